What follows belongs to an exercise in optimizing a design on an open flow for small area, a short achievable clock period and few clock cycles per item; a production flow would make more cautious choices.
RTL that was checked went through simulation tests only; none was proved equivalent to the original.
Runs are listed by start time; runs that overlapped did not see each other's results, and the first one shown may already differ from the original design.
Not every run is shown, and edits may drop behaviour that the tests do not exercise.
No functional check of the RTL was part of runs 5, 10, 16 to 18, 26 to 28, 36 to 38, 42 and 43.
Power is estimated from default activity; no workload was simulated.

File: design/flow/run.sh
#!/bin/bash
# synth_recipe.tcl (not shown) runs the flow's synth.tcl, then flattens the netlist and writes it again
# the make line also repeats each setting of config.mk as NAME=value (left out here)
make -C /OpenROAD-flow-scripts/flow DESIGN_CONFIG=/design/flow/config.mk WORK_HOME=/design/flow/orfs CLKGATE_MAP_FILE= SYNTH_SCRIPT=/design/flow/synth_recipe.tcl finish
File: design/flow/config.mk
export PLATFORM = sky130hd
export DESIGN_NAME = add_seq_ctrl
export DESIGN_NICKNAME = add_seq_ctrl
export VERILOG_FILES = /design/flow/design.v
export SDC_FILE = /design/flow/constraint.sdc
export NUM_CORES = 4
export LEC_CHECK = 0
export CAP_MARGIN = 20
export CORE_MARGIN = 2
export CORE_UTILIZATION = 40
export SLEW_MARGIN = 20
File: design/flow/constraint.sdc
create_clock -name core_clock -period 28.0 [get_ports {clk}]
set_input_delay 5.6000 -clock core_clock [delete_from_list [all_inputs] [get_ports {clk}]]
set_output_delay 5.6000 -clock core_clock [all_outputs]
set_load 0.01 [all_outputs]
File: design/flow/design.v
package add_seq_pkg;
    localparam int unsigned ADDSEQ_N     = 64;
    localparam int unsigned ADDSEQ_WORDS = 4;
endpackage
module cla #(
    parameter int unsigned N = 256
) (
    input  logic [N-1:0] A,
    input  logic [N-1:0] B,
    input  logic         Cin,
    output logic [N-1:0] Sum,
    output logic         Cout
);
    assign {Cout, Sum} = {1'b0, A} + {1'b0, B} + {{N{1'b0}}, Cin};
endmodule
module add_seq_ctrl
#(
    parameter int unsigned N     = add_seq_pkg::ADDSEQ_N,
    parameter int unsigned WORDS = add_seq_pkg::ADDSEQ_WORDS
) (
    input  logic             clk,
    input  logic             rst,
    input  logic             in_valid,
    output logic             in_ready,
    input  logic [N*WORDS-1:0] a,
    input  logic [N*WORDS-1:0] b,
    input  logic             cin,
    input  logic             sub,
    output logic             out_valid,
    input  logic             out_ready,
    output logic [N*WORDS-1:0] sum,
    output logic             cout
);
    localparam int unsigned W = N * WORDS;
    logic [W-1:0] b_eff;
    logic         c_eff;
    logic [W-1:0] add_sum;
    logic         add_cout;
    assign b_eff = sub ? ~b : b;
    assign c_eff = sub | cin;
    cla #(.N(W)) u_cla (
        .A    (a),
        .B    (b_eff),
        .Cin  (c_eff),
        .Sum  (add_sum),
        .Cout (add_cout)
    );
    logic         out_valid_q;    
    logic         skid_valid_q;   
    logic         in_ready_q;     
    logic [W:0]   res_q;          
    logic [W:0]   skid_q;
    logic accept, load_out;
    assign accept   = in_valid & in_ready_q;
    assign load_out = ~out_valid_q | out_ready;
    always_ff @(posedge clk or posedge rst) begin
        if (rst) begin
            out_valid_q  <= 1'b0;
            skid_valid_q <= 1'b0;
            in_ready_q   <= 1'b1;
        end else begin
            if (load_out) begin
                out_valid_q  <= skid_valid_q | accept;
                skid_valid_q <= 1'b0;
                in_ready_q   <= 1'b1;
            end else if (accept) begin
                skid_valid_q <= 1'b1;
                in_ready_q   <= 1'b0;
            end
        end
    end
    always_ff @(posedge clk) begin
        if (load_out) res_q <= skid_valid_q ? skid_q : {add_cout, add_sum};
        if (!skid_valid_q) skid_q <= {add_cout, add_sum};
    end
    assign in_ready  = in_ready_q;
    assign out_valid = out_valid_q;
    assign sum       = res_q[W-1:0];
    assign cout      = res_q[W];
endmodule
==> results of run 1 <==
## final cells by class
| class | count | area share |
|---|---|---|
| Multi-Input combinational cell | 3579 | 0.4750 |
| Clock buffer | 72 | 0.03386 |
| Timing Repair Buffer | 795 | 0.1681 |
| Inverter | 90 | 0.007170 |
| Tap cell | 1176 | 0.03123 |
| Clock inverter | 37 | 0.009613 |
| Sequential cell | 517 | 0.2747 |
| Antenna cell | 7 | 0.0003718 |
## tightest hold or removal path: stages (launching register included)
cell     delay [ns]
dfxtp_1        0.31
nand2_1        0.05
nand2_1        0.07
## final timing paths
check	depth (start not counted)	from	slack (ns)	endpoint
setup reg to reg	4	skid_valid_q	24.61	res_q[152]
max in group asynchronous	2	rst	22.68	in_ready_q
hold / removal	2	skid_q[124]	0.46	skid_q[124]
setup / recovery	18	sub	15.81	res_q[248]
hold reg to reg	2	skid_q[124]	0.46	skid_q[124]
min in group asynchronous	2	rst	5.11	skid_valid_q
## per-layer routing
metal	track usage	wire, um
met2	0.5658	76970
met4	0.1108	6100
met3	0.05965	12970
met1	0.4428	69560
met5	0	164
## logic make-up after synthesis
family | count (synthesis) | share of synthesized area
compound gates | 1468 | 0.2347
xor+xnor | 502 | 0.1203
fa+ha+maj | 257 | 0.08840
buf+inv | 321 | 0.03376
flops | 517 | 0.3540
mux | 12 | 0.003629
simple gates | 1340 | 0.1652
## synth_stat cells, types with 16 or more instances
master	n	area [sq um]
a211oi_1	17	127.6
buf_1	25	93.84
nand3_1	44	220.2
nand4_1	167	1045
o31ai_1	18	135.1
a21o_1	71	533.0
xnor2_1	152	1331
a31oi_1	29	181.4
buf_2	17	85.08
nor3_1	66	330.3
or2_2	16	100.1
nand2_1	630	2365
ha_1	255	3191
a21boi_0	22	165.2
o21bai_1	87	653.1
a21oi_1	490	2452
o21a_1	47	352.8
nor2_1	289	1085
o211ai_1	16	120.1
o21ai_0	528	2643
o21ai_1	30	150.1
dfxtp_1	257	5145
clkbuf_1	187	701.9
and4_1	17	148.9
xor2_1	350	3065
inv_1	90	337.8
a221oi_1	17	148.9
edfxtp_1	257	7717
nor4_1	30	187.7
## registers in the layout, summed over array words and instances, names as in the netlist
register / cells
out_valid_q: 1
skid_q: 257
in_ready_q: 1
res_q: 257
skid_valid_q: 1
## stage by stage
step                hold WS [ns]  power [mW]  worst slack (ns)
floorplan                 0.4117       1.890             15.53
global placement          0.4378       2.545             15.09
detailed placement        0.4360       2.541             15.04
CTS                       0.4513       3.379             15.74
global route              0.4787       3.535             15.61
finish                    0.4570       3.385             15.81
## power breakdown
part / switching, mW / internal, mW
sequential: 0.0923 / 1.09
clock: 0.346 / 0.482
combinational: 0.824 / 0.547
total: 1.26 / 2.12
## placed cells by master (no fill, tap or decap), types with 66 or more instances in the layout
cell	count
nor2_1	288
o21ai_0	528
dfxtp_1	257
nor3_1	66
xnor2_1	152
nand4_1	167
ha_1	255
inv_1	90
nand2_1	630
o21bai_1	87
edfxtp_1	257
clkdlybuf4s50_1	775
a21oi_1	490
xor2_1	350
a21o_1	71
==> flow_metrics.env, run 1 <==
export IMPL_initial_core_util=0.4048
export IMPL_dp_hpwl_mm=138.2
export IMPL_cts_setup_buffers=0
export IMPL_ys_async_sr_fraction=0.005803
export IMPL_synth_seq_cells=517
export IMPL_drtIter0Drc=3391
export IMPL_max_stage_delay_ns=0.84
export IMPL_status="finished clean"
export IMPL_clk_transition_reported_paths_ns=0.07
export IMPL_fin_crit_ns=12.19
export IMPL_clock_path_buffers=3
export IMPL_ant_nets=0
export IMPL_clock_sinks=517
export IMPL_antenna_found_initial=19
export IMPL_synth_edf_count=257
export IMPL_synth_area_sq_mm=0.03655
export IMPL_crit_fanout=83
export IMPL_cts_hold_buffers=0
export IMPL_yosysWarningCount=1
export IMPL_fin_area_sq_mm=0.04712
export IMPL_fin_cells=6273
export IMPL_critical_path_buf_inv_count=3
export IMPL_final_setup_tns_ns=0
export IMPL_finalSetupViolCount=0
export IMPL_cp_start_kind="input port"
export IMPL_ios=777
export IMPL_regArea_sq_mm=0.01294
export IMPL_vdd_ir_drop_max_mv=0.05526
export IMPL_dp_cells=6157
export IMPL_endpoint_kind="flip-flop"
export IMPL_fp_dieArea_sq_mm=0.09380
export IMPL_drive_above_1_share=0.03438
export IMPL_viasPerCell=5.855
export IMPL_die_w_um=306.3
export IMPL_cp_cell_sequence="buf_8 -> buf_4 -> buf_6 -> xor2_1 -> ha_1 -> a21oi_1 -> o21ai_0 -> a21oi_1 -> o21ai_0 -> a221oi_1 -> o21ai_1 -> a21oi_1 -> nor3_2 -> a41oi_1 -> o21ai_1 -> a221oi_1 -> xor2_1 -> o21ai_0"
export IMPL_cap_violations=0
export IMPL_grt_use_total=0.3388
export IMPL_first_pass_iters=6
export IMPL_wl_mm=165.8
export IMPL_critPathArrivalTime_ns=12.57
export IMPL_drcViolationCount=0
export IMPL_cts_tree="done"
export IMPL_dieHeight_um=306.3
export IMPL_synth_cell_type_count=85
export IMPL_crit_type="input port to flip-flop"
export IMPL_avgSynthCellArea_sq_um=8.274
export IMPL_p_leak_nw=17.60
export IMPL_fin_skew_ns=0.01468
export IMPL_io_buffers=776
export IMPL_grt_ovfl_total=0
export IMPL_period_share=0.4355
export IMPL_post_cts_resize_count=0
export IMPL_maxSlewViolCount=0
export IMPL_fillers=8731
export IMPL_critPathRequiredTime_ns=28.37
export IMPL_syn_to_final_growth_pct=28.93
export IMPL_avgRoutedWirePerCell_um=26.43
export IMPL_ctsRootBufferMaster="clkbuf_16"
export IMPL_syn_nets=5192
export IMPL_final_hold_viol_count=0
export IMPL_cpMaxStageDelayCell="a41oi_1"
export IMPL_seq_area_frac_synth=0.3540
export IMPL_routabilityCongestion=1.031
export IMPL_postSynthCellCount=4417
export IMPL_nNetsFinal=5816
export IMPL_critPathTopFamily="compound AO/OA/AOI/OAI gates"
export IMPL_powerDensity_mw_per_mm2=71.84
export IMPL_multi_input_area_sq_mm=0.02238
export IMPL_place_area_sq_mm=0.04505
export IMPL_core_sq_mm=0.09029
export IMPL_final_util=0.5219
export IMPL_tightest_slew_ns=1.127
export IMPL_rsz0062_at_grt="false"
export IMPL_cts_max_level=2
export IMPL_num_vias=36730
export IMPL_clock_latency_ns=0.65
export IMPL_grt_pass1_vias=35489
export IMPL_grt_pass1_wl_mm=237.7
export IMPL_numCtsBuffers=58
export IMPL_fmax_ghz=0.08201
export IMPL_hold_path_class="flip-flop to flip-flop"
export IMPL_rows=110
export IMPL_max_slew_margin=0.2388
export IMPL_ys_flop_type="edfxtp_1"
export IMPL_grt_start_max_net_pins=98
Testbench counts, summed over its fixed seeds: cycles 1,288, items 1,280.
==> run 2: too many edits to list; what changed since run 1 <==
design/flow/design.v: 80 -> 1842 lines; modules unchanged: 1
  cla: edited, 11 -> 1773 lines, shown in part
==> module cla, changes in run 2, first 63 of 1769 lines <==
@@ -7,5 +7,1767 @@
     output logic [N-1:0] Sum,
     output logic         Cout
 );
-    assign {Cout, Sum} = {1'b0, A} + {1'b0, B} + {{N{1'b0}}, Cin};
+    logic [N-1:0] g, p;
+    assign g = A & B;
+    assign p = A ^ B;
+    logic g0c;
+    assign g0c = g[0] | (p[0] & Cin);
+    logic G0_1;
+    assign G0_1 = g[1] | (p[1] & g0c);
+    logic G0_3;
+    assign G0_3 = g[3] | (p[3] & g[2]);
+    logic P0_3;
+    assign P0_3 = p[3] & p[2];
+    logic G0_5;
+    assign G0_5 = g[5] | (p[5] & g[4]);
+    logic P0_5;
+    assign P0_5 = p[5] & p[4];
+    logic G0_7;
+    assign G0_7 = g[7] | (p[7] & g[6]);
+    logic P0_7;
+    assign P0_7 = p[7] & p[6];
+    logic G0_9;
+    assign G0_9 = g[9] | (p[9] & g[8]);
+    logic P0_9;
+    assign P0_9 = p[9] & p[8];
+    logic G0_11;
+    assign G0_11 = g[11] | (p[11] & g[10]);
+    logic P0_11;
+    assign P0_11 = p[11] & p[10];
+    logic G0_13;
+    assign G0_13 = g[13] | (p[13] & g[12]);
+    logic P0_13;
+    assign P0_13 = p[13] & p[12];
+    logic G0_15;
+    assign G0_15 = g[15] | (p[15] & g[14]);
+    logic P0_15;
+    assign P0_15 = p[15] & p[14];
+    logic G0_17;
+    assign G0_17 = g[17] | (p[17] & g[16]);
+    logic P0_17;
+    assign P0_17 = p[17] & p[16];
+    logic G0_19;
+    assign G0_19 = g[19] | (p[19] & g[18]);
+    logic P0_19;
+    assign P0_19 = p[19] & p[18];
+    logic G0_21;
+    assign G0_21 = g[21] | (p[21] & g[20]);
+    logic P0_21;
+    assign P0_21 = p[21] & p[20];
+    logic G0_23;
+    assign G0_23 = g[23] | (p[23] & g[22]);
+    logic P0_23;
+    assign P0_23 = p[23] & p[22];
+    logic G0_25;
+    assign G0_25 = g[25] | (p[25] & g[24]);
+    logic P0_25;
+    assign P0_25 = p[25] & p[24];
+    logic G0_27;
+    assign G0_27 = g[27] | (p[27] & g[26]);
+    logic P0_27;
removed: design/flow/run.sh
==> design/flow/flow/run.sh (new file) <==
#!/bin/bash
# Standard layout, unchanged; logs kept beside it.
bash standard.sh > standard.log 2>&1
==> design/flow/standard.sh (new file) <==
#!/bin/bash
# synth_recipe.tcl (not shown) runs the flow's synth.tcl, then flattens the netlist and writes it again
# the make line also repeats each setting of config.mk as NAME=value (left out here)
make -C /OpenROAD-flow-scripts/flow DESIGN_CONFIG=/design/flow/config.mk WORK_HOME=/design/flow/orfs CLKGATE_MAP_FILE= SYNTH_SCRIPT=/design/flow/synth_recipe.tcl "${@:-finish}"
==> run 2 against run 1 <==
Against the previous run: clock-buffer cell count increased by 7; worst setup slack improved by 0.54 ns; first-iteration DRC count fell by 64%; still clean; non-clock buffer count decreased by 4; via count decreased by 38%; clock skew up 0.0011 ns; final area shrank 14%; sequential power hardly changed; clock power grew 2.8%; routed wire length shrank 40%; largest cell class unchanged; combinational power is 32% lower.
==> flow_metrics.env, run 2 <==
export IMPL_antenna_found_initial=33
export IMPL_yosysWarningCount=1
export IMPL_synth_area_top_cells="edfxtp_1, dfxtp_1, ha_1"
export IMPL_ys_flop_type="edfxtp_1"
export IMPL_cap_violations=0
export IMPL_grtUsageMet3=0.07769
export IMPL_critPathRequiredTime_ns=28.31
export IMPL_clock_path_buffers=3
export IMPL_num_vias=22836
export IMPL_use_met2=0.4551
export IMPL_crit_type="input port to flip-flop"
export IMPL_ys_async_sr_fraction=0.005803
export IMPL_postSynthCellCount=2733
export IMPL_max_slew_margin=0.2898
export IMPL_final_hold_viol_count=0
export IMPL_grt_use_total=0.2543
export IMPL_critPathTopFamily="compound AO/OA/AOI/OAI gates"
export IMPL_final_setup_tns_ns=0
export IMPL_fin_ws_ns=16.35
export IMPL_synth_top_cell_by_area="edfxtp_1"
export IMPL_cp_start_kind="input port"
export IMPL_synth_top_area_frac=0.2616
export IMPL_powerDensity_mw_per_mm2=72.88
export IMPL_maxSlewViolCount=0
export IMPL_cts_tree="done"
export IMPL_synth_fa_ha_area_frac=0.1952
export IMPL_synthMuxAreaShare=0.007633
export IMPL_clock_sinks=517
export IMPL_grt_pass1_wl_mm=144.1
export IMPL_syn_nets=3634
export IMPL_vdd_ir_drop_max_mv=0.05328
export IMPL_drive_above_1_share=0.04565
export IMPL_fin_skew_ns=0.01583
export IMPL_drcViolationCount=0
export IMPL_post_cts_resize_count=0
export IMPL_fin_area_sq_mm=0.04048
export IMPL_core_sq_mm=0.07296
export IMPL_p_leak_nw=17.20
export IMPL_endpoint_kind="flip-flop"
export IMPL_max_stage_delay_ns=0.79
export IMPL_ctsRootBufferMaster="clkbuf_16"
export IMPL_cts_setup_buffers=0
export IMPL_synthTopCellsByCount="xor2_1, nand2_1, o21ai_0, inv_1"
export IMPL_clk_transition_reported_paths_ns=0.06
export IMPL_critical_path_buf_inv_count=3
export IMPL_fin_crit_ns=11.65
export IMPL_cts_max_level=2
export IMPL_wl_mm=99.25
export IMPL_avgRoutedWirePerCell_um=21.94
export IMPL_dp_hpwl_mm=80.87
export IMPL_gr_max_usage_layer="met2"
export IMPL_layout_commonest_cell="clkdlybuf4s50_1"
export IMPL_synth_comb_area_leader="adder cells"
export IMPL_ios=777
export IMPL_synth_cell_type_count=75
export IMPL_power_mw=2.950
export IMPL_hold_path_class="flip-flop to flip-flop"
export IMPL_use_met1=0.2826
export IMPL_rows=99
export IMPL_crit_fanout=69
export IMPL_cp_cell_sequence="buf_8 -> buf_4 -> buf_4 -> xor2_1 -> ha_1 -> and4_1 -> nor2b_1 -> and4bb_2 -> or4bb_1 -> o22a_1 -> o22ai_1 -> o21bai_1 -> o41a_1 -> o21ba_1 -> fa_1 -> xor2_1 -> o21ai_0"
export IMPL_rsz0062_at_grt="false"
export IMPL_synth_area_sq_mm=0.02951
export IMPL_fmax_ghz=0.08580
export IMPL_status="finished clean"
export IMPL_critPathArrivalTime_ns=11.96
export IMPL_first_pass_iters=5
export IMPL_ant_nets=0
export IMPL_io_buffers=776
export IMPL_top_regs="res_q: 257 flops, skid_q: 257 flops"
export IMPL_multi_input_area_sq_mm=0.01526
export IMPL_dieHeight_um=275.6
export IMPL_seq_area_frac_synth=0.4385
export IMPL_avgSynthCellArea_sq_um=10.80
export IMPL_finalSetupViolCount=0
export IMPL_period_share=0.4162
export IMPL_regArea_sq_mm=0.01294
export IMPL_die_w_um=275.6
export IMPL_drtIter0Drc=1227
export IMPL_synth_simple_gate_area_frac=0.07251
export IMPL_hold_slack_ns=0.4595
export IMPL_fillers=6351
export IMPL_grt_start_max_net_pins=104
export IMPL_nNetsFinal=4401
export IMPL_fp_dieArea_sq_mm=0.07595
export IMPL_grt_pass1_vias=23937
export IMPL_synth_xor_area_frac=0.1137
export IMPL_cpMaxStageDelayCell="buf_4"
export IMPL_clock_latency_ns=0.63
export IMPL_synth_compound_area_frac=0.1280
export IMPL_syn_to_final_growth_pct=37.18
export IMPL_initial_core_util=0.4044
export IMPL_synth_seq_cells=517
export IMPL_numCtsBuffers=58
export IMPL_dp_slack_ns=15.79
export IMPL_synth_most_common_cell="xor2_1"
export IMPL_tightest_slew_ns=1.065
export IMPL_place_area_sq_mm=0.03831
export IMPL_final_cell_mix="clkdlybuf4s50_1, xor2_1, nand2_1"
export IMPL_viasPerCell=5.048
export IMPL_synth_edf_count=257
export IMPL_grt_ovfl_total=0
export IMPL_routabilityCongestion=0.9654
export IMPL_cts_hold_buffers=0
-- run 2: worst paths after layout --
path	startpoint	end	slack, ns	depth (start not counted)
setup / recovery	sub	res_q[243]	16.35	17
hold / removal	skid_q[256]	skid_q[256]	0.46	2
setup reg to reg	skid_valid_q	res_q[149]	24.44	4
hold reg to reg	skid_q[256]	skid_q[256]	0.46	2
max in group asynchronous	rst	in_ready_q	22.62	2
min in group asynchronous	rst	out_valid_q	5.17	2
-- run 2: final cells by class --
class / instances / share of cell area
multi-input combinational: 1867 / 0.3771
inverter: 265 / 0.02457
timing repair buffer: 791 / 0.1953
clock buffer: 79 / 0.04031
sequential: 517 / 0.3198
antenna: 16 / 0.0009892
tap: 959 / 0.02964
clock inverter: 30 / 0.01230
-- run 2: metal layers --
metal / part of all wire / vias to the layer above
li1: - / 10962
met1: 0.37 / 10926
met2: 0.51 / 708
met3: 0.083 / 204
met4: 0.036 / 36
met5: 0.0025 / -
-- run 2: power by group --
part	leakage (nW)	switching (mW)	total, mW	internal [mW]
Combinational	11.4	0.487	0.932	0.445
Clock	1.02	0.324	0.851	0.527
Sequential	4.81	0.0808	1.17	1.09
Total	17.2	0.891	2.95	2.06
-- run 2: kinds of logic after synthesis --
family	count (synthesis)
flops	517
mux	20
xor+xnor	383
compound gates	614
fa+ha+maj	383
simple gates	467
buf+inv	349
-- run 2: through the flow --
step,std cells,util
floorplan,2733,-
global route,4522,0.5547
finish,4524,0.5548
detailed placement,4399,0.5250
global placement,4398,0.5247
CTS,4508,0.5542
-- run 2: worst reg2reg max path, delay by kind of cell (launching register included) --
family / cells / cell delay, ns
AOI/OAI and AO/OA: 1 / 0.35
buffers and inverters: 3 / 2.34
DFF: 1 / 0.56
Testbench counts for the RTL of run 2, summed over its fixed seeds: cycles 1,288, items 1,280.
==> run 3, diff against run 2 <==
==> design/flow/flow/run.sh (replaced) <==
#!/bin/bash
# The standard layout (standard.sh), with two changes to how it is made:
#  - ports are buffered with sky130_fd_sc_hd__buf_1 instead of the delay buffer
#    buffer_ports picks by default;
#  - timing repair aims for extra setup slack, so the layout runs faster than
#    the 28 ns the constraints require.
# The constraints (constraint.sdc) are the standard flow's, unchanged. Each tool's log is in
# orfs/logs; this script's own output goes to standard.log.
MARGIN=18
bash standard.sh finish \
  "BUFFER_PORTS_ARGS=-buffer_cell sky130_fd_sc_hd__buf_1" \
  SETUP_SLACK_MARGIN=$MARGIN > standard.log 2>&1
==> run 3 against run 2 <==
Against the previous run: still clean; sequential cell count unchanged; worst setup slack gained 1.8 ns; combinational power fell by about 20%; maximum frequency grew 19%; power down 8.8%; hold slack lost 0.012 ns; clock power decreased by 9.0%; critical path type unchanged; largest power group unchanged.
==> flow_metrics.env, run 3 <==
export IMPL_routabilityCongestion=0.9417
export IMPL_fin_crit_ns=9.828
export IMPL_avgSynthCellArea_sq_um=10.80
export IMPL_status="finished clean"
export IMPL_viasPerCell=4.960
export IMPL_final_setup_tns_ns=0
export IMPL_grt_pass1_wl_mm=132.1
export IMPL_synth_top_area_frac=0.2616
export IMPL_hold_slack_ns=0.4478
export IMPL_synth_area_top_cells="edfxtp_1, dfxtp_1, ha_1"
export IMPL_antenna_found_initial=40
export IMPL_synth_cell_type_count=75
export IMPL_grt_use_total=0.2313
export IMPL_switching_share=0.3226
export IMPL_max_slew_margin=0.3583
export IMPL_crit_fanout=13
export IMPL_initial_core_util=0.4044
export IMPL_grt_ovfl_total=0
export IMPL_io_buffers=776
export IMPL_fmax_ghz=0.1017
export IMPL_cts_tree="done"
export IMPL_maxSlewViolCount=0
export IMPL_endpoint_kind="flip-flop"
export IMPL_r2r_start="skid_valid_q"
export IMPL_rsz0062_at_grt="false"
export IMPL_nNetsFinal=4418
export IMPL_p_clk_frac=0.288
export IMPL_ctsRootBufferMaster="clkbuf_16"
export IMPL_grt_pass1_vias=22316
export IMPL_period_share=0.3510
export IMPL_wl_mm=91.89
export IMPL_syn_nets=3634
export IMPL_final_hold_viol_count=0
export IMPL_clock_latency_ns=0.62
export IMPL_vdd_ir_drop_max_mv=0.05506
export IMPL_drcViolationCount=0
export IMPL_layout_commonest_cell="buf_1"
export IMPL_cpMaxStageDelayCell="fa_1"
export IMPL_drive_above_1_share=0.05552
export IMPL_finalSetupViolCount=0
export IMPL_r2r_end="res_q[8]"
export IMPL_grt_start_max_net_pins=143
export IMPL_syn_to_final_growth_pct=22.09
export IMPL_cp_start_kind="input port"
export IMPL_dp_hpwl_mm=72.28
export IMPL_clock_path_buffers=3
export IMPL_die_w_um=275.6
export IMPL_postSynthCellCount=2733
export IMPL_critPathRequiredTime_ns=28.33
export IMPL_worstHoldStart="skid_q[256]"
export IMPL_first_pass_iters=5
export IMPL_clock_sinks=517
export IMPL_fp_dieArea_sq_mm=0.07595
export IMPL_powerDensity_mw_per_mm2=74.66
export IMPL_rows=99
export IMPL_synth_seq_cells=517
export IMPL_drtIter0Drc=1044
export IMPL_ys_async_sr_fraction=0.005803
export IMPL_synth_most_common_cell="xor2_1"
export IMPL_tightest_slew_ns=0.9625
export IMPL_reg2regPathDepth=3
export IMPL_critPathArrivalTime_ns=10.16
export IMPL_synth_top_cell_by_area="edfxtp_1"
export IMPL_cap_violations=0
export IMPL_seq_area_frac_synth=0.4385
export IMPL_p_int_mw=1.822
export IMPL_cts_max_level=2
export IMPL_fin_cells=4543
export IMPL_dieHeight_um=275.6
export IMPL_dp_cells=4397
export IMPL_hold_path_end="skid_q[256]"
export IMPL_power_mw=2.690
export IMPL_clk_transition_reported_paths_ns=0.06
export IMPL_seqPwrFrac=0.434
export IMPL_numCtsBuffers=58
export IMPL_ios=777
export IMPL_final_cell_mix="buf_1, xor2_1, nand2_1"
export IMPL_switchingPower_mw=0.8675
export IMPL_synthTopCellsByCount="xor2_1, nand2_1, o21ai_0, inv_1"
export IMPL_hold_path_depth=2
export IMPL_ant_nets=0
export IMPL_core_sq_mm=0.07296
export IMPL_fillers=6925
export IMPL_num_vias=22533
export IMPL_ys_flop_type="edfxtp_1"
export IMPL_top_regs="res_q: 257 flops, skid_q: 257 flops"
export IMPL_max_stage_delay_ns=0.41
export IMPL_hold_path_class="flip-flop to flip-flop"
export IMPL_avgRoutedWirePerCell_um=20.23
export IMPL_final_util=0.4938
export IMPL_synth_area_sq_mm=0.02951
export IMPL_p_leak_nw=15.26
export IMPL_cp_cell_sequence="clkbuf_16 -> buf_16 -> xnor2_1 -> fa_2 -> fa_2 -> nor2b_2 -> o211ai_1 -> buf_4 -> a31oi_4 -> a2111oi_4 -> inv_2 -> a31oi_4 -> o22a_4 -> o31a_1 -> o31ai_4 -> a21oi_4 -> o21ai_2 -> inv_2 -> o21a_1 -> o2bb2ai_1 -> fa_1 -> xor2_1 -> o21ai_1"
export IMPL_synth_edf_count=257
export IMPL_yosysWarningCount=1
export IMPL_crit_type="input port to flip-flop"
export IMPL_r2r_setup_slack_ns=24.79
export IMPL_comb_power_share=0.278
export IMPL_fin_skew_ns=0.02266
## run 3: cell counts after synthesis
No cell type changed its count.
## run 3: worst max-delay path: cells and delay by family
family / cells / cell delay [ns]
AO/OA/AOI/OAI: 12 / 2.27
XOR/XNOR: 2 / 0.30
adder cells (fa/ha/maj): 3 / 1.15
buffers and inverters: 5 / 0.69
AND/OR/NAND/NOR: 1 / 0.13
## run 3: final cells by class
type,count,area (sq um),area share
clock inverters,20,207.7,0.005765
flip-flops and latches,517,12940,0.3593
clock buffers,89,1732,0.04807
repair buffers,808,3425,0.09506
well taps,959,1200,0.03331
inverters,265,994.7,0.02761
diodes,18,45.04,0.001250
multi-input cells,1867,15480,0.4297
## run 3: power by group through the flow
stage               clock network [mW]  registers (mW)  logic, mW
global placement                     0            1.18      0.728
detailed placement                   0            1.18      0.734
CTS                              0.790            1.17      0.749
floorplan                            0            1.22      0.405
global route                     0.821            1.19      0.841
finish                           0.774            1.17      0.747
## run 3: how the worst max path moves through the flow
stage	start	endpoint	slack [ns]
after detailed placement	sub	res_q[234]	15.48
after floorplan	sub	res_q[151]	18.02
after CTS	sub	res_q[218]	18.00
after global placement	sub	res_q[234]	15.59
after global routing	sub	res_q[246]	18.00
final	sub	res_q[151]	18.17
## run 3: kinds of logic (layout without fill, tap and decap cells)
logic type | after synthesis | count (layout) | share of synthesized area
AO/OA/AOI/OAI | 614 | 614 | 0.1280
XOR/XNOR | 383 | 383 | 0.1137
adder cells (fa/ha/maj) | 383 | 383 | 0.1952
buffers and inverters | 349 | 1182 | 0.04440
flip-flops | 517 | 517 | 0.4385
multiplexers | 20 | 20 | 0.007633
other | 0 | 18 | 0
AND/OR/NAND/NOR | 467 | 467 | 0.07251
## run 3: per-layer routing
| metal | track usage | up-vias | share of wire |
|---|---|---|---|
| met5 | 0 | - | 0.0031 |
| met4 | 0.07952 | 42 | 0.030 |
| met3 | 0.07690 | 169 | 0.089 |
| met2 | 0.4110 | 699 | 0.50 |
| met1 | 0.2582 | 10616 | 0.37 |
| li1 | - | 11007 | - |
## run 3: repair_timing
item	in CTS	in global routing
pin swaps	3	7
setup endpoints to repair	473	128
hold buffers	0	0
hold endpoints to repair	0	0
gates cloned	5	3
gates resized for setup	36	19
setup buffers	2	9
## run 3: per-stage QoR
step / setup slack [ns] / instance area [sq um]
6_report: 18.17 / 36020
3_5_place_dp: 15.48 / 33430
4_1_cts: 18.00 / 35740
2_1_floorplan: 18.02 / 29540
5_1_grt: 18.00 / 36000
3_3_place_gp: 15.59 / 33430
==> run 4, diff against run 3 <==
--- a/design/flow/flow/run.sh
+++ b/design/flow/flow/run.sh
@@ -6,7 +6,7 @@
 #    the 28 ns the constraints require.
 # The constraints (constraint.sdc) are the standard flow's, unchanged. Each tool's log is in
 # orfs/logs; this script's own output goes to standard.log.
-MARGIN=18
+MARGIN=20
 bash standard.sh finish \
   "BUFFER_PORTS_ARGS=-buffer_cell sky130_fd_sc_hd__buf_1" \
-  SETUP_SLACK_MARGIN=$MARGIN > standard.log 2>&1
+  SETUP_SLACK_MARGIN=$MARGIN  > standard.log 2>&1
==> run 4 against run 3 <==
Against the previous run: still clean on timing, DRC and antenna; cell count grew 2.5%; sequential share of layout area shrank 2.7 points; first-iteration DRC count shrank 1.9%; die area is the same; clock-buffer cell count shrank 13; worst setup slack gained 0.15 ns; sequential cell count is the same; critical path depth shrank 2; non-clock buffer count grew 120; power grew 6.6%; sequential power is essentially flat; utilization grew 4.0 points; highest routed layer unchanged.
==> flow_metrics.env, run 4 <==
export IMPL_rsz0062_at_grt="true"
export IMPL_synth_cell_type_count=75
export IMPL_tightest_slew_ns=1.100
export IMPL_hold_path_depth=2
export IMPL_yosysWarningCount=1
export IMPL_ios=777
export IMPL_ys_flop_type="edfxtp_1"
export IMPL_postSynthCellCount=2733
export IMPL_synth_seq_cells=517
export IMPL_fin_area_sq_mm=0.03897
export IMPL_grt_pass1_vias=22816
export IMPL_antenna_found_initial=26
export IMPL_die_w_um=275.6
export IMPL_grt_use_total=0.2350
export IMPL_wl_met2_mm=46.78
export IMPL_powerDensity_mw_per_mm2=73.59
export IMPL_num_vias=23217
export IMPL_p_clk_frac=0.280
export IMPL_drtIter0Drc=1024
export IMPL_cpMaxStageDelayCell="fa_2"
export IMPL_p_leak_nw=16.34
export IMPL_dp_hpwl_mm=69.77
export IMPL_wl_met1_mm=36.38
export IMPL_synth_edf_count=257
export IMPL_fin_skew_ns=0.008320
export IMPL_synth_top_cell_by_area="edfxtp_1"
export IMPL_max_stage_delay_ns=0.54
export IMPL_switching_share=0.3242
export IMPL_r2r_start="skid_valid_q"
export IMPL_clock_latency_ns=0.61
export IMPL_crit_type="input port to flip-flop"
export IMPL_routabilityCongestion=0.9181
export IMPL_grt_start_max_net_pins=199
export IMPL_clock_path_buffers=3
export IMPL_hold_path_class="flip-flop to flip-flop"
export IMPL_avgRoutedWirePerCell_um=20.15
export IMPL_seq_area_frac_synth=0.4385
export IMPL_cp_cell_sequence="clkbuf_16 -> buf_16 -> xnor2_2 -> fa_2 -> fa_2 -> nor2b_2 -> o211ai_1 -> buf_4 -> a31oi_4 -> a2111oi_4 -> inv_2 -> a31oi_4 -> o22a_4 -> buf_6 -> o22a_4 -> o22ai_4 -> o21bai_4 -> o41a_1 -> o21ba_4 -> fa_2 -> o21ai_2"
export IMPL_crit_fanout=6
export IMPL_r2r_setup_slack_ns=24.60
export IMPL_fin_crit_ns=9.676
export IMPL_final_hold_viol_count=0
export IMPL_status="finished clean"
export IMPL_first_pass_iters=5
export IMPL_hold_path_end="skid_q[256]"
export IMPL_synth_area_sq_mm=0.02951
export IMPL_layout_commonest_cell="buf_1"
export IMPL_met3_length_mm=7.379
export IMPL_clock_sinks=517
export IMPL_dieHeight_um=275.6
export IMPL_syn_nets=3634
export IMPL_period_share=0.3456
export IMPL_critPathTopFamily="compound AO/OA/AOI/OAI gates"
export IMPL_dp_cells=4395
export IMPL_nNetsFinal=4538
export IMPL_drive_above_1_share=0.1795
export IMPL_critical_path_buf_inv_count=5
export IMPL_viasPerCell=4.985
export IMPL_reg2regPathDepth=3
export IMPL_seqPwrFrac=0.406
export IMPL_grt_ovfl_total=0
export IMPL_avgSynthCellArea_sq_um=10.80
export IMPL_fin_cells=4657
export IMPL_p_int_mw=1.938
export IMPL_synth_most_common_cell="xor2_1"
export IMPL_io_buffers=776
export IMPL_final_cell_mix="buf_1, xor2_1, nand2_1"
export IMPL_critPathArrivalTime_ns=10.00
export IMPL_final_setup_tns_ns=0
export IMPL_syn_to_final_growth_pct=32.08
export IMPL_r2r_end="res_q[64]"
export IMPL_grt_pass1_wl_mm=135.1
export IMPL_synth_area_top_cells="edfxtp_1, dfxtp_1, ha_1"
export IMPL_ctsRootBufferMaster="clkbuf_16"
export IMPL_worstHoldStart="skid_q[256]"
export IMPL_crit_start="sub"
export IMPL_cts_hold_buffers=0
export IMPL_clk_transition_reported_paths_ns=0.06
export IMPL_vdd_ir_drop_max_mv=0.05268
export IMPL_core_sq_mm=0.07296
export IMPL_cts_tree="done"
export IMPL_synth_top_area_frac=0.2616
export IMPL_wl_mm=93.86
export IMPL_comb_power_share=0.315
export IMPL_place_area_sq_mm=0.03390
export IMPL_cts_max_level=2
export IMPL_fp_dieArea_sq_mm=0.07595
export IMPL_crit_top_cell="fa_2"
export IMPL_numCtsBuffers=58
export IMPL_top_regs="res_q: 257 flops, skid_q: 257 flops"
export IMPL_ant_nets=0
export IMPL_synthTopCellsByCount="xor2_1, nand2_1, o21ai_0, inv_1"
export IMPL_cp_start_kind="input port"
export IMPL_maxSlewViolCount=0
export IMPL_drcViolationCount=0
export IMPL_ys_async_sr_fraction=0.005803
export IMPL_cap_violations=0
export IMPL_critPathRequiredTime_ns=28.33
export IMPL_topRoutingLayerUsed="met5"
export IMPL_fmax_ghz=0.1033
export IMPL_endpoint_kind="flip-flop"
export IMPL_initial_core_util=0.4044
export IMPL_rows=99
export IMPL_finalSetupViolCount=0
export IMPL_max_slew_margin=0.2665
export IMPL_switchingPower_mw=0.9298
run 4: changes by cell type in the layout (fill, tap and decap cells not counted), sizes merged, moves of 4 or more:
cell      previous run  this run
buf                800       917
bufinv               4         8
clkbuf              93        82
clkinv              13        18
clkinvlp             2         7
diode               18        11
run 4: cells by family after synthesis:
kind of cell / count (synthesis) / share of synthesized area
muxes: 20 / 0.007633
DFF: 517 / 0.4385
xor gates and xnor gates: 383 / 0.1137
buffers and inverters: 349 / 0.04440
and+or+nand+nor: 467 / 0.07251
AOI/OAI and AO/OA: 614 / 0.1280
adders and majority gates: 383 / 0.1952
run 4: metrics by stage:
stage	setup slack [ns]	hold slack, ns	power [mW]	utilization
floorplan	18.08	0.4175	1.648	-
global placement	16.01	0.4360	1.925	0.4647
detailed placement	15.89	0.4413	1.935	0.4647
CTS	18.36	0.4478	2.817	0.5155
global route	18.25	0.4612	3.033	0.5340
finish	18.32	0.4425	2.868	0.5341
run 4: tightest hold or removal path: stages (launching register included):
cell and delay [ns]:
dfxtp_1 0.29, inv_1 0.04, a32oi_1 0.05
run 4: timing repair:
| item | CTS | global route |
|---|---|---|
| pin swaps | 95 | 93 |
| cloned | 11 | 1 |
| setup buffers | 72 | 57 |
| endpoints found under the setup margin | 639 | 565 |
| gates resized for setup | 203 | 252 |
run 4: worst max path at each step:
| stage | to | slack (ns) | cells past startpoint |
|---|---|---|---|
| after floorplan | res_q[123] | 18.08 | 22 |
| after global placement | res_q[118] | 16.01 | 19 |
| after detailed placement | res_q[158] | 15.89 | 18 |
| after CTS | res_q[151] | 18.36 | 23 |
| after global routing | res_q[235] | 18.25 | 24 |
| final | res_q[242] | 18.32 | 21 |
run 4: final cells by class:
cell class | instances | area [sq um]
clock buffer | 76 | 1633
fill | 6602 | 33990
timing repair buffer | 928 | 4594
sequential | 517 | 12940
clock inverter | 34 | 389.1
antenna | 11 | 27.53
multi-input combinational | 1867 | 17190
inverter | 265 | 997.2
tap | 959 | 1200
run 4: power groups by stage:
| stage | logic [mW] | registers [mW] | clock network, mW |
|---|---|---|---|
| 3_3_place_gp | 0.753 | 1.17 | 0 |
| 2_1_floorplan | 0.433 | 1.22 | 0 |
| 4_1_cts | 0.837 | 1.16 | 0.817 |
| 5_1_grt | 0.999 | 1.18 | 0.849 |
| 3_5_place_dp | 0.759 | 1.18 | 0 |
| 6_report | 0.902 | 1.16 | 0.802 |
run 4: layer usage:
metal  global-route usage  up-vias
met5                    0        -
met3              0.06759      179
met2               0.4124      686
met1               0.2753    11043
li1                     -    11281
met4              0.07667       28
==> run 5: too many edits to list; what changed since run 4 <==
design/flow/design.v: 1842 -> 3930 lines; modules unchanged: 1
  cla: edited, 1773 -> 3861 lines, shown in part
==> module cla, changes in run 5, first 62 of 4081 lines <==
@@ -522,1251 +522,3339 @@
     assign G0_255 = g[255] | (p[255] & g[254]);
     logic P0_255;
     assign P0_255 = p[255] & p[254];
+    logic G1_2;
+    assign G1_2 = g[2] | (p[2] & G0_1);
     logic G1_3;
     assign G1_3 = G0_3 | (P0_3 & G0_1);
+    logic G1_6;
+    assign G1_6 = g[6] | (p[6] & G0_5);
+    logic P1_6;
+    assign P1_6 = p[6] & P0_5;
     logic G1_7;
     assign G1_7 = G0_7 | (P0_7 & G0_5);
     logic P1_7;
     assign P1_7 = P0_7 & P0_5;
+    logic G1_10;
+    assign G1_10 = g[10] | (p[10] & G0_9);
+    logic P1_10;
+    assign P1_10 = p[10] & P0_9;
     logic G1_11;
     assign G1_11 = G0_11 | (P0_11 & G0_9);
     logic P1_11;
     assign P1_11 = P0_11 & P0_9;
+    logic G1_14;
+    assign G1_14 = g[14] | (p[14] & G0_13);
+    logic P1_14;
+    assign P1_14 = p[14] & P0_13;
     logic G1_15;
     assign G1_15 = G0_15 | (P0_15 & G0_13);
     logic P1_15;
     assign P1_15 = P0_15 & P0_13;
+    logic G1_18;
+    assign G1_18 = g[18] | (p[18] & G0_17);
+    logic P1_18;
+    assign P1_18 = p[18] & P0_17;
     logic G1_19;
     assign G1_19 = G0_19 | (P0_19 & G0_17);
     logic P1_19;
     assign P1_19 = P0_19 & P0_17;
+    logic G1_22;
+    assign G1_22 = g[22] | (p[22] & G0_21);
+    logic P1_22;
+    assign P1_22 = p[22] & P0_21;
     logic G1_23;
     assign G1_23 = G0_23 | (P0_23 & G0_21);
     logic P1_23;
     assign P1_23 = P0_23 & P0_21;
+    logic G1_26;
+    assign G1_26 = g[26] | (p[26] & G0_25);
+    logic P1_26;
+    assign P1_26 = p[26] & P0_25;
     logic G1_27;
     assign G1_27 = G0_27 | (P0_27 & G0_25);
     logic P1_27;
     assign P1_27 = P0_27 & P0_25;
+    logic G1_30;
+    assign G1_30 = g[30] | (p[30] & G0_29);
+    logic P1_30;
+    assign P1_30 = p[30] & P0_29;
     logic G1_31;
     assign G1_31 = G0_31 | (P0_31 & G0_29);
==> run 5 against run 4 <==
Against the previous run: global-route usage up 1.9 points; hold slack better by 0.00099 ns; register-to-register slack worse by 1.3 ns; non-clock buffer count up 118; utilization up 3.9 points; power up 3.3%; cell count up 2.6%.
==> flow_metrics.env, run 5 <==
export IMPL_antenna_found_initial=19
export IMPL_drtIter0Drc=1545
export IMPL_gr_max_usage_layer="met2"
export IMPL_yosysWarningCount=1
export IMPL_layout_commonest_cell="buf_1"
export IMPL_period_share=0.3278
export IMPL_cts_max_level=2
export IMPL_synth_area_sq_mm=0.02853
export IMPL_crit_type="input port to flip-flop"
export IMPL_use_met1=0.2920
export IMPL_ctsRootBufferMaster="clkbuf_16"
export IMPL_grt_ovfl_total=0
export IMPL_fin_area_sq_mm=0.04030
export IMPL_synth_top_cell_by_area="edfxtp_1"
export IMPL_ys_flop_type="edfxtp_1"
export IMPL_p_int_mw=1.973
export IMPL_comb_power_share=0.347
export IMPL_final_cell_mix="buf_1, xor2_1, nand2_1"
export IMPL_synth_edf_count=257
export IMPL_grtUsageMet3=0.05938
export IMPL_critPathArrivalTime_ns=9.61
export IMPL_endpoint_kind="flip-flop"
export IMPL_grt_pass1_vias=24119
export IMPL_cts_hold_buffers=0
export IMPL_synth_top_area_frac=0.2705
export IMPL_use_met2=0.4593
export IMPL_vdd_ir_drop_max_mv=0.07029
export IMPL_io_buffers=776
export IMPL_ys_async_sr_fraction=0.005803
export IMPL_synth_cell_type_count=82
export IMPL_first_pass_iters=5
export IMPL_max_slew_margin=0.2426
export IMPL_clk_transition_reported_paths_ns=0.06
export IMPL_syn_to_final_growth_pct=41.26
export IMPL_grt_pass1_wl_mm=142.3
export IMPL_final_hold_viol_count=0
export IMPL_die_w_um=271.1
export IMPL_dp_hpwl_mm=68.72
export IMPL_critPathRequiredTime_ns=28.43
export IMPL_cp_cell_sequence="clkbuf_16 -> buf_16 -> buf_16 -> xnor2_4 -> fa_2 -> fa_2 -> nor2b_2 -> o2111a_1 -> o21bai_2 -> a21o_4 -> buf_12 -> a21oi_4 -> o21bai_1 -> a21o_1 -> a21oi_2 -> o21bai_2 -> a211oi_2 -> o221ai_2 -> and3_1 -> o31ai_2"
export IMPL_hold_path_class="flip-flop to flip-flop"
export IMPL_postSynthCellCount=2762
export IMPL_fin_crit_ns=9.180
export IMPL_core_sq_mm=0.07027
export IMPL_numCtsBuffers=57
export IMPL_synth_seq_cells=517
export IMPL_fmax_ghz=0.1089
export IMPL_critPathTopFamily="compound AO/OA/AOI/OAI gates"
export IMPL_clock_latency_ns=0.62
export IMPL_nNetsFinal=4560
export IMPL_p_clk_frac=0.265
export IMPL_routabilityCongestion=0.8813
export IMPL_switchingPower_mw=0.9905
export IMPL_max_stage_delay_ns=0.41
export IMPL_cpMaxStageDelayCell="fa_2"
export IMPL_ios=777
export IMPL_synth_area_top_cells="edfxtp_1, dfxtp_1, ha_1"
export IMPL_switching_share=0.3343
export IMPL_rows=97
export IMPL_top_regs="res_q: 257 flops, skid_q: 257 flops"
export IMPL_clock_path_buffers=3
export IMPL_drive_above_1_share=0.2291
export IMPL_grt_use_total=0.2540
export IMPL_place_area_sq_mm=0.03281
export IMPL_rsz0062_at_grt="true"
export IMPL_fillers=6107
export IMPL_seqPwrFrac=0.389
export IMPL_tightest_slew_ns=1.136
export IMPL_cp_start_kind="input port"
export IMPL_synth_most_common_cell="xor2_1"
export IMPL_status="finished clean"
export IMPL_grt_start_max_net_pins=141
export IMPL_avgRoutedWirePerCell_um=21.04
export IMPL_powerDensity_mw_per_mm2=73.53
export IMPL_cap_violations=0
export IMPL_avgSynthCellArea_sq_um=10.33
export IMPL_p_leak_nw=16.20
export IMPL_num_vias=24971
export IMPL_critical_path_buf_inv_count=4
export IMPL_synthTopCellsByCount="xor2_1, nand2_1, dfxtp_1, edfxtp_1, ha_1"
export IMPL_clock_sinks=517
export IMPL_wl_mm=100.5
export IMPL_cts_tree="done"
export IMPL_maxSlewViolCount=0
export IMPL_drcViolationCount=0
export IMPL_fin_skew_ns=0.03408
export IMPL_ant_nets=0
export IMPL_final_setup_tns_ns=0
export IMPL_fp_dieArea_sq_mm=0.07347
export IMPL_dieHeight_um=271.1
export IMPL_crit_fanout=6
export IMPL_finalSetupViolCount=0
export IMPL_initial_core_util=0.4059
export IMPL_syn_nets=3543
export IMPL_seq_area_frac_synth=0.4536
export IMPL_viasPerCell=5.227
## run 5: tightest hold or removal path, stage by stage (launching register included)
cell	delay (ns)
dfxtp_1	0.30
nand2_1	0.05
o21ai_2	0.05
## run 5: routing by layer
layer  wire, um  vias up
li1           -    12046
met5        126        -
met2      51670      862
met1      37810    11842
met4       3664       20
met3       7217      201
## run 5: final cells by class
cell class                      instances  area (sq um)  share of cell area
Sequential cell                       517         12940              0.3212
Multi-Input combinational cell       2080         18030              0.4474
Clock inverter                         39         387.9            0.009625
Tap cell                              940          1176             0.02919
Inverter                               77         289.0            0.007172
Antenna cell                            9         22.52           0.0005589
Timing Repair Buffer                 1046          5898              0.1464
Clock buffer                           69          1554             0.03856
## run 5: timing repair
| item | 4_1_cts | 5_1_grt |
|---|---|---|
| hold endpoints to repair | 0 | 0 |
| gates cloned | 19 | 2 |
| endpoints found under the setup margin | 514 | 486 |
| pin swaps | 147 | 142 |
| resized for setup | 363 | 305 |
| setup buffers | 156 | 81 |
## run 5: kinds of logic after synthesis
group,after synthesis,synth area share
AO/OA/AOI/OAI,738,0.1663
AND/OR/NAND/NOR,646,0.1072
flip-flops,517,0.4536
XOR/XNOR,427,0.1311
adder cells (fa/ha/maj),263,0.1177
buffers and inverters,165,0.02171
multiplexers,6,0.002368
## run 5: power by group through the flow
| stage | combinational, mW | sequential (mW) | clock (mW) |
|---|---|---|---|
| 2_1_floorplan | 0.465 | 1.20 | 0 |
| 3_3_place_gp | 0.771 | 1.16 | 0 |
| 3_5_place_dp | 0.775 | 1.16 | 0 |
| 4_1_cts | 0.912 | 1.15 | 0.794 |
| 5_1_grt | 1.11 | 1.17 | 0.823 |
| 6_report | 1.03 | 1.15 | 0.784 |
## run 5: metrics by stage
| stage | std cells | setup WS, ns | power [mW] | hold slack [ns] | util |
|---|---|---|---|---|---|
| 2_1_floorplan | 2762 | 18.67 | 1.663 | 0.4117 | - |
| 3_3_place_gp | 4401 | 16.20 | 1.933 | 0.4252 | 0.4669 |
| 3_5_place_dp | 4401 | 16.12 | 1.937 | 0.4280 | 0.4669 |
| 4_1_cts | 4684 | 18.92 | 2.857 | 0.4481 | 0.5417 |
| 5_1_grt | 4776 | 18.71 | 3.105 | 0.4569 | 0.5734 |
| 6_report | 4777 | 18.82 | 2.963 | 0.4434 | 0.5735 |
## run 5: final timing paths
path | start | end | slack, ns | cells after the start
hold / removal | skid_q[184] | skid_q[184] | 0.44 | 2
setup / recovery | sub | res_q[63] | 18.82 | 20
hold reg to reg | skid_q[184] | skid_q[184] | 0.44 | 2
setup reg to reg | skid_valid_q | res_q[242] | 23.32 | 6
min in group asynchronous | rst | out_valid_q | 4.86 | 2
max in group asynchronous | rst | in_ready_q | 22.89 | 2
==> run 6, diff against run 5 <==
==> design/flow/design.v: back to that of run 2 <==
--- a/design/flow/flow/run.sh
+++ b/design/flow/flow/run.sh
@@ -6,7 +6,7 @@
 #    the 28 ns the constraints require.
 # The constraints (constraint.sdc) are the standard flow's, unchanged. Each tool's log is in
 # orfs/logs; this script's own output goes to standard.log.
-MARGIN=20
+MARGIN=19
 bash standard.sh finish \
   "BUFFER_PORTS_ARGS=-buffer_cell sky130_fd_sc_hd__buf_1" \
-  SETUP_SLACK_MARGIN=$MARGIN  > standard.log 2>&1
+  SETUP_SLACK_MARGIN=$MARGIN  "CORE_UTILIZATION=60" "CTS_BUF_LIST=sky130_fd_sc_hd__clkbuf_4 sky130_fd_sc_hd__clkbuf_8" > standard.log 2>&1
==> run 6 against run 5 <==
Against the previous run: highest routed layer unchanged; critical path depth fell by 1; largest power group unchanged; global-route usage is 13 points higher; area after synthesis rose by 3.4%; maximum frequency fell by 3.0%; register-to-register slack improved by 1.1 ns; sequential share of layout area grew 0.70 points; power fell by 2.1%; hold slack gained 0.0020 ns; final area is 2.1% lower; still clean; sequential cell count is the same.
==> flow_metrics.env, run 6 <==
export IMPL_status="finished clean"
export IMPL_synth_edf_count=257
export IMPL_antenna_found_initial=44
export IMPL_rsz0062_at_grt="true"
export IMPL_synth_cell_type_count=75
export IMPL_cap_violations=0
export IMPL_grt_pass1_vias=26067
export IMPL_ys_flop_type="edfxtp_1"
export IMPL_wl_mm=102.5
export IMPL_rows=81
export IMPL_endpoint_kind="flip-flop"
export IMPL_grt_start_max_net_pins=140
export IMPL_viasPerCell=5.629
export IMPL_synth_top_cell_by_area="edfxtp_1"
export IMPL_postSynthCellCount=2733
export IMPL_multi_input_area_sq_mm=0.01729
export IMPL_fillers=3085
export IMPL_layout_commonest_cell="buf_1"
export IMPL_core_sq_mm=0.04875
export IMPL_final_util=0.8090
export IMPL_period_share=0.3381
export IMPL_synthTopCellsByCount="xor2_1, nand2_1, o21ai_0, inv_1"
export IMPL_vdd_ir_drop_max_mv=0.06869
export IMPL_avgRoutedWirePerCell_um=22.70
export IMPL_first_pass_iters=7
export IMPL_cp_start_kind="input port"
export IMPL_p_leak_nw=16.76
export IMPL_syn_nets=3634
export IMPL_regArea_sq_mm=0.01294
export IMPL_seq_area_frac_synth=0.4385
export IMPL_fin_skew_ns=0.04173
export IMPL_num_vias=25413
export IMPL_tightest_slew_ns=1.126
export IMPL_fin_ws_ns=18.53
export IMPL_synth_seq_cells=517
export IMPL_routabilityCongestion=0.9864
export IMPL_powerDensity_mw_per_mm2=73.54
export IMPL_dp_slack_ns=15.74
export IMPL_hold_slack_ns=0.4454
export IMPL_grt_pass1_wl_mm=147.7
export IMPL_final_cell_mix="buf_1, xor2_1, nand2_1"
export IMPL_finalSetupViolCount=0
export IMPL_cts_max_level=3
export IMPL_final_setup_tns_ns=0
export IMPL_top_regs="res_q: 257 flops, skid_q: 257 flops"
export IMPL_ant_nets=0
export IMPL_ios=777
export IMPL_fp_dieArea_sq_mm=0.05097
export IMPL_ys_async_sr_fraction=0.005803
export IMPL_maxSlewViolCount=0
export IMPL_drcViolationCount=0
export IMPL_die_w_um=225.8
export IMPL_drive_above_1_share=0.2091
export IMPL_synth_most_common_cell="xor2_1"
export IMPL_max_slew_margin=0.2495
export IMPL_critPathArrivalTime_ns=9.87
export IMPL_initial_core_util=0.6053
export IMPL_crit_type="input port to flip-flop"
export IMPL_clk_transition_reported_paths_ns=0.06
export IMPL_power_mw=2.900
export IMPL_grt_ovfl_total=0
export IMPL_synth_area_top_cells="edfxtp_1, dfxtp_1, ha_1"
export IMPL_nNetsFinal=4631
export IMPL_clock_sinks=517
export IMPL_drtIter0Drc=1695
export IMPL_ctsRootBufferMaster="clkbuf_8"
export IMPL_clock_latency_ns=0.71
export IMPL_critPathRequiredTime_ns=28.40
export IMPL_final_hold_viol_count=0
export IMPL_dieHeight_um=225.8
export IMPL_io_buffers=776
export IMPL_dp_hpwl_mm=73.21
export IMPL_cts_tree="done"
export IMPL_numCtsBuffers=88
export IMPL_fmax_ghz=0.1056
export IMPL_synth_top_area_frac=0.2616
export IMPL_clock_path_buffers=3
export IMPL_avgSynthCellArea_sq_um=10.80
export IMPL_yosysWarningCount=1
export IMPL_synth_area_sq_mm=0.02951
export IMPL_grt_use_total=0.3881
export IMPL_syn_to_final_growth_pct=33.66
export IMPL_crit_fanout=28
export IMPL_fin_crit_ns=9.466
export IMPL_hold_path_class="flip-flop to flip-flop"
run 6: cell count changes in the layout (fill, tap and decap cells not counted), moves of 53 or more:
cell and change:
clkbuf_16 -61, fa_2 +84, xnor2_2 -53, clkbuf_8 +96
inv_1 +174
run 6: worst paths after layout:
| check | to | start | depth (start not counted) | slack, ns |
|---|---|---|---|---|
| setup / recovery | res_q[174] | sub | 19 | 18.53 |
| min in group asynchronous | skid_valid_q | rst | 2 | 4.76 |
| setup reg to reg | res_q[66] | skid_valid_q | 3 | 24.43 |
| hold reg to reg | skid_q[60] | skid_q[60] | 2 | 0.45 |
| hold / removal | skid_q[60] | skid_q[60] | 2 | 0.45 |
| max in group asynchronous | in_ready_q | rst | 2 | 23.03 |
run 6: area by class of cell:
cell class / instances / share of cell area
antenna: 45 / 0.002855
inverter: 265 / 0.02535
tap: 664 / 0.02107
sequential: 517 / 0.3282
multi-input combinational: 1867 / 0.4384
timing repair buffer: 991 / 0.1331
clock inverter: 34 / 0.009899
clock buffer: 132 / 0.04115
run 6: cell families after synthesis:
kind of cell | count (synthesis) | share of synthesized area
simple gates | 467 | 0.07251
flops | 517 | 0.4385
fa+ha+maj | 383 | 0.1952
buf+inv | 349 | 0.04440
xor+xnor | 383 | 0.1137
mux | 20 | 0.007633
compound gates | 614 | 0.1280
run 6: what timing repair did:
| action | 4_1_cts | 5_1_grt |
|---|---|---|
| gates resized for setup | 305 | 195 |
| setup buffers | 143 | 44 |
| hold buffers | 0 | 0 |
| gates cloned | 18 | 0 |
| setup endpoints to repair | 496 | 382 |
| pin swaps | 156 | 149 |
run 6: critical path, cell delays in order:
cell and delay [ns]:
clkbuf_16 0.16, buf_16 0.20, xor2_1 0.21, ha_1 0.36, and4_4 0.27, nand4_1 0.24, or4_4 0.57, o22a_4 0.28
buf_6 0.14, buf_6 0.10, o211a_4 0.30, nor2_4 0.20, buf_6 0.13, buf_6 0.10, a21boi_4 0.05, o21bai_1 0.21
a21oi_2 0.09, fa_2 0.56, o21ai_2 0.06
run 6: stage by stage:
stage          area (sq um)  std cells
3_5_place_dp          33490       4099
4_1_cts               38300       4426
2_1_floorplan         30050       2733
3_3_place_gp          33490       4099
5_1_grt               39400       4502
6_report              39440       4515
run 6: power breakdown:
group	internal [mW]	leakage (nW)	switching (mW)
logic	0.385	10.9	0.575
registers	1.09	4.81	0.0807
clock network	0.448	1.06	0.325
run 6: routing by layer:
| metal | wire [um] | track usage |
|---|---|---|
| met1 | 36070 | 0.4322 |
| met5 | 99 | 0 |
| met3 | 9548 | 0.1180 |
| met4 | 8757 | 0.2882 |
| met2 | 48030 | 0.6290 |
Testbench counts for the RTL of run 6, summed over its fixed seeds: cycles 1,288, items 1,280.
==> run 7, diff against run 6 <==
--- a/design/flow/flow/run.sh
+++ b/design/flow/flow/run.sh
@@ -9,4 +9,4 @@
 MARGIN=19
 bash standard.sh finish \
   "BUFFER_PORTS_ARGS=-buffer_cell sky130_fd_sc_hd__buf_1" \
-  SETUP_SLACK_MARGIN=$MARGIN  "CORE_UTILIZATION=60" "CTS_BUF_LIST=sky130_fd_sc_hd__clkbuf_4 sky130_fd_sc_hd__clkbuf_8" > standard.log 2>&1
+  SETUP_SLACK_MARGIN=$MARGIN  "ABC_AREA=1" "ADDER_MAP_FILE=" > standard.log 2>&1
==> run 7 against run 6 <==
Against the previous run: sequential share of layout area is 2.1 points higher; cell count grew 32%; clock power is 11% higher; global-route usage shrank 14 points; utilization down 31 points; worst setup slack improved by 0.70 ns; largest cell class unchanged; synthesized cell count is 52% higher; highest routed layer unchanged; sequential cell count unchanged; combinational power is 26% lower; non-clock buffer count shrank 174; largest power group unchanged; maximum frequency up 7.9%; critical path type unchanged; routed wire length is 3.0% lower.
==> flow_metrics.env, run 7 <==
export IMPL_ys_async_sr_fraction=0.005803
export IMPL_synth_edf_count=257
export IMPL_hold_path_class="flip-flop to flip-flop"
export IMPL_initial_core_util=0.4049
export IMPL_viasPerCell=4.768
export IMPL_synth_most_common_cell="nand2_1"
export IMPL_worstSetupEndpoint="res_q[223]"
export IMPL_cpMaxStageDelayCell="or2_2"
export IMPL_finalSetupViolCount=0
export IMPL_wl_mm=99.41
export IMPL_grt_pass1_wl_mm=146.0
export IMPL_final_util=0.4958
export IMPL_period_share=0.3132
export IMPL_grt_start_max_net_pins=131
export IMPL_final_hold_viol_count=0
export IMPL_endpoint_kind="flip-flop"
export IMPL_nNetsFinal=5462
export IMPL_synth_seq_cells=517
export IMPL_powerDensity_mw_per_mm2=71.89
export IMPL_critPathRequiredTime_ns=28.36
export IMPL_crit_start="sub"
export IMPL_max_stage_delay_ns=0.32
export IMPL_reg2regPathDepth=3
export IMPL_final_cell_mix="nand2_1, buf_1, inv_1"
export IMPL_seq_area_frac_synth=0.4278
export IMPL_avgSynthCellArea_sq_um=7.287
export IMPL_power_mw=2.662
export IMPL_grt_ovfl_total=0
export IMPL_r2r_end="res_q[19]"
export IMPL_fmax_ghz=0.1140
export IMPL_final_setup_tns_ns=0
export IMPL_p_clk_frac=0.322
export IMPL_dp_hpwl_mm=76.12
export IMPL_status="finished clean"
export IMPL_cp_start_kind="input port"
export IMPL_dieHeight_um=279.0
export IMPL_num_vias=28453
export IMPL_numCtsBuffers=60
export IMPL_dp_slack_ns=16.32
export IMPL_die_w_um=279.0
export IMPL_yosysWarningCount=1
export IMPL_critPathArrivalTime_ns=9.13
export IMPL_clk_transition_reported_paths_ns=0.06
export IMPL_rsz0062_at_grt="true"
export IMPL_avgRoutedWirePerCell_um=16.66
export IMPL_vdd_ir_drop_max_mv=0.06239
export IMPL_syn_to_final_growth_pct=22.44
export IMPL_maxSlewViolCount=0
export IMPL_clock_path_buffers=3
export IMPL_max_slew_margin=0.3399
export IMPL_r2r_setup_slack_ns=24.91
export IMPL_crit_fanout=13
export IMPL_syn_nets=4669
export IMPL_clock_sinks=517
export IMPL_cts_tree="done"
export IMPL_grt_use_total=0.2437
export IMPL_tightest_slew_ns=0.9902
export IMPL_synth_area_top_cells="edfxtp_1, dfxtp_1, nand2_1"
export IMPL_drive_above_1_share=0.06569
export IMPL_synthTopCellsByCount="nand2_1, inv_1, nor2_1, dfxtp_1, edfxtp_1"
export IMPL_fillers=7656
export IMPL_ios=777
export IMPL_core_sq_mm=0.07470
export IMPL_synth_top_area_frac=0.2551
export IMPL_fin_ws_ns=19.23
export IMPL_p_leak_nw=17.05
export IMPL_fp_dieArea_sq_mm=0.07784
export IMPL_synth_cell_type_count=54
export IMPL_ant_nets=0
export IMPL_antenna_found_initial=12
export IMPL_ctsRootBufferMaster="clkbuf_16"
export IMPL_ys_flop_type="edfxtp_1"
export IMPL_synth_area_sq_mm=0.03025
export IMPL_io_buffers=776
export IMPL_switching_share=0.3284
export IMPL_hold_slack_ns=0.4446
export IMPL_comb_power_share=0.268
export IMPL_r2r_start="skid_valid_q"
export IMPL_crit_type="input port to flip-flop"
export IMPL_cts_max_level=2
export IMPL_postSynthCellCount=4151
export IMPL_clock_latency_ns=0.62
export IMPL_cts_hold_buffers=0
export IMPL_switchingPower_mw=0.8742
export IMPL_fin_skew_ns=0.01716
export IMPL_routabilityCongestion=0.9115
export IMPL_crit_top_cell="nand2_1"
export IMPL_worstHoldStart="skid_q[204]"
export IMPL_rows=100
export IMPL_top_regs="res_q: 257 flops, skid_q: 257 flops"
export IMPL_synth_top_cell_by_area="edfxtp_1"
export IMPL_first_pass_iters=6
export IMPL_fin_crit_ns=8.769
export IMPL_p_int_mw=1.788
export IMPL_layout_commonest_cell="nand2_1"
export IMPL_drcViolationCount=0
export IMPL_grt_pass1_vias=26517
export IMPL_seqPwrFrac=0.410
export IMPL_cap_violations=0
export IMPL_drtIter0Drc=1547
run 7: cell types whose count changed after synthesis, moves of 103 or more:
cell | before | now
xnor2_1 | 22 | 246
fa_1 | 129 | 0
o21ai_0 | 265 | 158
nor2_1 | 45 | 503
xor2_1 | 361 | 60
ha_1 | 254 | 0
inv_1 | 264 | 591
nand2_1 | 289 | 1231
a21o_1 | 108 | 5
nand3_1 | 14 | 195
run 7: kinds of logic after synthesis:
logic type / count (synthesis) / share of synthesized area
xor gates and xnor gates: 310 / 0.09076
DFF: 517 / 0.4278
AOI/OAI and AO/OA: 508 / 0.09907
buffers and inverters: 681 / 0.09216
and+or+nand+nor: 2135 / 0.2903
run 7: worst min-delay path by stage:
stage	to	cells past startpoint	slack, ns
after CTS	skid_q[218]	2	0.45
after global routing	skid_q[133]	1	0.47
final	skid_q[204]	2	0.44
after floorplan	skid_q[255]	2	0.41
after detailed placement	skid_q[214]	2	0.43
after global placement	skid_q[129]	1	0.43
run 7: per-stage QoR:
stage | instances | cell area [sq um]
after global placement | 5824 | 33950
after CTS | 5946 | 36550
after floorplan | 4151 | 30260
after global routing | 5964 | 37020
after detailed placement | 5824 | 33950
final | 5968 | 37030
run 7: per-layer routing:
layer	global-route usage	vias to the layer above	part of all wire
li1	-	14786	-
met1	0.2849	12644	0.41
met2	0.4208	815	0.47
met3	0.06150	196	0.069
met4	0.1092	12	0.044
met5	0	-	0.00078
run 7: layout make-up:
class                      instances  area [sq um]  area share
inverter                         595          2250     0.06075
tap                              969          1212     0.03274
antenna                            6         15.01   0.0004054
multi-input combinational       2953         14900      0.4022
sequential                       517         12940      0.3495
clock buffer                      84          1723     0.04652
timing repair buffer             817          3563     0.09622
clock inverter                    27         432.9     0.01169
run 7: worst max-delay path: cells and delay by family:
kind          cells  cell delay [ns]
buf+inv           2             0.36
simple gates     33             3.14
run 7: power by group through the flow:
stage / logic [mW] / clock network, mW / registers (mW)
final: 0.715 / 0.857 / 1.09
after global routing: 0.802 / 0.903 / 1.11
after CTS: 0.706 / 0.873 / 1.09
after detailed placement: 0.693 / 0 / 1.10
after global placement: 0.687 / 0 / 1.10
after floorplan: 0.418 / 0 / 1.13
run 7: what timing repair did:
action / in CTS / in global routing
resized for setup: 42 / 68
endpoints found under the setup margin: 477 / 117
cloned: 8 / 4
pin swaps: 1 / 10
setup buffers: 3 / 12
==> run 8, diff against run 7 <==
--- a/design/flow/flow/run.sh
+++ b/design/flow/flow/run.sh
@@ -6,7 +6,7 @@
 #    the 28 ns the constraints require.
 # The constraints (constraint.sdc) are the standard flow's, unchanged. Each tool's log is in
 # orfs/logs; this script's own output goes to standard.log.
-MARGIN=19
+MARGIN=19.5
 bash standard.sh finish \
   "BUFFER_PORTS_ARGS=-buffer_cell sky130_fd_sc_hd__buf_1" \
   SETUP_SLACK_MARGIN=$MARGIN  "ABC_AREA=1" "ADDER_MAP_FILE=" > standard.log 2>&1
==> run 8 against run 7 <==
Against the previous run: global-route usage increased by 0.55 points; power increased by 3.1%; hold slack got worse by 0.0031 ns; register-to-register slack got worse by 0.37 ns; highest routed layer unchanged; critical path type unchanged; worst setup slack got worse by 0.016 ns; combinational power increased by 15%; critical path depth decreased by 5; via count increased by 3.4%; non-clock buffer count increased by 108; clock power decreased by 3.2%; routed wire length increased by 4.2%.
==> flow_metrics.env, run 8 <==
export IMPL_status="finished clean"
export IMPL_postSynthCellCount=4151
export IMPL_reg2regPathDepth=6
export IMPL_use_met1=0.3025
export IMPL_crit_cells=30
export IMPL_cp_start_kind="input port"
export IMPL_io_buffers=776
export IMPL_ys_async_sr_fraction=0.005803
export IMPL_layout_commonest_cell="nand2_1"
export IMPL_critical_path_buf_inv_count=8
export IMPL_final_hold_viol_count=0
export IMPL_initial_core_util=0.4049
export IMPL_rsz0062_at_grt="true"
export IMPL_die_w_um=279.0
export IMPL_critPathRequiredTime_ns=28.32
export IMPL_hold_path_depth=2
export IMPL_final_cell_mix="nand2_1, buf_1, inv_1"
export IMPL_synth_top_cell_by_area="edfxtp_1"
export IMPL_core_sq_mm=0.07470
export IMPL_ant_nets=0
export IMPL_avgSynthCellArea_sq_um=7.287
export IMPL_finalSetupViolCount=0
export IMPL_max_slew_margin=0.2719
export IMPL_synth_area_top_cells="edfxtp_1, dfxtp_1, nand2_1"
export IMPL_ctsRootBufferMaster="clkbuf_16"
export IMPL_antenna_found_initial=9
export IMPL_clk_transition_reported_paths_ns=0.06
export IMPL_grt_start_max_net_pins=153
export IMPL_synth_cell_type_count=54
export IMPL_grt_pass1_vias=27086
export IMPL_avgRoutedWirePerCell_um=17.05
export IMPL_dp_slack_ns=17.27
export IMPL_first_pass_iters=6
export IMPL_synth_simple_gate_area_frac=0.2903
export IMPL_ys_flop_type="edfxtp_1"
export IMPL_cts_hold_buffers=0
export IMPL_tightest_slew_ns=1.092
export IMPL_grt_use_total=0.2492
export IMPL_final_setup_tns_ns=0
export IMPL_num_vias=29431
export IMPL_fin_crit_ns=8.786
export IMPL_synth_compound_area_frac=0.09907
export IMPL_ios=777
export IMPL_syn_nets=4669
export IMPL_maxSlewViolCount=0
export IMPL_seq_area_frac_synth=0.4278
export IMPL_routabilityCongestion=0.9222
export IMPL_synth_top_area_frac=0.2551
export IMPL_critPathArrivalTime_ns=9.10
export IMPL_yosysWarningCount=1
export IMPL_clock_latency_ns=0.61
export IMPL_dp_hpwl_mm=74.82
export IMPL_fin_ws_ns=19.21
export IMPL_grtUsageMet3=0.04485
export IMPL_use_met2=0.4315
export IMPL_grt_pass1_wl_mm=150.2
export IMPL_synth_area_sq_mm=0.03025
export IMPL_gr_max_usage_layer="met2"
export IMPL_fin_skew_ns=0.007645
export IMPL_r2r_setup_slack_ns=24.54
export IMPL_synth_comb_area_leader="simple AND/OR/NAND/NOR gates"
export IMPL_drive_above_1_share=0.1462
export IMPL_cpMaxStageDelayCell="or2_1"
export IMPL_powerDensity_mw_per_mm2=69.31
export IMPL_grt_ovfl_total=0
export IMPL_max_stage_delay_ns=0.25
export IMPL_vdd_ir_drop_max_mv=0.04868
export IMPL_fp_dieArea_sq_mm=0.07784
export IMPL_drcViolationCount=0
export IMPL_numCtsBuffers=60
export IMPL_power_mw=2.745
export IMPL_viasPerCell=4.843
export IMPL_synthTopCellsByCount="nand2_1, inv_1, nor2_1, dfxtp_1, edfxtp_1"
export IMPL_hold_path_class="flip-flop to flip-flop"
export IMPL_critPathTopFamily="simple AND/OR/NAND/NOR gates"
export IMPL_p_leak_nw=18.06
export IMPL_crit_fanout=8
export IMPL_fmax_ghz=0.1138
export IMPL_synth_fa_ha_area_frac=0
export IMPL_cts_tree="done"
export IMPL_cts_max_level=2
export IMPL_synthMuxAreaShare=0
export IMPL_clock_sinks=517
export IMPL_synth_edf_count=257
export IMPL_synth_seq_cells=517
export IMPL_synth_xor_area_frac=0.09075
export IMPL_wl_mm=103.6
export IMPL_crit_type="input port to flip-flop"
export IMPL_synth_most_common_cell="nand2_1"
export IMPL_drtIter0Drc=1540
export IMPL_clock_path_buffers=3
export IMPL_nNetsFinal=5570
export IMPL_syn_to_final_growth_pct=30.92
export IMPL_endpoint_kind="flip-flop"
export IMPL_rows=100
export IMPL_top_regs="res_q: 257 flops, skid_q: 257 flops"
export IMPL_period_share=0.3138
export IMPL_cap_violations=0
export IMPL_dieHeight_um=279.0
## run 8: final cells by class
class | instances | area (sq um)
clock buffer | 84 | 1715
inverter | 595 | 2250
clock inverter | 27 | 370.4
antenna | 7 | 17.52
sequential | 517 | 12940
timing repair buffer | 925 | 4573
fill | 7219 | 35100
tap | 969 | 1212
multi-input combinational | 2953 | 16520
## run 8: timing repair
action                                  4_1_cts  5_1_grt
setup buffers                                62       62
resized for setup                           183      329
cloned                                       10        4
pin swaps                                    55      127
endpoints found under the setup margin      460      337
## run 8: routing by layer
metal | wire length, um | share of wire
met1 | 42550 | 0.41
met2 | 49840 | 0.48
met3 | 6286 | 0.061
met4 | 4881 | 0.047
met5 | 41 | 0.00040
## run 8: cells by family after synthesis
kind of cell           Yosys count
XOR/XNOR                       310
buffers and inverters          681
AND/OR/NAND/NOR               2135
AO/OA/AOI/OAI                  508
flip-flops                     517
## run 8: worst paths after layout
kind / startpoint / end
setup reg to reg: out_valid_q / res_q[137]
setup / recovery: sub / res_q[175]
min in group asynchronous: rst / out_valid_q
hold reg to reg: skid_q[191] / skid_q[191]
max in group asynchronous: rst / in_ready_q
hold / removal: skid_q[191] / skid_q[191]
## run 8: report_power, final
| part | internal, mW | total, mW | switching [mW] | leakage [nW] |
|---|---|---|---|---|
| combinational | 0.296 | 0.824 | 0.528 | 12.3 |
| sequential | 1.02 | 1.09 | 0.0682 | 4.79 |
| clock | 0.508 | 0.830 | 0.322 | 1.01 |
| total | 1.83 | 2.74 | 0.918 | 18.1 |
## run 8: metrics by stage
step / instances / hold slack [ns] / utilization / instance area (sq um)
2_1_floorplan: 4151 / 0.4143 / - / 30560
3_3_place_gp: 5821 / 0.4294 / 0.4578 / 34190
3_5_place_dp: 5821 / 0.4341 / 0.4578 / 34190
4_1_cts: 6004 / 0.4438 / 0.5053 / 37750
5_1_grt: 6076 / 0.4612 / 0.5301 / 39600
6_report: 6077 / 0.4415 / 0.5301 / 39600
## run 8: worst reg2reg max path: stages (launching register included)
cell	delay (ns)
dfrtp_1	0.43
inv_1	0.11
nor2_4	0.05
clkinvlp_4	0.07
buf_12	0.57
buf_4	1.01
buf_4	0.80
==> run 9, diff against run 8 <==
--- a/design/flow/flow/run.sh
+++ b/design/flow/flow/run.sh
@@ -6,7 +6,7 @@
 #    the 28 ns the constraints require.
 # The constraints (constraint.sdc) are the standard flow's, unchanged. Each tool's log is in
 # orfs/logs; this script's own output goes to standard.log.
-MARGIN=19.5
+MARGIN=19
 bash standard.sh finish \
   "BUFFER_PORTS_ARGS=-buffer_cell sky130_fd_sc_hd__buf_1" \
-  SETUP_SLACK_MARGIN=$MARGIN  "ABC_AREA=1" "ADDER_MAP_FILE=" > standard.log 2>&1
+  SETUP_SLACK_MARGIN=$MARGIN  "ABC_AREA=1" "DONT_USE_CELLS= sky130_fd_sc_hd__probe_p_8 sky130_fd_sc_hd__probec_p_8 sky130_fd_sc_hd__lpflow_bleeder_1 sky130_fd_sc_hd__lpflow_clkbufkapwr_1 sky130_fd_sc_hd__lpflow_clkbufkapwr_16 sky130_fd_sc_hd__lpflow_clkbufkapwr_2 sky130_fd_sc_hd__lpflow_clkbufkapwr_4 sky130_fd_sc_hd__lpflow_clkbufkapwr_8 sky130_fd_sc_hd__lpflow_clkinvkapwr_1 sky130_fd_sc_hd__lpflow_clkinvkapwr_16 sky130_fd_sc_hd__lpflow_clkinvkapwr_2 sky130_fd_sc_hd__lpflow_clkinvkapwr_4 sky130_fd_sc_hd__lpflow_clkinvkapwr_8 sky130_fd_sc_hd__lpflow_decapkapwr_12 sky130_fd_sc_hd__lpflow_decapkapwr_3 sky130_fd_sc_hd__lpflow_decapkapwr_4 sky130_fd_sc_hd__lpflow_decapkapwr_6 sky130_fd_sc_hd__lpflow_decapkapwr_8 sky130_fd_sc_hd__lpflow_inputiso0n_1 sky130_fd_sc_hd__lpflow_inputiso0p_1 sky130_fd_sc_hd__lpflow_inputiso1n_1 sky130_fd_sc_hd__lpflow_inputiso1p_1 sky130_fd_sc_hd__lpflow_inputisolatch_1 sky130_fd_sc_hd__lpflow_isobufsrc_1 sky130_fd_sc_hd__lpflow_isobufsrc_16 sky130_fd_sc_hd__lpflow_isobufsrc_2 sky130_fd_sc_hd__lpflow_isobufsrc_4 sky130_fd_sc_hd__lpflow_isobufsrc_8 sky130_fd_sc_hd__lpflow_isobufsrckapwr_16 sky130_fd_sc_hd__lpflow_lsbuf_lh_hl_isowell_tap_1 sky130_fd_sc_hd__lpflow_lsbuf_lh_hl_isowell_tap_2 sky130_fd_sc_hd__lpflow_lsbuf_lh_hl_isowell_tap_4 sky130_fd_sc_hd__lpflow_lsbuf_lh_isowell_4 sky130_fd_sc_hd__lpflow_lsbuf_lh_isowell_tap_1 sky130_fd_sc_hd__lpflow_lsbuf_lh_isowell_tap_2 sky130_fd_sc_hd__lpflow_lsbuf_lh_isowell_tap_4  sky130_fd_sc_hd__fa_1 sky130_fd_sc_hd__fa_2 sky130_fd_sc_hd__fa_4" > standard.log 2>&1
==> run 9 against run 8 <==
Against the previous run: still clean on timing, DRC and antenna; clock-buffer cell count is 6 lower; utilization is 2.5 points lower; first-iteration DRC count is 28% lower; register-to-register slack better by 0.54 ns; worst setup slack worse by 0.18 ns; global-route usage is 1.2 points lower; maximum frequency is 2.0% lower; cell count is 21% lower; critical path depth is 2 higher; hold slack better by 0.0039 ns; critical endpoint is now res_q[215].
==> flow_metrics.env, run 9 <==
export IMPL_status="finished clean"
export IMPL_ys_async_sr_fraction=0.005803
export IMPL_synth_top_cell_by_area="edfxtp_1"
export IMPL_max_stage_delay_ns=0.27
export IMPL_fin_skew_ns=0.02011
export IMPL_cp_start_kind="input port"
export IMPL_dieHeight_um=271.6
export IMPL_crit_fanout=7
export IMPL_hold_path_class="flip-flop to flip-flop"
export IMPL_grt_pass1_wl_mm=132.7
export IMPL_maxSlewViolCount=0
export IMPL_crit_type="input port to flip-flop"
export IMPL_hold_slack_ns=0.4453
export IMPL_ctsRootBufferMaster="clkbuf_16"
export IMPL_avgSynthCellArea_sq_um=9.633
export IMPL_max_slew_margin=0.2907
export IMPL_critPathArrivalTime_ns=9.27
export IMPL_top_regs="res_q: 257 flops, skid_q: 257 flops"
export IMPL_final_hold_viol_count=0
export IMPL_fp_dieArea_sq_mm=0.07378
export IMPL_hold_path_depth=2
export IMPL_fillers=6860
export IMPL_synth_cell_type_count=46
export IMPL_nNetsFinal=4695
export IMPL_regArea_sq_mm=0.01294
export IMPL_clock_sinks=517
export IMPL_powerDensity_mw_per_mm2=77.29
export IMPL_cts_hold_buffers=0
export IMPL_numCtsBuffers=58
export IMPL_synth_area_top_cells="edfxtp_1, dfxtp_1, ha_1"
export IMPL_postSynthCellCount=2974
export IMPL_cts_tree="done"
export IMPL_fin_crit_ns=8.961
export IMPL_dp_hpwl_mm=69.47
export IMPL_avgRoutedWirePerCell_um=19.08
export IMPL_synth_edf_count=257
export IMPL_critPathTopFamily="simple AND/OR/NAND/NOR gates"
export IMPL_routabilityCongestion=0.9224
export IMPL_synth_seq_cells=517
export IMPL_finalSetupViolCount=0
export IMPL_rows=98
export IMPL_clk_transition_reported_paths_ns=0.06
export IMPL_synth_most_common_cell="nand2_1"
export IMPL_rsz0062_at_grt="true"
export IMPL_die_w_um=271.6
export IMPL_crit_top_cell="nand2_4"
export IMPL_synth_top_area_frac=0.2694
export IMPL_syn_nets=3877
export IMPL_num_vias=23197
export IMPL_ios=777
export IMPL_ys_flop_type="edfxtp_1"
export IMPL_drtIter0Drc=1107
export IMPL_multi_input_area_sq_mm=0.01557
export IMPL_vdd_ir_drop_max_mv=0.05558
export IMPL_power_mw=2.782
export IMPL_seq_area_frac_synth=0.4516
export IMPL_final_setup_tns_ns=0
export IMPL_reg2regPathDepth=5
export IMPL_drive_above_1_share=0.09761
export IMPL_first_pass_iters=7
export IMPL_yosysWarningCount=1
export IMPL_wl_mm=91.60
export IMPL_p_leak_nw=15.94
export IMPL_period_share=0.3200
export IMPL_layout_commonest_cell="nand2_1"
export IMPL_clock_path_buffers=3
export IMPL_cts_max_level=2
export IMPL_cap_violations=0
export IMPL_fmax_ghz=0.1116
export IMPL_grt_ovfl_total=0
export IMPL_synth_area_sq_mm=0.02865
export IMPL_critPathRequiredTime_ns=28.31
export IMPL_final_cell_mix="nand2_1, buf_1, xor2_1"
export IMPL_endpoint_kind="flip-flop"
export IMPL_cpMaxStageDelayCell="ha_1"
export IMPL_grt_pass1_vias=22574
export IMPL_grt_start_max_net_pins=144
export IMPL_io_buffers=776
export IMPL_clock_latency_ns=0.60
export IMPL_antenna_found_initial=26
export IMPL_tightest_slew_ns=1.064
export IMPL_grt_use_total=0.2368
export IMPL_crit_cells=32
export IMPL_viasPerCell=4.833
export IMPL_synthTopCellsByCount="nand2_1, ha_1, xor2_1, dfxtp_1, edfxtp_1"
export IMPL_critical_path_buf_inv_count=5
export IMPL_syn_to_final_growth_pct=25.65
export IMPL_initial_core_util=0.4022
export IMPL_ant_nets=0
export IMPL_core_sq_mm=0.07124
export IMPL_drcViolationCount=0
[run 9: cell count changes after synthesis, moves of 44 or more]
cell and delta:
a31o_2 +44, xor2_1 +323, inv_1 -478, nand2_1 -430
or2_2 -72, a31oi_1 -96, nor2_1 -316, xnor2_1 -246
nand3_1 -128, ha_1 +385
[run 9: cell families after synthesis]
group / Yosys count / synth area share
adder cells (fa/ha/maj): 385 / 0.1681
AO/OA/AOI/OAI: 345 / 0.07241
AND/OR/NAND/NOR: 1139 / 0.1639
flip-flops: 517 / 0.4516
XOR/XNOR: 383 / 0.1171
buffers and inverters: 205 / 0.02686
[run 9: per-layer routing]
| layer | GRT usage | vias to the layer above | part of all wire |
|---|---|---|---|
| met3 | 0.07377 | 164 | 0.081 |
| li1 | - | 11707 | - |
| met5 | 0 | - | 0.0026 |
| met4 | 0.06940 | 36 | 0.028 |
| met2 | 0.4172 | 751 | 0.49 |
| met1 | 0.2750 | 10539 | 0.40 |
[run 9: worst paths after layout]
path,start,slack [ns],end
worst max-delay path,sub,19.04,res_q[215]
worst min-delay path,skid_q[254],0.45,skid_q[254]
worst max register to register,out_valid_q,25.08,res_q[176]
worst min register to register,skid_q[254],0.45,skid_q[254]
max in group asynchronous,rst,22.95,in_ready_q
min in group asynchronous,rst,4.84,out_valid_q
[run 9: cell type report]
cell class | count | area share
antenna | 8 | 0.0005561
tap | 950 | 0.03302
multi-input combinational | 2252 | 0.4325
clock inverter | 32 | 0.01185
clock buffer | 78 | 0.04435
sequential | 517 | 0.3595
timing repair buffer | 844 | 0.1055
inverter | 119 | 0.01265
[run 9: what timing repair did]
| action | 4_1_cts | 5_1_grt |
|---|---|---|
| setup buffers | 17 | 27 |
| pin swaps | 11 | 38 |
| resized for setup | 37 | 45 |
| endpoints found under the setup margin | 436 | 100 |
| gates cloned | 7 | 4 |
[run 9: per-stage QoR]
stage,cell area [sq um],utilization,cells,setup slack (ns)
2_1_floorplan,29060,-,2974,18.06
3_3_place_gp,32950,0.4625,4627,16.44
3_5_place_dp,32950,0.4625,4627,16.35
4_1_cts,35510,0.4985,4761,19.00
5_1_grt,35990,0.5051,4795,18.89
6_report,36000,0.5053,4800,19.04
[run 9: power breakdown]
| group | internal (mW) | switching [mW] | total [mW] |
|---|---|---|---|
| combinational | 0.298 | 0.519 | 0.816 |
| sequential | 1.09 | 0.0785 | 1.17 |
| clock | 0.484 | 0.317 | 0.801 |
[run 9: worst reg2reg max path: stages (launching register included)]
cell	delay (ns)
dfrtp_1	0.39
inv_1	0.09
nor2_4	0.05
clkinvlp_4	0.58
buf_4	0.66
buf_4	0.73
==> run 10: too many edits to list; what changed since run 9 <==
design/flow/design.v: 1842 -> 2646 lines; modules unchanged: 1
  cla: edited, 1773 -> 2577 lines, shown in part
==> module cla, changes in run 10, first 61 of 2543 lines <==
@@ -776,997 +776,1801 @@
     assign G1_255 = G0_255 | (P0_255 & G0_253);
     logic P1_255;
     assign P1_255 = P0_255 & P0_253;
+    logic G2_5;
+    assign G2_5 = G0_5 | (P0_5 & G1_3);
     logic G2_7;
     assign G2_7 = G1_7 | (P1_7 & G1_3);
+    logic G2_13;
+    assign G2_13 = G0_13 | (P0_13 & G1_11);
+    logic P2_13;
+    assign P2_13 = P0_13 & P1_11;
     logic G2_15;
     assign G2_15 = G1_15 | (P1_15 & G1_11);
     logic P2_15;
     assign P2_15 = P1_15 & P1_11;
+    logic G2_21;
+    assign G2_21 = G0_21 | (P0_21 & G1_19);
+    logic P2_21;
+    assign P2_21 = P0_21 & P1_19;
     logic G2_23;
     assign G2_23 = G1_23 | (P1_23 & G1_19);
     logic P2_23;
     assign P2_23 = P1_23 & P1_19;
+    logic G2_29;
+    assign G2_29 = G0_29 | (P0_29 & G1_27);
+    logic P2_29;
+    assign P2_29 = P0_29 & P1_27;
     logic G2_31;
     assign G2_31 = G1_31 | (P1_31 & G1_27);
     logic P2_31;
     assign P2_31 = P1_31 & P1_27;
+    logic G2_37;
+    assign G2_37 = G0_37 | (P0_37 & G1_35);
+    logic P2_37;
+    assign P2_37 = P0_37 & P1_35;
     logic G2_39;
     assign G2_39 = G1_39 | (P1_39 & G1_35);
     logic P2_39;
     assign P2_39 = P1_39 & P1_35;
+    logic G2_45;
+    assign G2_45 = G0_45 | (P0_45 & G1_43);
+    logic P2_45;
+    assign P2_45 = P0_45 & P1_43;
     logic G2_47;
     assign G2_47 = G1_47 | (P1_47 & G1_43);
     logic P2_47;
     assign P2_47 = P1_47 & P1_43;
+    logic G2_53;
+    assign G2_53 = G0_53 | (P0_53 & G1_51);
+    logic P2_53;
+    assign P2_53 = P0_53 & P1_51;
     logic G2_55;
     assign G2_55 = G1_55 | (P1_55 & G1_51);
     logic P2_55;
     assign P2_55 = P1_55 & P1_51;
+    logic G2_61;
+    assign G2_61 = G0_61 | (P0_61 & G1_59);
+    logic P2_61;
+    assign P2_61 = P0_61 & P1_59;
     logic G2_63;
==> run 10 against run 9 <==
Against the previous run: still clean on timing, DRC and antenna; register-to-register slack worse by 0.02 ns; clock power decreased by 1%; clock skew down 0.0063 ns; utilization down 1.4 points; hold slack worse by 0.00057 ns; sequential power is essentially flat; sequential share of layout area fell by 0.60 points; cell count grew 8.2%; synthesized cell count is 14% higher; global-route usage increased by 1.1 points; critical path type unchanged; largest power group unchanged; highest routed layer unchanged.
==> flow_metrics.env, run 10 <==
export IMPL_fin_cells=5193
export IMPL_avgRoutedWirePerCell_um=19.40
export IMPL_clock_sinks=517
export IMPL_synth_seq_cells=517
export IMPL_avgSynthCellArea_sq_um=8.902
export IMPL_num_vias=25306
export IMPL_final_setup_tns_ns=0
export IMPL_io_buffers=776
export IMPL_numCtsBuffers=61
export IMPL_synth_top_area_frac=0.2566
export IMPL_synth_edf_count=257
export IMPL_period_share=0.3156
export IMPL_initial_core_util=0.4039
export IMPL_maxSlewViolCount=0
export IMPL_final_hold_viol_count=0
export IMPL_nNetsFinal=5065
export IMPL_tightest_slew_ns=1.085
export IMPL_fin_skew_ns=0.01384
export IMPL_cts_hold_buffers=0
export IMPL_layout_commonest_cell="nand2_1"
export IMPL_rsz0062_at_grt="true"
export IMPL_ys_async_sr_fraction=0.005803
export IMPL_synth_cell_type_count=43
export IMPL_dp_hpwl_mm=75.38
export IMPL_cts_max_level=2
export IMPL_drcViolationCount=0
export IMPL_core_sq_mm=0.07445
export IMPL_grt_start_max_net_pins=184
export IMPL_cp_start_kind="input port"
export IMPL_cap_violations=0
export IMPL_synth_area_sq_mm=0.03007
export IMPL_grt_use_total=0.2478
export IMPL_ctsRootBufferMaster="clkbuf_16"
export IMPL_first_pass_iters=5
export IMPL_synth_area_top_cells="edfxtp_1, dfxtp_1, ha_1"
export IMPL_fin_crit_ns=8.835
export IMPL_hold_path_class="flip-flop to flip-flop"
export IMPL_dp_slack_ns=16.89
export IMPL_crit_top_cell="nand2_8"
export IMPL_finalSetupViolCount=0
export IMPL_crit_fanout=8
export IMPL_ant_nets=0
export IMPL_ios=777
export IMPL_drive_above_1_share=0.05409
export IMPL_die_w_um=278.2
export IMPL_syn_to_final_growth_pct=21.74
export IMPL_grt_ovfl_total=0
export IMPL_viasPerCell=4.873
export IMPL_wl_mm=100.8
export IMPL_yosysWarningCount=1
export IMPL_max_stage_delay_ns=0.31
export IMPL_endpoint_kind="flip-flop"
export IMPL_grt_pass1_vias=24442
export IMPL_clk_transition_reported_paths_ns=0.06
export IMPL_cpMaxStageDelayCell="or2_2"
export IMPL_fmax_ghz=0.1132
export IMPL_final_cell_mix="nand2_1, buf_1, ha_1"
export IMPL_fin_ws_ns=19.16
export IMPL_critPathArrivalTime_ns=9.16
export IMPL_synth_top_cell_by_area="edfxtp_1"
export IMPL_routabilityCongestion=0.9313
export IMPL_seq_area_frac_synth=0.4303
export IMPL_clock_path_buffers=3
export IMPL_vdd_ir_drop_max_mv=0.04983
export IMPL_p_leak_nw=16.61
export IMPL_critPathRequiredTime_ns=28.32
export IMPL_top_regs="res_q: 257 flops, skid_q: 257 flops"
export IMPL_fp_dieArea_sq_mm=0.07739
export IMPL_powerDensity_mw_per_mm2=75.73
export IMPL_crit_type="input port to flip-flop"
export IMPL_antenna_found_initial=22
export IMPL_drtIter0Drc=1393
export IMPL_rows=100
export IMPL_max_slew_margin=0.2764
export IMPL_dp_cells=5040
export IMPL_synth_most_common_cell="nand2_1"
export IMPL_postSynthCellCount=3378
export IMPL_clock_latency_ns=0.63
export IMPL_grt_pass1_wl_mm=146.3
export IMPL_ys_flop_type="edfxtp_1"
export IMPL_dieHeight_um=278.2
export IMPL_syn_nets=4281
export IMPL_status="finished clean"
export IMPL_synthTopCellsByCount="nand2_1, ha_1, xor2_1, dfxtp_1, edfxtp_1"
export IMPL_cts_tree="done"
==> run 10: cell types whose count changed in the layout (fill, tap and decap cells not counted), moves of 18 or more <==
cell,before,now
nand2_1,786,1015
nor2_1,150,242
inv_1,109,193
a21oi_1,84,128
a31o_2,43,8
ha_1,353,385
buf_4,49,19
o21ai_0,106,131
o21ai_1,37,12
nand4_1,34,13
nand3_1,62,82
ha_2,18,0
==> run 10: cell families (layout without fill, tap and decap cells) <==
logic type,after synthesis,count (layout),synth area share
compound gates,362,362,0.06836
xor+xnor,383,383,0.1116
fa+ha+maj,385,385,0.1602
buf+inv,296,1128,0.03894
flops,517,517,0.4303
other cells,0,9,0
simple gates,1435,1440,0.1907
==> run 10: layout make-up <==
cell class                      count  area, sq um
Antenna cell                        9        22.52
Clock buffer                       74         1648
Clock inverter                     42        350.3
Fill cell                        7337        37840
Inverter                          202        769.5
Multi-Input combinational cell   2570        16240
Sequential cell                   517        12940
Tap cell                          969         1212
Timing Repair Buffer              810         3427
==> run 10: worst paths after layout <==
kind,from,endpoint,slack [ns],cells after the start
max in group asynchronous,rst,in_ready_q,22.98,2
min reg2reg,skid_q[6],skid_q[6],0.44,2
max,sub,res_q[247],19.16,28
min in group asynchronous,rst,out_valid_q,4.81,2
min,skid_q[6],skid_q[6],0.44,2
max reg2reg,out_valid_q,res_q[93],25.06,5
==> run 10: routing by layer <==
layer	GRT usage	routed length, um
met2	0.4427	50290
met3	0.06565	7514
met1	0.2873	39480
met4	0.07928	3333
met5	0	141
==> run 10: critical path, delay by kind of cell <==
family          cells  cell delay [ns]
buf+inv             3             0.41
simple gates       20             2.28
fa+ha+maj           3             0.55
compound gates      1             0.09
xor+xnor            1             0.16
==> run 10: power breakdown <==
group | leakage (nW) | internal [mW] | switching, mW
registers | 4.81 | 1.09 | 0.0792
clock network | 0.979 | 0.457 | 0.335
logic | 10.8 | 0.277 | 0.538
total | 16.6 | 1.82 | 0.952
==> run 10: timing repair <==
action	4_1_cts	5_1_grt
endpoints found under the setup margin	428	169
endpoints found under the hold margin	0	0
setup buffers	1	15
gates resized for setup	28	40
gates cloned	6	6
pin swaps	2	8
==> run 10: stage by stage <==
stage	hold WS [ns]	area, sq um	util	power (mW)
4_1_cts	0.4485	36210	0.4864	2.786
3_3_place_gp	0.4282	33920	0.4556	1.961
2_1_floorplan	0.4184	30090	-	1.661
3_5_place_dp	0.4340	33920	0.4556	1.971
5_1_grt	0.4639	36600	0.4916	2.942
6_report	0.4448	36610	0.4918	2.772
==> run 11, diff against run 10 <==
==> design/flow/design.v: back to that of run 2 <==
==> design/flow/flow/run.sh (replaced) <==
#!/bin/bash
# The standard layout (standard.sh), with two changes to how it is made:
#  - ports are buffered with sky130_fd_sc_hd__buf_1 instead of the delay buffer
#    buffer_ports picks by default;
#  - timing repair aims for extra setup slack, so the layout runs faster than
#    the 28 ns the constraints require.
# The constraints (constraint.sdc) are the standard flow's, unchanged. Each tool's log is in
# orfs/logs; this script's own output goes to standard.log.
MARGIN=19
bash standard.sh finish \
  "BUFFER_PORTS_ARGS=-buffer_cell sky130_fd_sc_hd__buf_1" \
  SETUP_SLACK_MARGIN=$MARGIN  "ABC_AREA=1" "DONT_USE_CELLS= sky130_fd_sc_hd__probe_p_8 sky130_fd_sc_hd__probec_p_8 sky130_fd_sc_hd__lpflow_bleeder_1 sky130_fd_sc_hd__lpflow_clkbufkapwr_1 sky130_fd_sc_hd__lpflow_clkbufkapwr_16 sky130_fd_sc_hd__lpflow_clkbufkapwr_2 sky130_fd_sc_hd__lpflow_clkbufkapwr_4 sky130_fd_sc_hd__lpflow_clkbufkapwr_8 sky130_fd_sc_hd__lpflow_clkinvkapwr_1 sky130_fd_sc_hd__lpflow_clkinvkapwr_16 sky130_fd_sc_hd__lpflow_clkinvkapwr_2 sky130_fd_sc_hd__lpflow_clkinvkapwr_4 sky130_fd_sc_hd__lpflow_clkinvkapwr_8 sky130_fd_sc_hd__lpflow_decapkapwr_12 sky130_fd_sc_hd__lpflow_decapkapwr_3 sky130_fd_sc_hd__lpflow_decapkapwr_4 sky130_fd_sc_hd__lpflow_decapkapwr_6 sky130_fd_sc_hd__lpflow_decapkapwr_8 sky130_fd_sc_hd__lpflow_inputiso0n_1 sky130_fd_sc_hd__lpflow_inputiso0p_1 sky130_fd_sc_hd__lpflow_inputiso1n_1 sky130_fd_sc_hd__lpflow_inputiso1p_1 sky130_fd_sc_hd__lpflow_inputisolatch_1 sky130_fd_sc_hd__lpflow_isobufsrc_1 sky130_fd_sc_hd__lpflow_isobufsrc_16 sky130_fd_sc_hd__lpflow_isobufsrc_2 sky130_fd_sc_hd__lpflow_isobufsrc_4 sky130_fd_sc_hd__lpflow_isobufsrc_8 sky130_fd_sc_hd__lpflow_isobufsrckapwr_16 sky130_fd_sc_hd__lpflow_lsbuf_lh_hl_isowell_tap_1 sky130_fd_sc_hd__lpflow_lsbuf_lh_hl_isowell_tap_2 sky130_fd_sc_hd__lpflow_lsbuf_lh_hl_isowell_tap_4 sky130_fd_sc_hd__lpflow_lsbuf_lh_isowell_4 sky130_fd_sc_hd__lpflow_lsbuf_lh_isowell_tap_1 sky130_fd_sc_hd__lpflow_lsbuf_lh_isowell_tap_2 sky130_fd_sc_hd__lpflow_lsbuf_lh_isowell_tap_4  sky130_fd_sc_hd__fa_1 sky130_fd_sc_hd__fa_2 sky130_fd_sc_hd__fa_4" "CORE_UTILIZATION=60" "CTS_CLUSTER_SIZE=30" "CTS_CLUSTER_DIAMETER=100" > standard.log 2>&1
==> run 11 against run 10 <==
Against the previous run: register-to-register slack lost 0.44 ns; sequential share of layout area grew 2.6 points; routed wire length shrank 8.2%; clock skew grew 0.026 ns; clock power shrank 47%; sequential power is essentially flat; combinational power grew 1%; critical endpoint is now res_q[207]; power shrank 13%; maximum frequency shrank 1.8%; synthesized cell count shrank 12%; global-route usage grew 11 points; first-iteration DRC count grew 23%; largest cell class unchanged; critical path type unchanged.
==> flow_metrics.env, run 11 <==
export IMPL_avgSynthCellArea_sq_um=9.633
export IMPL_dp_slack_ns=17.06
export IMPL_endpoint_kind="flip-flop"
export IMPL_initial_core_util=0.6039
export IMPL_synth_top_cell_by_area="edfxtp_1"
export IMPL_ios=777
export IMPL_critPathRequiredTime_ns=28.30
export IMPL_final_setup_tns_ns=0
export IMPL_synth_top_area_frac=0.2694
export IMPL_cts_hold_buffers=0
export IMPL_fin_skew_ns=0.03987
export IMPL_fmax_ghz=0.1112
export IMPL_hold_path_class="flip-flop to flip-flop"
export IMPL_routabilityCongestion=0.9987
export IMPL_syn_nets=3877
export IMPL_avgRoutedWirePerCell_um=20.95
export IMPL_critPathArrivalTime_ns=9.30
export IMPL_fp_dieArea_sq_mm=0.04951
export IMPL_cap_violations=0
export IMPL_antenna_found_initial=45
export IMPL_clock_latency_ns=0.59
export IMPL_grt_start_max_net_pins=187
export IMPL_ys_flop_type="edfxtp_1"
export IMPL_rows=80
export IMPL_fin_ws_ns=19.01
export IMPL_period_share=0.3212
export IMPL_final_cell_mix="nand2_1, buf_1, xor2_1"
export IMPL_wl_mm=92.52
export IMPL_max_slew_margin=0.1997
export IMPL_cts_tree="done"
export IMPL_grt_pass1_vias=23225
export IMPL_tightest_slew_ns=1.200
export IMPL_numCtsBuffers=22
export IMPL_dp_hpwl_mm=70.87
export IMPL_clk_transition_reported_paths_ns=0.12
export IMPL_syn_to_final_growth_pct=19.12
export IMPL_synth_area_top_cells="edfxtp_1, dfxtp_1, ha_1"
export IMPL_synthTopCellsByCount="nand2_1, ha_1, xor2_1, dfxtp_1, edfxtp_1"
export IMPL_grt_ovfl_total=0
export IMPL_status="finished clean"
export IMPL_clock_path_buffers=3
export IMPL_drtIter0Drc=1715
export IMPL_hold_path_depth=2
export IMPL_synth_most_common_cell="nand2_1"
export IMPL_layout_commonest_cell="nand2_1"
export IMPL_top_regs="res_q: 257 flops, skid_q: 257 flops"
export IMPL_dieHeight_um=222.5
export IMPL_crit_fanout=7
export IMPL_synth_edf_count=257
export IMPL_grt_pass1_wl_mm=133.8
export IMPL_rsz0062_at_grt="true"
export IMPL_core_sq_mm=0.04745
export IMPL_cts_max_level=1
export IMPL_seq_area_frac_synth=0.4516
export IMPL_dp_cells=4289
export IMPL_ys_async_sr_fraction=0.005803
export IMPL_comb_power_share=0.342
export IMPL_synth_area_sq_mm=0.02865
export IMPL_nNetsFinal=4649
export IMPL_maxSlewViolCount=0
export IMPL_p_leak_nw=15.19
export IMPL_fin_crit_ns=8.994
export IMPL_ctsRootBufferMaster="clkbuf_16"
export IMPL_p_int_mw=1.551
export IMPL_switching_share=0.3553
export IMPL_cpMaxStageDelayCell="ha_1"
export IMPL_switchingPower_mw=0.8550
export IMPL_clock_sinks=517
export IMPL_fin_cells=4416
export IMPL_first_pass_iters=7
export IMPL_viasPerCell=5.418
export IMPL_vdd_ir_drop_max_mv=0.06586
export IMPL_hold_slack_ns=0.4587
export IMPL_io_buffers=776
export IMPL_die_w_um=222.5
export IMPL_drcViolationCount=0
export IMPL_postSynthCellCount=2974
export IMPL_grt_use_total=0.3541
export IMPL_cp_start_kind="input port"
export IMPL_crit_type="input port to flip-flop"
export IMPL_seqPwrFrac=0.483
export IMPL_reg2regPathDepth=5
export IMPL_drive_above_1_share=0.07895
export IMPL_synth_cell_type_count=46
export IMPL_ant_nets=0
export IMPL_final_hold_viol_count=0
export IMPL_finalSetupViolCount=0
export IMPL_yosysWarningCount=1
export IMPL_powerDensity_mw_per_mm2=70.51
export IMPL_crit_top_cell="nand2_4"
export IMPL_power_mw=2.406
export IMPL_max_stage_delay_ns=0.27
export IMPL_num_vias=23927
export IMPL_synth_seq_cells=517
export IMPL_fillers=3730
export IMPL_p_clk_frac=0.175
run 11: changes by cell type in the layout (fill, tap and decap cells not counted), moves of 35 or more:
| cell | delta |
|---|---|
| nand2_1 | -227 |
| nor2_1 | -90 |
| inv_1 | -84 |
| a21oi_1 | -41 |
| clkbuf_16 | -39 |
| a31o_2 | +35 |
run 11: repair_timing:
action | in CTS | in global routing
setup endpoints to repair | 458 | 101
gates resized for setup | 18 | 53
gates cloned | 4 | 3
setup buffers | 12 | 29
pin swaps | 7 | 48
run 11: metrics by stage:
step | instance area [sq um] | utilization
2_1_floorplan | 29060 | -
3_3_place_gp | 32510 | 0.6851
3_5_place_dp | 32510 | 0.6851
4_1_cts | 33560 | 0.7073
5_1_grt | 34110 | 0.7189
6_report | 34130 | 0.7193
run 11: final timing paths:
path	start	endpoint	slack, ns
min in group asynchronous	rst	skid_valid_q	4.83
min	skid_q[118]	skid_q[118]	0.46
max reg2reg	out_valid_q	res_q[256]	24.62
max	sub	res_q[207]	19.01
max in group asynchronous	rst	in_ready_q	22.96
min reg2reg	skid_q[118]	skid_q[118]	0.46
run 11: final cells by class:
| type | count | area [sq um] | share of cell area |
|---|---|---|---|
| antenna | 39 | 97.59 | 0.002860 |
| inverter | 119 | 452.9 | 0.01327 |
| tap | 615 | 769.5 | 0.02255 |
| clock inverter | 4 | 50.05 | 0.001467 |
| timing repair buffer | 834 | 3566 | 0.1045 |
| multi-input combinational | 2252 | 15570 | 0.4563 |
| clock buffer | 36 | 676.9 | 0.01983 |
| sequential | 517 | 12940 | 0.3792 |
run 11: cells by family after synthesis:
family	count (synthesis)	synth area share
and+or+nand+nor	1139	0.1639
buffers and inverters	205	0.02686
xor gates and xnor gates	383	0.1171
DFF	517	0.4516
adders and majority gates	385	0.1681
AOI/OAI and AO/OA	345	0.07241
run 11: layer usage:
| layer | global-route usage | wire, um | vias to the layer above |
|---|---|---|---|
| li1 | - | - | 11585 |
| met1 | 0.4062 | 34950 | 11245 |
| met2 | 0.6041 | 44570 | 855 |
| met3 | 0.09574 | 7559 | 224 |
| met4 | 0.1884 | 5334 | 18 |
| met5 | 0 | 114 | - |
run 11: worst max-delay path: cells and delay by family:
| family | cells | cell delay [ns] |
|---|---|---|
| buffers and inverters | 5 | 0.61 |
| xor gates and xnor gates | 2 | 0.28 |
| and+or+nand+nor | 17 | 1.47 |
| adders and majority gates | 4 | 0.77 |
| AOI/OAI and AO/OA | 4 | 0.53 |
run 11: power groups by stage:
stage	combinational (mW)	sequential (mW)	clock, mW
global placement	0.760	1.17	0
floorplan	0.442	1.22	0
global route	0.908	1.18	0.444
detailed placement	0.781	1.18	0
finish	0.823	1.16	0.421
CTS	0.796	1.16	0.423
Testbench counts for the RTL of run 11, summed over its fixed seeds: cycles 1,288, items 1,280.
==> run 12: too many edits to list; what changed since run 11 <==
design/flow/design.v: 1842 -> 1558 lines; modules unchanged: 1
  cla: edited, 1773 -> 1489 lines, not shown
==> design/flow/flow/run.sh (replaced) <==
#!/bin/bash
# The standard layout (standard.sh), with two changes to how it is made:
#  - ports are buffered with sky130_fd_sc_hd__buf_1 instead of the delay buffer
#    buffer_ports picks by default;
#  - timing repair aims for extra setup slack, so the layout runs faster than
#    the 28 ns the constraints require.
# The constraints (constraint.sdc) are the standard flow's, unchanged. Each tool's log is in
# orfs/logs; this script's own output goes to standard.log.
MARGIN=19
bash standard.sh finish \
  "BUFFER_PORTS_ARGS=-buffer_cell sky130_fd_sc_hd__buf_1" \
  SETUP_SLACK_MARGIN=$MARGIN  "ABC_AREA=1" "DONT_USE_CELLS= sky130_fd_sc_hd__probe_p_8 sky130_fd_sc_hd__probec_p_8 sky130_fd_sc_hd__lpflow_bleeder_1 sky130_fd_sc_hd__lpflow_clkbufkapwr_1 sky130_fd_sc_hd__lpflow_clkbufkapwr_16 sky130_fd_sc_hd__lpflow_clkbufkapwr_2 sky130_fd_sc_hd__lpflow_clkbufkapwr_4 sky130_fd_sc_hd__lpflow_clkbufkapwr_8 sky130_fd_sc_hd__lpflow_clkinvkapwr_1 sky130_fd_sc_hd__lpflow_clkinvkapwr_16 sky130_fd_sc_hd__lpflow_clkinvkapwr_2 sky130_fd_sc_hd__lpflow_clkinvkapwr_4 sky130_fd_sc_hd__lpflow_clkinvkapwr_8 sky130_fd_sc_hd__lpflow_decapkapwr_12 sky130_fd_sc_hd__lpflow_decapkapwr_3 sky130_fd_sc_hd__lpflow_decapkapwr_4 sky130_fd_sc_hd__lpflow_decapkapwr_6 sky130_fd_sc_hd__lpflow_decapkapwr_8 sky130_fd_sc_hd__lpflow_inputiso0n_1 sky130_fd_sc_hd__lpflow_inputiso0p_1 sky130_fd_sc_hd__lpflow_inputiso1n_1 sky130_fd_sc_hd__lpflow_inputiso1p_1 sky130_fd_sc_hd__lpflow_inputisolatch_1 sky130_fd_sc_hd__lpflow_isobufsrc_1 sky130_fd_sc_hd__lpflow_isobufsrc_16 sky130_fd_sc_hd__lpflow_isobufsrc_2 sky130_fd_sc_hd__lpflow_isobufsrc_4 sky130_fd_sc_hd__lpflow_isobufsrc_8 sky130_fd_sc_hd__lpflow_isobufsrckapwr_16 sky130_fd_sc_hd__lpflow_lsbuf_lh_hl_isowell_tap_1 sky130_fd_sc_hd__lpflow_lsbuf_lh_hl_isowell_tap_2 sky130_fd_sc_hd__lpflow_lsbuf_lh_hl_isowell_tap_4 sky130_fd_sc_hd__lpflow_lsbuf_lh_isowell_4 sky130_fd_sc_hd__lpflow_lsbuf_lh_isowell_tap_1 sky130_fd_sc_hd__lpflow_lsbuf_lh_isowell_tap_2 sky130_fd_sc_hd__lpflow_lsbuf_lh_isowell_tap_4  sky130_fd_sc_hd__fa_1 sky130_fd_sc_hd__fa_2 sky130_fd_sc_hd__fa_4" > standard.log 2>&1
==> run 12 against run 11 <==
Against the previous run: still clean on timing, DRC and antenna; register-to-register slack got worse by 0.14 ns; global-route usage is 12 points lower; hold slack got worse by 0.012 ns.
==> flow_metrics.env, run 12 <==
export IMPL_status="finished clean"
export IMPL_layout_commonest_cell="nand2_1"
export IMPL_rsz0062_at_grt="false"
export IMPL_synth_edf_count=257
export IMPL_postSynthCellCount=3455
export IMPL_finalSetupViolCount=0
export IMPL_fin_crit_ns=8.846
export IMPL_seq_area_frac_synth=0.4386
export IMPL_worstSetupEndpoint="res_q[189]"
export IMPL_dp_slack_ns=17.46
export IMPL_numCtsBuffers=58
export IMPL_synth_comb_area_leader="simple AND/OR/NAND/NOR gates"
export IMPL_switchingPower_mw=0.8959
export IMPL_grt_start_max_net_pins=99
export IMPL_period_share=0.3159
export IMPL_crit_start="sub"
export IMPL_drtIter0Drc=1281
export IMPL_critPathArrivalTime_ns=9.18
export IMPL_rows=99
export IMPL_yosysWarningCount=1
export IMPL_ios=777
export IMPL_crit_type="input port to flip-flop"
export IMPL_worstHoldStart="skid_q[164]"
export IMPL_synth_simple_gate_area_frac=0.2134
export IMPL_ys_flop_type="edfxtp_1"
export IMPL_fin_skew_ns=0.02566
export IMPL_hold_slack_ns=0.4471
export IMPL_grt_pass1_vias=23436
export IMPL_p_int_mw=1.813
export IMPL_vdd_ir_drop_max_mv=0.05934
export IMPL_crit_top_cell="nand2_4"
export IMPL_synth_seq_cells=517
export IMPL_max_slew_margin=0.2731
export IMPL_synth_compound_area_frac=0.06299
export IMPL_dp_hpwl_mm=72.08
export IMPL_place_area_sq_mm=0.03341
export IMPL_synth_cell_type_count=42
export IMPL_drcViolationCount=0
export IMPL_grt_pass1_wl_mm=135.1
export IMPL_switching_share=0.3308
export IMPL_fillers=7173
export IMPL_die_w_um=275.6
export IMPL_avgSynthCellArea_sq_um=8.537
export IMPL_dieHeight_um=275.6
export IMPL_synthTopCellsByCount="nand2_1, xor2_1, ha_1, inv_1"
export IMPL_initial_core_util=0.4043
export IMPL_clock_sinks=517
export IMPL_fp_dieArea_sq_mm=0.07593
export IMPL_io_buffers=776
export IMPL_synth_top_area_frac=0.2616
export IMPL_antenna_found_initial=31
export IMPL_p_clk_frac=0.303
export IMPL_cap_violations=0
export IMPL_synth_area_sq_mm=0.02950
export IMPL_critPathRequiredTime_ns=28.34
export IMPL_synth_most_common_cell="nand2_1"
export IMPL_core_sq_mm=0.07296
export IMPL_routabilityCongestion=0.9402
export IMPL_cts_max_level=2
export IMPL_crit_fanout=27
export IMPL_synthMuxAreaShare=0
export IMPL_avgRoutedWirePerCell_um=18.22
export IMPL_comb_power_share=0.279
export IMPL_cpMaxStageDelayCell="ha_1"
export IMPL_seqPwrFrac=0.418
export IMPL_final_hold_viol_count=0
export IMPL_synth_xor_area_frac=0.09680
export IMPL_synth_top_cell_by_area="edfxtp_1"
export IMPL_nNetsFinal=5071
export IMPL_cp_cell_sequence="clkbuf_16 -> clkbuf_16 -> xor2_1 -> ha_1 -> a21oi_1 -> o21ai_0 -> nand2_1 -> nand2_1 -> nand2_1 -> nand2_1 -> a21oi_1 -> nand2_4 -> nand2_4 -> nand2_4 -> buf_4 -> nand2_4 -> nand2_4 -> nand2_2 -> nand2_2 -> ha_1 -> nor2_1 -> xor2_1 -> o21ai_0"
export IMPL_final_setup_tns_ns=0
export IMPL_wl_mm=95.81
export IMPL_ys_async_sr_fraction=0.005803
export IMPL_final_cell_mix="nand2_1, buf_1, xor2_1"
export IMPL_first_pass_iters=5
export IMPL_synth_area_top_cells="edfxtp_1, dfxtp_1, ha_1"
export IMPL_fin_area_sq_mm=0.03587
export IMPL_viasPerCell=4.764
export IMPL_cp_start_kind="input port"
export IMPL_hold_path_class="flip-flop to flip-flop"
export IMPL_clock_latency_ns=0.63
export IMPL_p_leak_nw=16.84
export IMPL_powerDensity_mw_per_mm2=75.51
export IMPL_tightest_slew_ns=1.090
export IMPL_ant_nets=0
export IMPL_syn_nets=4293
export IMPL_fin_ws_ns=19.15
export IMPL_r2r_setup_slack_ns=24.48
export IMPL_top_regs="res_q: 257 flops, skid_q: 257 flops"
export IMPL_ctsRootBufferMaster="clkbuf_16"
export IMPL_synth_fa_ha_area_frac=0.1357
export IMPL_endpoint_kind="flip-flop"
export IMPL_reg2regPathDepth=4
export IMPL_drive_above_1_share=0.04297
export IMPL_syn_to_final_growth_pct=21.59
export IMPL_power_mw=2.708
export IMPL_clk_transition_reported_paths_ns=0.06
export IMPL_fmax_ghz=0.1130
export IMPL_grt_ovfl_total=0
export IMPL_r2r_end="res_q[117]"
export IMPL_cts_tree="done"
export IMPL_maxSlewViolCount=0
export IMPL_r2r_start="skid_valid_q"
export IMPL_num_vias=25049
export IMPL_max_stage_delay_ns=0.35
export IMPL_clock_path_buffers=3
export IMPL_grt_use_total=0.2343
-- run 12: cells by family (layout without fill, tap and decap cells) --
kind of cell    count (synthesis)  after routing
compound gates                339            339
xor+xnor                      326            326
fa+ha+maj                     320            320
buf+inv                       408           1234
flops                         517            517
other cells                     0             17
simple gates                 1545           1546
-- run 12: stage by stage --
step           utilization  std cells
2_1_floorplan            -       3455
3_3_place_gp        0.4579       5117
3_5_place_dp        0.4579       5117
4_1_cts             0.4879       5228
5_1_grt             0.4916       5257
6_report            0.4916       5258
-- run 12: area by class of cell --
| type | instances | area [sq um] | area share |
|---|---|---|---|
| antenna | 17 | 42.54 | 0.001186 |
| clock buffer | 79 | 1643 | 0.04580 |
| clock inverter | 30 | 420.4 | 0.01172 |
| inverter | 322 | 1217 | 0.03394 |
| multi-input combinational | 2531 | 15060 | 0.4199 |
| sequential | 517 | 12940 | 0.3608 |
| tap | 959 | 1200 | 0.03345 |
| timing repair buffer | 803 | 3341 | 0.09314 |
-- run 12: power by group through the flow --
stage                     Clock (mW)  Sequential [mW]  Combinational [mW]
after floorplan                    0             1.18               0.428
after global placement             0             1.14               0.739
after detailed placement           0             1.14               0.744
after CTS                      0.838             1.13               0.752
after global routing           0.867             1.15               0.854
final                          0.821             1.13               0.755
-- run 12: what timing repair did --
| item | 4_1_cts | 5_1_grt |
|---|---|---|
| setup buffers | 0 | 6 |
| pin swaps | 0 | 1 |
| setup endpoints to repair | 355 | 132 |
| hold buffers | 0 | 0 |
| resized for setup | 10 | 12 |
| cloned | 2 | 7 |
-- run 12: how the worst min path moves through the flow --
stage,end,slack (ns),cells after the start
after floorplan,skid_q[255],0.41,2
after global placement,skid_q[16],0.43,2
after detailed placement,skid_q[91],0.43,2
after CTS,skid_q[91],0.45,2
after global routing,skid_q[72],0.46,2
final,skid_q[164],0.45,2
-- run 12: layer usage --
layer / routed length (um) / vias to the layer above / track usage / part of all wire
met5: 181 / - / 0 / 0.0019
met4: 3569 / 28 / 0.09246 / 0.037
met3: 7220 / 189 / 0.06237 / 0.075
met2: 45740 / 717 / 0.3981 / 0.48
met1: 39100 / 11250 / 0.2817 / 0.41
li1: - / 12865 / - / -
-- run 12: worst max-delay path, delay by kind of cell --
family,cells,cell delay (ns)
xor gates and xnor gates,2,0.49
adders and majority gates,2,0.56
AOI/OAI and AO/OA,4,0.59
buffers and inverters,3,0.74
and+or+nand+nor,12,1.06
Testbench counts for the RTL of run 12, summed over its fixed seeds: cycles 1,288, items 1,280.
==> run 13, diff against run 12 <==
==> design/flow/design.v: back to that of run 2 <==
==> design/flow/flow/run.sh (replaced) <==
#!/bin/bash
# The standard layout (standard.sh), with two changes to how it is made:
#  - ports are buffered with sky130_fd_sc_hd__buf_1 instead of the delay buffer
#    buffer_ports picks by default;
#  - timing repair aims for extra setup slack, so the layout runs faster than
#    the 28 ns the constraints require.
# The constraints (constraint.sdc) are the standard flow's, unchanged. Each tool's log is in
# orfs/logs; this script's own output goes to standard.log.
MARGIN=19
bash standard.sh finish \
  "BUFFER_PORTS_ARGS=-buffer_cell sky130_fd_sc_hd__buf_1" \
  SETUP_SLACK_MARGIN=$MARGIN  "ABC_AREA=1" "DONT_USE_CELLS= sky130_fd_sc_hd__probe_p_8 sky130_fd_sc_hd__probec_p_8 sky130_fd_sc_hd__lpflow_bleeder_1 sky130_fd_sc_hd__lpflow_clkbufkapwr_1 sky130_fd_sc_hd__lpflow_clkbufkapwr_16 sky130_fd_sc_hd__lpflow_clkbufkapwr_2 sky130_fd_sc_hd__lpflow_clkbufkapwr_4 sky130_fd_sc_hd__lpflow_clkbufkapwr_8 sky130_fd_sc_hd__lpflow_clkinvkapwr_1 sky130_fd_sc_hd__lpflow_clkinvkapwr_16 sky130_fd_sc_hd__lpflow_clkinvkapwr_2 sky130_fd_sc_hd__lpflow_clkinvkapwr_4 sky130_fd_sc_hd__lpflow_clkinvkapwr_8 sky130_fd_sc_hd__lpflow_decapkapwr_12 sky130_fd_sc_hd__lpflow_decapkapwr_3 sky130_fd_sc_hd__lpflow_decapkapwr_4 sky130_fd_sc_hd__lpflow_decapkapwr_6 sky130_fd_sc_hd__lpflow_decapkapwr_8 sky130_fd_sc_hd__lpflow_inputiso0n_1 sky130_fd_sc_hd__lpflow_inputiso0p_1 sky130_fd_sc_hd__lpflow_inputiso1n_1 sky130_fd_sc_hd__lpflow_inputiso1p_1 sky130_fd_sc_hd__lpflow_inputisolatch_1 sky130_fd_sc_hd__lpflow_isobufsrc_1 sky130_fd_sc_hd__lpflow_isobufsrc_16 sky130_fd_sc_hd__lpflow_isobufsrc_2 sky130_fd_sc_hd__lpflow_isobufsrc_4 sky130_fd_sc_hd__lpflow_isobufsrc_8 sky130_fd_sc_hd__lpflow_isobufsrckapwr_16 sky130_fd_sc_hd__lpflow_lsbuf_lh_hl_isowell_tap_1 sky130_fd_sc_hd__lpflow_lsbuf_lh_hl_isowell_tap_2 sky130_fd_sc_hd__lpflow_lsbuf_lh_hl_isowell_tap_4 sky130_fd_sc_hd__lpflow_lsbuf_lh_isowell_4 sky130_fd_sc_hd__lpflow_lsbuf_lh_isowell_tap_1 sky130_fd_sc_hd__lpflow_lsbuf_lh_isowell_tap_2 sky130_fd_sc_hd__lpflow_lsbuf_lh_isowell_tap_4  sky130_fd_sc_hd__fa_1 sky130_fd_sc_hd__fa_2 sky130_fd_sc_hd__fa_4" "CORE_UTILIZATION=60" "CTS_CLUSTER_SIZE=24" "CTS_CLUSTER_DIAMETER=90" > standard.log 2>&1
==> run 13 against run 12 <==
Against the previous run: sequential cell count unchanged; non-clock buffer count increased by 34; sequential share of layout area increased by 1.6 points; register-to-register slack improved by 0.21 ns; via count decreased by 3.9%; synthesized cell count decreased by 14%; area after synthesis decreased by 2.9%; worst setup slack got worse by 0.16 ns; critical path depth increased by 8; clock power decreased by 44%; largest cell class unchanged.
==> flow_metrics.env, run 13 <==
export IMPL_status="finished clean"
export IMPL_synth_seq_cells=517
export IMPL_synth_compound_area_frac=0.07241
export IMPL_avgSynthCellArea_sq_um=9.633
export IMPL_core_sq_mm=0.04745
export IMPL_synth_fa_ha_area_frac=0.1681
export IMPL_synth_top_cell_by_area="edfxtp_1"
export IMPL_viasPerCell=5.430
export IMPL_clock_sinks=517
export IMPL_crit_fanout=7
export IMPL_syn_to_final_growth_pct=20.03
export IMPL_cpMaxStageDelayCell="ha_1"
export IMPL_crit_type="input port to flip-flop"
export IMPL_r2r_setup_slack_ns=24.69
export IMPL_synth_edf_count=257
export IMPL_grt_use_total=0.3566
export IMPL_synth_cell_type_count=46
export IMPL_cts_tree="done"
export IMPL_fp_dieArea_sq_mm=0.04951
export IMPL_period_share=0.3216
export IMPL_drive_above_1_share=0.08366
export IMPL_antenna_found_initial=45
export IMPL_fmax_ghz=0.1110
export IMPL_nNetsFinal=4658
export IMPL_fin_skew_ns=0.02843
export IMPL_ys_async_sr_fraction=0.005803
export IMPL_ant_nets=0
export IMPL_drcViolationCount=0
export IMPL_dp_hpwl_mm=70.87
export IMPL_use_met2=0.6117
export IMPL_io_buffers=776
export IMPL_routabilityCongestion=0.9987
export IMPL_reg2regPathDepth=5
export IMPL_final_setup_tns_ns=0
export IMPL_critical_path_buf_inv_count=4
export IMPL_grt_start_max_net_pins=187
export IMPL_postSynthCellCount=2974
export IMPL_wl_mm=92.93
export IMPL_hold_path_depth=2
export IMPL_die_w_um=222.5
export IMPL_syn_nets=3877
export IMPL_crit_start="sub"
export IMPL_top_regs="res_q: 257 flops, skid_q: 257 flops"
export IMPL_num_vias=24065
export IMPL_dp_slack_ns=17.06
export IMPL_drtIter0Drc=1639
export IMPL_seq_area_frac_synth=0.4516
export IMPL_synth_area_top_cells="edfxtp_1, dfxtp_1, ha_1"
export IMPL_grtUsageMet3=0.08953
export IMPL_initial_core_util=0.6039
export IMPL_cp_start_kind="input port"
export IMPL_r2r_end="res_q[7]"
export IMPL_critPathTopFamily="simple AND/OR/NAND/NOR gates"
export IMPL_synth_comb_area_leader="adder cells"
export IMPL_final_cell_mix="nand2_1, buf_1, xor2_1"
export IMPL_synth_top_area_frac=0.2694
export IMPL_first_pass_iters=6
export IMPL_rows=80
export IMPL_layout_commonest_cell="nand2_1"
export IMPL_fin_ws_ns=18.99
export IMPL_grt_pass1_vias=23319
export IMPL_cts_max_level=1
export IMPL_critPathArrivalTime_ns=9.33
export IMPL_grt_pass1_wl_mm=134.6
export IMPL_max_stage_delay_ns=0.27
export IMPL_gr_max_usage_layer="met2"
export IMPL_powerDensity_mw_per_mm2=71.40
export IMPL_crit_top_cell="nand2_4"
export IMPL_avgRoutedWirePerCell_um=20.97
export IMPL_synth_most_common_cell="nand2_1"
export IMPL_synth_simple_gate_area_frac=0.1639
export IMPL_endpoint_kind="flip-flop"
export IMPL_synth_area_sq_mm=0.02865
export IMPL_max_slew_margin=0.2137
export IMPL_dieHeight_um=222.5
export IMPL_r2r_start="out_valid_q"
export IMPL_clock_latency_ns=0.62
export IMPL_p_leak_nw=15.30
export IMPL_hold_path_end="skid_q[222]"
export IMPL_fin_crit_ns=9.006
export IMPL_rsz0062_at_grt="true"
export IMPL_tightest_slew_ns=1.179
export IMPL_cap_violations=0
export IMPL_clk_transition_reported_paths_ns=0.09
export IMPL_vdd_ir_drop_max_mv=0.07733
export IMPL_numCtsBuffers=28
export IMPL_use_met1=0.4132
export IMPL_final_hold_viol_count=0
export IMPL_ctsRootBufferMaster="clkbuf_16"
export IMPL_maxSlewViolCount=0
export IMPL_clock_path_buffers=3
export IMPL_fillers=3723
export IMPL_grt_ovfl_total=0
export IMPL_ios=777
export IMPL_critPathRequiredTime_ns=28.32
export IMPL_ys_flop_type="edfxtp_1"
export IMPL_synth_xor_area_frac=0.1171
export IMPL_worstHoldStart="skid_q[222]"
export IMPL_hold_path_class="flip-flop to flip-flop"
export IMPL_synthTopCellsByCount="nand2_1, ha_1, xor2_1, dfxtp_1, edfxtp_1"
export IMPL_finalSetupViolCount=0
export IMPL_synthMuxAreaShare=0
export IMPL_yosysWarningCount=1
==> run 13: changes by cell type in the layout (fill, tap and decap cells not counted), sizes merged, moves of 41 or more <==
| cell | change |
|---|---|
| inv | -204 |
| clkbuf | -41 |
| nand2 | -250 |
| xor2 | +60 |
| nand3 | -132 |
| a31o | +48 |
| ha | +65 |
==> run 13: kinds of logic (layout without fill, tap and decap cells) <==
logic type | Yosys count | count (layout)
buffers and inverters | 205 | 1008
adders and majority gates | 385 | 385
AOI/OAI and AO/OA | 345 | 345
DFF | 517 | 517
xor gates and xnor gates | 383 | 383
and+or+nand+nor | 1139 | 1139
other | 0 | 40
==> run 13: timing repair <==
item	CTS	global route
setup endpoints to repair	458	101
hold buffers	0	0
gates resized for setup	19	72
pin swaps	8	58
gates cloned	4	2
setup buffers	13	32
==> run 13: final cells by class <==
class                           instances  area [sq um]  area share
Antenna cell                           40         100.1    0.002911
Clock buffer                           40         767.0     0.02230
Clock inverter                         12         105.1    0.003056
Inverter                              119         452.9     0.01317
Multi-Input combinational cell       2252         15660      0.4553
Sequential cell                       517         12940      0.3764
Tap cell                              615         769.5     0.02238
Timing Repair Buffer                  837          3596      0.1046
==> run 13: layer usage <==
layer / wire length, um / up-vias
met4: 5702 / 18
li1: - / 11628
met1: 35140 / 11295
met2: 44920 / 881
met5: 120 / -
met3: 7051 / 243
==> run 13: metrics by stage <==
step | instances | utilization | power (mW) | cell area, sq um | hold slack, ns
2_1_floorplan | 2974 | - | 1.661 | 29060 | 0.4117
3_3_place_gp | 4289 | 0.6851 | 1.930 | 32510 | 0.4224
3_5_place_dp | 4289 | 0.6851 | 1.957 | 32510 | 0.4307
4_1_cts | 4358 | 0.7105 | 2.423 | 33710 | 0.4527
5_1_grt | 4425 | 0.7244 | 2.589 | 34370 | 0.4748
6_report | 4432 | 0.7248 | 2.455 | 34390 | 0.4493
==> run 13: worst register-to-register path: cells and delay by family, from the launching register on <==
family / cells / cell delay, ns
buffers and inverters: 4 / 2.21
DFF: 1 / 0.41
and+or+nand+nor: 1 / 0.06
==> run 13: worst max path at each step <==
stage	to	slack (ns)	cells past startpoint
after floorplan	res_q[0]	18.06	2
final	res_q[127]	18.99	31
after global routing	res_q[127]	18.81	31
after global placement	res_q[223]	17.18	34
after CTS	res_q[223]	19.00	34
after detailed placement	res_q[223]	17.06	34
==> run 13: where the power goes <==
group | internal, mW | switching, mW | total [mW]
sequential | 1.08 | 0.0783 | 1.16
combinational | 0.299 | 0.532 | 0.832
clock | 0.198 | 0.263 | 0.461
Testbench counts for the RTL of run 13, summed over its fixed seeds: cycles 1,288, items 1,280.
==> run 14, diff against run 13 <==
==> design/flow/design.v: back to that of run 12 <==
==> run 14 against run 13 <==
Against the previous run: sequential power hardly changed; maximum frequency is 2.9% higher; clock power is 3% higher; power is 3.9% lower; utilization is 2.1 points lower; hold slack better by 0.0070 ns.
==> flow_metrics.env, run 14 <==
export IMPL_ant_nets=0
export IMPL_die_w_um=225.7
export IMPL_cpMaxStageDelayCell="xor2_1"
export IMPL_avgSynthCellArea_sq_um=8.537
export IMPL_dp_cells=4819
export IMPL_final_setup_tns_ns=0
export IMPL_nNetsFinal=5035
export IMPL_status="finished clean"
export IMPL_hold_path_depth=2
export IMPL_io_buffers=776
export IMPL_powerDensity_mw_per_mm2=68.80
export IMPL_r2r_start="skid_valid_q"
export IMPL_cap_violations=0
export IMPL_initial_core_util=0.6051
export IMPL_clock_sinks=517
export IMPL_crit_type="input port to flip-flop"
export IMPL_period_share=0.3125
export IMPL_numCtsBuffers=27
export IMPL_dieHeight_um=225.7
export IMPL_maxSlewViolCount=0
export IMPL_fmax_ghz=0.1143
export IMPL_fp_dieArea_sq_mm=0.05095
export IMPL_crit_top_cell="nor2_1"
export IMPL_hold_path_end="skid_q[56]"
export IMPL_core_sq_mm=0.04875
export IMPL_cp_start_kind="input port"
export IMPL_top_regs="res_q: 257 flops, skid_q: 257 flops"
export IMPL_antenna_found_initial=34
export IMPL_rows=81
export IMPL_cts_hold_buffers=0
export IMPL_clock_latency_ns=0.60
export IMPL_vdd_ir_drop_max_mv=0.06199
export IMPL_synth_top_area_frac=0.2616
export IMPL_grt_pass1_wl_mm=132.5
export IMPL_drcViolationCount=0
export IMPL_dp_hpwl_mm=70.08
export IMPL_synth_seq_cells=517
export IMPL_tightest_slew_ns=0.9100
export IMPL_cp_cell_sequence="clkbuf_16 -> buf_16 -> xor2_1 -> ha_1 -> nand2_1 -> nor2_1 -> nand2_1 -> nor2_1 -> inv_1 -> nor2_1 -> inv_1 -> nor3_2 -> nand2_1 -> nor2_1 -> a21oi_1 -> nand2_2 -> nand2_1 -> nand2_2 -> ha_1 -> nor2_1 -> xor2_1 -> o21ai_0"
export IMPL_critPathArrivalTime_ns=9.06
export IMPL_viasPerCell=5.173
export IMPL_fin_cells=4902
export IMPL_fillers=4176
export IMPL_wl_mm=91.44
export IMPL_synth_most_common_cell="nand2_1"
export IMPL_ctsRootBufferMaster="clkbuf_16"
export IMPL_synth_top_cell_by_area="edfxtp_1"
export IMPL_hold_path_class="flip-flop to flip-flop"
export IMPL_drive_above_1_share=0.02800
export IMPL_ys_flop_type="edfxtp_1"
export IMPL_synthTopCellsByCount="nand2_1, xor2_1, ha_1, inv_1"
export IMPL_crit_fanout=31
export IMPL_r2r_setup_slack_ns=24.95
export IMPL_clk_transition_reported_paths_ns=0.09
export IMPL_syn_nets=4293
export IMPL_place_area_sq_mm=0.03304
export IMPL_p_leak_nw=16.23
export IMPL_critical_path_buf_inv_count=4
export IMPL_final_hold_viol_count=0
export IMPL_drtIter0Drc=1658
export IMPL_endpoint_kind="flip-flop"
export IMPL_grt_ovfl_total=0
export IMPL_finalSetupViolCount=0
export IMPL_cts_max_level=1
export IMPL_grt_use_total=0.3433
export IMPL_fin_crit_ns=8.751
export IMPL_grt_start_max_net_pins=173
export IMPL_ios=777
export IMPL_cts_tree="done"
export IMPL_r2r_end="res_q[185]"
export IMPL_first_pass_iters=5
export IMPL_postSynthCellCount=3455
export IMPL_synth_area_sq_mm=0.02950
export IMPL_synth_cell_type_count=42
export IMPL_power_mw=2.360
export IMPL_layout_commonest_cell="nand2_1"
export IMPL_max_slew_margin=0.3934
export IMPL_critPathTopFamily="simple AND/OR/NAND/NOR gates"
export IMPL_ys_async_sr_fraction=0.005803
export IMPL_clock_path_buffers=3
export IMPL_seq_area_frac_synth=0.4386
export IMPL_max_stage_delay_ns=0.51
export IMPL_final_cell_mix="nand2_1, buf_1, xor2_1"
export IMPL_syn_to_final_growth_pct=16.27
export IMPL_reg2regPathDepth=3
export IMPL_regArea_sq_mm=0.01294
export IMPL_multi_input_area_sq_mm=0.01503
export IMPL_critPathRequiredTime_ns=28.31
export IMPL_fin_skew_ns=0.02453
export IMPL_fin_area_sq_mm=0.03430
export IMPL_rsz0062_at_grt="false"
export IMPL_worstHoldStart="skid_q[56]"
export IMPL_grt_pass1_vias=23527
export IMPL_yosysWarningCount=1
export IMPL_synth_area_top_cells="edfxtp_1, dfxtp_1, ha_1"
export IMPL_num_vias=25357
export IMPL_avgRoutedWirePerCell_um=18.65
export IMPL_routabilityCongestion=0.9378
export IMPL_synth_edf_count=257
-- run 14: cell types whose count changed in the layout (fill, tap and decap cells not counted), moves of 37 or more --
cell     before   now
nand2_1     783  1031
nor2_1      151   228
a31o_2       41     0
nand3_1      58   199
xor2_1      383   323
inv_1       109   319
buf_4        46     9
a21oi_1      87   129
-- run 14: final cells by class --
cell class / instances / area share
diodes: 24 / 0.001751
clock buffers: 37 / 0.02171
clock inverters: 9 / 0.004159
inverters: 322 / 0.03550
multi-input cells: 2530 / 0.4382
flip-flops and latches: 517 / 0.3774
well taps: 664 / 0.02422
repair buffers: 799 / 0.09708
-- run 14: kinds of logic (layout without fill, tap and decap cells) --
logic type      Yosys count  after routing  share of synthesized area
simple gates           1545           1545                     0.2134
fa+ha+maj               320            320                     0.1357
compound gates          339            339                    0.06299
buf+inv                 408           1167                    0.05239
flops                   517            517                     0.4386
other cells               0             24                          0
xor+xnor                326            326                    0.09680
-- run 14: through the flow --
stage,hold slack [ns],utilization,worst slack (ns)
floorplan,0.4143,-,18.06
detailed placement,0.4347,0.6778,16.88
global route,0.4670,0.7032,19.02
finish,0.4563,0.7036,19.25
CTS,0.4576,0.6997,19.05
global placement,0.4295,0.6778,17.01
-- run 14: what timing repair did --
action	CTS	global route
setup buffers	1	4
cloned	3	5
gates resized for setup	11	5
endpoints found under the setup margin	489	94
pin swaps	1	0
-- run 14: tightest hold or removal path: stages, from the launching register on --
cell	delay [ns]
dfxtp_1	0.32
nand2_1	0.05
nand2_1	0.07
-- run 14: worst max path at each step --
stage / depth (start not counted) / end / start
global placement: 25 / res_q[197] / sub
global route: 26 / res_q[197] / sub
floorplan: 2 / res_q[0] / out_ready
finish: 22 / res_q[253] / sub
detailed placement: 25 / res_q[165] / sub
CTS: 26 / res_q[197] / sub
-- run 14: where the power goes --
group | internal [mW] | switching [mW]
combinational | 0.256 | 0.498
clock | 0.218 | 0.257
sequential | 1.06 | 0.0728
-- run 14: layer usage --
layer | share of wire | GRT usage | vias to the layer above | wire length, um
met1 | 0.38 | 0.3949 | 11442 | 34730
met5 | 0.0020 | 0 | - | 184
met3 | 0.083 | 0.09329 | 257 | 7602
met2 | 0.47 | 0.5801 | 872 | 42970
li1 | - | - | 12758 | -
met4 | 0.065 | 0.1884 | 28 | 5946
Testbench counts for the RTL of run 14, summed over its fixed seeds: cycles 1,288, items 1,280.
==> run 15, diff against run 14 <==
--- a/design/flow/flow/run.sh
+++ b/design/flow/flow/run.sh
@@ -6,7 +6,7 @@
 #    the 28 ns the constraints require.
 # The constraints (constraint.sdc) are the standard flow's, unchanged. Each tool's log is in
 # orfs/logs; this script's own output goes to standard.log.
-MARGIN=19
+MARGIN=19.5
 bash standard.sh finish \
   "BUFFER_PORTS_ARGS=-buffer_cell sky130_fd_sc_hd__buf_1" \
   SETUP_SLACK_MARGIN=$MARGIN  "ABC_AREA=1" "DONT_USE_CELLS= sky130_fd_sc_hd__probe_p_8 sky130_fd_sc_hd__probec_p_8 sky130_fd_sc_hd__lpflow_bleeder_1 sky130_fd_sc_hd__lpflow_clkbufkapwr_1 sky130_fd_sc_hd__lpflow_clkbufkapwr_16 sky130_fd_sc_hd__lpflow_clkbufkapwr_2 sky130_fd_sc_hd__lpflow_clkbufkapwr_4 sky130_fd_sc_hd__lpflow_clkbufkapwr_8 sky130_fd_sc_hd__lpflow_clkinvkapwr_1 sky130_fd_sc_hd__lpflow_clkinvkapwr_16 sky130_fd_sc_hd__lpflow_clkinvkapwr_2 sky130_fd_sc_hd__lpflow_clkinvkapwr_4 sky130_fd_sc_hd__lpflow_clkinvkapwr_8 sky130_fd_sc_hd__lpflow_decapkapwr_12 sky130_fd_sc_hd__lpflow_decapkapwr_3 sky130_fd_sc_hd__lpflow_decapkapwr_4 sky130_fd_sc_hd__lpflow_decapkapwr_6 sky130_fd_sc_hd__lpflow_decapkapwr_8 sky130_fd_sc_hd__lpflow_inputiso0n_1 sky130_fd_sc_hd__lpflow_inputiso0p_1 sky130_fd_sc_hd__lpflow_inputiso1n_1 sky130_fd_sc_hd__lpflow_inputiso1p_1 sky130_fd_sc_hd__lpflow_inputisolatch_1 sky130_fd_sc_hd__lpflow_isobufsrc_1 sky130_fd_sc_hd__lpflow_isobufsrc_16 sky130_fd_sc_hd__lpflow_isobufsrc_2 sky130_fd_sc_hd__lpflow_isobufsrc_4 sky130_fd_sc_hd__lpflow_isobufsrc_8 sky130_fd_sc_hd__lpflow_isobufsrckapwr_16 sky130_fd_sc_hd__lpflow_lsbuf_lh_hl_isowell_tap_1 sky130_fd_sc_hd__lpflow_lsbuf_lh_hl_isowell_tap_2 sky130_fd_sc_hd__lpflow_lsbuf_lh_hl_isowell_tap_4 sky130_fd_sc_hd__lpflow_lsbuf_lh_isowell_4 sky130_fd_sc_hd__lpflow_lsbuf_lh_isowell_tap_1 sky130_fd_sc_hd__lpflow_lsbuf_lh_isowell_tap_2 sky130_fd_sc_hd__lpflow_lsbuf_lh_isowell_tap_4  sky130_fd_sc_hd__fa_1 sky130_fd_sc_hd__fa_2 sky130_fd_sc_hd__fa_4" "CORE_UTILIZATION=60" "CTS_CLUSTER_SIZE=24" "CTS_CLUSTER_DIAMETER=90" > standard.log 2>&1
==> run 15 against run 14 <==
Against the previous run: routed wire length rose by 5.5%; critical path depth increased by 3; utilization rose by 3.5 points; sequential share of layout area fell by 1.8 points; register-to-register slack got worse by 0.34 ns; critical endpoint is now res_q[245]; still clean; first-iteration DRC count grew 1.3%; largest power group unchanged; sequential cell count stayed put; clock power down 7.8%; power increased by 1.8%; critical path type unchanged; clock skew is 0.0086 ns lower; maximum frequency rose by 2.4%.
==> flow_metrics.env, run 15 <==
export IMPL_final_hold_viol_count=0
export IMPL_syn_to_final_growth_pct=22.09
export IMPL_status="finished clean"
export IMPL_grt_start_max_net_pins=180
export IMPL_fmax_ghz=0.1170
export IMPL_initial_core_util=0.6051
export IMPL_fp_dieArea_sq_mm=0.05095
export IMPL_synthTopCellsByCount="nand2_1, xor2_1, ha_1, inv_1"
export IMPL_maxSlewViolCount=0
export IMPL_hold_path_class="flip-flop to flip-flop"
export IMPL_period_share=0.3053
export IMPL_drive_above_1_share=0.08859
export IMPL_ios=777
export IMPL_fin_area_sq_mm=0.03601
export IMPL_core_sq_mm=0.04875
export IMPL_rsz0062_at_grt="true"
export IMPL_yosysWarningCount=1
export IMPL_grt_pass1_vias=23813
export IMPL_avgSynthCellArea_sq_um=8.537
export IMPL_drtIter0Drc=1679
export IMPL_synth_top_area_frac=0.2616
export IMPL_met3_length_mm=8.153
export IMPL_critical_path_buf_inv_count=6
export IMPL_avgRoutedWirePerCell_um=19.45
export IMPL_p_leak_nw=16.85
export IMPL_num_vias=26082
export IMPL_final_cell_mix="nand2_1, buf_1, xor2_1"
export IMPL_dieHeight_um=225.7
export IMPL_fillers=3867
export IMPL_nNetsFinal=5085
export IMPL_viasPerCell=5.261
export IMPL_die_w_um=225.7
export IMPL_critPathTopFamily="buffers and inverters"
export IMPL_final_setup_tns_ns=0
export IMPL_ant_nets=0
export IMPL_fin_crit_ns=8.548
export IMPL_seq_area_frac_synth=0.4386
export IMPL_place_area_sq_mm=0.03338
export IMPL_io_buffers=776
export IMPL_antenna_found_initial=30
export IMPL_finalSetupViolCount=0
export IMPL_clock_sinks=517
export IMPL_fin_cells=4958
export IMPL_rows=81
export IMPL_routabilityCongestion=0.9480
export IMPL_numCtsBuffers=27
export IMPL_synth_most_common_cell="nand2_1"
export IMPL_grt_ovfl_total=0
export IMPL_cts_max_level=1
export IMPL_tightest_slew_ns=1.060
export IMPL_postSynthCellCount=3455
export IMPL_fin_skew_ns=0.01589
export IMPL_final_util=0.7387
export IMPL_max_stage_delay_ns=0.35
export IMPL_critPathArrivalTime_ns=8.86
export IMPL_top_regs="res_q: 257 flops, skid_q: 257 flops"
export IMPL_first_pass_iters=6
export IMPL_cp_start_kind="input port"
export IMPL_endpoint_kind="flip-flop"
export IMPL_ctsRootBufferMaster="clkbuf_16"
export IMPL_topRoutingLayerUsed="met5"
export IMPL_cts_hold_buffers=0
export IMPL_wl_met2_mm=45.32
export IMPL_dp_hpwl_mm=70.89
export IMPL_synth_cell_type_count=42
export IMPL_wl_met1_mm=36.63
export IMPL_grt_pass1_wl_mm=135.8
export IMPL_clk_transition_reported_paths_ns=0.09
export IMPL_max_slew_margin=0.2935
export IMPL_layout_commonest_cell="nand2_1"
export IMPL_cpMaxStageDelayCell="ha_1"
export IMPL_critPathRequiredTime_ns=28.31
export IMPL_vdd_ir_drop_max_mv=0.06256
export IMPL_ys_flop_type="edfxtp_1"
export IMPL_synth_top_cell_by_area="edfxtp_1"
export IMPL_ys_async_sr_fraction=0.005803
export IMPL_synth_seq_cells=517
export IMPL_crit_fanout=13
export IMPL_wl_mm=96.44
export IMPL_synth_edf_count=257
export IMPL_drcViolationCount=0
export IMPL_cts_tree="done"
export IMPL_cap_violations=0
export IMPL_synth_area_top_cells="edfxtp_1, dfxtp_1, ha_1"
export IMPL_clock_latency_ns=0.58
export IMPL_powerDensity_mw_per_mm2=66.73
export IMPL_synth_area_sq_mm=0.02950
export IMPL_crit_type="input port to flip-flop"
export IMPL_syn_nets=4293
export IMPL_grt_use_total=0.3547
export IMPL_clock_path_buffers=3
export IMPL_dp_cells=4819
[run 15: metal layers]
layer | track usage | vias to the layer above
met4 | 0.2119 | 16
met5 | 0 | -
met2 | 0.5892 | 993
li1 | - | 12874
met3 | 0.09055 | 264
met1 | 0.4139 | 11935
[run 15: worst register-to-register path, delay by kind of cell (launching register included)]
| kind | cells | cell delay (ns) |
|---|---|---|
| AO/OA/AOI/OAI | 1 | 0.29 |
| buffers and inverters | 2 | 1.85 |
| AND/OR/NAND/NOR | 1 | 0.19 |
| flip-flops | 1 | 0.90 |
[run 15: layout make-up]
cell class | instances | area [sq um] | area share
antenna | 27 | 67.56 | 0.001876
clock buffer | 41 | 728.2 | 0.02022
clock inverter | 8 | 73.82 | 0.002050
inverter | 322 | 1217 | 0.03381
multi-input combinational | 2532 | 16360 | 0.4544
sequential | 517 | 12940 | 0.3594
tap | 664 | 830.8 | 0.02307
timing repair buffer | 847 | 3787 | 0.1052
[run 15: repair_timing]
| action | CTS | global route |
|---|---|---|
| setup buffers | 15 | 35 |
| endpoints found under the hold margin | 0 | 0 |
| endpoints found under the setup margin | 460 | 224 |
| pin swaps | 17 | 127 |
| cloned | 9 | 4 |
| gates resized for setup | 54 | 219 |
[run 15: per-stage QoR]
stage / setup WS, ns / hold WS, ns / power (mW)
finish: 19.45 / 0.4526 / 2.403
global route: 19.36 / 0.4697 / 2.537
CTS: 19.50 / 0.4532 / 2.350
detailed placement: 17.05 / 0.4328 / 1.900
global placement: 17.06 / 0.4292 / 1.889
floorplan: 18.06 / 0.4143 / 1.632
[run 15: kinds of logic (layout without fill, tap and decap cells)]
logic type      count (synthesis)  in the layout  synth area share
other cells                     0             27                 0
flops                         517            517            0.4386
buf+inv                       408           1218           0.05239
fa+ha+maj                     320            320            0.1357
compound gates                339            339           0.06299
simple gates                 1545           1547            0.2134
xor+xnor                      326            326           0.09680
[run 15: final timing paths]
| check | cells after the start | end | slack, ns | from |
|---|---|---|---|---|
| max | 25 | res_q[245] | 19.45 | sub |
| min | 2 | skid_q[255] | 0.45 | skid_q[255] |
| max reg2reg | 4 | res_q[256] | 24.61 | skid_valid_q |
| min reg2reg | 2 | skid_q[255] | 0.45 | skid_q[255] |
| max in group asynchronous | 2 | in_ready_q | 22.96 | rst |
| min in group asynchronous | 2 | skid_valid_q | 4.83 | rst |
[run 15: power by group]
part	leakage, nW	internal (mW)	switching (mW)
sequential	4.80	1.06	0.0783
combinational	11.7	0.292	0.535
clock	0.377	0.186	0.253
total	16.8	1.54	0.866
==> run 16: too many edits to list; what changed since run 15 <==
design/flow/design.v: 1558 -> 2650 lines; modules unchanged: 1
  cla: edited, 1489 -> 2581 lines, not shown
--- a/design/flow/flow/run.sh
+++ b/design/flow/flow/run.sh
@@ -6,7 +6,7 @@
 #    the 28 ns the constraints require.
 # The constraints (constraint.sdc) are the standard flow's, unchanged. Each tool's log is in
 # orfs/logs; this script's own output goes to standard.log.
-MARGIN=19.5
+MARGIN=19
 bash standard.sh finish \
   "BUFFER_PORTS_ARGS=-buffer_cell sky130_fd_sc_hd__buf_1" \
   SETUP_SLACK_MARGIN=$MARGIN  "ABC_AREA=1" "DONT_USE_CELLS= sky130_fd_sc_hd__probe_p_8 sky130_fd_sc_hd__probec_p_8 sky130_fd_sc_hd__lpflow_bleeder_1 sky130_fd_sc_hd__lpflow_clkbufkapwr_1 sky130_fd_sc_hd__lpflow_clkbufkapwr_16 sky130_fd_sc_hd__lpflow_clkbufkapwr_2 sky130_fd_sc_hd__lpflow_clkbufkapwr_4 sky130_fd_sc_hd__lpflow_clkbufkapwr_8 sky130_fd_sc_hd__lpflow_clkinvkapwr_1 sky130_fd_sc_hd__lpflow_clkinvkapwr_16 sky130_fd_sc_hd__lpflow_clkinvkapwr_2 sky130_fd_sc_hd__lpflow_clkinvkapwr_4 sky130_fd_sc_hd__lpflow_clkinvkapwr_8 sky130_fd_sc_hd__lpflow_decapkapwr_12 sky130_fd_sc_hd__lpflow_decapkapwr_3 sky130_fd_sc_hd__lpflow_decapkapwr_4 sky130_fd_sc_hd__lpflow_decapkapwr_6 sky130_fd_sc_hd__lpflow_decapkapwr_8 sky130_fd_sc_hd__lpflow_inputiso0n_1 sky130_fd_sc_hd__lpflow_inputiso0p_1 sky130_fd_sc_hd__lpflow_inputiso1n_1 sky130_fd_sc_hd__lpflow_inputiso1p_1 sky130_fd_sc_hd__lpflow_inputisolatch_1 sky130_fd_sc_hd__lpflow_isobufsrc_1 sky130_fd_sc_hd__lpflow_isobufsrc_16 sky130_fd_sc_hd__lpflow_isobufsrc_2 sky130_fd_sc_hd__lpflow_isobufsrc_4 sky130_fd_sc_hd__lpflow_isobufsrc_8 sky130_fd_sc_hd__lpflow_isobufsrckapwr_16 sky130_fd_sc_hd__lpflow_lsbuf_lh_hl_isowell_tap_1 sky130_fd_sc_hd__lpflow_lsbuf_lh_hl_isowell_tap_2 sky130_fd_sc_hd__lpflow_lsbuf_lh_hl_isowell_tap_4 sky130_fd_sc_hd__lpflow_lsbuf_lh_isowell_4 sky130_fd_sc_hd__lpflow_lsbuf_lh_isowell_tap_1 sky130_fd_sc_hd__lpflow_lsbuf_lh_isowell_tap_2 sky130_fd_sc_hd__lpflow_lsbuf_lh_isowell_tap_4  sky130_fd_sc_hd__fa_1 sky130_fd_sc_hd__fa_2 sky130_fd_sc_hd__fa_4" "CORE_UTILIZATION=60" "CTS_CLUSTER_SIZE=24" "CTS_CLUSTER_DIAMETER=90" > standard.log 2>&1
==> run 16 against run 15 <==
Against the previous run: clock power is 9.6% higher; clock-buffer cell count shrank 3; highest routed layer unchanged; register-to-register slack better by 0.52 ns.
==> flow_metrics.env, run 16 <==
export IMPL_status="finished clean"
export IMPL_vdd_ir_drop_max_mv=0.05449
export IMPL_cts_hold_buffers=0
export IMPL_fillers=3961
export IMPL_postSynthCellCount=3277
export IMPL_avgSynthCellArea_sq_um=9.068
export IMPL_routabilityCongestion=0.9638
export IMPL_power_mw=2.474
export IMPL_hold_path_class="flip-flop to flip-flop"
export IMPL_reg2regPathDepth=4
export IMPL_finalSetupViolCount=0
export IMPL_crit_type="input port to flip-flop"
export IMPL_r2r_start="skid_valid_q"
export IMPL_yosysWarningCount=1
export IMPL_syn_to_final_growth_pct=17.18
export IMPL_cap_violations=0
export IMPL_drtIter0Drc=2019
export IMPL_fin_ws_ns=19.16
export IMPL_grt_use_total=0.3663
export IMPL_r2r_setup_slack_ns=25.13
export IMPL_maxSlewViolCount=0
export IMPL_antenna_found_initial=38
export IMPL_critPathRequiredTime_ns=28.31
export IMPL_synth_cell_type_count=39
export IMPL_ios=777
export IMPL_io_buffers=776
export IMPL_grt_ovfl_total=0
export IMPL_nNetsFinal=4921
export IMPL_rsz0062_at_grt="false"
export IMPL_dieHeight_um=226.5
export IMPL_ctsRootBufferMaster="clkbuf_16"
export IMPL_fin_crit_ns=8.839
export IMPL_hold_path_depth=2
export IMPL_worstHoldStart="skid_q[196]"
export IMPL_ys_flop_type="edfxtp_1"
export IMPL_synth_fa_ha_area_frac=0.1617
export IMPL_synth_most_common_cell="nand2_1"
export IMPL_cts_tree="done"
export IMPL_first_pass_iters=7
export IMPL_synth_edf_count=257
export IMPL_final_hold_viol_count=0
export IMPL_grt_pass1_vias=25207
export IMPL_r2r_end="res_q[112]"
export IMPL_clock_latency_ns=0.61
export IMPL_synth_top_cell_by_area="edfxtp_1"
export IMPL_ys_async_sr_fraction=0.005803
export IMPL_synth_comb_area_leader="simple AND/OR/NAND/NOR gates"
export IMPL_powerDensity_mw_per_mm2=71.04
export IMPL_synth_simple_gate_area_frac=0.1789
export IMPL_cpMaxStageDelayCell="ha_1"
export IMPL_die_w_um=226.5
export IMPL_avgRoutedWirePerCell_um=20.88
export IMPL_period_share=0.3157
export IMPL_drive_above_1_share=0.03293
export IMPL_clock_path_buffers=3
export IMPL_core_sq_mm=0.04895
export IMPL_cts_max_level=1
export IMPL_critPathArrivalTime_ns=9.15
export IMPL_synth_area_sq_mm=0.02972
export IMPL_clock_sinks=517
export IMPL_p_leak_nw=15.74
export IMPL_fp_dieArea_sq_mm=0.05132
export IMPL_wl_mm=98.81
export IMPL_drcViolationCount=0
export IMPL_synth_area_top_cells="edfxtp_1, dfxtp_1, ha_1"
export IMPL_max_slew_margin=0.3078
export IMPL_viasPerCell=5.528
export IMPL_dp_cells=4629
export IMPL_fmax_ghz=0.1131
export IMPL_crit_fanout=18
export IMPL_hold_path_end="skid_q[196]"
export IMPL_rows=81
export IMPL_syn_nets=4179
export IMPL_ant_nets=0
export IMPL_clk_transition_reported_paths_ns=0.10
export IMPL_cp_start_kind="input port"
export IMPL_final_cell_mix="nand2_1, buf_1, ha_1"
export IMPL_initial_core_util=0.6071
export IMPL_numCtsBuffers=28
export IMPL_num_vias=26160
export IMPL_dp_slack_ns=16.46
export IMPL_final_util=0.7113
export IMPL_seq_area_frac_synth=0.4354
export IMPL_crit_top_cell="nand2_1"
export IMPL_max_stage_delay_ns=0.32
export IMPL_synthMuxAreaShare=0
export IMPL_top_regs="res_q: 257 flops, skid_q: 257 flops"
export IMPL_synth_top_area_frac=0.2597
export IMPL_layout_commonest_cell="nand2_1"
export IMPL_synth_compound_area_frac=0.07806
export IMPL_dp_hpwl_mm=74.50
export IMPL_final_setup_tns_ns=0
export IMPL_endpoint_kind="flip-flop"
export IMPL_synthTopCellsByCount="nand2_1, ha_1, xor2_1, dfxtp_1, edfxtp_1"
export IMPL_fin_cells=4732
export IMPL_fin_skew_ns=0.01751
export IMPL_grt_pass1_wl_mm=142.2
export IMPL_synth_xor_area_frac=0.1132
export IMPL_tightest_slew_ns=1.038
export IMPL_cp_cell_sequence="clkbuf_16 -> buf_16 -> buf_16 -> buf_4 -> xor2_1 -> ha_1 -> a21o_1 -> inv_1 -> o21ai_0 -> nand2_1 -> nand2_1 -> a21oi_1 -> nand2_2 -> a21oi_4 -> nand2_8 -> nand2_1 -> nand2_2 -> nand2_1 -> nand2_1 -> ha_1 -> nor2_1 -> xor2_1 -> o21ai_1"
export IMPL_synth_seq_cells=517
export IMPL_grt_start_max_net_pins=228
-- run 16: changes by cell type after synthesis, sizes merged, moves of 6 or more --
cell / before / now
o21ai: 144 / 163
clkbuf: 49 / 64
nor2: 230 / 251
inv: 322 / 154
nand3: 201 / 104
a21oi: 130 / 137
nand2: 1073 / 912
ha: 320 / 384
a211oi: 0 / 9
nor4: 3 / 9
nand4: 6 / 20
a21o: 28 / 56
a31oi: 10 / 21
xor2: 323 / 384
-- run 16: cell families after synthesis --
family | count (synthesis)
compound gates | 410
xor+xnor | 384
fa+ha+maj | 384
buf+inv | 254
flops | 517
simple gates | 1328
-- run 16: metal layers --
layer,GRT usage,wire (um),up-vias
met5,0,138,-
met4,0.2392,6891,22
met3,0.09835,9270,305
met2,0.5983,45700,1155
met1,0.4250,36810,12180
li1,-,-,12498
-- run 16: report_power, final --
| part | switching [mW] | internal [mW] |
|---|---|---|
| clock | 0.264 | 0.216 |
| combinational | 0.540 | 0.277 |
| sequential | 0.0910 | 1.09 |
| total | 0.895 | 1.58 |
-- run 16: through the flow --
stage	hold slack [ns]	cell area, sq um
final	0.4550	34820
after global routing	0.4766	34810
after CTS	0.4596	34430
after detailed placement	0.4364	33200
after global placement	0.4279	33200
after floorplan	0.4184	29740
-- run 16: what timing repair did --
action                     4_1_cts  5_1_grt
gates resized for setup         23       32
pin swaps                        2        7
setup endpoints to repair      456      195
setup buffers                    2       10
cloned                           6        5
-- run 16: critical path, delay by kind of cell --
| kind | cells | cell delay (ns) |
|---|---|---|
| XOR/XNOR | 2 | 0.35 |
| AO/OA/AOI/OAI | 5 | 0.83 |
| adder cells (fa/ha/maj) | 2 | 0.51 |
| AND/OR/NAND/NOR | 9 | 1.05 |
| buffers and inverters | 5 | 0.78 |
-- run 16: how the worst max path moves through the flow --
stage / depth (start not counted) / from / slack, ns / end
after floorplan: 2 / out_ready / 18.06 / res_q[0]
after global placement: 23 / sub / 16.64 / res_q[191]
after detailed placement: 23 / sub / 16.46 / res_q[155]
after CTS: 21 / sub / 19.02 / res_q[155]
after global routing: 21 / sub / 18.91 / res_q[151]
final: 23 / sub / 19.16 / res_q[155]
-- run 16: area by class of cell --
type                            count  area, sq um  area share
Clock buffer                       38        759.5     0.02181
Inverter                          155        588.1     0.01689
Clock inverter                     12        160.2    0.004599
Tap cell                          664        830.8     0.02386
Timing Repair Buffer              808         3477     0.09986
Multi-Input combinational cell   2509        15990      0.4592
Antenna cell                       29        72.57    0.002084
Sequential cell                   517        12940      0.3717
--- run 17: outline of the changes from run 16 ---
design/flow/design.v: 2650 -> 1754 lines; modules unchanged: 1
  cla: edited, 2581 -> 1685 lines, shown in part
==> module cla, changes in run 17, first 55 of 3333 lines <==
@@ -16,1278 +16,1022 @@
     logic LG0_1, LP0_1;
     assign LG0_1 = g[1] | (p[1] & LG0_0);
     assign LP0_1 = p[1] & LP0_0;
+    logic LG0_2, LP0_2;
+    assign LG0_2 = g[2] | (p[2] & LG0_1);
+    assign LP0_2 = p[2] & LP0_1;
+    logic LG0_3, LP0_3;
+    assign LG0_3 = g[3] | (p[3] & LG0_2);
+    assign LP0_3 = p[3] & LP0_2;
     logic LG1_0, LP1_0;
-    assign LG1_0 = g[2];
-    assign LP1_0 = p[2];
+    assign LG1_0 = g[4];
+    assign LP1_0 = p[4];
     logic LG1_1, LP1_1;
-    assign LG1_1 = g[3] | (p[3] & LG1_0);
-    assign LP1_1 = p[3] & LP1_0;
+    assign LG1_1 = g[5] | (p[5] & LG1_0);
+    assign LP1_1 = p[5] & LP1_0;
+    logic LG1_2, LP1_2;
+    assign LG1_2 = g[6] | (p[6] & LG1_1);
+    assign LP1_2 = p[6] & LP1_1;
+    logic LG1_3, LP1_3;
+    assign LG1_3 = g[7] | (p[7] & LG1_2);
+    assign LP1_3 = p[7] & LP1_2;
     logic LG2_0, LP2_0;
-    assign LG2_0 = g[4];
-    assign LP2_0 = p[4];
+    assign LG2_0 = g[8];
+    assign LP2_0 = p[8];
     logic LG2_1, LP2_1;
-    assign LG2_1 = g[5] | (p[5] & LG2_0);
-    assign LP2_1 = p[5] & LP2_0;
+    assign LG2_1 = g[9] | (p[9] & LG2_0);
+    assign LP2_1 = p[9] & LP2_0;
+    logic LG2_2, LP2_2;
+    assign LG2_2 = g[10] | (p[10] & LG2_1);
+    assign LP2_2 = p[10] & LP2_1;
+    logic LG2_3, LP2_3;
+    assign LG2_3 = g[11] | (p[11] & LG2_2);
+    assign LP2_3 = p[11] & LP2_2;
     logic LG3_0, LP3_0;
-    assign LG3_0 = g[6];
-    assign LP3_0 = p[6];
+    assign LG3_0 = g[12];
+    assign LP3_0 = p[12];
     logic LG3_1, LP3_1;
-    assign LG3_1 = g[7] | (p[7] & LG3_0);
-    assign LP3_1 = p[7] & LP3_0;
+    assign LG3_1 = g[13] | (p[13] & LG3_0);
+    assign LP3_1 = p[13] & LP3_0;
+    logic LG3_2, LP3_2;
+    assign LG3_2 = g[14] | (p[14] & LG3_1);
+    assign LP3_2 = p[14] & LP3_1;
==> run 17 against run 16 <==
Against the previous run: global-route usage is 1.7 points lower; die area is 2.0% higher; synthesized cell count increased by 9.3%; worst setup slack better by 0.063 ns; utilization fell by 0.78 points; non-clock buffer count down 11; cell count up 6.4%; routed wire length fell by 2.7%; clock-buffer cell count up 2; power shrank 3.6%; critical path depth shrank 3; maximum frequency grew 0.72%; largest cell class unchanged; highest routed layer unchanged.
==> flow_metrics.env, run 17 <==
export IMPL_nNetsFinal=5158
export IMPL_fmax_ghz=0.1140
export IMPL_viasPerCell=5.280
export IMPL_met3_length_mm=8.139
export IMPL_top_regs="res_q: 257 flops, skid_q: 257 flops"
export IMPL_io_buffers=776
export IMPL_synth_cell_type_count=45
export IMPL_dp_slack_ns=17.17
export IMPL_dp_cells=4950
export IMPL_cp_cell_sequence="clkbuf_16 -> buf_16 -> xor2_1 -> ha_1 -> a21o_1 -> a21oi_1 -> nor2_1 -> nor2_1 -> o21ai_0 -> a21oi_1 -> nand2_1 -> a21oi_4 -> buf_12 -> nand2_8 -> nand2_2 -> nand2_2 -> ha_1 -> nor2_1 -> xor2_1 -> o21ai_0"
export IMPL_grt_pass1_vias=24849
export IMPL_ys_flop_type="edfxtp_1"
export IMPL_multi_input_area_sq_mm=0.01591
export IMPL_final_cell_mix="nand2_1, buf_1, ha_1"
export IMPL_layout_commonest_cell="nand2_1"
export IMPL_clock_sinks=517
export IMPL_powerDensity_mw_per_mm2=67.82
export IMPL_endpoint_kind="flip-flop"
export IMPL_worstHoldStart="skid_q[255]"
export IMPL_ant_nets=0
export IMPL_final_setup_tns_ns=0
export IMPL_clk_transition_reported_paths_ns=0.10
export IMPL_wl_mm=96.15
export IMPL_crit_top_cell="nor2_1"
export IMPL_synth_most_common_cell="nand2_1"
export IMPL_syn_to_final_growth_pct=15.98
export IMPL_clock_latency_ns=0.61
export IMPL_ios=777
export IMPL_drive_above_1_share=0.04239
export IMPL_clock_path_buffers=3
export IMPL_cts_hold_buffers=0
export IMPL_initial_core_util=0.6066
export IMPL_synth_seq_cells=517
export IMPL_cpMaxStageDelayCell="ha_1"
export IMPL_antenna_found_initial=30
export IMPL_fp_dieArea_sq_mm=0.05233
export IMPL_crit_type="input port to flip-flop"
export IMPL_ctsRootBufferMaster="clkbuf_16"
export IMPL_critPathArrivalTime_ns=9.09
export IMPL_cap_violations=0
export IMPL_regArea_sq_mm=0.01294
export IMPL_topRoutingLayerUsed="met5"
export IMPL_syn_nets=4420
export IMPL_finalSetupViolCount=0
export IMPL_maxSlewViolCount=0
export IMPL_critPathRequiredTime_ns=28.32
export IMPL_hold_path_class="flip-flop to flip-flop"
export IMPL_r2r_start="out_valid_q"
export IMPL_cts_max_level=1
export IMPL_seq_area_frac_synth=0.4269
export IMPL_power_mw=2.384
export IMPL_synth_top_cell_by_area="edfxtp_1"
export IMPL_hold_path_end="skid_q[255]"
export IMPL_synthTopCellsByCount="nand2_1, xor2_1, ha_1, inv_1, nand3_1"
export IMPL_synth_edf_count=257
export IMPL_num_vias=26581
export IMPL_r2r_setup_slack_ns=24.59
export IMPL_ys_async_sr_fraction=0.005803
export IMPL_final_util=0.7035
export IMPL_p_leak_nw=16.58
export IMPL_period_share=0.3134
export IMPL_hold_path_depth=2
export IMPL_place_area_sq_mm=0.03382
export IMPL_cts_tree="done"
export IMPL_synth_top_area_frac=0.2546
export IMPL_reg2regPathDepth=6
export IMPL_wl_met1_mm=36.73
export IMPL_max_stage_delay_ns=0.31
export IMPL_core_sq_mm=0.04997
export IMPL_grt_pass1_wl_mm=140.8
export IMPL_cp_start_kind="input port"
export IMPL_grt_use_total=0.3497
export IMPL_rsz0062_at_grt="false"
export IMPL_dieHeight_um=228.8
export IMPL_routabilityCongestion=0.9819
export IMPL_yosysWarningCount=1
export IMPL_vdd_ir_drop_max_mv=0.05891
export IMPL_fillers=4196
export IMPL_wl_met2_mm=44.60
export IMPL_dp_hpwl_mm=72.61
export IMPL_hold_slack_ns=0.4534
export IMPL_die_w_um=228.8
export IMPL_fin_ws_ns=19.22
export IMPL_drcViolationCount=0
export IMPL_rows=82
export IMPL_numCtsBuffers=28
export IMPL_tightest_slew_ns=1.005
export IMPL_first_pass_iters=7
export IMPL_synth_area_top_cells="edfxtp_1, dfxtp_1, ha_1"
export IMPL_fin_skew_ns=0.02019
export IMPL_fin_area_sq_mm=0.03515
export IMPL_grt_ovfl_total=0
export IMPL_postSynthCellCount=3582
export IMPL_synth_area_sq_mm=0.03031
export IMPL_status="finished clean"
export IMPL_fin_cells=5034
export IMPL_final_hold_viol_count=0
export IMPL_max_slew_margin=0.3299
export IMPL_avgSynthCellArea_sq_um=8.461
export IMPL_crit_fanout=21
export IMPL_grt_start_max_net_pins=224
export IMPL_fin_crit_ns=8.776
export IMPL_r2r_end="res_q[211]"
export IMPL_avgRoutedWirePerCell_um=19.10
export IMPL_drtIter0Drc=1778
run 17: power breakdown:
part,leakage (nW),switching (mW),internal [mW]
Combinational,11.4,0.524,0.265
Clock,0.424,0.264,0.199
Sequential,4.80,0.0743,1.06
run 17: logic make-up (layout without fill, tap and decap cells):
logic type,count (synthesis),after routing,synth area share
DFF,517,517,0.4269
xor gates and xnor gates,323,323,0.09334
adders and majority gates,320,320,0.1321
other,0,21,0
buffers and inverters,409,1167,0.05168
AOI/OAI and AO/OA,383,383,0.07092
and+or+nand+nor,1630,1631,0.2251
run 17: critical path, delay by kind of cell:
kind	cells	cell delay, ns
simple gates	7	0.74
buf+inv	3	0.64
compound gates	6	1.14
xor+xnor	2	0.42
fa+ha+maj	2	0.52
run 17: worst max path at each step:
stage,startpoint,end
finish,sub,res_q[181]
global route,sub,res_q[69]
CTS,sub,res_q[181]
detailed placement,sub,res_q[213]
global placement,sub,res_q[213]
floorplan,out_ready,res_q[0]
run 17: cell type report:
type	count	share of cell area
clock buffers	40	0.02182
multi-input cells	2657	0.4527
well taps	672	0.02392
diodes	21	0.001495
clock inverters	11	0.003132
inverters	319	0.03431
flip-flops and latches	517	0.3682
repair buffers	797	0.09440
run 17: layer usage:
| metal | vias up | global-route usage |
|---|---|---|
| met1 | 12029 | 0.4105 |
| met2 | 1002 | 0.5845 |
| met5 | - | 0 |
| met3 | 270 | 0.08595 |
| li1 | 13256 | - |
| met4 | 24 | 0.2006 |
run 17: repair_timing:
action                     CTS  global route
setup endpoints to repair  360           148
cloned                       4             5
setup buffers                0             3
pin swaps                    0             2
resized for setup           14            16
## Run 18: large edit since run 17, in outline
design/flow/design.v: 1754 -> 1560 lines; modules unchanged: 0
  cla: edited, 1685 -> 1490 lines, shown in part
  add_seq_ctrl: edited, 65 -> 66 lines
==> module cla, changes in run 18, first 63 of 977 lines <==
@@ -3,13 +3,14 @@
 ) (
     input  logic [N-1:0] A,
     input  logic [N-1:0] B,
+    input  logic         Sub,
     input  logic         Cin,
     output logic [N-1:0] Sum,
     output logic         Cout
 );
     logic [N-1:0] g, p;
-    assign g = A & B;
-    assign p = A ^ B;
+    assign g = Sub ? (A & ~B) : (A & B);
+    assign p = (A ^ B) ^ {N{Sub}};
     logic LG0_0, LP0_0;
     assign LG0_0 = g[0];
     assign LP0_0 = p[0];
@@ -906,522 +907,326 @@
     assign G0_63 = LG63_3 | (LP63_3 & LG62_3);
     logic P0_63;
     assign P0_63 = LP63_3 & LP62_3;
-    logic G1_2;
-    assign G1_2 = LG2_3 | (LP2_3 & G0_1);
     logic G1_3;
     assign G1_3 = G0_3 | (P0_3 & G0_1);
-    logic G1_6;
-    assign G1_6 = LG6_3 | (LP6_3 & G0_5);
-    logic P1_6;
-    assign P1_6 = LP6_3 & P0_5;
     logic G1_7;
     assign G1_7 = G0_7 | (P0_7 & G0_5);
     logic P1_7;
     assign P1_7 = P0_7 & P0_5;
-    logic G1_10;
-    assign G1_10 = LG10_3 | (LP10_3 & G0_9);
-    logic P1_10;
-    assign P1_10 = LP10_3 & P0_9;
     logic G1_11;
     assign G1_11 = G0_11 | (P0_11 & G0_9);
     logic P1_11;
     assign P1_11 = P0_11 & P0_9;
-    logic G1_14;
-    assign G1_14 = LG14_3 | (LP14_3 & G0_13);
-    logic P1_14;
-    assign P1_14 = LP14_3 & P0_13;
     logic G1_15;
     assign G1_15 = G0_15 | (P0_15 & G0_13);
     logic P1_15;
     assign P1_15 = P0_15 & P0_13;
-    logic G1_18;
-    assign G1_18 = LG18_3 | (LP18_3 & G0_17);
-    logic P1_18;
-    assign P1_18 = LP18_3 & P0_17;
     logic G1_19;
     assign G1_19 = G0_19 | (P0_19 & G0_17);
     logic P1_19;
     assign P1_19 = P0_19 & P0_17;
-    logic G1_22;
-    assign G1_22 = LG22_3 | (LP22_3 & G0_21);
-    logic P1_22;
-    assign P1_22 = LP22_3 & P0_21;
     logic G1_23;
     assign G1_23 = G0_23 | (P0_23 & G0_21);
==> module add_seq_ctrl, changes in run 18 <==
@@ -17,15 +17,16 @@
     output logic             cout
 );
     localparam int unsigned W = N * WORDS;
-    logic [W-1:0] b_eff;
+    logic         sub_eff;
     logic         c_eff;
     logic [W-1:0] add_sum;
     logic         add_cout;
-    assign b_eff = sub ? ~b : b;
-    assign c_eff = sub | cin;
+    assign sub_eff = sub;
+    assign c_eff   = sub | cin;
     cla #(.N(W)) u_cla (
         .A    (a),
-        .B    (b_eff),
+        .B    (b),
+        .Sub  (sub_eff),
         .Cin  (c_eff),
         .Sum  (add_sum),
         .Cout (add_cout)
==> run 18 against run 17 <==
Against the previous run: cell count rose by 19%; global-route usage fell by 1.9 points; power is 2.1% lower; critical endpoint is now res_q[253].
==> flow_metrics.env, run 18 <==
export IMPL_status="finished clean"
export IMPL_r2r_end="res_q[99]"
export IMPL_cts_hold_buffers=0
export IMPL_avgSynthCellArea_sq_um=7.179
export IMPL_avgRoutedWirePerCell_um=16.23
export IMPL_final_setup_tns_ns=0
export IMPL_grt_pass1_vias=26923
export IMPL_fin_ws_ns=19.30
export IMPL_synthTopCellsByCount="nand2_1, inv_1, nor2_1, dfxtp_1, edfxtp_1"
export IMPL_nNetsFinal=5833
export IMPL_tightest_slew_ns=1.146
export IMPL_fin_skew_ns=0.02437
export IMPL_grt_use_total=0.3311
export IMPL_period_share=0.3105
export IMPL_drcViolationCount=0
export IMPL_cts_max_level=1
export IMPL_wl_mm=97.31
export IMPL_place_area_sq_mm=0.03556
export IMPL_final_util=0.6864
export IMPL_crit_fanout=49
export IMPL_layout_commonest_cell="nand2_1"
export IMPL_synth_area_sq_mm=0.03241
export IMPL_synth_top_cell_by_area="edfxtp_1"
export IMPL_synth_top_area_frac=0.2381
export IMPL_rsz0062_at_grt="false"
export IMPL_hold_path_depth=2
export IMPL_critPathArrivalTime_ns=9.17
export IMPL_io_buffers=776
export IMPL_drtIter0Drc=1720
export IMPL_cp_start_kind="input port"
export IMPL_crit_top_cell="nand2_1"
export IMPL_final_cell_mix="nand2_1, buf_1, inv_1"
export IMPL_fin_area_sq_mm=0.03679
export IMPL_finalSetupViolCount=0
export IMPL_hold_path_class="flip-flop to flip-flop"
export IMPL_max_stage_delay_ns=0.45
export IMPL_worstHoldStart="skid_q[255]"
export IMPL_hold_slack_ns=0.4537
export IMPL_yosysWarningCount=1
export IMPL_maxSlewViolCount=0
export IMPL_synth_area_top_cells="edfxtp_1, nand2_1, dfxtp_1"
export IMPL_core_sq_mm=0.05360
export IMPL_die_w_um=236.4
export IMPL_routabilityCongestion=0.9966
export IMPL_cpMaxStageDelayCell="buf_8"
export IMPL_cts_setup_buffers=0
export IMPL_endpoint_kind="flip-flop"
export IMPL_critical_path_buf_inv_count=4
export IMPL_clock_path_buffers=3
export IMPL_grt_start_max_net_pins=175
export IMPL_fmax_ghz=0.1150
export IMPL_powerDensity_mw_per_mm2=63.46
export IMPL_reg2regPathDepth=6
export IMPL_cts_tree="done"
export IMPL_cp_cell_sequence="clkbuf_16 -> buf_16 -> buf_8 -> xnor2_1 -> or2_2 -> nand2_1 -> inv_1 -> nand2_1 -> nand2_1 -> a21oi_1 -> nand2_1 -> a21oi_1 -> nand2_1 -> nand2_1 -> nand2_1 -> a21oi_2 -> nand2_2 -> nand2_2 -> nand2_2 -> ha_1 -> or2_2 -> nor2_1 -> nor2_1 -> a21oi_1"
export IMPL_dieHeight_um=236.4
export IMPL_ant_nets=0
export IMPL_clock_latency_ns=0.62
export IMPL_clock_sinks=517
export IMPL_synth_edf_count=257
export IMPL_fillers=4919
export IMPL_synth_most_common_cell="nand2_1"
export IMPL_cap_violations=0
export IMPL_first_pass_iters=6
export IMPL_dp_hpwl_mm=75.49
export IMPL_num_vias=29884
export IMPL_dp_cells=5910
export IMPL_antenna_found_initial=36
export IMPL_r2r_start="out_valid_q"
export IMPL_crit_type="input port to flip-flop"
export IMPL_synth_seq_cells=517
export IMPL_clk_transition_reported_paths_ns=0.10
export IMPL_grt_pass1_wl_mm=143.7
export IMPL_power_mw=2.335
export IMPL_postSynthCellCount=4515
export IMPL_seq_area_frac_synth=0.3992
export IMPL_top_regs="res_q: 257 flops, skid_q: 257 flops"
export IMPL_synth_cell_type_count=55
export IMPL_grt_ovfl_total=0
export IMPL_critPathTopFamily="simple AND/OR/NAND/NOR gates"
export IMPL_numCtsBuffers=29
export IMPL_fp_dieArea_sq_mm=0.05590
export IMPL_rows=85
export IMPL_fin_cells=5994
export IMPL_syn_nets=5097
export IMPL_fin_crit_ns=8.695
export IMPL_ys_async_sr_fraction=0.005803
export IMPL_drive_above_1_share=0.06448
export IMPL_ctsRootBufferMaster="clkbuf_16"
export IMPL_p_leak_nw=18.32
export IMPL_syn_to_final_growth_pct=13.51
export IMPL_viasPerCell=4.986
export IMPL_critPathRequiredTime_ns=28.47
export IMPL_r2r_setup_slack_ns=24.42
export IMPL_max_slew_margin=0.2358
export IMPL_hold_path_end="skid_q[255]"
export IMPL_ios=777
export IMPL_final_hold_viol_count=0
export IMPL_vdd_ir_drop_max_mv=0.07113
export IMPL_ys_flop_type="edfxtp_1"
export IMPL_dp_slack_ns=16.99
export IMPL_initial_core_util=0.6047
==> run 18: cell types whose count changed in the layout (fill, tap and decap cells not counted), sizes merged, moves of 19 or more <==
| cell | change |
|---|---|
| a21o | -45 |
| a31oi | +19 |
| ha | -256 |
| inv | +363 |
| nand2 | +601 |
| nand3 | -73 |
| nor2 | +196 |
| o21ai | -19 |
| or2 | +148 |
| xnor2 | +131 |
| xor2 | -122 |
==> run 18: worst min-delay path, cell delays in order, from the launching register on <==
cell     delay (ns)
dfxtp_1        0.31
nand2_1        0.04
nand2_1        0.06
==> run 18: metal layers <==
layer	global-route usage	up-vias	wire (um)
met3	0.07712	224	7944
li1	-	15303	-
met1	0.3992	13379	38490
met2	0.5514	954	45070
met5	0	-	153
met4	0.1743	24	5647
==> run 18: what timing repair did <==
item                                   4_1_cts  5_1_grt
endpoints found under the hold margin        0        0
gates resized for setup                     16        5
pin swaps                                    0        0
setup endpoints to repair                  434      175
gates cloned                                 1        5
==> run 18: area by class of cell <==
type                    count  area [sq um]  share of cell area
inverters                 682          2571             0.06988
well taps                 696         870.8             0.02367
diodes                     25         62.56            0.001700
clock buffers              38         759.5             0.02064
flip-flops and latches    517         12940              0.3518
multi-input cells        3226         16160              0.4392
clock inverters            15         171.4            0.004659
repair buffers            795          3254             0.08845
==> run 18: cell families (layout without fill, tap and decap cells) <==
logic type / after synthesis / in the layout / share of synthesized area
buf+inv: 772 / 1530 / 0.1029
simple gates: 2502 / 2502 / 0.3202
flops: 517 / 517 / 0.3992
xor+xnor: 332 / 332 / 0.09619
compound gates: 328 / 328 / 0.05678
fa+ha+maj: 64 / 64 / 0.02470
other cells: 0 / 25 / 0
==> run 18: worst max-delay path by stage <==
stage | from | to | slack, ns | depth (start not counted)
floorplan | out_ready | res_q[0] | 18.06 | 2
global placement | sub | res_q[253] | 17.05 | 24
detailed placement | sub | res_q[253] | 16.99 | 24
CTS | sub | res_q[197] | 19.00 | 27
global route | sub | res_q[197] | 19.02 | 30
finish | sub | res_q[253] | 19.30 | 24
==> run 18: power by group <==
part           switching (mW)  leakage, nW  internal [mW]  total, mW
registers              0.0744         4.79           1.03       1.11
logic                   0.499         13.1          0.247      0.746
clock network           0.273        0.451          0.211      0.483
==> run 19, diff against run 18 <==
--- a/design/flow/design.v
+++ b/design/flow/design.v
@@ -7,14 +7,13 @@
 ) (
     input  logic [N-1:0] A,
     input  logic [N-1:0] B,
-    input  logic         Sub,
     input  logic         Cin,
     output logic [N-1:0] Sum,
     output logic         Cout
 );
     logic [N-1:0] g, p;
-    assign g = Sub ? (A & ~B) : (A & B);
-    assign p = (A ^ B) ^ {N{Sub}};
+    assign g = A & B;
+    assign p = A ^ B;
     logic LG0_0, LP0_0;
     assign LG0_0 = g[0];
     assign LP0_0 = p[0];
@@ -1511,16 +1510,15 @@
     output logic             cout
 );
     localparam int unsigned W = N * WORDS;
-    logic         sub_eff;
+    logic [W-1:0] b_eff;
     logic         c_eff;
     logic [W-1:0] add_sum;
     logic         add_cout;
-    assign sub_eff = sub;
-    assign c_eff   = sub | cin;
+    assign b_eff = sub ? ~b : b;
+    assign c_eff = sub | cin;
     cla #(.N(W)) u_cla (
         .A    (a),
-        .B    (b),
-        .Sub  (sub_eff),
+        .B    (b_eff),
         .Cin  (c_eff),
         .Sum  (add_sum),
         .Cout (add_cout)
--- a/design/flow/flow/run.sh
+++ b/design/flow/flow/run.sh
@@ -6,7 +6,7 @@
 #    the 28 ns the constraints require.
 # The constraints (constraint.sdc) are the standard flow's, unchanged. Each tool's log is in
 # orfs/logs; this script's own output goes to standard.log.
-MARGIN=19
+MARGIN=18.5
 bash standard.sh finish \
   "BUFFER_PORTS_ARGS=-buffer_cell sky130_fd_sc_hd__buf_1" \
   SETUP_SLACK_MARGIN=$MARGIN  "ABC_AREA=1" "DONT_USE_CELLS= sky130_fd_sc_hd__probe_p_8 sky130_fd_sc_hd__probec_p_8 sky130_fd_sc_hd__lpflow_bleeder_1 sky130_fd_sc_hd__lpflow_clkbufkapwr_1 sky130_fd_sc_hd__lpflow_clkbufkapwr_16 sky130_fd_sc_hd__lpflow_clkbufkapwr_2 sky130_fd_sc_hd__lpflow_clkbufkapwr_4 sky130_fd_sc_hd__lpflow_clkbufkapwr_8 sky130_fd_sc_hd__lpflow_clkinvkapwr_1 sky130_fd_sc_hd__lpflow_clkinvkapwr_16 sky130_fd_sc_hd__lpflow_clkinvkapwr_2 sky130_fd_sc_hd__lpflow_clkinvkapwr_4 sky130_fd_sc_hd__lpflow_clkinvkapwr_8 sky130_fd_sc_hd__lpflow_decapkapwr_12 sky130_fd_sc_hd__lpflow_decapkapwr_3 sky130_fd_sc_hd__lpflow_decapkapwr_4 sky130_fd_sc_hd__lpflow_decapkapwr_6 sky130_fd_sc_hd__lpflow_decapkapwr_8 sky130_fd_sc_hd__lpflow_inputiso0n_1 sky130_fd_sc_hd__lpflow_inputiso0p_1 sky130_fd_sc_hd__lpflow_inputiso1n_1 sky130_fd_sc_hd__lpflow_inputiso1p_1 sky130_fd_sc_hd__lpflow_inputisolatch_1 sky130_fd_sc_hd__lpflow_isobufsrc_1 sky130_fd_sc_hd__lpflow_isobufsrc_16 sky130_fd_sc_hd__lpflow_isobufsrc_2 sky130_fd_sc_hd__lpflow_isobufsrc_4 sky130_fd_sc_hd__lpflow_isobufsrc_8 sky130_fd_sc_hd__lpflow_isobufsrckapwr_16 sky130_fd_sc_hd__lpflow_lsbuf_lh_hl_isowell_tap_1 sky130_fd_sc_hd__lpflow_lsbuf_lh_hl_isowell_tap_2 sky130_fd_sc_hd__lpflow_lsbuf_lh_hl_isowell_tap_4 sky130_fd_sc_hd__lpflow_lsbuf_lh_isowell_4 sky130_fd_sc_hd__lpflow_lsbuf_lh_isowell_tap_1 sky130_fd_sc_hd__lpflow_lsbuf_lh_isowell_tap_2 sky130_fd_sc_hd__lpflow_lsbuf_lh_isowell_tap_4  sky130_fd_sc_hd__fa_1 sky130_fd_sc_hd__fa_2 sky130_fd_sc_hd__fa_4" "CORE_UTILIZATION=60" "CTS_CLUSTER_SIZE=24" "CTS_CLUSTER_DIAMETER=90" > standard.log 2>&1
==> run 19 against run 18 <==
Against the previous run: first-iteration DRC count fell by 14%; routed wire length fell by 9.0%; combinational power fell by 1%; clock skew fell by 0.0017 ns; die area fell by 8.9%; critical path type unchanged; largest power group unchanged.
==> flow_metrics.env, run 19 <==
export IMPL_status="finished clean"
export IMPL_max_stage_delay_ns=0.37
export IMPL_clock_path_buffers=3
export IMPL_rows=81
export IMPL_fin_cells=4896
export IMPL_first_pass_iters=5
export IMPL_ys_flop_type="edfxtp_1"
export IMPL_post_cts_resize_count=7
export IMPL_drive_above_1_share=0.02449
export IMPL_fin_ws_ns=18.91
export IMPL_routabilityCongestion=0.9502
export IMPL_synth_simple_gate_area_frac=0.2134
export IMPL_seq_area_frac_synth=0.4386
export IMPL_crit_type="input port to flip-flop"
export IMPL_tightest_slew_ns=0.9370
export IMPL_ios=777
export IMPL_synth_area_sq_mm=0.02950
export IMPL_grt_ovfl_total=0
export IMPL_vdd_ir_drop_max_mv=0.07204
export IMPL_drtIter0Drc=1471
export IMPL_synth_fa_ha_area_frac=0.1357
export IMPL_avgSynthCellArea_sq_um=8.537
export IMPL_dieHeight_um=225.7
export IMPL_avgRoutedWirePerCell_um=18.09
export IMPL_synth_xor_area_frac=0.09680
export IMPL_critPathArrivalTime_ns=9.40
export IMPL_antenna_found_initial=26
export IMPL_power_mw=2.320
export IMPL_synth_top_area_frac=0.2616
export IMPL_clock_sinks=517
export IMPL_cts_max_level=1
export IMPL_crit_fanout=52
export IMPL_synth_compound_area_frac=0.06299
export IMPL_grt_start_max_net_pins=139
export IMPL_dp_hpwl_mm=70.39
export IMPL_viasPerCell=5.125
export IMPL_top_regs="res_q: 257 flops, skid_q: 257 flops"
export IMPL_dp_slack_ns=17.22
export IMPL_clk_transition_reported_paths_ns=0.09
export IMPL_cp_cell_sequence="buf_12 -> buf_16 -> buf_12 -> xor2_1 -> ha_1 -> a21oi_1 -> o21ai_0 -> a21oi_1 -> o21ai_0 -> nand2_1 -> nand2_1 -> a21oi_1 -> nand2_1 -> a21oi_1 -> nand2_1 -> nand2_1 -> nand2_1 -> ha_1 -> nor2_1 -> xor2_1 -> o21ai_0"
export IMPL_grt_use_total=0.3351
export IMPL_yosysWarningCount=1
export IMPL_core_sq_mm=0.04875
export IMPL_final_setup_tns_ns=0
export IMPL_fp_dieArea_sq_mm=0.05095
export IMPL_numCtsBuffers=27
export IMPL_synth_most_common_cell="nand2_1"
export IMPL_postSynthCellCount=3455
export IMPL_synthMuxAreaShare=0
export IMPL_synth_comb_area_leader="simple AND/OR/NAND/NOR gates"
export IMPL_syn_nets=4293
export IMPL_grt_pass1_wl_mm=129.4
export IMPL_ant_nets=0
export IMPL_io_buffers=776
export IMPL_cp_start_kind="input port"
export IMPL_die_w_um=225.7
export IMPL_cpMaxStageDelayCell="buf_12"
export IMPL_fin_skew_ns=0.02262
export IMPL_syn_to_final_growth_pct=15.31
export IMPL_layout_commonest_cell="nand2_1"
export IMPL_num_vias=25090
export IMPL_maxSlewViolCount=0
export IMPL_endpoint_kind="flip-flop"
export IMPL_clock_latency_ns=0.60
export IMPL_synth_area_top_cells="edfxtp_1, dfxtp_1, ha_1"
export IMPL_hold_path_class="flip-flop to flip-flop"
export IMPL_cts_hold_buffers=0
export IMPL_initial_core_util=0.6051
export IMPL_cts_setup_buffers=0
export IMPL_cap_violations=0
export IMPL_wl_mm=88.56
export IMPL_synthTopCellsByCount="nand2_1, xor2_1, ha_1, inv_1"
export IMPL_dp_cells=4822
export IMPL_drcViolationCount=0
export IMPL_final_util=0.6977
export IMPL_rsz0062_at_grt="false"
export IMPL_fillers=4180
export IMPL_finalSetupViolCount=0
export IMPL_final_cell_mix="nand2_1, buf_1, xor2_1"
export IMPL_max_slew_margin=0.3753
export IMPL_nNetsFinal=5025
export IMPL_critPathRequiredTime_ns=28.31
export IMPL_synth_seq_cells=517
export IMPL_fin_crit_ns=9.093
export IMPL_powerDensity_mw_per_mm2=68.21
export IMPL_final_hold_viol_count=0
export IMPL_ctsRootBufferMaster="clkbuf_16"
export IMPL_synth_cell_type_count=42
export IMPL_p_leak_nw=16.08
export IMPL_synth_top_cell_by_area="edfxtp_1"
export IMPL_fmax_ghz=0.1100
export IMPL_crit_top_cell="nand2_1"
export IMPL_cts_tree="done"
export IMPL_period_share=0.3248
export IMPL_grt_pass1_vias=23140
export IMPL_synth_edf_count=257
export IMPL_ys_async_sr_fraction=0.005803
## run 19: cell count changes in the layout (fill, tap and decap cells not counted), sizes merged, moves of 16 or more
cell / delta
o21ai: +43
nor2: -227
or2: -154
xor2: +124
a21oi: -16
xnor2: -130
ha: +256
a31oi: -32
inv: -361
nand2: -583
a21o: +25
## run 19: metrics by stage
stage                     hold WS [ns]  area (sq um)
after global routing            0.4691         33990
final                           0.4533         34010
after detailed placement        0.4339         33040
after floorplan                 0.4143         29510
after CTS                       0.4558         33900
after global placement          0.4292         33040
## run 19: cell type report
class	count	area [sq um]	area share
antenna	26	65.06	0.001913
timing repair buffer	789	3103	0.09123
clock buffer	41	738.2	0.02170
multi-input combinational	2530	15020	0.4416
clock inverter	7	96.34	0.002832
tap	664	830.8	0.02443
inverter	322	1217	0.03579
sequential	517	12940	0.3805
## run 19: path summary, 6_finish.rpt
check	from	endpoint	slack (ns)	depth (start not counted)
setup / recovery	sub	res_q[245]	18.91	21
hold / removal	skid_q[107]	skid_q[107]	0.45	2
setup reg to reg	skid_valid_q	res_q[121]	24.17	4
hold reg to reg	skid_q[107]	skid_q[107]	0.45	2
max in group asynchronous	rst	in_ready_q	22.97	2
min in group asynchronous	rst	skid_valid_q	4.82	2
## run 19: cell families after synthesis
group / count (synthesis)
adders and majority gates: 320
AOI/OAI and AO/OA: 339
xor gates and xnor gates: 326
and+or+nand+nor: 1545
DFF: 517
buffers and inverters: 408
## run 19: power breakdown
| part | internal, mW | total [mW] | switching (mW) |
|---|---|---|---|
| clock network | 0.197 | 0.451 | 0.254 |
| logic | 0.251 | 0.738 | 0.487 |
| registers | 1.06 | 1.13 | 0.0732 |
## run 19: per-layer routing
metal / global-route usage / wire [um] / up-vias
met5: 0 / 71 / -
met4: 0.1745 / 5264 / 10
met3: 0.07559 / 6791 / 189
met2: 0.5765 / 42340 / 840
met1: 0.3905 / 34090 / 11295
li1: - / - / 12756
## run 19: critical path, delay by kind of cell
kind,cells,cell delay (ns)
AOI/OAI and AO/OA,7,1.10
buffers and inverters,3,0.88
and+or+nand+nor,7,0.88
adders and majority gates,2,0.48
xor gates and xnor gates,2,0.33
Testbench counts for the RTL of run 19, summed over its fixed seeds: cycles 1,288, items 1,280.
==> run 20, diff against run 19 <==
==> design/flow/flow/run.sh (replaced) <==
#!/bin/bash
# The standard layout (standard.sh), with two changes to how it is made:
#  - ports are buffered with sky130_fd_sc_hd__buf_1 instead of the delay buffer
#    buffer_ports picks by default;
#  - timing repair aims for extra setup slack, so the layout runs faster than
#    the 28 ns the constraints require.
# The constraints (constraint.sdc) are the standard flow's, unchanged. Each tool's log is in
# orfs/logs; this script's own output goes to standard.log.
MARGIN=19
bash standard.sh finish \
  "BUFFER_PORTS_ARGS=-buffer_cell sky130_fd_sc_hd__buf_1" \
  SETUP_SLACK_MARGIN=$MARGIN  "DONT_USE_CELLS= sky130_fd_sc_hd__probe_p_8 sky130_fd_sc_hd__probec_p_8 sky130_fd_sc_hd__lpflow_bleeder_1 sky130_fd_sc_hd__lpflow_clkbufkapwr_1 sky130_fd_sc_hd__lpflow_clkbufkapwr_16 sky130_fd_sc_hd__lpflow_clkbufkapwr_2 sky130_fd_sc_hd__lpflow_clkbufkapwr_4 sky130_fd_sc_hd__lpflow_clkbufkapwr_8 sky130_fd_sc_hd__lpflow_clkinvkapwr_1 sky130_fd_sc_hd__lpflow_clkinvkapwr_16 sky130_fd_sc_hd__lpflow_clkinvkapwr_2 sky130_fd_sc_hd__lpflow_clkinvkapwr_4 sky130_fd_sc_hd__lpflow_clkinvkapwr_8 sky130_fd_sc_hd__lpflow_decapkapwr_12 sky130_fd_sc_hd__lpflow_decapkapwr_3 sky130_fd_sc_hd__lpflow_decapkapwr_4 sky130_fd_sc_hd__lpflow_decapkapwr_6 sky130_fd_sc_hd__lpflow_decapkapwr_8 sky130_fd_sc_hd__lpflow_inputiso0n_1 sky130_fd_sc_hd__lpflow_inputiso0p_1 sky130_fd_sc_hd__lpflow_inputiso1n_1 sky130_fd_sc_hd__lpflow_inputiso1p_1 sky130_fd_sc_hd__lpflow_inputisolatch_1 sky130_fd_sc_hd__lpflow_isobufsrc_1 sky130_fd_sc_hd__lpflow_isobufsrc_16 sky130_fd_sc_hd__lpflow_isobufsrc_2 sky130_fd_sc_hd__lpflow_isobufsrc_4 sky130_fd_sc_hd__lpflow_isobufsrc_8 sky130_fd_sc_hd__lpflow_isobufsrckapwr_16 sky130_fd_sc_hd__lpflow_lsbuf_lh_hl_isowell_tap_1 sky130_fd_sc_hd__lpflow_lsbuf_lh_hl_isowell_tap_2 sky130_fd_sc_hd__lpflow_lsbuf_lh_hl_isowell_tap_4 sky130_fd_sc_hd__lpflow_lsbuf_lh_isowell_4 sky130_fd_sc_hd__lpflow_lsbuf_lh_isowell_tap_1 sky130_fd_sc_hd__lpflow_lsbuf_lh_isowell_tap_2 sky130_fd_sc_hd__lpflow_lsbuf_lh_isowell_tap_4  sky130_fd_sc_hd__fa_1 sky130_fd_sc_hd__fa_2 sky130_fd_sc_hd__fa_4" "CORE_UTILIZATION=60" "CTS_CLUSTER_SIZE=24" "CTS_CLUSTER_DIAMETER=90" > standard.log 2>&1
==> run 20 against run 19 <==
Against the previous run: sequential share of layout area shrank 4.2 points; cell count shrank 9.6%; power grew 15%; largest power group unchanged; critical path depth shrank 2; still clean on timing, DRC and antenna; clock skew grew 0.0017 ns; critical endpoint is now res_q[252].
==> flow_metrics.env, run 20 <==
export IMPL_ys_flop_type="edfxtp_1"
export IMPL_syn_nets=3663
export IMPL_powerDensity_mw_per_mm2=69.52
export IMPL_r2r_start="skid_valid_q"
export IMPL_comb_power_share=0.374
export IMPL_fin_crit_ns=9.404
export IMPL_nNetsFinal=4594
export IMPL_synth_most_common_cell="xor2_1"
export IMPL_fp_dieArea_sq_mm=0.05082
export IMPL_grt_use_total=0.3879
export IMPL_first_pass_iters=6
export IMPL_p_clk_frac=0.188
export IMPL_num_vias=26648
export IMPL_place_area_sq_mm=0.03322
export IMPL_p_int_mw=1.707
export IMPL_synthMuxAreaShare=0.02764
export IMPL_crit_fanout=7
export IMPL_synth_seq_cells=517
export IMPL_seqPwrFrac=0.438
export IMPL_synth_area_top_cells="edfxtp_1, dfxtp_1, ha_1"
export IMPL_top_regs="res_q: 257 flops, skid_q: 257 flops"
export IMPL_critPathArrivalTime_ns=9.76
export IMPL_antenna_found_initial=31
export IMPL_cap_violations=0
export IMPL_avgRoutedWirePerCell_um=24.10
export IMPL_crit_start="sub"
export IMPL_synth_comb_area_leader="compound AO/OA/AOI/OAI gates"
export IMPL_grt_start_max_net_pins=214
export IMPL_clk_transition_reported_paths_ns=0.09
export IMPL_clock_sinks=517
export IMPL_wl_mm=106.7
export IMPL_max_slew_margin=0.3043
export IMPL_syn_to_final_growth_pct=29.94
export IMPL_cts_tree="done"
export IMPL_dieHeight_um=225.4
export IMPL_synth_xor_area_frac=0.1152
export IMPL_ctsRootBufferMaster="clkbuf_16"
export IMPL_status="finished clean"
export IMPL_clock_path_buffers=3
export IMPL_core_sq_mm=0.04865
export IMPL_cp_start_kind="input port"
export IMPL_yosysWarningCount=1
export IMPL_clock_latency_ns=0.62
export IMPL_vdd_ir_drop_max_mv=0.05266
export IMPL_drtIter0Drc=2132
export IMPL_finalSetupViolCount=0
export IMPL_synth_edf_count=257
export IMPL_layout_commonest_cell="buf_1"
export IMPL_endpoint_kind="flip-flop"
export IMPL_switchingPower_mw=0.9503
export IMPL_synth_area_sq_mm=0.02942
export IMPL_fin_cells=4426
export IMPL_maxSlewViolCount=0
export IMPL_die_w_um=225.4
export IMPL_cts_max_level=1
export IMPL_dp_hpwl_mm=75.33
export IMPL_grt_pass1_wl_mm=149.3
export IMPL_tightest_slew_ns=1.043
export IMPL_final_cell_mix="buf_1, xor2_1, ha_1"
export IMPL_synth_top_cell_by_area="edfxtp_1"
export IMPL_fin_skew_ns=0.02433
export IMPL_grt_ovfl_total=0
export IMPL_worstSetupEndpoint="res_q[252]"
export IMPL_worstHoldStart="skid_q[163]"
export IMPL_postSynthCellCount=2825
export IMPL_grt_pass1_vias=25561
export IMPL_seq_area_frac_synth=0.4398
export IMPL_critPathRequiredTime_ns=28.35
export IMPL_reg2regPathDepth=5
export IMPL_final_hold_viol_count=0
export IMPL_crit_type="input port to flip-flop"
export IMPL_initial_core_util=0.6048
export IMPL_numCtsBuffers=29
export IMPL_io_buffers=776
export IMPL_fmax_ghz=0.1063
export IMPL_r2r_setup_slack_ns=24.64
export IMPL_rsz0062_at_grt="true"
export IMPL_period_share=0.3359
export IMPL_dp_cells=4147
export IMPL_drive_above_1_share=0.1768
export IMPL_avgSynthCellArea_sq_um=10.41
export IMPL_r2r_end="res_q[147]"
export IMPL_ios=777
export IMPL_synth_top_area_frac=0.2623
export IMPL_ant_nets=0
export IMPL_synth_fa_ha_area_frac=0.1361
export IMPL_synth_simple_gate_area_frac=0.1108
export IMPL_fin_area_sq_mm=0.03823
export IMPL_final_setup_tns_ns=0
export IMPL_p_leak_nw=15.47
export IMPL_rows=81
export IMPL_routabilityCongestion=0.9971
export IMPL_drcViolationCount=0
export IMPL_switching_share=0.3576
export IMPL_viasPerCell=6.021
export IMPL_ys_async_sr_fraction=0.005803
export IMPL_synthTopCellsByCount="xor2_1, ha_1, nand2_1, dfxtp_1, edfxtp_1"
export IMPL_synth_compound_area_frac=0.1502
export IMPL_hold_path_class="flip-flop to flip-flop"
export IMPL_synth_cell_type_count=76
[run 20: kinds of logic after synthesis]
logic type	after synthesis
AND/OR/NAND/NOR	679
multiplexers	73
adder cells (fa/ha/maj)	320
XOR/XNOR	387
AO/OA/AOI/OAI	691
buffers and inverters	158
flip-flops	517
[run 20: critical path, cell delays in order]
cell and delay [ns]:
clkbuf_16 0.17, buf_16 0.18, buf_12 0.13, buf_16 0.13, xor2_2 0.17, ha_1 0.36
nand4_1 0.21, or3_4 0.46, nor3_4 0.21, nand3_2 0.12, nor4_4 0.29, buf_4 0.19
o211ai_4 0.11, a2111oi_4 0.37, buf_4 0.21, o2111ai_4 0.16, nand2b_1 0.12, ha_2 0.26
mux2_4 0.27
[run 20: metal layers]
layer,GRT usage,share of wire,vias up
met5,0,0.00063,-
met4,0.2777,0.079,10
met3,0.09478,0.087,392
met2,0.6372,0.47,1325
met1,0.4436,0.36,12757
li1,-,-,12164
[run 20: how the worst min path moves through the flow]
stage	end	slack, ns	cells past startpoint
after floorplan	skid_q[102]	0.41	2
after global placement	skid_q[138]	0.43	2
after detailed placement	skid_q[22]	0.44	1
after CTS	skid_q[151]	0.46	2
after global routing	skid_q[156]	0.48	1
final	skid_q[163]	0.46	2
[run 20: timing repair]
item | in CTS | in global routing
cloned | 15 | 0
pin swaps | 102 | 200
setup endpoints to repair | 499 | 324
hold buffers | 0 | 0
resized for setup | 190 | 302
setup buffers | 102 | 83
[run 20: metrics by stage]
step                total power [mW]  setup slack (ns)  hold slack, ns    util
floorplan                      1.682             18.45          0.4117       -
global placement               1.951             16.04          0.4275  0.6828
detailed placement             1.983             15.84          0.4421  0.6828
CTS                            2.540             18.71          0.4642  0.7451
global route                   2.775             18.49          0.4840  0.7858
finish                         2.658             18.60          0.4578  0.7859
[run 20: final cells by class]
| class | instances | area (sq um) |
|---|---|---|
| multi-input cells | 2150 | 18040 |
| fillers | 3256 | 10420 |
| diodes | 26 | 65.06 |
| repair buffers | 986 | 5159 |
| inverters | 72 | 272.8 |
| clock buffers | 40 | 787.0 |
| flip-flops and latches | 517 | 12940 |
| well taps | 622 | 778.2 |
| clock inverters | 13 | 182.7 |
[run 20: power by group through the flow]
stage | clock [mW] | sequential, mW | combinational (mW)
after floorplan | 0 | 1.21 | 0.472
after CTS | 0.499 | 1.16 | 0.881
after detailed placement | 0 | 1.17 | 0.809
after global routing | 0.524 | 1.18 | 1.07
after global placement | 0 | 1.17 | 0.783
final | 0.498 | 1.16 | 0.994
==> run 21, diff against run 20 <==
==> design/flow/flow/run.sh (replaced) <==
#!/bin/bash
# The standard layout (standard.sh) with changes to how it is made; the
# constraints (constraint.sdc) are the standard flow's, unchanged. ORFS keeps each tool's
# log in orfs/logs; this script's own output goes to standard.log.
MARGIN=19
bash standard.sh finish \
  "BUFFER_PORTS_ARGS=-buffer_cell sky130_fd_sc_hd__buf_1" \
  SETUP_SLACK_MARGIN=$MARGIN \
  PRE_RESIZE_TCL=$PWD/flow/pre_resize.tcl  "ABC_AREA=1" "DONT_USE_CELLS= sky130_fd_sc_hd__probe_p_8 sky130_fd_sc_hd__probec_p_8 sky130_fd_sc_hd__lpflow_bleeder_1 sky130_fd_sc_hd__lpflow_clkbufkapwr_1 sky130_fd_sc_hd__lpflow_clkbufkapwr_16 sky130_fd_sc_hd__lpflow_clkbufkapwr_2 sky130_fd_sc_hd__lpflow_clkbufkapwr_4 sky130_fd_sc_hd__lpflow_clkbufkapwr_8 sky130_fd_sc_hd__lpflow_clkinvkapwr_1 sky130_fd_sc_hd__lpflow_clkinvkapwr_16 sky130_fd_sc_hd__lpflow_clkinvkapwr_2 sky130_fd_sc_hd__lpflow_clkinvkapwr_4 sky130_fd_sc_hd__lpflow_clkinvkapwr_8 sky130_fd_sc_hd__lpflow_decapkapwr_12 sky130_fd_sc_hd__lpflow_decapkapwr_3 sky130_fd_sc_hd__lpflow_decapkapwr_4 sky130_fd_sc_hd__lpflow_decapkapwr_6 sky130_fd_sc_hd__lpflow_decapkapwr_8 sky130_fd_sc_hd__lpflow_inputiso0n_1 sky130_fd_sc_hd__lpflow_inputiso0p_1 sky130_fd_sc_hd__lpflow_inputiso1n_1 sky130_fd_sc_hd__lpflow_inputiso1p_1 sky130_fd_sc_hd__lpflow_inputisolatch_1 sky130_fd_sc_hd__lpflow_isobufsrc_1 sky130_fd_sc_hd__lpflow_isobufsrc_16 sky130_fd_sc_hd__lpflow_isobufsrc_2 sky130_fd_sc_hd__lpflow_isobufsrc_4 sky130_fd_sc_hd__lpflow_isobufsrc_8 sky130_fd_sc_hd__lpflow_isobufsrckapwr_16 sky130_fd_sc_hd__lpflow_lsbuf_lh_hl_isowell_tap_1 sky130_fd_sc_hd__lpflow_lsbuf_lh_hl_isowell_tap_2 sky130_fd_sc_hd__lpflow_lsbuf_lh_hl_isowell_tap_4 sky130_fd_sc_hd__lpflow_lsbuf_lh_isowell_4 sky130_fd_sc_hd__lpflow_lsbuf_lh_isowell_tap_1 sky130_fd_sc_hd__lpflow_lsbuf_lh_isowell_tap_2 sky130_fd_sc_hd__lpflow_lsbuf_lh_isowell_tap_4  sky130_fd_sc_hd__fa_1 sky130_fd_sc_hd__fa_2 sky130_fd_sc_hd__fa_4" "CORE_UTILIZATION=60" "CTS_CLUSTER_SIZE=24" "CTS_CLUSTER_DIAMETER=90" > standard.log 2>&1
==> design/flow/flow/pre_resize.tcl (new file) <==
# Sourced before the placement-stage repair_design: cap the fanout of every net
# so that wide nets (sub, the register enables) are split into buffer trees
# placed near their loads.
set_max_fanout 16 [current_design]
==> run 21 against run 20 <==
Against the previous run: combinational power decreased by 17%; critical endpoint is now res_q[197]; sequential cell count unchanged; first-iteration DRC count decreased by 11%; synthesized cell count is 22% higher; critical path depth grew 12.
==> flow_metrics.env, run 21 <==
export IMPL_r2r_setup_slack_ns=22.09
export IMPL_avgSynthCellArea_sq_um=8.537
export IMPL_fmax_ghz=0.1116
export IMPL_clk_transition_reported_paths_ns=0.09
export IMPL_synth_simple_gate_area_frac=0.2134
export IMPL_synth_seq_cells=517
export IMPL_ys_async_sr_fraction=0.005803
export IMPL_clock_path_buffers=3
export IMPL_seq_area_frac_synth=0.4386
export IMPL_top_regs="res_q: 257 flops, skid_q: 257 flops"
export IMPL_hold_path_end="skid_q[87]"
export IMPL_crit_fanout=8
export IMPL_grt_pass1_wl_mm=138.8
export IMPL_finalSetupViolCount=0
export IMPL_drive_above_1_share=0.07509
export IMPL_comb_power_share=0.339
export IMPL_endpoint_kind="flip-flop"
export IMPL_ys_flop_type="edfxtp_1"
export IMPL_syn_to_final_growth_pct=22.37
export IMPL_synth_top_area_frac=0.2616
export IMPL_fin_skew_ns=0.03602
export IMPL_synthMuxAreaShare=0
export IMPL_maxSlewViolCount=0
export IMPL_routabilityCongestion=0.9378
export IMPL_place_area_sq_mm=0.03383
export IMPL_critPathTopFamily="buffers and inverters"
export IMPL_period_share=0.3202
export IMPL_core_sq_mm=0.04875
export IMPL_avgRoutedWirePerCell_um=19.14
export IMPL_crit_top_cell="buf_12"
export IMPL_r2r_start="skid_valid_q"
export IMPL_postSynthCellCount=3455
export IMPL_layout_commonest_cell="nand2_1"
export IMPL_synth_top_cell_by_area="edfxtp_1"
export IMPL_power_mw=2.428
export IMPL_dp_slack_ns=11.97
export IMPL_synth_compound_area_frac=0.06299
export IMPL_cts_max_level=1
export IMPL_synth_edf_count=257
export IMPL_cp_start_kind="input port"
export IMPL_dieHeight_um=225.7
export IMPL_synth_area_sq_mm=0.02950
export IMPL_critPathRequiredTime_ns=28.32
export IMPL_io_buffers=776
export IMPL_dp_hpwl_mm=76.86
export IMPL_grt_pass1_vias=24499
export IMPL_fin_area_sq_mm=0.03610
export IMPL_fin_ws_ns=19.04
export IMPL_seqPwrFrac=0.466
export IMPL_switchingPower_mw=0.8688
export IMPL_ios=777
export IMPL_synth_fa_ha_area_frac=0.1357
export IMPL_grt_use_total=0.3612
export IMPL_critPathArrivalTime_ns=9.29
export IMPL_clock_sinks=517
export IMPL_drcViolationCount=0
export IMPL_viasPerCell=5.229
export IMPL_switching_share=0.3578
export IMPL_cap_violations=0
export IMPL_rsz0062_at_grt="true"
export IMPL_cts_tree="done"
export IMPL_fp_dieArea_sq_mm=0.05095
export IMPL_grt_start_max_net_pins=26
export IMPL_p_int_mw=1.560
export IMPL_yosysWarningCount=1
export IMPL_final_util=0.7405
export IMPL_crit_type="input port to flip-flop"
export IMPL_final_hold_viol_count=0
export IMPL_die_w_um=225.7
export IMPL_antenna_found_initial=35
export IMPL_nNetsFinal=5144
export IMPL_max_stage_delay_ns=0.36
export IMPL_critical_path_buf_inv_count=10
export IMPL_wl_mm=96.02
export IMPL_synth_cell_type_count=42
export IMPL_clock_latency_ns=0.62
export IMPL_tightest_slew_ns=0.9790
export IMPL_powerDensity_mw_per_mm2=67.27
export IMPL_synth_most_common_cell="nand2_1"
export IMPL_synth_area_top_cells="edfxtp_1, dfxtp_1, ha_1"
export IMPL_fin_crit_ns=8.965
export IMPL_syn_nets=4293
export IMPL_status="finished clean"
export IMPL_ctsRootBufferMaster="clkbuf_16"
export IMPL_r2r_end="res_q[218]"
export IMPL_initial_core_util=0.6051
export IMPL_ant_nets=0
export IMPL_vdd_ir_drop_max_mv=0.05881
export IMPL_rows=81
export IMPL_p_clk_frac=0.195
export IMPL_final_cell_mix="nand2_1, buf_1, xor2_1, inv_1, ha_1"
export IMPL_cpMaxStageDelayCell="ha_1"
export IMPL_hold_path_class="flip-flop to flip-flop"
export IMPL_synthTopCellsByCount="nand2_1, xor2_1, ha_1, inv_1"
export IMPL_final_setup_tns_ns=0
export IMPL_numCtsBuffers=28
export IMPL_synth_xor_area_frac=0.09680
export IMPL_drtIter0Drc=1901
export IMPL_reg2regPathDepth=8
export IMPL_grt_ovfl_total=0
export IMPL_first_pass_iters=5
export IMPL_num_vias=26237
export IMPL_hold_path_depth=2
export IMPL_p_leak_nw=16.85
export IMPL_synth_comb_area_leader="simple AND/OR/NAND/NOR gates"
export IMPL_max_slew_margin=0.3453
export IMPL_worstHoldStart="skid_q[87]"
run 21: routing by layer:
layer	vias up	GRT usage	share of wire
met5	-	0	0.0018
met4	26	0.2145	0.068
met3	285	0.09420	0.085
met2	1038	0.6097	0.47
met1	11906	0.4125	0.37
li1	12982	-	-
run 21: area by class of cell:
type | count | area (sq um)
multi-input cells | 2530 | 15770
flip-flops and latches | 517 | 12940
fillers | 3877 | 12650
repair buffers | 907 | 4368
inverters | 322 | 1217
well taps | 664 | 830.8
clock buffers | 41 | 769.5
clock inverters | 11 | 137.6
diodes | 26 | 65.06
run 21: what timing repair did:
item	4_1_cts	5_1_grt
pin swaps	25	68
hold buffers	0	0
endpoints found under the setup margin	631	181
gates resized for setup	242	171
gates cloned	2	0
setup buffers	22	18
run 21: cells by family after synthesis:
logic type,Yosys count
adders and majority gates,320
xor gates and xnor gates,326
and+or+nand+nor,1545
buffers and inverters,408
DFF,517
AOI/OAI and AO/OA,339
run 21: power by group through the flow:
| stage | logic (mW) | registers (mW) | clock network [mW] |
|---|---|---|---|
| final | 0.823 | 1.13 | 0.474 |
| after global routing | 0.917 | 1.15 | 0.500 |
| after CTS | 0.784 | 1.13 | 0.478 |
| after detailed placement | 0.762 | 1.14 | 0 |
| after global placement | 0.728 | 1.14 | 0 |
| after floorplan | 0.428 | 1.18 | 0 |
run 21: per-stage QoR:
step / hold slack (ns) / instances
5_1_grt: 0.4676 / 5011
3_5_place_dp: 0.4339 / 4898
4_1_cts: 0.4560 / 4974
6_report: 0.4576 / 5018
2_1_floorplan: 0.4143 / 3455
3_3_place_gp: 0.4295 / 4819
run 21: how the worst max path moves through the flow:
stage          slack, ns       from         end  cells after the start
2_1_floorplan      18.06  out_ready    res_q[0]                      2
3_3_place_gp       17.01        sub  res_q[197]                     25
3_5_place_dp       11.97        sub  res_q[165]                     31
4_1_cts            18.98        sub  res_q[197]                     30
5_1_grt            18.88        sub  res_q[245]                     30
6_report           19.04        sub  res_q[197]                     31
run 21: tightest hold or removal path: cells and delay by family, from the launching register on:
family / cells / cell delay (ns)
DFF: 1 / 0.32
and+or+nand+nor: 2 / 0.12
==> run 22, diff against run 21 <==
==> design/flow/flow/fanout_tree.tcl (new file) <==
# Rebuilds the buffering of a wide input net as a two-level tree placed near
# its loads. Sourced after global placement, before repair_design.
#   build_port_tree PORT LEAF_CELL GROUP
# collects every load reached from PORT's input buffer through plain buffers,
# removes those buffers, splits the loads by location into groups of at most
# GROUP pins, and drives each group from a LEAF_CELL buffer at its centroid.
proc fot_is_buf { inst } {
  set m [[$inst getMaster] getName]
  return [regexp {__(buf|clkbuf)_[0-9]+$} $m]
}
proc fot_collect { net leavesVar bufsVar } {
  upvar $leavesVar leaves
  upvar $bufsVar bufs
  foreach it [$net getITerms] {
    if { [$it getIoType] ne "INPUT" } { continue }
    set inst [$it getInst]
    if { [fot_is_buf $inst] } {
      lappend bufs $inst
      fot_collect [[$inst findITerm X] getNet] leaves bufs
    } else {
      lappend leaves $it
    }
  }
}
proc fot_xy { it } {
  set inst [$it getInst]
  set bb [$inst getBBox]
  return [list [expr {([$bb xMin] + [$bb xMax]) / 2}] [expr {([$bb yMin] + [$bb yMax]) / 2}]]
}
proc build_port_tree { port leaf_cell group } {
  set block [ord::get_db_block]
  set db [ord::get_db]
  set pnet [[$block findBTerm $port] getNet]
  set ibuf ""
  foreach it [$pnet getITerms] { set ibuf [$it getInst] }
  set onet [[$ibuf findITerm X] getNet]
  set leaves {}
  set bufs {}
  fot_collect $onet leaves bufs
  # move every leaf onto the input buffer's net and drop the old buffers
  foreach it $leaves {
    if { [$it getNet] ne $onet } { $it disconnect; $it connect $onet }
  }
  foreach b $bufs {
    set n [[$b findITerm X] getNet]
    odb::dbInst_destroy $b
    if { $n ne "NULL" && [llength [$n getITerms]] == 0 } { odb::dbNet_destroy $n }
  }
  set n [llength $leaves]
  set ngroups [expr {int(ceil(double($n) / $group))}]
  set ncols [expr {max(1, int(round(sqrt($ngroups))))}]
  # sort by x into columns, then by y inside each column, then chunk
  set pts {}
  foreach it $leaves { lappend pts [concat [list $it] [fot_xy $it]] }
  set pts [lsort -integer -index 1 $pts]
  set percol [expr {int(ceil(double($n) / $ncols))}]
  set master [$db findMaster $leaf_cell]
  set k 0
  for { set c 0 } { $c < $n } { incr c $percol } {
    set col [lsort -integer -index 2 [lrange $pts $c [expr {$c + $percol - 1}]]]
    set m [llength $col]
    set per [expr {int(ceil(double($m) / int(ceil(double($m) / $group))))}]
    for { set g 0 } { $g < $m } { incr g $per } {
      set grp [lrange $col $g [expr {$g + $per - 1}]]
      set sx 0; set sy 0
      foreach p $grp { incr sx [lindex $p 1]; incr sy [lindex $p 2] }
      set cx [expr {$sx / [llength $grp]}]
      set cy [expr {$sy / [llength $grp]}]
      set name "fot_${port}_$k"
      set inst [odb::dbInst_create $block $master $name]
      set net [odb::dbNet_create $block "${name}_net"]
      $inst setLocation $cx $cy
      $inst setPlacementStatus PLACED
      [$inst findITerm A] connect $onet
      [$inst findITerm X] connect $net
      foreach p $grp {
        set it [lindex $p 0]
        $it disconnect
        $it connect $net
      }
      incr k
    }
  }
  # power pins of the new buffers
  foreach i [$block getInsts] {
    if { [string match "fot_${port}_*" [$i getName]] } {
      foreach it [$i getITerms] {
        set t [[$it getMTerm] getSigType]
        if { $t eq "POWER" } { $it connect [$block findNet VDD] }
        if { $t eq "GROUND" } { $it connect [$block findNet VSS] }
      }
    }
  }
  puts "build_port_tree $port: $n loads, removed [llength $bufs] buffers, added $k $leaf_cell"
}
==> design/flow/flow/pre_resize.tcl (replaced) <==
# Sourced by ORFS after global placement, before repair_design (PRE_RESIZE_TCL).
source [file join [file dirname [info script]] fanout_tree.tcl]
build_port_tree sub sky130_fd_sc_hd__buf_4 16
==> run 22 against run 21 <==
Against the previous run: global-route usage shrank 1.6 points; worst setup slack gained 0.24 ns; sequential power is essentially flat; register-to-register slack gained 2.9 ns; largest power group unchanged.
==> flow_metrics.env, run 22 <==
export IMPL_fin_crit_ns=8.729
export IMPL_grt_pass1_vias=23751
export IMPL_cap_violations=0
export IMPL_synthTopCellsByCount="nand2_1, xor2_1, ha_1, inv_1"
export IMPL_fillers=4177
export IMPL_powerDensity_mw_per_mm2=69.09
export IMPL_clock_sinks=517
export IMPL_rows=81
export IMPL_clock_path_buffers=3
export IMPL_synth_compound_area_frac=0.06299
export IMPL_cts_tree="done"
export IMPL_ios=777
export IMPL_fin_area_sq_mm=0.03425
export IMPL_clk_transition_reported_paths_ns=0.10
export IMPL_grt_use_total=0.3451
export IMPL_synth_top_cell_by_area="edfxtp_1"
export IMPL_synth_area_sq_mm=0.02950
export IMPL_nNetsFinal=5042
export IMPL_num_vias=25481
export IMPL_finalSetupViolCount=0
export IMPL_avgRoutedWirePerCell_um=18.43
export IMPL_comb_power_share=0.317
export IMPL_drcViolationCount=0
export IMPL_vdd_ir_drop_max_mv=0.05066
export IMPL_fin_skew_ns=0.02163
export IMPL_cts_hold_buffers=0
export IMPL_synth_most_common_cell="nand2_1"
export IMPL_crit_fanout=19
export IMPL_fmax_ghz=0.1146
export IMPL_wl_mm=90.71
export IMPL_ctsRootBufferMaster="clkbuf_16"
export IMPL_final_cell_mix="nand2_1, buf_1, xor2_1"
export IMPL_cts_max_level=1
export IMPL_clock_latency_ns=0.61
export IMPL_grt_start_max_net_pins=173
export IMPL_grt_ovfl_total=0
export IMPL_fp_dieArea_sq_mm=0.05095
export IMPL_critPathRequiredTime_ns=28.31
export IMPL_avgSynthCellArea_sq_um=8.537
export IMPL_syn_nets=4293
export IMPL_seqPwrFrac=0.478
export IMPL_ant_nets=0
export IMPL_place_area_sq_mm=0.03315
export IMPL_first_pass_iters=5
export IMPL_p_leak_nw=16.20
export IMPL_seq_area_frac_synth=0.4386
export IMPL_rsz0062_at_grt="false"
export IMPL_synth_top_area_frac=0.2616
export IMPL_drive_above_1_share=0.02983
export IMPL_p_clk_frac=0.205
export IMPL_syn_to_final_growth_pct=16.12
export IMPL_cp_start_kind="input port"
export IMPL_routabilityCongestion=0.9378
export IMPL_endpoint_kind="flip-flop"
export IMPL_synth_cell_type_count=42
export IMPL_synth_edf_count=257
export IMPL_status="finished clean"
export IMPL_numCtsBuffers=28
export IMPL_fin_cells=4923
export IMPL_hold_path_class="flip-flop to flip-flop"
export IMPL_switching_share=0.3520
export IMPL_core_sq_mm=0.04875
export IMPL_synth_area_top_cells="edfxtp_1, dfxtp_1, ha_1"
export IMPL_synth_fa_ha_area_frac=0.1357
export IMPL_synth_xor_area_frac=0.09680
export IMPL_dp_hpwl_mm=71.26
export IMPL_maxSlewViolCount=0
export IMPL_grt_pass1_wl_mm=133.1
export IMPL_ys_async_sr_fraction=0.005803
export IMPL_top_regs="res_q: 257 flops, skid_q: 257 flops"
export IMPL_max_slew_margin=0.3516
export IMPL_yosysWarningCount=1
export IMPL_drtIter0Drc=1601
export IMPL_period_share=0.3117
export IMPL_io_buffers=776
export IMPL_initial_core_util=0.6051
export IMPL_synthMuxAreaShare=0
export IMPL_switchingPower_mw=0.8328
export IMPL_final_setup_tns_ns=0
export IMPL_final_hold_viol_count=0
export IMPL_layout_commonest_cell="nand2_1"
export IMPL_dieHeight_um=225.7
export IMPL_synth_comb_area_leader="simple AND/OR/NAND/NOR gates"
export IMPL_crit_type="input port to flip-flop"
export IMPL_synth_seq_cells=517
export IMPL_p_int_mw=1.533
export IMPL_viasPerCell=5.176
export IMPL_dp_cells=4835
export IMPL_antenna_found_initial=37
export IMPL_die_w_um=225.7
export IMPL_synth_simple_gate_area_frac=0.2134
export IMPL_r2r_setup_slack_ns=24.97
export IMPL_tightest_slew_ns=0.9727
export IMPL_critPathArrivalTime_ns=9.04
export IMPL_postSynthCellCount=3455
export IMPL_ys_flop_type="edfxtp_1"
## run 22: cell counts after synthesis
No cell type changed its count.
## run 22: per-stage QoR
| step | hold slack [ns] | setup WS [ns] | power [mW] | utilization |
|---|---|---|---|---|
| after detailed placement | 0.4327 | 18.19 | 1.884 | 0.6800 |
| after global routing | 0.4661 | 19.01 | 2.508 | 0.7022 |
| after CTS | 0.4562 | 19.05 | 2.363 | 0.6995 |
| final | 0.4557 | 19.27 | 2.366 | 0.7026 |
| after floorplan | 0.4143 | 18.06 | 1.613 | - |
| after global placement | 0.4295 | 17.01 | 1.870 | 0.6778 |
## run 22: timing repair
action,CTS,global route
pin swaps,0,1
endpoints found under the setup margin,24,79
hold endpoints to repair,0,0
resized for setup,1,10
setup buffers,0,2
## run 22: logic make-up (layout without fill, tap and decap cells)
family,Yosys count,in the layout
AO/OA/AOI/OAI,339,339
XOR/XNOR,326,326
adder cells (fa/ha/maj),320,320
buffers and inverters,408,1177
flip-flops,517,517
other,0,35
AND/OR/NAND/NOR,1545,1545
## run 22: metal layers
metal  share of wire  vias up  global-route usage
met1            0.38    11490              0.3971
li1                -    12791                   -
met5          0.0011        -                   0
met4           0.059       16              0.2160
met3           0.088      226             0.09875
met2            0.47      958              0.5671
## run 22: critical path, cell delays in order
cell,delay [ns]
buf_12,0.23
buf_6,0.26
xor2_1,0.16
ha_1,0.28
a21oi_1,0.19
nor2_1,0.09
o21ai_0,0.16
nand3b_1,0.11
nor2_1,0.14
nand2_1,0.11
a21oi_1,0.23
nand2_4,0.14
nand2_2,0.10
nand2_4,0.06
buf_12,0.17
nand2_1,0.08
nand2_1,0.10
nand2_1,0.08
nand2_1,0.09
ha_1,0.21
nor2_1,0.13
xor2_1,0.16
o21ai_0,0.11
## run 22: path summary, 6_finish.rpt
path	start	end	cells past startpoint
setup / recovery	sub	res_q[165]	23
hold / removal	skid_q[87]	skid_q[87]	2
setup reg to reg	skid_valid_q	res_q[185]	3
hold reg to reg	skid_q[87]	skid_q[87]	2
max in group asynchronous	rst	in_ready_q	2
min in group asynchronous	rst	skid_valid_q	2
## run 22: layout make-up
cell class	count	area [sq um]	area share
Clock buffer	41	790.8	0.02309
Antenna cell	35	87.58	0.002557
Tap cell	664	830.8	0.02426
Inverter	322	1217	0.03554
Multi-Input combinational cell	2530	15030	0.4388
Buffer	19	165.2	0.004822
Timing Repair Buffer	785	3034	0.08858
Sequential cell	517	12940	0.3779
Clock inverter	10	152.6	0.004457
## run 22: power groups by stage
| stage | combinational, mW | sequential [mW] | clock [mW] |
|---|---|---|---|
| floorplan | 0.428 | 1.18 | 0 |
| global placement | 0.728 | 1.14 | 0 |
| detailed placement | 0.738 | 1.15 | 0 |
| CTS | 0.744 | 1.13 | 0.489 |
| global route | 0.846 | 1.15 | 0.512 |
| finish | 0.750 | 1.13 | 0.484 |
==> run 23, diff against run 22 <==
--- a/design/flow/flow/run.sh
+++ b/design/flow/flow/run.sh
@@ -2,7 +2,7 @@
 # The standard layout (standard.sh) with changes to how it is made; the
 # constraints (constraint.sdc) are the standard flow's, unchanged. ORFS keeps each tool's
 # log in orfs/logs; this script's own output goes to standard.log.
-MARGIN=19
+MARGIN=19.5
 bash standard.sh finish \
   "BUFFER_PORTS_ARGS=-buffer_cell sky130_fd_sc_hd__buf_1" \
   SETUP_SLACK_MARGIN=$MARGIN \
==> run 23 against run 22 <==
Against the previous run: area after synthesis unchanged; global-route usage is 0.33 points higher; combinational power rose by 5.3%; routed wire length increased by 3.1%; sequential cell count is the same; first-iteration DRC count is 7.7% higher; power rose by 0.74%; maximum frequency up 4.5%; critical path depth shrank 1; critical path type unchanged; highest routed layer unchanged.
==> flow_metrics.env, run 23 <==
export IMPL_grt_use_total=0.3485
export IMPL_cpMaxStageDelayCell="ha_1"
export IMPL_place_area_sq_mm=0.03349
export IMPL_critPathRequiredTime_ns=28.31
export IMPL_synth_most_common_cell="nand2_1"
export IMPL_critPathArrivalTime_ns=8.67
export IMPL_top_regs="res_q: 257 flops, skid_q: 257 flops"
export IMPL_grt_start_max_net_pins=180
export IMPL_postSynthCellCount=3455
export IMPL_max_slew_margin=0.2841
export IMPL_avgRoutedWirePerCell_um=18.94
export IMPL_maxSlewViolCount=0
export IMPL_fp_dieArea_sq_mm=0.05095
export IMPL_ios=777
export IMPL_fin_area_sq_mm=0.03526
export IMPL_num_vias=25841
export IMPL_dp_slack_ns=18.21
export IMPL_fillers=4088
export IMPL_fin_ws_ns=19.64
export IMPL_syn_to_final_growth_pct=19.53
export IMPL_grt_ovfl_total=0
export IMPL_hold_path_class="flip-flop to flip-flop"
export IMPL_powerDensity_mw_per_mm2=67.61
export IMPL_clock_sinks=517
export IMPL_numCtsBuffers=27
export IMPL_tightest_slew_ns=1.074
export IMPL_cts_max_level=1
export IMPL_fin_skew_ns=0.02409
export IMPL_switchingPower_mw=0.8462
export IMPL_max_stage_delay_ns=0.33
export IMPL_p_leak_nw=16.45
export IMPL_ys_flop_type="edfxtp_1"
export IMPL_critPathTopFamily="simple AND/OR/NAND/NOR gates"
export IMPL_grt_pass1_vias=23601
export IMPL_status="finished clean"
export IMPL_drcViolationCount=0
export IMPL_yosysWarningCount=1
export IMPL_synth_cell_type_count=42
export IMPL_p_int_mw=1.538
export IMPL_synthTopCellsByCount="nand2_1, xor2_1, ha_1, inv_1"
export IMPL_drive_above_1_share=0.06911
export IMPL_drtIter0Drc=1725
export IMPL_seq_area_frac_synth=0.4386
export IMPL_ctsRootBufferMaster="clkbuf_16"
export IMPL_routabilityCongestion=0.9480
export IMPL_comb_power_share=0.331
export IMPL_clk_transition_reported_paths_ns=0.10
export IMPL_critical_path_buf_inv_count=2
export IMPL_final_cell_mix="nand2_1, buf_1, xor2_1"
export IMPL_avgSynthCellArea_sq_um=8.537
export IMPL_antenna_found_initial=28
export IMPL_synth_top_area_frac=0.2616
export IMPL_clock_path_buffers=3
export IMPL_core_sq_mm=0.04875
export IMPL_finalSetupViolCount=0
export IMPL_synth_edf_count=257
export IMPL_final_setup_tns_ns=0
export IMPL_vdd_ir_drop_max_mv=0.06862
export IMPL_grt_pass1_wl_mm=133.8
export IMPL_rsz0062_at_grt="true"
export IMPL_first_pass_iters=6
export IMPL_cp_start_kind="input port"
export IMPL_hold_slack_ns=0.4522
export IMPL_syn_nets=4293
export IMPL_cp_cell_sequence="clkbuf_16 -> buf_16 -> xor2_2 -> ha_1 -> a21oi_2 -> nor2_1 -> nor2_2 -> nor2_1 -> nor2_1 -> nand3_2 -> a21oi_4 -> nand2_8 -> nand2_8 -> nand2_8 -> nand2_2 -> nand2_2 -> nand2_2 -> nand2_2 -> ha_4 -> nor2_2 -> xor2_1 -> o21ai_1"
export IMPL_endpoint_kind="flip-flop"
export IMPL_rows=81
export IMPL_dieHeight_um=225.7
export IMPL_ys_async_sr_fraction=0.005803
export IMPL_wl_mm=93.56
export IMPL_die_w_um=225.7
export IMPL_crit_fanout=15
export IMPL_nNetsFinal=5073
export IMPL_final_hold_viol_count=0
export IMPL_crit_top_cell="nand2_2"
export IMPL_cts_tree="done"
export IMPL_viasPerCell=5.232
export IMPL_fmax_ghz=0.1197
export IMPL_synth_area_top_cells="edfxtp_1, dfxtp_1, ha_1"
export IMPL_layout_commonest_cell="nand2_1"
export IMPL_p_clk_frac=0.192
export IMPL_clock_latency_ns=0.60
export IMPL_synth_seq_cells=517
export IMPL_seqPwrFrac=0.477
export IMPL_fin_crit_ns=8.356
export IMPL_dp_hpwl_mm=72.17
export IMPL_initial_core_util=0.6051
export IMPL_synth_area_sq_mm=0.02950
export IMPL_io_buffers=776
export IMPL_crit_type="input port to flip-flop"
export IMPL_synth_top_cell_by_area="edfxtp_1"
export IMPL_cap_violations=0
export IMPL_ant_nets=0
export IMPL_switching_share=0.3550
export IMPL_period_share=0.2984
==> run 23: cell counts after synthesis <==
No cell type changed its count.
==> run 23: routing by layer <==
layer | part of all wire | track usage
met1 | 0.38 | 0.4132
met2 | 0.47 | 0.5783
met3 | 0.083 | 0.08353
met4 | 0.069 | 0.2015
met5 | 0.0012 | 0
==> run 23: power groups by stage <==
stage                     clock, mW  sequential (mW)  combinational [mW]
final                         0.457             1.14               0.790
after global routing          0.480             1.15               0.885
after CTS                     0.459             1.13               0.763
after detailed placement          0             1.15               0.755
after global placement            0             1.14               0.745
after floorplan                   0             1.18               0.447
==> run 23: worst reg2reg max path: cells and delay by family (launching register included) <==
family / cells / cell delay (ns)
buf+inv: 2 / 1.84
compound gates: 1 / 0.30
simple gates: 1 / 0.21
flops: 1 / 0.90
==> run 23: cell type report <==
type                       count  area (sq um)  share of cell area
antenna                       21         52.55            0.001490
tap                          664         830.8             0.02356
clock buffer                  42         763.2             0.02165
multi-input combinational   2532         15750              0.4467
clock inverter                 7         92.59            0.002626
sequential                   517         12940              0.3671
buffer                        19         319.1            0.009049
timing repair buffer         815          3289             0.09330
inverter                     322          1217             0.03453
==> run 23: kinds of logic after synthesis <==
kind of cell / Yosys count / share of synthesized area
buffers and inverters: 408 / 0.05239
AO/OA/AOI/OAI: 339 / 0.06299
adder cells (fa/ha/maj): 320 / 0.1357
flip-flops: 517 / 0.4386
AND/OR/NAND/NOR: 1545 / 0.2134
XOR/XNOR: 326 / 0.09680
==> run 23: path summary, 6_finish.rpt <==
| kind | start | endpoint | slack, ns | depth (start not counted) |
|---|---|---|---|---|
| hold / removal | skid_q[227] | skid_q[227] | 0.45 | 2 |
| min in group asynchronous | rst | skid_valid_q | 4.82 | 2 |
| max in group asynchronous | rst | in_ready_q | 22.97 | 2 |
| setup / recovery | sub | res_q[149] | 19.64 | 22 |
| hold reg to reg | skid_q[227] | skid_q[227] | 0.45 | 2 |
| setup reg to reg | skid_valid_q | res_q[256] | 24.57 | 4 |
==> run 23: repair_timing <==
action | CTS | global route
resized for setup | 31 | 106
pin swaps | 1 | 45
hold buffers | 0 | 0
setup buffers | 0 | 29
cloned | 1 | 4
setup endpoints to repair | 346 | 227
==> run 23: metrics by stage <==
step | utilization | total power [mW] | cells
global route | 0.7231 | 2.520 | 4935
detailed placement | 0.6870 | 1.904 | 4835
floorplan | - | 1.632 | 3455
finish | 0.7233 | 2.384 | 4939
global placement | 0.6848 | 1.889 | 4819
CTS | 0.7075 | 2.356 | 4885
==> run 24, diff against run 23 <==
--- a/design/flow/flow/run.sh
+++ b/design/flow/flow/run.sh
@@ -2,7 +2,7 @@
 # The standard layout (standard.sh) with changes to how it is made; the
 # constraints (constraint.sdc) are the standard flow's, unchanged. ORFS keeps each tool's
 # log in orfs/logs; this script's own output goes to standard.log.
-MARGIN=19.5
+MARGIN=20
 bash standard.sh finish \
   "BUFFER_PORTS_ARGS=-buffer_cell sky130_fd_sc_hd__buf_1" \
   SETUP_SLACK_MARGIN=$MARGIN \
==> run 24 against run 23 <==
Against the previous run: critical path depth grew 3; non-clock buffer count rose by 219; largest cell class unchanged; sequential power about the same; global-route usage is 3.3 points higher; clock power increased by 11%; critical endpoint is now res_q[197]; sequential share of layout area is 5.4 points lower; hold slack barely moved.
==> flow_metrics.env, run 24 <==
export IMPL_status="finished clean"
export IMPL_fp_dieArea_sq_mm=0.05095
export IMPL_wl_mm=106.1
export IMPL_synth_edf_count=257
export IMPL_syn_nets=4293
export IMPL_clk_transition_reported_paths_ns=0.10
export IMPL_fin_skew_ns=0.01627
export IMPL_ys_flop_type="edfxtp_1"
export IMPL_clock_path_buffers=3
export IMPL_hold_path_end="skid_q[155]"
export IMPL_io_buffers=776
export IMPL_synth_cell_type_count=42
export IMPL_dp_hpwl_mm=73.26
export IMPL_tightest_slew_ns=1.072
export IMPL_avgSynthCellArea_sq_um=8.537
export IMPL_r2r_end="res_q[3]"
export IMPL_critPathRequiredTime_ns=28.33
export IMPL_grt_start_max_net_pins=191
export IMPL_postSynthCellCount=3455
export IMPL_crit_type="input port to flip-flop"
export IMPL_cts_hold_buffers=0
export IMPL_r2r_setup_slack_ns=25.01
export IMPL_ctsRootBufferMaster="clkbuf_16"
export IMPL_synth_top_area_frac=0.2616
export IMPL_cap_violations=0
export IMPL_synth_seq_cells=517
export IMPL_num_vias=28306
export IMPL_grt_pass1_vias=26409
export IMPL_yosysWarningCount=1
export IMPL_ant_nets=0
export IMPL_top_regs="res_q: 257 flops, skid_q: 257 flops"
export IMPL_hold_path_depth=2
export IMPL_switchingPower_mw=1.022
export IMPL_die_w_um=225.7
export IMPL_cts_max_level=1
export IMPL_rows=81
export IMPL_cp_start_kind="input port"
export IMPL_p_leak_nw=19.07
export IMPL_r2r_start="skid_valid_q"
export IMPL_layout_commonest_cell="buf_1"
export IMPL_p_int_mw=1.720
export IMPL_clock_sinks=517
export IMPL_synth_area_top_cells="edfxtp_1, dfxtp_1, ha_1"
export IMPL_vdd_ir_drop_max_mv=0.05282
export IMPL_finalSetupViolCount=0
export IMPL_comb_power_share=0.399
export IMPL_ios=777
export IMPL_rsz0062_at_grt="true"
export IMPL_worstHoldStart="skid_q[155]"
export IMPL_period_share=0.3008
export IMPL_dieHeight_um=225.7
export IMPL_fin_crit_ns=8.422
export IMPL_drcViolationCount=0
export IMPL_core_sq_mm=0.04875
export IMPL_syn_to_final_growth_pct=40.22
export IMPL_max_slew_margin=0.2856
export IMPL_drive_above_1_share=0.2625
export IMPL_ys_async_sr_fraction=0.005803
export IMPL_clock_latency_ns=0.62
export IMPL_p_clk_frac=0.185
export IMPL_cts_tree="done"
export IMPL_drtIter0Drc=2091
export IMPL_avgRoutedWirePerCell_um=20.51
export IMPL_reg2regPathDepth=4
export IMPL_synth_most_common_cell="nand2_1"
export IMPL_critPathArrivalTime_ns=8.75
export IMPL_synthTopCellsByCount="nand2_1, xor2_1, ha_1, inv_1"
export IMPL_endpoint_kind="flip-flop"
export IMPL_fin_area_sq_mm=0.04136
export IMPL_final_hold_viol_count=0
export IMPL_hold_path_class="flip-flop to flip-flop"
export IMPL_switching_share=0.3727
export IMPL_powerDensity_mw_per_mm2=66.29
export IMPL_routabilityCongestion=0.9771
export IMPL_antenna_found_initial=39
export IMPL_maxSlewViolCount=0
export IMPL_synth_top_cell_by_area="edfxtp_1"
export IMPL_final_cell_mix="buf_1, nand2_1, xor2_1"
export IMPL_grt_use_total=0.3811
export IMPL_final_setup_tns_ns=0
export IMPL_initial_core_util=0.6051
export IMPL_grt_ovfl_total=0
export IMPL_crit_fanout=13
export IMPL_numCtsBuffers=30
export IMPL_final_util=0.8485
export IMPL_seqPwrFrac=0.416
export IMPL_first_pass_iters=6
export IMPL_place_area_sq_mm=0.03463
export IMPL_nNetsFinal=5295
export IMPL_synth_area_sq_mm=0.02950
export IMPL_seq_area_frac_synth=0.4386
export IMPL_fmax_ghz=0.1187
export IMPL_viasPerCell=5.470
export IMPL_grt_pass1_wl_mm=146.8
-- run 24: kinds of logic (layout without fill, tap and decap cells) --
group	after synthesis	count (layout)	share of synthesized area
compound gates	339	339	0.06299
flops	517	517	0.4386
simple gates	1545	1547	0.2134
buf+inv	408	1431	0.05239
other cells	0	31	0
xor+xnor	326	326	0.09680
fa+ha+maj	320	320	0.1357
-- run 24: power groups by stage --
stage          combinational (mW)  clock [mW]  sequential, mW
2_1_floorplan               0.496           0            1.18
3_3_place_gp                0.795           0            1.15
3_5_place_dp                0.811           0            1.15
4_1_cts                     0.939       0.508            1.14
5_1_grt                      1.18       0.534            1.16
6_report                     1.09       0.507            1.14
-- run 24: through the flow --
step	worst slack (ns)	total power [mW]	hold slack, ns	instances
floorplan	18.06	1.681	0.4117	3455
global placement	16.88	1.940	0.4235	4819
detailed placement	18.18	1.960	0.4306	4834
CTS	19.73	2.582	0.4500	5047
global route	19.49	2.874	0.4658	5170
finish	19.58	2.742	0.4525	5175
-- run 24: final cells by class --
type                            count  area (sq um)
Antenna cell                       31         77.57
Buffer                             19         322.8
Clock buffer                       42         858.3
Clock inverter                     14         158.9
Fill cell                        2932          7386
Inverter                          322          1224
Multi-Input combinational cell   2532         19440
Sequential cell                   517         12940
Tap cell                          664         830.8
Timing Repair Buffer             1034          5509
-- run 24: critical path, cell delays in order --
cell,delay [ns]
clkbuf_16,0.20
buf_12,0.19
xor2_1,0.18
ha_1,0.34
nand2_1,0.12
nor3_2,0.06
buf_4,0.13
buf_4,0.13
a21oi_1,0.18
nand3_2,0.12
nand2_1,0.09
nand2_1,0.07
nand2_1,0.11
nand2_4,0.10
nand2_4,0.09
nand2_8,0.09
buf_4,0.16
inv_1,0.08
nand2_4,0.07
nand2_4,0.06
nand2_4,0.07
ha_4,0.16
nor2_2,0.08
xor2_1,0.16
o21ai_1,0.09
-- run 24: routing by layer --
layer / vias up / track usage / share of wire
li1: 13313 / - / -
met1: 13252 / 0.4209 / 0.36
met5: - / 0 / 0.0013
met3: 412 / 0.1066 / 0.086
met4: 22 / 0.2726 / 0.082
met2: 1307 / 0.6332 / 0.48
-- run 24: how the worst max path moves through the flow --
stage | to | depth (start not counted) | start | slack, ns
6_report | res_q[197] | 25 | sub | 19.58
5_1_grt | res_q[197] | 24 | sub | 19.49
4_1_cts | res_q[205] | 23 | sub | 19.73
3_5_place_dp | res_q[165] | 28 | sub | 18.18
3_3_place_gp | res_q[165] | 23 | sub | 16.88
2_1_floorplan | res_q[0] | 2 | out_ready | 18.06
-- run 24: what timing repair did --
| item | in CTS | in global routing |
|---|---|---|
| pin swaps | 310 | 238 |
| gates resized for setup | 432 | 491 |
| cloned | 8 | 2 |
| endpoints found under the hold margin | 0 | 0 |
| setup buffers | 149 | 95 |
| setup endpoints to repair | 478 | 433 |
==> run 25, diff against run 24 <==
==> design/flow/flow/run.sh (replaced) <==
#!/bin/bash
# Layout flow: the standard ORFS flow (standard.sh, which runs the standard
# synthesis), with these changes to how the layout is made. The constraints
# (constraint.sdc: clock period, I/O delays, loads) are the standard flow's, unchanged.
#  - ABC_AREA=1 and the full-adder cells left out of synthesis (DONT_USE_CELLS
#    is the platform's list plus fa_1/2/4): the slow fa cells no longer sit on
#    the carry paths; registers are unaffected.
#  - Ports are buffered with buf_1 rather than the delay buffer buffer_ports
#    picks by default (every port still gets its own buffer).
#  - After global placement, the wide sub net gets a two-level buffer tree
#    placed near its loads (flow/pre_resize.tcl, flow/fanout_tree.tcl).
#  - Timing repair aims for SETUP_SLACK_MARGIN ns of extra setup slack.
#  - 60% core utilisation; CTS clusters of up to 24 sinks within 90 um.
# ORFS keeps each tool's full log in orfs/logs/; this script's output goes to
# standard.log.
MARGIN=19.5
bash standard.sh finish \
  "BUFFER_PORTS_ARGS=-buffer_cell sky130_fd_sc_hd__buf_1" \
  SETUP_SLACK_MARGIN=$MARGIN \
  PRE_RESIZE_TCL=$PWD/flow/pre_resize.tcl \
  ABC_AREA=1 \
  "DONT_USE_CELLS= sky130_fd_sc_hd__probe_p_8 sky130_fd_sc_hd__probec_p_8 sky130_fd_sc_hd__lpflow_bleeder_1 sky130_fd_sc_hd__lpflow_clkbufkapwr_1 sky130_fd_sc_hd__lpflow_clkbufkapwr_16 sky130_fd_sc_hd__lpflow_clkbufkapwr_2 sky130_fd_sc_hd__lpflow_clkbufkapwr_4 sky130_fd_sc_hd__lpflow_clkbufkapwr_8 sky130_fd_sc_hd__lpflow_clkinvkapwr_1 sky130_fd_sc_hd__lpflow_clkinvkapwr_16 sky130_fd_sc_hd__lpflow_clkinvkapwr_2 sky130_fd_sc_hd__lpflow_clkinvkapwr_4 sky130_fd_sc_hd__lpflow_clkinvkapwr_8 sky130_fd_sc_hd__lpflow_decapkapwr_12 sky130_fd_sc_hd__lpflow_decapkapwr_3 sky130_fd_sc_hd__lpflow_decapkapwr_4 sky130_fd_sc_hd__lpflow_decapkapwr_6 sky130_fd_sc_hd__lpflow_decapkapwr_8 sky130_fd_sc_hd__lpflow_inputiso0n_1 sky130_fd_sc_hd__lpflow_inputiso0p_1 sky130_fd_sc_hd__lpflow_inputiso1n_1 sky130_fd_sc_hd__lpflow_inputiso1p_1 sky130_fd_sc_hd__lpflow_inputisolatch_1 sky130_fd_sc_hd__lpflow_isobufsrc_1 sky130_fd_sc_hd__lpflow_isobufsrc_16 sky130_fd_sc_hd__lpflow_isobufsrc_2 sky130_fd_sc_hd__lpflow_isobufsrc_4 sky130_fd_sc_hd__lpflow_isobufsrc_8 sky130_fd_sc_hd__lpflow_isobufsrckapwr_16 sky130_fd_sc_hd__lpflow_lsbuf_lh_hl_isowell_tap_1 sky130_fd_sc_hd__lpflow_lsbuf_lh_hl_isowell_tap_2 sky130_fd_sc_hd__lpflow_lsbuf_lh_hl_isowell_tap_4 sky130_fd_sc_hd__lpflow_lsbuf_lh_isowell_4 sky130_fd_sc_hd__lpflow_lsbuf_lh_isowell_tap_1 sky130_fd_sc_hd__lpflow_lsbuf_lh_isowell_tap_2 sky130_fd_sc_hd__lpflow_lsbuf_lh_isowell_tap_4  sky130_fd_sc_hd__fa_1 sky130_fd_sc_hd__fa_2 sky130_fd_sc_hd__fa_4" \
  CORE_UTILIZATION=60 CTS_CLUSTER_SIZE=24 CTS_CLUSTER_DIAMETER=90 \
  > standard.log 2>&1
==> design/flow/flow/pre_resize.tcl (replaced) <==
# Sourced by ORFS after global placement, before repair_design (PRE_RESIZE_TCL).
# The sub input fans out to every bit of the adder; give it a two-level buffer
# tree whose leaf buffers sit next to the loads they drive.
source [file join [file dirname [info script]] fanout_tree.tcl]
build_port_tree sub sky130_fd_sc_hd__buf_4 16
==> run 25 against run 24 <==
Against the previous run: hold slack about the same; clock-buffer cell count stayed put; first-iteration DRC count down 18%; cell count decreased by 4.6%; sequential cell count stayed put; via count down 8.7%; register-to-register slack worse by 0.44 ns; final area shrank 15%; largest cell class unchanged.
==> flow_metrics.env, run 25 <==
export IMPL_status="finished clean"
export IMPL_crit_top_cell="nand2_2"
export IMPL_finalSetupViolCount=0
export IMPL_critPathRequiredTime_ns=28.31
export IMPL_antenna_found_initial=28
export IMPL_critical_path_buf_inv_count=2
export IMPL_cap_violations=0
export IMPL_switchingPower_mw=0.8462
export IMPL_dp_slack_ns=18.21
export IMPL_clock_path_buffers=3
export IMPL_hold_path_depth=2
export IMPL_synth_top_cell_by_area="edfxtp_1"
export IMPL_routabilityCongestion=0.9480
export IMPL_drcViolationCount=0
export IMPL_viasPerCell=5.232
export IMPL_crit_type="input port to flip-flop"
export IMPL_seq_area_frac_synth=0.4386
export IMPL_hold_path_end="skid_q[227]"
export IMPL_fin_crit_ns=8.356
export IMPL_ys_async_sr_fraction=0.005803
export IMPL_max_slew_margin=0.2841
export IMPL_max_stage_delay_ns=0.33
export IMPL_maxSlewViolCount=0
export IMPL_ys_flop_type="edfxtp_1"
export IMPL_numCtsBuffers=27
export IMPL_final_cell_mix="nand2_1, buf_1, xor2_1"
export IMPL_nNetsFinal=5073
export IMPL_syn_to_final_growth_pct=19.53
export IMPL_drive_above_1_share=0.06911
export IMPL_crit_start="sub"
export IMPL_cp_start_kind="input port"
export IMPL_dp_hpwl_mm=72.17
export IMPL_grt_use_total=0.3485
export IMPL_synth_most_common_cell="nand2_1"
export IMPL_r2r_start="skid_valid_q"
export IMPL_final_setup_tns_ns=0
export IMPL_tightest_slew_ns=1.074
export IMPL_fin_skew_ns=0.02409
export IMPL_synth_seq_cells=517
export IMPL_hold_path_class="flip-flop to flip-flop"
export IMPL_synth_edf_count=257
export IMPL_comb_power_share=0.331
export IMPL_clk_transition_reported_paths_ns=0.10
export IMPL_ant_nets=0
export IMPL_grt_pass1_wl_mm=133.8
export IMPL_first_pass_iters=6
export IMPL_cts_hold_buffers=0
export IMPL_num_vias=25841
export IMPL_synthTopCellsByCount="nand2_1, xor2_1, ha_1, inv_1"
export IMPL_syn_nets=4293
export IMPL_synth_top_area_frac=0.2616
export IMPL_reg2regPathDepth=4
export IMPL_yosysWarningCount=1
export IMPL_synth_cell_type_count=42
export IMPL_r2r_setup_slack_ns=24.57
export IMPL_grt_start_max_net_pins=180
export IMPL_crit_fanout=15
export IMPL_fin_ws_ns=19.64
export IMPL_powerDensity_mw_per_mm2=67.61
export IMPL_core_sq_mm=0.04875
export IMPL_rsz0062_at_grt="true"
export IMPL_p_int_mw=1.538
export IMPL_fin_cells=4939
export IMPL_seqPwrFrac=0.477
export IMPL_postSynthCellCount=3455
export IMPL_drtIter0Drc=1725
export IMPL_wl_mm=93.56
export IMPL_synth_area_sq_mm=0.02950
export IMPL_cp_cell_sequence="clkbuf_16 -> buf_16 -> xor2_2 -> ha_1 -> a21oi_2 -> nor2_1 -> nor2_2 -> nor2_1 -> nor2_1 -> nand3_2 -> a21oi_4 -> nand2_8 -> nand2_8 -> nand2_8 -> nand2_2 -> nand2_2 -> nand2_2 -> nand2_2 -> ha_4 -> nor2_2 -> xor2_1 -> o21ai_1"
export IMPL_endpoint_kind="flip-flop"
export IMPL_switching_share=0.3550
export IMPL_power_mw=2.384
export IMPL_grt_ovfl_total=0
export IMPL_synth_area_top_cells="edfxtp_1, dfxtp_1, ha_1"
export IMPL_ios=777
export IMPL_critPathTopFamily="simple AND/OR/NAND/NOR gates"
export IMPL_die_w_um=225.7
export IMPL_avgSynthCellArea_sq_um=8.537
export IMPL_ctsRootBufferMaster="clkbuf_16"
export IMPL_period_share=0.2984
export IMPL_final_hold_viol_count=0
export IMPL_initial_core_util=0.6051
export IMPL_cpMaxStageDelayCell="ha_1"
export IMPL_avgRoutedWirePerCell_um=18.94
export IMPL_p_leak_nw=16.45
export IMPL_clock_sinks=517
export IMPL_grt_pass1_vias=23601
export IMPL_rows=81
export IMPL_cts_max_level=1
export IMPL_dp_cells=4835
export IMPL_worstHoldStart="skid_q[227]"
export IMPL_fp_dieArea_sq_mm=0.05095
export IMPL_cts_tree="done"
export IMPL_critPathArrivalTime_ns=8.67
export IMPL_p_clk_frac=0.192
export IMPL_r2r_end="res_q[256]"
export IMPL_vdd_ir_drop_max_mv=0.06862
export IMPL_io_buffers=776
export IMPL_clock_latency_ns=0.60
export IMPL_top_regs="res_q: 257 flops, skid_q: 257 flops"
export IMPL_fmax_ghz=0.1197
export IMPL_layout_commonest_cell="nand2_1"
export IMPL_dieHeight_um=225.7
## run 25: worst min-delay path: stages, from the launching register on
cell and delay [ns]:
dfxtp_1 0.31, nand2_1 0.04, nand2_1 0.07
## run 25: stage by stage
step	util	hold WS (ns)	instance area, sq um
2_1_floorplan	-	0.4143	30050
3_3_place_gp	0.6848	0.4292	33380
3_5_place_dp	0.6870	0.4325	33490
4_1_cts	0.7075	0.4524	34490
5_1_grt	0.7231	0.4706	35250
6_report	0.7233	0.4522	35260
## run 25: layout make-up
type | instances | area, sq um
Fill cell | 4088 | 13490
Clock inverter | 7 | 92.59
Sequential cell | 517 | 12940
Buffer | 19 | 319.1
Timing Repair Buffer | 815 | 3289
Tap cell | 664 | 830.8
Antenna cell | 21 | 52.55
Multi-Input combinational cell | 2532 | 15750
Clock buffer | 42 | 763.2
Inverter | 322 | 1217
## run 25: routing by layer
| layer | track usage | up-vias | part of all wire |
|---|---|---|---|
| met3 | 0.08353 | 248 | 0.083 |
| li1 | - | 12857 | - |
| met4 | 0.2015 | 18 | 0.069 |
| met1 | 0.4132 | 11786 | 0.38 |
| met5 | 0 | - | 0.0012 |
| met2 | 0.5783 | 932 | 0.47 |
## run 25: logic make-up (layout without fill, tap and decap cells)
family | after synthesis | in the layout | synth area share
and+or+nand+nor | 1545 | 1547 | 0.2134
AOI/OAI and AO/OA | 339 | 339 | 0.06299
other | 0 | 21 | 0
xor gates and xnor gates | 326 | 326 | 0.09680
adders and majority gates | 320 | 320 | 0.1357
buffers and inverters | 408 | 1205 | 0.05239
DFF | 517 | 517 | 0.4386
## run 25: how the worst max path moves through the flow
stage / cells after the start / to
finish: 22 / res_q[149]
detailed placement: 22 / res_q[245]
CTS: 23 / res_q[245]
global placement: 21 / res_q[157]
global route: 24 / res_q[157]
floorplan: 2 / res_q[0]
## run 25: power by group through the flow
| stage | sequential [mW] | combinational, mW | clock [mW] |
|---|---|---|---|
| 5_1_grt | 1.15 | 0.885 | 0.480 |
| 2_1_floorplan | 1.18 | 0.447 | 0 |
| 3_5_place_dp | 1.15 | 0.755 | 0 |
| 6_report | 1.14 | 0.790 | 0.457 |
| 3_3_place_gp | 1.14 | 0.745 | 0 |
| 4_1_cts | 1.13 | 0.763 | 0.459 |
## run 25: what timing repair did
| item | CTS | global route |
|---|---|---|
| setup buffers | 0 | 29 |
| hold endpoints to repair | 0 | 0 |
| setup endpoints to repair | 346 | 227 |
| pin swaps | 1 | 45 |
| gates cloned | 1 | 4 |
| resized for setup | 31 | 106 |
==> run 26, diff against run 25 <==
==> design/flow/design.v: back to that of run 10 <==
==> design/flow/flow/run.sh (replaced) <==
#!/bin/bash
# The standard layout (standard.sh) with changes to how it is made; the
# constraints (constraint.sdc) are the standard flow's, unchanged. ORFS keeps each tool's
# log in orfs/logs; this script's own output goes to standard.log.
MARGIN=19.5
bash standard.sh finish \
  "BUFFER_PORTS_ARGS=-buffer_cell sky130_fd_sc_hd__buf_1" \
  SETUP_SLACK_MARGIN=$MARGIN \
  PRE_RESIZE_TCL=$PWD/flow/pre_resize.tcl  "ABC_AREA=1" "DONT_USE_CELLS= sky130_fd_sc_hd__probe_p_8 sky130_fd_sc_hd__probec_p_8 sky130_fd_sc_hd__lpflow_bleeder_1 sky130_fd_sc_hd__lpflow_clkbufkapwr_1 sky130_fd_sc_hd__lpflow_clkbufkapwr_16 sky130_fd_sc_hd__lpflow_clkbufkapwr_2 sky130_fd_sc_hd__lpflow_clkbufkapwr_4 sky130_fd_sc_hd__lpflow_clkbufkapwr_8 sky130_fd_sc_hd__lpflow_clkinvkapwr_1 sky130_fd_sc_hd__lpflow_clkinvkapwr_16 sky130_fd_sc_hd__lpflow_clkinvkapwr_2 sky130_fd_sc_hd__lpflow_clkinvkapwr_4 sky130_fd_sc_hd__lpflow_clkinvkapwr_8 sky130_fd_sc_hd__lpflow_decapkapwr_12 sky130_fd_sc_hd__lpflow_decapkapwr_3 sky130_fd_sc_hd__lpflow_decapkapwr_4 sky130_fd_sc_hd__lpflow_decapkapwr_6 sky130_fd_sc_hd__lpflow_decapkapwr_8 sky130_fd_sc_hd__lpflow_inputiso0n_1 sky130_fd_sc_hd__lpflow_inputiso0p_1 sky130_fd_sc_hd__lpflow_inputiso1n_1 sky130_fd_sc_hd__lpflow_inputiso1p_1 sky130_fd_sc_hd__lpflow_inputisolatch_1 sky130_fd_sc_hd__lpflow_isobufsrc_1 sky130_fd_sc_hd__lpflow_isobufsrc_16 sky130_fd_sc_hd__lpflow_isobufsrc_2 sky130_fd_sc_hd__lpflow_isobufsrc_4 sky130_fd_sc_hd__lpflow_isobufsrc_8 sky130_fd_sc_hd__lpflow_isobufsrckapwr_16 sky130_fd_sc_hd__lpflow_lsbuf_lh_hl_isowell_tap_1 sky130_fd_sc_hd__lpflow_lsbuf_lh_hl_isowell_tap_2 sky130_fd_sc_hd__lpflow_lsbuf_lh_hl_isowell_tap_4 sky130_fd_sc_hd__lpflow_lsbuf_lh_isowell_4 sky130_fd_sc_hd__lpflow_lsbuf_lh_isowell_tap_1 sky130_fd_sc_hd__lpflow_lsbuf_lh_isowell_tap_2 sky130_fd_sc_hd__lpflow_lsbuf_lh_isowell_tap_4  sky130_fd_sc_hd__fa_1 sky130_fd_sc_hd__fa_2 sky130_fd_sc_hd__fa_4" "CORE_UTILIZATION=60" "CTS_CLUSTER_SIZE=24" "CTS_CLUSTER_DIAMETER=90" > standard.log 2>&1
==> design/flow/flow/pre_resize.tcl (replaced) <==
# Sourced by ORFS after global placement, before repair_design (PRE_RESIZE_TCL).
source [file join [file dirname [info script]] fanout_tree.tcl]
build_port_tree sub sky130_fd_sc_hd__buf_4 16
==> run 26 against run 25 <==
Against the previous run: still clean on timing, DRC and antenna; maximum frequency fell by 2.0%; power grew 9.1%; sequential power hardly changed; sequential share of layout area decreased by 2.6 points; clock power is 5.9% higher; final area rose by 7.6%; synthesized cell count shrank 2.2%; hold slack lost 0.0028 ns; first-iteration DRC count up 12%; die area up 1.9%; sequential cell count stayed put; critical path type unchanged; highest routed layer unchanged.
==> flow_metrics.env, run 26 <==
export IMPL_dp_cells=4760
export IMPL_synth_xor_area_frac=0.1116
export IMPL_postSynthCellCount=3378
export IMPL_worstHoldStart="skid_q[206]"
export IMPL_ys_flop_type="edfxtp_1"
export IMPL_fin_crit_ns=8.527
export IMPL_initial_core_util=0.6031
export IMPL_crit_fanout=6
export IMPL_cpMaxStageDelayCell="ha_1"
export IMPL_tightest_slew_ns=1.058
export IMPL_p_leak_nw=16.62
export IMPL_yosysWarningCount=1
export IMPL_maxSlewViolCount=0
export IMPL_core_sq_mm=0.04986
export IMPL_rsz0062_at_grt="true"
export IMPL_powerDensity_mw_per_mm2=68.53
export IMPL_r2r_end="res_q[98]"
export IMPL_syn_nets=4281
export IMPL_p_int_mw=1.646
export IMPL_cp_start_kind="input port"
export IMPL_finalSetupViolCount=0
export IMPL_synth_area_top_cells="edfxtp_1, dfxtp_1, ha_1"
export IMPL_synth_edf_count=257
export IMPL_final_setup_tns_ns=0
export IMPL_cts_hold_buffers=0
export IMPL_dp_hpwl_mm=75.37
export IMPL_antenna_found_initial=33
export IMPL_fillers=3790
export IMPL_fmax_ghz=0.1173
export IMPL_synth_area_sq_mm=0.03007
export IMPL_fin_skew_ns=0.02289
export IMPL_clock_path_buffers=3
export IMPL_ios=777
export IMPL_switchingPower_mw=0.9541
export IMPL_max_slew_margin=0.2950
export IMPL_ctsRootBufferMaster="clkbuf_16"
export IMPL_switching_share=0.3669
export IMPL_max_stage_delay_ns=0.28
export IMPL_drcViolationCount=0
export IMPL_drtIter0Drc=1928
export IMPL_seqPwrFrac=0.450
export IMPL_synth_top_area_frac=0.2566
export IMPL_drive_above_1_share=0.1486
export IMPL_hold_path_depth=2
export IMPL_clk_transition_reported_paths_ns=0.10
export IMPL_clock_sinks=517
export IMPL_num_vias=26339
export IMPL_critPathRequiredTime_ns=28.35
export IMPL_synth_simple_gate_area_frac=0.1907
export IMPL_avgSynthCellArea_sq_um=8.902
export IMPL_viasPerCell=5.393
export IMPL_io_buffers=776
export IMPL_clock_latency_ns=0.62
export IMPL_avgRoutedWirePerCell_um=20.28
export IMPL_grt_ovfl_total=0
export IMPL_grt_use_total=0.3646
export IMPL_cts_max_level=1
export IMPL_seq_area_frac_synth=0.4303
export IMPL_status="finished clean"
export IMPL_fin_ws_ns=19.47
export IMPL_synth_comb_area_leader="simple AND/OR/NAND/NOR gates"
export IMPL_wl_mm=99.06
export IMPL_r2r_setup_slack_ns=24.91
export IMPL_nNetsFinal=5069
export IMPL_cts_tree="done"
export IMPL_synthTopCellsByCount="nand2_1, ha_1, xor2_1, dfxtp_1, edfxtp_1"
export IMPL_comb_power_share=0.364
export IMPL_ant_nets=0
export IMPL_endpoint_kind="flip-flop"
export IMPL_ys_async_sr_fraction=0.005803
export IMPL_synth_seq_cells=517
export IMPL_hold_path_class="flip-flop to flip-flop"
export IMPL_synth_cell_type_count=43
export IMPL_synth_most_common_cell="nand2_1"
export IMPL_vdd_ir_drop_max_mv=0.07440
export IMPL_period_share=0.3045
export IMPL_crit_top_cell="nand2_2"
export IMPL_grt_pass1_wl_mm=145.0
export IMPL_layout_commonest_cell="nand2_1"
export IMPL_critPathArrivalTime_ns=8.87
export IMPL_routabilityCongestion=0.9789
export IMPL_p_clk_frac=0.186
export IMPL_hold_path_end="skid_q[206]"
export IMPL_rows=82
export IMPL_first_pass_iters=7
export IMPL_r2r_start="skid_valid_q"
export IMPL_synth_compound_area_frac=0.06836
export IMPL_final_hold_viol_count=0
export IMPL_numCtsBuffers=28
export IMPL_synthMuxAreaShare=0
export IMPL_dieHeight_um=227.9
export IMPL_syn_to_final_growth_pct=26.19
export IMPL_crit_type="input port to flip-flop"
export IMPL_grt_start_max_net_pins=99
export IMPL_fin_cells=4884
export IMPL_top_regs="res_q: 257 flops, skid_q: 257 flops"
export IMPL_hold_slack_ns=0.4493
export IMPL_synth_top_cell_by_area="edfxtp_1"
export IMPL_dp_slack_ns=17.25
export IMPL_reg2regPathDepth=4
export IMPL_die_w_um=227.9
export IMPL_fp_dieArea_sq_mm=0.05192
export IMPL_final_util=0.7610
export IMPL_final_cell_mix="nand2_1, buf_1, xor2_1"
export IMPL_grt_pass1_vias=24822
export IMPL_cap_violations=0
export IMPL_synth_fa_ha_area_frac=0.1602
==> run 26: layout make-up <==
cell class / count / area [sq um] / area share
Tap cell: 672 / 840.8 / 0.02216
Antenna cell: 26 / 65.06 / 0.001715
Timing Repair Buffer: 825 / 3383 / 0.08916
Sequential cell: 517 / 12940 / 0.3411
Inverter: 202 / 803.3 / 0.02117
Clock inverter: 10 / 118.9 / 0.003132
Multi-Input combinational cell: 2572 / 18780 / 0.4949
Buffer: 19 / 202.7 / 0.005342
Clock buffer: 41 / 812.0 / 0.02140
==> run 26: how the worst max path moves through the flow <==
| stage | from | to | cells after the start |
|---|---|---|---|
| after floorplan | out_ready | res_q[0] | 2 |
| after global placement | sub | res_q[163] | 29 |
| after detailed placement | sub | res_q[181] | 29 |
| after CTS | sub | res_q[201] | 26 |
| after global routing | sub | res_q[239] | 26 |
| final | sub | res_q[203] | 29 |
==> run 26: cell families (layout without fill, tap and decap cells) <==
group           after synthesis  count (layout)
simple gates               1435            1442
other cells                   0              26
flops                       517             517
fa+ha+maj                   385             385
compound gates              362             362
xor+xnor                    383             383
buf+inv                     296            1097
==> run 26: routing by layer <==
| layer | vias to the layer above | global-route usage | wire length, um |
|---|---|---|---|
| li1 | 12750 | - | - |
| met2 | 1090 | 0.6060 | 46400 |
| met3 | 268 | 0.07075 | 7841 |
| met1 | 12217 | 0.4506 | 38530 |
| met5 | - | 0 | 93 |
| met4 | 14 | 0.1930 | 6198 |
==> run 26: per-stage QoR <==
stage	cell area (sq um)	power [mW]
2_1_floorplan	31720	1.736
3_3_place_gp	35110	2.023
3_5_place_dp	35240	2.042
4_1_cts	36820	2.548
5_1_grt	37940	2.739
6_report	37950	2.600
==> run 26: worst max-delay path, delay by kind of cell <==
family | cells | cell delay, ns
xor+xnor | 2 | 0.29
compound gates | 1 | 0.09
simple gates | 19 | 1.76
buf+inv | 3 | 0.33
fa+ha+maj | 4 | 0.76
==> run 26: power groups by stage <==
stage	clock network, mW	logic [mW]	registers [mW]
floorplan	0	0.516	1.22
global placement	0	0.843	1.18
detailed placement	0	0.859	1.18
CTS	0.487	0.893	1.17
global route	0.510	1.04	1.19
finish	0.484	0.946	1.17
==> run 26: what timing repair did <==
item / 4_1_cts / 5_1_grt
resized for setup: 74 / 237
cloned: 6 / 2
setup buffers: 26 / 13
pin swaps: 25 / 148
setup endpoints to repair: 443 / 276
--- run 27: outline of the changes from run 26 ---
design/flow/design.v: 2646 -> 1302 lines; modules unchanged: 1
  cla: edited, 2577 -> 1233 lines, shown in part
==> module cla, changes in run 27, first 55 of 3586 lines <==
@@ -10,518 +10,838 @@
     logic [N-1:0] g, p;
     assign g = A & B;
     assign p = A ^ B;
-    logic g0c;
-    assign g0c = g[0] | (p[0] & Cin);
+    logic LG0_0, LP0_0;
+    assign LG0_0 = g[0];
+    assign LP0_0 = p[0];
+    logic LG0_1, LP0_1;
+    assign LG0_1 = g[1] | (p[1] & LG0_0);
+    assign LP0_1 = p[1] & LP0_0;
+    logic LG0_2, LP0_2;
+    assign LG0_2 = g[2] | (p[2] & LG0_1);
+    assign LP0_2 = p[2] & LP0_1;
+    logic LG0_3, LP0_3;
+    assign LG0_3 = g[3] | (p[3] & LG0_2);
+    assign LP0_3 = p[3] & LP0_2;
+    logic LG0_4, LP0_4;
+    assign LG0_4 = g[4] | (p[4] & LG0_3);
+    assign LP0_4 = p[4] & LP0_3;
+    logic LG0_5, LP0_5;
+    assign LG0_5 = g[5] | (p[5] & LG0_4);
+    assign LP0_5 = p[5] & LP0_4;
+    logic LG0_6, LP0_6;
+    assign LG0_6 = g[6] | (p[6] & LG0_5);
+    assign LP0_6 = p[6] & LP0_5;
+    logic LG0_7, LP0_7;
+    assign LG0_7 = g[7] | (p[7] & LG0_6);
+    assign LP0_7 = p[7] & LP0_6;
+    logic LG1_0, LP1_0;
+    assign LG1_0 = g[8];
+    assign LP1_0 = p[8];
+    logic LG1_1, LP1_1;
+    assign LG1_1 = g[9] | (p[9] & LG1_0);
+    assign LP1_1 = p[9] & LP1_0;
+    logic LG1_2, LP1_2;
+    assign LG1_2 = g[10] | (p[10] & LG1_1);
+    assign LP1_2 = p[10] & LP1_1;
+    logic LG1_3, LP1_3;
+    assign LG1_3 = g[11] | (p[11] & LG1_2);
+    assign LP1_3 = p[11] & LP1_2;
+    logic LG1_4, LP1_4;
+    assign LG1_4 = g[12] | (p[12] & LG1_3);
+    assign LP1_4 = p[12] & LP1_3;
+    logic LG1_5, LP1_5;
+    assign LG1_5 = g[13] | (p[13] & LG1_4);
+    assign LP1_5 = p[13] & LP1_4;
+    logic LG1_6, LP1_6;
+    assign LG1_6 = g[14] | (p[14] & LG1_5);
+    assign LP1_6 = p[14] & LP1_5;
+    logic LG1_7, LP1_7;
+    assign LG1_7 = g[15] | (p[15] & LG1_6);
+    assign LP1_7 = p[15] & LP1_6;
+    logic LG2_0, LP2_0;
==> run 27 against run 26 <==
Against the previous run: maximum frequency decreased by 2.1%; critical path depth decreased by 1; combinational power up 0.7%; highest routed layer unchanged; global-route usage fell by 0.68 points.
==> flow_metrics.env, run 27 <==
export IMPL_num_vias=27500
export IMPL_critical_path_buf_inv_count=2
export IMPL_seq_area_frac_synth=0.4384
export IMPL_crit_start="sub"
export IMPL_top_regs="res_q: 257 flops, skid_q: 257 flops"
export IMPL_grt_pass1_wl_mm=138.9
export IMPL_crit_type="input port to flip-flop"
export IMPL_finalSetupViolCount=0
export IMPL_clock_latency_ns=0.61
export IMPL_regArea_sq_mm=0.01294
export IMPL_core_sq_mm=0.04875
export IMPL_endpoint_kind="flip-flop"
export IMPL_critPathTopFamily="simple AND/OR/NAND/NOR gates"
export IMPL_final_hold_viol_count=0
export IMPL_fin_crit_ns=8.709
export IMPL_grt_start_max_net_pins=143
export IMPL_postSynthCellCount=3520
export IMPL_ys_flop_type="edfxtp_1"
export IMPL_synth_edf_count=257
export IMPL_nNetsFinal=5257
export IMPL_rsz0062_at_grt="true"
export IMPL_fp_dieArea_sq_mm=0.05097
export IMPL_yosysWarningCount=1
export IMPL_tightest_slew_ns=1.069
export IMPL_vdd_ir_drop_max_mv=0.04914
export IMPL_powerDensity_mw_per_mm2=65.45
export IMPL_max_slew_margin=0.2874
export IMPL_hold_path_class="flip-flop to flip-flop"
export IMPL_final_setup_tns_ns=0
export IMPL_cp_start_kind="input port"
export IMPL_r2r_start="out_valid_q"
export IMPL_drive_above_1_share=0.1827
export IMPL_first_pass_iters=6
export IMPL_syn_nets=4326
export IMPL_maxSlewViolCount=0
export IMPL_wl_mm=98.85
export IMPL_clock_sinks=517
export IMPL_layout_commonest_cell="nand2_1"
export IMPL_period_share=0.3110
export IMPL_cap_violations=0
export IMPL_final_cell_mix="nand2_1, buf_1, inv_1"
export IMPL_cts_hold_buffers=0
export IMPL_rows=81
export IMPL_synthTopCellsByCount="nand2_1, inv_1, xor2_1, ha_1"
export IMPL_synth_compound_area_frac=0.07492
export IMPL_synth_comb_area_leader="simple AND/OR/NAND/NOR gates"
export IMPL_crit_top_cell="nand2_1"
export IMPL_synthMuxAreaShare=0
export IMPL_dieHeight_um=225.8
export IMPL_cpMaxStageDelayCell="ha_1"
export IMPL_grt_pass1_vias=24817
export IMPL_ios=777
export IMPL_grt_use_total=0.3578
export IMPL_synth_most_common_cell="nand2_1"
export IMPL_cts_max_level=1
export IMPL_synth_xor_area_frac=0.09052
export IMPL_dp_slack_ns=17.92
export IMPL_dp_hpwl_mm=71.98
export IMPL_fin_skew_ns=0.01486
export IMPL_critPathArrivalTime_ns=9.02
export IMPL_io_buffers=776
export IMPL_synth_seq_cells=517
export IMPL_multi_input_area_sq_mm=0.01776
export IMPL_fillers=3362
export IMPL_grt_ovfl_total=0
export IMPL_synth_simple_gate_area_frac=0.2179
export IMPL_routabilityCongestion=0.9571
export IMPL_clk_transition_reported_paths_ns=0.09
export IMPL_synth_fa_ha_area_frac=0.1221
export IMPL_p_leak_nw=17.98
export IMPL_critPathRequiredTime_ns=28.31
export IMPL_crit_fanout=16
export IMPL_syn_to_final_growth_pct=31.62
export IMPL_synth_cell_type_count=44
export IMPL_max_stage_delay_ns=0.33
export IMPL_avgSynthCellArea_sq_um=8.384
export IMPL_synth_top_area_frac=0.2615
export IMPL_synth_top_cell_by_area="edfxtp_1"
export IMPL_fmax_ghz=0.1148
export IMPL_synth_area_sq_mm=0.02951
export IMPL_drcViolationCount=0
export IMPL_worstHoldStart="skid_q[93]"
export IMPL_avgRoutedWirePerCell_um=19.12
export IMPL_cts_tree="done"
export IMPL_ant_nets=0
export IMPL_clock_path_buffers=3
export IMPL_synth_area_top_cells="edfxtp_1, dfxtp_1, nand2_1"
export IMPL_drtIter0Drc=1676
export IMPL_status="finished clean"
export IMPL_ys_async_sr_fraction=0.005803
export IMPL_initial_core_util=0.6054
export IMPL_ctsRootBufferMaster="clkbuf_16"
export IMPL_numCtsBuffers=28
export IMPL_die_w_um=225.8
export IMPL_antenna_found_initial=40
export IMPL_fin_ws_ns=19.29
export IMPL_viasPerCell=5.319
==> run 27: worst paths after layout <==
kind / end / slack, ns / cells after the start
setup / recovery: res_q[249] / 19.29 / 28
hold / removal: skid_q[93] / 0.45 / 2
setup reg to reg: res_q[170] / 24.41 / 6
hold reg to reg: skid_q[93] / 0.45 / 2
max in group asynchronous: in_ready_q / 22.96 / 2
min in group asynchronous: skid_valid_q / 4.82 / 2
==> run 27: cell type report <==
type / count / area share
repair buffers: 966 / 0.1205
flip-flops and latches: 517 / 0.3332
well taps: 664 / 0.02139
plain buffers: 19 / 0.007699
diodes: 39 / 0.002513
clock buffers: 38 / 0.01981
multi-input cells: 2566 / 0.4573
inverters: 351 / 0.03440
clock inverters: 10 / 0.003189
==> run 27: power breakdown <==
group | total (mW) | internal (mW) | switching (mW)
logic | 0.953 | 0.362 | 0.591
registers | 1.12 | 1.05 | 0.0703
clock network | 0.473 | 0.209 | 0.264
total | 2.54 | 1.62 | 0.925
==> run 27: kinds of logic (layout without fill, tap and decap cells) <==
group,count (synthesis),after routing
AOI/OAI and AO/OA,400,400
adders and majority gates,288,288
buffers and inverters,438,1384
and+or+nand+nor,1572,1573
xor gates and xnor gates,305,305
other,0,39
DFF,517,517
==> run 27: per-layer routing <==
| metal | GRT usage | part of all wire | wire length [um] | vias up |
|---|---|---|---|---|
| li1 | - | - | - | 13397 |
| met1 | 0.4179 | 0.37 | 36470 | 12705 |
| met2 | 0.5928 | 0.48 | 47380 | 1073 |
| met3 | 0.09485 | 0.086 | 8459 | 303 |
| met4 | 0.2104 | 0.065 | 6406 | 22 |
| met5 | 0 | 0.0014 | 143 | - |
==> run 27: timing repair <==
action,CTS,global route
setup buffers,97,81
resized for setup,138,395
pin swaps,100,205
hold endpoints to repair,0,0
gates cloned,4,0
setup endpoints to repair,452,418
==> run 27: worst register-to-register path: cells and delay by family, from the launching register on <==
family,cells,cell delay [ns]
AND/OR/NAND/NOR,1,0.05
flip-flops,1,0.40
buffers and inverters,5,2.73
==> run 27: metrics by stage <==
| stage | cell area [sq um] | instances | hold slack [ns] | power (mW) | utilization |
|---|---|---|---|---|---|
| 2_1_floorplan | 30760 | 3520 | 0.4117 | 1.641 | - |
| 3_3_place_gp | 34150 | 4887 | 0.4252 | 1.886 | 0.7006 |
| 3_5_place_dp | 34260 | 4901 | 0.4323 | 1.903 | 0.7027 |
| 4_1_cts | 36660 | 5050 | 0.4520 | 2.425 | 0.7521 |
| 5_1_grt | 38800 | 5153 | 0.4608 | 2.674 | 0.7959 |
| 6_report | 38840 | 5170 | 0.4487 | 2.542 | 0.7968 |
--- run 28: outline of the changes from run 27 ---
design/flow/design.v: 1302 -> 1466 lines; modules unchanged: 1
  cla: edited, 1233 -> 1397 lines, shown in part
==> module cla, changes in run 28, first 54 of 2347 lines <==
@@ -22,826 +22,890 @@
     logic LG0_3, LP0_3;
     assign LG0_3 = g[3] | (p[3] & LG0_2);
     assign LP0_3 = p[3] & LP0_2;
-    logic LG0_4, LP0_4;
-    assign LG0_4 = g[4] | (p[4] & LG0_3);
-    assign LP0_4 = p[4] & LP0_3;
-    logic LG0_5, LP0_5;
-    assign LG0_5 = g[5] | (p[5] & LG0_4);
-    assign LP0_5 = p[5] & LP0_4;
-    logic LG0_6, LP0_6;
-    assign LG0_6 = g[6] | (p[6] & LG0_5);
-    assign LP0_6 = p[6] & LP0_5;
-    logic LG0_7, LP0_7;
-    assign LG0_7 = g[7] | (p[7] & LG0_6);
-    assign LP0_7 = p[7] & LP0_6;
     logic LG1_0, LP1_0;
-    assign LG1_0 = g[8];
-    assign LP1_0 = p[8];
+    assign LG1_0 = g[4];
+    assign LP1_0 = p[4];
     logic LG1_1, LP1_1;
-    assign LG1_1 = g[9] | (p[9] & LG1_0);
-    assign LP1_1 = p[9] & LP1_0;
+    assign LG1_1 = g[5] | (p[5] & LG1_0);
+    assign LP1_1 = p[5] & LP1_0;
     logic LG1_2, LP1_2;
-    assign LG1_2 = g[10] | (p[10] & LG1_1);
-    assign LP1_2 = p[10] & LP1_1;
+    assign LG1_2 = g[6] | (p[6] & LG1_1);
+    assign LP1_2 = p[6] & LP1_1;
     logic LG1_3, LP1_3;
-    assign LG1_3 = g[11] | (p[11] & LG1_2);
-    assign LP1_3 = p[11] & LP1_2;
-    logic LG1_4, LP1_4;
-    assign LG1_4 = g[12] | (p[12] & LG1_3);
-    assign LP1_4 = p[12] & LP1_3;
-    logic LG1_5, LP1_5;
-    assign LG1_5 = g[13] | (p[13] & LG1_4);
-    assign LP1_5 = p[13] & LP1_4;
-    logic LG1_6, LP1_6;
-    assign LG1_6 = g[14] | (p[14] & LG1_5);
-    assign LP1_6 = p[14] & LP1_5;
-    logic LG1_7, LP1_7;
-    assign LG1_7 = g[15] | (p[15] & LG1_6);
-    assign LP1_7 = p[15] & LP1_6;
+    assign LG1_3 = g[7] | (p[7] & LG1_2);
+    assign LP1_3 = p[7] & LP1_2;
     logic LG2_0, LP2_0;
-    assign LG2_0 = g[16];
-    assign LP2_0 = p[16];
+    assign LG2_0 = g[8];
+    assign LP2_0 = p[8];
     logic LG2_1, LP2_1;
==> run 28 against run 27 <==
Against the previous run: sequential cell count unchanged; die area decreased by 2.6%; cell count decreased by 7.1%; worst setup slack improved by 0.053 ns; routed wire length about the same; clock-buffer cell count increased by 5; maximum frequency increased by 0.61%; sequential share of layout area increased by 1.6 points; area after synthesis decreased by 2.7%; critical path type unchanged; critical endpoint is now res_q[157]; largest cell class unchanged; largest power group unchanged; highest routed layer unchanged.
==> flow_metrics.env, run 28 <==
export IMPL_synth_edf_count=257
export IMPL_grt_pass1_wl_mm=141.2
export IMPL_p_clk_frac=0.197
export IMPL_routabilityCongestion=0.9997
export IMPL_tightest_slew_ns=1.128
export IMPL_yosysWarningCount=1
export IMPL_fp_dieArea_sq_mm=0.04963
export IMPL_final_setup_tns_ns=0
export IMPL_antenna_found_initial=46
export IMPL_synth_seq_cells=517
export IMPL_top_regs="res_q: 257 flops, skid_q: 257 flops"
export IMPL_num_vias=26470
export IMPL_fmax_ghz=0.1155
export IMPL_finalSetupViolCount=0
export IMPL_fin_crit_ns=8.656
export IMPL_p_leak_nw=16.58
export IMPL_cp_start_kind="input port"
export IMPL_grt_start_max_net_pins=185
export IMPL_viasPerCell=5.512
export IMPL_dp_hpwl_mm=72.59
export IMPL_drive_above_1_share=0.1552
export IMPL_nNetsFinal=4972
export IMPL_ys_flop_type="edfxtp_1"
export IMPL_syn_to_final_growth_pct=28.96
export IMPL_crit_fanout=5
export IMPL_cts_max_level=1
export IMPL_comb_power_share=0.357
export IMPL_cap_violations=0
export IMPL_crit_type="input port to flip-flop"
export IMPL_dp_cells=4550
export IMPL_switching_share=0.3632
export IMPL_grt_use_total=0.3703
export IMPL_fin_skew_ns=0.02574
export IMPL_layout_commonest_cell="buf_1"
export IMPL_cts_tree="done"
export IMPL_io_buffers=776
export IMPL_synth_area_top_cells="edfxtp_1, dfxtp_1, ha_1"
export IMPL_dp_slack_ns=17.93
export IMPL_switchingPower_mw=0.9199
export IMPL_synth_most_common_cell="nand2_1"
export IMPL_grt_pass1_vias=25203
export IMPL_critPathArrivalTime_ns=8.98
export IMPL_drtIter0Drc=1953
export IMPL_avgRoutedWirePerCell_um=20.58
export IMPL_grt_ovfl_total=0
export IMPL_numCtsBuffers=30
export IMPL_wl_mm=98.82
export IMPL_die_w_um=222.8
export IMPL_critPathRequiredTime_ns=28.33
export IMPL_postSynthCellCount=3220
export IMPL_avgSynthCellArea_sq_um=8.919
export IMPL_synth_top_area_frac=0.2687
export IMPL_hold_path_class="flip-flop to flip-flop"
export IMPL_clock_path_buffers=3
export IMPL_core_sq_mm=0.04745
export IMPL_clock_latency_ns=0.63
export IMPL_endpoint_kind="flip-flop"
export IMPL_max_slew_margin=0.2482
export IMPL_hold_slack_ns=0.4546
export IMPL_clock_sinks=517
export IMPL_syn_nets=4058
export IMPL_ant_nets=0
export IMPL_fin_ws_ns=19.34
export IMPL_dieHeight_um=222.8
export IMPL_final_util=0.7806
export IMPL_synth_area_sq_mm=0.02872
export IMPL_seqPwrFrac=0.446
export IMPL_fillers=3339
export IMPL_ctsRootBufferMaster="clkbuf_16"
export IMPL_first_pass_iters=7
export IMPL_synth_cell_type_count=53
export IMPL_status="finished clean"
export IMPL_p_int_mw=1.613
export IMPL_initial_core_util=0.6053
export IMPL_drcViolationCount=0
export IMPL_ios=777
export IMPL_synthTopCellsByCount="nand2_1, xor2_1, ha_1, nor2_1"
export IMPL_seq_area_frac_synth=0.4505
export IMPL_ys_async_sr_fraction=0.005803
export IMPL_vdd_ir_drop_max_mv=0.05633
export IMPL_clk_transition_reported_paths_ns=0.09
export IMPL_period_share=0.3091
export IMPL_rows=80
export IMPL_final_hold_viol_count=0
export IMPL_final_cell_mix="buf_1, nand2_1, xor2_1"
export IMPL_synth_top_cell_by_area="edfxtp_1"
export IMPL_powerDensity_mw_per_mm2=68.38
export IMPL_fin_cells=4802
export IMPL_maxSlewViolCount=0
export IMPL_rsz0062_at_grt="true"
[run 28: cell count changes after synthesis, moves of 20 or more]
cell / change
nand2_1: -195
inv_1: -121
nand3_1: -63
ha_1: +32
xor2_1: +32
o21ai_0: +26
a21oi_1: +20
o21bai_1: -20
[run 28: repair_timing]
item / CTS / global route
hold buffers: 0 / 0
setup buffers: 63 / 94
cloned: 4 / 3
resized for setup: 99 / 236
pin swaps: 63 / 160
setup endpoints to repair: 387 / 169
[run 28: cell families (layout without fill, tap and decap cells)]
family	count (synthesis)	count (layout)	share of synthesized area
compound gates	423	423	0.08077
simple gates	1311	1311	0.1861
xor+xnor	333	333	0.1016
flops	517	517	0.4505
fa+ha+maj	320	320	0.1394
other cells	0	31	0
buf+inv	316	1252	0.04161
[run 28: through the flow]
stage,area (sq um),power (mW)
2_1_floorplan,29790,1.643
3_3_place_gp,33150,1.891
3_5_place_dp,33260,1.923
4_1_cts,35250,2.446
5_1_grt,37030,2.659
6_report,37040,2.533
[run 28: final timing paths]
kind,start,endpoint,slack [ns],cells past startpoint
max,sub,res_q[157],19.34,26
min,skid_q[132],skid_q[132],0.45,2
max reg2reg,skid_valid_q,res_q[31],25.11,5
min reg2reg,skid_q[132],skid_q[132],0.45,2
max in group asynchronous,rst,in_ready_q,22.99,2
min in group asynchronous,rst,skid_valid_q,4.80,2
[run 28: layer usage]
metal | up-vias | global-route usage | share of wire
met3 | 391 | 0.1096 | 0.090
met2 | 1177 | 0.6179 | 0.48
met4 | 34 | 0.2533 | 0.080
li1 | 12530 | - | -
met5 | - | 0 | 0.0022
met1 | 12338 | 0.4077 | 0.35
[run 28: power by group through the flow]
stage / Clock [mW] / Combinational, mW / Sequential [mW]
after floorplan: 0 / 0.457 / 1.19
after global placement: 0 / 0.754 / 1.14
after detailed placement: 0 / 0.781 / 1.14
after CTS: 0.501 / 0.818 / 1.13
after global routing: 0.526 / 0.987 / 1.15
final: 0.499 / 0.904 / 1.13
[run 28: final cells by class]
class / count / area [sq um] / area share
diodes: 31 / 77.57 / 0.002095
plain buffers: 19 / 319.1 / 0.008615
clock buffers: 43 / 820.8 / 0.02216
clock inverters: 13 / 165.2 / 0.004459
inverters: 230 / 872.1 / 0.02355
multi-input cells: 2387 / 16590 / 0.4480
flip-flops and latches: 517 / 12940 / 0.3495
well taps: 615 / 769.5 / 0.02078
repair buffers: 947 / 4477 / 0.1209
[run 28: critical path, cell delays in order]
cell and delay [ns]:
clkbuf_16 0.17, buf_12 0.14, buf_4 0.13, xor2_1 0.26
ha_4 0.28, a21oi_2 0.20, nor2_1 0.10, nor2_1 0.15
nand2_1 0.11, a21oi_2 0.16, nand2_2 0.10, a21oi_4 0.19
nand2_8 0.11, buf_6 0.13, nand2_4 0.05, nand2_4 0.05
nand2_2 0.06, nand3_2 0.09, nand2_2 0.12, nand2_2 0.08
nand2_2 0.11, nand2_4 0.08, ha_4 0.16, nor2_4 0.08
xor2_1 0.15, o21ai_1 0.09
==> run 29, diff against run 28 <==
==> design/flow/design.v: back to that of run 12 <==
--- a/design/flow/flow/run.sh
+++ b/design/flow/flow/run.sh
@@ -2,7 +2,7 @@
 # The standard layout (standard.sh) with changes to how it is made; the
 # constraints (constraint.sdc) are the standard flow's, unchanged. ORFS keeps each tool's
 # log in orfs/logs; this script's own output goes to standard.log.
-MARGIN=19.5
+MARGIN=19.7
 bash standard.sh finish \
   "BUFFER_PORTS_ARGS=-buffer_cell sky130_fd_sc_hd__buf_1" \
   SETUP_SLACK_MARGIN=$MARGIN \
==> run 29 against run 28 <==
Against the previous run: utilization fell by 1.6 points; global-route usage is 1.6 points lower; worst setup slack better by 0.18 ns; synthesized cell count increased by 7.3%; final area up 0.70%; clock skew fell by 0.0047 ns; non-clock buffer count shrank 42; sequential cell count did not move; first-iteration DRC count down 7.6%.
==> flow_metrics.env, run 29 <==
export IMPL_status="finished clean"
export IMPL_multi_input_area_sq_mm=0.01700
export IMPL_grt_ovfl_total=0
export IMPL_synth_seq_cells=517
export IMPL_maxSlewViolCount=0
export IMPL_synth_fa_ha_area_frac=0.1357
export IMPL_avgRoutedWirePerCell_um=19.45
export IMPL_place_area_sq_mm=0.03410
export IMPL_vdd_ir_drop_max_mv=0.04967
export IMPL_synthTopCellsByCount="nand2_1, xor2_1, ha_1, inv_1"
export IMPL_dp_slack_ns=18.26
export IMPL_r2r_setup_slack_ns=24.73
export IMPL_routabilityCongestion=0.9406
export IMPL_gr_max_usage_layer="met2"
export IMPL_fillers=3774
export IMPL_first_pass_iters=6
export IMPL_seq_area_frac_synth=0.4386
export IMPL_synthMuxAreaShare=0
export IMPL_clk_transition_reported_paths_ns=0.09
export IMPL_max_slew_margin=0.2591
export IMPL_max_stage_delay_ns=0.35
export IMPL_final_cell_mix="nand2_1, buf_1, xor2_1"
export IMPL_p_leak_nw=17.25
export IMPL_hold_path_depth=2
export IMPL_use_met1=0.4219
export IMPL_crit_type="input port to flip-flop"
export IMPL_cap_violations=0
export IMPL_rows=81
export IMPL_cts_tree="done"
export IMPL_final_setup_tns_ns=0
export IMPL_p_int_mw=1.566
export IMPL_r2r_end="res_q[135]"
export IMPL_synth_top_cell_by_area="edfxtp_1"
export IMPL_yosysWarningCount=1
export IMPL_r2r_start="out_valid_q"
export IMPL_synth_area_sq_mm=0.02950
export IMPL_crit_start="sub"
export IMPL_cts_hold_buffers=0
export IMPL_viasPerCell=5.278
export IMPL_antenna_found_initial=25
export IMPL_cp_start_kind="input port"
export IMPL_comb_power_share=0.356
export IMPL_hold_path_end="skid_q[72]"
export IMPL_crit_top_cell="nand2_1"
export IMPL_cpMaxStageDelayCell="ha_1"
export IMPL_finalSetupViolCount=0
export IMPL_p_clk_frac=0.183
export IMPL_synth_compound_area_frac=0.06299
export IMPL_reg2regPathDepth=6
export IMPL_dieHeight_um=225.7
export IMPL_drtIter0Drc=1804
export IMPL_nNetsFinal=5162
export IMPL_ys_async_sr_fraction=0.005803
export IMPL_ant_nets=0
export IMPL_synth_comb_area_leader="simple AND/OR/NAND/NOR gates"
export IMPL_crit_fanout=6
export IMPL_final_util=0.7651
export IMPL_cts_max_level=1
export IMPL_clock_latency_ns=0.61
export IMPL_fin_area_sq_mm=0.03730
export IMPL_synth_area_top_cells="edfxtp_1, dfxtp_1, ha_1"
export IMPL_io_buffers=776
export IMPL_hold_slack_ns=0.4530
export IMPL_dp_hpwl_mm=72.99
export IMPL_fin_crit_ns=8.477
export IMPL_fin_skew_ns=0.02104
export IMPL_grt_pass1_wl_mm=136.0
export IMPL_ctsRootBufferMaster="clkbuf_16"
export IMPL_postSynthCellCount=3455
export IMPL_use_met2=0.5947
export IMPL_drive_above_1_share=0.1361
export IMPL_synth_xor_area_frac=0.09680
export IMPL_initial_core_util=0.6051
export IMPL_worstHoldStart="skid_q[72]"
export IMPL_num_vias=26550
export IMPL_ios=777
export IMPL_period_share=0.3028
export IMPL_grtUsageMet3=0.07494
export IMPL_switching_share=0.3621
export IMPL_top_regs="res_q: 257 flops, skid_q: 257 flops"
export IMPL_synth_simple_gate_area_frac=0.2134
export IMPL_hold_path_class="flip-flop to flip-flop"
export IMPL_tightest_slew_ns=1.111
export IMPL_grt_start_max_net_pins=195
export IMPL_synth_cell_type_count=42
export IMPL_ys_flop_type="edfxtp_1"
export IMPL_regArea_sq_mm=0.01294
export IMPL_final_hold_viol_count=0
export IMPL_grt_pass1_vias=24074
export IMPL_fin_ws_ns=19.52
export IMPL_core_sq_mm=0.04875
export IMPL_die_w_um=225.7
export IMPL_seqPwrFrac=0.461
export IMPL_drcViolationCount=0
export IMPL_synth_edf_count=257
export IMPL_critPathRequiredTime_ns=28.31
export IMPL_syn_nets=4293
export IMPL_clock_sinks=517
export IMPL_syn_to_final_growth_pct=26.44
export IMPL_wl_mm=97.85
export IMPL_synth_most_common_cell="nand2_1"
export IMPL_synth_top_area_frac=0.2616
export IMPL_numCtsBuffers=27
export IMPL_layout_commonest_cell="nand2_1"
export IMPL_endpoint_kind="flip-flop"
export IMPL_clock_path_buffers=3
export IMPL_fmax_ghz=0.1180
export IMPL_fp_dieArea_sq_mm=0.05095
export IMPL_critPathArrivalTime_ns=8.78
export IMPL_grt_use_total=0.3545
export IMPL_switchingPower_mw=0.8887
export IMPL_rsz0062_at_grt="true"
export IMPL_powerDensity_mw_per_mm2=65.81
export IMPL_avgSynthCellArea_sq_um=8.537
## run 29: cell count changes in the layout (fill, tap and decap cells not counted), sizes merged, moves of 8 or more
| cell | change |
|---|---|
| a21oi | -17 |
| buf | -41 |
| diode | -8 |
| inv | +88 |
| nand2 | +194 |
| nand3 | +83 |
| nor2 | -30 |
| o21ai | -54 |
| xor2 | -8 |
## run 29: per-stage QoR
stage               power (mW)  cells
finish                   2.454   5030
global route             2.587   5025
CTS                      2.391   4927
detailed placement       1.930   4836
global placement         1.914   4820
floorplan                1.658   3455
## run 29: logic make-up (layout without fill, tap and decap cells)
family,count (synthesis),after routing
buffers and inverters,408,1294
XOR/XNOR,326,326
other,0,23
flip-flops,517,517
adder cells (fa/ha/maj),320,320
AO/OA/AOI/OAI,339,339
AND/OR/NAND/NOR,1545,1547
## run 29: layout make-up
class                      count  area share
sequential                   517      0.3470
multi-input combinational   2532      0.4558
antenna                       23    0.001543
clock buffer                  40     0.02026
inverter                     322     0.03271
clock inverter                 8    0.001845
timing repair buffer         905      0.1097
tap                          664     0.02228
buffer                        19    0.008857
## run 29: layer usage
metal	wire length [um]	up-vias
met1	36600	12186
met5	66	-
met4	6220	10
met3	8471	253
met2	46490	1064
li1	-	13037
## run 29: what timing repair did
item | 4_1_cts | 5_1_grt
endpoints found under the setup margin | 398 | 262
gates resized for setup | 75 | 235
cloned | 6 | 4
setup buffers | 37 | 76
hold endpoints to repair | 0 | 0
pin swaps | 33 | 121
## run 29: worst max path at each step
stage,end,cells past startpoint
floorplan,res_q[0],2
global placement,res_q[245],28
detailed placement,res_q[245],22
CTS,res_q[213],20
global route,res_q[77],29
finish,res_q[77],29
## run 29: worst max-delay path, delay by kind of cell
family	cells	cell delay, ns
adder cells (fa/ha/maj)	2	0.50
buffers and inverters	3	0.46
XOR/XNOR	2	0.32
AND/OR/NAND/NOR	21	1.78
AO/OA/AOI/OAI	1	0.10
## run 29: power groups by stage
stage | registers [mW] | clock network (mW) | logic [mW]
6_report | 1.13 | 0.449 | 0.873
2_1_floorplan | 1.18 | 0 | 0.473
3_5_place_dp | 1.14 | 0 | 0.786
3_3_place_gp | 1.14 | 0 | 0.774
4_1_cts | 1.13 | 0.451 | 0.811
5_1_grt | 1.15 | 0.475 | 0.964
Testbench counts for the RTL of run 29, summed over its fixed seeds: cycles 1,288, items 1,280.
==> run 30, diff against run 29 <==
==> design/flow/flow/run.sh (replaced) <==
#!/bin/bash
# The standard layout (standard.sh) with changes to how it is made; the
# constraints (constraint.sdc) are the standard flow's, unchanged. ORFS keeps each tool's
# log in orfs/logs; this script's own output goes to standard.log.
MARGIN=19.5
bash standard.sh finish \
  "BUFFER_PORTS_ARGS=-buffer_cell sky130_fd_sc_hd__buf_1" \
  SETUP_SLACK_MARGIN=$MARGIN \
  PRE_RESIZE_TCL=$PWD/flow/pre_resize.tcl  "ABC_AREA=1" "DONT_USE_CELLS= sky130_fd_sc_hd__probe_p_8 sky130_fd_sc_hd__probec_p_8 sky130_fd_sc_hd__lpflow_bleeder_1 sky130_fd_sc_hd__lpflow_clkbufkapwr_1 sky130_fd_sc_hd__lpflow_clkbufkapwr_16 sky130_fd_sc_hd__lpflow_clkbufkapwr_2 sky130_fd_sc_hd__lpflow_clkbufkapwr_4 sky130_fd_sc_hd__lpflow_clkbufkapwr_8 sky130_fd_sc_hd__lpflow_clkinvkapwr_1 sky130_fd_sc_hd__lpflow_clkinvkapwr_16 sky130_fd_sc_hd__lpflow_clkinvkapwr_2 sky130_fd_sc_hd__lpflow_clkinvkapwr_4 sky130_fd_sc_hd__lpflow_clkinvkapwr_8 sky130_fd_sc_hd__lpflow_decapkapwr_12 sky130_fd_sc_hd__lpflow_decapkapwr_3 sky130_fd_sc_hd__lpflow_decapkapwr_4 sky130_fd_sc_hd__lpflow_decapkapwr_6 sky130_fd_sc_hd__lpflow_decapkapwr_8 sky130_fd_sc_hd__lpflow_inputiso0n_1 sky130_fd_sc_hd__lpflow_inputiso0p_1 sky130_fd_sc_hd__lpflow_inputiso1n_1 sky130_fd_sc_hd__lpflow_inputiso1p_1 sky130_fd_sc_hd__lpflow_inputisolatch_1 sky130_fd_sc_hd__lpflow_isobufsrc_1 sky130_fd_sc_hd__lpflow_isobufsrc_16 sky130_fd_sc_hd__lpflow_isobufsrc_2 sky130_fd_sc_hd__lpflow_isobufsrc_4 sky130_fd_sc_hd__lpflow_isobufsrc_8 sky130_fd_sc_hd__lpflow_isobufsrckapwr_16 sky130_fd_sc_hd__lpflow_lsbuf_lh_hl_isowell_tap_1 sky130_fd_sc_hd__lpflow_lsbuf_lh_hl_isowell_tap_2 sky130_fd_sc_hd__lpflow_lsbuf_lh_hl_isowell_tap_4 sky130_fd_sc_hd__lpflow_lsbuf_lh_isowell_4 sky130_fd_sc_hd__lpflow_lsbuf_lh_isowell_tap_1 sky130_fd_sc_hd__lpflow_lsbuf_lh_isowell_tap_2 sky130_fd_sc_hd__lpflow_lsbuf_lh_isowell_tap_4  sky130_fd_sc_hd__fa_1 sky130_fd_sc_hd__fa_2 sky130_fd_sc_hd__fa_4" "CORE_UTILIZATION=60" "CTS_CLUSTER_SIZE=24" "CTS_CLUSTER_DIAMETER=90" "PLACE_DENSITY=0.75" > standard.log 2>&1
==> run 30 against run 29 <==
Against the previous run: largest cell class unchanged; first-iteration DRC count up 5.5%; worst setup slack better by 0.10 ns; sequential share of layout area up 1.7 points; critical endpoint is now res_q[173]; cell count fell by 1.6%; global-route usage down 0.54 points.
==> flow_metrics.env, run 30 <==
export IMPL_avgRoutedWirePerCell_um=19.04
export IMPL_final_cell_mix="nand2_1, buf_1, inv_1"
export IMPL_viasPerCell=5.274
export IMPL_top_regs="res_q: 257 flops, skid_q: 257 flops"
export IMPL_hold_path_class="flip-flop to flip-flop"
export IMPL_seqPwrFrac=0.466
export IMPL_dieHeight_um=225.7
export IMPL_dp_slack_ns=18.14
export IMPL_synth_most_common_cell="nand2_1"
export IMPL_p_leak_nw=16.55
export IMPL_numCtsBuffers=28
export IMPL_finalSetupViolCount=0
export IMPL_switching_share=0.3556
export IMPL_clock_sinks=517
export IMPL_ctsRootBufferMaster="clkbuf_16"
export IMPL_routabilityCongestion=0.9913
export IMPL_layout_commonest_cell="nand2_1"
export IMPL_ant_nets=0
export IMPL_fin_ws_ns=19.63
export IMPL_antenna_found_initial=26
export IMPL_rsz0062_at_grt="true"
export IMPL_io_buffers=776
export IMPL_powerDensity_mw_per_mm2=68.49
export IMPL_crit_type="input port to flip-flop"
export IMPL_synth_top_cell_by_area="edfxtp_1"
export IMPL_max_slew_margin=0.3306
export IMPL_wl_mm=94.22
export IMPL_dp_hpwl_mm=71.46
export IMPL_first_pass_iters=6
export IMPL_syn_to_final_growth_pct=20.38
export IMPL_dp_cells=4834
export IMPL_yosysWarningCount=1
export IMPL_rows=81
export IMPL_comb_power_share=0.330
export IMPL_clock_latency_ns=0.61
export IMPL_p_clk_frac=0.204
export IMPL_postSynthCellCount=3455
export IMPL_clock_path_buffers=3
export IMPL_syn_nets=4293
export IMPL_maxSlewViolCount=0
export IMPL_place_area_sq_mm=0.03349
export IMPL_grt_pass1_vias=23928
export IMPL_ios=777
export IMPL_grt_ovfl_total=0
export IMPL_drtIter0Drc=1904
export IMPL_tightest_slew_ns=1.004
export IMPL_cts_tree="done"
export IMPL_grt_start_max_net_pins=209
export IMPL_nNetsFinal=5073
export IMPL_critPathRequiredTime_ns=28.32
export IMPL_final_setup_tns_ns=0
export IMPL_grt_pass1_wl_mm=134.5
export IMPL_synth_area_top_cells="edfxtp_1, dfxtp_1, ha_1"
export IMPL_synth_cell_type_count=42
export IMPL_ys_async_sr_fraction=0.005803
export IMPL_die_w_um=225.7
export IMPL_ys_flop_type="edfxtp_1"
export IMPL_synth_top_area_frac=0.2616
export IMPL_p_int_mw=1.567
export IMPL_synth_seq_cells=517
export IMPL_status="finished clean"
export IMPL_seq_area_frac_synth=0.4386
export IMPL_fmax_ghz=0.1194
export IMPL_cp_start_kind="input port"
export IMPL_drive_above_1_share=0.07025
export IMPL_synth_area_sq_mm=0.02950
export IMPL_final_hold_viol_count=0
export IMPL_grt_use_total=0.3491
export IMPL_clk_transition_reported_paths_ns=0.09
export IMPL_power_mw=2.432
export IMPL_crit_fanout=8
export IMPL_critPathArrivalTime_ns=8.69
export IMPL_synthTopCellsByCount="nand2_1, xor2_1, ha_1, inv_1"
export IMPL_synth_edf_count=257
export IMPL_vdd_ir_drop_max_mv=0.05678
export IMPL_fin_skew_ns=0.02050
export IMPL_endpoint_kind="flip-flop"
export IMPL_cts_max_level=1
export IMPL_fin_crit_ns=8.375
export IMPL_fin_cells=4949
export IMPL_drcViolationCount=0
export IMPL_period_share=0.2991
export IMPL_avgSynthCellArea_sq_um=8.537
export IMPL_switchingPower_mw=0.8649
export IMPL_num_vias=26102
export IMPL_initial_core_util=0.6051
export IMPL_core_sq_mm=0.04875
export IMPL_fp_dieArea_sq_mm=0.05095
export IMPL_cap_violations=0
export IMPL_fin_area_sq_mm=0.03551
-- run 30: logic make-up after synthesis --
| group | Yosys count | share of synthesized area |
|---|---|---|
| AND/OR/NAND/NOR | 1545 | 0.2134 |
| flip-flops | 517 | 0.4386 |
| buffers and inverters | 408 | 0.05239 |
| AO/OA/AOI/OAI | 339 | 0.06299 |
| XOR/XNOR | 326 | 0.09680 |
| adder cells (fa/ha/maj) | 320 | 0.1357 |
-- run 30: metal layers --
layer,wire (um),vias up,GRT usage
met2,44470,1091,0.5795
met5,29,-,0
li1,-,12854,-
met1,35400,11906,0.4079
met4,6258,4,0.2106
met3,8062,247,0.08756
-- run 30: cell type report --
class	instances	area, sq um
diodes	29	72.57
clock buffers	42	827.0
flip-flops and latches	517	12940
repair buffers	814	3347
well taps	664	830.8
clock inverters	10	146.4
fillers	3872	13240
inverters	322	1217
multi-input cells	2532	15790
plain buffers	19	330.3
-- run 30: timing repair --
action	in CTS	in global routing
resized for setup	37	102
setup buffers	2	24
hold buffers	0	0
hold endpoints to repair	0	0
setup endpoints to repair	401	147
cloned	2	6
pin swaps	2	35
-- run 30: through the flow --
step / util / hold slack (ns)
6_report: 0.7284 / 0.4550
5_1_grt: 0.7279 / 0.4741
4_1_cts: 0.7118 / 0.4531
3_5_place_dp: 0.6871 / 0.4340
3_3_place_gp: 0.6849 / 0.4279
2_1_floorplan: - / 0.4143
-- run 30: power by group through the flow --
stage	clock network (mW)	logic, mW	registers [mW]
CTS	0.497	0.771	1.13
detailed placement	0	0.759	1.15
floorplan	0	0.447	1.18
global route	0.522	0.892	1.15
global placement	0	0.743	1.14
finish	0.495	0.802	1.13
-- run 30: final timing paths --
| kind | from | end | slack [ns] | cells past startpoint |
|---|---|---|---|---|
| worst max-delay path | sub | res_q[173] | 19.63 | 20 |
| worst min-delay path | skid_q[107] | skid_q[107] | 0.45 | 2 |
| worst min register to register | skid_q[107] | skid_q[107] | 0.45 | 2 |
| max in group asynchronous | rst | in_ready_q | 22.97 | 2 |
| worst max register to register | out_valid_q | res_q[219] | 24.79 | 5 |
| min in group asynchronous | rst | skid_valid_q | 4.82 | 2 |
-- run 30: critical path, stage by stage --
cell       delay [ns]
buf_12           0.15
clkbuf_16        0.18
xor2_1           0.16
ha_1             0.32
inv_1            0.09
nor3_2           0.32
nand2_1          0.14
nor2_2           0.16
nand2_1          0.13
nor3_4           0.28
nand2_8          0.15
nand2_8          0.16
nand2_1          0.08
nand2_2          0.08
nand2_1          0.06
nand2_1          0.12
ha_2             0.19
nor2_2           0.04
xor2_1           0.17
o21ai_1          0.10
==> run 31, diff against run 30 <==
==> design/flow/flow/run.sh (replaced) <==
#!/bin/bash
# The standard layout (standard.sh) with changes to how it is made; the
# constraints (constraint.sdc) are the standard flow's, unchanged. ORFS keeps each tool's
# log in orfs/logs; this script's own output goes to standard.log.
MARGIN=19.5
bash standard.sh finish \
  "BUFFER_PORTS_ARGS=-buffer_cell sky130_fd_sc_hd__buf_1" \
  SETUP_SLACK_MARGIN=$MARGIN \
  PRE_RESIZE_TCL=$PWD/flow/pre_resize.tcl  "ABC_AREA=1" "DONT_USE_CELLS= sky130_fd_sc_hd__probe_p_8 sky130_fd_sc_hd__probec_p_8 sky130_fd_sc_hd__lpflow_bleeder_1 sky130_fd_sc_hd__lpflow_clkbufkapwr_1 sky130_fd_sc_hd__lpflow_clkbufkapwr_16 sky130_fd_sc_hd__lpflow_clkbufkapwr_2 sky130_fd_sc_hd__lpflow_clkbufkapwr_4 sky130_fd_sc_hd__lpflow_clkbufkapwr_8 sky130_fd_sc_hd__lpflow_clkinvkapwr_1 sky130_fd_sc_hd__lpflow_clkinvkapwr_16 sky130_fd_sc_hd__lpflow_clkinvkapwr_2 sky130_fd_sc_hd__lpflow_clkinvkapwr_4 sky130_fd_sc_hd__lpflow_clkinvkapwr_8 sky130_fd_sc_hd__lpflow_decapkapwr_12 sky130_fd_sc_hd__lpflow_decapkapwr_3 sky130_fd_sc_hd__lpflow_decapkapwr_4 sky130_fd_sc_hd__lpflow_decapkapwr_6 sky130_fd_sc_hd__lpflow_decapkapwr_8 sky130_fd_sc_hd__lpflow_inputiso0n_1 sky130_fd_sc_hd__lpflow_inputiso0p_1 sky130_fd_sc_hd__lpflow_inputiso1n_1 sky130_fd_sc_hd__lpflow_inputiso1p_1 sky130_fd_sc_hd__lpflow_inputisolatch_1 sky130_fd_sc_hd__lpflow_isobufsrc_1 sky130_fd_sc_hd__lpflow_isobufsrc_16 sky130_fd_sc_hd__lpflow_isobufsrc_2 sky130_fd_sc_hd__lpflow_isobufsrc_4 sky130_fd_sc_hd__lpflow_isobufsrc_8 sky130_fd_sc_hd__lpflow_isobufsrckapwr_16 sky130_fd_sc_hd__lpflow_lsbuf_lh_hl_isowell_tap_1 sky130_fd_sc_hd__lpflow_lsbuf_lh_hl_isowell_tap_2 sky130_fd_sc_hd__lpflow_lsbuf_lh_hl_isowell_tap_4 sky130_fd_sc_hd__lpflow_lsbuf_lh_isowell_4 sky130_fd_sc_hd__lpflow_lsbuf_lh_isowell_tap_1 sky130_fd_sc_hd__lpflow_lsbuf_lh_isowell_tap_2 sky130_fd_sc_hd__lpflow_lsbuf_lh_isowell_tap_4  sky130_fd_sc_hd__fa_1 sky130_fd_sc_hd__fa_2 sky130_fd_sc_hd__fa_4" "CORE_UTILIZATION=60" "CTS_CLUSTER_SIZE=24" "CTS_CLUSTER_DIAMETER=90" "TNS_END_PERCENT=20" > standard.log 2>&1
==> run 31 against run 30 <==
Against the previous run: still clean; clock skew increased by 0.0045 ns; sequential share of layout area increased by 0.25 points; non-clock buffer count increased by 10; cell count increased by 0.14%; combinational power decreased by 2%; via count decreased by 1.7%; final area decreased by 0.67%; clock-buffer cell count decreased by 1; sequential cell count unchanged; register-to-register slack got worse by 0.66 ns.
==> flow_metrics.env, run 31 <==
export IMPL_hold_path_class="flip-flop to flip-flop"
export IMPL_synth_edf_count=257
export IMPL_drive_above_1_share=0.06820
export IMPL_drcViolationCount=0
export IMPL_grt_pass1_vias=23491
export IMPL_vdd_ir_drop_max_mv=0.07414
export IMPL_seq_area_frac_synth=0.4386
export IMPL_dp_hpwl_mm=71.38
export IMPL_clk_transition_reported_paths_ns=0.10
export IMPL_clock_path_buffers=3
export IMPL_r2r_setup_slack_ns=24.13
export IMPL_syn_to_final_growth_pct=19.57
export IMPL_final_hold_viol_count=0
export IMPL_layout_commonest_cell="nand2_1"
export IMPL_drtIter0Drc=1600
export IMPL_critPathRequiredTime_ns=28.31
export IMPL_powerDensity_mw_per_mm2=67.55
export IMPL_final_cell_mix="nand2_1, buf_1, xor2_1, inv_1, ha_1"
export IMPL_ios=777
export IMPL_clock_latency_ns=0.62
export IMPL_tightest_slew_ns=0.9071
export IMPL_ant_nets=0
export IMPL_maxSlewViolCount=0
export IMPL_nNetsFinal=5084
export IMPL_worstHoldStart="skid_q[107]"
export IMPL_reg2regPathDepth=4
export IMPL_rows=81
export IMPL_status="finished clean"
export IMPL_grt_use_total=0.3435
export IMPL_period_share=0.3017
export IMPL_synth_top_cell_by_area="edfxtp_1"
export IMPL_final_setup_tns_ns=0
export IMPL_num_vias=25646
export IMPL_fin_skew_ns=0.02501
export IMPL_wl_mm=92.47
export IMPL_fin_crit_ns=8.447
export IMPL_cap_violations=0
export IMPL_grt_start_max_net_pins=139
export IMPL_first_pass_iters=5
export IMPL_routabilityCongestion=0.9502
export IMPL_numCtsBuffers=28
export IMPL_wl_met1_mm=34.80
export IMPL_finalSetupViolCount=0
export IMPL_fmax_ghz=0.1184
export IMPL_max_slew_margin=0.3953
export IMPL_synth_cell_type_count=42
export IMPL_crit_start="sub"
export IMPL_dieHeight_um=225.7
export IMPL_postSynthCellCount=3455
export IMPL_synth_area_top_cells="edfxtp_1, dfxtp_1, ha_1"
export IMPL_die_w_um=225.7
export IMPL_initial_core_util=0.6051
export IMPL_core_sq_mm=0.04875
export IMPL_avgSynthCellArea_sq_um=8.537
export IMPL_crit_type="input port to flip-flop"
export IMPL_grt_pass1_wl_mm=132.1
export IMPL_r2r_end="res_q[121]"
export IMPL_avgRoutedWirePerCell_um=18.66
export IMPL_syn_nets=4293
export IMPL_synth_seq_cells=517
export IMPL_top_regs="res_q: 257 flops, skid_q: 257 flops"
export IMPL_ys_async_sr_fraction=0.005803
export IMPL_met3_length_mm=7.593
export IMPL_worstSetupEndpoint="res_q[157]"
export IMPL_wl_met2_mm=44.42
export IMPL_topRoutingLayerUsed="met5"
export IMPL_fp_dieArea_sq_mm=0.05095
export IMPL_p_leak_nw=16.59
export IMPL_yosysWarningCount=1
export IMPL_cts_max_level=1
export IMPL_synthTopCellsByCount="nand2_1, xor2_1, ha_1, inv_1"
export IMPL_ys_flop_type="edfxtp_1"
export IMPL_synth_top_area_frac=0.2616
export IMPL_clock_sinks=517
export IMPL_endpoint_kind="flip-flop"
export IMPL_cts_tree="done"
export IMPL_viasPerCell=5.175
export IMPL_grt_ovfl_total=0
export IMPL_hold_slack_ns=0.4541
export IMPL_critPathArrivalTime_ns=8.76
export IMPL_synth_area_sq_mm=0.02950
export IMPL_rsz0062_at_grt="true"
export IMPL_synth_most_common_cell="nand2_1"
export IMPL_ctsRootBufferMaster="clkbuf_16"
export IMPL_cp_start_kind="input port"
export IMPL_io_buffers=776
export IMPL_crit_fanout=7
export IMPL_r2r_start="skid_valid_q"
export IMPL_antenna_found_initial=32
-- run 31: timing repair --
| action | 4_1_cts | 5_1_grt |
|---|---|---|
| setup buffers | 4 | 32 |
| endpoints found under the hold margin | 0 | 0 |
| pin swaps | 4 | 55 |
| gates cloned | 2 | 5 |
| resized for setup | 50 | 157 |
| hold buffers | 0 | 0 |
| endpoints found under the setup margin | 407 | 149 |
-- run 31: cells by family after synthesis --
group | share of synthesized area
AOI/OAI and AO/OA | 0.06299
xor gates and xnor gates | 0.09680
adders and majority gates | 0.1357
buffers and inverters | 0.05239
DFF | 0.4386
and+or+nand+nor | 0.2134
-- run 31: report_power, final --
| part | leakage [nW] | internal, mW | switching [mW] | total (mW) |
|---|---|---|---|---|
| registers | 4.80 | 1.06 | 0.0725 | 1.13 |
| logic | 11.4 | 0.273 | 0.509 | 0.782 |
| clock network | 0.438 | 0.208 | 0.262 | 0.470 |
-- run 31: cell type report --
type / instances / area, sq um
plain buffers: 19 / 291.5
clock buffers: 41 / 770.7
inverters: 322 / 1217
clock inverters: 11 / 122.6
repair buffers: 824 / 3426
well taps: 664 / 830.8
diodes: 25 / 62.56
multi-input cells: 2533 / 15610
fillers: 3923 / 13480
flip-flops and latches: 517 / 12940
-- run 31: per-layer routing --
layer  track usage  up-vias
met5             0        -
met4        0.1841       14
met3       0.07546      223
met2        0.5889      984
met1        0.4015    11545
li1              -    12880
-- run 31: worst min-delay path by stage --
stage                       end  slack, ns  cells after the start
floorplan           skid_q[255]       0.41                      2
finish              skid_q[107]       0.45                      2
global route        skid_q[228]       0.47                      2
global placement    skid_q[198]       0.43                      2
detailed placement  skid_q[190]       0.43                      2
CTS                 skid_q[116]       0.45                      2
-- run 31: through the flow --
step           setup slack, ns  area [sq um]  power, mW  instances    util
6_report                 19.55         35270      2.382       4956  0.7235
5_1_grt                  19.37         35250      2.517       4949  0.7232
4_1_cts                  19.50         34340      2.350       4894  0.7045
3_5_place_dp             18.12         33140      1.878       4836  0.6799
3_3_place_gp             17.31         33040      1.863       4822  0.6777
2_1_floorplan            18.06         29510      1.612       3455       -
-- run 31: critical path, stage by stage --
cell and delay (ns):
clkbuf_16 0.17, buf_16 0.17, xor2_1 0.16, ha_1 0.35, a21oi_2 0.23, nor2_2 0.07
o21ai_1 0.13, nand3b_1 0.13, nor2_1 0.12, nand2_1 0.08, a21oi_2 0.21, nand2_4 0.13
nand2_8 0.17, nand2_8 0.10, nand2_1 0.07, nand2_1 0.11, nand2_1 0.08, nand2_1 0.08
ha_1 0.20, nor2_1 0.11, xor2_1 0.15, o21ai_0 0.11
==> run 32, diff against run 31 <==
==> design/flow/flow/run.sh (replaced) <==
#!/bin/bash
# The standard layout (standard.sh) with changes to how it is made; the
# constraints (constraint.sdc) are the standard flow's, unchanged. ORFS keeps each tool's
# log in orfs/logs; this script's own output goes to standard.log.
MARGIN=19.5
bash standard.sh finish \
  "BUFFER_PORTS_ARGS=-buffer_cell sky130_fd_sc_hd__buf_1" \
  SETUP_SLACK_MARGIN=$MARGIN \
  PRE_RESIZE_TCL=$PWD/flow/pre_resize.tcl  "ABC_AREA=1" "DONT_USE_CELLS= sky130_fd_sc_hd__probe_p_8 sky130_fd_sc_hd__probec_p_8 sky130_fd_sc_hd__lpflow_bleeder_1 sky130_fd_sc_hd__lpflow_clkbufkapwr_1 sky130_fd_sc_hd__lpflow_clkbufkapwr_16 sky130_fd_sc_hd__lpflow_clkbufkapwr_2 sky130_fd_sc_hd__lpflow_clkbufkapwr_4 sky130_fd_sc_hd__lpflow_clkbufkapwr_8 sky130_fd_sc_hd__lpflow_clkinvkapwr_1 sky130_fd_sc_hd__lpflow_clkinvkapwr_16 sky130_fd_sc_hd__lpflow_clkinvkapwr_2 sky130_fd_sc_hd__lpflow_clkinvkapwr_4 sky130_fd_sc_hd__lpflow_clkinvkapwr_8 sky130_fd_sc_hd__lpflow_decapkapwr_12 sky130_fd_sc_hd__lpflow_decapkapwr_3 sky130_fd_sc_hd__lpflow_decapkapwr_4 sky130_fd_sc_hd__lpflow_decapkapwr_6 sky130_fd_sc_hd__lpflow_decapkapwr_8 sky130_fd_sc_hd__lpflow_inputiso0n_1 sky130_fd_sc_hd__lpflow_inputiso0p_1 sky130_fd_sc_hd__lpflow_inputiso1n_1 sky130_fd_sc_hd__lpflow_inputiso1p_1 sky130_fd_sc_hd__lpflow_inputisolatch_1 sky130_fd_sc_hd__lpflow_isobufsrc_1 sky130_fd_sc_hd__lpflow_isobufsrc_16 sky130_fd_sc_hd__lpflow_isobufsrc_2 sky130_fd_sc_hd__lpflow_isobufsrc_4 sky130_fd_sc_hd__lpflow_isobufsrc_8 sky130_fd_sc_hd__lpflow_isobufsrckapwr_16 sky130_fd_sc_hd__lpflow_lsbuf_lh_hl_isowell_tap_1 sky130_fd_sc_hd__lpflow_lsbuf_lh_hl_isowell_tap_2 sky130_fd_sc_hd__lpflow_lsbuf_lh_hl_isowell_tap_4 sky130_fd_sc_hd__lpflow_lsbuf_lh_isowell_4 sky130_fd_sc_hd__lpflow_lsbuf_lh_isowell_tap_1 sky130_fd_sc_hd__lpflow_lsbuf_lh_isowell_tap_2 sky130_fd_sc_hd__lpflow_lsbuf_lh_isowell_tap_4  sky130_fd_sc_hd__fa_1 sky130_fd_sc_hd__fa_2 sky130_fd_sc_hd__fa_4" "CORE_UTILIZATION=60" "CTS_CLUSTER_SIZE=24" "CTS_CLUSTER_DIAMETER=90" > standard.log 2>&1
==> design/flow/flow/pre_resize.tcl (replaced) <==
# Sourced by ORFS after global placement, before repair_design (PRE_RESIZE_TCL).
source [file join [file dirname [info script]] fanout_tree.tcl]
build_port_tree sub sky130_fd_sc_hd__buf_2 8
==> run 32 against run 31 <==
Against the previous run: still clean; maximum frequency grew 0.85%; global-route usage grew 0.87 points; area after synthesis is the same; sequential power is essentially flat; via count grew 0.74%; sequential share of layout area is essentially flat; die area is the same; synthesized cell count is the same; worst setup slack gained 0.072 ns; critical path type unchanged; largest cell class unchanged.
==> flow_metrics.env, run 32 <==
export IMPL_regArea_sq_mm=0.01294
export IMPL_clock_sinks=517
export IMPL_critPathRequiredTime_ns=28.32
export IMPL_finalSetupViolCount=0
export IMPL_dp_cells=4852
export IMPL_ctsRootBufferMaster="clkbuf_16"
export IMPL_max_slew_margin=0.2818
export IMPL_hold_path_depth=2
export IMPL_fp_dieArea_sq_mm=0.05095
export IMPL_synth_top_cell_by_area="edfxtp_1"
export IMPL_p_leak_nw=16.49
export IMPL_core_sq_mm=0.04875
export IMPL_drtIter0Drc=1671
export IMPL_synth_cell_type_count=42
export IMPL_place_area_sq_mm=0.03353
export IMPL_endpoint_kind="flip-flop"
export IMPL_rsz0062_at_grt="true"
export IMPL_clk_transition_reported_paths_ns=0.09
export IMPL_final_util=0.7228
export IMPL_yosysWarningCount=1
export IMPL_grt_ovfl_total=0
export IMPL_initial_core_util=0.6051
export IMPL_dieHeight_um=225.7
export IMPL_synth_edf_count=257
export IMPL_first_pass_iters=7
export IMPL_dp_hpwl_mm=72.50
export IMPL_reg2regPathDepth=4
export IMPL_cap_violations=0
export IMPL_ys_flop_type="edfxtp_1"
export IMPL_power_mw=2.383
export IMPL_status="finished clean"
export IMPL_wl_mm=94.48
export IMPL_io_buffers=776
export IMPL_seq_area_frac_synth=0.4386
export IMPL_avgRoutedWirePerCell_um=19.09
export IMPL_syn_to_final_growth_pct=19.45
export IMPL_layout_commonest_cell="nand2_1"
export IMPL_synth_area_top_cells="edfxtp_1, dfxtp_1, ha_1"
export IMPL_crit_fanout=9
export IMPL_top_regs="res_q: 257 flops, skid_q: 257 flops"
export IMPL_vdd_ir_drop_max_mv=0.07243
export IMPL_final_setup_tns_ns=0
export IMPL_numCtsBuffers=27
export IMPL_fillers=4041
export IMPL_ys_async_sr_fraction=0.005803
export IMPL_nNetsFinal=5079
export IMPL_synth_seq_cells=517
export IMPL_synthTopCellsByCount="nand2_1, xor2_1, ha_1, inv_1"
export IMPL_postSynthCellCount=3455
export IMPL_cts_hold_buffers=0
export IMPL_maxSlewViolCount=0
export IMPL_avgSynthCellArea_sq_um=8.537
export IMPL_clock_path_buffers=3
export IMPL_grt_pass1_wl_mm=135.4
export IMPL_drcViolationCount=0
export IMPL_tightest_slew_ns=1.077
export IMPL_final_cell_mix="nand2_1, buf_1, xor2_1"
export IMPL_crit_type="input port to flip-flop"
export IMPL_fin_crit_ns=8.375
export IMPL_period_share=0.2991
export IMPL_fin_skew_ns=0.02204
export IMPL_fmax_ghz=0.1194
export IMPL_drive_above_1_share=0.07020
export IMPL_ant_nets=0
export IMPL_grt_use_total=0.3522
export IMPL_num_vias=25837
export IMPL_cts_tree="done"
export IMPL_die_w_um=225.7
export IMPL_viasPerCell=5.221
export IMPL_fin_area_sq_mm=0.03524
export IMPL_hold_path_class="flip-flop to flip-flop"
export IMPL_ios=777
export IMPL_final_hold_viol_count=0
export IMPL_fin_cells=4949
export IMPL_grt_pass1_vias=23930
export IMPL_critPathArrivalTime_ns=8.70
export IMPL_antenna_found_initial=32
export IMPL_powerDensity_mw_per_mm2=67.65
export IMPL_multi_input_area_sq_mm=0.01575
export IMPL_rows=81
export IMPL_grt_start_max_net_pins=180
export IMPL_clock_latency_ns=0.60
export IMPL_synth_most_common_cell="nand2_1"
export IMPL_syn_nets=4293
export IMPL_cp_start_kind="input port"
export IMPL_synth_area_sq_mm=0.02950
export IMPL_synth_top_area_frac=0.2616
export IMPL_cts_max_level=1
export IMPL_routabilityCongestion=0.9480
==> run 32: cell counts after synthesis <==
Identical to the previous run, type by type.
==> run 32: power breakdown <==
group	internal, mW	switching, mW
clock	0.205	0.252
sequential	1.06	0.0788
combinational	0.274	0.515
==> run 32: timing repair <==
action                                 CTS  global route
endpoints found under the hold margin    0             0
gates resized for setup                 30           130
setup buffers                            3            14
pin swaps                                2            39
setup endpoints to repair              404           207
gates cloned                             2             4
==> run 32: per-layer routing <==
layer | GRT usage | routed length [um] | up-vias
met2 | 0.5866 | 44410 | 904
met3 | 0.08223 | 7336 | 256
met1 | 0.4181 | 36480 | 11785
li1 | - | - | 12876
met4 | 0.2015 | 6156 | 16
met5 | 0 | 98 | -
==> run 32: cell families after synthesis <==
kind of cell	count (synthesis)	synth area share
xor+xnor	326	0.09680
buf+inv	408	0.05239
fa+ha+maj	320	0.1357
flops	517	0.4386
compound gates	339	0.06299
simple gates	1545	0.2134
==> run 32: final timing paths <==
kind / slack (ns) / start / endpoint
hold / removal: 0.45 / skid_q[255] / skid_q[255]
setup reg to reg: 24.61 / skid_valid_q / res_q[256]
min in group asynchronous: 4.83 / rst / out_valid_q
setup / recovery: 19.62 / sub / res_q[245]
hold reg to reg: 0.45 / skid_q[255] / skid_q[255]
max in group asynchronous: 22.95 / rst / in_ready_q
==> run 32: critical path, cell delays in order <==
cell and delay, ns:
buf_6 0.24, buf_6 0.20, xor2_1 0.16, ha_1 0.30, a21oi_2 0.18, o21ai_0 0.15
a21oi_1 0.15, o21ai_0 0.16, nand2_1 0.12, nand2_1 0.09, a21oi_2 0.17, nand2_4 0.14
a21oi_2 0.20, nand2_1 0.11, nand2_1 0.08, nand2_1 0.08, ha_1 0.22, nor2_2 0.09
xor2_1 0.15, o21ai_1 0.08
==> run 32: stage by stage <==
stage / hold WS [ns] / setup WS [ns]
2_1_floorplan: 0.4143 / 18.06
3_3_place_gp: 0.4292 / 17.06
3_5_place_dp: 0.4319 / 18.10
4_1_cts: 0.4510 / 19.48
5_1_grt: 0.4707 / 19.43
6_report: 0.4482 / 19.62
==> run 32: layout make-up <==
type                            instances  area share
Sequential cell                       517      0.3673
Timing Repair Buffer                  804     0.09112
Inverter                              322     0.03455
Tap cell                              664     0.02358
Clock inverter                          7    0.002486
Multi-Input combinational cell       2532      0.4470
Clock buffer                           41     0.02187
Antenna cell                           26    0.001847
Buffer                                 36     0.01019
==> run 33, diff against run 32 <==
==> design/flow/flow/run.sh (replaced) <==
#!/bin/bash
# The standard layout (standard.sh) with changes to how it is made; the
# constraints (constraint.sdc) are the standard flow's, unchanged. ORFS keeps each tool's
# log in orfs/logs; this script's own output goes to standard.log.
MARGIN=19.5
bash standard.sh finish \
  "BUFFER_PORTS_ARGS=-buffer_cell sky130_fd_sc_hd__buf_1" \
  SETUP_SLACK_MARGIN=$MARGIN \
  PRE_RESIZE_TCL=$PWD/flow/pre_resize.tcl  "ABC_AREA=1" "DONT_USE_CELLS= sky130_fd_sc_hd__probe_p_8 sky130_fd_sc_hd__probec_p_8 sky130_fd_sc_hd__lpflow_bleeder_1 sky130_fd_sc_hd__lpflow_clkbufkapwr_1 sky130_fd_sc_hd__lpflow_clkbufkapwr_16 sky130_fd_sc_hd__lpflow_clkbufkapwr_2 sky130_fd_sc_hd__lpflow_clkbufkapwr_4 sky130_fd_sc_hd__lpflow_clkbufkapwr_8 sky130_fd_sc_hd__lpflow_clkinvkapwr_1 sky130_fd_sc_hd__lpflow_clkinvkapwr_16 sky130_fd_sc_hd__lpflow_clkinvkapwr_2 sky130_fd_sc_hd__lpflow_clkinvkapwr_4 sky130_fd_sc_hd__lpflow_clkinvkapwr_8 sky130_fd_sc_hd__lpflow_decapkapwr_12 sky130_fd_sc_hd__lpflow_decapkapwr_3 sky130_fd_sc_hd__lpflow_decapkapwr_4 sky130_fd_sc_hd__lpflow_decapkapwr_6 sky130_fd_sc_hd__lpflow_decapkapwr_8 sky130_fd_sc_hd__lpflow_inputiso0n_1 sky130_fd_sc_hd__lpflow_inputiso0p_1 sky130_fd_sc_hd__lpflow_inputiso1n_1 sky130_fd_sc_hd__lpflow_inputiso1p_1 sky130_fd_sc_hd__lpflow_inputisolatch_1 sky130_fd_sc_hd__lpflow_isobufsrc_1 sky130_fd_sc_hd__lpflow_isobufsrc_16 sky130_fd_sc_hd__lpflow_isobufsrc_2 sky130_fd_sc_hd__lpflow_isobufsrc_4 sky130_fd_sc_hd__lpflow_isobufsrc_8 sky130_fd_sc_hd__lpflow_isobufsrckapwr_16 sky130_fd_sc_hd__lpflow_lsbuf_lh_hl_isowell_tap_1 sky130_fd_sc_hd__lpflow_lsbuf_lh_hl_isowell_tap_2 sky130_fd_sc_hd__lpflow_lsbuf_lh_hl_isowell_tap_4 sky130_fd_sc_hd__lpflow_lsbuf_lh_isowell_4 sky130_fd_sc_hd__lpflow_lsbuf_lh_isowell_tap_1 sky130_fd_sc_hd__lpflow_lsbuf_lh_isowell_tap_2 sky130_fd_sc_hd__lpflow_lsbuf_lh_isowell_tap_4  sky130_fd_sc_hd__fa_1 sky130_fd_sc_hd__fa_2 sky130_fd_sc_hd__fa_4" "CTS_CLUSTER_SIZE=24" "CTS_CLUSTER_DIAMETER=90" "CORE_UTILIZATION=70" > standard.log 2>&1
==> design/flow/flow/pre_resize.tcl (replaced) <==
# Sourced by ORFS after global placement, before repair_design (PRE_RESIZE_TCL).
source [file join [file dirname [info script]] fanout_tree.tcl]
build_port_tree sub sky130_fd_sc_hd__buf_4 16
==> run 33 against run 32 <==
Against the previous run: the run now fails in 3_2_place_iop; synthesized cell count unchanged; area after synthesis unchanged.
==> flow_metrics.env, run 33 <==
export IMPL_synth_top_cell_by_area="edfxtp_1"
export IMPL_seq_area_frac_synth=0.4386
export IMPL_synth_area_top_cells="edfxtp_1, dfxtp_1, ha_1"
export IMPL_synth_comb_area_leader="simple AND/OR/NAND/NOR gates"
export IMPL_synth_xor_area_frac=0.09680
export IMPL_die_w_um=209.3
export IMPL_synth_seq_cells=517
export IMPL_yosysWarningCount=1
export IMPL_status="aborted with a tool error"
export IMPL_synth_simple_gate_area_frac=0.2134
export IMPL_syn_nets=4293
export IMPL_rows=75
export IMPL_synth_compound_area_frac=0.06299
export IMPL_synth_fa_ha_area_frac=0.1357
export IMPL_synth_edf_count=257
export IMPL_dieHeight_um=209.3
export IMPL_lastStage="3_2_place_iop"
export IMPL_synthMuxAreaShare=0
export IMPL_stop_error="[ERROR PPL-0024] Number of IO pins (777) exceeds maximum number of available positions (752). Increase the die perimeter from 837.10um to 1056.72um."
export IMPL_postSynthCellCount=3455
export IMPL_initial_core_util=0.7064
export IMPL_synthTopCellsByCount="nand2_1, xor2_1, ha_1, inv_1"
export IMPL_ys_flop_type="edfxtp_1"
export IMPL_ys_async_sr_fraction=0.005803
export IMPL_synth_top_area_frac=0.2616
export IMPL_synth_cell_type_count=42
export IMPL_synth_most_common_cell="nand2_1"
export IMPL_synth_area_sq_mm=0.02950
export IMPL_avgSynthCellArea_sq_um=8.537
[run 33: cell counts after synthesis]
No cell type changed its count.
[run 33: logic make-up after synthesis]
logic type                 Yosys count
AOI/OAI and AO/OA                  339
and+or+nand+nor                   1545
xor gates and xnor gates           326
adders and majority gates          320
DFF                                517
buffers and inverters              408
==> run 34, diff against run 33 <==
==> design/flow/flow/run.sh (replaced) <==
#!/bin/bash
# The standard layout (standard.sh) with changes to how it is made; the
# constraints (constraint.sdc) are the standard flow's, unchanged. ORFS keeps each tool's
# log in orfs/logs; this script's own output goes to standard.log.
MARGIN=19.3
bash standard.sh finish \
  "BUFFER_PORTS_ARGS=-buffer_cell sky130_fd_sc_hd__buf_1" \
  SETUP_SLACK_MARGIN=$MARGIN \
  PRE_RESIZE_TCL=$PWD/flow/pre_resize.tcl  "ABC_AREA=1" "DONT_USE_CELLS= sky130_fd_sc_hd__probe_p_8 sky130_fd_sc_hd__probec_p_8 sky130_fd_sc_hd__lpflow_bleeder_1 sky130_fd_sc_hd__lpflow_clkbufkapwr_1 sky130_fd_sc_hd__lpflow_clkbufkapwr_16 sky130_fd_sc_hd__lpflow_clkbufkapwr_2 sky130_fd_sc_hd__lpflow_clkbufkapwr_4 sky130_fd_sc_hd__lpflow_clkbufkapwr_8 sky130_fd_sc_hd__lpflow_clkinvkapwr_1 sky130_fd_sc_hd__lpflow_clkinvkapwr_16 sky130_fd_sc_hd__lpflow_clkinvkapwr_2 sky130_fd_sc_hd__lpflow_clkinvkapwr_4 sky130_fd_sc_hd__lpflow_clkinvkapwr_8 sky130_fd_sc_hd__lpflow_decapkapwr_12 sky130_fd_sc_hd__lpflow_decapkapwr_3 sky130_fd_sc_hd__lpflow_decapkapwr_4 sky130_fd_sc_hd__lpflow_decapkapwr_6 sky130_fd_sc_hd__lpflow_decapkapwr_8 sky130_fd_sc_hd__lpflow_inputiso0n_1 sky130_fd_sc_hd__lpflow_inputiso0p_1 sky130_fd_sc_hd__lpflow_inputiso1n_1 sky130_fd_sc_hd__lpflow_inputiso1p_1 sky130_fd_sc_hd__lpflow_inputisolatch_1 sky130_fd_sc_hd__lpflow_isobufsrc_1 sky130_fd_sc_hd__lpflow_isobufsrc_16 sky130_fd_sc_hd__lpflow_isobufsrc_2 sky130_fd_sc_hd__lpflow_isobufsrc_4 sky130_fd_sc_hd__lpflow_isobufsrc_8 sky130_fd_sc_hd__lpflow_isobufsrckapwr_16 sky130_fd_sc_hd__lpflow_lsbuf_lh_hl_isowell_tap_1 sky130_fd_sc_hd__lpflow_lsbuf_lh_hl_isowell_tap_2 sky130_fd_sc_hd__lpflow_lsbuf_lh_hl_isowell_tap_4 sky130_fd_sc_hd__lpflow_lsbuf_lh_isowell_4 sky130_fd_sc_hd__lpflow_lsbuf_lh_isowell_tap_1 sky130_fd_sc_hd__lpflow_lsbuf_lh_isowell_tap_2 sky130_fd_sc_hd__lpflow_lsbuf_lh_isowell_tap_4  sky130_fd_sc_hd__fa_1 sky130_fd_sc_hd__fa_2 sky130_fd_sc_hd__fa_4" "CTS_CLUSTER_SIZE=24" "CTS_CLUSTER_DIAMETER=90" "CORE_UTILIZATION=60" > standard.log 2>&1
==> run 34 against run 33 <==
Against the previous run: synthesized cell count is the same; area after synthesis is the same; now clean on timing, DRC and antenna.
==> flow_metrics.env, run 34 <==
export IMPL_status="finished clean"
export IMPL_grt_ovfl_total=0
export IMPL_max_stage_delay_ns=0.35
export IMPL_seq_area_frac_synth=0.4386
export IMPL_grt_start_max_net_pins=197
export IMPL_critPathTopFamily="simple AND/OR/NAND/NOR gates"
export IMPL_fillers=4149
export IMPL_dieHeight_um=225.7
export IMPL_cts_tree="done"
export IMPL_clk_transition_reported_paths_ns=0.09
export IMPL_die_w_um=225.7
export IMPL_num_vias=25389
export IMPL_antenna_found_initial=27
export IMPL_hold_path_class="flip-flop to flip-flop"
export IMPL_ys_flop_type="edfxtp_1"
export IMPL_syn_to_final_growth_pct=16.53
export IMPL_fp_dieArea_sq_mm=0.05095
export IMPL_synth_top_cell_by_area="edfxtp_1"
export IMPL_synthTopCellsByCount="nand2_1, xor2_1, ha_1, inv_1"
export IMPL_drive_above_1_share=0.03592
export IMPL_clock_path_buffers=3
export IMPL_ant_nets=0
export IMPL_routabilityCongestion=0.9291
export IMPL_synth_most_common_cell="nand2_1"
export IMPL_fmax_ghz=0.1173
export IMPL_crit_type="input port to flip-flop"
export IMPL_synth_top_area_frac=0.2616
export IMPL_cp_start_kind="input port"
export IMPL_wl_mm=90.47
export IMPL_dp_hpwl_mm=71.20
export IMPL_synth_cell_type_count=42
export IMPL_p_leak_nw=16.26
export IMPL_critical_path_buf_inv_count=3
export IMPL_clock_sinks=517
export IMPL_synth_edf_count=257
export IMPL_endpoint_kind="flip-flop"
export IMPL_postSynthCellCount=3455
export IMPL_cpMaxStageDelayCell="ha_1"
export IMPL_initial_core_util=0.6051
export IMPL_avgSynthCellArea_sq_um=8.537
export IMPL_grt_pass1_wl_mm=131.7
export IMPL_final_hold_viol_count=0
export IMPL_tightest_slew_ns=1.080
export IMPL_fin_cells=4917
export IMPL_rows=81
export IMPL_place_area_sq_mm=0.03317
export IMPL_cap_violations=0
export IMPL_grt_pass1_vias=23410
export IMPL_syn_nets=4293
export IMPL_dp_slack_ns=18.20
export IMPL_synth_area_top_cells="edfxtp_1, dfxtp_1, ha_1"
export IMPL_core_sq_mm=0.04875
export IMPL_ios=777
export IMPL_critPathRequiredTime_ns=28.35
export IMPL_maxSlewViolCount=0
export IMPL_finalSetupViolCount=0
export IMPL_ys_async_sr_fraction=0.005803
export IMPL_final_setup_tns_ns=0
export IMPL_final_cell_mix="nand2_1, buf_1, xor2_1"
export IMPL_vdd_ir_drop_max_mv=0.04608
export IMPL_viasPerCell=5.164
export IMPL_max_slew_margin=0.2798
export IMPL_nNetsFinal=5047
export IMPL_clock_latency_ns=0.62
export IMPL_first_pass_iters=9
export IMPL_powerDensity_mw_per_mm2=68.97
export IMPL_drcViolationCount=0
export IMPL_ctsRootBufferMaster="clkbuf_16"
export IMPL_critPathArrivalTime_ns=8.88
export IMPL_cts_max_level=1
export IMPL_synth_seq_cells=517
export IMPL_fin_crit_ns=8.528
export IMPL_fin_ws_ns=19.47
export IMPL_dp_cells=4836
export IMPL_yosysWarningCount=1
export IMPL_fin_area_sq_mm=0.03437
export IMPL_avgRoutedWirePerCell_um=18.40
export IMPL_top_regs="res_q: 257 flops, skid_q: 257 flops"
export IMPL_cp_cell_sequence="clkbuf_16 -> buf_12 -> xor2_1 -> ha_1 -> a21oi_2 -> nor2_1 -> o21ai_0 -> nand3b_1 -> nor2_2 -> nand2_1 -> a21oi_2 -> nand2_4 -> nand2_4 -> nand2_8 -> buf_4 -> nand2_2 -> nand2_2 -> nand2_1 -> nand2_2 -> ha_2 -> nor2_1 -> xor2_1 -> o21ai_1"
export IMPL_rsz0062_at_grt="true"
export IMPL_fin_skew_ns=0.01871
export IMPL_drtIter0Drc=1535
export IMPL_grt_use_total=0.3411
export IMPL_io_buffers=776
export IMPL_crit_top_cell="nand2_2"
export IMPL_period_share=0.3046
export IMPL_synth_area_sq_mm=0.02950
export IMPL_crit_fanout=18
export IMPL_layout_commonest_cell="nand2_1"
export IMPL_numCtsBuffers=29
-- run 34: cell counts after synthesis --
No cell type changed its count.
-- run 34: layer usage --
layer | vias to the layer above | GRT usage | part of all wire
met2 | 896 | 0.5651 | 0.46
met5 | - | 0 | 0.0011
li1 | 12799 | - | -
met1 | 11445 | 0.4030 | 0.39
met3 | 233 | 0.08457 | 0.083
met4 | 16 | 0.1982 | 0.065
-- run 34: worst paths after layout --
check,from,end,slack [ns],cells after the start
worst max-delay path,sub,res_q[253],19.47,23
worst min-delay path,skid_q[132],skid_q[132],0.45,2
worst max register to register,out_valid_q,res_q[159],24.40,6
worst min register to register,skid_q[132],skid_q[132],0.45,2
max in group asynchronous,rst,in_ready_q,22.97,2
min in group asynchronous,rst,skid_valid_q,4.81,2
-- run 34: cells by family after synthesis --
| group | after synthesis | share of synthesized area |
|---|---|---|
| and+or+nand+nor | 1545 | 0.2134 |
| xor gates and xnor gates | 326 | 0.09680 |
| adders and majority gates | 320 | 0.1357 |
| DFF | 517 | 0.4386 |
| buffers and inverters | 408 | 0.05239 |
| AOI/OAI and AO/OA | 339 | 0.06299 |
-- run 34: area by class of cell --
| class | count | area, sq um | area share |
|---|---|---|---|
| Multi-Input combinational cell | 2530 | 15120 | 0.4398 |
| Sequential cell | 517 | 12940 | 0.3765 |
| Timing Repair Buffer | 790 | 3055 | 0.08889 |
| Inverter | 322 | 1217 | 0.03542 |
| Tap cell | 664 | 830.8 | 0.02417 |
| Clock buffer | 40 | 767.0 | 0.02231 |
| Buffer | 19 | 224.0 | 0.006516 |
| Clock inverter | 14 | 165.2 | 0.004805 |
| Antenna cell | 21 | 52.55 | 0.001529 |
-- run 34: worst register-to-register path: cells and delay by family (launching register included) --
family	cells	cell delay, ns
flops	1	0.39
simple gates	1	0.05
buf+inv	5	2.71
-- run 34: per-stage QoR --
step / utilization / total power, mW / hold slack (ns)
3_3_place_gp: 0.6783 / 1.873 / 0.4291
6_report: 0.7051 / 2.371 / 0.4545
5_1_grt: 0.7049 / 2.508 / 0.4660
3_5_place_dp: 0.6805 / 1.888 / 0.4340
4_1_cts: 0.7005 / 2.366 / 0.4555
2_1_floorplan: - / 1.616 / 0.4143
-- run 34: power by group --
part / switching (mW) / leakage, nW / internal [mW]
Combinational: 0.499 / 11.0 / 0.256
Clock: 0.272 / 0.454 / 0.212
Sequential: 0.0735 / 4.80 / 1.06
Total: 0.844 / 16.3 / 1.53
-- run 34: repair_timing --
| action | CTS | global route |
|---|---|---|
| setup endpoints to repair | 234 | 74 |
| gates cloned | 0 | 1 |
| gates resized for setup | 7 | 34 |
| pin swaps | 0 | 4 |
| setup buffers | 0 | 5 |
| hold buffers | 0 | 0 |
==> run 35, diff against run 34 <==
==> design/flow/flow/run.sh (replaced) <==
#!/bin/bash
# Layout flow: the standard ORFS flow (standard.sh, which runs the standard
# synthesis), with these changes to how the layout is made. The constraints
# (constraint.sdc: clock period, I/O delays, loads) are the standard flow's, unchanged.
#  - ABC_AREA=1 and the full-adder cells left out of synthesis (DONT_USE_CELLS
#    is the platform's list plus fa_1/2/4): the slow fa cells no longer sit on
#    the carry paths; registers are unaffected.
#  - Ports are buffered with buf_1 rather than the delay buffer buffer_ports
#    picks by default (every port still gets its own buffer).
#  - After global placement, the wide sub net gets a two-level buffer tree
#    placed near its loads (flow/pre_resize.tcl, flow/fanout_tree.tcl).
#  - Timing repair aims for SETUP_SLACK_MARGIN ns of extra setup slack.
#  - 60% core utilisation; CTS clusters of up to 24 sinks within 90 um.
# ORFS keeps each tool's full log in orfs/logs/; this script's output goes to
# standard.log.
MARGIN=19.3
bash standard.sh finish \
  "BUFFER_PORTS_ARGS=-buffer_cell sky130_fd_sc_hd__buf_1" \
  SETUP_SLACK_MARGIN=$MARGIN \
  PRE_RESIZE_TCL=$PWD/flow/pre_resize.tcl \
  ABC_AREA=1 \
  "DONT_USE_CELLS= sky130_fd_sc_hd__probe_p_8 sky130_fd_sc_hd__probec_p_8 sky130_fd_sc_hd__lpflow_bleeder_1 sky130_fd_sc_hd__lpflow_clkbufkapwr_1 sky130_fd_sc_hd__lpflow_clkbufkapwr_16 sky130_fd_sc_hd__lpflow_clkbufkapwr_2 sky130_fd_sc_hd__lpflow_clkbufkapwr_4 sky130_fd_sc_hd__lpflow_clkbufkapwr_8 sky130_fd_sc_hd__lpflow_clkinvkapwr_1 sky130_fd_sc_hd__lpflow_clkinvkapwr_16 sky130_fd_sc_hd__lpflow_clkinvkapwr_2 sky130_fd_sc_hd__lpflow_clkinvkapwr_4 sky130_fd_sc_hd__lpflow_clkinvkapwr_8 sky130_fd_sc_hd__lpflow_decapkapwr_12 sky130_fd_sc_hd__lpflow_decapkapwr_3 sky130_fd_sc_hd__lpflow_decapkapwr_4 sky130_fd_sc_hd__lpflow_decapkapwr_6 sky130_fd_sc_hd__lpflow_decapkapwr_8 sky130_fd_sc_hd__lpflow_inputiso0n_1 sky130_fd_sc_hd__lpflow_inputiso0p_1 sky130_fd_sc_hd__lpflow_inputiso1n_1 sky130_fd_sc_hd__lpflow_inputiso1p_1 sky130_fd_sc_hd__lpflow_inputisolatch_1 sky130_fd_sc_hd__lpflow_isobufsrc_1 sky130_fd_sc_hd__lpflow_isobufsrc_16 sky130_fd_sc_hd__lpflow_isobufsrc_2 sky130_fd_sc_hd__lpflow_isobufsrc_4 sky130_fd_sc_hd__lpflow_isobufsrc_8 sky130_fd_sc_hd__lpflow_isobufsrckapwr_16 sky130_fd_sc_hd__lpflow_lsbuf_lh_hl_isowell_tap_1 sky130_fd_sc_hd__lpflow_lsbuf_lh_hl_isowell_tap_2 sky130_fd_sc_hd__lpflow_lsbuf_lh_hl_isowell_tap_4 sky130_fd_sc_hd__lpflow_lsbuf_lh_isowell_4 sky130_fd_sc_hd__lpflow_lsbuf_lh_isowell_tap_1 sky130_fd_sc_hd__lpflow_lsbuf_lh_isowell_tap_2 sky130_fd_sc_hd__lpflow_lsbuf_lh_isowell_tap_4  sky130_fd_sc_hd__fa_1 sky130_fd_sc_hd__fa_2 sky130_fd_sc_hd__fa_4" \
  CORE_UTILIZATION=60 CTS_CLUSTER_SIZE=24 CTS_CLUSTER_DIAMETER=90 \
  > standard.log 2>&1
==> design/flow/flow/pre_resize.tcl (replaced) <==
# Sourced by ORFS after global placement, before repair_design (PRE_RESIZE_TCL).
# The sub input fans out to every bit of the adder; give it a two-level buffer
# tree whose leaf buffers sit next to the loads they drive.
source [file join [file dirname [info script]] fanout_tree.tcl]
build_port_tree sub sky130_fd_sc_hd__buf_4 16
==> run 35 against run 34 <==
Against the previous run: still clean; hold slack unchanged; register-to-register slack about the same; area after synthesis did not move; worst setup slack did not move; cell count did not move; final area unchanged; global-route usage unchanged; critical endpoint unchanged.
==> flow_metrics.env, run 35 <==
export IMPL_reg2regPathDepth=6
export IMPL_seq_area_frac_synth=0.4386
export IMPL_fillers=4149
export IMPL_crit_top_cell="nand2_2"
export IMPL_power_mw=2.371
export IMPL_wl_mm=90.47
export IMPL_antenna_found_initial=27
export IMPL_seqPwrFrac=0.478
export IMPL_endpoint_kind="flip-flop"
export IMPL_synthTopCellsByCount="nand2_1, xor2_1, ha_1, inv_1"
export IMPL_yosysWarningCount=1
export IMPL_grt_use_total=0.3411
export IMPL_grt_start_max_net_pins=197
export IMPL_ios=777
export IMPL_first_pass_iters=9
export IMPL_comb_power_share=0.319
export IMPL_drcViolationCount=0
export IMPL_ant_nets=0
export IMPL_syn_nets=4293
export IMPL_p_clk_frac=0.204
export IMPL_viasPerCell=5.164
export IMPL_io_buffers=776
export IMPL_cts_max_level=1
export IMPL_hold_path_class="flip-flop to flip-flop"
export IMPL_crit_start="sub"
export IMPL_num_vias=25389
export IMPL_fin_ws_ns=19.47
export IMPL_max_stage_delay_ns=0.35
export IMPL_period_share=0.3046
export IMPL_synth_top_area_frac=0.2616
export IMPL_rows=81
export IMPL_cap_violations=0
export IMPL_grt_pass1_vias=23410
export IMPL_r2r_start="out_valid_q"
export IMPL_synth_top_cell_by_area="edfxtp_1"
export IMPL_hold_slack_ns=0.4545
export IMPL_drtIter0Drc=1535
export IMPL_worstHoldStart="skid_q[132]"
export IMPL_avgSynthCellArea_sq_um=8.537
export IMPL_synth_most_common_cell="nand2_1"
export IMPL_synth_area_sq_mm=0.02950
export IMPL_status="finished clean"
export IMPL_dp_hpwl_mm=71.20
export IMPL_max_slew_margin=0.2798
export IMPL_cp_start_kind="input port"
export IMPL_fin_crit_ns=8.528
export IMPL_synth_area_top_cells="edfxtp_1, dfxtp_1, ha_1"
export IMPL_switching_share=0.3561
export IMPL_final_hold_viol_count=0
export IMPL_crit_fanout=18
export IMPL_clock_latency_ns=0.62
export IMPL_ys_flop_type="edfxtp_1"
export IMPL_final_cell_mix="nand2_1, buf_1, xor2_1"
export IMPL_layout_commonest_cell="nand2_1"
export IMPL_r2r_setup_slack_ns=24.40
export IMPL_cpMaxStageDelayCell="ha_1"
export IMPL_fmax_ghz=0.1173
export IMPL_drive_above_1_share=0.03592
export IMPL_top_regs="res_q: 257 flops, skid_q: 257 flops"
export IMPL_postSynthCellCount=3455
export IMPL_crit_type="input port to flip-flop"
export IMPL_cts_tree="done"
export IMPL_fp_dieArea_sq_mm=0.05095
export IMPL_synth_seq_cells=517
export IMPL_tightest_slew_ns=1.080
export IMPL_cts_hold_buffers=0
export IMPL_final_setup_tns_ns=0
export IMPL_fin_skew_ns=0.01871
export IMPL_p_int_mw=1.526
export IMPL_clock_path_buffers=3
export IMPL_critical_path_buf_inv_count=3
export IMPL_r2r_end="res_q[159]"
export IMPL_dp_slack_ns=18.20
export IMPL_rsz0062_at_grt="true"
export IMPL_hold_path_depth=2
export IMPL_clock_sinks=517
export IMPL_synth_edf_count=257
export IMPL_syn_to_final_growth_pct=16.53
export IMPL_avgRoutedWirePerCell_um=18.40
export IMPL_critPathArrivalTime_ns=8.88
export IMPL_routabilityCongestion=0.9291
export IMPL_switchingPower_mw=0.8442
export IMPL_core_sq_mm=0.04875
export IMPL_ys_async_sr_fraction=0.005803
export IMPL_dieHeight_um=225.7
export IMPL_ctsRootBufferMaster="clkbuf_16"
export IMPL_cp_cell_sequence="clkbuf_16 -> buf_12 -> xor2_1 -> ha_1 -> a21oi_2 -> nor2_1 -> o21ai_0 -> nand3b_1 -> nor2_2 -> nand2_1 -> a21oi_2 -> nand2_4 -> nand2_4 -> nand2_8 -> buf_4 -> nand2_2 -> nand2_2 -> nand2_1 -> nand2_2 -> ha_2 -> nor2_1 -> xor2_1 -> o21ai_1"
export IMPL_maxSlewViolCount=0
export IMPL_initial_core_util=0.6051
export IMPL_critPathRequiredTime_ns=28.35
export IMPL_grt_pass1_wl_mm=131.7
export IMPL_hold_path_end="skid_q[132]"
export IMPL_powerDensity_mw_per_mm2=68.97
export IMPL_final_util=0.7051
export IMPL_grt_ovfl_total=0
export IMPL_die_w_um=225.7
export IMPL_p_leak_nw=16.26
export IMPL_vdd_ir_drop_max_mv=0.04608
export IMPL_finalSetupViolCount=0
export IMPL_nNetsFinal=5047
export IMPL_synth_cell_type_count=42
export IMPL_numCtsBuffers=29
export IMPL_critPathTopFamily="simple AND/OR/NAND/NOR gates"
export IMPL_clk_transition_reported_paths_ns=0.09
-- run 35: cell counts in the layout (fill, tap and decap cells not counted) --
No cell type changed its count.
-- run 35: power by group through the flow --
stage / combinational [mW] / clock (mW) / sequential, mW
3_3_place_gp: 0.731 / 0 / 1.14
6_report: 0.755 / 0.483 / 1.13
5_1_grt: 0.848 / 0.511 / 1.15
2_1_floorplan: 0.432 / 0 / 1.18
3_5_place_dp: 0.742 / 0 / 1.15
4_1_cts: 0.748 / 0.487 / 1.13
-- run 35: cells by family after synthesis --
family                   after synthesis  synth area share
buffers and inverters                408           0.05239
AND/OR/NAND/NOR                     1545            0.2134
AO/OA/AOI/OAI                        339           0.06299
adder cells (fa/ha/maj)              320            0.1357
XOR/XNOR                             326           0.09680
flip-flops                           517            0.4386
-- run 35: stage by stage --
stage	std cells	area (sq um)
2_1_floorplan	3455	29670
3_3_place_gp	4820	33070
3_5_place_dp	4836	33170
4_1_cts	4890	34150
5_1_grt	4913	34360
6_report	4917	34370
-- run 35: timing repair --
item / CTS / global route
setup buffers: 0 / 5
pin swaps: 0 / 4
setup endpoints to repair: 234 / 74
gates resized for setup: 7 / 34
gates cloned: 0 / 1
-- run 35: tightest hold or removal path, cell delays in order (launching register included) --
cell and delay (ns):
dfxtp_1 0.32, nand2_1 0.05, nand2_1 0.06
-- run 35: worst max-delay path by stage --
stage	cells after the start	slack, ns	end
floorplan	2	18.06	res_q[0]
global placement	23	17.69	res_q[197]
detailed placement	22	18.20	res_q[197]
CTS	22	19.34	res_q[197]
global route	25	19.27	res_q[213]
finish	23	19.47	res_q[253]
-- run 35: metal layers --
metal | wire, um | track usage
met2 | 41970 | 0.5651
met3 | 7524 | 0.08457
met5 | 101 | 0
met1 | 35010 | 0.4030
met4 | 5868 | 0.1982
-- run 35: layout make-up --
class,instances,area [sq um],share of cell area
tap,664,830.8,0.02417
clock inverter,14,165.2,0.004805
sequential,517,12940,0.3765
multi-input combinational,2530,15120,0.4398
buffer,19,224.0,0.006516
inverter,322,1217,0.03542
antenna,21,52.55,0.001529
clock buffer,40,767.0,0.02231
timing repair buffer,790,3055,0.08889
==> run 36, diff against run 35 <==
--- a/design/flow/design.v
+++ b/design/flow/design.v
@@ -912,260 +912,456 @@
     assign P0_63 = LP63_3 & LP62_3;
     logic G1_3;
     assign G1_3 = G0_3 | (P0_3 & G0_1);
+    logic G1_5;
+    assign G1_5 = G0_5 | (P0_5 & G0_3);
+    logic P1_5;
+    assign P1_5 = P0_5 & P0_3;
     logic G1_7;
     assign G1_7 = G0_7 | (P0_7 & G0_5);
     logic P1_7;
     assign P1_7 = P0_7 & P0_5;
+    logic G1_9;
+    assign G1_9 = G0_9 | (P0_9 & G0_7);
+    logic P1_9;
+    assign P1_9 = P0_9 & P0_7;
     logic G1_11;
     assign G1_11 = G0_11 | (P0_11 & G0_9);
     logic P1_11;
     assign P1_11 = P0_11 & P0_9;
+    logic G1_13;
+    assign G1_13 = G0_13 | (P0_13 & G0_11);
+    logic P1_13;
+    assign P1_13 = P0_13 & P0_11;
     logic G1_15;
     assign G1_15 = G0_15 | (P0_15 & G0_13);
     logic P1_15;
     assign P1_15 = P0_15 & P0_13;
+    logic G1_17;
+    assign G1_17 = G0_17 | (P0_17 & G0_15);
+    logic P1_17;
+    assign P1_17 = P0_17 & P0_15;
     logic G1_19;
     assign G1_19 = G0_19 | (P0_19 & G0_17);
     logic P1_19;
     assign P1_19 = P0_19 & P0_17;
+    logic G1_21;
+    assign G1_21 = G0_21 | (P0_21 & G0_19);
+    logic P1_21;
+    assign P1_21 = P0_21 & P0_19;
     logic G1_23;
     assign G1_23 = G0_23 | (P0_23 & G0_21);
     logic P1_23;
     assign P1_23 = P0_23 & P0_21;
+    logic G1_25;
+    assign G1_25 = G0_25 | (P0_25 & G0_23);
+    logic P1_25;
+    assign P1_25 = P0_25 & P0_23;
     logic G1_27;
     assign G1_27 = G0_27 | (P0_27 & G0_25);
     logic P1_27;
     assign P1_27 = P0_27 & P0_25;
+    logic G1_29;
+    assign G1_29 = G0_29 | (P0_29 & G0_27);
+    logic P1_29;
+    assign P1_29 = P0_29 & P0_27;
     logic G1_31;
     assign G1_31 = G0_31 | (P0_31 & G0_29);
     logic P1_31;
     assign P1_31 = P0_31 & P0_29;
+    logic G1_33;
+    assign G1_33 = G0_33 | (P0_33 & G0_31);
+    logic P1_33;
+    assign P1_33 = P0_33 & P0_31;
     logic G1_35;
     assign G1_35 = G0_35 | (P0_35 & G0_33);
     logic P1_35;
     assign P1_35 = P0_35 & P0_33;
+    logic G1_37;
+    assign G1_37 = G0_37 | (P0_37 & G0_35);
+    logic P1_37;
+    assign P1_37 = P0_37 & P0_35;
     logic G1_39;
     assign G1_39 = G0_39 | (P0_39 & G0_37);
     logic P1_39;
     assign P1_39 = P0_39 & P0_37;
+    logic G1_41;
+    assign G1_41 = G0_41 | (P0_41 & G0_39);
+    logic P1_41;
+    assign P1_41 = P0_41 & P0_39;
     logic G1_43;
     assign G1_43 = G0_43 | (P0_43 & G0_41);
     logic P1_43;
     assign P1_43 = P0_43 & P0_41;
+    logic G1_45;
+    assign G1_45 = G0_45 | (P0_45 & G0_43);
+    logic P1_45;
+    assign P1_45 = P0_45 & P0_43;
     logic G1_47;
     assign G1_47 = G0_47 | (P0_47 & G0_45);
     logic P1_47;
     assign P1_47 = P0_47 & P0_45;
+    logic G1_49;
+    assign G1_49 = G0_49 | (P0_49 & G0_47);
+    logic P1_49;
+    assign P1_49 = P0_49 & P0_47;
     logic G1_51;
     assign G1_51 = G0_51 | (P0_51 & G0_49);
     logic P1_51;
     assign P1_51 = P0_51 & P0_49;
+    logic G1_53;
+    assign G1_53 = G0_53 | (P0_53 & G0_51);
+    logic P1_53;
+    assign P1_53 = P0_53 & P0_51;
     logic G1_55;
     assign G1_55 = G0_55 | (P0_55 & G0_53);
     logic P1_55;
     assign P1_55 = P0_55 & P0_53;
+    logic G1_57;
+    assign G1_57 = G0_57 | (P0_57 & G0_55);
+    logic P1_57;
+    assign P1_57 = P0_57 & P0_55;
     logic G1_59;
     assign G1_59 = G0_59 | (P0_59 & G0_57);
     logic P1_59;
     assign P1_59 = P0_59 & P0_57;
+    logic G1_61;
+    assign G1_61 = G0_61 | (P0_61 & G0_59);
+    logic P1_61;
+    assign P1_61 = P0_61 & P0_59;
     logic G1_63;
     assign G1_63 = G0_63 | (P0_63 & G0_61);
     logic P1_63;
     assign P1_63 = P0_63 & P0_61;
     logic G2_5;
-    assign G2_5 = G0_5 | (P0_5 & G1_3);
+    assign G2_5 = G1_5 | (P1_5 & G0_1);
     logic G2_7;
     assign G2_7 = G1_7 | (P1_7 & G1_3);
+    logic G2_9;
+    assign G2_9 = G1_9 | (P1_9 & G1_5);
+    logic P2_9;
+    assign P2_9 = P1_9 & P1_5;
+    logic G2_11;
+    assign G2_11 = G1_11 | (P1_11 & G1_7);
+    logic P2_11;
+    assign P2_11 = P1_11 & P1_7;
     logic G2_13;
-    assign G2_13 = G0_13 | (P0_13 & G1_11);
+    assign G2_13 = G1_13 | (P1_13 & G1_9);
     logic P2_13;
-    assign P2_13 = P0_13 & P1_11;
+    assign P2_13 = P1_13 & P1_9;
     logic G2_15;
     assign G2_15 = G1_15 | (P1_15 & G1_11);
     logic P2_15;
     assign P2_15 = P1_15 & P1_11;
+    logic G2_17;
+    assign G2_17 = G1_17 | (P1_17 & G1_13);
+    logic P2_17;
+    assign P2_17 = P1_17 & P1_13;
+    logic G2_19;
+    assign G2_19 = G1_19 | (P1_19 & G1_15);
+    logic P2_19;
+    assign P2_19 = P1_19 & P1_15;
     logic G2_21;
-    assign G2_21 = G0_21 | (P0_21 & G1_19);
+    assign G2_21 = G1_21 | (P1_21 & G1_17);
     logic P2_21;
-    assign P2_21 = P0_21 & P1_19;
+    assign P2_21 = P1_21 & P1_17;
     logic G2_23;
     assign G2_23 = G1_23 | (P1_23 & G1_19);
     logic P2_23;
     assign P2_23 = P1_23 & P1_19;
+    logic G2_25;
+    assign G2_25 = G1_25 | (P1_25 & G1_21);
+    logic P2_25;
+    assign P2_25 = P1_25 & P1_21;
+    logic G2_27;
+    assign G2_27 = G1_27 | (P1_27 & G1_23);
+    logic P2_27;
+    assign P2_27 = P1_27 & P1_23;
     logic G2_29;
-    assign G2_29 = G0_29 | (P0_29 & G1_27);
+    assign G2_29 = G1_29 | (P1_29 & G1_25);
     logic P2_29;
-    assign P2_29 = P0_29 & P1_27;
+    assign P2_29 = P1_29 & P1_25;
     logic G2_31;
     assign G2_31 = G1_31 | (P1_31 & G1_27);
     logic P2_31;
     assign P2_31 = P1_31 & P1_27;
+    logic G2_33;
+    assign G2_33 = G1_33 | (P1_33 & G1_29);
+    logic P2_33;
+    assign P2_33 = P1_33 & P1_29;
+    logic G2_35;
+    assign G2_35 = G1_35 | (P1_35 & G1_31);
+    logic P2_35;
+    assign P2_35 = P1_35 & P1_31;
     logic G2_37;
-    assign G2_37 = G0_37 | (P0_37 & G1_35);
+    assign G2_37 = G1_37 | (P1_37 & G1_33);
     logic P2_37;
-    assign P2_37 = P0_37 & P1_35;
+    assign P2_37 = P1_37 & P1_33;
     logic G2_39;
     assign G2_39 = G1_39 | (P1_39 & G1_35);
     logic P2_39;
     assign P2_39 = P1_39 & P1_35;
+    logic G2_41;
+    assign G2_41 = G1_41 | (P1_41 & G1_37);
+    logic P2_41;
+    assign P2_41 = P1_41 & P1_37;
+    logic G2_43;
+    assign G2_43 = G1_43 | (P1_43 & G1_39);
+    logic P2_43;
+    assign P2_43 = P1_43 & P1_39;
     logic G2_45;
-    assign G2_45 = G0_45 | (P0_45 & G1_43);
+    assign G2_45 = G1_45 | (P1_45 & G1_41);
     logic P2_45;
-    assign P2_45 = P0_45 & P1_43;
+    assign P2_45 = P1_45 & P1_41;
     logic G2_47;
     assign G2_47 = G1_47 | (P1_47 & G1_43);
     logic P2_47;
     assign P2_47 = P1_47 & P1_43;
+    logic G2_49;
+    assign G2_49 = G1_49 | (P1_49 & G1_45);
+    logic P2_49;
+    assign P2_49 = P1_49 & P1_45;
+    logic G2_51;
+    assign G2_51 = G1_51 | (P1_51 & G1_47);
+    logic P2_51;
+    assign P2_51 = P1_51 & P1_47;
     logic G2_53;
-    assign G2_53 = G0_53 | (P0_53 & G1_51);
+    assign G2_53 = G1_53 | (P1_53 & G1_49);
     logic P2_53;
-    assign P2_53 = P0_53 & P1_51;
+    assign P2_53 = P1_53 & P1_49;
     logic G2_55;
     assign G2_55 = G1_55 | (P1_55 & G1_51);
     logic P2_55;
     assign P2_55 = P1_55 & P1_51;
+    logic G2_57;
+    assign G2_57 = G1_57 | (P1_57 & G1_53);
+    logic P2_57;
+    assign P2_57 = P1_57 & P1_53;
+    logic G2_59;
+    assign G2_59 = G1_59 | (P1_59 & G1_55);
+    logic P2_59;
+    assign P2_59 = P1_59 & P1_55;
     logic G2_61;
-    assign G2_61 = G0_61 | (P0_61 & G1_59);
+    assign G2_61 = G1_61 | (P1_61 & G1_57);
     logic P2_61;
-    assign P2_61 = P0_61 & P1_59;
+    assign P2_61 = P1_61 & P1_57;
     logic G2_63;
     assign G2_63 = G1_63 | (P1_63 & G1_59);
     logic P2_63;
     assign P2_63 = P1_63 & P1_59;
     logic G3_9;
-    assign G3_9 = G0_9 | (P0_9 & G2_7);
+    assign G3_9 = G2_9 | (P2_9 & G0_1);
     logic G3_11;
-    assign G3_11 = G1_11 | (P1_11 & G2_7);
+    assign G3_11 = G2_11 | (P2_11 & G1_3);
     logic G3_13;
-    assign G3_13 = G2_13 | (P2_13 & G2_7);
+    assign G3_13 = G2_13 | (P2_13 & G2_5);
     logic G3_15;
     assign G3_15 = G2_15 | (P2_15 & G2_7);
+    logic G3_17;
+    assign G3_17 = G2_17 | (P2_17 & G2_9);
+    logic P3_17;
+    assign P3_17 = P2_17 & P2_9;
+    logic G3_19;
+    assign G3_19 = G2_19 | (P2_19 & G2_11);
+    logic P3_19;
+    assign P3_19 = P2_19 & P2_11;
+    logic G3_21;
+    assign G3_21 = G2_21 | (P2_21 & G2_13);
+    logic P3_21;
+    assign P3_21 = P2_21 & P2_13;
+    logic G3_23;
+    assign G3_23 = G2_23 | (P2_23 & G2_15);
+    logic P3_23;
+    assign P3_23 = P2_23 & P2_15;
     logic G3_25;
-    assign G3_25 = G0_25 | (P0_25 & G2_23);
+    assign G3_25 = G2_25 | (P2_25 & G2_17);
     logic P3_25;
-    assign P3_25 = P0_25 & P2_23;
+    assign P3_25 = P2_25 & P2_17;
     logic G3_27;
-    assign G3_27 = G1_27 | (P1_27 & G2_23);
+    assign G3_27 = G2_27 | (P2_27 & G2_19);
     logic P3_27;
-    assign P3_27 = P1_27 & P2_23;
+    assign P3_27 = P2_27 & P2_19;
     logic G3_29;
-    assign G3_29 = G2_29 | (P2_29 & G2_23);
+    assign G3_29 = G2_29 | (P2_29 & G2_21);
     logic P3_29;
-    assign P3_29 = P2_29 & P2_23;
+    assign P3_29 = P2_29 & P2_21;
     logic G3_31;
     assign G3_31 = G2_31 | (P2_31 & G2_23);
     logic P3_31;
     assign P3_31 = P2_31 & P2_23;
+    logic G3_33;
+    assign G3_33 = G2_33 | (P2_33 & G2_25);
+    logic P3_33;
+    assign P3_33 = P2_33 & P2_25;
+    logic G3_35;
+    assign G3_35 = G2_35 | (P2_35 & G2_27);
+    logic P3_35;
+    assign P3_35 = P2_35 & P2_27;
+    logic G3_37;
+    assign G3_37 = G2_37 | (P2_37 & G2_29);
+    logic P3_37;
+    assign P3_37 = P2_37 & P2_29;
+    logic G3_39;
+    assign G3_39 = G2_39 | (P2_39 & G2_31);
+    logic P3_39;
+    assign P3_39 = P2_39 & P2_31;
     logic G3_41;
-    assign G3_41 = G0_41 | (P0_41 & G2_39);
+    assign G3_41 = G2_41 | (P2_41 & G2_33);
     logic P3_41;
-    assign P3_41 = P0_41 & P2_39;
+    assign P3_41 = P2_41 & P2_33;
     logic G3_43;
-    assign G3_43 = G1_43 | (P1_43 & G2_39);
+    assign G3_43 = G2_43 | (P2_43 & G2_35);
     logic P3_43;
-    assign P3_43 = P1_43 & P2_39;
+    assign P3_43 = P2_43 & P2_35;
     logic G3_45;
-    assign G3_45 = G2_45 | (P2_45 & G2_39);
+    assign G3_45 = G2_45 | (P2_45 & G2_37);
     logic P3_45;
-    assign P3_45 = P2_45 & P2_39;
+    assign P3_45 = P2_45 & P2_37;
     logic G3_47;
     assign G3_47 = G2_47 | (P2_47 & G2_39);
     logic P3_47;
     assign P3_47 = P2_47 & P2_39;
+    logic G3_49;
+    assign G3_49 = G2_49 | (P2_49 & G2_41);
+    logic P3_49;
+    assign P3_49 = P2_49 & P2_41;
+    logic G3_51;
+    assign G3_51 = G2_51 | (P2_51 & G2_43);
+    logic P3_51;
+    assign P3_51 = P2_51 & P2_43;
+    logic G3_53;
+    assign G3_53 = G2_53 | (P2_53 & G2_45);
+    logic P3_53;
+    assign P3_53 = P2_53 & P2_45;
+    logic G3_55;
+    assign G3_55 = G2_55 | (P2_55 & G2_47);
+    logic P3_55;
+    assign P3_55 = P2_55 & P2_47;
     logic G3_57;
-    assign G3_57 = G0_57 | (P0_57 & G2_55);
+    assign G3_57 = G2_57 | (P2_57 & G2_49);
     logic P3_57;
-    assign P3_57 = P0_57 & P2_55;
+    assign P3_57 = P2_57 & P2_49;
     logic G3_59;
-    assign G3_59 = G1_59 | (P1_59 & G2_55);
+    assign G3_59 = G2_59 | (P2_59 & G2_51);
     logic P3_59;
-    assign P3_59 = P1_59 & P2_55;
+    assign P3_59 = P2_59 & P2_51;
     logic G3_61;
-    assign G3_61 = G2_61 | (P2_61 & G2_55);
+    assign G3_61 = G2_61 | (P2_61 & G2_53);
     logic P3_61;
-    assign P3_61 = P2_61 & P2_55;
+    assign P3_61 = P2_61 & P2_53;
     logic G3_63;
     assign G3_63 = G2_63 | (P2_63 & G2_55);
     logic P3_63;
     assign P3_63 = P2_63 & P2_55;
     logic G4_17;
-    assign G4_17 = G0_17 | (P0_17 & G3_15);
+    assign G4_17 = G3_17 | (P3_17 & G0_1);
     logic G4_19;
-    assign G4_19 = G1_19 | (P1_19 & G3_15);
+    assign G4_19 = G3_19 | (P3_19 & G1_3);
     logic G4_21;
-    assign G4_21 = G2_21 | (P2_21 & G3_15);
+    assign G4_21 = G3_21 | (P3_21 & G2_5);
     logic G4_23;
-    assign G4_23 = G2_23 | (P2_23 & G3_15);
+    assign G4_23 = G3_23 | (P3_23 & G2_7);
     logic G4_25;
-    assign G4_25 = G3_25 | (P3_25 & G3_15);
+    assign G4_25 = G3_25 | (P3_25 & G3_9);
     logic G4_27;
-    assign G4_27 = G3_27 | (P3_27 & G3_15);
+    assign G4_27 = G3_27 | (P3_27 & G3_11);
     logic G4_29;
-    assign G4_29 = G3_29 | (P3_29 & G3_15);
+    assign G4_29 = G3_29 | (P3_29 & G3_13);
     logic G4_31;
     assign G4_31 = G3_31 | (P3_31 & G3_15);
+    logic G4_33;
+    assign G4_33 = G3_33 | (P3_33 & G3_17);
+    logic P4_33;
+    assign P4_33 = P3_33 & P3_17;
+    logic G4_35;
+    assign G4_35 = G3_35 | (P3_35 & G3_19);
+    logic P4_35;
+    assign P4_35 = P3_35 & P3_19;
+    logic G4_37;
+    assign G4_37 = G3_37 | (P3_37 & G3_21);
+    logic P4_37;
+    assign P4_37 = P3_37 & P3_21;
+    logic G4_39;
+    assign G4_39 = G3_39 | (P3_39 & G3_23);
+    logic P4_39;
+    assign P4_39 = P3_39 & P3_23;
+    logic G4_41;
+    assign G4_41 = G3_41 | (P3_41 & G3_25);
+    logic P4_41;
+    assign P4_41 = P3_41 & P3_25;
+    logic G4_43;
+    assign G4_43 = G3_43 | (P3_43 & G3_27);
+    logic P4_43;
+    assign P4_43 = P3_43 & P3_27;
+    logic G4_45;
+    assign G4_45 = G3_45 | (P3_45 & G3_29);
+    logic P4_45;
+    assign P4_45 = P3_45 & P3_29;
+    logic G4_47;
+    assign G4_47 = G3_47 | (P3_47 & G3_31);
+    logic P4_47;
+    assign P4_47 = P3_47 & P3_31;
     logic G4_49;
-    assign G4_49 = G0_49 | (P0_49 & G3_47);
+    assign G4_49 = G3_49 | (P3_49 & G3_33);
     logic P4_49;
-    assign P4_49 = P0_49 & P3_47;
+    assign P4_49 = P3_49 & P3_33;
     logic G4_51;
-    assign G4_51 = G1_51 | (P1_51 & G3_47);
+    assign G4_51 = G3_51 | (P3_51 & G3_35);
     logic P4_51;
-    assign P4_51 = P1_51 & P3_47;
+    assign P4_51 = P3_51 & P3_35;
     logic G4_53;
-    assign G4_53 = G2_53 | (P2_53 & G3_47);
+    assign G4_53 = G3_53 | (P3_53 & G3_37);
     logic P4_53;
-    assign P4_53 = P2_53 & P3_47;
+    assign P4_53 = P3_53 & P3_37;
     logic G4_55;
-    assign G4_55 = G2_55 | (P2_55 & G3_47);
+    assign G4_55 = G3_55 | (P3_55 & G3_39);
     logic P4_55;
-    assign P4_55 = P2_55 & P3_47;
+    assign P4_55 = P3_55 & P3_39;
     logic G4_57;
-    assign G4_57 = G3_57 | (P3_57 & G3_47);
+    assign G4_57 = G3_57 | (P3_57 & G3_41);
     logic P4_57;
-    assign P4_57 = P3_57 & P3_47;
+    assign P4_57 = P3_57 & P3_41;
     logic G4_59;
-    assign G4_59 = G3_59 | (P3_59 & G3_47);
+    assign G4_59 = G3_59 | (P3_59 & G3_43);
     logic P4_59;
-    assign P4_59 = P3_59 & P3_47;
+    assign P4_59 = P3_59 & P3_43;
     logic G4_61;
-    assign G4_61 = G3_61 | (P3_61 & G3_47);
+    assign G4_61 = G3_61 | (P3_61 & G3_45);
     logic P4_61;
-    assign P4_61 = P3_61 & P3_47;
+    assign P4_61 = P3_61 & P3_45;
     logic G4_63;
     assign G4_63 = G3_63 | (P3_63 & G3_47);
     logic P4_63;
     assign P4_63 = P3_63 & P3_47;
     logic G5_33;
-    assign G5_33 = G0_33 | (P0_33 & G4_31);
+    assign G5_33 = G4_33 | (P4_33 & G0_1);
     logic G5_35;
-    assign G5_35 = G1_35 | (P1_35 & G4_31);
+    assign G5_35 = G4_35 | (P4_35 & G1_3);
     logic G5_37;
-    assign G5_37 = G2_37 | (P2_37 & G4_31);
+    assign G5_37 = G4_37 | (P4_37 & G2_5);
     logic G5_39;
-    assign G5_39 = G2_39 | (P2_39 & G4_31);
+    assign G5_39 = G4_39 | (P4_39 & G2_7);
     logic G5_41;
-    assign G5_41 = G3_41 | (P3_41 & G4_31);
+    assign G5_41 = G4_41 | (P4_41 & G3_9);
     logic G5_43;
-    assign G5_43 = G3_43 | (P3_43 & G4_31);
+    assign G5_43 = G4_43 | (P4_43 & G3_11);
     logic G5_45;
-    assign G5_45 = G3_45 | (P3_45 & G4_31);
+    assign G5_45 = G4_45 | (P4_45 & G3_13);
     logic G5_47;
-    assign G5_47 = G3_47 | (P3_47 & G4_31);
+    assign G5_47 = G4_47 | (P4_47 & G3_15);
     logic G5_49;
-    assign G5_49 = G4_49 | (P4_49 & G4_31);
+    assign G5_49 = G4_49 | (P4_49 & G4_17);
     logic G5_51;
-    assign G5_51 = G4_51 | (P4_51 & G4_31);
+    assign G5_51 = G4_51 | (P4_51 & G4_19);
     logic G5_53;
-    assign G5_53 = G4_53 | (P4_53 & G4_31);
+    assign G5_53 = G4_53 | (P4_53 & G4_21);
     logic G5_55;
-    assign G5_55 = G4_55 | (P4_55 & G4_31);
+    assign G5_55 = G4_55 | (P4_55 & G4_23);
     logic G5_57;
-    assign G5_57 = G4_57 | (P4_57 & G4_31);
+    assign G5_57 = G4_57 | (P4_57 & G4_25);
     logic G5_59;
-    assign G5_59 = G4_59 | (P4_59 & G4_31);
+    assign G5_59 = G4_59 | (P4_59 & G4_27);
     logic G5_61;
-    assign G5_61 = G4_61 | (P4_61 & G4_31);
+    assign G5_61 = G4_61 | (P4_61 & G4_29);
     logic G5_63;
     assign G5_63 = G4_63 | (P4_63 & G4_31);
     logic G6_2;
==> design/flow/flow/run.sh (replaced) <==
#!/bin/bash
# The standard layout (standard.sh) with changes to how it is made; the
# constraints (constraint.sdc) are the standard flow's, unchanged. ORFS keeps each tool's
# log in orfs/logs; this script's own output goes to standard.log.
MARGIN=19.3
bash standard.sh finish \
  "BUFFER_PORTS_ARGS=-buffer_cell sky130_fd_sc_hd__buf_1" \
  SETUP_SLACK_MARGIN=$MARGIN \
  PRE_RESIZE_TCL=$PWD/flow/pre_resize.tcl  "ABC_AREA=1" "DONT_USE_CELLS= sky130_fd_sc_hd__probe_p_8 sky130_fd_sc_hd__probec_p_8 sky130_fd_sc_hd__lpflow_bleeder_1 sky130_fd_sc_hd__lpflow_clkbufkapwr_1 sky130_fd_sc_hd__lpflow_clkbufkapwr_16 sky130_fd_sc_hd__lpflow_clkbufkapwr_2 sky130_fd_sc_hd__lpflow_clkbufkapwr_4 sky130_fd_sc_hd__lpflow_clkbufkapwr_8 sky130_fd_sc_hd__lpflow_clkinvkapwr_1 sky130_fd_sc_hd__lpflow_clkinvkapwr_16 sky130_fd_sc_hd__lpflow_clkinvkapwr_2 sky130_fd_sc_hd__lpflow_clkinvkapwr_4 sky130_fd_sc_hd__lpflow_clkinvkapwr_8 sky130_fd_sc_hd__lpflow_decapkapwr_12 sky130_fd_sc_hd__lpflow_decapkapwr_3 sky130_fd_sc_hd__lpflow_decapkapwr_4 sky130_fd_sc_hd__lpflow_decapkapwr_6 sky130_fd_sc_hd__lpflow_decapkapwr_8 sky130_fd_sc_hd__lpflow_inputiso0n_1 sky130_fd_sc_hd__lpflow_inputiso0p_1 sky130_fd_sc_hd__lpflow_inputiso1n_1 sky130_fd_sc_hd__lpflow_inputiso1p_1 sky130_fd_sc_hd__lpflow_inputisolatch_1 sky130_fd_sc_hd__lpflow_isobufsrc_1 sky130_fd_sc_hd__lpflow_isobufsrc_16 sky130_fd_sc_hd__lpflow_isobufsrc_2 sky130_fd_sc_hd__lpflow_isobufsrc_4 sky130_fd_sc_hd__lpflow_isobufsrc_8 sky130_fd_sc_hd__lpflow_isobufsrckapwr_16 sky130_fd_sc_hd__lpflow_lsbuf_lh_hl_isowell_tap_1 sky130_fd_sc_hd__lpflow_lsbuf_lh_hl_isowell_tap_2 sky130_fd_sc_hd__lpflow_lsbuf_lh_hl_isowell_tap_4 sky130_fd_sc_hd__lpflow_lsbuf_lh_isowell_4 sky130_fd_sc_hd__lpflow_lsbuf_lh_isowell_tap_1 sky130_fd_sc_hd__lpflow_lsbuf_lh_isowell_tap_2 sky130_fd_sc_hd__lpflow_lsbuf_lh_isowell_tap_4  sky130_fd_sc_hd__fa_1 sky130_fd_sc_hd__fa_2 sky130_fd_sc_hd__fa_4" "CORE_UTILIZATION=60" "CTS_CLUSTER_SIZE=24" "CTS_CLUSTER_DIAMETER=90" > standard.log 2>&1
==> design/flow/flow/pre_resize.tcl (replaced) <==
# Sourced by ORFS after global placement, before repair_design (PRE_RESIZE_TCL).
source [file join [file dirname [info script]] fanout_tree.tcl]
build_port_tree sub sky130_fd_sc_hd__buf_4 16
==> run 36 against run 35 <==
Against the previous run: hold slack worse by 0.0018 ns; clock-buffer cell count down 1; power increased by 1.2%; die area grew 3.2%; critical path depth down 1; first-iteration DRC count grew 12%; final area increased by 3.0%; critical path type unchanged; critical endpoint is now res_q[221]; largest power group unchanged; highest routed layer unchanged.
==> flow_metrics.env, run 36 <==
export IMPL_synth_edf_count=257
export IMPL_hold_slack_ns=0.4527
export IMPL_synth_area_sq_mm=0.03045
export IMPL_grt_start_max_net_pins=82
export IMPL_syn_nets=4536
export IMPL_period_share=0.3036
export IMPL_use_met2=0.6090
export IMPL_final_hold_viol_count=0
export IMPL_clock_path_buffers=3
export IMPL_ys_async_sr_fraction=0.005803
export IMPL_die_w_um=229.3
export IMPL_fin_skew_ns=0.01677
export IMPL_fillers=4239
export IMPL_synth_most_common_cell="nand2_1"
export IMPL_reg2regPathDepth=6
export IMPL_num_vias=26847
export IMPL_cts_tree="done"
export IMPL_synth_seq_cells=517
export IMPL_core_sq_mm=0.05017
export IMPL_cts_max_level=1
export IMPL_cts_hold_buffers=0
export IMPL_final_cell_mix="nand2_1, buf_1, inv_1"
export IMPL_final_setup_tns_ns=0
export IMPL_ys_flop_type="edfxtp_1"
export IMPL_endpoint_kind="flip-flop"
export IMPL_first_pass_iters=5
export IMPL_clock_latency_ns=0.61
export IMPL_gr_max_usage_layer="met2"
export IMPL_viasPerCell=5.212
export IMPL_numCtsBuffers=28
export IMPL_grt_use_total=0.3558
export IMPL_critPathArrivalTime_ns=8.81
export IMPL_max_stage_delay_ns=0.31
export IMPL_synthTopCellsByCount="nand2_1, inv_1, ha_1, xor2_1, nor2_1"
export IMPL_rows=82
export IMPL_ctsRootBufferMaster="clkbuf_16"
export IMPL_postSynthCellCount=3698
export IMPL_clock_sinks=517
export IMPL_grtUsageMet3=0.07918
export IMPL_drive_above_1_share=0.04184
export IMPL_dp_hpwl_mm=77.20
export IMPL_cpMaxStageDelayCell="ha_1"
export IMPL_fp_dieArea_sq_mm=0.05256
export IMPL_grt_pass1_wl_mm=143.4
export IMPL_synth_top_area_frac=0.2535
export IMPL_crit_type="input port to flip-flop"
export IMPL_syn_to_final_growth_pct=16.25
export IMPL_synth_cell_type_count=42
export IMPL_hold_path_class="flip-flop to flip-flop"
export IMPL_use_met1=0.4320
export IMPL_max_slew_margin=0.2485
export IMPL_critical_path_buf_inv_count=2
export IMPL_dp_cells=5089
export IMPL_maxSlewViolCount=0
export IMPL_rsz0062_at_grt="true"
export IMPL_crit_cells=22
export IMPL_antenna_found_initial=15
export IMPL_grt_pass1_vias=25190
export IMPL_critPathRequiredTime_ns=28.31
export IMPL_p_leak_nw=16.71
export IMPL_clk_transition_reported_paths_ns=0.10
export IMPL_ant_nets=0
export IMPL_nNetsFinal=5288
export IMPL_wl_mm=97.06
export IMPL_fin_crit_ns=8.502
export IMPL_synth_area_top_cells="edfxtp_1, dfxtp_1, nand2_1"
export IMPL_worstHoldStart="skid_q[255]"
export IMPL_routabilityCongestion=0.9564
export IMPL_grt_ovfl_total=0
export IMPL_crit_fanout=16
export IMPL_r2r_start="out_valid_q"
export IMPL_vdd_ir_drop_max_mv=0.06016
export IMPL_drtIter0Drc=1725
export IMPL_top_regs="res_q: 257 flops, skid_q: 257 flops"
export IMPL_fin_cells=5151
export IMPL_dieHeight_um=229.3
export IMPL_crit_start="sub"
export IMPL_tightest_slew_ns=1.127
export IMPL_io_buffers=776
export IMPL_cp_cell_sequence="clkbuf_16 -> buf_12 -> xor2_1 -> ha_1 -> a21oi_2 -> nor2_1 -> nor2_2 -> nand2_1 -> a21oi_1 -> nand2_2 -> nand2_2 -> nand2_4 -> nand2_1 -> nand2_2 -> nand2_1 -> nand3_2 -> nand2_1 -> nand2_2 -> ha_1 -> nor2_1 -> xor2_1 -> o21ai_0"
export IMPL_initial_core_util=0.6069
export IMPL_cp_start_kind="input port"
export IMPL_synth_top_cell_by_area="edfxtp_1"
export IMPL_layout_commonest_cell="nand2_1"
export IMPL_fmax_ghz=0.1176
export IMPL_ios=777
export IMPL_drcViolationCount=0
export IMPL_hold_path_depth=2
export IMPL_status="finished clean"
export IMPL_powerDensity_mw_per_mm2=67.76
export IMPL_critPathTopFamily="simple AND/OR/NAND/NOR gates"
export IMPL_finalSetupViolCount=0
export IMPL_cap_violations=0
export IMPL_yosysWarningCount=1
export IMPL_avgRoutedWirePerCell_um=18.84
export IMPL_seq_area_frac_synth=0.4250
export IMPL_avgSynthCellArea_sq_um=8.233
-- run 36: changes by cell type in the layout (fill, tap and decap cells not counted), sizes merged, moves of 6 or more --
cell / delta
nand2: +127
nor3: -7
diode: -11
nor2: +51
nand3: +18
a21o: -11
inv: +67
a21oi: -20
o21ai: +6
a311oi: +9
nand4: +11
-- run 36: stage by stage --
step / area, sq um / utilization / power (mW) / setup WS, ns
3_5_place_dp: 34110 / 0.6799 / 1.911 / 18.25
4_1_cts: 35070 / 0.6991 / 2.387 / 19.30
3_3_place_gp: 34010 / 0.6778 / 1.897 / 17.17
5_1_grt: 35390 / 0.7054 / 2.536 / 19.28
6_report: 35400 / 0.7055 / 2.398 / 19.50
2_1_floorplan: 30500 / - / 1.624 / 18.06
-- run 36: tightest hold or removal path: cells and delay by family, from the launching register on --
family,cells,cell delay [ns]
flip-flops,1,0.31
AND/OR/NAND/NOR,2,0.10
-- run 36: path summary, 6_finish.rpt --
check / to / slack, ns
worst max register to register: res_q[124] / 24.57
worst max-delay path: res_q[221] / 19.50
worst min-delay path: skid_q[255] / 0.45
max in group asynchronous: in_ready_q / 22.95
worst min register to register: skid_q[255] / 0.45
min in group asynchronous: skid_valid_q / 4.84
-- run 36: report_power, final --
group          switching, mW  total [mW]  internal, mW  leakage, nW
logic                  0.520       0.780         0.260         11.5
registers             0.0791        1.14          1.06         4.79
clock network          0.261       0.481         0.220        0.446
total                  0.860        2.40          1.54         16.7
-- run 36: metal layers --
layer | up-vias | part of all wire
li1 | 13437 | -
met1 | 12274 | 0.39
met2 | 930 | 0.48
met3 | 196 | 0.079
met4 | 10 | 0.049
met5 | - | 0.00065
-- run 36: final cells by class --
cell class                 instances  area (sq um)  area share
antenna                           10         25.02   0.0007070
clock buffer                      39         783.3     0.02213
sequential                       517         12940      0.3657
multi-input combinational       2700         15910      0.4495
clock inverter                    11         145.1    0.004101
tap                              672         840.8     0.02375
inverter                         395          1491     0.04214
timing repair buffer             788          3032     0.08565
buffer                            19         226.5    0.006398
-- run 36: repair_timing --
action	4_1_cts	5_1_grt
resized for setup	5	64
setup buffers	0	1
setup endpoints to repair	204	149
hold endpoints to repair	0	0
pin swaps	0	1
gates cloned	0	1
-- run 36: cell families after synthesis --
family | share of synthesized area
adders and majority gates | 0.1315
and+or+nand+nor | 0.2370
xor gates and xnor gates | 0.09205
buffers and inverters | 0.05950
DFF | 0.4250
AOI/OAI and AO/OA | 0.05503
--- run 37: outline of the changes from run 36 ---
design/flow/design.v: 1754 -> 2134 lines; modules unchanged: 1
  cla: edited, 1685 -> 2065 lines, shown in part
==> module cla, changes in run 37, first 55 of 3336 lines <==
@@ -16,1670 +16,2050 @@
     logic LG0_1, LP0_1;
     assign LG0_1 = g[1] | (p[1] & LG0_0);
     assign LP0_1 = p[1] & LP0_0;
-    logic LG0_2, LP0_2;
-    assign LG0_2 = g[2] | (p[2] & LG0_1);
-    assign LP0_2 = p[2] & LP0_1;
-    logic LG0_3, LP0_3;
-    assign LG0_3 = g[3] | (p[3] & LG0_2);
-    assign LP0_3 = p[3] & LP0_2;
     logic LG1_0, LP1_0;
-    assign LG1_0 = g[4];
-    assign LP1_0 = p[4];
+    assign LG1_0 = g[2];
+    assign LP1_0 = p[2];
     logic LG1_1, LP1_1;
-    assign LG1_1 = g[5] | (p[5] & LG1_0);
-    assign LP1_1 = p[5] & LP1_0;
-    logic LG1_2, LP1_2;
-    assign LG1_2 = g[6] | (p[6] & LG1_1);
-    assign LP1_2 = p[6] & LP1_1;
-    logic LG1_3, LP1_3;
-    assign LG1_3 = g[7] | (p[7] & LG1_2);
-    assign LP1_3 = p[7] & LP1_2;
+    assign LG1_1 = g[3] | (p[3] & LG1_0);
+    assign LP1_1 = p[3] & LP1_0;
     logic LG2_0, LP2_0;
-    assign LG2_0 = g[8];
-    assign LP2_0 = p[8];
+    assign LG2_0 = g[4];
+    assign LP2_0 = p[4];
     logic LG2_1, LP2_1;
-    assign LG2_1 = g[9] | (p[9] & LG2_0);
-    assign LP2_1 = p[9] & LP2_0;
-    logic LG2_2, LP2_2;
-    assign LG2_2 = g[10] | (p[10] & LG2_1);
-    assign LP2_2 = p[10] & LP2_1;
-    logic LG2_3, LP2_3;
-    assign LG2_3 = g[11] | (p[11] & LG2_2);
-    assign LP2_3 = p[11] & LP2_2;
+    assign LG2_1 = g[5] | (p[5] & LG2_0);
+    assign LP2_1 = p[5] & LP2_0;
     logic LG3_0, LP3_0;
-    assign LG3_0 = g[12];
-    assign LP3_0 = p[12];
+    assign LG3_0 = g[6];
+    assign LP3_0 = p[6];
     logic LG3_1, LP3_1;
-    assign LG3_1 = g[13] | (p[13] & LG3_0);
-    assign LP3_1 = p[13] & LP3_0;
-    logic LG3_2, LP3_2;
-    assign LG3_2 = g[14] | (p[14] & LG3_1);
-    assign LP3_2 = p[14] & LP3_1;
-    logic LG3_3, LP3_3;
-    assign LG3_3 = g[15] | (p[15] & LG3_2);
==> run 37 against run 36 <==
Against the previous run: critical path depth increased by 1; final area decreased by 2.5%; hold slack improved by 0.0025 ns; via count decreased by 5.9%; still clean on timing, DRC and antenna; power increased by 2.8%; non-clock buffer count increased by 3; combinational power increased by 2%; area after synthesis decreased by 3.3%; cell count decreased by 9.5%; clock-buffer cell count decreased by 1; maximum frequency decreased by 1.1%; utilization increased by 0.36 points; critical endpoint is now res_q[251].
==> flow_metrics.env, run 37 <==
export IMPL_clock_latency_ns=0.62
export IMPL_status="finished clean"
export IMPL_r2r_start="out_valid_q"
export IMPL_crit_type="input port to flip-flop"
export IMPL_antenna_found_initial=46
export IMPL_crit_start="sub"
export IMPL_routabilityCongestion=0.9613
export IMPL_initial_core_util=0.6050
export IMPL_max_slew_margin=0.3057
export IMPL_period_share=0.3070
export IMPL_io_buffers=776
export IMPL_postSynthCellCount=3224
export IMPL_final_cell_mix="nand2_1, buf_1, ha_1"
export IMPL_rsz0062_at_grt="true"
export IMPL_powerDensity_mw_per_mm2=71.44
export IMPL_ant_nets=0
export IMPL_vdd_ir_drop_max_mv=0.05124
export IMPL_fillers=3953
export IMPL_crit_fanout=13
export IMPL_nNetsFinal=4880
export IMPL_viasPerCell=5.421
export IMPL_place_area_sq_mm=0.03299
export IMPL_wl_mm=95.33
export IMPL_maxSlewViolCount=0
export IMPL_ys_async_sr_fraction=0.005803
export IMPL_clock_sinks=517
export IMPL_seq_area_frac_synth=0.4396
export IMPL_syn_nets=4126
export IMPL_syn_to_final_growth_pct=17.21
export IMPL_critPathArrivalTime_ns=8.93
export IMPL_fin_area_sq_mm=0.03449
export IMPL_final_util=0.7091
export IMPL_fin_cells=4661
export IMPL_dp_hpwl_mm=74.44
export IMPL_ios=777
export IMPL_dieHeight_um=225.5
export IMPL_ctsRootBufferMaster="clkbuf_16"
export IMPL_avgSynthCellArea_sq_um=9.128
export IMPL_r2r_setup_slack_ns=24.69
export IMPL_hold_path_class="flip-flop to flip-flop"
export IMPL_power_mw=2.464
export IMPL_worstSetupEndpoint="res_q[251]"
export IMPL_fmax_ghz=0.1163
export IMPL_dp_cells=4556
export IMPL_drive_above_1_share=0.04099
export IMPL_grt_start_max_net_pins=172
export IMPL_cts_tree="done"
export IMPL_p_leak_nw=15.90
export IMPL_ys_flop_type="edfxtp_1"
export IMPL_hold_slack_ns=0.4552
export IMPL_fin_crit_ns=8.596
export IMPL_finalSetupViolCount=0
export IMPL_synth_cell_type_count=38
export IMPL_clock_path_buffers=3
export IMPL_dp_slack_ns=18.18
export IMPL_grt_use_total=0.3569
export IMPL_drcViolationCount=0
export IMPL_critPathRequiredTime_ns=28.33
export IMPL_grt_pass1_wl_mm=136.8
export IMPL_layout_commonest_cell="nand2_1"
export IMPL_reg2regPathDepth=6
export IMPL_clk_transition_reported_paths_ns=0.09
export IMPL_cpMaxStageDelayCell="nor3_1"
export IMPL_grt_ovfl_total=0
export IMPL_drtIter0Drc=1583
export IMPL_synth_seq_cells=517
export IMPL_num_vias=25268
export IMPL_fp_dieArea_sq_mm=0.05084
export IMPL_endpoint_kind="flip-flop"
export IMPL_synth_edf_count=257
export IMPL_cp_start_kind="input port"
export IMPL_core_sq_mm=0.04865
export IMPL_first_pass_iters=5
export IMPL_rows=81
export IMPL_die_w_um=225.5
export IMPL_avgRoutedWirePerCell_um=20.45
export IMPL_cts_max_level=1
export IMPL_fin_skew_ns=0.02759
export IMPL_top_regs="res_q: 257 flops, skid_q: 257 flops"
export IMPL_grt_pass1_vias=24323
export IMPL_synth_area_top_cells="edfxtp_1, dfxtp_1, ha_1"
export IMPL_max_stage_delay_ns=0.35
export IMPL_yosysWarningCount=1
export IMPL_cp_cell_sequence="buf_6 -> buf_4 -> buf_4 -> xor2_1 -> ha_1 -> inv_1 -> nor3_1 -> inv_2 -> nor2_1 -> nand2_1 -> inv_1 -> nand3_1 -> nor2_1 -> inv_1 -> nor3_1 -> nand2_1 -> nand2_1 -> nand2_1 -> nand2_1 -> ha_1 -> nor2_1 -> xor2_1 -> o21ai_0"
export IMPL_tightest_slew_ns=1.041
export IMPL_numCtsBuffers=30
export IMPL_regArea_sq_mm=0.01294
export IMPL_final_hold_viol_count=0
export IMPL_synth_area_sq_mm=0.02943
export IMPL_synth_top_cell_by_area="edfxtp_1"
export IMPL_synth_most_common_cell="nand2_1"
export IMPL_crit_top_cell="nand2_1"
export IMPL_synthTopCellsByCount="nand2_1, ha_1, xor2_1, dfxtp_1, edfxtp_1"
export IMPL_fin_ws_ns=19.40
export IMPL_final_setup_tns_ns=0
export IMPL_r2r_end="res_q[226]"
export IMPL_synth_top_area_frac=0.2622
export IMPL_multi_input_area_sq_mm=0.01557
export IMPL_cap_violations=0
==> run 37: cell types whose count changed after synthesis, sizes merged, moves of 20 or more <==
cell,before,now
nand2,1200,908
inv,394,203
nand3,219,93
nor2,281,208
ha,320,384
xor2,320,384
a21o,17,48
a21oi,110,136
nor3,16,36
==> run 37: kinds of logic after synthesis <==
family | count (synthesis) | share of synthesized area
buffers and inverters | 294 | 0.03856
XOR/XNOR | 384 | 0.1143
AND/OR/NAND/NOR | 1284 | 0.1753
flip-flops | 517 | 0.4396
adder cells (fa/ha/maj) | 384 | 0.1633
AO/OA/AOI/OAI | 361 | 0.06892
==> run 37: area by class of cell <==
cell class | instances | share of cell area
multi-input cells | 2415 | 0.4513
well taps | 622 | 0.02256
clock inverters | 18 | 0.005477
clock buffers | 38 | 0.02354
inverters | 203 | 0.02227
repair buffers | 791 | 0.09021
diodes | 38 | 0.002757
flip-flops and latches | 517 | 0.3752
plain buffers | 19 | 0.006710
==> run 37: timing repair <==
action | CTS | global route
pin swaps | 0 | 6
hold buffers | 0 | 0
resized for setup | 8 | 54
cloned | 0 | 3
endpoints found under the setup margin | 252 | 156
setup buffers | 0 | 7
==> run 37: layer usage <==
metal,global-route usage,routed length (um),vias up
met3,0.09035,8205,274
li1,-,-,12258
met1,0.4098,35530,11692
met5,0,145,-
met2,0.5995,45480,1022
met4,0.2177,5972,22
==> run 37: power breakdown <==
group / switching, mW / leakage [nW] / total (mW) / internal (mW)
clock: 0.273 / 0.472 / 0.497 / 0.224
sequential: 0.0881 / 4.81 / 1.17 / 1.08
combinational: 0.522 / 10.6 / 0.794 / 0.272
==> run 37: worst min-delay path by stage <==
stage,from,end,slack [ns],cells after the start
5_1_grt,skid_q[144],skid_q[144],0.47,2
6_report,skid_q[194],skid_q[194],0.46,2
3_5_place_dp,skid_q[56],skid_q[56],0.43,2
3_3_place_gp,skid_q[86],skid_q[86],0.43,2
4_1_cts,skid_q[56],skid_q[56],0.45,2
2_1_floorplan,skid_q[0],skid_q[0],0.42,2
==> run 37: critical path, delay by kind of cell <==
kind / cells / cell delay (ns)
fa+ha+maj: 2 / 0.48
buf+inv: 7 / 1.00
xor+xnor: 2 / 0.26
simple gates: 11 / 1.45
compound gates: 1 / 0.12
--- run 38: outline of the changes from run 37 ---
design/flow/design.v: 2134 -> 2270 lines; modules unchanged: 1
  cla: edited, 2065 -> 2201 lines, shown in part
==> module cla, changes in run 38, first 55 of 3852 lines <==
@@ -16,2050 +16,2186 @@
     logic LG0_1, LP0_1;
     assign LG0_1 = g[1] | (p[1] & LG0_0);
     assign LP0_1 = p[1] & LP0_0;
+    logic LG0_2, LP0_2;
+    assign LG0_2 = g[2] | (p[2] & LG0_1);
+    assign LP0_2 = p[2] & LP0_1;
+    logic LG0_3, LP0_3;
+    assign LG0_3 = g[3] | (p[3] & LG0_2);
+    assign LP0_3 = p[3] & LP0_2;
     logic LG1_0, LP1_0;
-    assign LG1_0 = g[2];
-    assign LP1_0 = p[2];
+    assign LG1_0 = g[4];
+    assign LP1_0 = p[4];
     logic LG1_1, LP1_1;
-    assign LG1_1 = g[3] | (p[3] & LG1_0);
-    assign LP1_1 = p[3] & LP1_0;
+    assign LG1_1 = g[5] | (p[5] & LG1_0);
+    assign LP1_1 = p[5] & LP1_0;
+    logic LG1_2, LP1_2;
+    assign LG1_2 = g[6] | (p[6] & LG1_1);
+    assign LP1_2 = p[6] & LP1_1;
+    logic LG1_3, LP1_3;
+    assign LG1_3 = g[7] | (p[7] & LG1_2);
+    assign LP1_3 = p[7] & LP1_2;
     logic LG2_0, LP2_0;
-    assign LG2_0 = g[4];
-    assign LP2_0 = p[4];
+    assign LG2_0 = g[8];
+    assign LP2_0 = p[8];
     logic LG2_1, LP2_1;
-    assign LG2_1 = g[5] | (p[5] & LG2_0);
-    assign LP2_1 = p[5] & LP2_0;
+    assign LG2_1 = g[9] | (p[9] & LG2_0);
+    assign LP2_1 = p[9] & LP2_0;
+    logic LG2_2, LP2_2;
+    assign LG2_2 = g[10] | (p[10] & LG2_1);
+    assign LP2_2 = p[10] & LP2_1;
+    logic LG2_3, LP2_3;
+    assign LG2_3 = g[11] | (p[11] & LG2_2);
+    assign LP2_3 = p[11] & LP2_2;
     logic LG3_0, LP3_0;
-    assign LG3_0 = g[6];
-    assign LP3_0 = p[6];
+    assign LG3_0 = g[12];
+    assign LP3_0 = p[12];
     logic LG3_1, LP3_1;
-    assign LG3_1 = g[7] | (p[7] & LG3_0);
-    assign LP3_1 = p[7] & LP3_0;
+    assign LG3_1 = g[13] | (p[13] & LG3_0);
+    assign LP3_1 = p[13] & LP3_0;
+    logic LG3_2, LP3_2;
+    assign LG3_2 = g[14] | (p[14] & LG3_1);
+    assign LP3_2 = p[14] & LP3_1;
--- a/design/flow/flow/run.sh
+++ b/design/flow/flow/run.sh
@@ -2,7 +2,7 @@
 # The standard layout (standard.sh) with changes to how it is made; the
 # constraints (constraint.sdc) are the standard flow's, unchanged. ORFS keeps each tool's
 # log in orfs/logs; this script's own output goes to standard.log.
-MARGIN=19.3
+MARGIN=19.5
 bash standard.sh finish \
   "BUFFER_PORTS_ARGS=-buffer_cell sky130_fd_sc_hd__buf_1" \
   SETUP_SLACK_MARGIN=$MARGIN \
==> run 38 against run 37 <==
Against the previous run: still clean on timing, DRC and antenna; hold slack is essentially flat; area after synthesis is 11% higher; clock-buffer cell count rose by 7; sequential cell count did not move; sequential share of layout area decreased by 3.4 points; critical path depth shrank 3; non-clock buffer count did not move; clock skew decreased by 0.0053 ns; cell count increased by 23%; sequential power about the same; clock power is 8.0% lower; critical path type unchanged; critical endpoint is now res_q[249]; largest cell class unchanged.
==> flow_metrics.env, run 38 <==
export IMPL_synthTopCellsByCount="nand2_1, inv_1, nor2_1, xor2_1, ha_1"
export IMPL_drtIter0Drc=2294
export IMPL_dp_hpwl_mm=87.09
export IMPL_clock_latency_ns=0.61
export IMPL_status="finished clean"
export IMPL_fmax_ghz=0.1191
export IMPL_synth_cell_type_count=45
export IMPL_ios=777
export IMPL_p_leak_nw=18.01
export IMPL_crit_fanout=16
export IMPL_syn_to_final_growth_pct=16.34
export IMPL_numCtsBuffers=27
export IMPL_tightest_slew_ns=1.026
export IMPL_top_regs="res_q: 257 flops, skid_q: 257 flops"
export IMPL_synth_top_cell_by_area="edfxtp_1"
export IMPL_synth_simple_gate_area_frac=0.2619
export IMPL_maxSlewViolCount=0
export IMPL_synth_area_sq_mm=0.03263
export IMPL_critPathArrivalTime_ns=8.72
export IMPL_finalSetupViolCount=0
export IMPL_rsz0062_at_grt="true"
export IMPL_grt_pass1_vias=28409
export IMPL_avgRoutedWirePerCell_um=18.75
export IMPL_synth_comb_area_leader="simple AND/OR/NAND/NOR gates"
export IMPL_synth_most_common_cell="nand2_1"
export IMPL_fin_crit_ns=8.394
export IMPL_fp_dieArea_sq_mm=0.05626
export IMPL_viasPerCell=5.244
export IMPL_crit_type="input port to flip-flop"
export IMPL_critPathRequiredTime_ns=28.33
export IMPL_synth_edf_count=257
export IMPL_synth_compound_area_frac=0.05437
export IMPL_synth_xor_area_frac=0.08723
export IMPL_rows=85
export IMPL_fin_ws_ns=19.61
export IMPL_cts_tree="done"
export IMPL_dieHeight_um=237.2
export IMPL_cts_hold_buffers=0
export IMPL_layout_commonest_cell="nand2_1"
export IMPL_syn_nets=5102
export IMPL_postSynthCellCount=4264
export IMPL_synth_seq_cells=517
export IMPL_ctsRootBufferMaster="clkbuf_16"
export IMPL_ys_async_sr_fraction=0.005803
export IMPL_cts_max_level=1
export IMPL_grt_ovfl_total=0
export IMPL_seq_area_frac_synth=0.3965
export IMPL_ys_flop_type="edfxtp_1"
export IMPL_clock_sinks=517
export IMPL_hold_path_class="flip-flop to flip-flop"
export IMPL_initial_core_util=0.6063
export IMPL_final_util=0.7054
export IMPL_use_met1=0.4601
export IMPL_fin_skew_ns=0.02226
export IMPL_drive_above_1_share=0.05518
export IMPL_gr_max_usage_layer="met2"
export IMPL_nNetsFinal=5857
export IMPL_final_setup_tns_ns=0
export IMPL_final_hold_viol_count=0
export IMPL_io_buffers=776
export IMPL_max_slew_margin=0.3159
export IMPL_use_met2=0.6288
export IMPL_drcViolationCount=0
export IMPL_synth_top_area_frac=0.2365
export IMPL_clk_transition_reported_paths_ns=0.09
export IMPL_power_mw=2.460
export IMPL_yosysWarningCount=1
export IMPL_reg2regPathDepth=5
export IMPL_grtUsageMet3=0.05679
export IMPL_r2r_end="res_q[62]"
export IMPL_grt_pass1_wl_mm=159.9
export IMPL_synthMuxAreaShare=0
export IMPL_avgSynthCellArea_sq_um=7.652
export IMPL_r2r_start="out_valid_q"
export IMPL_dp_slack_ns=17.98
export IMPL_crit_start="sub"
export IMPL_period_share=0.2998
export IMPL_powerDensity_mw_per_mm2=64.80
export IMPL_die_w_um=237.2
export IMPL_endpoint_kind="flip-flop"
export IMPL_num_vias=30171
export IMPL_grt_use_total=0.3713
export IMPL_synth_fa_ha_area_frac=0.1227
export IMPL_first_pass_iters=6
export IMPL_clock_path_buffers=3
export IMPL_grt_start_max_net_pins=170
export IMPL_antenna_found_initial=20
export IMPL_final_cell_mix="nand2_1, buf_1, inv_1"
export IMPL_core_sq_mm=0.05381
export IMPL_cap_violations=0
export IMPL_hold_slack_ns=0.4550
export IMPL_wl_mm=107.9
export IMPL_worstSetupEndpoint="res_q[249]"
export IMPL_vdd_ir_drop_max_mv=0.04956
export IMPL_routabilityCongestion=1.026
export IMPL_cp_start_kind="input port"
export IMPL_synth_area_top_cells="edfxtp_1, nand2_1, dfxtp_1"
export IMPL_r2r_setup_slack_ns=25.02
export IMPL_ant_nets=0
## run 38: power breakdown
| part | internal, mW | switching [mW] | leakage, nW |
|---|---|---|---|
| registers | 1.06 | 0.0801 | 4.80 |
| clock network | 0.195 | 0.262 | 0.401 |
| logic | 0.283 | 0.580 | 12.8 |
## run 38: area by class of cell
| type | instances | area (sq um) |
|---|---|---|
| Inverter | 585 | 2207 |
| Sequential cell | 517 | 12940 |
| Clock inverter | 4 | 58.81 |
| Clock buffer | 45 | 773.2 |
| Tap cell | 696 | 870.8 |
| Fill cell | 4699 | 15850 |
| Antenna cell | 19 | 47.55 |
| Buffer | 19 | 295.3 |
| Timing Repair Buffer | 791 | 3072 |
| Multi-Input combinational cell | 3077 | 17690 |
## run 38: repair_timing
action,4_1_cts,5_1_grt
setup buffers,2,4
endpoints found under the setup margin,401,154
gates resized for setup,39,163
pin swaps,1,9
gates cloned,1,0
## run 38: metal layers
metal,share of wire,vias up,wire [um]
met4,0.055,4,5921
met2,0.47,1203,51100
met3,0.075,257,8098
met1,0.40,13735,42710
met5,0.00024,-,26
li1,-,14972,-
## run 38: critical path, cell delays in order
cell and delay (ns):
clkbuf_16 0.19, buf_12 0.19, xor2_4 0.21, ha_1 0.33
nand2_1 0.06, inv_1 0.07, nand3_1 0.20, nor2_1 0.22
inv_1 0.14, nor2_1 0.11, inv_1 0.12, o21ai_1 0.39
a21oi_2 0.08, nand2_4 0.16, nand2_1 0.08, nand2_2 0.13
ha_1 0.16, nor2_1 0.04, xor2_1 0.12, o21ai_0 0.10
## run 38: how the worst min path moves through the flow
stage | start | end | slack, ns | depth (start not counted)
final | skid_q[255] | skid_q[255] | 0.45 | 2
after global routing | skid_q[60] | skid_q[60] | 0.47 | 2
after CTS | skid_q[80] | skid_q[80] | 0.46 | 2
after detailed placement | skid_q[206] | skid_q[206] | 0.43 | 2
after global placement | skid_q[0] | skid_q[0] | 0.43 | 2
after floorplan | skid_q[255] | skid_q[255] | 0.41 | 2
## run 38: cells by family (layout without fill, tap and decap cells)
kind of cell	after synthesis	in the layout
buf+inv	670	1444
xor+xnor	325	325
simple gates	2101	2101
compound gates	331	331
flops	517	517
fa+ha+maj	320	320
other cells	0	19
## run 38: metrics by stage
step | std cells | area, sq um
after floorplan | 4264 | 32680
after global placement | 5662 | 36220
after detailed placement | 5678 | 36330
after CTS | 5730 | 37330
after global routing | 5752 | 37960
final | 5753 | 37960
==> run 39, diff against run 38 <==
==> design/flow/design.v: back to that of run 12 <==
==> design/flow/flow/run.sh (replaced) <==
#!/bin/bash
# The standard layout (standard.sh) with changes to how it is made; the
# constraints (constraint.sdc) are the standard flow's, unchanged. ORFS keeps each tool's
# log in orfs/logs; this script's own output goes to standard.log.
MARGIN=19.3
bash standard.sh finish \
  "BUFFER_PORTS_ARGS=-buffer_cell sky130_fd_sc_hd__buf_1" \
  SETUP_SLACK_MARGIN=$MARGIN \
  PRE_RESIZE_TCL=$PWD/flow/pre_resize.tcl  "ABC_AREA=1" "DONT_USE_CELLS= sky130_fd_sc_hd__probe_p_8 sky130_fd_sc_hd__probec_p_8 sky130_fd_sc_hd__lpflow_bleeder_1 sky130_fd_sc_hd__lpflow_clkbufkapwr_1 sky130_fd_sc_hd__lpflow_clkbufkapwr_16 sky130_fd_sc_hd__lpflow_clkbufkapwr_2 sky130_fd_sc_hd__lpflow_clkbufkapwr_4 sky130_fd_sc_hd__lpflow_clkbufkapwr_8 sky130_fd_sc_hd__lpflow_clkinvkapwr_1 sky130_fd_sc_hd__lpflow_clkinvkapwr_16 sky130_fd_sc_hd__lpflow_clkinvkapwr_2 sky130_fd_sc_hd__lpflow_clkinvkapwr_4 sky130_fd_sc_hd__lpflow_clkinvkapwr_8 sky130_fd_sc_hd__lpflow_decapkapwr_12 sky130_fd_sc_hd__lpflow_decapkapwr_3 sky130_fd_sc_hd__lpflow_decapkapwr_4 sky130_fd_sc_hd__lpflow_decapkapwr_6 sky130_fd_sc_hd__lpflow_decapkapwr_8 sky130_fd_sc_hd__lpflow_inputiso0n_1 sky130_fd_sc_hd__lpflow_inputiso0p_1 sky130_fd_sc_hd__lpflow_inputiso1n_1 sky130_fd_sc_hd__lpflow_inputiso1p_1 sky130_fd_sc_hd__lpflow_inputisolatch_1 sky130_fd_sc_hd__lpflow_isobufsrc_1 sky130_fd_sc_hd__lpflow_isobufsrc_16 sky130_fd_sc_hd__lpflow_isobufsrc_2 sky130_fd_sc_hd__lpflow_isobufsrc_4 sky130_fd_sc_hd__lpflow_isobufsrc_8 sky130_fd_sc_hd__lpflow_isobufsrckapwr_16 sky130_fd_sc_hd__lpflow_lsbuf_lh_hl_isowell_tap_1 sky130_fd_sc_hd__lpflow_lsbuf_lh_hl_isowell_tap_2 sky130_fd_sc_hd__lpflow_lsbuf_lh_hl_isowell_tap_4 sky130_fd_sc_hd__lpflow_lsbuf_lh_isowell_4 sky130_fd_sc_hd__lpflow_lsbuf_lh_isowell_tap_1 sky130_fd_sc_hd__lpflow_lsbuf_lh_isowell_tap_2 sky130_fd_sc_hd__lpflow_lsbuf_lh_isowell_tap_4  sky130_fd_sc_hd__fa_1 sky130_fd_sc_hd__fa_2 sky130_fd_sc_hd__fa_4" "CTS_CLUSTER_SIZE=24" "CTS_CLUSTER_DIAMETER=90" "CORE_UTILIZATION=52" > standard.log 2>&1
==> run 39 against run 38 <==
Against the previous run: hold slack got worse by 0.0012 ns; worst setup slack worse by 0.10 ns; largest power group unchanged; clock power increased by 5.3%; utilization is 9.2 points lower; critical endpoint is now res_q[141]; still clean on timing, DRC and antenna.
==> flow_metrics.env, run 39 <==
export IMPL_status="finished clean"
export IMPL_synth_top_cell_by_area="edfxtp_1"
export IMPL_fin_skew_ns=0.02083
export IMPL_die_w_um=242.2
export IMPL_wl_mm=93.04
export IMPL_critPathTopFamily="simple AND/OR/NAND/NOR gates"
export IMPL_synth_area_sq_mm=0.02950
export IMPL_powerDensity_mw_per_mm2=68.63
export IMPL_syn_to_final_growth_pct=17.13
export IMPL_cp_cell_sequence="clkbuf_16 -> buf_8 -> xor2_1 -> ha_1 -> a21oi_2 -> nor2_1 -> o21ai_0 -> nand3b_1 -> nor2_2 -> nand2_2 -> a21oi_2 -> nand2_4 -> nand2_4 -> nand2_4 -> nand2_2 -> nand2_2 -> nand2_1 -> nand2_2 -> ha_1 -> nor2_1 -> xor2_1 -> o21ai_0"
export IMPL_hold_slack_ns=0.4537
export IMPL_crit_fanout=16
export IMPL_vdd_ir_drop_max_mv=0.06077
export IMPL_grt_pass1_vias=23614
export IMPL_ys_flop_type="edfxtp_1"
export IMPL_postSynthCellCount=3455
export IMPL_viasPerCell=5.005
export IMPL_synth_top_area_frac=0.2616
export IMPL_max_slew_margin=0.3025
export IMPL_hold_path_class="flip-flop to flip-flop"
export IMPL_cap_violations=0
export IMPL_nNetsFinal=5045
export IMPL_initial_core_util=0.5241
export IMPL_fp_dieArea_sq_mm=0.05865
export IMPL_ios=777
export IMPL_synthTopCellsByCount="nand2_1, xor2_1, ha_1, inv_1"
export IMPL_drcViolationCount=0
export IMPL_ctsRootBufferMaster="clkbuf_16"
export IMPL_power_mw=2.371
export IMPL_critical_path_buf_inv_count=2
export IMPL_synth_cell_type_count=42
export IMPL_cpMaxStageDelayCell="ha_1"
export IMPL_antenna_found_initial=20
export IMPL_synth_seq_cells=517
export IMPL_tightest_slew_ns=1.046
export IMPL_period_share=0.3035
export IMPL_seq_area_frac_synth=0.4386
export IMPL_final_cell_mix="nand2_1, buf_1, xor2_1"
export IMPL_grt_ovfl_total=0
export IMPL_cts_hold_buffers=0
export IMPL_crit_top_cell="nand2_2"
export IMPL_core_sq_mm=0.05628
export IMPL_r2r_setup_slack_ns=25.02
export IMPL_rows=87
export IMPL_syn_nets=4293
export IMPL_clock_latency_ns=0.61
export IMPL_dp_hpwl_mm=73.97
export IMPL_drive_above_1_share=0.03619
export IMPL_grt_start_max_net_pins=149
export IMPL_final_hold_viol_count=0
export IMPL_synth_most_common_cell="nand2_1"
export IMPL_fmax_ghz=0.1177
export IMPL_fin_crit_ns=8.497
export IMPL_clock_sinks=517
export IMPL_final_setup_tns_ns=0
export IMPL_io_buffers=776
export IMPL_num_vias=24995
export IMPL_synth_edf_count=257
export IMPL_synth_area_top_cells="edfxtp_1, dfxtp_1, ha_1"
export IMPL_ant_nets=0
export IMPL_layout_commonest_cell="nand2_1"
export IMPL_clock_path_buffers=3
export IMPL_cp_start_kind="input port"
export IMPL_max_stage_delay_ns=0.35
export IMPL_rsz0062_at_grt="true"
export IMPL_avgRoutedWirePerCell_um=18.63
export IMPL_routabilityCongestion=0.9249
export IMPL_clk_transition_reported_paths_ns=0.09
export IMPL_dieHeight_um=242.2
export IMPL_critPathRequiredTime_ns=28.31
export IMPL_grt_pass1_wl_mm=137.0
export IMPL_grt_use_total=0.3044
export IMPL_first_pass_iters=6
export IMPL_ys_async_sr_fraction=0.005803
export IMPL_endpoint_kind="flip-flop"
export IMPL_critPathArrivalTime_ns=8.81
export IMPL_maxSlewViolCount=0
export IMPL_drtIter0Drc=1484
export IMPL_cts_tree="done"
export IMPL_p_leak_nw=16.27
export IMPL_finalSetupViolCount=0
export IMPL_numCtsBuffers=28
export IMPL_crit_type="input port to flip-flop"
export IMPL_avgSynthCellArea_sq_um=8.537
export IMPL_yosysWarningCount=1
export IMPL_cts_max_level=1
export IMPL_top_regs="res_q: 257 flops, skid_q: 257 flops"
==> run 39: changes by cell type after synthesis, moves of 5 or more <==
cell and delta:
nand3_1 -19, nor2_1 -148, nand2_2 -21, o21ai_1 -9
o21a_1 +5, nand3_2 -7, inv_1 -261, a21oi_1 -17
nor2_2 -7, a21o_1 +19, nand2_4 +5, o21ai_0 +17
nor3_1 +7, nand2_1 -351
==> run 39: worst reg2reg max path, delay by kind of cell (launching register included) <==
family	cells	cell delay, ns
buffers and inverters	2	1.60
DFF	1	0.71
and+or+nand+nor	2	0.52
==> run 39: what timing repair did <==
action / 4_1_cts / 5_1_grt
resized for setup: 5 / 57
setup buffers: 0 / 2
hold endpoints to repair: 0 / 0
setup endpoints to repair: 199 / 126
pin swaps: 0 / 4
cloned: 0 / 2
==> run 39: layout make-up <==
cell class	count	area, sq um
fillers	5327	21730
multi-input cells	2531	15170
flip-flops and latches	517	12940
repair buffers	787	3042
inverters	322	1217
well taps	756	945.9
clock buffers	42	784.5
plain buffers	19	279.0
clock inverters	10	145.1
diodes	10	25.02
==> run 39: kinds of logic after synthesis <==
family / share of synthesized area
buffers and inverters: 0.05239
AO/OA/AOI/OAI: 0.06299
adder cells (fa/ha/maj): 0.1357
flip-flops: 0.4386
XOR/XNOR: 0.09680
AND/OR/NAND/NOR: 0.2134
==> run 39: report_power, final <==
group | switching (mW) | total (mW) | internal [mW]
Clock | 0.261 | 0.481 | 0.220
Sequential | 0.0706 | 1.13 | 1.06
Combinational | 0.504 | 0.761 | 0.257
==> run 39: worst paths after layout <==
check / start / end / depth (start not counted)
max: sub / res_q[141] / 22
min: skid_q[224] / skid_q[224] / 2
max reg2reg: skid_valid_q / res_q[231] / 4
min reg2reg: skid_q[224] / skid_q[224] / 2
max in group asynchronous: rst / in_ready_q / 2
min in group asynchronous: rst / out_valid_q / 2
==> run 39: metal layers <==
metal  global-route usage  vias to the layer above  share of wire
li1                     -                    12781              -
met1               0.3656                    11294           0.40
met2               0.5250                      732           0.48
met3              0.07433                      166          0.074
met4               0.1196                       22          0.044
met5                    0                        -         0.0015
==> run 39: through the flow <==
stage                     std cells  area, sq um  worst slack [ns]  utilization
final                          4994        34550             19.50       0.6139
after global routing           4993        34550             19.28       0.6139
after CTS                      4980        34250             19.31       0.6085
after detailed placement       4928        33290             18.26       0.5915
after global placement         4912        33180             16.99       0.5896
after floorplan                3455        29670             18.06            -
Testbench counts for the RTL of run 39, summed over its fixed seeds: cycles 1,288, items 1,280.
==> run 40, diff against run 39 <==
==> design/flow/flow/run.sh (replaced) <==
#!/bin/bash
# The standard layout (standard.sh) with changes to how it is made; the
# constraints (constraint.sdc) are the standard flow's, unchanged. ORFS keeps each tool's
# log in orfs/logs; this script's own output goes to standard.log.
MARGIN=19.3
bash standard.sh finish \
  "BUFFER_PORTS_ARGS=-buffer_cell sky130_fd_sc_hd__buf_1" \
  SETUP_SLACK_MARGIN=$MARGIN \
  PRE_RESIZE_TCL=$PWD/flow/pre_resize.tcl  "ABC_AREA=1" "DONT_USE_CELLS= sky130_fd_sc_hd__probe_p_8 sky130_fd_sc_hd__probec_p_8 sky130_fd_sc_hd__lpflow_bleeder_1 sky130_fd_sc_hd__lpflow_clkbufkapwr_1 sky130_fd_sc_hd__lpflow_clkbufkapwr_16 sky130_fd_sc_hd__lpflow_clkbufkapwr_2 sky130_fd_sc_hd__lpflow_clkbufkapwr_4 sky130_fd_sc_hd__lpflow_clkbufkapwr_8 sky130_fd_sc_hd__lpflow_clkinvkapwr_1 sky130_fd_sc_hd__lpflow_clkinvkapwr_16 sky130_fd_sc_hd__lpflow_clkinvkapwr_2 sky130_fd_sc_hd__lpflow_clkinvkapwr_4 sky130_fd_sc_hd__lpflow_clkinvkapwr_8 sky130_fd_sc_hd__lpflow_decapkapwr_12 sky130_fd_sc_hd__lpflow_decapkapwr_3 sky130_fd_sc_hd__lpflow_decapkapwr_4 sky130_fd_sc_hd__lpflow_decapkapwr_6 sky130_fd_sc_hd__lpflow_decapkapwr_8 sky130_fd_sc_hd__lpflow_inputiso0n_1 sky130_fd_sc_hd__lpflow_inputiso0p_1 sky130_fd_sc_hd__lpflow_inputiso1n_1 sky130_fd_sc_hd__lpflow_inputiso1p_1 sky130_fd_sc_hd__lpflow_inputisolatch_1 sky130_fd_sc_hd__lpflow_isobufsrc_1 sky130_fd_sc_hd__lpflow_isobufsrc_16 sky130_fd_sc_hd__lpflow_isobufsrc_2 sky130_fd_sc_hd__lpflow_isobufsrc_4 sky130_fd_sc_hd__lpflow_isobufsrc_8 sky130_fd_sc_hd__lpflow_isobufsrckapwr_16 sky130_fd_sc_hd__lpflow_lsbuf_lh_hl_isowell_tap_1 sky130_fd_sc_hd__lpflow_lsbuf_lh_hl_isowell_tap_2 sky130_fd_sc_hd__lpflow_lsbuf_lh_hl_isowell_tap_4 sky130_fd_sc_hd__lpflow_lsbuf_lh_isowell_4 sky130_fd_sc_hd__lpflow_lsbuf_lh_isowell_tap_1 sky130_fd_sc_hd__lpflow_lsbuf_lh_isowell_tap_2 sky130_fd_sc_hd__lpflow_lsbuf_lh_isowell_tap_4  sky130_fd_sc_hd__fa_1 sky130_fd_sc_hd__fa_2 sky130_fd_sc_hd__fa_4" "CTS_CLUSTER_SIZE=24" "CTS_CLUSTER_DIAMETER=90" "CORE_UTILIZATION=64" > standard.log 2>&1
==> run 40 against run 39 <==
Against the previous run: area after synthesis did not move; non-clock buffer count rose by 7; largest power group unchanged; highest routed layer unchanged; worst setup slack got worse by 0.070 ns; maximum frequency fell by 0.82%; critical path type unchanged; largest cell class unchanged.
==> flow_metrics.env, run 40 <==
export IMPL_fp_dieArea_sq_mm=0.04782
export IMPL_r2r_setup_slack_ns=24.99
export IMPL_clk_transition_reported_paths_ns=0.09
export IMPL_critPathRequiredTime_ns=28.30
export IMPL_grt_use_total=0.3641
export IMPL_seqPwrFrac=0.482
export IMPL_ant_nets=0
export IMPL_synthMuxAreaShare=0
export IMPL_postSynthCellCount=3455
export IMPL_io_buffers=776
export IMPL_critPathArrivalTime_ns=8.87
export IMPL_max_stage_delay_ns=0.32
export IMPL_top_regs="res_q: 257 flops, skid_q: 257 flops"
export IMPL_p_leak_nw=16.25
export IMPL_syn_nets=4293
export IMPL_period_share=0.3060
export IMPL_vdd_ir_drop_max_mv=0.05091
export IMPL_fin_cells=4857
export IMPL_p_int_mw=1.520
export IMPL_antenna_found_initial=28
export IMPL_dp_hpwl_mm=71.71
export IMPL_avgSynthCellArea_sq_um=8.537
export IMPL_core_sq_mm=0.04548
export IMPL_fmax_ghz=0.1167
export IMPL_clock_path_buffers=3
export IMPL_grt_start_max_net_pins=99
export IMPL_crit_top_cell="nand2_1"
export IMPL_synth_top_cell_by_area="edfxtp_1"
export IMPL_hold_path_class="flip-flop to flip-flop"
export IMPL_synth_fa_ha_area_frac=0.1357
export IMPL_rsz0062_at_grt="true"
export IMPL_yosysWarningCount=1
export IMPL_synth_edf_count=257
export IMPL_switchingPower_mw=0.8300
export IMPL_rows=78
export IMPL_ctsRootBufferMaster="clkbuf_16"
export IMPL_initial_core_util=0.6486
export IMPL_wl_mm=91.29
export IMPL_fin_area_sq_mm=0.03436
export IMPL_cpMaxStageDelayCell="ha_1"
export IMPL_drtIter0Drc=1745
export IMPL_die_w_um=218.7
export IMPL_synth_seq_cells=517
export IMPL_numCtsBuffers=26
export IMPL_fin_crit_ns=8.567
export IMPL_synth_area_top_cells="edfxtp_1, dfxtp_1, ha_1"
export IMPL_synth_compound_area_frac=0.06299
export IMPL_syn_to_final_growth_pct=16.50
export IMPL_dieHeight_um=218.7
export IMPL_crit_fanout=12
export IMPL_ys_flop_type="edfxtp_1"
export IMPL_powerDensity_mw_per_mm2=68.40
export IMPL_maxSlewViolCount=0
export IMPL_synth_comb_area_leader="simple AND/OR/NAND/NOR gates"
export IMPL_first_pass_iters=5
export IMPL_max_slew_margin=0.2946
export IMPL_comb_power_share=0.328
export IMPL_power_mw=2.351
export IMPL_nNetsFinal=5051
export IMPL_cts_tree="done"
export IMPL_endpoint_kind="flip-flop"
export IMPL_cp_start_kind="input port"
export IMPL_synth_xor_area_frac=0.09680
export IMPL_finalSetupViolCount=0
export IMPL_cts_hold_buffers=0
export IMPL_grt_ovfl_total=0
export IMPL_drcViolationCount=0
export IMPL_avgRoutedWirePerCell_um=18.80
export IMPL_hold_slack_ns=0.4542
export IMPL_grt_pass1_vias=23707
export IMPL_p_clk_frac=0.190
export IMPL_layout_commonest_cell="nand2_1"
export IMPL_crit_type="input port to flip-flop"
export IMPL_ys_async_sr_fraction=0.005803
export IMPL_synthTopCellsByCount="nand2_1, xor2_1, ha_1, inv_1"
export IMPL_place_area_sq_mm=0.03309
export IMPL_synth_top_area_frac=0.2616
export IMPL_clock_sinks=517
export IMPL_dp_cells=4773
export IMPL_status="finished clean"
export IMPL_synth_area_sq_mm=0.02950
export IMPL_tightest_slew_ns=1.058
export IMPL_viasPerCell=5.298
export IMPL_synth_most_common_cell="nand2_1"
export IMPL_cts_max_level=1
export IMPL_seq_area_frac_synth=0.4386
export IMPL_final_hold_viol_count=0
export IMPL_switching_share=0.3531
export IMPL_ios=777
export IMPL_clock_latency_ns=0.59
export IMPL_grt_pass1_wl_mm=132.2
export IMPL_dp_slack_ns=18.27
export IMPL_cap_violations=0
export IMPL_final_cell_mix="nand2_1, buf_1, xor2_1"
export IMPL_fin_skew_ns=0.01474
export IMPL_fin_ws_ns=19.43
export IMPL_drive_above_1_share=0.03876
export IMPL_synth_cell_type_count=42
export IMPL_final_util=0.7556
export IMPL_final_setup_tns_ns=0
export IMPL_synth_simple_gate_area_frac=0.2134
export IMPL_routabilityCongestion=0.9682
export IMPL_num_vias=25730
run 40: cell counts after synthesis:
No cell type changed its count.
run 40: per-layer routing:
layer	global-route usage	part of all wire
met2	0.6044	0.47
met3	0.09492	0.086
met1	0.4269	0.38
met4	0.2097	0.068
met5	0	0.00055
run 40: cells by family after synthesis:
family | Yosys count
xor gates and xnor gates | 326
and+or+nand+nor | 1545
AOI/OAI and AO/OA | 339
adders and majority gates | 320
buffers and inverters | 408
DFF | 517
run 40: area by class of cell:
| cell class | count | area [sq um] |
|---|---|---|
| multi-input combinational | 2531 | 15230 |
| sequential | 517 | 12940 |
| fill | 3564 | 11120 |
| timing repair buffer | 794 | 3077 |
| inverter | 322 | 1217 |
| tap | 600 | 750.7 |
| clock buffer | 41 | 738.2 |
| buffer | 19 | 251.5 |
| clock inverter | 7 | 93.84 |
| antenna | 26 | 65.06 |
run 40: power by group through the flow:
stage / clock [mW] / sequential, mW / combinational (mW)
floorplan: 0 / 1.18 / 0.432
global placement: 0 / 1.14 / 0.736
detailed placement: 0 / 1.15 / 0.749
CTS: 0.451 / 1.13 / 0.754
global route: 0.476 / 1.15 / 0.859
finish: 0.447 / 1.13 / 0.771
run 40: worst max-delay path, delay by kind of cell:
family / cells / cell delay [ns]
fa+ha+maj: 2 / 0.53
compound gates: 1 / 0.12
buf+inv: 2 / 0.38
xor+xnor: 2 / 0.46
simple gates: 21 / 1.73
run 40: what timing repair did:
action | in CTS | in global routing
gates resized for setup | 10 | 64
setup endpoints to repair | 251 | 120
setup buffers | 0 | 8
pin swaps | 0 | 12
cloned | 0 | 2
run 40: final timing paths:
check,startpoint,end,cells after the start
max,sub,res_q[77],28
min,skid_q[14],skid_q[14],2
max reg2reg,out_valid_q,res_q[177],5
min reg2reg,skid_q[14],skid_q[14],2
max in group asynchronous,rst,in_ready_q,2
min in group asynchronous,rst,skid_valid_q,2
==> run 41, diff against run 40 <==
==> design/flow/flow/run.sh (replaced) <==
#!/bin/bash
# The standard layout (standard.sh) with changes to how it is made; the
# constraints (constraint.sdc) are the standard flow's, unchanged. ORFS keeps each tool's
# log in orfs/logs; this script's own output goes to standard.log.
MARGIN=19.3
bash standard.sh finish \
  "BUFFER_PORTS_ARGS=-buffer_cell sky130_fd_sc_hd__buf_1" \
  SETUP_SLACK_MARGIN=$MARGIN \
  PRE_RESIZE_TCL=$PWD/flow/pre_resize.tcl  "ABC_AREA=1" "DONT_USE_CELLS= sky130_fd_sc_hd__probe_p_8 sky130_fd_sc_hd__probec_p_8 sky130_fd_sc_hd__lpflow_bleeder_1 sky130_fd_sc_hd__lpflow_clkbufkapwr_1 sky130_fd_sc_hd__lpflow_clkbufkapwr_16 sky130_fd_sc_hd__lpflow_clkbufkapwr_2 sky130_fd_sc_hd__lpflow_clkbufkapwr_4 sky130_fd_sc_hd__lpflow_clkbufkapwr_8 sky130_fd_sc_hd__lpflow_clkinvkapwr_1 sky130_fd_sc_hd__lpflow_clkinvkapwr_16 sky130_fd_sc_hd__lpflow_clkinvkapwr_2 sky130_fd_sc_hd__lpflow_clkinvkapwr_4 sky130_fd_sc_hd__lpflow_clkinvkapwr_8 sky130_fd_sc_hd__lpflow_decapkapwr_12 sky130_fd_sc_hd__lpflow_decapkapwr_3 sky130_fd_sc_hd__lpflow_decapkapwr_4 sky130_fd_sc_hd__lpflow_decapkapwr_6 sky130_fd_sc_hd__lpflow_decapkapwr_8 sky130_fd_sc_hd__lpflow_inputiso0n_1 sky130_fd_sc_hd__lpflow_inputiso0p_1 sky130_fd_sc_hd__lpflow_inputiso1n_1 sky130_fd_sc_hd__lpflow_inputiso1p_1 sky130_fd_sc_hd__lpflow_inputisolatch_1 sky130_fd_sc_hd__lpflow_isobufsrc_1 sky130_fd_sc_hd__lpflow_isobufsrc_16 sky130_fd_sc_hd__lpflow_isobufsrc_2 sky130_fd_sc_hd__lpflow_isobufsrc_4 sky130_fd_sc_hd__lpflow_isobufsrc_8 sky130_fd_sc_hd__lpflow_isobufsrckapwr_16 sky130_fd_sc_hd__lpflow_lsbuf_lh_hl_isowell_tap_1 sky130_fd_sc_hd__lpflow_lsbuf_lh_hl_isowell_tap_2 sky130_fd_sc_hd__lpflow_lsbuf_lh_hl_isowell_tap_4 sky130_fd_sc_hd__lpflow_lsbuf_lh_isowell_4 sky130_fd_sc_hd__lpflow_lsbuf_lh_isowell_tap_1 sky130_fd_sc_hd__lpflow_lsbuf_lh_isowell_tap_2 sky130_fd_sc_hd__lpflow_lsbuf_lh_isowell_tap_4  sky130_fd_sc_hd__fa_1 sky130_fd_sc_hd__fa_2 sky130_fd_sc_hd__fa_4" "CORE_UTILIZATION=60" "CTS_CLUSTER_SIZE=16" "CTS_CLUSTER_DIAMETER=70" "CTS_BUF_LIST=sky130_fd_sc_hd__clkbuf_4 sky130_fd_sc_hd__clkbuf_8" > standard.log 2>&1
==> run 41 against run 40 <==
Against the previous run: still clean; utilization shrank 5.3 points; critical path depth shrank 6; sequential cell count did not move; worst setup slack improved by 0.042 ns; routed wire length about the same; largest power group unchanged; highest routed layer unchanged.
==> flow_metrics.env, run 41 <==
export IMPL_clk_transition_reported_paths_ns=0.11
export IMPL_viasPerCell=5.171
export IMPL_synth_fa_ha_area_frac=0.1357
export IMPL_wl_mm=91.33
export IMPL_ctsRootBufferMaster="clkbuf_8"
export IMPL_synth_edf_count=257
export IMPL_clock_path_buffers=3
export IMPL_hold_path_class="flip-flop to flip-flop"
export IMPL_crit_fanout=18
export IMPL_nNetsFinal=5054
export IMPL_critical_path_buf_inv_count=2
export IMPL_p_leak_nw=16.23
export IMPL_cp_cell_sequence="clkbuf_16 -> buf_12 -> xor2_1 -> ha_1 -> a21oi_2 -> nor2_1 -> o21ai_0 -> nand3b_1 -> nor2_2 -> nand2_1 -> a21oi_2 -> nand2_4 -> nand2_4 -> nand2_8 -> nand2_1 -> nand2_1 -> nand2_1 -> nand2_1 -> ha_1 -> nor2_1 -> xor2_1 -> o21ai_0"
export IMPL_maxSlewViolCount=0
export IMPL_yosysWarningCount=1
export IMPL_cts_hold_buffers=0
export IMPL_numCtsBuffers=40
export IMPL_critPathRequiredTime_ns=28.40
export IMPL_die_w_um=225.7
export IMPL_cp_start_kind="input port"
export IMPL_layout_commonest_cell="nand2_1"
export IMPL_avgSynthCellArea_sq_um=8.537
export IMPL_max_stage_delay_ns=0.35
export IMPL_fmax_ghz=0.1173
export IMPL_synth_comb_area_leader="simple AND/OR/NAND/NOR gates"
export IMPL_synth_top_area_frac=0.2616
export IMPL_cap_violations=0
export IMPL_io_buffers=776
export IMPL_routabilityCongestion=0.9291
export IMPL_synth_most_common_cell="nand2_1"
export IMPL_synth_cell_type_count=42
export IMPL_synth_seq_cells=517
export IMPL_grt_pass1_vias=23514
export IMPL_crit_top_cell="nand2_1"
export IMPL_synth_simple_gate_area_frac=0.2134
export IMPL_dp_hpwl_mm=71.20
export IMPL_synth_compound_area_frac=0.06299
export IMPL_period_share=0.3045
export IMPL_max_slew_margin=0.2568
export IMPL_vdd_ir_drop_max_mv=0.04432
export IMPL_rows=81
export IMPL_crit_type="input port to flip-flop"
export IMPL_fillers=4166
export IMPL_synthMuxAreaShare=0
export IMPL_status="finished clean"
export IMPL_multi_input_area_sq_mm=0.01510
export IMPL_endpoint_kind="flip-flop"
export IMPL_tightest_slew_ns=1.115
export IMPL_synth_area_top_cells="edfxtp_1, dfxtp_1, ha_1"
export IMPL_cts_max_level=2
export IMPL_dieHeight_um=225.7
export IMPL_grt_use_total=0.3454
export IMPL_initial_core_util=0.6051
export IMPL_drive_above_1_share=0.04029
export IMPL_final_setup_tns_ns=0
export IMPL_ys_flop_type="edfxtp_1"
export IMPL_synthTopCellsByCount="nand2_1, xor2_1, ha_1, inv_1"
export IMPL_syn_nets=4293
export IMPL_hold_slack_ns=0.4562
export IMPL_synth_top_cell_by_area="edfxtp_1"
export IMPL_first_pass_iters=8
export IMPL_grt_pass1_wl_mm=132.7
export IMPL_final_hold_viol_count=0
export IMPL_top_regs="res_q: 257 flops, skid_q: 257 flops"
export IMPL_cpMaxStageDelayCell="ha_1"
export IMPL_drtIter0Drc=1647
export IMPL_avgRoutedWirePerCell_um=18.53
export IMPL_syn_to_final_growth_pct=16.12
export IMPL_ant_nets=0
export IMPL_clock_latency_ns=0.68
export IMPL_fin_crit_ns=8.525
export IMPL_grt_start_max_net_pins=197
export IMPL_core_sq_mm=0.04875
export IMPL_num_vias=25482
export IMPL_critPathTopFamily="simple AND/OR/NAND/NOR gates"
export IMPL_synth_area_sq_mm=0.02950
export IMPL_synth_xor_area_frac=0.09680
export IMPL_final_cell_mix="nand2_1, buf_1, xor2_1"
export IMPL_ios=777
export IMPL_drcViolationCount=0
export IMPL_regArea_sq_mm=0.01294
export IMPL_ys_async_sr_fraction=0.005803
export IMPL_fin_skew_ns=0.04480
export IMPL_fp_dieArea_sq_mm=0.05095
export IMPL_clock_sinks=517
export IMPL_finalSetupViolCount=0
export IMPL_powerDensity_mw_per_mm2=68.30
export IMPL_seq_area_frac_synth=0.4386
export IMPL_final_util=0.7026
export IMPL_grt_ovfl_total=0
export IMPL_cts_tree="done"
export IMPL_antenna_found_initial=24
export IMPL_critPathArrivalTime_ns=8.92
export IMPL_rsz0062_at_grt="true"
export IMPL_postSynthCellCount=3455
-- run 41: where the power goes --
part | leakage (nW) | internal, mW | total (mW) | switching [mW]
Clock | 0.448 | 0.192 | 0.453 | 0.260
Combinational | 11.0 | 0.255 | 0.755 | 0.500
Sequential | 4.80 | 1.06 | 1.13 | 0.0732
-- run 41: worst paths after layout --
check                             from            to  slack (ns)  cells after the start
setup / recovery                   sub    res_q[229]       19.47                     22
hold / removal             skid_q[206]   skid_q[206]        0.46                      2
setup reg to reg           out_valid_q    res_q[183]       24.35                      6
hold reg to reg            skid_q[206]   skid_q[206]        0.46                      2
max in group asynchronous          rst    in_ready_q       23.01                      2
min in group asynchronous          rst  skid_valid_q        4.78                      2
-- run 41: layer usage --
layer  GRT usage  vias to the layer above  part of all wire
met4      0.2023                       14             0.063
met2      0.5685                      889              0.46
li1            -                    12822                 -
met1      0.4041                    11519              0.39
met5           0                        -           0.00097
met3     0.09563                      238             0.084
-- run 41: layout make-up --
class                      instances  area share
clock inverter                    11    0.004566
antenna                           20    0.001461
tap                              664     0.02426
timing repair buffer             786     0.08833
multi-input combinational       2530      0.4408
clock buffer                      59     0.02042
buffer                            19    0.006795
inverter                         322     0.03554
sequential                       517      0.3779
-- run 41: worst min-delay path, stage by stage, from the launching register on --
cell and delay (ns):
dfxtp_1 0.32, nand2_1 0.04, nand2_1 0.07
-- run 41: cell families after synthesis --
| group | after synthesis |
|---|---|
| buffers and inverters | 408 |
| AOI/OAI and AO/OA | 339 |
| xor gates and xnor gates | 326 |
| DFF | 517 |
| adders and majority gates | 320 |
| and+or+nand+nor | 1545 |
-- run 41: what timing repair did --
item                                    in CTS  in global routing
setup buffers                                0                  1
pin swaps                                    0                  2
gates cloned                                 0                  1
endpoints found under the setup margin     153                 58
resized for setup                            4                 33
-- run 41: through the flow --
step           setup slack [ns]  area (sq um)  total power [mW]  instances
2_1_floorplan             18.06         29670             1.616       3455
3_3_place_gp              17.69         33070             1.873       4820
3_5_place_dp              18.20         33170             1.888       4836
4_1_cts                   19.32         34050             2.335       4906
5_1_grt                   19.27         34240             2.477       4924
6_report                  19.47         34250             2.339       4928
==> run 42, diff against run 41 <==
--- a/design/flow/design.v
+++ b/design/flow/design.v
@@ -7,13 +7,14 @@
 ) (
     input  logic [N-1:0] A,
     input  logic [N-1:0] B,
+    input  logic         Sub,
     input  logic         Cin,
     output logic [N-1:0] Sum,
     output logic         Cout
 );
     logic [N-1:0] g, p;
-    assign g = A & B;
-    assign p = A ^ B;
+    assign p = A ^ B ^ {N{Sub}};
+    assign g = A & ~p;
     logic LG0_0, LP0_0;
     assign LG0_0 = g[0];
     assign LP0_0 = p[0];
@@ -1510,15 +1511,16 @@
     output logic             cout
 );
     localparam int unsigned W = N * WORDS;
-    logic [W-1:0] b_eff;
+    logic         sub_eff;
     logic         c_eff;
     logic [W-1:0] add_sum;
     logic         add_cout;
-    assign b_eff = sub ? ~b : b;
-    assign c_eff = sub | cin;
+    assign sub_eff = sub;
+    assign c_eff   = sub | cin;
     cla #(.N(W)) u_cla (
         .A    (a),
-        .B    (b_eff),
+        .B    (b),
+        .Sub  (sub_eff),
         .Cin  (c_eff),
         .Sum  (add_sum),
         .Cout (add_cout)
==> design/flow/flow/run.sh (replaced) <==
#!/bin/bash
# The standard layout (standard.sh) with changes to how it is made; the
# constraints (constraint.sdc) are the standard flow's, unchanged. ORFS keeps each tool's
# log in orfs/logs; this script's own output goes to standard.log.
MARGIN=19.5
bash standard.sh finish \
  "BUFFER_PORTS_ARGS=-buffer_cell sky130_fd_sc_hd__buf_1" \
  SETUP_SLACK_MARGIN=$MARGIN \
  PRE_RESIZE_TCL=$PWD/flow/pre_resize.tcl  "ABC_AREA=1" "DONT_USE_CELLS= sky130_fd_sc_hd__probe_p_8 sky130_fd_sc_hd__probec_p_8 sky130_fd_sc_hd__lpflow_bleeder_1 sky130_fd_sc_hd__lpflow_clkbufkapwr_1 sky130_fd_sc_hd__lpflow_clkbufkapwr_16 sky130_fd_sc_hd__lpflow_clkbufkapwr_2 sky130_fd_sc_hd__lpflow_clkbufkapwr_4 sky130_fd_sc_hd__lpflow_clkbufkapwr_8 sky130_fd_sc_hd__lpflow_clkinvkapwr_1 sky130_fd_sc_hd__lpflow_clkinvkapwr_16 sky130_fd_sc_hd__lpflow_clkinvkapwr_2 sky130_fd_sc_hd__lpflow_clkinvkapwr_4 sky130_fd_sc_hd__lpflow_clkinvkapwr_8 sky130_fd_sc_hd__lpflow_decapkapwr_12 sky130_fd_sc_hd__lpflow_decapkapwr_3 sky130_fd_sc_hd__lpflow_decapkapwr_4 sky130_fd_sc_hd__lpflow_decapkapwr_6 sky130_fd_sc_hd__lpflow_decapkapwr_8 sky130_fd_sc_hd__lpflow_inputiso0n_1 sky130_fd_sc_hd__lpflow_inputiso0p_1 sky130_fd_sc_hd__lpflow_inputiso1n_1 sky130_fd_sc_hd__lpflow_inputiso1p_1 sky130_fd_sc_hd__lpflow_inputisolatch_1 sky130_fd_sc_hd__lpflow_isobufsrc_1 sky130_fd_sc_hd__lpflow_isobufsrc_16 sky130_fd_sc_hd__lpflow_isobufsrc_2 sky130_fd_sc_hd__lpflow_isobufsrc_4 sky130_fd_sc_hd__lpflow_isobufsrc_8 sky130_fd_sc_hd__lpflow_isobufsrckapwr_16 sky130_fd_sc_hd__lpflow_lsbuf_lh_hl_isowell_tap_1 sky130_fd_sc_hd__lpflow_lsbuf_lh_hl_isowell_tap_2 sky130_fd_sc_hd__lpflow_lsbuf_lh_hl_isowell_tap_4 sky130_fd_sc_hd__lpflow_lsbuf_lh_isowell_4 sky130_fd_sc_hd__lpflow_lsbuf_lh_isowell_tap_1 sky130_fd_sc_hd__lpflow_lsbuf_lh_isowell_tap_2 sky130_fd_sc_hd__lpflow_lsbuf_lh_isowell_tap_4  sky130_fd_sc_hd__fa_1 sky130_fd_sc_hd__fa_2 sky130_fd_sc_hd__fa_4" "CORE_UTILIZATION=60" "CTS_CLUSTER_SIZE=24" "CTS_CLUSTER_DIAMETER=90" > standard.log 2>&1
==> run 42 against run 41 <==
Against the previous run: highest routed layer unchanged; via count increased by 13%; sequential share of layout area decreased by 1.8 points; power increased by 2.3%; critical endpoint is now res_q[167]; sequential power about the same; first-iteration DRC count increased by 7.3%; largest cell class unchanged; routed wire length increased by 6.7%.
==> flow_metrics.env, run 42 <==
export IMPL_synth_top_cell_by_area="edfxtp_1"
export IMPL_grt_pass1_vias=26543
export IMPL_ant_nets=0
export IMPL_rows=83
export IMPL_synthTopCellsByCount="nand2_1, inv_1, nand3_1, dfxtp_1, edfxtp_1"
export IMPL_max_stage_delay_ns=0.28
export IMPL_ys_async_sr_fraction=0.005803
export IMPL_clock_sinks=517
export IMPL_die_w_um=232.0
export IMPL_critPathArrivalTime_ns=8.66
export IMPL_final_setup_tns_ns=0
export IMPL_syn_to_final_growth_pct=15.26
export IMPL_cp_cell_sequence="buf_6 -> buf_6 -> xnor2_1 -> or2_2 -> nand2_1 -> o21ai_1 -> nand2_1 -> nand3_1 -> nand2_1 -> nand2_1 -> a21oi_2 -> nand2_2 -> nand2_4 -> nand2_8 -> nand2_8 -> nand2_8 -> nand2_1 -> nand2_2 -> nand2_1 -> nand2_2 -> nand2_1 -> nand3_1 -> nand3_1 -> nand2_1"
export IMPL_fmax_ghz=0.1207
export IMPL_antenna_found_initial=29
export IMPL_hold_slack_ns=0.4525
export IMPL_final_cell_mix="nand2_1, buf_1, inv_1"
export IMPL_worstHoldStart="skid_q[255]"
export IMPL_ys_flop_type="edfxtp_1"
export IMPL_dieHeight_um=232.0
export IMPL_avgSynthCellArea_sq_um=7.382
export IMPL_grt_ovfl_total=0
export IMPL_cts_hold_buffers=0
export IMPL_dp_slack_ns=18.26
export IMPL_fin_ws_ns=19.71
export IMPL_dp_hpwl_mm=76.13
export IMPL_drcViolationCount=0
export IMPL_clock_latency_ns=0.62
export IMPL_grt_pass1_wl_mm=143.6
export IMPL_crit_start="sub"
export IMPL_tightest_slew_ns=1.041
export IMPL_synth_area_sq_mm=0.03120
export IMPL_status="finished clean"
export IMPL_r2r_start="skid_valid_q"
export IMPL_avgRoutedWirePerCell_um=17.09
export IMPL_final_hold_viol_count=0
export IMPL_seq_area_frac_synth=0.4147
export IMPL_cts_max_level=1
export IMPL_hold_path_class="flip-flop to flip-flop"
export IMPL_nNetsFinal=5500
export IMPL_p_leak_nw=17.05
export IMPL_num_vias=28909
export IMPL_fin_cells=5703
export IMPL_crit_type="input port to flip-flop"
export IMPL_endpoint_kind="flip-flop"
export IMPL_cp_start_kind="input port"
export IMPL_crit_top_cell="nand2_1"
export IMPL_vdd_ir_drop_max_mv=0.05677
export IMPL_drive_above_1_share=0.07153
export IMPL_ios=777
export IMPL_grt_start_max_net_pins=181
export IMPL_max_slew_margin=0.3057
export IMPL_top_regs="res_q: 257 flops, skid_q: 257 flops"
export IMPL_initial_core_util=0.6070
export IMPL_cts_tree="done"
export IMPL_powerDensity_mw_per_mm2=66.52
export IMPL_viasPerCell=5.069
export IMPL_ctsRootBufferMaster="clkbuf_16"
export IMPL_synth_area_top_cells="edfxtp_1, nand2_1, dfxtp_1"
export IMPL_grt_use_total=0.3476
export IMPL_period_share=0.2959
export IMPL_yosysWarningCount=1
export IMPL_critPathRequiredTime_ns=28.38
export IMPL_synth_edf_count=257
export IMPL_maxSlewViolCount=0
export IMPL_fin_skew_ns=0.03492
export IMPL_fin_crit_ns=8.286
export IMPL_syn_nets=4745
export IMPL_drtIter0Drc=1768
export IMPL_routabilityCongestion=0.9487
export IMPL_final_util=0.6996
export IMPL_crit_fanout=12
export IMPL_clk_transition_reported_paths_ns=0.09
export IMPL_finalSetupViolCount=0
export IMPL_synth_seq_cells=517
export IMPL_core_sq_mm=0.05141
export IMPL_io_buffers=776
export IMPL_layout_commonest_cell="nand2_1"
export IMPL_rsz0062_at_grt="false"
export IMPL_numCtsBuffers=31
export IMPL_synth_cell_type_count=56
export IMPL_wl_mm=97.46
export IMPL_clock_path_buffers=3
export IMPL_cpMaxStageDelayCell="buf_6"
export IMPL_synth_top_area_frac=0.2473
export IMPL_postSynthCellCount=4227
export IMPL_synth_most_common_cell="nand2_1"
export IMPL_first_pass_iters=5
export IMPL_dp_cells=5619
export IMPL_fp_dieArea_sq_mm=0.05384
export IMPL_fillers=4671
export IMPL_cap_violations=0
==> run 42: cell types whose count changed in the layout (fill, tap and decap cells not counted), sizes merged, moves of 21 or more <==
cell,change
xor2,-56
xnor2,+133
nand3,+105
or2,+143
clkbuf,-21
a21o,-28
a21oi,-61
o21ai,+105
inv,+180
ha,-320
nor2,+35
nand2,+504
==> run 42: critical path: cells and delay by family <==
kind,cells,cell delay (ns)
and+or+nand+nor,19,2.07
xor gates and xnor gates,1,0.10
buffers and inverters,2,0.52
AOI/OAI and AO/OA,2,0.31
==> run 42: stage by stage <==
stage | cell area (sq um) | total power, mW
2_1_floorplan | 31210 | 1.612
3_3_place_gp | 34400 | 1.848
3_5_place_dp | 34500 | 1.865
4_1_cts | 35660 | 2.380
5_1_grt | 35950 | 2.527
6_report | 35960 | 2.392
==> run 42: worst paths after layout <==
kind	to	cells past startpoint	slack [ns]
max	res_q[167]	24	19.71
min	skid_q[255]	2	0.45
max reg2reg	res_q[131]	5	24.81
min reg2reg	skid_q[255]	2	0.45
max in group asynchronous	in_ready_q	2	23.00
min in group asynchronous	skid_valid_q	2	4.79
==> run 42: cell families after synthesis <==
| logic type | synth area share |
|---|---|
| XOR/XNOR | 0.1196 |
| flip-flops | 0.4147 |
| AND/OR/NAND/NOR | 0.3221 |
| buffers and inverters | 0.08333 |
| AO/OA/AOI/OAI | 0.06027 |
==> run 42: layer usage <==
metal / track usage / part of all wire / vias up
met1: 0.4043 / 0.39 / 12936
met4: 0.1839 / 0.061 / 28
met5: 0 / 0.0017 / -
met3: 0.07711 / 0.074 / 246
met2: 0.5983 / 0.48 / 919
li1: - / - / 14780
==> run 42: repair_timing <==
action	in CTS	in global routing
setup buffers	0	5
pin swaps	0	6
resized for setup	11	47
endpoints found under the setup margin	368	299
gates cloned	1	3
==> run 42: cell type report <==
class | count | area, sq um | share of cell area
diodes | 18 | 45.04 | 0.001252
plain buffers | 20 | 226.5 | 0.006297
repair buffers | 787 | 3058 | 0.08503
inverters | 506 | 1911 | 0.05312
clock inverters | 19 | 251.5 | 0.006993
well taps | 680 | 850.8 | 0.02366
clock buffers | 38 | 822.0 | 0.02286
flip-flops and latches | 517 | 12940 | 0.3599
multi-input cells | 3118 | 15860 | 0.4409
==> run 42: power breakdown <==
part / internal (mW) / switching (mW) / leakage, nW / total, mW
logic: 0.247 / 0.517 / 11.8 / 0.765
registers: 1.04 / 0.0713 / 4.79 / 1.11
clock network: 0.238 / 0.281 / 0.512 / 0.519
total: 1.52 / 0.869 / 17.1 / 2.39
==> run 43, diff against run 42 <==
--- a/design/flow/flow/run.sh
+++ b/design/flow/flow/run.sh
@@ -2,7 +2,7 @@
 # The standard layout (standard.sh) with changes to how it is made; the
 # constraints (constraint.sdc) are the standard flow's, unchanged. ORFS keeps each tool's
 # log in orfs/logs; this script's own output goes to standard.log.
-MARGIN=19.5
+MARGIN=19.3
 bash standard.sh finish \
   "BUFFER_PORTS_ARGS=-buffer_cell sky130_fd_sc_hd__buf_1" \
   SETUP_SLACK_MARGIN=$MARGIN \
==> run 43 against run 42 <==
Against the previous run: cell count hardly changed; sequential power hardly changed; clock-buffer cell count stayed put; clock power hardly changed; non-clock buffer count increased by 2; sequential share of layout area is 0.14 points higher; power shrank 0.17%; still clean on timing, DRC and antenna; via count about the same; utilization decreased by 0.27 points; combinational power decreased by 0.5%; first-iteration DRC count grew 0.34%.
==> flow_metrics.env, run 43 <==
export IMPL_status="finished clean"
export IMPL_nNetsFinal=5500
export IMPL_top_regs="res_q: 257 flops, skid_q: 257 flops"
export IMPL_critPathArrivalTime_ns=8.71
export IMPL_synth_cell_type_count=56
export IMPL_ys_async_sr_fraction=0.005803
export IMPL_powerDensity_mw_per_mm2=66.66
export IMPL_fmax_ghz=0.1194
export IMPL_first_pass_iters=8
export IMPL_syn_nets=4745
export IMPL_ys_flop_type="edfxtp_1"
export IMPL_final_cell_mix="nand2_1, buf_1, inv_1"
export IMPL_drcViolationCount=0
export IMPL_cts_max_level=1
export IMPL_grt_ovfl_total=0
export IMPL_vdd_ir_drop_max_mv=0.05341
export IMPL_routabilityCongestion=0.9487
export IMPL_fp_dieArea_sq_mm=0.05384
export IMPL_grt_pass1_wl_mm=143.3
export IMPL_period_share=0.2991
export IMPL_critPathRequiredTime_ns=28.34
export IMPL_drive_above_1_share=0.06873
export IMPL_power_mw=2.388
export IMPL_hold_path_class="flip-flop to flip-flop"
export IMPL_wl_mm=96.95
export IMPL_rows=83
export IMPL_synth_seq_cells=517
export IMPL_final_setup_tns_ns=0
export IMPL_yosysWarningCount=1
export IMPL_synth_area_sq_mm=0.03120
export IMPL_crit_fanout=14
export IMPL_seq_area_frac_synth=0.4147
export IMPL_synth_top_cell_by_area="edfxtp_1"
export IMPL_postSynthCellCount=4227
export IMPL_avgRoutedWirePerCell_um=16.99
export IMPL_worstHoldStart="skid_q[255]"
export IMPL_place_area_sq_mm=0.03450
export IMPL_grt_pass1_vias=26547
export IMPL_r2r_setup_slack_ns=24.81
export IMPL_reg2regPathDepth=5
export IMPL_tightest_slew_ns=1.062
export IMPL_r2r_start="skid_valid_q"
export IMPL_endpoint_kind="flip-flop"
export IMPL_crit_type="input port to flip-flop"
export IMPL_clock_path_buffers=3
export IMPL_rsz0062_at_grt="false"
export IMPL_ctsRootBufferMaster="clkbuf_16"
export IMPL_viasPerCell=5.067
export IMPL_max_slew_margin=0.2917
export IMPL_dp_hpwl_mm=76.13
export IMPL_synth_most_common_cell="nand2_1"
export IMPL_antenna_found_initial=30
export IMPL_grt_start_max_net_pins=181
export IMPL_synth_top_area_frac=0.2473
export IMPL_cts_tree="done"
export IMPL_layout_commonest_cell="nand2_1"
export IMPL_clock_sinks=517
export IMPL_num_vias=28910
export IMPL_fin_crit_ns=8.375
export IMPL_dieHeight_um=232.0
export IMPL_hold_path_end="skid_q[255]"
export IMPL_die_w_um=232.0
export IMPL_maxSlewViolCount=0
export IMPL_clk_transition_reported_paths_ns=0.09
export IMPL_grt_use_total=0.3468
export IMPL_fin_area_sq_mm=0.03583
export IMPL_avgSynthCellArea_sq_um=7.382
export IMPL_initial_core_util=0.6070
export IMPL_synthTopCellsByCount="nand2_1, inv_1, nand3_1, dfxtp_1, edfxtp_1"
export IMPL_ant_nets=0
export IMPL_synth_edf_count=257
export IMPL_hold_path_depth=2
export IMPL_drtIter0Drc=1774
export IMPL_cap_violations=0
export IMPL_numCtsBuffers=31
export IMPL_final_hold_viol_count=0
export IMPL_synth_area_top_cells="edfxtp_1, nand2_1, dfxtp_1"
export IMPL_cp_start_kind="input port"
export IMPL_syn_to_final_growth_pct=14.82
export IMPL_fin_skew_ns=0.03127
export IMPL_core_sq_mm=0.05141
export IMPL_p_leak_nw=17.02
export IMPL_clock_latency_ns=0.62
export IMPL_fillers=4693
export IMPL_io_buffers=776
export IMPL_finalSetupViolCount=0
export IMPL_ios=777
export IMPL_r2r_end="res_q[131]"
## run 43: changes by cell type in the layout (fill, tap and decap cells not counted), moves of 2 or more
cell and delta:
buf_4 +13, buf_6 -9, nand2_1 +5, nand2_2 -4, nor3_1 +4, nor3_2 -4, diode_2 +3, nand2_8 -3
nor2_1 +2, nor2_2 -2, o21ai_0 +2
## run 43: cell type report
type                            instances  area [sq um]  share of cell area
Antenna cell                           21         52.55            0.001467
Buffer                                 20         172.7            0.004820
Clock buffer                           38         822.0             0.02295
Clock inverter                         19         251.5            0.007020
Inverter                              506          1911             0.05333
Multi-Input combinational cell       3116         15750              0.4396
Sequential cell                       517         12940              0.3613
Tap cell                              680         850.8             0.02375
Timing Repair Buffer                  789          3073             0.08578
## run 43: per-layer routing
| metal | wire length (um) | track usage |
|---|---|---|
| met1 | 37260 | 0.4021 |
| met2 | 45880 | 0.5964 |
| met3 | 7595 | 0.07748 |
| met4 | 6059 | 0.1865 |
| met5 | 152 | 0 |
## run 43: metrics by stage
step           worst slack, ns    util  cells  hold slack [ns]
2_1_floorplan            18.06       -   4227           0.4143
3_3_place_gp             17.67  0.6691   5603           0.4287
3_5_place_dp             18.26  0.6712   5619           0.4340
4_1_cts                  19.32  0.6925   5676           0.4536
5_1_grt                  19.32  0.6966   5699           0.4644
6_report                 19.62  0.6969   5706           0.4517
## run 43: kinds of logic after synthesis
group,count (synthesis),synth area share
and+or+nand+nor,2358,0.3221
buffers and inverters,595,0.08333
DFF,517,0.4147
xor gates and xnor gates,403,0.1196
AOI/OAI and AO/OA,354,0.06027
## run 43: where the power goes
part | total, mW | leakage [nW] | switching (mW) | internal (mW)
clock network | 0.519 | 0.512 | 0.281 | 0.238
registers | 1.11 | 4.79 | 0.0713 | 1.04
logic | 0.761 | 11.7 | 0.515 | 0.246
## run 43: worst max path at each step
stage                     startpoint  slack (ns)         end
final                            sub       19.62  res_q[156]
after floorplan            out_ready       18.06    res_q[0]
after CTS                        sub       19.32  res_q[198]
after global placement           sub       17.67  res_q[198]
after detailed placement         sub       18.26  res_q[199]
after global routing             sub       19.32   res_q[93]
## run 43: what timing repair did
action	4_1_cts	5_1_grt
endpoints found under the setup margin	262	240
pin swaps	0	3
gates resized for setup	3	19
endpoints found under the hold margin	0	0
setup buffers	0	7
hold buffers	0	0
cloned	0	2
## run 43: worst max-delay path, stage by stage
cell,delay [ns]
clkbuf_16,0.18
buf_8,0.19
xnor2_2,0.19
or2_2,0.15
nand2_1,0.11
nor4_1,0.28
nand2_1,0.10
nand2_2,0.11
nand2_1,0.08
nand2_2,0.10
nand2_1,0.10
nand2_2,0.13
nand2_1,0.13
nand2_4,0.17
nand2_4,0.13
nand2_8,0.16
buf_4,0.13
nand2_2,0.04
nand2_2,0.08
nand2_1,0.07
nand2_1,0.11
a21oi_1,0.07
o21ai_0,0.12
nand2_1,0.17

-- port drivers added, routing unchanged --
Ports are ideal in the flow. The routed layouts listed here were re-timed in OpenROAD. Step 1 (the two cells are an assumption about what drives the block):
set clk [get_ports {clk}]
set_driving_cell -lib_cell sky130_fd_sc_hd__clkbuf_16 $clk
set_driving_cell -lib_cell sky130_fd_sc_hd__buf_2 [delete_from_list [all_inputs] $clk]
Step 2 also shifts input and output timing later by t, the mid clock arrival at the registers, as if the neighbouring blocks saw the same clock. a / b / c = no drivers / after step 1 / after step 2; a / b = the first two.
run | t, ns | setup WS [ns] | cell pins on the clock port's net
run 1 | 0.724 | 15.806 / 15.836 / 15.112 | 1
run 2 | 0.677 | 16.345 / 16.357 / 15.680 | 1
run 3 | 0.667 | 18.172 / 18.090 / 17.422 | 1
run 4 | 0.669 | 18.324 / 18.282 / 17.614 | 1
run 5 | 0.667 | 18.820 / 18.650 / 17.984 | 1
run 6 | 0.748 | 18.534 / 18.314 / 17.566 | 1
run 7 | 0.667 | 19.231 / 19.114 / 18.447 | 1
run 8 | 0.669 | 19.214 / 19.117 / 18.447 | 1
run 9 | 0.663 | 19.039 / 19.033 / 18.370 | 1
run 10 | 0.686 | 19.165 / 19.013 / 18.327 | 1
run 11 | 0.631 | 19.006 / 18.927 / 18.296 | 1
run 12 | 0.672 | 19.154 / 19.077 / 18.405 | 1
run 13 | 0.661 | 18.994 / 18.921 / 18.260 | 1
run 14 | 0.646 | 19.249 / 19.113 / 18.467 | 1
run 15 | 0.638 | 19.452 / 19.349 / 18.711 | 1
run 16 | 0.655 | 19.161 / 19.088 / 18.433 | 1
run 17 | 0.659 | 19.224 / 19.195 / 18.535 | 1
run 18 | 0.673 | 19.305 / 19.130 / 18.456 | 1
run 19 | 0.648 | 18.907 / 18.895 / 18.247 | 1
run 20 | 0.669 | 18.596 / 18.459 / 17.791 | 1
run 21 | 0.665 | 19.036 / 19.056 / 18.391 | 1
run 22 | 0.661 | 19.271 / 19.269 / 18.608 | 1
run 23 | 0.649 | 19.644 / 19.438 / 18.790 | 1
run 24 | 0.680 | 19.578 / 19.334 / 18.654 | 1
run 25 | 0.649 | 19.644 / 19.438 / 18.790 | 1
run 26 | 0.665 | 19.473 / 19.402 / 18.737 | 1
run 27 | 0.660 | 19.291 / 19.127 / 18.467 | 1
run 28 | 0.682 | 19.344 / 19.177 / 18.495 | 1
run 29 | 0.657 | 19.523 / 19.335 / 18.678 | 1
run 30 | 0.661 | 19.625 / 19.404 / 18.743 | 1
run 31 | 0.664 | 19.553 / 19.414 / 18.750 | 1
run 32 | 0.648 | 19.625 / 19.350 / 18.702 | 1
run 34 | 0.669 | 19.472 / 19.388 / 18.718 | 1
run 35 | 0.669 | 19.472 / 19.388 / 18.718 | 1
run 36 | 0.659 | 19.498 / 19.272 / 18.613 | 1
run 37 | 0.669 | 19.404 / 19.268 / 18.599 | 1
run 38 | 0.665 | 19.606 / 19.431 / 18.765 | 1
run 39 | 0.662 | 19.503 / 19.357 / 18.695 | 1
run 40 | 0.640 | 19.433 / 19.314 / 18.674 | 1
run 41 | 0.712 | 19.475 / 19.395 / 18.683 | 1
run 42 | 0.673 | 19.714 / 19.562 / 18.889 | 1
run 43 | 0.672 | 19.625 / 19.459 / 18.787 | 1
After both steps every run listed still meets setup and hold. For run 6, which loses most, drivers alone change the setup slack by -0.220 ns; drivers and shift together by -0.968 ns.
